This design comes from an exercise in tuning for small area and a short achievable clock period on the open sky130 flow, not from production work. In this exercise RTL edits were held to simulation tests only and were not proved equivalent to the original. Order is by start time. A run may have started before the one above it ended, and the first run may already hold edits. Some runs may be left out. An edit can pass the tests and still lose a function that they never use. Power is estimated from default activity; no workload was simulated.

**flow/config.mk**
```make
export PLATFORM = sky130hd
export DESIGN_NAME = alu_unit
export DESIGN_NICKNAME = alu_unit
export VERILOG_FILES = /design/flow/design.v
export SDC_FILE = /design/flow/constraint.sdc
export NUM_CORES = 4
export LEC_CHECK = 0
export CAP_MARGIN = 20
export CORE_MARGIN = 2
export CORE_UTILIZATION = 40
export SLEW_MARGIN = 20
```
**flow/constraint.sdc**
```tcl
create_clock -name core_clock -period 100.0 [get_ports {clk}]
set_input_delay 20.0000 -clock core_clock [delete_from_list [all_inputs] [get_ports {clk}]]
set_output_delay 20.0000 -clock core_clock [all_outputs]
set_load 0.01 [all_outputs]
```
**flow/design.v**
```verilog
package alu_pkg;
  localparam int unsigned DATA_W  = 32;
  localparam int unsigned CTRL_W  = 4;
  localparam int unsigned SHAMT_W = 5;
  localparam logic [CTRL_W-1:0] ALU_ADDU = 4'b0000;
  localparam logic [CTRL_W-1:0] ALU_ADD  = 4'b0001;
  localparam logic [CTRL_W-1:0] ALU_AND  = 4'b0010;
  localparam logic [CTRL_W-1:0] ALU_OR   = 4'b0011;
  localparam logic [CTRL_W-1:0] ALU_NOR  = 4'b0101;
  localparam logic [CTRL_W-1:0] ALU_XOR  = 4'b0110;
  localparam logic [CTRL_W-1:0] ALU_SUBU = 4'b1000;
  localparam logic [CTRL_W-1:0] ALU_SUB  = 4'b1001;
  localparam logic [CTRL_W-1:0] ALU_SLTU = 4'b1010;
  localparam logic [CTRL_W-1:0] ALU_SLT  = 4'b1011;
  localparam logic [CTRL_W-1:0] ALU_SLL  = 4'b1100;
  localparam logic [CTRL_W-1:0] ALU_SRL  = 4'b1101;
  localparam logic [CTRL_W-1:0] ALU_SRA  = 4'b1110;
endpackage
module alu_core
(
  input  logic [31:0] rs,
  input  logic [31:0] rt,
  input  logic [3:0]  ctrl,
  input  logic [4:0]  sa,
  output logic [31:0] rd,
  output logic        ovf
);
  logic        sub;
  logic [31:0] bt;
  logic [32:0] s;
  logic        ovf_c;
  logic [31:0] x, y;
  logic        fill;
  logic        left;
  logic [63:0] sh;
  always_comb begin
    sub   = ctrl[3];
    bt    = sub ? ~rt : rt;
    s     = {1'b0, rs} + {1'b0, bt} + {32'd0, sub};
    ovf_c = (rs[31] == bt[31]) && (s[31] != rs[31]);
    left  = (ctrl == alu_pkg::ALU_SLL);
    fill  = (ctrl == alu_pkg::ALU_SRA) & rt[31];
    for (int i = 0; i < 32; i++) x[i] = left ? rt[31-i] : rt[i];
    sh    = {{32{fill}}, x} >> sa;
    for (int i = 0; i < 32; i++) y[i] = left ? sh[31-i] : sh[i];
    rd  = '0;
    ovf = 1'b0;
    case (ctrl)
      alu_pkg::ALU_ADDU: rd = s[31:0];
      alu_pkg::ALU_ADD: begin
        rd  = s[31:0];
        ovf = ovf_c;
      end
      alu_pkg::ALU_AND:  rd = rs & rt;
      alu_pkg::ALU_OR:   rd = rs | rt;
      alu_pkg::ALU_NOR:  rd = ~(rs | rt);
      alu_pkg::ALU_XOR:  rd = rs ^ rt;
      alu_pkg::ALU_SUBU: rd = s[31:0];
      alu_pkg::ALU_SUB: begin
        rd  = s[31:0];
        ovf = ovf_c;
      end
      alu_pkg::ALU_SLTU: rd = {31'd0, ~s[32]};
      alu_pkg::ALU_SLT:  rd = {31'd0, s[31] ^ ovf_c};
      alu_pkg::ALU_SLL:  rd = y;
      alu_pkg::ALU_SRL:  rd = y;
      alu_pkg::ALU_SRA:  rd = y;
      default: begin
        rd  = '0;
        ovf = 1'b0;
      end
    endcase
  end
endmodule
module alu_unit
#(
  parameter int unsigned WIDTH = 32
) (
  input  logic               clk,
  input  logic               rst_n,
  input  logic               in_valid,
  input  logic [WIDTH-1:0]   rs,
  input  logic [WIDTH-1:0]   rt,
  input  logic [alu_pkg::CTRL_W-1:0]  ctrl,
  input  logic [alu_pkg::SHAMT_W-1:0] sa,
  input  logic               div_signed,
  output logic               out_valid,
  output logic [WIDTH-1:0]   rd,
  output logic               overflow,
  output logic [WIDTH-1:0]   quotient,
  output logic [WIDTH-1:0]   remainder
);
  logic        s0_v;
  logic [31:0] s0_rs, s0_rt;
  logic [3:0]  s0_ctrl;
  logic [4:0]  s0_sa;
  logic        s0_ds;
  always_ff @(posedge clk) begin
    s0_v    <= rst_n & in_valid;
    s0_rs   <= rs;
    s0_rt   <= rt;
    s0_ctrl <= ctrl;
    s0_sa   <= sa;
    s0_ds   <= div_signed;
  end
  logic [31:0] alu_rd_c;
  logic        alu_ovf_c;
  alu_core u_alu (.rs(s0_rs), .rt(s0_rt), .ctrl(s0_ctrl), .sa(s0_sa),
                  .rd(alu_rd_c), .ovf(alu_ovf_c));
  logic        neg_a, neg_b;
  logic [31:0] mag_a, mag_b;
  always_comb begin
    neg_a = s0_ds & s0_rs[31];
    neg_b = s0_ds & s0_rt[31];
    mag_a = neg_a ? (32'(0) - s0_rs) : s0_rs;
    mag_b = neg_b ? (32'(0) - s0_rt) : s0_rt;
  end
  logic [31:0] s1_bc;
  assign s1_bc = mag_b;
  logic s1_hz1;
  assign s1_hz1 = ~|s1_bc[31:1];
  logic s1_hz2;
  assign s1_hz2 = ~|s1_bc[31:2];
  logic s1_hz3;
  assign s1_hz3 = ~|s1_bc[31:3];
  logic s1_hz4;
  assign s1_hz4 = ~|s1_bc[31:4];
  logic s1_hz5;
  assign s1_hz5 = ~|s1_bc[31:5];
  logic s1_hz6;
  assign s1_hz6 = ~|s1_bc[31:6];
  logic s1_hz7;
  assign s1_hz7 = ~|s1_bc[31:7];
  logic s1_hz8;
  assign s1_hz8 = ~|s1_bc[31:8];
  logic s1_hz9;
  assign s1_hz9 = ~|s1_bc[31:9];
  logic [31:0] s1_aq0;
  assign s1_aq0 = mag_a;
  logic [0:0] s1_r1;
  assign s1_r1 = s1_aq0[31];
  logic [1:0] s1_d1;
  assign s1_d1 = {1'b0, s1_r1} - {1'b0, s1_bc[0:0]};
  logic s1_ge1;
  assign s1_ge1 = s1_hz1 & ~s1_d1[1];
  logic [0:0] s1_n1;
  assign s1_n1 = s1_ge1 ? s1_d1[0:0] : s1_r1;
  logic [31:0] s1_aq1;
  assign s1_aq1 = {s1_aq0[30:0], s1_ge1};
  logic [1:0] s1_r2;
  assign s1_r2 = {s1_n1, s1_aq1[31]};
  logic [2:0] s1_d2;
  assign s1_d2 = {1'b0, s1_r2} - {1'b0, s1_bc[1:0]};
  logic s1_ge2;
  assign s1_ge2 = s1_hz2 & ~s1_d2[2];
  logic [1:0] s1_n2;
  assign s1_n2 = s1_ge2 ? s1_d2[1:0] : s1_r2;
  logic [31:0] s1_aq2;
  assign s1_aq2 = {s1_aq1[30:0], s1_ge2};
  logic [2:0] s1_r3;
  assign s1_r3 = {s1_n2, s1_aq2[31]};
  logic [3:0] s1_d3;
  assign s1_d3 = {1'b0, s1_r3} - {1'b0, s1_bc[2:0]};
  logic s1_ge3;
  assign s1_ge3 = s1_hz3 & ~s1_d3[3];
  logic [2:0] s1_n3;
  assign s1_n3 = s1_ge3 ? s1_d3[2:0] : s1_r3;
  logic [31:0] s1_aq3;
  assign s1_aq3 = {s1_aq2[30:0], s1_ge3};
  logic [3:0] s1_r4;
  assign s1_r4 = {s1_n3, s1_aq3[31]};
  logic [4:0] s1_d4;
  assign s1_d4 = {1'b0, s1_r4} - {1'b0, s1_bc[3:0]};
  logic s1_ge4;
  assign s1_ge4 = s1_hz4 & ~s1_d4[4];
  logic [3:0] s1_n4;
  assign s1_n4 = s1_ge4 ? s1_d4[3:0] : s1_r4;
  logic [31:0] s1_aq4;
  assign s1_aq4 = {s1_aq3[30:0], s1_ge4};
  logic [4:0] s1_r5;
  assign s1_r5 = {s1_n4, s1_aq4[31]};
  logic [5:0] s1_d5;
  assign s1_d5 = {1'b0, s1_r5} - {1'b0, s1_bc[4:0]};
  logic s1_ge5;
  assign s1_ge5 = s1_hz5 & ~s1_d5[5];
  logic [4:0] s1_n5;
  assign s1_n5 = s1_ge5 ? s1_d5[4:0] : s1_r5;
  logic [31:0] s1_aq5;
  assign s1_aq5 = {s1_aq4[30:0], s1_ge5};
  logic [5:0] s1_r6;
  assign s1_r6 = {s1_n5, s1_aq5[31]};
  logic [6:0] s1_d6;
  assign s1_d6 = {1'b0, s1_r6} - {1'b0, s1_bc[5:0]};
  logic s1_ge6;
  assign s1_ge6 = s1_hz6 & ~s1_d6[6];
  logic [5:0] s1_n6;
  assign s1_n6 = s1_ge6 ? s1_d6[5:0] : s1_r6;
  logic [31:0] s1_aq6;
  assign s1_aq6 = {s1_aq5[30:0], s1_ge6};
  logic [6:0] s1_r7;
  assign s1_r7 = {s1_n6, s1_aq6[31]};
  logic [7:0] s1_d7;
  assign s1_d7 = {1'b0, s1_r7} - {1'b0, s1_bc[6:0]};
  logic s1_ge7;
  assign s1_ge7 = s1_hz7 & ~s1_d7[7];
  logic [6:0] s1_n7;
  assign s1_n7 = s1_ge7 ? s1_d7[6:0] : s1_r7;
  logic [31:0] s1_aq7;
  assign s1_aq7 = {s1_aq6[30:0], s1_ge7};
  logic [7:0] s1_r8;
  assign s1_r8 = {s1_n7, s1_aq7[31]};
  logic [8:0] s1_d8;
  assign s1_d8 = {1'b0, s1_r8} - {1'b0, s1_bc[7:0]};
  logic s1_ge8;
  assign s1_ge8 = s1_hz8 & ~s1_d8[8];
  logic [7:0] s1_n8;
  assign s1_n8 = s1_ge8 ? s1_d8[7:0] : s1_r8;
  logic [31:0] s1_aq8;
  assign s1_aq8 = {s1_aq7[30:0], s1_ge8};
  logic [8:0] s1_r9;
  assign s1_r9 = {s1_n8, s1_aq8[31]};
  logic [9:0] s1_d9;
  assign s1_d9 = {1'b0, s1_r9} - {1'b0, s1_bc[8:0]};
  logic s1_ge9;
  assign s1_ge9 = s1_hz9 & ~s1_d9[9];
  logic [8:0] s1_n9;
  assign s1_n9 = s1_ge9 ? s1_d9[8:0] : s1_r9;
  logic [31:0] s1_aq9;
  assign s1_aq9 = {s1_aq8[30:0], s1_ge9};
  logic        s1_v, s1_ovf, s1_nq, s1_nr;
  logic [31:0] s1_rd, s1_b, s1_aq;
  logic [8:0] s1_rem;
  always_ff @(posedge clk) begin
    s1_v   <= rst_n & s0_v;
    s1_rd  <= alu_rd_c;
    s1_ovf <= alu_ovf_c;
    s1_b   <= s1_bc;
    s1_nq  <= (neg_a ^ neg_b) & (s0_rt != '0);
    s1_nr  <= neg_a;
    s1_aq  <= s1_aq9;
    s1_rem <= s1_n9;
  end
  logic [31:0] s2_bc;
  assign s2_bc = s1_b;
  logic s2_hz10;
  assign s2_hz10 = ~|s2_bc[31:10];
  logic s2_hz11;
  assign s2_hz11 = ~|s2_bc[31:11];
  logic s2_hz12;
  assign s2_hz12 = ~|s2_bc[31:12];
  logic s2_hz13;
  assign s2_hz13 = ~|s2_bc[31:13];
  logic s2_hz14;
  assign s2_hz14 = ~|s2_bc[31:14];
  logic s2_hz15;
  assign s2_hz15 = ~|s2_bc[31:15];
  logic [31:0] s2_aq0;
  assign s2_aq0 = s1_aq;
  logic [9:0] s2_r10;
  assign s2_r10 = {s1_rem, s2_aq0[31]};
  logic [10:0] s2_d10;
  assign s2_d10 = {1'b0, s2_r10} - {1'b0, s2_bc[9:0]};
  logic s2_ge10;
  assign s2_ge10 = s2_hz10 & ~s2_d10[10];
  logic [9:0] s2_n10;
  assign s2_n10 = s2_ge10 ? s2_d10[9:0] : s2_r10;
  logic [31:0] s2_aq1;
  assign s2_aq1 = {s2_aq0[30:0], s2_ge10};
  logic [10:0] s2_r11;
  assign s2_r11 = {s2_n10, s2_aq1[31]};
  logic [11:0] s2_d11;
  assign s2_d11 = {1'b0, s2_r11} - {1'b0, s2_bc[10:0]};
  logic s2_ge11;
  assign s2_ge11 = s2_hz11 & ~s2_d11[11];
  logic [10:0] s2_n11;
  assign s2_n11 = s2_ge11 ? s2_d11[10:0] : s2_r11;
  logic [31:0] s2_aq2;
  assign s2_aq2 = {s2_aq1[30:0], s2_ge11};
  logic [11:0] s2_r12;
  assign s2_r12 = {s2_n11, s2_aq2[31]};
  logic [12:0] s2_d12;
  assign s2_d12 = {1'b0, s2_r12} - {1'b0, s2_bc[11:0]};
  logic s2_ge12;
  assign s2_ge12 = s2_hz12 & ~s2_d12[12];
  logic [11:0] s2_n12;
  assign s2_n12 = s2_ge12 ? s2_d12[11:0] : s2_r12;
  logic [31:0] s2_aq3;
  assign s2_aq3 = {s2_aq2[30:0], s2_ge12};
  logic [12:0] s2_r13;
  assign s2_r13 = {s2_n12, s2_aq3[31]};
  logic [13:0] s2_d13;
  assign s2_d13 = {1'b0, s2_r13} - {1'b0, s2_bc[12:0]};
  logic s2_ge13;
  assign s2_ge13 = s2_hz13 & ~s2_d13[13];
  logic [12:0] s2_n13;
  assign s2_n13 = s2_ge13 ? s2_d13[12:0] : s2_r13;
  logic [31:0] s2_aq4;
  assign s2_aq4 = {s2_aq3[30:0], s2_ge13};
  logic [13:0] s2_r14;
  assign s2_r14 = {s2_n13, s2_aq4[31]};
  logic [14:0] s2_d14;
  assign s2_d14 = {1'b0, s2_r14} - {1'b0, s2_bc[13:0]};
  logic s2_ge14;
  assign s2_ge14 = s2_hz14 & ~s2_d14[14];
  logic [13:0] s2_n14;
  assign s2_n14 = s2_ge14 ? s2_d14[13:0] : s2_r14;
  logic [31:0] s2_aq5;
  assign s2_aq5 = {s2_aq4[30:0], s2_ge14};
  logic [14:0] s2_r15;
  assign s2_r15 = {s2_n14, s2_aq5[31]};
  logic [15:0] s2_d15;
  assign s2_d15 = {1'b0, s2_r15} - {1'b0, s2_bc[14:0]};
  logic s2_ge15;
  assign s2_ge15 = s2_hz15 & ~s2_d15[15];
  logic [14:0] s2_n15;
  assign s2_n15 = s2_ge15 ? s2_d15[14:0] : s2_r15;
  logic [31:0] s2_aq6;
  assign s2_aq6 = {s2_aq5[30:0], s2_ge15};
  logic        s2_v, s2_ovf, s2_nq, s2_nr;
  logic [31:0] s2_rd, s2_b, s2_aq;
  logic [14:0] s2_rem;
  always_ff @(posedge clk) begin
    s2_v   <= rst_n & s1_v;
    s2_rd  <= s1_rd;
    s2_ovf <= s1_ovf;
    s2_b   <= s2_bc;
    s2_nq  <= s1_nq;
    s2_nr  <= s1_nr;
    s2_aq  <= s2_aq6;
    s2_rem <= s2_n15;
  end
  logic [31:0] s3_bc;
  assign s3_bc = s2_b;
  logic s3_hz16;
  assign s3_hz16 = ~|s3_bc[31:16];
  logic s3_hz17;
  assign s3_hz17 = ~|s3_bc[31:17];
  logic s3_hz18;
  assign s3_hz18 = ~|s3_bc[31:18];
  logic s3_hz19;
  assign s3_hz19 = ~|s3_bc[31:19];
  logic s3_hz20;
  assign s3_hz20 = ~|s3_bc[31:20];
  logic s3_hz21;
  assign s3_hz21 = ~|s3_bc[31:21];
  logic [31:0] s3_aq0;
  assign s3_aq0 = s2_aq;
  logic [15:0] s3_r16;
  assign s3_r16 = {s2_rem, s3_aq0[31]};
  logic [16:0] s3_d16;
  assign s3_d16 = {1'b0, s3_r16} - {1'b0, s3_bc[15:0]};
  logic s3_ge16;
  assign s3_ge16 = s3_hz16 & ~s3_d16[16];
  logic [15:0] s3_n16;
  assign s3_n16 = s3_ge16 ? s3_d16[15:0] : s3_r16;
  logic [31:0] s3_aq1;
  assign s3_aq1 = {s3_aq0[30:0], s3_ge16};
  logic [16:0] s3_r17;
  assign s3_r17 = {s3_n16, s3_aq1[31]};
  logic [17:0] s3_d17;
  assign s3_d17 = {1'b0, s3_r17} - {1'b0, s3_bc[16:0]};
  logic s3_ge17;
  assign s3_ge17 = s3_hz17 & ~s3_d17[17];
  logic [16:0] s3_n17;
  assign s3_n17 = s3_ge17 ? s3_d17[16:0] : s3_r17;
  logic [31:0] s3_aq2;
  assign s3_aq2 = {s3_aq1[30:0], s3_ge17};
  logic [17:0] s3_r18;
  assign s3_r18 = {s3_n17, s3_aq2[31]};
  logic [18:0] s3_d18;
  assign s3_d18 = {1'b0, s3_r18} - {1'b0, s3_bc[17:0]};
  logic s3_ge18;
  assign s3_ge18 = s3_hz18 & ~s3_d18[18];
  logic [17:0] s3_n18;
  assign s3_n18 = s3_ge18 ? s3_d18[17:0] : s3_r18;
  logic [31:0] s3_aq3;
  assign s3_aq3 = {s3_aq2[30:0], s3_ge18};
  logic [18:0] s3_r19;
  assign s3_r19 = {s3_n18, s3_aq3[31]};
  logic [19:0] s3_d19;
  assign s3_d19 = {1'b0, s3_r19} - {1'b0, s3_bc[18:0]};
  logic s3_ge19;
  assign s3_ge19 = s3_hz19 & ~s3_d19[19];
  logic [18:0] s3_n19;
  assign s3_n19 = s3_ge19 ? s3_d19[18:0] : s3_r19;
  logic [31:0] s3_aq4;
  assign s3_aq4 = {s3_aq3[30:0], s3_ge19};
  logic [19:0] s3_r20;
  assign s3_r20 = {s3_n19, s3_aq4[31]};
  logic [20:0] s3_d20;
  assign s3_d20 = {1'b0, s3_r20} - {1'b0, s3_bc[19:0]};
  logic s3_ge20;
  assign s3_ge20 = s3_hz20 & ~s3_d20[20];
  logic [19:0] s3_n20;
  assign s3_n20 = s3_ge20 ? s3_d20[19:0] : s3_r20;
  logic [31:0] s3_aq5;
  assign s3_aq5 = {s3_aq4[30:0], s3_ge20};
  logic [20:0] s3_r21;
  assign s3_r21 = {s3_n20, s3_aq5[31]};
  logic [21:0] s3_d21;
  assign s3_d21 = {1'b0, s3_r21} - {1'b0, s3_bc[20:0]};
  logic s3_ge21;
  assign s3_ge21 = s3_hz21 & ~s3_d21[21];
  logic [20:0] s3_n21;
  assign s3_n21 = s3_ge21 ? s3_d21[20:0] : s3_r21;
  logic [31:0] s3_aq6;
  assign s3_aq6 = {s3_aq5[30:0], s3_ge21};
  logic        s3_v, s3_ovf, s3_nq, s3_nr;
  logic [31:0] s3_rd, s3_b, s3_aq;
  logic [20:0] s3_rem;
  always_ff @(posedge clk) begin
    s3_v   <= rst_n & s2_v;
    s3_rd  <= s2_rd;
    s3_ovf <= s2_ovf;
    s3_b   <= s3_bc;
    s3_nq  <= s2_nq;
    s3_nr  <= s2_nr;
    s3_aq  <= s3_aq6;
    s3_rem <= s3_n21;
  end
  logic [31:0] s4_bc;
  assign s4_bc = s3_b;
  logic s4_hz22;
  assign s4_hz22 = ~|s4_bc[31:22];
  logic s4_hz23;
  assign s4_hz23 = ~|s4_bc[31:23];
  logic s4_hz24;
  assign s4_hz24 = ~|s4_bc[31:24];
  logic s4_hz25;
  assign s4_hz25 = ~|s4_bc[31:25];
  logic s4_hz26;
  assign s4_hz26 = ~|s4_bc[31:26];
  logic s4_hz27;
  assign s4_hz27 = ~|s4_bc[31:27];
  logic [31:0] s4_aq0;
  assign s4_aq0 = s3_aq;
  logic [21:0] s4_r22;
  assign s4_r22 = {s3_rem, s4_aq0[31]};
  logic [22:0] s4_d22;
  assign s4_d22 = {1'b0, s4_r22} - {1'b0, s4_bc[21:0]};
  logic s4_ge22;
  assign s4_ge22 = s4_hz22 & ~s4_d22[22];
  logic [21:0] s4_n22;
  assign s4_n22 = s4_ge22 ? s4_d22[21:0] : s4_r22;
  logic [31:0] s4_aq1;
  assign s4_aq1 = {s4_aq0[30:0], s4_ge22};
  logic [22:0] s4_r23;
  assign s4_r23 = {s4_n22, s4_aq1[31]};
  logic [23:0] s4_d23;
  assign s4_d23 = {1'b0, s4_r23} - {1'b0, s4_bc[22:0]};
  logic s4_ge23;
  assign s4_ge23 = s4_hz23 & ~s4_d23[23];
  logic [22:0] s4_n23;
  assign s4_n23 = s4_ge23 ? s4_d23[22:0] : s4_r23;
  logic [31:0] s4_aq2;
  assign s4_aq2 = {s4_aq1[30:0], s4_ge23};
  logic [23:0] s4_r24;
  assign s4_r24 = {s4_n23, s4_aq2[31]};
  logic [24:0] s4_d24;
  assign s4_d24 = {1'b0, s4_r24} - {1'b0, s4_bc[23:0]};
  logic s4_ge24;
  assign s4_ge24 = s4_hz24 & ~s4_d24[24];
  logic [23:0] s4_n24;
  assign s4_n24 = s4_ge24 ? s4_d24[23:0] : s4_r24;
  logic [31:0] s4_aq3;
  assign s4_aq3 = {s4_aq2[30:0], s4_ge24};
  logic [24:0] s4_r25;
  assign s4_r25 = {s4_n24, s4_aq3[31]};
  logic [25:0] s4_d25;
  assign s4_d25 = {1'b0, s4_r25} - {1'b0, s4_bc[24:0]};
  logic s4_ge25;
  assign s4_ge25 = s4_hz25 & ~s4_d25[25];
  logic [24:0] s4_n25;
  assign s4_n25 = s4_ge25 ? s4_d25[24:0] : s4_r25;
  logic [31:0] s4_aq4;
  assign s4_aq4 = {s4_aq3[30:0], s4_ge25};
  logic [25:0] s4_r26;
  assign s4_r26 = {s4_n25, s4_aq4[31]};
  logic [26:0] s4_d26;
  assign s4_d26 = {1'b0, s4_r26} - {1'b0, s4_bc[25:0]};
  logic s4_ge26;
  assign s4_ge26 = s4_hz26 & ~s4_d26[26];
  logic [25:0] s4_n26;
  assign s4_n26 = s4_ge26 ? s4_d26[25:0] : s4_r26;
  logic [31:0] s4_aq5;
  assign s4_aq5 = {s4_aq4[30:0], s4_ge26};
  logic [26:0] s4_r27;
  assign s4_r27 = {s4_n26, s4_aq5[31]};
  logic [27:0] s4_d27;
  assign s4_d27 = {1'b0, s4_r27} - {1'b0, s4_bc[26:0]};
  logic s4_ge27;
  assign s4_ge27 = s4_hz27 & ~s4_d27[27];
  logic [26:0] s4_n27;
  assign s4_n27 = s4_ge27 ? s4_d27[26:0] : s4_r27;
  logic [31:0] s4_aq6;
  assign s4_aq6 = {s4_aq5[30:0], s4_ge27};
  logic        s4_v, s4_ovf, s4_nq, s4_nr;
  logic [31:0] s4_rd, s4_b, s4_aq;
  logic [26:0] s4_rem;
  always_ff @(posedge clk) begin
    s4_v   <= rst_n & s3_v;
    s4_rd  <= s3_rd;
    s4_ovf <= s3_ovf;
    s4_b   <= s4_bc;
    s4_nq  <= s3_nq;
    s4_nr  <= s3_nr;
    s4_aq  <= s4_aq6;
    s4_rem <= s4_n27;
  end
  logic [31:0] s5_bc;
  assign s5_bc = s4_b;
  logic s5_hz28;
  assign s5_hz28 = ~|s5_bc[31:28];
  logic s5_hz29;
  assign s5_hz29 = ~|s5_bc[31:29];
  logic s5_hz30;
  assign s5_hz30 = ~|s5_bc[31:30];
  logic s5_hz31;
  assign s5_hz31 = ~|s5_bc[31:31];
  logic [31:0] s5_aq0;
  assign s5_aq0 = s4_aq;
  logic [27:0] s5_r28;
  assign s5_r28 = {s4_rem, s5_aq0[31]};
  logic [28:0] s5_d28;
  assign s5_d28 = {1'b0, s5_r28} - {1'b0, s5_bc[27:0]};
  logic s5_ge28;
  assign s5_ge28 = s5_hz28 & ~s5_d28[28];
  logic [27:0] s5_n28;
  assign s5_n28 = s5_ge28 ? s5_d28[27:0] : s5_r28;
  logic [31:0] s5_aq1;
  assign s5_aq1 = {s5_aq0[30:0], s5_ge28};
  logic [28:0] s5_r29;
  assign s5_r29 = {s5_n28, s5_aq1[31]};
  logic [29:0] s5_d29;
  assign s5_d29 = {1'b0, s5_r29} - {1'b0, s5_bc[28:0]};
  logic s5_ge29;
  assign s5_ge29 = s5_hz29 & ~s5_d29[29];
  logic [28:0] s5_n29;
  assign s5_n29 = s5_ge29 ? s5_d29[28:0] : s5_r29;
  logic [31:0] s5_aq2;
  assign s5_aq2 = {s5_aq1[30:0], s5_ge29};
  logic [29:0] s5_r30;
  assign s5_r30 = {s5_n29, s5_aq2[31]};
  logic [30:0] s5_d30;
  assign s5_d30 = {1'b0, s5_r30} - {1'b0, s5_bc[29:0]};
  logic s5_ge30;
  assign s5_ge30 = s5_hz30 & ~s5_d30[30];
  logic [29:0] s5_n30;
  assign s5_n30 = s5_ge30 ? s5_d30[29:0] : s5_r30;
  logic [31:0] s5_aq3;
  assign s5_aq3 = {s5_aq2[30:0], s5_ge30};
  logic [30:0] s5_r31;
  assign s5_r31 = {s5_n30, s5_aq3[31]};
  logic [31:0] s5_d31;
  assign s5_d31 = {1'b0, s5_r31} - {1'b0, s5_bc[30:0]};
  logic s5_ge31;
  assign s5_ge31 = s5_hz31 & ~s5_d31[31];
  logic [30:0] s5_n31;
  assign s5_n31 = s5_ge31 ? s5_d31[30:0] : s5_r31;
  logic [31:0] s5_aq4;
  assign s5_aq4 = {s5_aq3[30:0], s5_ge31};
  logic [31:0] s5_r32;
  assign s5_r32 = {s5_n31, s5_aq4[31]};
  logic [32:0] s5_d32;
  assign s5_d32 = {1'b0, s5_r32} - {1'b0, s5_bc[31:0]};
  logic s5_ge32;
  assign s5_ge32 = ~s5_d32[32];
  logic [31:0] s5_n32;
  assign s5_n32 = s5_ge32 ? s5_d32[31:0] : s5_r32;
  logic [31:0] s5_aq5;
  assign s5_aq5 = {s5_aq4[30:0], s5_ge32};
  logic [31:0] q_fix, r_fix;
  assign q_fix = s4_nq ? (32'(0) - s5_aq5) : s5_aq5;
  assign r_fix = s4_nr ? (32'(0) - s5_n32) : s5_n32;
  logic        out_valid_q, overflow_q;
  logic [31:0] rd_q, quotient_q, remainder_q;
  always_ff @(posedge clk) begin
    if (!rst_n) begin
      out_valid_q <= 1'b0;
      rd_q        <= '0;
      overflow_q  <= 1'b0;
      quotient_q  <= '0;
      remainder_q <= '0;
    end else begin
      out_valid_q <= s4_v;
      if (s4_v) begin
        rd_q        <= s4_rd;
        overflow_q  <= s4_ovf;
        quotient_q  <= q_fix;
        remainder_q <= r_fix;
      end
    end
  end
  assign out_valid = out_valid_q;
  assign rd        = rd_q;
  assign overflow  = overflow_q;
  assign quotient  = quotient_q;
  assign remainder = remainder_q;
endmodule
```
**flow/run.sh**
```bash
#!/bin/bash
# synth_recipe.tcl (not shown) runs the flow's synth.tcl, then flattens the netlist and writes it again
# the make line also repeats each setting of config.mk as NAME=value (left out here)
make -C /OpenROAD-flow-scripts/flow DESIGN_CONFIG=/design/flow/config.mk WORK_HOME=/design/flow/orfs CLKGATE_MAP_FILE= SYNTH_SCRIPT=/design/flow/synth_recipe.tcl finish
```
==> results by group, run 1 <==
Status
  • Status: complete, no violations

Die
  • Die area: 0.138 mm²
  • Core Area: 0.134 mm²
  • Die height: about 370 µm
  • Die W: between 300 and 400 µm
  • Initial core utilization: 0.404
  • Io pins: roughly 180
  • FP Rows: 134

Final layout
  • Final std cells w/o fill: between 8,000 and 9,000
  • Commonest non-fill, non-tap cells in the layout: 641 x dfxtp_1, 626 x ha_1, 506 x nor2_1
  • Fraction of layout cells with a size suffix above 1: 0.0740
  • Commonest non-fill, non-tap cell in the layout: dfxtp_1
  • Filler cells: ~13,000
  • P&R area growth vs syn: 11.4%
  • Final nets: ~7,400

GRT
  • Initial antenna violation count: 7
  • Grt total ovfl: 0
  • Vias in the first global route: 46,400
  • Total GRT Usage: 0.238
  • Pin count of the biggest net entering global routing: 87
  • First-pass GRT wire length: 261,000 µm

Place
  • PortBufs: between 150 and 200
  • Placed cells: around 8,400
  • Detailed placer's ending HPWL: approximately 140,000 µm
  • Dpl ws: 74.75 ns
  • RD Place Congestion: 0.949

Setup path
  • RR Endpoint: s4_rem[24]
  • Critical Path Sink Type: flop
  • Setup Crit Path Kind: reg -> reg
  • Reg-to-reg slack, setup: 74.23 ns
  • Crit-path most repeated cell: o21ai_0
  • Critical path required time: ~100 ns
  • Reg-to-Reg Start: s3_b[1]
  • Worst Setup Start Kind: flop
  • Crit-path max cell delay: between 0.9 and 1 ns
  • Slowest stage cell, crit path: clkinv_1
  • Worst-path maximum fanout: 27
  • Crit path launch: s3_b[1]
  • Number of cells on the worst reg-to-reg path: 79
  • Critical Path AT: 26.29 ns

Logic synthesis
  • Sequential fraction of the synthesis area: 0.239
  • Async set or reset register ratio after synthesis: 0
  • Syn avg cell area: 8.19 µm²
  • Post-Synthesis Net Count: about 7,300
  • Synthesis-stage register bit count: approximately 650
  • Area contributors post-synth: dfxtp_1 24%, ha_1 14%, xnor2_1 5.1%, a21oi_1 4.7%, mux2_2 4.3%
  • Post-synth top area share: 0.239
  • Area leader, netlist: dfxtp_1
  • Number of synthesized flops with an enable pin: 0
  • Most common flop cell mapped by yosys: dfxtp_1
  • Synth cell types: just over 90
  • Post-Syn Area: 0.0541 mm²
  • Ys Warns: 2
  • Synthesized instance count: 6,609

Power
  • Leakage power of the design: approximately 26 nW
  • Flop pwr share: 0.244
  • Sw frac: 0.428
  • Switching pwr: 0.523 mW
  • Worst IR drop on VDD: about 0.016 mV
  • Cell Pwr Density: 20.3 mW/mm²
  • Clock power frac: 0.221
  • Logic pwr share: 0.535
  • Power Internal: around 0.70 mW

Routing
  • DR vias: just under 50,000
  • DRC errors left: 0
  • Post-route ant nets: 0
  • Routed WL: between 150,000 and 200,000 µm
  • Per-cell routed wire length: slightly below 20 µm
  • DR pass1 iterations: 5
  • Iteration-0 DRC count of the detailed router: about 3,600
  • Vias per std cell: 5.71

STA
  • Total negative setup slack: 0 ns
  • Tcrit/Tclk final: 0.258
  • RSZ-0062 raised after global routing: no
  • Final setup viols: 0
  • Final worst setup slack: ~74 ns
  • Fmax: ~39 MHz
  • Tmin final: roughly 26 ns
  • Max Slew Vio Count: 0
  • Worst clock skew: ~0.039 ns
  • Relative slew slack: 0.224
  • Final Hold Viols: 0
  • Actual slew at the worst max-slew pin: roughly 1.2 ns

Clock tree
  • CTS hold repair buffers: 0
  • CTS tree: built
  • Cts bufs inserted: between 60 and 70
  • Post-CTS Setup Inserts: 0
  • CTS H-tree depth: 3
  • Sink Count: 645
  • Clk Latency, worst-skew pair: approximately 0.69 ns
  • Post-CTS sizing: 0
  • Root Buffer Master: clkbuf_16
  • CTS clk-pin slew, worst paths: roughly 0.060 ns
  • Max Buffers Root-to-Sink: 3

Hold path
  • Hold Startpoint: s1_aq[9]
  • Worst hold path stage count: 0
  • Path type of the worst min-delay path: reg -> reg
  • Hold EP: s2_aq[15]

Flow run
  • MaxCap Viol Count: 0
[critical path, delay by kind of cell (launching register included)]
kind / cells / cell delay (ns)
AO/OA/AOI/OAI: 49 / 14.79
buffers and inverters: 9 / 3.51
AND/OR/NAND/NOR: 10 / 2.76
multiplexers: 5 / 2.04
adder cells (fa/ha/maj): 6 / 1.97
flip-flops: 1 / 0.49
[power groups by stage]
stage / registers [mW] / clock network [mW] / logic, mW
after CTS: 0.298 / 0.278 / 0.648
final: 0.298 / 0.271 / 0.654
after global routing: 0.300 / 0.287 / 0.728
after detailed placement: 0.304 / 0 / 0.643
after global placement: 0.304 / 0 / 0.635
after floorplan: 0.293 / 0 / 0.502
[logic make-up (layout without fill, tap and decap cells)]
kind of cell / count (synthesis) / in the layout / share of synthesized area
other cells: 0 / 1 / 0
fa+ha+maj: 658 / 658 / 0.157
buf+inv: 669 / 826 / 0.0468
flops: 645 / 645 / 0.239
xor+xnor: 513 / 513 / 0.0830
compound gates: 1952 / 1952 / 0.234
mux: 428 / 428 / 0.0859
simple gates: 1744 / 1744 / 0.156
[synth_stat cells (11+ instances only)]
cell / instances
a2111oi_0: 19
a211o_1: 22
a211oi_1: 101
a21boi_0: 32
a21o_1: 170
a21oi_1: 504
a221oi_1: 38
a311oi_1: 19
a31o_2: 25
a31oi_1: 81
and2_1: 51
and3_1: 63
buf_1: 25
clkbuf_1: 181
dfxtp_1: 645
fa_1: 32
ha_1: 626
inv_1: 450
mux2_2: 208
mux2i_1: 211
nand2_1: 419
nand2b_1: 98
nand3_1: 139
nand4_1: 41
nor2_1: 507
nor2b_1: 75
nor3_1: 137
nor3b_1: 14
nor4_1: 32
o2111ai_1: 22
o211ai_1: 78
o21a_1: 124
o21ai_0: 433
o21bai_1: 47
o221ai_1: 30
o22ai_1: 11
o31a_1: 12
o31ai_1: 54
o41ai_1: 22
or2_2: 36
or3_1: 70
or4_1: 26
xnor2_1: 315
xor2_1: 198
[per-layer routing]
metal  GRT usage  wire [µm]
met1       0.326      79800
met2       0.381      73500
met3      0.0338       9750
met4      0.0797       5730
met5           0         13
[registers in the layout, summed over array words and instances, names as in the netlist, 4 cells and up]
| register | count |
|---|---|
| s2_rd | 32 |
| s4_aq | 32 |
| s4_b | 32 |
| s0_rt | 32 |
| s4_rem | 27 |
| s0_sa | 5 |
| s3_b | 32 |
| s3_aq | 32 |
| s4_rd | 32 |
| s1_rd | 32 |
| s3_rd | 32 |
| s3_rem | 21 |
| s1_aq | 32 |
| s2_rem | 15 |
| rd_q | 32 |
| s0_ctrl | 4 |
| s2_b | 32 |
| s2_aq | 32 |
| s0_rs | 32 |
| s1_b | 32 |
| s1_rem | 9 |
| remainder_q | 32 |
| quotient_q | 32 |
[stage by stage]
step                hold slack (ns)  power, mW  cell area [µm²]  utilization
floorplan                     0.310      0.794            54100            -
global placement              0.310      0.939            57900        0.432
detailed placement            0.312      0.947            57900        0.432
CTS                           0.323       1.22            60300        0.450
global route                  0.328       1.32            60300        0.450
finish                        0.321       1.22            60300        0.450
[area by class of cell]
cell class                 instances  area (µm²)  share of cell area
timing repair buffer             244        2270              0.0376
clock buffer                      92        1930              0.0321
sequential                       645       12900               0.214
multi-input combinational       5295       38800               0.643
inverter                         457        1720              0.0284
tap                             1768        2210              0.0367
clock inverter                    33         480             0.00797
antenna                            1        2.50           0.0000415
[how the worst max path moves through the flow]
stage / end / slack [ns] / depth (start not counted)
6_report: s4_rem[24] / 74.23 / 79
3_5_place_dp: s4_rem[24] / 74.75 / 79
4_1_cts: s4_rem[24] / 74.52 / 80
3_3_place_gp: s4_rem[24] / 75.28 / 79
5_1_grt: s4_rem[24] / 72.08 / 82
2_1_floorplan: remainder_q[18] / 78.95 / 4
==> run 2: changes to the inputs <==
--- a/flow/design.v
+++ b/flow/design.v
@@ -140,90 +140,171 @@
   logic [0:0] s1_r1;
   assign s1_r1 = s1_aq0[31];
-  logic [1:0] s1_d1;
-  assign s1_d1 = {1'b0, s1_r1} - {1'b0, s1_bc[0:0]};
+  logic [1:0] s1_c1;
+  logic [0:0] s1_g1, s1_t1, s1_d1;
+  assign s1_g1 = s1_r1 & ~s1_bc[0:0];
+  assign s1_t1 = s1_r1 | ~s1_bc[0:0];
+  assign s1_c1[0] = 1'b1;
+  assign s1_c1[1] = s1_g1[0] | (s1_t1[0] & s1_c1[0]);
+  assign s1_d1 = s1_r1 ^ s1_bc[0:0] ^ ~s1_c1[0:0];
   logic s1_ge1;
-  assign s1_ge1 = s1_hz1 & ~s1_d1[1];
+  assign s1_ge1 = s1_hz1 & s1_c1[1];
   logic [0:0] s1_n1;
-  assign s1_n1 = s1_ge1 ? s1_d1[0:0] : s1_r1;
+  assign s1_n1 = s1_r1 ^ ({1{s1_ge1}} & (s1_bc[0:0] ^ ~s1_c1[0:0]));
   logic [31:0] s1_aq1;
   assign s1_aq1 = {s1_aq0[30:0], s1_ge1};
   logic [1:0] s1_r2;
   assign s1_r2 = {s1_n1, s1_aq1[31]};
-  logic [2:0] s1_d2;
-  assign s1_d2 = {1'b0, s1_r2} - {1'b0, s1_bc[1:0]};
+  logic [2:0] s1_c2;
+  logic [1:0] s1_g2, s1_t2, s1_d2;
+  assign s1_g2 = s1_r2 & ~s1_bc[1:0];
+  assign s1_t2 = s1_r2 | ~s1_bc[1:0];
+  assign s1_c2[0] = 1'b1;
+  assign s1_c2[1] = s1_g2[0] | (s1_t2[0] & s1_c2[0]);
+  assign s1_c2[2] = s1_g2[1] | (s1_t2[1] & s1_c2[1]);
+  assign s1_d2 = s1_r2 ^ s1_bc[1:0] ^ ~s1_c2[1:0];
   logic s1_ge2;
-  assign s1_ge2 = s1_hz2 & ~s1_d2[2];
+  assign s1_ge2 = s1_hz2 & s1_c2[2];
   logic [1:0] s1_n2;
-  assign s1_n2 = s1_ge2 ? s1_d2[1:0] : s1_r2;
+  assign s1_n2 = s1_r2 ^ ({2{s1_ge2}} & (s1_bc[1:0] ^ ~s1_c2[1:0]));
   logic [31:0] s1_aq2;
   assign s1_aq2 = {s1_aq1[30:0], s1_ge2};
   logic [2:0] s1_r3;
   assign s1_r3 = {s1_n2, s1_aq2[31]};
-  logic [3:0] s1_d3;
-  assign s1_d3 = {1'b0, s1_r3} - {1'b0, s1_bc[2:0]};
+  logic [3:0] s1_c3;
+  logic [2:0] s1_g3, s1_t3, s1_d3;
+  assign s1_g3 = s1_r3 & ~s1_bc[2:0];
+  assign s1_t3 = s1_r3 | ~s1_bc[2:0];
+  assign s1_c3[0] = 1'b1;
+  assign s1_c3[1] = s1_g3[0] | (s1_t3[0] & s1_c3[0]);
+  assign s1_c3[2] = s1_g3[1] | (s1_t3[1] & s1_c3[1]);
+  assign s1_c3[3] = s1_g3[2] | (s1_t3[2] & s1_c3[2]);
+  assign s1_d3 = s1_r3 ^ s1_bc[2:0] ^ ~s1_c3[2:0];
   logic s1_ge3;
-  assign s1_ge3 = s1_hz3 & ~s1_d3[3];
+  assign s1_ge3 = s1_hz3 & s1_c3[3];
   logic [2:0] s1_n3;
-  assign s1_n3 = s1_ge3 ? s1_d3[2:0] : s1_r3;
+  assign s1_n3 = s1_r3 ^ ({3{s1_ge3}} & (s1_bc[2:0] ^ ~s1_c3[2:0]));
   logic [31:0] s1_aq3;
   assign s1_aq3 = {s1_aq2[30:0], s1_ge3};
   logic [3:0] s1_r4;
   assign s1_r4 = {s1_n3, s1_aq3[31]};
-  logic [4:0] s1_d4;
-  assign s1_d4 = {1'b0, s1_r4} - {1'b0, s1_bc[3:0]};
+  logic [4:0] s1_c4;
+  logic [3:0] s1_g4, s1_t4, s1_d4;
+  assign s1_g4 = s1_r4 & ~s1_bc[3:0];
+  assign s1_t4 = s1_r4 | ~s1_bc[3:0];
+  assign s1_c4[0] = 1'b1;
+  assign s1_c4[1] = s1_g4[0] | (s1_t4[0] & s1_c4[0]);
+  assign s1_c4[2] = s1_g4[1] | (s1_t4[1] & s1_c4[1]);
+  assign s1_c4[3] = s1_g4[2] | (s1_t4[2] & s1_c4[2]);
+  assign s1_c4[4] = s1_g4[3] | (s1_t4[3] & s1_c4[3]);
+  assign s1_d4 = s1_r4 ^ s1_bc[3:0] ^ ~s1_c4[3:0];
   logic s1_ge4;
-  assign s1_ge4 = s1_hz4 & ~s1_d4[4];
+  assign s1_ge4 = s1_hz4 & s1_c4[4];
   logic [3:0] s1_n4;
-  assign s1_n4 = s1_ge4 ? s1_d4[3:0] : s1_r4;
+  assign s1_n4 = s1_r4 ^ ({4{s1_ge4}} & (s1_bc[3:0] ^ ~s1_c4[3:0]));
   logic [31:0] s1_aq4;
   assign s1_aq4 = {s1_aq3[30:0], s1_ge4};
   logic [4:0] s1_r5;
   assign s1_r5 = {s1_n4, s1_aq4[31]};
-  logic [5:0] s1_d5;
-  assign s1_d5 = {1'b0, s1_r5} - {1'b0, s1_bc[4:0]};
+  logic [5:0] s1_c5;
+  logic [4:0] s1_g5, s1_t5, s1_d5;
+  assign s1_g5 = s1_r5 & ~s1_bc[4:0];
+  assign s1_t5 = s1_r5 | ~s1_bc[4:0];
+  assign s1_c5[0] = 1'b1;
+  assign s1_c5[1] = s1_g5[0] | (s1_t5[0] & s1_c5[0]);
+  assign s1_c5[2] = s1_g5[1] | (s1_t5[1] & s1_c5[1]);
+  assign s1_c5[3] = s1_g5[2] | (s1_t5[2] & s1_c5[2]);
+  assign s1_c5[4] = s1_g5[3] | (s1_t5[3] & s1_c5[3]);
+  assign s1_c5[5] = s1_g5[4] | (s1_t5[4] & s1_c5[4]);
+  assign s1_d5 = s1_r5 ^ s1_bc[4:0] ^ ~s1_c5[4:0];
   logic s1_ge5;
-  assign s1_ge5 = s1_hz5 & ~s1_d5[5];
+  assign s1_ge5 = s1_hz5 & s1_c5[5];
   logic [4:0] s1_n5;
-  assign s1_n5 = s1_ge5 ? s1_d5[4:0] : s1_r5;
+  assign s1_n5 = s1_r5 ^ ({5{s1_ge5}} & (s1_bc[4:0] ^ ~s1_c5[4:0]));
   logic [31:0] s1_aq5;
   assign s1_aq5 = {s1_aq4[30:0], s1_ge5};
   logic [5:0] s1_r6;
   assign s1_r6 = {s1_n5, s1_aq5[31]};
-  logic [6:0] s1_d6;
-  assign s1_d6 = {1'b0, s1_r6} - {1'b0, s1_bc[5:0]};
+  logic [6:0] s1_c6;
+  logic [5:0] s1_g6, s1_t6, s1_d6;
+  assign s1_g6 = s1_r6 & ~s1_bc[5:0];
+  assign s1_t6 = s1_r6 | ~s1_bc[5:0];
+  assign s1_c6[0] = 1'b1;
+  assign s1_c6[1] = s1_g6[0] | (s1_t6[0] & s1_c6[0]);
+  assign s1_c6[2] = s1_g6[1] | (s1_t6[1] & s1_c6[1]);
+  assign s1_c6[3] = s1_g6[2] | (s1_t6[2] & s1_c6[2]);
+  assign s1_c6[4] = s1_g6[3] | (s1_t6[3] & s1_c6[3]);
+  assign s1_c6[5] = s1_g6[4] | (s1_t6[4] & s1_c6[4]);
+  assign s1_c6[6] = s1_g6[5] | (s1_t6[5] & s1_c6[5]);
+  assign s1_d6 = s1_r6 ^ s1_bc[5:0] ^ ~s1_c6[5:0];
   logic s1_ge6;
-  assign s1_ge6 = s1_hz6 & ~s1_d6[6];
+  assign s1_ge6 = s1_hz6 & s1_c6[6];
   logic [5:0] s1_n6;
-  assign s1_n6 = s1_ge6 ? s1_d6[5:0] : s1_r6;
+  assign s1_n6 = s1_r6 ^ ({6{s1_ge6}} & (s1_bc[5:0] ^ ~s1_c6[5:0]));
   logic [31:0] s1_aq6;
   assign s1_aq6 = {s1_aq5[30:0], s1_ge6};
   logic [6:0] s1_r7;
   assign s1_r7 = {s1_n6, s1_aq6[31]};
-  logic [7:0] s1_d7;
-  assign s1_d7 = {1'b0, s1_r7} - {1'b0, s1_bc[6:0]};
+  logic [7:0] s1_c7;
+  logic [6:0] s1_g7, s1_t7, s1_d7;
+  assign s1_g7 = s1_r7 & ~s1_bc[6:0];
+  assign s1_t7 = s1_r7 | ~s1_bc[6:0];
+  assign s1_c7[0] = 1'b1;
+  assign s1_c7[1] = s1_g7[0] | (s1_t7[0] & s1_c7[0]);
+  assign s1_c7[2] = s1_g7[1] | (s1_t7[1] & s1_c7[1]);
+  assign s1_c7[3] = s1_g7[2] | (s1_t7[2] & s1_c7[2]);
+  assign s1_c7[4] = s1_g7[3] | (s1_t7[3] & s1_c7[3]);
+  assign s1_c7[5] = s1_g7[4] | (s1_t7[4] & s1_c7[4]);
+  assign s1_c7[6] = s1_g7[5] | (s1_t7[5] & s1_c7[5]);
+  assign s1_c7[7] = s1_g7[6] | (s1_t7[6] & s1_c7[6]);
+  assign s1_d7 = s1_r7 ^ s1_bc[6:0] ^ ~s1_c7[6:0];
   logic s1_ge7;
-  assign s1_ge7 = s1_hz7 & ~s1_d7[7];
+  assign s1_ge7 = s1_hz7 & s1_c7[7];
   logic [6:0] s1_n7;
-  assign s1_n7 = s1_ge7 ? s1_d7[6:0] : s1_r7;
+  assign s1_n7 = s1_r7 ^ ({7{s1_ge7}} & (s1_bc[6:0] ^ ~s1_c7[6:0]));
   logic [31:0] s1_aq7;
   assign s1_aq7 = {s1_aq6[30:0], s1_ge7};
   logic [7:0] s1_r8;
   assign s1_r8 = {s1_n7, s1_aq7[31]};
-  logic [8:0] s1_d8;
-  assign s1_d8 = {1'b0, s1_r8} - {1'b0, s1_bc[7:0]};
+  logic [8:0] s1_c8;
+  logic [7:0] s1_g8, s1_t8, s1_d8;
+  assign s1_g8 = s1_r8 & ~s1_bc[7:0];
+  assign s1_t8 = s1_r8 | ~s1_bc[7:0];
+  assign s1_c8[0] = 1'b1;
+  assign s1_c8[1] = s1_g8[0] | (s1_t8[0] & s1_c8[0]);
+  assign s1_c8[2] = s1_g8[1] | (s1_t8[1] & s1_c8[1]);
+  assign s1_c8[3] = s1_g8[2] | (s1_t8[2] & s1_c8[2]);
+  assign s1_c8[4] = s1_g8[3] | (s1_t8[3] & s1_c8[3]);
+  assign s1_c8[5] = s1_g8[4] | (s1_t8[4] & s1_c8[4]);
+  assign s1_c8[6] = s1_g8[5] | (s1_t8[5] & s1_c8[5]);
+  assign s1_c8[7] = s1_g8[6] | (s1_t8[6] & s1_c8[6]);
+  assign s1_c8[8] = s1_g8[7] | (s1_t8[7] & s1_c8[7]);
+  assign s1_d8 = s1_r8 ^ s1_bc[7:0] ^ ~s1_c8[7:0];
   logic s1_ge8;
-  assign s1_ge8 = s1_hz8 & ~s1_d8[8];
+  assign s1_ge8 = s1_hz8 & s1_c8[8];
   logic [7:0] s1_n8;
-  assign s1_n8 = s1_ge8 ? s1_d8[7:0] : s1_r8;
+  assign s1_n8 = s1_r8 ^ ({8{s1_ge8}} & (s1_bc[7:0] ^ ~s1_c8[7:0]));
   logic [31:0] s1_aq8;
   assign s1_aq8 = {s1_aq7[30:0], s1_ge8};
   logic [8:0] s1_r9;
   assign s1_r9 = {s1_n8, s1_aq8[31]};
-  logic [9:0] s1_d9;
-  assign s1_d9 = {1'b0, s1_r9} - {1'b0, s1_bc[8:0]};
+  logic [9:0] s1_c9;
+  logic [8:0] s1_g9, s1_t9, s1_d9;
+  assign s1_g9 = s1_r9 & ~s1_bc[8:0];
+  assign s1_t9 = s1_r9 | ~s1_bc[8:0];
+  assign s1_c9[0] = 1'b1;
+  assign s1_c9[1] = s1_g9[0] | (s1_t9[0] & s1_c9[0]);
+  assign s1_c9[2] = s1_g9[1] | (s1_t9[1] & s1_c9[1]);
+  assign s1_c9[3] = s1_g9[2] | (s1_t9[2] & s1_c9[2]);
+  assign s1_c9[4] = s1_g9[3] | (s1_t9[3] & s1_c9[3]);
+  assign s1_c9[5] = s1_g9[4] | (s1_t9[4] & s1_c9[4]);
+  assign s1_c9[6] = s1_g9[5] | (s1_t9[5] & s1_c9[5]);
+  assign s1_c9[7] = s1_g9[6] | (s1_t9[6] & s1_c9[6]);
+  assign s1_c9[8] = s1_g9[7] | (s1_t9[7] & s1_c9[7]);
+  assign s1_c9[9] = s1_g9[8] | (s1_t9[8] & s1_c9[8]);
+  assign s1_d9 = s1_r9 ^ s1_bc[8:0] ^ ~s1_c9[8:0];
   logic s1_ge9;
-  assign s1_ge9 = s1_hz9 & ~s1_d9[9];
+  assign s1_ge9 = s1_hz9 & s1_c9[9];
   logic [8:0] s1_n9;
-  assign s1_n9 = s1_ge9 ? s1_d9[8:0] : s1_r9;
+  assign s1_n9 = s1_r9 ^ ({9{s1_ge9}} & (s1_bc[8:0] ^ ~s1_c9[8:0]));
   logic [31:0] s1_aq9;
   assign s1_aq9 = {s1_aq8[30:0], s1_ge9};
@@ -259,60 +340,159 @@
   logic [9:0] s2_r10;
   assign s2_r10 = {s1_rem, s2_aq0[31]};
-  logic [10:0] s2_d10;
-  assign s2_d10 = {1'b0, s2_r10} - {1'b0, s2_bc[9:0]};
+  logic [10:0] s2_c10;
+  logic [9:0] s2_g10, s2_t10, s2_d10;
+  assign s2_g10 = s2_r10 & ~s2_bc[9:0];
+  assign s2_t10 = s2_r10 | ~s2_bc[9:0];
+  assign s2_c10[0] = 1'b1;
+  assign s2_c10[1] = s2_g10[0] | (s2_t10[0] & s2_c10[0]);
+  assign s2_c10[2] = s2_g10[1] | (s2_t10[1] & s2_c10[1]);
+  assign s2_c10[3] = s2_g10[2] | (s2_t10[2] & s2_c10[2]);
+  assign s2_c10[4] = s2_g10[3] | (s2_t10[3] & s2_c10[3]);
+  assign s2_c10[5] = s2_g10[4] | (s2_t10[4] & s2_c10[4]);
+  assign s2_c10[6] = s2_g10[5] | (s2_t10[5] & s2_c10[5]);
+  assign s2_c10[7] = s2_g10[6] | (s2_t10[6] & s2_c10[6]);
+  assign s2_c10[8] = s2_g10[7] | (s2_t10[7] & s2_c10[7]);
+  assign s2_c10[9] = s2_g10[8] | (s2_t10[8] & s2_c10[8]);
+  assign s2_c10[10] = s2_g10[9] | (s2_t10[9] & s2_c10[9]);
+  assign s2_d10 = s2_r10 ^ s2_bc[9:0] ^ ~s2_c10[9:0];
   logic s2_ge10;
-  assign s2_ge10 = s2_hz10 & ~s2_d10[10];
+  assign s2_ge10 = s2_hz10 & s2_c10[10];
   logic [9:0] s2_n10;
-  assign s2_n10 = s2_ge10 ? s2_d10[9:0] : s2_r10;
+  assign s2_n10 = s2_r10 ^ ({10{s2_ge10}} & (s2_bc[9:0] ^ ~s2_c10[9:0]));
   logic [31:0] s2_aq1;
   assign s2_aq1 = {s2_aq0[30:0], s2_ge10};
   logic [10:0] s2_r11;
   assign s2_r11 = {s2_n10, s2_aq1[31]};
-  logic [11:0] s2_d11;
-  assign s2_d11 = {1'b0, s2_r11} - {1'b0, s2_bc[10:0]};
+  logic [11:0] s2_c11;
+  logic [10:0] s2_g11, s2_t11, s2_d11;
+  assign s2_g11 = s2_r11 & ~s2_bc[10:0];
+  assign s2_t11 = s2_r11 | ~s2_bc[10:0];
+  assign s2_c11[0] = 1'b1;
+  assign s2_c11[1] = s2_g11[0] | (s2_t11[0] & s2_c11[0]);
+  assign s2_c11[2] = s2_g11[1] | (s2_t11[1] & s2_c11[1]);
+  assign s2_c11[3] = s2_g11[2] | (s2_t11[2] & s2_c11[2]);
+  assign s2_c11[4] = s2_g11[3] | (s2_t11[3] & s2_c11[3]);
+  assign s2_c11[5] = s2_g11[4] | (s2_t11[4] & s2_c11[4]);
+  assign s2_c11[6] = s2_g11[5] | (s2_t11[5] & s2_c11[5]);
+  assign s2_c11[7] = s2_g11[6] | (s2_t11[6] & s2_c11[6]);
+  assign s2_c11[8] = s2_g11[7] | (s2_t11[7] & s2_c11[7]);
+  assign s2_c11[9] = s2_g11[8] | (s2_t11[8] & s2_c11[8]);
+  assign s2_c11[10] = s2_g11[9] | (s2_t11[9] & s2_c11[9]);
+  assign s2_c11[11] = s2_g11[10] | (s2_t11[10] & s2_c11[10]);
+  assign s2_d11 = s2_r11 ^ s2_bc[10:0] ^ ~s2_c11[10:0];
   logic s2_ge11;
-  assign s2_ge11 = s2_hz11 & ~s2_d11[11];
+  assign s2_ge11 = s2_hz11 & s2_c11[11];
   logic [10:0] s2_n11;
-  assign s2_n11 = s2_ge11 ? s2_d11[10:0] : s2_r11;
+  assign s2_n11 = s2_r11 ^ ({11{s2_ge11}} & (s2_bc[10:0] ^ ~s2_c11[10:0]));
   logic [31:0] s2_aq2;
   assign s2_aq2 = {s2_aq1[30:0], s2_ge11};
   logic [11:0] s2_r12;
   assign s2_r12 = {s2_n11, s2_aq2[31]};
-  logic [12:0] s2_d12;
-  assign s2_d12 = {1'b0, s2_r12} - {1'b0, s2_bc[11:0]};
+  logic [12:0] s2_c12;
+  logic [11:0] s2_g12, s2_t12, s2_d12;
+  assign s2_g12 = s2_r12 & ~s2_bc[11:0];
+  assign s2_t12 = s2_r12 | ~s2_bc[11:0];
+  assign s2_c12[0] = 1'b1;
+  assign s2_c12[1] = s2_g12[0] | (s2_t12[0] & s2_c12[0]);
+  assign s2_c12[2] = s2_g12[1] | (s2_t12[1] & s2_c12[1]);
+  assign s2_c12[3] = s2_g12[2] | (s2_t12[2] & s2_c12[2]);
+  assign s2_c12[4] = s2_g12[3] | (s2_t12[3] & s2_c12[3]);
+  assign s2_c12[5] = s2_g12[4] | (s2_t12[4] & s2_c12[4]);
+  assign s2_c12[6] = s2_g12[5] | (s2_t12[5] & s2_c12[5]);
+  assign s2_c12[7] = s2_g12[6] | (s2_t12[6] & s2_c12[6]);
+  assign s2_c12[8] = s2_g12[7] | (s2_t12[7] & s2_c12[7]);
+  assign s2_c12[9] = s2_g12[8] | (s2_t12[8] & s2_c12[8]);
+  assign s2_c12[10] = s2_g12[9] | (s2_t12[9] & s2_c12[9]);
+  assign s2_c12[11] = s2_g12[10] | (s2_t12[10] & s2_c12[10]);
+  assign s2_c12[12] = s2_g12[11] | (s2_t12[11] & s2_c12[11]);
+  assign s2_d12 = s2_r12 ^ s2_bc[11:0] ^ ~s2_c12[11:0];
   logic s2_ge12;
-  assign s2_ge12 = s2_hz12 & ~s2_d12[12];
+  assign s2_ge12 = s2_hz12 & s2_c12[12];
   logic [11:0] s2_n12;
-  assign s2_n12 = s2_ge12 ? s2_d12[11:0] : s2_r12;
+  assign s2_n12 = s2_r12 ^ ({12{s2_ge12}} & (s2_bc[11:0] ^ ~s2_c12[11:0]));
   logic [31:0] s2_aq3;
   assign s2_aq3 = {s2_aq2[30:0], s2_ge12};
   logic [12:0] s2_r13;
   assign s2_r13 = {s2_n12, s2_aq3[31]};
-  logic [13:0] s2_d13;
-  assign s2_d13 = {1'b0, s2_r13} - {1'b0, s2_bc[12:0]};
+  logic [13:0] s2_c13;
+  logic [12:0] s2_g13, s2_t13, s2_d13;
+  assign s2_g13 = s2_r13 & ~s2_bc[12:0];
+  assign s2_t13 = s2_r13 | ~s2_bc[12:0];
+  assign s2_c13[0] = 1'b1;
+  assign s2_c13[1] = s2_g13[0] | (s2_t13[0] & s2_c13[0]);
+  assign s2_c13[2] = s2_g13[1] | (s2_t13[1] & s2_c13[1]);
+  assign s2_c13[3] = s2_g13[2] | (s2_t13[2] & s2_c13[2]);
+  assign s2_c13[4] = s2_g13[3] | (s2_t13[3] & s2_c13[3]);
+  assign s2_c13[5] = s2_g13[4] | (s2_t13[4] & s2_c13[4]);
+  assign s2_c13[6] = s2_g13[5] | (s2_t13[5] & s2_c13[5]);
+  assign s2_c13[7] = s2_g13[6] | (s2_t13[6] & s2_c13[6]);
+  assign s2_c13[8] = s2_g13[7] | (s2_t13[7] & s2_c13[7]);
+  assign s2_c13[9] = s2_g13[8] | (s2_t13[8] & s2_c13[8]);
+  assign s2_c13[10] = s2_g13[9] | (s2_t13[9] & s2_c13[9]);
+  assign s2_c13[11] = s2_g13[10] | (s2_t13[10] & s2_c13[10]);
+  assign s2_c13[12] = s2_g13[11] | (s2_t13[11] & s2_c13[11]);
+  assign s2_c13[13] = s2_g13[12] | (s2_t13[12] & s2_c13[12]);
+  assign s2_d13 = s2_r13 ^ s2_bc[12:0] ^ ~s2_c13[12:0];
   logic s2_ge13;
-  assign s2_ge13 = s2_hz13 & ~s2_d13[13];
+  assign s2_ge13 = s2_hz13 & s2_c13[13];
   logic [12:0] s2_n13;
-  assign s2_n13 = s2_ge13 ? s2_d13[12:0] : s2_r13;
+  assign s2_n13 = s2_r13 ^ ({13{s2_ge13}} & (s2_bc[12:0] ^ ~s2_c13[12:0]));
   logic [31:0] s2_aq4;
   assign s2_aq4 = {s2_aq3[30:0], s2_ge13};
   logic [13:0] s2_r14;
   assign s2_r14 = {s2_n13, s2_aq4[31]};
-  logic [14:0] s2_d14;
-  assign s2_d14 = {1'b0, s2_r14} - {1'b0, s2_bc[13:0]};
+  logic [14:0] s2_c14;
+  logic [13:0] s2_g14, s2_t14, s2_d14;
+  assign s2_g14 = s2_r14 & ~s2_bc[13:0];
+  assign s2_t14 = s2_r14 | ~s2_bc[13:0];
+  assign s2_c14[0] = 1'b1;
+  assign s2_c14[1] = s2_g14[0] | (s2_t14[0] & s2_c14[0]);
+  assign s2_c14[2] = s2_g14[1] | (s2_t14[1] & s2_c14[1]);
+  assign s2_c14[3] = s2_g14[2] | (s2_t14[2] & s2_c14[2]);
+  assign s2_c14[4] = s2_g14[3] | (s2_t14[3] & s2_c14[3]);
+  assign s2_c14[5] = s2_g14[4] | (s2_t14[4] & s2_c14[4]);
+  assign s2_c14[6] = s2_g14[5] | (s2_t14[5] & s2_c14[5]);
+  assign s2_c14[7] = s2_g14[6] | (s2_t14[6] & s2_c14[6]);
+  assign s2_c14[8] = s2_g14[7] | (s2_t14[7] & s2_c14[7]);
+  assign s2_c14[9] = s2_g14[8] | (s2_t14[8] & s2_c14[8]);
+  assign s2_c14[10] = s2_g14[9] | (s2_t14[9] & s2_c14[9]);
+  assign s2_c14[11] = s2_g14[10] | (s2_t14[10] & s2_c14[10]);
+  assign s2_c14[12] = s2_g14[11] | (s2_t14[11] & s2_c14[11]);
+  assign s2_c14[13] = s2_g14[12] | (s2_t14[12] & s2_c14[12]);
+  assign s2_c14[14] = s2_g14[13] | (s2_t14[13] & s2_c14[13]);
+  assign s2_d14 = s2_r14 ^ s2_bc[13:0] ^ ~s2_c14[13:0];
   logic s2_ge14;
-  assign s2_ge14 = s2_hz14 & ~s2_d14[14];
+  assign s2_ge14 = s2_hz14 & s2_c14[14];
   logic [13:0] s2_n14;
-  assign s2_n14 = s2_ge14 ? s2_d14[13:0] : s2_r14;
+  assign s2_n14 = s2_r14 ^ ({14{s2_ge14}} & (s2_bc[13:0] ^ ~s2_c14[13:0]));
   logic [31:0] s2_aq5;
   assign s2_aq5 = {s2_aq4[30:0], s2_ge14};
   logic [14:0] s2_r15;
   assign s2_r15 = {s2_n14, s2_aq5[31]};
-  logic [15:0] s2_d15;
-  assign s2_d15 = {1'b0, s2_r15} - {1'b0, s2_bc[14:0]};
+  logic [15:0] s2_c15;
+  logic [14:0] s2_g15, s2_t15, s2_d15;
+  assign s2_g15 = s2_r15 & ~s2_bc[14:0];
+  assign s2_t15 = s2_r15 | ~s2_bc[14:0];
+  assign s2_c15[0] = 1'b1;
+  assign s2_c15[1] = s2_g15[0] | (s2_t15[0] & s2_c15[0]);
+  assign s2_c15[2] = s2_g15[1] | (s2_t15[1] & s2_c15[1]);
+  assign s2_c15[3] = s2_g15[2] | (s2_t15[2] & s2_c15[2]);
+  assign s2_c15[4] = s2_g15[3] | (s2_t15[3] & s2_c15[3]);
+  assign s2_c15[5] = s2_g15[4] | (s2_t15[4] & s2_c15[4]);
+  assign s2_c15[6] = s2_g15[5] | (s2_t15[5] & s2_c15[5]);
+  assign s2_c15[7] = s2_g15[6] | (s2_t15[6] & s2_c15[6]);
+  assign s2_c15[8] = s2_g15[7] | (s2_t15[7] & s2_c15[7]);
+  assign s2_c15[9] = s2_g15[8] | (s2_t15[8] & s2_c15[8]);
+  assign s2_c15[10] = s2_g15[9] | (s2_t15[9] & s2_c15[9]);
+  assign s2_c15[11] = s2_g15[10] | (s2_t15[10] & s2_c15[10]);
+  assign s2_c15[12] = s2_g15[11] | (s2_t15[11] & s2_c15[11]);
+  assign s2_c15[13] = s2_g15[12] | (s2_t15[12] & s2_c15[12]);
+  assign s2_c15[14] = s2_g15[13] | (s2_t15[13] & s2_c15[13]);
+  assign s2_c15[15] = s2_g15[14] | (s2_t15[14] & s2_c15[14]);
+  assign s2_d15 = s2_r15 ^ s2_bc[14:0] ^ ~s2_c15[14:0];
   logic s2_ge15;
-  assign s2_ge15 = s2_hz15 & ~s2_d15[15];
+  assign s2_ge15 = s2_hz15 & s2_c15[15];
   logic [14:0] s2_n15;
-  assign s2_n15 = s2_ge15 ? s2_d15[14:0] : s2_r15;
+  assign s2_n15 = s2_r15 ^ ({15{s2_ge15}} & (s2_bc[14:0] ^ ~s2_c15[14:0]));
   logic [31:0] s2_aq6;
   assign s2_aq6 = {s2_aq5[30:0], s2_ge15};
@@ -348,60 +528,195 @@
   logic [15:0] s3_r16;
   assign s3_r16 = {s2_rem, s3_aq0[31]};
-  logic [16:0] s3_d16;
-  assign s3_d16 = {1'b0, s3_r16} - {1'b0, s3_bc[15:0]};
+  logic [16:0] s3_c16;
+  logic [15:0] s3_g16, s3_t16, s3_d16;
+  assign s3_g16 = s3_r16 & ~s3_bc[15:0];
+  assign s3_t16 = s3_r16 | ~s3_bc[15:0];
+  assign s3_c16[0] = 1'b1;
+  assign s3_c16[1] = s3_g16[0] | (s3_t16[0] & s3_c16[0]);
+  assign s3_c16[2] = s3_g16[1] | (s3_t16[1] & s3_c16[1]);
+  assign s3_c16[3] = s3_g16[2] | (s3_t16[2] & s3_c16[2]);
+  assign s3_c16[4] = s3_g16[3] | (s3_t16[3] & s3_c16[3]);
+  assign s3_c16[5] = s3_g16[4] | (s3_t16[4] & s3_c16[4]);
+  assign s3_c16[6] = s3_g16[5] | (s3_t16[5] & s3_c16[5]);
+  assign s3_c16[7] = s3_g16[6] | (s3_t16[6] & s3_c16[6]);
+  assign s3_c16[8] = s3_g16[7] | (s3_t16[7] & s3_c16[7]);
+  assign s3_c16[9] = s3_g16[8] | (s3_t16[8] & s3_c16[8]);
+  assign s3_c16[10] = s3_g16[9] | (s3_t16[9] & s3_c16[9]);
+  assign s3_c16[11] = s3_g16[10] | (s3_t16[10] & s3_c16[10]);
+  assign s3_c16[12] = s3_g16[11] | (s3_t16[11] & s3_c16[11]);
+  assign s3_c16[13] = s3_g16[12] | (s3_t16[12] & s3_c16[12]);
+  assign s3_c16[14] = s3_g16[13] | (s3_t16[13] & s3_c16[13]);
+  assign s3_c16[15] = s3_g16[14] | (s3_t16[14] & s3_c16[14]);
+  assign s3_c16[16] = s3_g16[15] | (s3_t16[15] & s3_c16[15]);
+  assign s3_d16 = s3_r16 ^ s3_bc[15:0] ^ ~s3_c16[15:0];
   logic s3_ge16;
-  assign s3_ge16 = s3_hz16 & ~s3_d16[16];
+  assign s3_ge16 = s3_hz16 & s3_c16[16];
   logic [15:0] s3_n16;
-  assign s3_n16 = s3_ge16 ? s3_d16[15:0] : s3_r16;
+  assign s3_n16 = s3_r16 ^ ({16{s3_ge16}} & (s3_bc[15:0] ^ ~s3_c16[15:0]));
   logic [31:0] s3_aq1;
   assign s3_aq1 = {s3_aq0[30:0], s3_ge16};
   logic [16:0] s3_r17;
   assign s3_r17 = {s3_n16, s3_aq1[31]};
-  logic [17:0] s3_d17;
-  assign s3_d17 = {1'b0, s3_r17} - {1'b0, s3_bc[16:0]};
+  logic [17:0] s3_c17;
+  logic [16:0] s3_g17, s3_t17, s3_d17;
+  assign s3_g17 = s3_r17 & ~s3_bc[16:0];
+  assign s3_t17 = s3_r17 | ~s3_bc[16:0];
+  assign s3_c17[0] = 1'b1;
+  assign s3_c17[1] = s3_g17[0] | (s3_t17[0] & s3_c17[0]);
+  assign s3_c17[2] = s3_g17[1] | (s3_t17[1] & s3_c17[1]);
+  assign s3_c17[3] = s3_g17[2] | (s3_t17[2] & s3_c17[2]);
+  assign s3_c17[4] = s3_g17[3] | (s3_t17[3] & s3_c17[3]);
+  assign s3_c17[5] = s3_g17[4] | (s3_t17[4] & s3_c17[4]);
+  assign s3_c17[6] = s3_g17[5] | (s3_t17[5] & s3_c17[5]);
+  assign s3_c17[7] = s3_g17[6] | (s3_t17[6] & s3_c17[6]);
+  assign s3_c17[8] = s3_g17[7] | (s3_t17[7] & s3_c17[7]);
+  assign s3_c17[9] = s3_g17[8] | (s3_t17[8] & s3_c17[8]);
+  assign s3_c17[10] = s3_g17[9] | (s3_t17[9] & s3_c17[9]);
+  assign s3_c17[11] = s3_g17[10] | (s3_t17[10] & s3_c17[10]);
+  assign s3_c17[12] = s3_g17[11] | (s3_t17[11] & s3_c17[11]);
+  assign s3_c17[13] = s3_g17[12] | (s3_t17[12] & s3_c17[12]);
+  assign s3_c17[14] = s3_g17[13] | (s3_t17[13] & s3_c17[13]);
+  assign s3_c17[15] = s3_g17[14] | (s3_t17[14] & s3_c17[14]);
+  assign s3_c17[16] = s3_g17[15] | (s3_t17[15] & s3_c17[15]);
+  assign s3_c17[17] = s3_g17[16] | (s3_t17[16] & s3_c17[16]);
+  assign s3_d17 = s3_r17 ^ s3_bc[16:0] ^ ~s3_c17[16:0];
   logic s3_ge17;
-  assign s3_ge17 = s3_hz17 & ~s3_d17[17];
+  assign s3_ge17 = s3_hz17 & s3_c17[17];
   logic [16:0] s3_n17;
-  assign s3_n17 = s3_ge17 ? s3_d17[16:0] : s3_r17;
+  assign s3_n17 = s3_r17 ^ ({17{s3_ge17}} & (s3_bc[16:0] ^ ~s3_c17[16:0]));
   logic [31:0] s3_aq2;
   assign s3_aq2 = {s3_aq1[30:0], s3_ge17};
   logic [17:0] s3_r18;
   assign s3_r18 = {s3_n17, s3_aq2[31]};
-  logic [18:0] s3_d18;
-  assign s3_d18 = {1'b0, s3_r18} - {1'b0, s3_bc[17:0]};
+  logic [18:0] s3_c18;
+  logic [17:0] s3_g18, s3_t18, s3_d18;
+  assign s3_g18 = s3_r18 & ~s3_bc[17:0];
+  assign s3_t18 = s3_r18 | ~s3_bc[17:0];
+  assign s3_c18[0] = 1'b1;
+  assign s3_c18[1] = s3_g18[0] | (s3_t18[0] & s3_c18[0]);
+  assign s3_c18[2] = s3_g18[1] | (s3_t18[1] & s3_c18[1]);
+  assign s3_c18[3] = s3_g18[2] | (s3_t18[2] & s3_c18[2]);
+  assign s3_c18[4] = s3_g18[3] | (s3_t18[3] & s3_c18[3]);
+  assign s3_c18[5] = s3_g18[4] | (s3_t18[4] & s3_c18[4]);
+  assign s3_c18[6] = s3_g18[5] | (s3_t18[5] & s3_c18[5]);
+  assign s3_c18[7] = s3_g18[6] | (s3_t18[6] & s3_c18[6]);
+  assign s3_c18[8] = s3_g18[7] | (s3_t18[7] & s3_c18[7]);
+  assign s3_c18[9] = s3_g18[8] | (s3_t18[8] & s3_c18[8]);
+  assign s3_c18[10] = s3_g18[9] | (s3_t18[9] & s3_c18[9]);
+  assign s3_c18[11] = s3_g18[10] | (s3_t18[10] & s3_c18[10]);
+  assign s3_c18[12] = s3_g18[11] | (s3_t18[11] & s3_c18[11]);
+  assign s3_c18[13] = s3_g18[12] | (s3_t18[12] & s3_c18[12]);
+  assign s3_c18[14] = s3_g18[13] | (s3_t18[13] & s3_c18[13]);
+  assign s3_c18[15] = s3_g18[14] | (s3_t18[14] & s3_c18[14]);
+  assign s3_c18[16] = s3_g18[15] | (s3_t18[15] & s3_c18[15]);
+  assign s3_c18[17] = s3_g18[16] | (s3_t18[16] & s3_c18[16]);
+  assign s3_c18[18] = s3_g18[17] | (s3_t18[17] & s3_c18[17]);
+  assign s3_d18 = s3_r18 ^ s3_bc[17:0] ^ ~s3_c18[17:0];
   logic s3_ge18;
-  assign s3_ge18 = s3_hz18 & ~s3_d18[18];
+  assign s3_ge18 = s3_hz18 & s3_c18[18];
   logic [17:0] s3_n18;
-  assign s3_n18 = s3_ge18 ? s3_d18[17:0] : s3_r18;
+  assign s3_n18 = s3_r18 ^ ({18{s3_ge18}} & (s3_bc[17:0] ^ ~s3_c18[17:0]));
   logic [31:0] s3_aq3;
   assign s3_aq3 = {s3_aq2[30:0], s3_ge18};
   logic [18:0] s3_r19;
   assign s3_r19 = {s3_n18, s3_aq3[31]};
-  logic [19:0] s3_d19;
-  assign s3_d19 = {1'b0, s3_r19} - {1'b0, s3_bc[18:0]};
+  logic [19:0] s3_c19;
+  logic [18:0] s3_g19, s3_t19, s3_d19;
+  assign s3_g19 = s3_r19 & ~s3_bc[18:0];
+  assign s3_t19 = s3_r19 | ~s3_bc[18:0];
+  assign s3_c19[0] = 1'b1;
+  assign s3_c19[1] = s3_g19[0] | (s3_t19[0] & s3_c19[0]);
+  assign s3_c19[2] = s3_g19[1] | (s3_t19[1] & s3_c19[1]);
+  assign s3_c19[3] = s3_g19[2] | (s3_t19[2] & s3_c19[2]);
+  assign s3_c19[4] = s3_g19[3] | (s3_t19[3] & s3_c19[3]);
+  assign s3_c19[5] = s3_g19[4] | (s3_t19[4] & s3_c19[4]);
+  assign s3_c19[6] = s3_g19[5] | (s3_t19[5] & s3_c19[5]);
+  assign s3_c19[7] = s3_g19[6] | (s3_t19[6] & s3_c19[6]);
+  assign s3_c19[8] = s3_g19[7] | (s3_t19[7] & s3_c19[7]);
+  assign s3_c19[9] = s3_g19[8] | (s3_t19[8] & s3_c19[8]);
+  assign s3_c19[10] = s3_g19[9] | (s3_t19[9] & s3_c19[9]);
+  assign s3_c19[11] = s3_g19[10] | (s3_t19[10] & s3_c19[10]);
+  assign s3_c19[12] = s3_g19[11] | (s3_t19[11] & s3_c19[11]);
+  assign s3_c19[13] = s3_g19[12] | (s3_t19[12] & s3_c19[12]);
+  assign s3_c19[14] = s3_g19[13] | (s3_t19[13] & s3_c19[13]);
+  assign s3_c19[15] = s3_g19[14] | (s3_t19[14] & s3_c19[14]);
+  assign s3_c19[16] = s3_g19[15] | (s3_t19[15] & s3_c19[15]);
+  assign s3_c19[17] = s3_g19[16] | (s3_t19[16] & s3_c19[16]);
+  assign s3_c19[18] = s3_g19[17] | (s3_t19[17] & s3_c19[17]);
+  assign s3_c19[19] = s3_g19[18] | (s3_t19[18] & s3_c19[18]);
+  assign s3_d19 = s3_r19 ^ s3_bc[18:0] ^ ~s3_c19[18:0];
   logic s3_ge19;
-  assign s3_ge19 = s3_hz19 & ~s3_d19[19];
+  assign s3_ge19 = s3_hz19 & s3_c19[19];
   logic [18:0] s3_n19;
-  assign s3_n19 = s3_ge19 ? s3_d19[18:0] : s3_r19;
+  assign s3_n19 = s3_r19 ^ ({19{s3_ge19}} & (s3_bc[18:0] ^ ~s3_c19[18:0]));
   logic [31:0] s3_aq4;
   assign s3_aq4 = {s3_aq3[30:0], s3_ge19};
   logic [19:0] s3_r20;
   assign s3_r20 = {s3_n19, s3_aq4[31]};
-  logic [20:0] s3_d20;
-  assign s3_d20 = {1'b0, s3_r20} - {1'b0, s3_bc[19:0]};
+  logic [20:0] s3_c20;
+  logic [19:0] s3_g20, s3_t20, s3_d20;
+  assign s3_g20 = s3_r20 & ~s3_bc[19:0];
+  assign s3_t20 = s3_r20 | ~s3_bc[19:0];
+  assign s3_c20[0] = 1'b1;
+  assign s3_c20[1] = s3_g20[0] | (s3_t20[0] & s3_c20[0]);
+  assign s3_c20[2] = s3_g20[1] | (s3_t20[1] & s3_c20[1]);
+  assign s3_c20[3] = s3_g20[2] | (s3_t20[2] & s3_c20[2]);
+  assign s3_c20[4] = s3_g20[3] | (s3_t20[3] & s3_c20[3]);
+  assign s3_c20[5] = s3_g20[4] | (s3_t20[4] & s3_c20[4]);
+  assign s3_c20[6] = s3_g20[5] | (s3_t20[5] & s3_c20[5]);
+  assign s3_c20[7] = s3_g20[6] | (s3_t20[6] & s3_c20[6]);
+  assign s3_c20[8] = s3_g20[7] | (s3_t20[7] & s3_c20[7]);
+  assign s3_c20[9] = s3_g20[8] | (s3_t20[8] & s3_c20[8]);
+  assign s3_c20[10] = s3_g20[9] | (s3_t20[9] & s3_c20[9]);
+  assign s3_c20[11] = s3_g20[10] | (s3_t20[10] & s3_c20[10]);
+  assign s3_c20[12] = s3_g20[11] | (s3_t20[11] & s3_c20[11]);
+  assign s3_c20[13] = s3_g20[12] | (s3_t20[12] & s3_c20[12]);
+  assign s3_c20[14] = s3_g20[13] | (s3_t20[13] & s3_c20[13]);
+  assign s3_c20[15] = s3_g20[14] | (s3_t20[14] & s3_c20[14]);
+  assign s3_c20[16] = s3_g20[15] | (s3_t20[15] & s3_c20[15]);
+  assign s3_c20[17] = s3_g20[16] | (s3_t20[16] & s3_c20[16]);
+  assign s3_c20[18] = s3_g20[17] | (s3_t20[17] & s3_c20[17]);
+  assign s3_c20[19] = s3_g20[18] | (s3_t20[18] & s3_c20[18]);
+  assign s3_c20[20] = s3_g20[19] | (s3_t20[19] & s3_c20[19]);
+  assign s3_d20 = s3_r20 ^ s3_bc[19:0] ^ ~s3_c20[19:0];
   logic s3_ge20;
-  assign s3_ge20 = s3_hz20 & ~s3_d20[20];
+  assign s3_ge20 = s3_hz20 & s3_c20[20];
   logic [19:0] s3_n20;
-  assign s3_n20 = s3_ge20 ? s3_d20[19:0] : s3_r20;
+  assign s3_n20 = s3_r20 ^ ({20{s3_ge20}} & (s3_bc[19:0] ^ ~s3_c20[19:0]));
   logic [31:0] s3_aq5;
   assign s3_aq5 = {s3_aq4[30:0], s3_ge20};
   logic [20:0] s3_r21;
   assign s3_r21 = {s3_n20, s3_aq5[31]};
-  logic [21:0] s3_d21;
-  assign s3_d21 = {1'b0, s3_r21} - {1'b0, s3_bc[20:0]};
+  logic [21:0] s3_c21;
+  logic [20:0] s3_g21, s3_t21, s3_d21;
+  assign s3_g21 = s3_r21 & ~s3_bc[20:0];
+  assign s3_t21 = s3_r21 | ~s3_bc[20:0];
+  assign s3_c21[0] = 1'b1;
+  assign s3_c21[1] = s3_g21[0] | (s3_t21[0] & s3_c21[0]);
+  assign s3_c21[2] = s3_g21[1] | (s3_t21[1] & s3_c21[1]);
+  assign s3_c21[3] = s3_g21[2] | (s3_t21[2] & s3_c21[2]);
+  assign s3_c21[4] = s3_g21[3] | (s3_t21[3] & s3_c21[3]);
+  assign s3_c21[5] = s3_g21[4] | (s3_t21[4] & s3_c21[4]);
+  assign s3_c21[6] = s3_g21[5] | (s3_t21[5] & s3_c21[5]);
+  assign s3_c21[7] = s3_g21[6] | (s3_t21[6] & s3_c21[6]);
+  assign s3_c21[8] = s3_g21[7] | (s3_t21[7] & s3_c21[7]);
+  assign s3_c21[9] = s3_g21[8] | (s3_t21[8] & s3_c21[8]);
+  assign s3_c21[10] = s3_g21[9] | (s3_t21[9] & s3_c21[9]);
+  assign s3_c21[11] = s3_g21[10] | (s3_t21[10] & s3_c21[10]);
+  assign s3_c21[12] = s3_g21[11] | (s3_t21[11] & s3_c21[11]);
+  assign s3_c21[13] = s3_g21[12] | (s3_t21[12] & s3_c21[12]);
+  assign s3_c21[14] = s3_g21[13] | (s3_t21[13] & s3_c21[13]);
+  assign s3_c21[15] = s3_g21[14] | (s3_t21[14] & s3_c21[14]);
+  assign s3_c21[16] = s3_g21[15] | (s3_t21[15] & s3_c21[15]);
+  assign s3_c21[17] = s3_g21[16] | (s3_t21[16] & s3_c21[16]);
+  assign s3_c21[18] = s3_g21[17] | (s3_t21[17] & s3_c21[17]);
+  assign s3_c21[19] = s3_g21[18] | (s3_t21[18] & s3_c21[18]);
+  assign s3_c21[20] = s3_g21[19] | (s3_t21[19] & s3_c21[19]);
+  assign s3_c21[21] = s3_g21[20] | (s3_t21[20] & s3_c21[20]);
+  assign s3_d21 = s3_r21 ^ s3_bc[20:0] ^ ~s3_c21[20:0];
   logic s3_ge21;
-  assign s3_ge21 = s3_hz21 & ~s3_d21[21];
+  assign s3_ge21 = s3_hz21 & s3_c21[21];
   logic [20:0] s3_n21;
-  assign s3_n21 = s3_ge21 ? s3_d21[20:0] : s3_r21;
+  assign s3_n21 = s3_r21 ^ ({21{s3_ge21}} & (s3_bc[20:0] ^ ~s3_c21[20:0]));
   logic [31:0] s3_aq6;
   assign s3_aq6 = {s3_aq5[30:0], s3_ge21};
@@ -437,60 +752,231 @@
   logic [21:0] s4_r22;
   assign s4_r22 = {s3_rem, s4_aq0[31]};
-  logic [22:0] s4_d22;
-  assign s4_d22 = {1'b0, s4_r22} - {1'b0, s4_bc[21:0]};
+  logic [22:0] s4_c22;
+  logic [21:0] s4_g22, s4_t22, s4_d22;
+  assign s4_g22 = s4_r22 & ~s4_bc[21:0];
+  assign s4_t22 = s4_r22 | ~s4_bc[21:0];
+  assign s4_c22[0] = 1'b1;
+  assign s4_c22[1] = s4_g22[0] | (s4_t22[0] & s4_c22[0]);
+  assign s4_c22[2] = s4_g22[1] | (s4_t22[1] & s4_c22[1]);
+  assign s4_c22[3] = s4_g22[2] | (s4_t22[2] & s4_c22[2]);
+  assign s4_c22[4] = s4_g22[3] | (s4_t22[3] & s4_c22[3]);
+  assign s4_c22[5] = s4_g22[4] | (s4_t22[4] & s4_c22[4]);
+  assign s4_c22[6] = s4_g22[5] | (s4_t22[5] & s4_c22[5]);
+  assign s4_c22[7] = s4_g22[6] | (s4_t22[6] & s4_c22[6]);
+  assign s4_c22[8] = s4_g22[7] | (s4_t22[7] & s4_c22[7]);
+  assign s4_c22[9] = s4_g22[8] | (s4_t22[8] & s4_c22[8]);
+  assign s4_c22[10] = s4_g22[9] | (s4_t22[9] & s4_c22[9]);
+  assign s4_c22[11] = s4_g22[10] | (s4_t22[10] & s4_c22[10]);
+  assign s4_c22[12] = s4_g22[11] | (s4_t22[11] & s4_c22[11]);
+  assign s4_c22[13] = s4_g22[12] | (s4_t22[12] & s4_c22[12]);
+  assign s4_c22[14] = s4_g22[13] | (s4_t22[13] & s4_c22[13]);
+  assign s4_c22[15] = s4_g22[14] | (s4_t22[14] & s4_c22[14]);
+  assign s4_c22[16] = s4_g22[15] | (s4_t22[15] & s4_c22[15]);
+  assign s4_c22[17] = s4_g22[16] | (s4_t22[16] & s4_c22[16]);
+  assign s4_c22[18] = s4_g22[17] | (s4_t22[17] & s4_c22[17]);
+  assign s4_c22[19] = s4_g22[18] | (s4_t22[18] & s4_c22[18]);
+  assign s4_c22[20] = s4_g22[19] | (s4_t22[19] & s4_c22[19]);
+  assign s4_c22[21] = s4_g22[20] | (s4_t22[20] & s4_c22[20]);
+  assign s4_c22[22] = s4_g22[21] | (s4_t22[21] & s4_c22[21]);
+  assign s4_d22 = s4_r22 ^ s4_bc[21:0] ^ ~s4_c22[21:0];
   logic s4_ge22;
-  assign s4_ge22 = s4_hz22 & ~s4_d22[22];
+  assign s4_ge22 = s4_hz22 & s4_c22[22];
   logic [21:0] s4_n22;
-  assign s4_n22 = s4_ge22 ? s4_d22[21:0] : s4_r22;
+  assign s4_n22 = s4_r22 ^ ({22{s4_ge22}} & (s4_bc[21:0] ^ ~s4_c22[21:0]));
   logic [31:0] s4_aq1;
   assign s4_aq1 = {s4_aq0[30:0], s4_ge22};
   logic [22:0] s4_r23;
   assign s4_r23 = {s4_n22, s4_aq1[31]};
-  logic [23:0] s4_d23;
-  assign s4_d23 = {1'b0, s4_r23} - {1'b0, s4_bc[22:0]};
+  logic [23:0] s4_c23;
+  logic [22:0] s4_g23, s4_t23, s4_d23;
+  assign s4_g23 = s4_r23 & ~s4_bc[22:0];
+  assign s4_t23 = s4_r23 | ~s4_bc[22:0];
+  assign s4_c23[0] = 1'b1;
+  assign s4_c23[1] = s4_g23[0] | (s4_t23[0] & s4_c23[0]);
+  assign s4_c23[2] = s4_g23[1] | (s4_t23[1] & s4_c23[1]);
+  assign s4_c23[3] = s4_g23[2] | (s4_t23[2] & s4_c23[2]);
+  assign s4_c23[4] = s4_g23[3] | (s4_t23[3] & s4_c23[3]);
+  assign s4_c23[5] = s4_g23[4] | (s4_t23[4] & s4_c23[4]);
+  assign s4_c23[6] = s4_g23[5] | (s4_t23[5] & s4_c23[5]);
+  assign s4_c23[7] = s4_g23[6] | (s4_t23[6] & s4_c23[6]);
+  assign s4_c23[8] = s4_g23[7] | (s4_t23[7] & s4_c23[7]);
+  assign s4_c23[9] = s4_g23[8] | (s4_t23[8] & s4_c23[8]);
+  assign s4_c23[10] = s4_g23[9] | (s4_t23[9] & s4_c23[9]);
+  assign s4_c23[11] = s4_g23[10] | (s4_t23[10] & s4_c23[10]);
+  assign s4_c23[12] = s4_g23[11] | (s4_t23[11] & s4_c23[11]);
+  assign s4_c23[13] = s4_g23[12] | (s4_t23[12] & s4_c23[12]);
+  assign s4_c23[14] = s4_g23[13] | (s4_t23[13] & s4_c23[13]);
+  assign s4_c23[15] = s4_g23[14] | (s4_t23[14] & s4_c23[14]);
+  assign s4_c23[16] = s4_g23[15] | (s4_t23[15] & s4_c23[15]);
+  assign s4_c23[17] = s4_g23[16] | (s4_t23[16] & s4_c23[16]);
+  assign s4_c23[18] = s4_g23[17] | (s4_t23[17] & s4_c23[17]);
+  assign s4_c23[19] = s4_g23[18] | (s4_t23[18] & s4_c23[18]);
+  assign s4_c23[20] = s4_g23[19] | (s4_t23[19] & s4_c23[19]);
+  assign s4_c23[21] = s4_g23[20] | (s4_t23[20] & s4_c23[20]);
+  assign s4_c23[22] = s4_g23[21] | (s4_t23[21] & s4_c23[21]);
+  assign s4_c23[23] = s4_g23[22] | (s4_t23[22] & s4_c23[22]);
+  assign s4_d23 = s4_r23 ^ s4_bc[22:0] ^ ~s4_c23[22:0];
   logic s4_ge23;
-  assign s4_ge23 = s4_hz23 & ~s4_d23[23];
+  assign s4_ge23 = s4_hz23 & s4_c23[23];
   logic [22:0] s4_n23;
-  assign s4_n23 = s4_ge23 ? s4_d23[22:0] : s4_r23;
+  assign s4_n23 = s4_r23 ^ ({23{s4_ge23}} & (s4_bc[22:0] ^ ~s4_c23[22:0]));
   logic [31:0] s4_aq2;
   assign s4_aq2 = {s4_aq1[30:0], s4_ge23};
   logic [23:0] s4_r24;
   assign s4_r24 = {s4_n23, s4_aq2[31]};
-  logic [24:0] s4_d24;
-  assign s4_d24 = {1'b0, s4_r24} - {1'b0, s4_bc[23:0]};
+  logic [24:0] s4_c24;
+  logic [23:0] s4_g24, s4_t24, s4_d24;
+  assign s4_g24 = s4_r24 & ~s4_bc[23:0];
+  assign s4_t24 = s4_r24 | ~s4_bc[23:0];
+  assign s4_c24[0] = 1'b1;
+  assign s4_c24[1] = s4_g24[0] | (s4_t24[0] & s4_c24[0]);
+  assign s4_c24[2] = s4_g24[1] | (s4_t24[1] & s4_c24[1]);
+  assign s4_c24[3] = s4_g24[2] | (s4_t24[2] & s4_c24[2]);
+  assign s4_c24[4] = s4_g24[3] | (s4_t24[3] & s4_c24[3]);
+  assign s4_c24[5] = s4_g24[4] | (s4_t24[4] & s4_c24[4]);
+  assign s4_c24[6] = s4_g24[5] | (s4_t24[5] & s4_c24[5]);
+  assign s4_c24[7] = s4_g24[6] | (s4_t24[6] & s4_c24[6]);
+  assign s4_c24[8] = s4_g24[7] | (s4_t24[7] & s4_c24[7]);
+  assign s4_c24[9] = s4_g24[8] | (s4_t24[8] & s4_c24[8]);
+  assign s4_c24[10] = s4_g24[9] | (s4_t24[9] & s4_c24[9]);
+  assign s4_c24[11] = s4_g24[10] | (s4_t24[10] & s4_c24[10]);
+  assign s4_c24[12] = s4_g24[11] | (s4_t24[11] & s4_c24[11]);
+  assign s4_c24[13] = s4_g24[12] | (s4_t24[12] & s4_c24[12]);
+  assign s4_c24[14] = s4_g24[13] | (s4_t24[13] & s4_c24[13]);
+  assign s4_c24[15] = s4_g24[14] | (s4_t24[14] & s4_c24[14]);
+  assign s4_c24[16] = s4_g24[15] | (s4_t24[15] & s4_c24[15]);
+  assign s4_c24[17] = s4_g24[16] | (s4_t24[16] & s4_c24[16]);
+  assign s4_c24[18] = s4_g24[17] | (s4_t24[17] & s4_c24[17]);
+  assign s4_c24[19] = s4_g24[18] | (s4_t24[18] & s4_c24[18]);
+  assign s4_c24[20] = s4_g24[19] | (s4_t24[19] & s4_c24[19]);
+  assign s4_c24[21] = s4_g24[20] | (s4_t24[20] & s4_c24[20]);
+  assign s4_c24[22] = s4_g24[21] | (s4_t24[21] & s4_c24[21]);
+  assign s4_c24[23] = s4_g24[22] | (s4_t24[22] & s4_c24[22]);
+  assign s4_c24[24] = s4_g24[23] | (s4_t24[23] & s4_c24[23]);
+  assign s4_d24 = s4_r24 ^ s4_bc[23:0] ^ ~s4_c24[23:0];
   logic s4_ge24;
-  assign s4_ge24 = s4_hz24 & ~s4_d24[24];
+  assign s4_ge24 = s4_hz24 & s4_c24[24];
   logic [23:0] s4_n24;
-  assign s4_n24 = s4_ge24 ? s4_d24[23:0] : s4_r24;
+  assign s4_n24 = s4_r24 ^ ({24{s4_ge24}} & (s4_bc[23:0] ^ ~s4_c24[23:0]));
   logic [31:0] s4_aq3;
   assign s4_aq3 = {s4_aq2[30:0], s4_ge24};
   logic [24:0] s4_r25;
   assign s4_r25 = {s4_n24, s4_aq3[31]};
-  logic [25:0] s4_d25;
-  assign s4_d25 = {1'b0, s4_r25} - {1'b0, s4_bc[24:0]};
+  logic [25:0] s4_c25;
+  logic [24:0] s4_g25, s4_t25, s4_d25;
+  assign s4_g25 = s4_r25 & ~s4_bc[24:0];
+  assign s4_t25 = s4_r25 | ~s4_bc[24:0];
+  assign s4_c25[0] = 1'b1;
+  assign s4_c25[1] = s4_g25[0] | (s4_t25[0] & s4_c25[0]);
+  assign s4_c25[2] = s4_g25[1] | (s4_t25[1] & s4_c25[1]);
+  assign s4_c25[3] = s4_g25[2] | (s4_t25[2] & s4_c25[2]);
+  assign s4_c25[4] = s4_g25[3] | (s4_t25[3] & s4_c25[3]);
+  assign s4_c25[5] = s4_g25[4] | (s4_t25[4] & s4_c25[4]);
+  assign s4_c25[6] = s4_g25[5] | (s4_t25[5] & s4_c25[5]);
+  assign s4_c25[7] = s4_g25[6] | (s4_t25[6] & s4_c25[6]);
+  assign s4_c25[8] = s4_g25[7] | (s4_t25[7] & s4_c25[7]);
+  assign s4_c25[9] = s4_g25[8] | (s4_t25[8] & s4_c25[8]);
+  assign s4_c25[10] = s4_g25[9] | (s4_t25[9] & s4_c25[9]);
+  assign s4_c25[11] = s4_g25[10] | (s4_t25[10] & s4_c25[10]);
+  assign s4_c25[12] = s4_g25[11] | (s4_t25[11] & s4_c25[11]);
+  assign s4_c25[13] = s4_g25[12] | (s4_t25[12] & s4_c25[12]);
+  assign s4_c25[14] = s4_g25[13] | (s4_t25[13] & s4_c25[13]);
+  assign s4_c25[15] = s4_g25[14] | (s4_t25[14] & s4_c25[14]);
+  assign s4_c25[16] = s4_g25[15] | (s4_t25[15] & s4_c25[15]);
+  assign s4_c25[17] = s4_g25[16] | (s4_t25[16] & s4_c25[16]);
+  assign s4_c25[18] = s4_g25[17] | (s4_t25[17] & s4_c25[17]);
+  assign s4_c25[19] = s4_g25[18] | (s4_t25[18] & s4_c25[18]);
+  assign s4_c25[20] = s4_g25[19] | (s4_t25[19] & s4_c25[19]);
+  assign s4_c25[21] = s4_g25[20] | (s4_t25[20] & s4_c25[20]);
+  assign s4_c25[22] = s4_g25[21] | (s4_t25[21] & s4_c25[21]);
+  assign s4_c25[23] = s4_g25[22] | (s4_t25[22] & s4_c25[22]);
+  assign s4_c25[24] = s4_g25[23] | (s4_t25[23] & s4_c25[23]);
+  assign s4_c25[25] = s4_g25[24] | (s4_t25[24] & s4_c25[24]);
+  assign s4_d25 = s4_r25 ^ s4_bc[24:0] ^ ~s4_c25[24:0];
   logic s4_ge25;
-  assign s4_ge25 = s4_hz25 & ~s4_d25[25];
+  assign s4_ge25 = s4_hz25 & s4_c25[25];
   logic [24:0] s4_n25;
-  assign s4_n25 = s4_ge25 ? s4_d25[24:0] : s4_r25;
+  assign s4_n25 = s4_r25 ^ ({25{s4_ge25}} & (s4_bc[24:0] ^ ~s4_c25[24:0]));
   logic [31:0] s4_aq4;
   assign s4_aq4 = {s4_aq3[30:0], s4_ge25};
   logic [25:0] s4_r26;
   assign s4_r26 = {s4_n25, s4_aq4[31]};
-  logic [26:0] s4_d26;
-  assign s4_d26 = {1'b0, s4_r26} - {1'b0, s4_bc[25:0]};
+  logic [26:0] s4_c26;
+  logic [25:0] s4_g26, s4_t26, s4_d26;
+  assign s4_g26 = s4_r26 & ~s4_bc[25:0];
+  assign s4_t26 = s4_r26 | ~s4_bc[25:0];
+  assign s4_c26[0] = 1'b1;
+  assign s4_c26[1] = s4_g26[0] | (s4_t26[0] & s4_c26[0]);
+  assign s4_c26[2] = s4_g26[1] | (s4_t26[1] & s4_c26[1]);
+  assign s4_c26[3] = s4_g26[2] | (s4_t26[2] & s4_c26[2]);
+  assign s4_c26[4] = s4_g26[3] | (s4_t26[3] & s4_c26[3]);
+  assign s4_c26[5] = s4_g26[4] | (s4_t26[4] & s4_c26[4]);
+  assign s4_c26[6] = s4_g26[5] | (s4_t26[5] & s4_c26[5]);
+  assign s4_c26[7] = s4_g26[6] | (s4_t26[6] & s4_c26[6]);
+  assign s4_c26[8] = s4_g26[7] | (s4_t26[7] & s4_c26[7]);
+  assign s4_c26[9] = s4_g26[8] | (s4_t26[8] & s4_c26[8]);
+  assign s4_c26[10] = s4_g26[9] | (s4_t26[9] & s4_c26[9]);
+  assign s4_c26[11] = s4_g26[10] | (s4_t26[10] & s4_c26[10]);
+  assign s4_c26[12] = s4_g26[11] | (s4_t26[11] & s4_c26[11]);
+  assign s4_c26[13] = s4_g26[12] | (s4_t26[12] & s4_c26[12]);
+  assign s4_c26[14] = s4_g26[13] | (s4_t26[13] & s4_c26[13]);
+  assign s4_c26[15] = s4_g26[14] | (s4_t26[14] & s4_c26[14]);
+  assign s4_c26[16] = s4_g26[15] | (s4_t26[15] & s4_c26[15]);
+  assign s4_c26[17] = s4_g26[16] | (s4_t26[16] & s4_c26[16]);
+  assign s4_c26[18] = s4_g26[17] | (s4_t26[17] & s4_c26[17]);
+  assign s4_c26[19] = s4_g26[18] | (s4_t26[18] & s4_c26[18]);
+  assign s4_c26[20] = s4_g26[19] | (s4_t26[19] & s4_c26[19]);
+  assign s4_c26[21] = s4_g26[20] | (s4_t26[20] & s4_c26[20]);
+  assign s4_c26[22] = s4_g26[21] | (s4_t26[21] & s4_c26[21]);
+  assign s4_c26[23] = s4_g26[22] | (s4_t26[22] & s4_c26[22]);
+  assign s4_c26[24] = s4_g26[23] | (s4_t26[23] & s4_c26[23]);
+  assign s4_c26[25] = s4_g26[24] | (s4_t26[24] & s4_c26[24]);
+  assign s4_c26[26] = s4_g26[25] | (s4_t26[25] & s4_c26[25]);
+  assign s4_d26 = s4_r26 ^ s4_bc[25:0] ^ ~s4_c26[25:0];
   logic s4_ge26;
-  assign s4_ge26 = s4_hz26 & ~s4_d26[26];
+  assign s4_ge26 = s4_hz26 & s4_c26[26];
   logic [25:0] s4_n26;
-  assign s4_n26 = s4_ge26 ? s4_d26[25:0] : s4_r26;
+  assign s4_n26 = s4_r26 ^ ({26{s4_ge26}} & (s4_bc[25:0] ^ ~s4_c26[25:0]));
   logic [31:0] s4_aq5;
   assign s4_aq5 = {s4_aq4[30:0], s4_ge26};
   logic [26:0] s4_r27;
   assign s4_r27 = {s4_n26, s4_aq5[31]};
-  logic [27:0] s4_d27;
-  assign s4_d27 = {1'b0, s4_r27} - {1'b0, s4_bc[26:0]};
+  logic [27:0] s4_c27;
+  logic [26:0] s4_g27, s4_t27, s4_d27;
+  assign s4_g27 = s4_r27 & ~s4_bc[26:0];
+  assign s4_t27 = s4_r27 | ~s4_bc[26:0];
+  assign s4_c27[0] = 1'b1;
+  assign s4_c27[1] = s4_g27[0] | (s4_t27[0] & s4_c27[0]);
+  assign s4_c27[2] = s4_g27[1] | (s4_t27[1] & s4_c27[1]);
+  assign s4_c27[3] = s4_g27[2] | (s4_t27[2] & s4_c27[2]);
+  assign s4_c27[4] = s4_g27[3] | (s4_t27[3] & s4_c27[3]);
+  assign s4_c27[5] = s4_g27[4] | (s4_t27[4] & s4_c27[4]);
+  assign s4_c27[6] = s4_g27[5] | (s4_t27[5] & s4_c27[5]);
+  assign s4_c27[7] = s4_g27[6] | (s4_t27[6] & s4_c27[6]);
+  assign s4_c27[8] = s4_g27[7] | (s4_t27[7] & s4_c27[7]);
+  assign s4_c27[9] = s4_g27[8] | (s4_t27[8] & s4_c27[8]);
+  assign s4_c27[10] = s4_g27[9] | (s4_t27[9] & s4_c27[9]);
+  assign s4_c27[11] = s4_g27[10] | (s4_t27[10] & s4_c27[10]);
+  assign s4_c27[12] = s4_g27[11] | (s4_t27[11] & s4_c27[11]);
+  assign s4_c27[13] = s4_g27[12] | (s4_t27[12] & s4_c27[12]);
+  assign s4_c27[14] = s4_g27[13] | (s4_t27[13] & s4_c27[13]);
+  assign s4_c27[15] = s4_g27[14] | (s4_t27[14] & s4_c27[14]);
+  assign s4_c27[16] = s4_g27[15] | (s4_t27[15] & s4_c27[15]);
+  assign s4_c27[17] = s4_g27[16] | (s4_t27[16] & s4_c27[16]);
+  assign s4_c27[18] = s4_g27[17] | (s4_t27[17] & s4_c27[17]);
+  assign s4_c27[19] = s4_g27[18] | (s4_t27[18] & s4_c27[18]);
+  assign s4_c27[20] = s4_g27[19] | (s4_t27[19] & s4_c27[19]);
+  assign s4_c27[21] = s4_g27[20] | (s4_t27[20] & s4_c27[20]);
+  assign s4_c27[22] = s4_g27[21] | (s4_t27[21] & s4_c27[21]);
+  assign s4_c27[23] = s4_g27[22] | (s4_t27[22] & s4_c27[22]);
+  assign s4_c27[24] = s4_g27[23] | (s4_t27[23] & s4_c27[23]);
+  assign s4_c27[25] = s4_g27[24] | (s4_t27[24] & s4_c27[24]);
+  assign s4_c27[26] = s4_g27[25] | (s4_t27[25] & s4_c27[25]);
+  assign s4_c27[27] = s4_g27[26] | (s4_t27[26] & s4_c27[26]);
+  assign s4_d27 = s4_r27 ^ s4_bc[26:0] ^ ~s4_c27[26:0];
   logic s4_ge27;
-  assign s4_ge27 = s4_hz27 & ~s4_d27[27];
+  assign s4_ge27 = s4_hz27 & s4_c27[27];
   logic [26:0] s4_n27;
-  assign s4_n27 = s4_ge27 ? s4_d27[26:0] : s4_r27;
+  assign s4_n27 = s4_r27 ^ ({27{s4_ge27}} & (s4_bc[26:0] ^ ~s4_c27[26:0]));
   logic [31:0] s4_aq6;
   assign s4_aq6 = {s4_aq5[30:0], s4_ge27};
@@ -522,50 +1008,220 @@
   logic [27:0] s5_r28;
   assign s5_r28 = {s4_rem, s5_aq0[31]};
-  logic [28:0] s5_d28;
-  assign s5_d28 = {1'b0, s5_r28} - {1'b0, s5_bc[27:0]};
+  logic [28:0] s5_c28;
+  logic [27:0] s5_g28, s5_t28, s5_d28;
+  assign s5_g28 = s5_r28 & ~s5_bc[27:0];
+  assign s5_t28 = s5_r28 | ~s5_bc[27:0];
+  assign s5_c28[0] = 1'b1;
+  assign s5_c28[1] = s5_g28[0] | (s5_t28[0] & s5_c28[0]);
+  assign s5_c28[2] = s5_g28[1] | (s5_t28[1] & s5_c28[1]);
+  assign s5_c28[3] = s5_g28[2] | (s5_t28[2] & s5_c28[2]);
+  assign s5_c28[4] = s5_g28[3] | (s5_t28[3] & s5_c28[3]);
+  assign s5_c28[5] = s5_g28[4] | (s5_t28[4] & s5_c28[4]);
+  assign s5_c28[6] = s5_g28[5] | (s5_t28[5] & s5_c28[5]);
+  assign s5_c28[7] = s5_g28[6] | (s5_t28[6] & s5_c28[6]);
+  assign s5_c28[8] = s5_g28[7] | (s5_t28[7] & s5_c28[7]);
+  assign s5_c28[9] = s5_g28[8] | (s5_t28[8] & s5_c28[8]);
+  assign s5_c28[10] = s5_g28[9] | (s5_t28[9] & s5_c28[9]);
+  assign s5_c28[11] = s5_g28[10] | (s5_t28[10] & s5_c28[10]);
+  assign s5_c28[12] = s5_g28[11] | (s5_t28[11] & s5_c28[11]);
+  assign s5_c28[13] = s5_g28[12] | (s5_t28[12] & s5_c28[12]);
+  assign s5_c28[14] = s5_g28[13] | (s5_t28[13] & s5_c28[13]);
+  assign s5_c28[15] = s5_g28[14] | (s5_t28[14] & s5_c28[14]);
+  assign s5_c28[16] = s5_g28[15] | (s5_t28[15] & s5_c28[15]);
+  assign s5_c28[17] = s5_g28[16] | (s5_t28[16] & s5_c28[16]);
+  assign s5_c28[18] = s5_g28[17] | (s5_t28[17] & s5_c28[17]);
+  assign s5_c28[19] = s5_g28[18] | (s5_t28[18] & s5_c28[18]);
+  assign s5_c28[20] = s5_g28[19] | (s5_t28[19] & s5_c28[19]);
+  assign s5_c28[21] = s5_g28[20] | (s5_t28[20] & s5_c28[20]);
+  assign s5_c28[22] = s5_g28[21] | (s5_t28[21] & s5_c28[21]);
+  assign s5_c28[23] = s5_g28[22] | (s5_t28[22] & s5_c28[22]);
+  assign s5_c28[24] = s5_g28[23] | (s5_t28[23] & s5_c28[23]);
+  assign s5_c28[25] = s5_g28[24] | (s5_t28[24] & s5_c28[24]);
+  assign s5_c28[26] = s5_g28[25] | (s5_t28[25] & s5_c28[25]);
+  assign s5_c28[27] = s5_g28[26] | (s5_t28[26] & s5_c28[26]);
+  assign s5_c28[28] = s5_g28[27] | (s5_t28[27] & s5_c28[27]);
+  assign s5_d28 = s5_r28 ^ s5_bc[27:0] ^ ~s5_c28[27:0];
   logic s5_ge28;
-  assign s5_ge28 = s5_hz28 & ~s5_d28[28];
+  assign s5_ge28 = s5_hz28 & s5_c28[28];
   logic [27:0] s5_n28;
-  assign s5_n28 = s5_ge28 ? s5_d28[27:0] : s5_r28;
+  assign s5_n28 = s5_r28 ^ ({28{s5_ge28}} & (s5_bc[27:0] ^ ~s5_c28[27:0]));
   logic [31:0] s5_aq1;
   assign s5_aq1 = {s5_aq0[30:0], s5_ge28};
   logic [28:0] s5_r29;
   assign s5_r29 = {s5_n28, s5_aq1[31]};
-  logic [29:0] s5_d29;
-  assign s5_d29 = {1'b0, s5_r29} - {1'b0, s5_bc[28:0]};
+  logic [29:0] s5_c29;
+  logic [28:0] s5_g29, s5_t29, s5_d29;
+  assign s5_g29 = s5_r29 & ~s5_bc[28:0];
+  assign s5_t29 = s5_r29 | ~s5_bc[28:0];
+  assign s5_c29[0] = 1'b1;
+  assign s5_c29[1] = s5_g29[0] | (s5_t29[0] & s5_c29[0]);
+  assign s5_c29[2] = s5_g29[1] | (s5_t29[1] & s5_c29[1]);
+  assign s5_c29[3] = s5_g29[2] | (s5_t29[2] & s5_c29[2]);
+  assign s5_c29[4] = s5_g29[3] | (s5_t29[3] & s5_c29[3]);
+  assign s5_c29[5] = s5_g29[4] | (s5_t29[4] & s5_c29[4]);
+  assign s5_c29[6] = s5_g29[5] | (s5_t29[5] & s5_c29[5]);
+  assign s5_c29[7] = s5_g29[6] | (s5_t29[6] & s5_c29[6]);
+  assign s5_c29[8] = s5_g29[7] | (s5_t29[7] & s5_c29[7]);
+  assign s5_c29[9] = s5_g29[8] | (s5_t29[8] & s5_c29[8]);
+  assign s5_c29[10] = s5_g29[9] | (s5_t29[9] & s5_c29[9]);
+  assign s5_c29[11] = s5_g29[10] | (s5_t29[10] & s5_c29[10]);
+  assign s5_c29[12] = s5_g29[11] | (s5_t29[11] & s5_c29[11]);
+  assign s5_c29[13] = s5_g29[12] | (s5_t29[12] & s5_c29[12]);
+  assign s5_c29[14] = s5_g29[13] | (s5_t29[13] & s5_c29[13]);
+  assign s5_c29[15] = s5_g29[14] | (s5_t29[14] & s5_c29[14]);
+  assign s5_c29[16] = s5_g29[15] | (s5_t29[15] & s5_c29[15]);
+  assign s5_c29[17] = s5_g29[16] | (s5_t29[16] & s5_c29[16]);
+  assign s5_c29[18] = s5_g29[17] | (s5_t29[17] & s5_c29[17]);
+  assign s5_c29[19] = s5_g29[18] | (s5_t29[18] & s5_c29[18]);
+  assign s5_c29[20] = s5_g29[19] | (s5_t29[19] & s5_c29[19]);
+  assign s5_c29[21] = s5_g29[20] | (s5_t29[20] & s5_c29[20]);
+  assign s5_c29[22] = s5_g29[21] | (s5_t29[21] & s5_c29[21]);
+  assign s5_c29[23] = s5_g29[22] | (s5_t29[22] & s5_c29[22]);
+  assign s5_c29[24] = s5_g29[23] | (s5_t29[23] & s5_c29[23]);
+  assign s5_c29[25] = s5_g29[24] | (s5_t29[24] & s5_c29[24]);
+  assign s5_c29[26] = s5_g29[25] | (s5_t29[25] & s5_c29[25]);
+  assign s5_c29[27] = s5_g29[26] | (s5_t29[26] & s5_c29[26]);
+  assign s5_c29[28] = s5_g29[27] | (s5_t29[27] & s5_c29[27]);
+  assign s5_c29[29] = s5_g29[28] | (s5_t29[28] & s5_c29[28]);
+  assign s5_d29 = s5_r29 ^ s5_bc[28:0] ^ ~s5_c29[28:0];
   logic s5_ge29;
-  assign s5_ge29 = s5_hz29 & ~s5_d29[29];
+  assign s5_ge29 = s5_hz29 & s5_c29[29];
   logic [28:0] s5_n29;
-  assign s5_n29 = s5_ge29 ? s5_d29[28:0] : s5_r29;
+  assign s5_n29 = s5_r29 ^ ({29{s5_ge29}} & (s5_bc[28:0] ^ ~s5_c29[28:0]));
   logic [31:0] s5_aq2;
   assign s5_aq2 = {s5_aq1[30:0], s5_ge29};
   logic [29:0] s5_r30;
   assign s5_r30 = {s5_n29, s5_aq2[31]};
-  logic [30:0] s5_d30;
-  assign s5_d30 = {1'b0, s5_r30} - {1'b0, s5_bc[29:0]};
+  logic [30:0] s5_c30;
+  logic [29:0] s5_g30, s5_t30, s5_d30;
+  assign s5_g30 = s5_r30 & ~s5_bc[29:0];
+  assign s5_t30 = s5_r30 | ~s5_bc[29:0];
+  assign s5_c30[0] = 1'b1;
+  assign s5_c30[1] = s5_g30[0] | (s5_t30[0] & s5_c30[0]);
+  assign s5_c30[2] = s5_g30[1] | (s5_t30[1] & s5_c30[1]);
+  assign s5_c30[3] = s5_g30[2] | (s5_t30[2] & s5_c30[2]);
+  assign s5_c30[4] = s5_g30[3] | (s5_t30[3] & s5_c30[3]);
+  assign s5_c30[5] = s5_g30[4] | (s5_t30[4] & s5_c30[4]);
+  assign s5_c30[6] = s5_g30[5] | (s5_t30[5] & s5_c30[5]);
+  assign s5_c30[7] = s5_g30[6] | (s5_t30[6] & s5_c30[6]);
+  assign s5_c30[8] = s5_g30[7] | (s5_t30[7] & s5_c30[7]);
+  assign s5_c30[9] = s5_g30[8] | (s5_t30[8] & s5_c30[8]);
+  assign s5_c30[10] = s5_g30[9] | (s5_t30[9] & s5_c30[9]);
+  assign s5_c30[11] = s5_g30[10] | (s5_t30[10] & s5_c30[10]);
+  assign s5_c30[12] = s5_g30[11] | (s5_t30[11] & s5_c30[11]);
+  assign s5_c30[13] = s5_g30[12] | (s5_t30[12] & s5_c30[12]);
+  assign s5_c30[14] = s5_g30[13] | (s5_t30[13] & s5_c30[13]);
+  assign s5_c30[15] = s5_g30[14] | (s5_t30[14] & s5_c30[14]);
+  assign s5_c30[16] = s5_g30[15] | (s5_t30[15] & s5_c30[15]);
+  assign s5_c30[17] = s5_g30[16] | (s5_t30[16] & s5_c30[16]);
+  assign s5_c30[18] = s5_g30[17] | (s5_t30[17] & s5_c30[17]);
+  assign s5_c30[19] = s5_g30[18] | (s5_t30[18] & s5_c30[18]);
+  assign s5_c30[20] = s5_g30[19] | (s5_t30[19] & s5_c30[19]);
+  assign s5_c30[21] = s5_g30[20] | (s5_t30[20] & s5_c30[20]);
+  assign s5_c30[22] = s5_g30[21] | (s5_t30[21] & s5_c30[21]);
+  assign s5_c30[23] = s5_g30[22] | (s5_t30[22] & s5_c30[22]);
+  assign s5_c30[24] = s5_g30[23] | (s5_t30[23] & s5_c30[23]);
+  assign s5_c30[25] = s5_g30[24] | (s5_t30[24] & s5_c30[24]);
+  assign s5_c30[26] = s5_g30[25] | (s5_t30[25] & s5_c30[25]);
+  assign s5_c30[27] = s5_g30[26] | (s5_t30[26] & s5_c30[26]);
+  assign s5_c30[28] = s5_g30[27] | (s5_t30[27] & s5_c30[27]);
+  assign s5_c30[29] = s5_g30[28] | (s5_t30[28] & s5_c30[28]);
+  assign s5_c30[30] = s5_g30[29] | (s5_t30[29] & s5_c30[29]);
+  assign s5_d30 = s5_r30 ^ s5_bc[29:0] ^ ~s5_c30[29:0];
   logic s5_ge30;
-  assign s5_ge30 = s5_hz30 & ~s5_d30[30];
+  assign s5_ge30 = s5_hz30 & s5_c30[30];
   logic [29:0] s5_n30;
-  assign s5_n30 = s5_ge30 ? s5_d30[29:0] : s5_r30;
+  assign s5_n30 = s5_r30 ^ ({30{s5_ge30}} & (s5_bc[29:0] ^ ~s5_c30[29:0]));
   logic [31:0] s5_aq3;
   assign s5_aq3 = {s5_aq2[30:0], s5_ge30};
   logic [30:0] s5_r31;
   assign s5_r31 = {s5_n30, s5_aq3[31]};
-  logic [31:0] s5_d31;
-  assign s5_d31 = {1'b0, s5_r31} - {1'b0, s5_bc[30:0]};
+  logic [31:0] s5_c31;
+  logic [30:0] s5_g31, s5_t31, s5_d31;
+  assign s5_g31 = s5_r31 & ~s5_bc[30:0];
+  assign s5_t31 = s5_r31 | ~s5_bc[30:0];
+  assign s5_c31[0] = 1'b1;
+  assign s5_c31[1] = s5_g31[0] | (s5_t31[0] & s5_c31[0]);
+  assign s5_c31[2] = s5_g31[1] | (s5_t31[1] & s5_c31[1]);
+  assign s5_c31[3] = s5_g31[2] | (s5_t31[2] & s5_c31[2]);
+  assign s5_c31[4] = s5_g31[3] | (s5_t31[3] & s5_c31[3]);
+  assign s5_c31[5] = s5_g31[4] | (s5_t31[4] & s5_c31[4]);
+  assign s5_c31[6] = s5_g31[5] | (s5_t31[5] & s5_c31[5]);
+  assign s5_c31[7] = s5_g31[6] | (s5_t31[6] & s5_c31[6]);
+  assign s5_c31[8] = s5_g31[7] | (s5_t31[7] & s5_c31[7]);
+  assign s5_c31[9] = s5_g31[8] | (s5_t31[8] & s5_c31[8]);
+  assign s5_c31[10] = s5_g31[9] | (s5_t31[9] & s5_c31[9]);
+  assign s5_c31[11] = s5_g31[10] | (s5_t31[10] & s5_c31[10]);
+  assign s5_c31[12] = s5_g31[11] | (s5_t31[11] & s5_c31[11]);
+  assign s5_c31[13] = s5_g31[12] | (s5_t31[12] & s5_c31[12]);
+  assign s5_c31[14] = s5_g31[13] | (s5_t31[13] & s5_c31[13]);
+  assign s5_c31[15] = s5_g31[14] | (s5_t31[14] & s5_c31[14]);
+  assign s5_c31[16] = s5_g31[15] | (s5_t31[15] & s5_c31[15]);
+  assign s5_c31[17] = s5_g31[16] | (s5_t31[16] & s5_c31[16]);
+  assign s5_c31[18] = s5_g31[17] | (s5_t31[17] & s5_c31[17]);
+  assign s5_c31[19] = s5_g31[18] | (s5_t31[18] & s5_c31[18]);
+  assign s5_c31[20] = s5_g31[19] | (s5_t31[19] & s5_c31[19]);
+  assign s5_c31[21] = s5_g31[20] | (s5_t31[20] & s5_c31[20]);
+  assign s5_c31[22] = s5_g31[21] | (s5_t31[21] & s5_c31[21]);
+  assign s5_c31[23] = s5_g31[22] | (s5_t31[22] & s5_c31[22]);
+  assign s5_c31[24] = s5_g31[23] | (s5_t31[23] & s5_c31[23]);
+  assign s5_c31[25] = s5_g31[24] | (s5_t31[24] & s5_c31[24]);
+  assign s5_c31[26] = s5_g31[25] | (s5_t31[25] & s5_c31[25]);
+  assign s5_c31[27] = s5_g31[26] | (s5_t31[26] & s5_c31[26]);
+  assign s5_c31[28] = s5_g31[27] | (s5_t31[27] & s5_c31[27]);
+  assign s5_c31[29] = s5_g31[28] | (s5_t31[28] & s5_c31[28]);
+  assign s5_c31[30] = s5_g31[29] | (s5_t31[29] & s5_c31[29]);
+  assign s5_c31[31] = s5_g31[30] | (s5_t31[30] & s5_c31[30]);
+  assign s5_d31 = s5_r31 ^ s5_bc[30:0] ^ ~s5_c31[30:0];
   logic s5_ge31;
-  assign s5_ge31 = s5_hz31 & ~s5_d31[31];
+  assign s5_ge31 = s5_hz31 & s5_c31[31];
   logic [30:0] s5_n31;
-  assign s5_n31 = s5_ge31 ? s5_d31[30:0] : s5_r31;
+  assign s5_n31 = s5_r31 ^ ({31{s5_ge31}} & (s5_bc[30:0] ^ ~s5_c31[30:0]));
   logic [31:0] s5_aq4;
   assign s5_aq4 = {s5_aq3[30:0], s5_ge31};
   logic [31:0] s5_r32;
   assign s5_r32 = {s5_n31, s5_aq4[31]};
-  logic [32:0] s5_d32;
-  assign s5_d32 = {1'b0, s5_r32} - {1'b0, s5_bc[31:0]};
+  logic [32:0] s5_c32;
+  logic [31:0] s5_g32, s5_t32, s5_d32;
+  assign s5_g32 = s5_r32 & ~s5_bc[31:0];
+  assign s5_t32 = s5_r32 | ~s5_bc[31:0];
+  assign s5_c32[0] = 1'b1;
+  assign s5_c32[1] = s5_g32[0] | (s5_t32[0] & s5_c32[0]);
+  assign s5_c32[2] = s5_g32[1] | (s5_t32[1] & s5_c32[1]);
+  assign s5_c32[3] = s5_g32[2] | (s5_t32[2] & s5_c32[2]);
+  assign s5_c32[4] = s5_g32[3] | (s5_t32[3] & s5_c32[3]);
+  assign s5_c32[5] = s5_g32[4] | (s5_t32[4] & s5_c32[4]);
+  assign s5_c32[6] = s5_g32[5] | (s5_t32[5] & s5_c32[5]);
+  assign s5_c32[7] = s5_g32[6] | (s5_t32[6] & s5_c32[6]);
+  assign s5_c32[8] = s5_g32[7] | (s5_t32[7] & s5_c32[7]);
+  assign s5_c32[9] = s5_g32[8] | (s5_t32[8] & s5_c32[8]);
+  assign s5_c32[10] = s5_g32[9] | (s5_t32[9] & s5_c32[9]);
+  assign s5_c32[11] = s5_g32[10] | (s5_t32[10] & s5_c32[10]);
+  assign s5_c32[12] = s5_g32[11] | (s5_t32[11] & s5_c32[11]);
+  assign s5_c32[13] = s5_g32[12] | (s5_t32[12] & s5_c32[12]);
+  assign s5_c32[14] = s5_g32[13] | (s5_t32[13] & s5_c32[13]);
+  assign s5_c32[15] = s5_g32[14] | (s5_t32[14] & s5_c32[14]);
+  assign s5_c32[16] = s5_g32[15] | (s5_t32[15] & s5_c32[15]);
+  assign s5_c32[17] = s5_g32[16] | (s5_t32[16] & s5_c32[16]);
+  assign s5_c32[18] = s5_g32[17] | (s5_t32[17] & s5_c32[17]);
+  assign s5_c32[19] = s5_g32[18] | (s5_t32[18] & s5_c32[18]);
+  assign s5_c32[20] = s5_g32[19] | (s5_t32[19] & s5_c32[19]);
+  assign s5_c32[21] = s5_g32[20] | (s5_t32[20] & s5_c32[20]);
+  assign s5_c32[22] = s5_g32[21] | (s5_t32[21] & s5_c32[21]);
+  assign s5_c32[23] = s5_g32[22] | (s5_t32[22] & s5_c32[22]);
+  assign s5_c32[24] = s5_g32[23] | (s5_t32[23] & s5_c32[23]);
+  assign s5_c32[25] = s5_g32[24] | (s5_t32[24] & s5_c32[24]);
+  assign s5_c32[26] = s5_g32[25] | (s5_t32[25] & s5_c32[25]);
+  assign s5_c32[27] = s5_g32[26] | (s5_t32[26] & s5_c32[26]);
+  assign s5_c32[28] = s5_g32[27] | (s5_t32[27] & s5_c32[27]);
+  assign s5_c32[29] = s5_g32[28] | (s5_t32[28] & s5_c32[28]);
+  assign s5_c32[30] = s5_g32[29] | (s5_t32[29] & s5_c32[29]);
+  assign s5_c32[31] = s5_g32[30] | (s5_t32[30] & s5_c32[30]);
+  assign s5_c32[32] = s5_g32[31] | (s5_t32[31] & s5_c32[31]);
+  assign s5_d32 = s5_r32 ^ s5_bc[31:0] ^ ~s5_c32[31:0];
   logic s5_ge32;
-  assign s5_ge32 = ~s5_d32[32];
+  assign s5_ge32 = s5_c32[32];
   logic [31:0] s5_n32;
-  assign s5_n32 = s5_ge32 ? s5_d32[31:0] : s5_r32;
+  assign s5_n32 = s5_r32 ^ ({32{s5_ge32}} & (s5_bc[31:0] ^ ~s5_c32[31:0]));
   logic [31:0] s5_aq5;
   assign s5_aq5 = {s5_aq4[30:0], s5_ge32};
--- a/flow/config.mk
+++ b/flow/config.mk
@@ -6,4 +6,5 @@
 export NUM_CORES = 4
 export LEC_CHECK = 0
+export ABC_AREA = 1
 export CAP_MARGIN = 20
 export CORE_MARGIN = 2
==> run 2 against run 1 <==
First-iteration DRC count fell by 12%; clock power rose by 2%; total power fell by 18%; critical path depth rose by 95; fmax rose by 16%; sequential cell count did not move; clock skew rose by 0.0080 ns; critical endpoint is now quotient_q[30]; register-to-register slack improved by 3.6 ns.
==> results by group, run 2 <==
Status
  • Status: complete, no violations

Routing
  • Vias per std cell: 4.99 (-13%)
  • Routed WL: 143,000 µm (-15%)
  • DRC errors left: 0 (unchanged)
  • Per-cell routed wire length: 15.6 µm (-21%)
  • DR pass1 iterations: 6 (+1)
  • Iteration-0 DRC count of the detailed router: 3,160 (-12%)
  • DR vias: 45,700 (-6.2%)
  • Post-route ant nets: 0 (unchanged)

GRT
  • Grt total ovfl: 0 (unchanged)
  • Pin count of the biggest net entering global routing: 86 (-1.1%)
  • First-pass GRT wire length: 229,000 µm (-12%)
  • Vias in the first global route: 42,600 (-8.2%)
  • Initial antenna violation count: 4 (-3)
  • Total GRT Usage: 0.226 (-0.0118)

Logic synthesis
  • Async set or reset register ratio after synthesis: 0 (unchanged)
  • Number of synthesized flops with an enable pin: 0 (unchanged)
  • Synthesized instance count: 7,508 (+14%)
  • Synth cell types: 70 (-25%)
  • Most common flop cell mapped by yosys: dfxtp_1
  • Post-synth top area share: 0.266 (+0.0277)
  • Most frequent cells after synthesis: 2,154 x nand2_1, 950 x inv_1, 817 x nand3_1
  • Area leader, netlist: dfxtp_1
  • Area contributors post-synth: dfxtp_1 27%, nand2_1 17%, xor2_1 10%, nand3_1 8.4%, inv_1 7.4%
  • Synthesis-stage register bit count: 645 (unchanged)
  • Post-Synthesis Net Count: 7,685 (+4.6%)
  • Syn avg cell area: 6.46 µm² (-21%)
  • Ys Warns: 2 (unchanged)
  • Post-Syn Area: 0.0485 mm² (-10%)
  • Sequential fraction of the synthesis area: 0.266 (+0.0277)
  • Top-count cell post-synth: nand2_1

Place
  • Detailed placer's ending HPWL: 114,000 µm (-16%)
  • Placed cells: 9,041 (+7.5%)
  • PortBufs: 174 (unchanged)
  • RD Place Congestion: 0.960 (+1.1%)
  • Dpl ws: 77.85 ns (+3.10 ns)
  • Dpl cell area: 0.0506 mm² (-13%)

Power
  • Leakage power of the design: 26.0 nW (-0.11%)
  • Flop pwr share: 0.305 (+0.061)
  • Worst IR drop on VDD: 0.0145 mV (-8.0%)
  • Sw frac: 0.423 (-0.00422)
  • Switching pwr: 0.425 mW (-19%)
  • Clock power frac: 0.276 (+0.055)
  • Power Internal: 0.579 mW (-17%)
  • Logic pwr share: 0.419 (-0.116)
  • Cell Pwr Density: 18.9 mW/mm² (-6.6%)

Flow run
  • MaxCap Viol Count: 0 (unchanged)

Die
  • Core Area: 0.120 mm² (-10%)
  • Io pins: 175 (unchanged)
  • Initial core utilization: 0.404 (about the same)
  • Die area: 0.124 mm² (-10%)
  • FP Rows: 127 (-5.2%)
  • Die height: 352 µm (-5.3%)
  • Die W: 352 µm (-5.3%)

STA
  • Actual slew at the worst max-slew pin: 0.998 ns (-0.155 ns)
  • Fmax: 45.1 MHz (+16%)
  • Final setup viols: 0 (unchanged)
  • Tmin final: 22.15 ns (-3.63 ns)
  • Final Hold Viols: 0 (unchanged)
  • Max Slew Vio Count: 0 (unchanged)
  • Tcrit/Tclk final: 0.221 (-0.0363)
  • Hold slack final: 0.300 ns (-0.0213 ns)
  • Final worst setup slack: 77.85 ns (+3.63 ns)
  • Worst clock skew: 0.0474 ns (+0.00801 ns)
  • Total negative setup slack: 0 ns (unchanged)
  • Relative slew slack: 0.331 (+0.106)
  • RSZ-0062 raised after global routing: no

Final layout
  • Fraction of layout cells with a size suffix above 1: 0.0847 (+0.0106)
  • Final nets: 7,680 (+3.1%)
  • Filler cells: 12,600 (-3.8%)
  • Antenna Cells: 0 (-1)
  • Design area: 0.0530 mm² (-12%)
  • Commonest non-fill, non-tap cell in the layout: nand2_1
  • Commonest non-fill, non-tap cells in the layout: 2,153 x nand2_1, 949 x inv_1, 817 x nand3_1
  • P&R area growth vs syn: 9.33%
  • Final std cells w/o fill: 9,170 (+7.4%)

Setup path
  • Worst-path maximum fanout: 34 (+26%)
  • Critical Path AT: 22.67 ns (-3.62 ns)
  • Worst Setup Start Kind: flop
  • Critical path required time: 100.52 ns (about the same)
  • Critical Path Sink Type: flop
  • Slowest stage cell, crit path: inv_2
  • Setup Crit Path Kind: reg -> reg
  • Crit-path max cell delay: 0.55 ns (-0.39 ns)
  • Crit-path most repeated cell: nand3_2

Clock tree
  • CTS tree: built
  • CTS H-tree depth: 3 (unchanged)
  • Clk Latency, worst-skew pair: 0.64 ns (-0.05 ns)
  • Max Buffers Root-to-Sink: 3 (unchanged)
  • CTS hold repair buffers: 0 (unchanged)
  • Cts bufs inserted: 72 (+4.3%)
  • Root Buffer Master: clkbuf_16
  • Post-CTS Setup Inserts: 0 (unchanged)
  • CTS clk-pin slew, worst paths: 0.06 ns (about the same)
  • Post-CTS sizing: 0 (unchanged)
  • Sink Count: 645 (unchanged)

Hold path
  • Path type of the worst min-delay path: reg -> reg
run 2: cell families after synthesis:
family / share of synthesized area
xor gates and xnor gates: 0.116
adders and majority gates: 0.0279
AOI/OAI and AO/OA: 0.0841
buffers and inverters: 0.120
DFF: 0.266
muxes: 0.00165
and+or+nand+nor: 0.384
run 2: worst paths after layout:
check / startpoint / end / slack (ns) / cells after the start
worst max-delay path: s4_b[3] / quotient_q[30] / 77.85 / 174
worst max register to register: s4_b[3] / quotient_q[30] / 77.85 / 174
worst min register to register: s2_rd[7] / s3_rd[7] / 0.30 / 0
worst min-delay path: s2_rd[7] / s3_rd[7] / 0.30 / 0
run 2: power by group through the flow:
stage / Clock (mW) / Sequential [mW] / Combinational, mW
floorplan: 0 / 0.295 / 0.344
global placement: 0 / 0.312 / 0.411
detailed placement: 0 / 0.312 / 0.417
CTS: 0.284 / 0.306 / 0.419
global route: 0.294 / 0.309 / 0.479
finish: 0.277 / 0.306 / 0.420
run 2: cell type report:
class / instances / area (µm²) / area share
clock buffers: 91 / 1940 / 0.0367
well taps: 1612 / 2020 / 0.0380
repair buffers: 203 / 1960 / 0.0369
clock inverters: 38 / 503 / 0.00949
flip-flops and latches: 645 / 12900 / 0.244
inverters: 1011 / 3880 / 0.0731
multi-input cells: 5570 / 29800 / 0.562
run 2: worst max-delay path: cells and delay by family, from the launching register on:
family	cells	cell delay [ns]
AND/OR/NAND/NOR	160	17.97
flip-flops	1	0.40
AO/OA/AOI/OAI	1	0.14
buffers and inverters	9	2.52
XOR/XNOR	3	0.62
adder cells (fa/ha/maj)	1	0.22
run 2: per-stage QoR:
step | util | power [mW]
6_report | 0.441 | 1.00
5_1_grt | 0.441 | 1.08
4_1_cts | 0.441 | 1.01
3_5_place_dp | 0.421 | 0.729
3_3_place_gp | 0.421 | 0.723
2_1_floorplan | - | 0.639
run 2: layer usage:
metal  part of all wire  global-route usage  wire (µm)  vias up
li1                   -                   -          -    23700
met1               0.45               0.291      64900    20800
met2               0.46               0.389      66500     1035
met3              0.048              0.0262       6870      239
met4              0.036              0.0779       5110        6
met5            0.00028                   0         40        -
==> run 3: changes to the inputs <==
--- a/flow/config.mk
+++ b/flow/config.mk
@@ -7,6 +7,6 @@
 export LEC_CHECK = 0
 export ABC_AREA = 1
-export CAP_MARGIN = 20
+export CAP_MARGIN = 50
 export CORE_MARGIN = 2
-export CORE_UTILIZATION = 40
-export SLEW_MARGIN = 20
+export CORE_UTILIZATION = 60
+export SLEW_MARGIN = 70
==> run 3 against run 2 <==
Clock power down 4%; sequential cell count unchanged; sequential share of layout area up 0.19 points; total power down 0.80%; synthesized cell count unchanged; die area down 33%; register-to-register slack better by 0.81 ns; first-iteration DRC count down 4.8%; fmax up 2.1%; clock skew down 0.012 ns; worst setup slack better by 0.45 ns; largest cell class unchanged.
==> results by group, run 3 <==
Setup path
  • Critical Path AT: 1.70 ns (-20.97 ns)
  • Crit-path cells: clkdlybuf4s50_1
  • Critical Path Sink Type: primary output
  • Slowest stage cell, crit path: clkdlybuf4s50_1
  • Worst Setup Start Kind: flop
  • Crit-path max cell delay: 0.60 ns (+0.05 ns)
  • Setup Crit Path Kind: reg -> out
  • Critical path buffer and inverter count: 1 (-8)
  • CP top delay family: buffers and inverters
  • Critical path required time: 80.00 ns (-20.52 ns)
  • Worst-path maximum fanout: 2 (-94%)

Final layout
  • Commonest non-fill, non-tap cell in the layout: nand2_1
  • P&R area growth vs syn: 9.39% (about the same)
  • Final nets: 7,695 (+0.20%)
  • Commonest non-fill, non-tap cells in the layout: 2,150 x nand2_1, 926 x inv_1, 817 x nand3_1
  • Fraction of layout cells with a size suffix above 1: 0.106 (+0.0214)
  • Design area: 0.0530 mm² (about the same)

Clock tree
  • CTS tree: built
  • Sink Count: 645 (unchanged)
  • Clk Latency, worst-skew pair: 0.65 ns (about the same)
  • Post-CTS Setup Inserts: 0 (unchanged)
  • CTS hold repair buffers: 0 (unchanged)
  • CTS H-tree depth: 3 (unchanged)
  • Max Buffers Root-to-Sink: 3 (unchanged)
  • Post-CTS sizing: 0 (unchanged)
  • Root Buffer Master: clkbuf_16
  • Cts bufs inserted: 69 (-4.2%)
  • CTS clk-pin slew, worst paths: 0.06 ns (about the same)

Logic synthesis
  • Sequential fraction of the synthesis area: 0.266 (unchanged)
  • Simple logic cell fraction of the synthesized area: 0.384 (unchanged)
  • Compound-cell area share of the yosys netlist: 0.0841 (unchanged)
  • Post-Synthesis Net Count: 7,685 (unchanged)
  • Area leader, netlist: dfxtp_1
  • Synthesis-stage register bit count: 645 (unchanged)
  • Async set or reset register ratio after synthesis: 0 (unchanged)
  • Area contributors post-synth: dfxtp_1 27%, nand2_1 17%, xor2_1 10%, nand3_1 8.4%, inv_1 7.4%
  • Top-count cell post-synth: nand2_1
  • Most common flop cell mapped by yosys: dfxtp_1
  • Ys Warns: 2 (unchanged)
  • Syn avg cell area: 6.46 µm² (unchanged)
  • Synth cell types: 70 (unchanged)
  • Synthesized instance count: 7,508 (unchanged)
  • Xor/xnor share of the synthesized area: 0.116 (unchanged)
  • Adder-Cell Fraction of Synth Area: 0.0279 (unchanged)
  • Most frequent cells after synthesis: 2,154 x nand2_1, 950 x inv_1, 817 x nand3_1
  • Mux share of post-synthesis cell area: 0.00165 (unchanged)
  • Main combinational cell family by area after synthesis: simple AND/OR/NAND/NOR gates
  • Post-synth top area share: 0.266 (unchanged)
  • Number of synthesized flops with an enable pin: 0 (unchanged)
  • Post-Syn Area: 0.0485 mm² (unchanged)

STA
  • Tmin final: 21.70 ns (-0.453 ns)
  • Final worst setup slack: 78.30 ns (+0.453 ns)
  • Actual slew at the worst max-slew pin: 0.507 ns (-0.491 ns)
  • RSZ-0062 raised after global routing: no
  • Final setup viols: 0 (unchanged)
  • Fmax: 46.1 MHz (+2.1%)
  • Max Slew Vio Count: 0 (unchanged)
  • Worst clock skew: 0.0355 ns (-0.0119 ns)
  • Final Hold Viols: 0 (unchanged)
  • Tcrit/Tclk final: 0.217 (-0.00453)
  • Relative slew slack: 0.658 (+0.328)
  • Total negative setup slack: 0 ns (unchanged)

Place
  • Dpl ws: 78.82 ns (+0.964 ns)
  • RD Place Congestion: 1.01 (+5.5%)
  • PortBufs: 174 (unchanged)
  • Dpl cell area: 0.0506 mm² (unchanged)
  • Detailed placer's ending HPWL: 110,000 µm (-3.6%)

GRT
  • Pin count of the biggest net entering global routing: 69 (-20%)
  • Vias in the first global route: 42,600 (+0.028%)
  • First-pass GRT wire length: 220,000 µm (-3.7%)
  • Grt total ovfl: 0 (unchanged)
  • Total GRT Usage: 0.328 (+0.102)
  • Initial antenna violation count: 2 (-2)

Routing
  • DRC errors left: 0 (unchanged)
  • DR pass1 iterations: 6 (unchanged)
  • Iteration-0 DRC count of the detailed router: 3,008 (-4.8%)
  • Routed WL: 138,000 µm (-3.5%)
  • Per-cell routed wire length: 16.0 µm (+2.5%)
  • Post-route ant nets: 0 (unchanged)
  • Vias per std cell: 5.38 (+7.9%)
  • DR vias: 46,400 (+1.6%)

Die
  • Io pins: 175 (unchanged)
  • Die area: 0.0831 mm² (-33%)
  • Core Area: 0.0803 mm² (-33%)
  • Die height: 288 µm (-18%)
  • Initial core utilization: 0.604 (+0.200)
  • Die W: 288 µm (-18%)
  • FP Rows: 104 (-18%)

Flow run
  • MaxCap Viol Count: 0 (unchanged)

Power
  • Leakage power of the design: 26.1 nW (+0.68%)
  • Worst IR drop on VDD: 0.0164 mV (+13%)
  • Final Total Pwr: 0.996 mW (-0.80%)
  • Cell Pwr Density: 18.8 mW/mm² (-0.85%)

Status
  • Status: complete, no violations

Hold path
  • Path type of the worst min-delay path: reg -> reg
run 3: cell type report:
class	count	area [µm²]
diodes	2	5.00
clock inverters	29	384
fillers	7458	27200
well taps	1060	1330
clock buffers	95	1980
flip-flops and latches	645	13000
repair buffers	221	2240
inverters	1011	3930
multi-input cells	5570	30200
run 3: per-stage QoR:
| stage | util | hold slack [ns] | cells |
|---|---|---|---|
| after floorplan | - | 0.310 | 7508 |
| after global placement | 0.620 | 0.310 | 8481 |
| after detailed placement | 0.630 | 0.312 | 8506 |
| after CTS | 0.659 | 0.314 | 8630 |
| after global routing | 0.661 | 0.321 | 8631 |
| final | 0.661 | 0.319 | 8633 |
run 3: cell families (layout without fill, tap and decap cells):
logic type               Yosys count  in the layout
flip-flops                       645            645
buffers and inverters           1293           1356
AO/OA/AOI/OAI                    697            697
other                              0              2
AND/OR/NAND/NOR                 4112           4112
multiplexers                       8              8
XOR/XNOR                         644            644
adder cells (fa/ha/maj)          109            109
run 3: final timing paths:
path / to / from / cells past startpoint / slack [ns]
setup / recovery: quotient[20] / quotient_q[20] / 1 / 78.30
hold reg to reg: s2_aq[28] / s1_aq[22] / 0 / 0.32
setup reg to reg: quotient_q[28] / s4_b[2] / 175 / 78.66
hold / removal: s2_aq[28] / s1_aq[22] / 0 / 0.32
run 3: routing by layer:
| layer | global-route usage | up-vias | wire length [µm] |
|---|---|---|---|
| met1 | 0.407 | 21200 | 58600 |
| met3 | 0.0481 | 324 | 8470 |
| met4 | 0.148 | 2 | 6880 |
| met2 | 0.561 | 1229 | 64400 |
| li1 | - | 23700 | - |
| met5 | 0 | - | 13 |
run 3: report_power, final:
group	switching [mW]	leakage [nW]	internal [mW]
Sequential	0.0284	5.37	0.280
Clock	0.111	1.16	0.154
Combinational	0.284	19.6	0.138
==> run 4: changes to the inputs <==
--- a/flow/design.v
+++ b/flow/design.v
@@ -28,42 +28,48 @@
   logic        sub;
   logic [31:0] bt;
-  logic [32:0] s;
+  logic [32:0] c;
+  logic [31:0] s;
   logic        ovf_c;
   logic [31:0] x, y;
   logic        fill;
   logic        left;
-  logic [63:0] sh;
+  logic [31:0] l0, l1, l2, l3, l4;
+  logic [31:0] lg;
   always_comb begin
-    sub   = ctrl[3];
-    bt    = sub ? ~rt : rt;
-    s     = {1'b0, rs} + {1'b0, bt} + {32'd0, sub};
-    ovf_c = (rs[31] == bt[31]) && (s[31] != rs[31]);
-    left  = (ctrl == alu_pkg::ALU_SLL);
-    fill  = (ctrl == alu_pkg::ALU_SRA) & rt[31];
+    sub  = ctrl[3];
+    bt   = rt ^ {32{sub}};
+    c[0] = sub;
+    for (int i = 0; i < 32; i++) begin
+      s[i]   = rs[i] ^ bt[i] ^ c[i];
+      c[i+1] = (rs[i] & bt[i]) | (rs[i] & c[i]) | (bt[i] & c[i]);
+    end
+    ovf_c = c[32] ^ c[31];
+    left = (ctrl[1:0] == 2'b00);
+    fill = ctrl[1] & rt[31];
     for (int i = 0; i < 32; i++) x[i] = left ? rt[31-i] : rt[i];
-    sh    = {{32{fill}}, x} >> sa;
-    for (int i = 0; i < 32; i++) y[i] = left ? sh[31-i] : sh[i];
+    l0 = sa[0] ? {fill, x[31:1]} : x;
+    l1 = sa[1] ? {{2{fill}}, l0[31:2]} : l0;
+    l2 = sa[2] ? {{4{fill}}, l1[31:4]} : l1;
+    l3 = sa[3] ? {{8{fill}}, l2[31:8]} : l2;
+    l4 = sa[4] ? {{16{fill}}, l3[31:16]} : l3;
+    for (int i = 0; i < 32; i++) y[i] = left ? l4[31-i] : l4[i];
+    case ({ctrl[2], ctrl[0]})
+      2'b00:   lg = rs & rt;
+      2'b01:   lg = rs | rt;
+      2'b11:   lg = ~(rs | rt);
+      default: lg = rs ^ rt;
+    endcase
     rd  = '0;
     ovf = 1'b0;
     case (ctrl)
-      alu_pkg::ALU_ADDU: rd = s[31:0];
-      alu_pkg::ALU_ADD: begin
-        rd  = s[31:0];
+      alu_pkg::ALU_ADDU, alu_pkg::ALU_SUBU: rd = s;
+      alu_pkg::ALU_ADD, alu_pkg::ALU_SUB: begin
+        rd  = s;
         ovf = ovf_c;
       end
-      alu_pkg::ALU_AND:  rd = rs & rt;
-      alu_pkg::ALU_OR:   rd = rs | rt;
-      alu_pkg::ALU_NOR:  rd = ~(rs | rt);
-      alu_pkg::ALU_XOR:  rd = rs ^ rt;
-      alu_pkg::ALU_SUBU: rd = s[31:0];
-      alu_pkg::ALU_SUB: begin
-        rd  = s[31:0];
-        ovf = ovf_c;
-      end
-      alu_pkg::ALU_SLTU: rd = {31'd0, ~s[32]};
+      alu_pkg::ALU_AND, alu_pkg::ALU_OR, alu_pkg::ALU_NOR, alu_pkg::ALU_XOR: rd = lg;
+      alu_pkg::ALU_SLTU: rd = {31'd0, ~c[32]};
       alu_pkg::ALU_SLT:  rd = {31'd0, s[31] ^ ovf_c};
-      alu_pkg::ALU_SLL:  rd = y;
-      alu_pkg::ALU_SRL:  rd = y;
-      alu_pkg::ALU_SRA:  rd = y;
+      alu_pkg::ALU_SLL, alu_pkg::ALU_SRL, alu_pkg::ALU_SRA: rd = y;
       default: begin
         rd  = '0;
--- a/flow/config.mk
+++ b/flow/config.mk
@@ -7,6 +7,6 @@
 export LEC_CHECK = 0
 export ABC_AREA = 1
-export CAP_MARGIN = 50
+export CAP_MARGIN = 20
 export CORE_MARGIN = 2
-export CORE_UTILIZATION = 60
-export SLEW_MARGIN = 70
+export CORE_UTILIZATION = 70
+export SLEW_MARGIN = 20
==> run 4 against run 3 <==
Core utilization increased by 9.9 points; sequential cell count unchanged; worst setup slack worse by 0.66 ns; first-iteration DRC count up 50%; sequential power barely moved; clock power down 3%; synthesized cell count down 1.8%; area after synthesis fell by 1.7%; count of clock-buffer cells in the layout fell by 11; wire length is 1.6% lower; combinational power down 4%; largest cell class unchanged.
==> results by group, run 4 <==
Status
  • Status: complete, no violations

Routing
  • DRC errors left: 0 (unchanged)
  • DR pass1 iterations: 8 (+2)
  • Iteration-0 DRC count of the detailed router: 4,497 (+50%)
  • Vias per std cell: 5.67 (+5.4%)
  • Post-route ant nets: 0 (unchanged)
  • Per-cell routed wire length: 16.4 µm (+2.6%)
  • Routed WL: 136,000 µm (-1.6%)
  • DR vias: 46,900 (+1.1%)

Clock tree
  • Post-CTS Setup Inserts: 0 (unchanged)
  • Sink Count: 645 (unchanged)
  • CTS hold repair buffers: 0 (unchanged)
  • CTS H-tree depth: 3 (unchanged)
  • Max Buffers Root-to-Sink: 3 (unchanged)
  • Cts bufs inserted: 68 (-1.4%)
  • Root Buffer Master: clkbuf_16
  • Post-CTS sizing: 0 (unchanged)
  • Clk Latency, worst-skew pair: 0.63 ns (-0.02 ns)
  • CTS tree: built
  • CTS clk-pin slew, worst paths: 0.06 ns (about the same)

Logic synthesis
  • Synth cell types: 66 (-5.7%)
  • Top-count cell post-synth: nand2_1
  • Area leader, netlist: dfxtp_1
  • Synthesis-stage register bit count: 645 (unchanged)
  • Simple logic cell fraction of the synthesized area: 0.382 (-0.00151)
  • Xor/xnor share of the synthesized area: 0.116 (-0.000718)
  • Compound-cell area share of the yosys netlist: 0.0793 (-0.00487)
  • Area contributors post-synth: dfxtp_1 27%, nand2_1 17%, xor2_1 10%, nand3_1 8.7%, inv_1 7.1%
  • Main combinational cell family by area after synthesis: simple AND/OR/NAND/NOR gates
  • Sequential fraction of the synthesis area: 0.271 (+0.00460)
  • Mux share of post-synthesis cell area: 0.00147 (-0.000181)
  • Post-Syn Area: 0.0477 mm² (-1.7%)
  • Post-synth top area share: 0.271 (+0.00460)
  • Ys Warns: 2 (unchanged)
  • Synthesized instance count: 7,371 (-1.8%)
  • Most common flop cell mapped by yosys: dfxtp_1
  • Post-Synthesis Net Count: 7,548 (-1.8%)
  • Syn avg cell area: 6.47 µm² (+0.13%)
  • Most frequent cells after synthesis: 2,203 x nand2_1, 908 x inv_1, 828 x nand3_1
  • Adder-Cell Fraction of Synth Area: 0.0333 (+0.00536)
  • Number of synthesized flops with an enable pin: 0 (unchanged)
  • Async set or reset register ratio after synthesis: 0 (unchanged)

Final layout
  • Filler cells: 5,414 (-27%)
  • P&R area growth vs syn: 7.18%
  • Commonest non-fill, non-tap cell in the layout: nand2_1
  • Fraction of layout cells with a size suffix above 1: 0.0762 (-0.0299)
  • Commonest non-fill, non-tap cells in the layout: 2,203 x nand2_1, 907 x inv_1, 828 x nand3_1
  • Final nets: 7,530 (-2.1%)

STA
  • Worst clock skew: 0.0383 ns (+0.00282 ns)
  • Final Hold Viols: 0 (unchanged)
  • Relative slew slack: 0.260 (-0.398)
  • Final setup viols: 0 (unchanged)
  • Final worst setup slack: 77.64 ns (-0.662 ns)
  • Max Slew Vio Count: 0 (unchanged)
  • Actual slew at the worst max-slew pin: 1.11 ns (+0.603 ns)
  • Fmax: 44.7 MHz (-3.0%)
  • Tcrit/Tclk final: 0.224 (+0.00662)
  • Total negative setup slack: 0 ns (unchanged)
  • Tmin final: 22.36 ns (+0.662 ns)
  • RSZ-0062 raised after global routing: no

GRT
  • Gr busiest metal: met2
  • Met3 Use GR: 0.0721 (+0.0240)
  • Vias in the first global route: 43,200 (+1.4%)
  • Grt total ovfl: 0 (unchanged)
  • First-pass GRT wire length: 218,000 µm (-1.2%)
  • Met2 usage: 0.634 (+0.0735)
  • Initial antenna violation count: 7 (+5)
  • Met1 Track Usage GR: 0.465 (+0.0577)
  • Pin count of the biggest net entering global routing: 103 (+49%)
  • Total GRT Usage: 0.380 (+0.0518)

Setup path
  • Critical path required time: 100.49 ns (+20.49 ns)
  • Critical Path Sink Type: flop
  • Number of cells on the worst reg-to-reg path: 181 (+3.4%)
  • Crit-path most repeated cell: nand3_1
  • Slowest stage cell, crit path: dfxtp_1
  • Reg-to-Reg Start: s4_b[2]
  • Worst-path maximum fanout: 34 (+32)
  • Crit-path max cell delay: 0.54 ns (-0.06 ns)
  • Crit path launch: s4_b[2]
  • Reg-to-reg slack, setup: 77.64 ns (-1.02 ns)
  • Setup Crit Path Kind: reg -> reg
  • Worst Setup Start Kind: flop
  • Critical Path AT: 22.85 ns (+21.15 ns)
  • RR Endpoint: quotient_q[30]

Power
  • Worst IR drop on VDD: 0.0151 mV (-7.8%)
  • Final Total Pwr: 0.972 mW (-2.4%)
  • Cell Pwr Density: 19.0 mW/mm² (+1.4%)
  • Leakage power of the design: 25.2 nW (-3.5%)

Hold path
  • Path type of the worst min-delay path: reg -> reg
  • Hold Startpoint: s1_aq[19]
  • Worst hold path stage count: 0 (unchanged)
  • Hold EP: s2_aq[25]

Place
  • Detailed placer's ending HPWL: 104,000 µm (-5.5%)
  • PortBufs: 174 (unchanged)
  • RD Place Congestion: 1.05 (+4.0%)
  • Dpl ws: 77.92 ns (-0.891 ns)

Die
  • Io pins: 175 (unchanged)
  • Die area: 0.0702 mm² (-16%)
  • Core Area: 0.0673 mm² (-16%)
  • Die W: 265 µm (-8.1%)
  • FP Rows: 95 (-8.7%)
  • Initial core utilization: 0.709 (+0.105)
  • Die height: 265 µm (-8.1%)

Flow run
  • MaxCap Viol Count: 0 (unchanged)
==> run 4: cell count changes after synthesis, moves of 36 or more <==
cell	change
inv_1	-42
a21oi_1	-36
nand3_2	-52
nand2_1	+49
nor2_1	-36
o211ai_1	+62
==> run 4: per-layer routing <==
| metal | part of all wire | routed length, µm | vias up |
|---|---|---|---|
| li1 | - | - | 23200 |
| met1 | 0.40 | 54100 | 21300 |
| met2 | 0.46 | 62200 | 1909 |
| met3 | 0.086 | 11700 | 516 |
| met4 | 0.059 | 8090 | 10 |
| met5 | 0.00041 | 56 | - |
==> run 4: layout make-up <==
| cell class | instances | area, µm² | share of cell area |
|---|---|---|---|
| multi-input cells | 5475 | 29200 | 0.572 |
| flip-flops and latches | 645 | 12900 | 0.253 |
| inverters | 965 | 3640 | 0.0712 |
| repair buffers | 198 | 1940 | 0.0380 |
| clock buffers | 84 | 1810 | 0.0355 |
| well taps | 873 | 1090 | 0.0214 |
| clock inverters | 38 | 479 | 0.00938 |
| diodes | 1 | 2.50 | 0.0000490 |
==> run 4: critical path: cells and delay by family, from the launching register on <==
family	cells	cell delay, ns
fa+ha+maj	1	0.22
compound gates	1	0.18
flops	1	0.54
xor+xnor	1	0.15
simple gates	169	19.28
buf+inv	9	1.80
==> run 4: cells by family (layout without fill, tap and decap cells) <==
kind of cell / after synthesis / in the layout
mux: 7 / 7
simple gates: 4089 / 4089
other cells: 0 / 1
fa+ha+maj: 109 / 109
flops: 645 / 645
xor+xnor: 630 / 630
buf+inv: 1251 / 1285
compound gates: 640 / 640
==> run 4: per-stage QoR <==
stage	util	std cells	hold slack [ns]	instance area (µm²)
floorplan	-	7371	0.310	47700
global placement	0.725	8155	0.310	48800
detailed placement	0.725	8155	0.312	48800
CTS	0.759	8277	0.314	51100
global route	0.759	8278	0.325	51100
finish	0.759	8279	0.316	51100
==> run 4: how the worst max path moves through the flow <==
stage / endpoint / slack [ns] / depth (start not counted)
global route: quotient_q[30] / 75.04 / 181
global placement: quotient_q[30] / 78.44 / 6
finish: quotient_q[30] / 77.64 / 181
detailed placement: s4_rem[21] / 77.92 / 172
CTS: s4_rem[21] / 77.76 / 172
floorplan: quotient_q[16] / 78.85 / 5
==> run 4: report_power, final <==
part	switching [mW]	leakage, nW	internal [mW]	total (mW)
Combinational	0.275	18.7	0.130	0.405
Clock	0.111	1.10	0.148	0.258
Sequential	0.0288	5.37	0.281	0.309
Total	0.414	25.2	0.558	0.972
==> run 5: changes to the inputs <==
--- a/flow/config.mk
+++ b/flow/config.mk
@@ -7,6 +7,8 @@
 export LEC_CHECK = 0
 export ABC_AREA = 1
-export CAP_MARGIN = 20
+export CAP_MARGIN = 50
 export CORE_MARGIN = 2
 export CORE_UTILIZATION = 70
-export SLEW_MARGIN = 20
+export CTS_BUF_LIST = sky130_fd_sc_hd__clkbuf_8
+export CTS_CLUSTER_SIZE = 25
+export SLEW_MARGIN = 70
==> run 5 against run 4 <==
Fmax grew 2.5%; cell area grew 0.91%; total power shrank 1.7%; critical endpoint is now quotient[28]; worst setup slack gained 0.55 ns; global-route usage grew 0.18 points; final cell count grew 0.77%; clock skew grew 0.038 ns; first-iteration DRC count shrank 10%; sequential share of layout area is essentially flat; sequential cell count is the same.
==> results by group, run 5 <==
Flow run
  • MaxCap Viol Count: 0 (unchanged)

Place
  • Placed cells: 8,166 (+0.13%)
  • PortBufs: 174 (unchanged)
  • Detailed placer's ending HPWL: 105,000 µm (+1.0%)
  • RD Place Congestion: 1.05 (unchanged)
  • Dpl cell area: 0.0493 mm² (+1.0%)
  • Dpl ws: 78.82 ns (+0.896 ns)

Routing
  • DRC errors left: 0 (unchanged)
  • Per-cell routed wire length: 16.4 µm (about the same)
  • Iteration-0 DRC count of the detailed router: 4,037 (-10%)
  • DR vias: 47,200 (+0.59%)
  • Post-route ant nets: 0 (unchanged)
  • Routed WL: 137,000 µm (+0.68%)
  • Vias per std cell: 5.66 (-0.18%)
  • DR pass1 iterations: 7 (-1)

Power
  • Sw frac: 0.434 (+0.00777)
  • Power Internal: 0.541 mW (-3.1%)
  • Switching pwr: 0.415 mW (about the same)
  • Clock power frac: 0.247 (-0.019)
  • Logic pwr share: 0.428 (+0.012)
  • Cell Pwr Density: 18.5 mW/mm² (-2.6%)
  • Flop pwr share: 0.325 (+0.007)
  • Leakage power of the design: 25.4 nW (+0.91%)
  • Worst IR drop on VDD: 0.0127 mV (-16%)

Final layout
  • P&R area growth vs syn: 8.15%
  • Final std cells w/o fill: 8,343 (+0.77%)
  • Final nets: 7,573 (+0.57%)
  • Fraction of layout cells with a size suffix above 1: 0.0995 (+0.0233)
  • Final core utilization: 0.766 (+0.00690)
  • Design area: 0.0516 mm² (+0.91%)
  • Commonest non-fill, non-tap cell in the layout: nand2_1
  • Commonest non-fill, non-tap cells in the layout: 2,200 x nand2_1, 913 x inv_1, 828 x nand3_1

STA
  • Tcrit/Tclk final: 0.218 (-0.00550)
  • Final Hold Viols: 0 (unchanged)
  • Actual slew at the worst max-slew pin: 0.499 ns (-0.611 ns)
  • Fmax: 45.9 MHz (+2.5%)
  • RSZ-0062 raised after global routing: no
  • Relative slew slack: 0.667 (+0.407)
  • Final setup viols: 0 (unchanged)
  • Tmin final: 21.81 ns (-0.550 ns)
  • Total negative setup slack: 0 ns (unchanged)
  • Final worst setup slack: 78.19 ns (+0.550 ns)
  • Max Slew Vio Count: 0 (unchanged)
  • Worst clock skew: 0.0763 ns (+0.0380 ns)

Setup path
  • Crit-path cells: clkdlybuf4s50_1
  • Worst-path maximum fanout: 2 (-94%)
  • Crit-path max cell delay: 0.62 ns (+0.08 ns)
  • Critical path buffer and inverter count: 1 (-8)
  • Critical Path AT: 1.81 ns (-21.04 ns)
  • Reg-to-Reg Start: s4_b[2]
  • Worst Setup Start Kind: flop
  • Slowest stage cell, crit path: clkdlybuf4s50_1
  • Crit path launch: quotient_q[28]
  • CP top delay family: buffers and inverters
  • Setup Crit Path Kind: reg -> out
  • Critical Path Sink Type: primary output
  • Critical path required time: 80.00 ns (-20.49 ns)

GRT
  • First-pass GRT wire length: 219,000 µm (+0.44%)
  • Grt total ovfl: 0 (unchanged)
  • Total GRT Usage: 0.381 (+0.00180)
  • Vias in the first global route: 43,800 (+1.2%)
  • Pin count of the biggest net entering global routing: 58 (-44%)
  • Initial antenna violation count: 4 (-3)

Clock tree
  • CTS tree: built
  • Post-CTS sizing: 0 (unchanged)
  • CTS clk-pin slew, worst paths: 0.07 ns (about the same)
  • Cts bufs inserted: 99 (+46%)
  • CTS H-tree depth: 3 (unchanged)
  • Root Buffer Master: clkbuf_8
  • Post-CTS Setup Inserts: 0 (unchanged)
  • CTS hold repair buffers: 0 (unchanged)
  • Clk Latency, worst-skew pair: 0.77 ns (+0.14 ns)
  • Sink Count: 645 (unchanged)
  • Max Buffers Root-to-Sink: 3 (unchanged)

Die
  • Initial core utilization: 0.709 (unchanged)
  • Die area: 0.0702 mm² (unchanged)
  • Io pins: 175 (unchanged)
  • Die height: 265 µm (unchanged)
  • FP Rows: 95 (unchanged)
  • Die W: 265 µm (unchanged)
  • Core Area: 0.0673 mm² (unchanged)

Hold path
  • Path type of the worst min-delay path: reg -> reg
  • Hold Startpoint: s3_aq[23]

Logic synthesis
  • Area contributors post-synth: dfxtp_1 27%, nand2_1 17%, xor2_1 10%, nand3_1 8.7%, inv_1 7.1%
  • Synthesis-stage register bit count: 645 (unchanged)
  • Most frequent cells after synthesis: 2,203 x nand2_1, 908 x inv_1, 828 x nand3_1
  • Post-Synthesis Net Count: 7,548 (unchanged)
  • Number of synthesized flops with an enable pin: 0 (unchanged)
  • Post-Syn Area: 0.0477 mm² (unchanged)
  • Top-count cell post-synth: nand2_1
  • Synthesized instance count: 7,371 (unchanged)
  • Most common flop cell mapped by yosys: dfxtp_1
  • Sequential fraction of the synthesis area: 0.271 (unchanged)
  • Synth cell types: 66 (unchanged)
  • Syn avg cell area: 6.47 µm² (unchanged)
  • Area leader, netlist: dfxtp_1
  • Async set or reset register ratio after synthesis: 0 (unchanged)
  • Post-synth top area share: 0.271 (unchanged)
  • Ys Warns: 2 (unchanged)

Status
  • Status: complete, no violations
## run 5: per-layer routing
layer | part of all wire | GRT usage | vias up
li1 | - | - | 23300
met1 | 0.40 | 0.459 | 21400
met2 | 0.46 | 0.638 | 2018
met3 | 0.086 | 0.0789 | 516
met4 | 0.060 | 0.208 | 6
met5 | 0.00030 | 0 | -
## run 5: logic make-up after synthesis
family | after synthesis | synth area share
compound gates | 640 | 0.0793
xor+xnor | 630 | 0.116
fa+ha+maj | 109 | 0.0333
buf+inv | 1251 | 0.117
flops | 645 | 0.271
mux | 7 | 0.00147
simple gates | 4089 | 0.382
## run 5: stage by stage
stage | total power, mW | hold WS [ns]
after floorplan | 0.626 | 0.310
after global placement | 0.694 | 0.310
after detailed placement | 0.710 | 0.312
after CTS | 0.946 | 0.309
after global routing | 1.02 | 0.313
final | 0.955 | 0.302
## run 5: worst paths after layout
path / slack (ns) / endpoint / depth (start not counted)
setup / recovery: 78.19 / quotient[28] / 1
hold / removal: 0.30 / s4_aq[29] / 0
setup reg to reg: 78.60 / quotient_q[30] / 181
hold reg to reg: 0.30 / s4_aq[29] / 0
## run 5: layout make-up
cell class	instances	area, µm²
Inverter	965	3680
Timing Repair Buffer	210	2150
Sequential cell	645	13000
Clock inverter	58	531
Tap cell	873	1090
Antenna cell	1	2.50
Multi-Input combinational cell	5475	29500
Clock buffer	116	1600
Fill cell	5357	15700
## run 5: power by group through the flow
stage / combinational (mW) / clock (mW) / sequential, mW
6_report: 0.409 / 0.236 / 0.310
5_1_grt: 0.460 / 0.248 / 0.312
3_3_place_gp: 0.382 / 0 / 0.312
4_1_cts: 0.399 / 0.238 / 0.309
3_5_place_dp: 0.396 / 0 / 0.314
2_1_floorplan: 0.330 / 0 / 0.296
==> run 6: changes to the inputs <==
--- a/flow/design.v
+++ b/flow/design.v
@@ -1233,5 +1233,205 @@
   assign s5_aq5 = {s5_aq4[30:0], s5_ge32};
   logic [31:0] q_fix, r_fix;
-  assign q_fix = s4_nq ? (32'(0) - s5_aq5) : s5_aq5;
+  logic [31:0] q_pre;
+  assign q_pre = s5_aq5;
+  logic [31:0] q_neg;
+  logic [31:0] q_neg_p0;
+  assign q_neg_p0[0] = q_pre[0];
+  assign q_neg_p0[1] = q_pre[1] | q_pre[0];
+  assign q_neg_p0[2] = q_pre[2];
+  assign q_neg_p0[3] = q_pre[3] | q_pre[2];
+  assign q_neg_p0[4] = q_pre[4];
+  assign q_neg_p0[5] = q_pre[5] | q_pre[4];
+  assign q_neg_p0[6] = q_pre[6];
+  assign q_neg_p0[7] = q_pre[7] | q_pre[6];
+  assign q_neg_p0[8] = q_pre[8];
+  assign q_neg_p0[9] = q_pre[9] | q_pre[8];
+  assign q_neg_p0[10] = q_pre[10];
+  assign q_neg_p0[11] = q_pre[11] | q_pre[10];
+  assign q_neg_p0[12] = q_pre[12];
+  assign q_neg_p0[13] = q_pre[13] | q_pre[12];
+  assign q_neg_p0[14] = q_pre[14];
+  assign q_neg_p0[15] = q_pre[15] | q_pre[14];
+  assign q_neg_p0[16] = q_pre[16];
+  assign q_neg_p0[17] = q_pre[17] | q_pre[16];
+  assign q_neg_p0[18] = q_pre[18];
+  assign q_neg_p0[19] = q_pre[19] | q_pre[18];
+  assign q_neg_p0[20] = q_pre[20];
+  assign q_neg_p0[21] = q_pre[21] | q_pre[20];
+  assign q_neg_p0[22] = q_pre[22];
+  assign q_neg_p0[23] = q_pre[23] | q_pre[22];
+  assign q_neg_p0[24] = q_pre[24];
+  assign q_neg_p0[25] = q_pre[25] | q_pre[24];
+  assign q_neg_p0[26] = q_pre[26];
+  assign q_neg_p0[27] = q_pre[27] | q_pre[26];
+  assign q_neg_p0[28] = q_pre[28];
+  assign q_neg_p0[29] = q_pre[29] | q_pre[28];
+  assign q_neg_p0[30] = q_pre[30];
+  assign q_neg_p0[31] = q_pre[31] | q_pre[30];
+  logic [31:0] q_neg_p1;
+  assign q_neg_p1[0] = q_neg_p0[0];
+  assign q_neg_p1[1] = q_neg_p0[1];
+  assign q_neg_p1[2] = q_neg_p0[2] | q_neg_p0[1];
+  assign q_neg_p1[3] = q_neg_p0[3] | q_neg_p0[1];
+  assign q_neg_p1[4] = q_neg_p0[4];
+  assign q_neg_p1[5] = q_neg_p0[5];
+  assign q_neg_p1[6] = q_neg_p0[6] | q_neg_p0[5];
+  assign q_neg_p1[7] = q_neg_p0[7] | q_neg_p0[5];
+  assign q_neg_p1[8] = q_neg_p0[8];
+  assign q_neg_p1[9] = q_neg_p0[9];
+  assign q_neg_p1[10] = q_neg_p0[10] | q_neg_p0[9];
+  assign q_neg_p1[11] = q_neg_p0[11] | q_neg_p0[9];
+  assign q_neg_p1[12] = q_neg_p0[12];
+  assign q_neg_p1[13] = q_neg_p0[13];
+  assign q_neg_p1[14] = q_neg_p0[14] | q_neg_p0[13];
+  assign q_neg_p1[15] = q_neg_p0[15] | q_neg_p0[13];
+  assign q_neg_p1[16] = q_neg_p0[16];
+  assign q_neg_p1[17] = q_neg_p0[17];
+  assign q_neg_p1[18] = q_neg_p0[18] | q_neg_p0[17];
+  assign q_neg_p1[19] = q_neg_p0[19] | q_neg_p0[17];
+  assign q_neg_p1[20] = q_neg_p0[20];
+  assign q_neg_p1[21] = q_neg_p0[21];
+  assign q_neg_p1[22] = q_neg_p0[22] | q_neg_p0[21];
+  assign q_neg_p1[23] = q_neg_p0[23] | q_neg_p0[21];
+  assign q_neg_p1[24] = q_neg_p0[24];
+  assign q_neg_p1[25] = q_neg_p0[25];
+  assign q_neg_p1[26] = q_neg_p0[26] | q_neg_p0[25];
+  assign q_neg_p1[27] = q_neg_p0[27] | q_neg_p0[25];
+  assign q_neg_p1[28] = q_neg_p0[28];
+  assign q_neg_p1[29] = q_neg_p0[29];
+  assign q_neg_p1[30] = q_neg_p0[30] | q_neg_p0[29];
+  assign q_neg_p1[31] = q_neg_p0[31] | q_neg_p0[29];
+  logic [31:0] q_neg_p2;
+  assign q_neg_p2[0] = q_neg_p1[0];
+  assign q_neg_p2[1] = q_neg_p1[1];
+  assign q_neg_p2[2] = q_neg_p1[2];
+  assign q_neg_p2[3] = q_neg_p1[3];
+  assign q_neg_p2[4] = q_neg_p1[4] | q_neg_p1[3];
+  assign q_neg_p2[5] = q_neg_p1[5] | q_neg_p1[3];
+  assign q_neg_p2[6] = q_neg_p1[6] | q_neg_p1[3];
+  assign q_neg_p2[7] = q_neg_p1[7] | q_neg_p1[3];
+  assign q_neg_p2[8] = q_neg_p1[8];
+  assign q_neg_p2[9] = q_neg_p1[9];
+  assign q_neg_p2[10] = q_neg_p1[10];
+  assign q_neg_p2[11] = q_neg_p1[11];
+  assign q_neg_p2[12] = q_neg_p1[12] | q_neg_p1[11];
+  assign q_neg_p2[13] = q_neg_p1[13] | q_neg_p1[11];
+  assign q_neg_p2[14] = q_neg_p1[14] | q_neg_p1[11];
+  assign q_neg_p2[15] = q_neg_p1[15] | q_neg_p1[11];
+  assign q_neg_p2[16] = q_neg_p1[16];
+  assign q_neg_p2[17] = q_neg_p1[17];
+  assign q_neg_p2[18] = q_neg_p1[18];
+  assign q_neg_p2[19] = q_neg_p1[19];
+  assign q_neg_p2[20] = q_neg_p1[20] | q_neg_p1[19];
+  assign q_neg_p2[21] = q_neg_p1[21] | q_neg_p1[19];
+  assign q_neg_p2[22] = q_neg_p1[22] | q_neg_p1[19];
+  assign q_neg_p2[23] = q_neg_p1[23] | q_neg_p1[19];
+  assign q_neg_p2[24] = q_neg_p1[24];
+  assign q_neg_p2[25] = q_neg_p1[25];
+  assign q_neg_p2[26] = q_neg_p1[26];
+  assign q_neg_p2[27] = q_neg_p1[27];
+  assign q_neg_p2[28] = q_neg_p1[28] | q_neg_p1[27];
+  assign q_neg_p2[29] = q_neg_p1[29] | q_neg_p1[27];
+  assign q_neg_p2[30] = q_neg_p1[30] | q_neg_p1[27];
+  assign q_neg_p2[31] = q_neg_p1[31] | q_neg_p1[27];
+  logic [31:0] q_neg_p3;
+  assign q_neg_p3[0] = q_neg_p2[0];
+  assign q_neg_p3[1] = q_neg_p2[1];
+  assign q_neg_p3[2] = q_neg_p2[2];
+  assign q_neg_p3[3] = q_neg_p2[3];
+  assign q_neg_p3[4] = q_neg_p2[4];
+  assign q_neg_p3[5] = q_neg_p2[5];
+  assign q_neg_p3[6] = q_neg_p2[6];
+  assign q_neg_p3[7] = q_neg_p2[7];
+  assign q_neg_p3[8] = q_neg_p2[8] | q_neg_p2[7];
+  assign q_neg_p3[9] = q_neg_p2[9] | q_neg_p2[7];
+  assign q_neg_p3[10] = q_neg_p2[10] | q_neg_p2[7];
+  assign q_neg_p3[11] = q_neg_p2[11] | q_neg_p2[7];
+  assign q_neg_p3[12] = q_neg_p2[12] | q_neg_p2[7];
+  assign q_neg_p3[13] = q_neg_p2[13] | q_neg_p2[7];
+  assign q_neg_p3[14] = q_neg_p2[14] | q_neg_p2[7];
+  assign q_neg_p3[15] = q_neg_p2[15] | q_neg_p2[7];
+  assign q_neg_p3[16] = q_neg_p2[16];
+  assign q_neg_p3[17] = q_neg_p2[17];
+  assign q_neg_p3[18] = q_neg_p2[18];
+  assign q_neg_p3[19] = q_neg_p2[19];
+  assign q_neg_p3[20] = q_neg_p2[20];
+  assign q_neg_p3[21] = q_neg_p2[21];
+  assign q_neg_p3[22] = q_neg_p2[22];
+  assign q_neg_p3[23] = q_neg_p2[23];
+  assign q_neg_p3[24] = q_neg_p2[24] | q_neg_p2[23];
+  assign q_neg_p3[25] = q_neg_p2[25] | q_neg_p2[23];
+  assign q_neg_p3[26] = q_neg_p2[26] | q_neg_p2[23];
+  assign q_neg_p3[27] = q_neg_p2[27] | q_neg_p2[23];
+  assign q_neg_p3[28] = q_neg_p2[28] | q_neg_p2[23];
+  assign q_neg_p3[29] = q_neg_p2[29] | q_neg_p2[23];
+  assign q_neg_p3[30] = q_neg_p2[30] | q_neg_p2[23];
+  assign q_neg_p3[31] = q_neg_p2[31] | q_neg_p2[23];
+  logic [31:0] q_neg_p4;
+  assign q_neg_p4[0] = q_neg_p3[0];
+  assign q_neg_p4[1] = q_neg_p3[1];
+  assign q_neg_p4[2] = q_neg_p3[2];
+  assign q_neg_p4[3] = q_neg_p3[3];
+  assign q_neg_p4[4] = q_neg_p3[4];
+  assign q_neg_p4[5] = q_neg_p3[5];
+  assign q_neg_p4[6] = q_neg_p3[6];
+  assign q_neg_p4[7] = q_neg_p3[7];
+  assign q_neg_p4[8] = q_neg_p3[8];
+  assign q_neg_p4[9] = q_neg_p3[9];
+  assign q_neg_p4[10] = q_neg_p3[10];
+  assign q_neg_p4[11] = q_neg_p3[11];
+  assign q_neg_p4[12] = q_neg_p3[12];
+  assign q_neg_p4[13] = q_neg_p3[13];
+  assign q_neg_p4[14] = q_neg_p3[14];
+  assign q_neg_p4[15] = q_neg_p3[15];
+  assign q_neg_p4[16] = q_neg_p3[16] | q_neg_p3[15];
+  assign q_neg_p4[17] = q_neg_p3[17] | q_neg_p3[15];
+  assign q_neg_p4[18] = q_neg_p3[18] | q_neg_p3[15];
+  assign q_neg_p4[19] = q_neg_p3[19] | q_neg_p3[15];
+  assign q_neg_p4[20] = q_neg_p3[20] | q_neg_p3[15];
+  assign q_neg_p4[21] = q_neg_p3[21] | q_neg_p3[15];
+  assign q_neg_p4[22] = q_neg_p3[22] | q_neg_p3[15];
+  assign q_neg_p4[23] = q_neg_p3[23] | q_neg_p3[15];
+  assign q_neg_p4[24] = q_neg_p3[24] | q_neg_p3[15];
+  assign q_neg_p4[25] = q_neg_p3[25] | q_neg_p3[15];
+  assign q_neg_p4[26] = q_neg_p3[26] | q_neg_p3[15];
+  assign q_neg_p4[27] = q_neg_p3[27] | q_neg_p3[15];
+  assign q_neg_p4[28] = q_neg_p3[28] | q_neg_p3[15];
+  assign q_neg_p4[29] = q_neg_p3[29] | q_neg_p3[15];
+  assign q_neg_p4[30] = q_neg_p3[30] | q_neg_p3[15];
+  assign q_neg_p4[31] = q_neg_p3[31] | q_neg_p3[15];
+  assign q_neg[0] = q_pre[0];
+  assign q_neg[1] = q_pre[1] ^ (s4_nq & q_neg_p4[0]);
+  assign q_neg[2] = q_pre[2] ^ (s4_nq & q_neg_p4[1]);
+  assign q_neg[3] = q_pre[3] ^ (s4_nq & q_neg_p4[2]);
+  assign q_neg[4] = q_pre[4] ^ (s4_nq & q_neg_p4[3]);
+  assign q_neg[5] = q_pre[5] ^ (s4_nq & q_neg_p4[4]);
+  assign q_neg[6] = q_pre[6] ^ (s4_nq & q_neg_p4[5]);
+  assign q_neg[7] = q_pre[7] ^ (s4_nq & q_neg_p4[6]);
+  assign q_neg[8] = q_pre[8] ^ (s4_nq & q_neg_p4[7]);
+  assign q_neg[9] = q_pre[9] ^ (s4_nq & q_neg_p4[8]);
+  assign q_neg[10] = q_pre[10] ^ (s4_nq & q_neg_p4[9]);
+  assign q_neg[11] = q_pre[11] ^ (s4_nq & q_neg_p4[10]);
+  assign q_neg[12] = q_pre[12] ^ (s4_nq & q_neg_p4[11]);
+  assign q_neg[13] = q_pre[13] ^ (s4_nq & q_neg_p4[12]);
+  assign q_neg[14] = q_pre[14] ^ (s4_nq & q_neg_p4[13]);
+  assign q_neg[15] = q_pre[15] ^ (s4_nq & q_neg_p4[14]);
+  assign q_neg[16] = q_pre[16] ^ (s4_nq & q_neg_p4[15]);
+  assign q_neg[17] = q_pre[17] ^ (s4_nq & q_neg_p4[16]);
+  assign q_neg[18] = q_pre[18] ^ (s4_nq & q_neg_p4[17]);
+  assign q_neg[19] = q_pre[19] ^ (s4_nq & q_neg_p4[18]);
+  assign q_neg[20] = q_pre[20] ^ (s4_nq & q_neg_p4[19]);
+  assign q_neg[21] = q_pre[21] ^ (s4_nq & q_neg_p4[20]);
+  assign q_neg[22] = q_pre[22] ^ (s4_nq & q_neg_p4[21]);
+  assign q_neg[23] = q_pre[23] ^ (s4_nq & q_neg_p4[22]);
+  assign q_neg[24] = q_pre[24] ^ (s4_nq & q_neg_p4[23]);
+  assign q_neg[25] = q_pre[25] ^ (s4_nq & q_neg_p4[24]);
+  assign q_neg[26] = q_pre[26] ^ (s4_nq & q_neg_p4[25]);
+  assign q_neg[27] = q_pre[27] ^ (s4_nq & q_neg_p4[26]);
+  assign q_neg[28] = q_pre[28] ^ (s4_nq & q_neg_p4[27]);
+  assign q_neg[29] = q_pre[29] ^ (s4_nq & q_neg_p4[28]);
+  assign q_neg[30] = q_pre[30] ^ (s4_nq & q_neg_p4[29]);
+  assign q_neg[31] = q_pre[31] ^ (s4_nq & q_neg_p4[30]);
+  assign q_fix = q_neg;
   assign r_fix = s4_nr ? (32'(0) - s5_n32) : s5_n32;
   logic        out_valid_q, overflow_q;
==> run 6 against run 5 <==
Count of clock-buffer cells in the layout grew 6; fmax is essentially flat; total power grew 0.46%; register-to-register slack got worse by 0.16 ns; clock skew shrank 0.019 ns.
==> results by group, run 6 <==
GRT
  • Pin count of the biggest net entering global routing: 63 (+8.6%)
  • First-pass GRT wire length: 220,000 µm (+0.41%)
  • Initial antenna violation count: 3 (-1)
  • Grt total ovfl: 0 (unchanged)
  • Vias in the first global route: 44,100 (+0.67%)
  • Total GRT Usage: 0.382 (+0.000467)

Setup path
  • Critical Path Sink Type: primary output
  • Critical path buffer and inverter count: 1 (unchanged)
  • Crit-path cells: clkdlybuf4s50_1
  • Worst-path maximum fanout: 2 (unchanged)
  • CP top delay family: buffers and inverters
  • Slowest stage cell, crit path: clkdlybuf4s50_1
  • Worst Setup Start Kind: flop
  • Critical Path AT: 1.83 ns (+0.02 ns)
  • Critical path required time: 80.00 ns (about the same)
  • Setup Crit Path Kind: reg -> out
  • Crit-path max cell delay: 0.61 ns (about the same)

STA
  • Worst clock skew: 0.0569 ns (-0.0193 ns)
  • Total negative setup slack: 0 ns (unchanged)
  • Final setup viols: 0 (unchanged)
  • Tcrit/Tclk final: 0.218 (about the same)
  • Actual slew at the worst max-slew pin: 0.491 ns (-0.00833 ns)
  • Relative slew slack: 0.673 (+0.00556)
  • RSZ-0062 raised after global routing: no
  • Fmax: 45.8 MHz (about the same)
  • Final Hold Viols: 0 (unchanged)
  • Tmin final: 21.83 ns (+0.0215 ns)
  • Max Slew Vio Count: 0 (unchanged)

Die
  • Die height: 266 µm (+0.47%)
  • Io pins: 175 (unchanged)
  • Die area: 0.0709 mm² (+0.95%)
  • Initial core utilization: 0.704 (-0.00436)
  • Core Area: 0.0683 mm² (+1.6%)
  • Die W: 266 µm (+0.47%)
  • FP Rows: 96 (+1.1%)

Hold path
  • Path type of the worst min-delay path: reg -> reg

Final layout
  • Fraction of layout cells with a size suffix above 1: 0.111 (+0.0110)
  • Commonest non-fill, non-tap cells in the layout: 2,165 x nand2_1, 913 x inv_1, 834 x nand3_1
  • P&R area growth vs syn: 7.97%
  • Filler cells: 5,421 (+1.2%)
  • Final core utilization: 0.760 (-0.00601)
  • Final std cells w/o fill: 8,377 (+0.41%)
  • Commonest non-fill, non-tap cell in the layout: nand2_1
  • Final nets: 7,586 (+0.17%)

Routing
  • Per-cell routed wire length: 16.6 µm (+0.77%)
  • DR vias: 47,300 (+0.31%)
  • Iteration-0 DRC count of the detailed router: 3,742 (-7.3%)
  • DR pass1 iterations: 8 (+1)
  • Routed WL: 139,000 µm (+1.2%)
  • DRC errors left: 0 (unchanged)
  • Post-route ant nets: 0 (unchanged)
  • Vias per std cell: 5.65 (about the same)

Clock tree
  • CTS tree: built
  • Post-CTS sizing: 0 (unchanged)
  • Clk Latency, worst-skew pair: 0.77 ns (about the same)
  • CTS hold repair buffers: 0 (unchanged)
  • Post-CTS Setup Inserts: 0 (unchanged)
  • Cts bufs inserted: 101 (+2.0%)
  • Max Buffers Root-to-Sink: 3 (unchanged)
  • Root Buffer Master: clkbuf_8
  • CTS clk-pin slew, worst paths: 0.06 ns (about the same)
  • Sink Count: 645 (unchanged)
  • CTS H-tree depth: 3 (unchanged)

Logic synthesis
  • Number of synthesized flops with an enable pin: 0 (unchanged)
  • Area leader, netlist: dfxtp_1
  • Top-count cell post-synth: nand2_1
  • Synth cell types: 69 (+4.5%)
  • Async set or reset register ratio after synthesis: 0 (unchanged)
  • Most frequent cells after synthesis: 2,168 x nand2_1, 912 x inv_1, 834 x nand3_1
  • Sequential fraction of the synthesis area: 0.268 (-0.00258)
  • Area contributors post-synth: dfxtp_1 27%, nand2_1 17%, xor2_1 10%, nand3_1 8.7%, inv_1 7.1%
  • Synthesized instance count: 7,372 (+0.014%)
  • Synthesis-stage register bit count: 645 (unchanged)
  • Post-Synthesis Net Count: 7,548 (unchanged)
  • Post-Syn Area: 0.0481 mm² (+0.96%)
  • Post-synth top area share: 0.268 (-0.00258)
  • Most common flop cell mapped by yosys: dfxtp_1
  • Syn avg cell area: 6.53 µm² (+0.95%)
  • Ys Warns: 2 (unchanged)

Place
  • Placed cells: 8,187 (+0.26%)
  • PortBufs: 174 (unchanged)
  • RD Place Congestion: 1.02 (-2.9%)
  • Detailed placer's ending HPWL: 107,000 µm (+1.8%)

Power
  • Worst IR drop on VDD: 0.0136 mV (+7.4%)
  • Cell Pwr Density: 18.5 mW/mm² (-0.33%)
  • Leakage power of the design: 25.6 nW (+0.52%)
  • Final Total Pwr: 0.960 mW (+0.46%)

Status
  • Status: complete, no violations

Flow run
  • MaxCap Viol Count: 0 (unchanged)
## run 6: cells by family (layout without fill, tap and decap cells)
logic type / after synthesis / after routing / synth area share
simple gates: 4062 / 4062 / 0.383
buf+inv: 1269 / 1390 / 0.122
compound gates: 650 / 650 / 0.0786
flops: 645 / 645 / 0.268
xor+xnor: 633 / 633 / 0.115
fa+ha+maj: 108 / 108 / 0.0327
mux: 5 / 5 / 0.00104
other cells: 0 / 2 / 0
## run 6: cell type report
type                       instances  area, µm²  share of cell area
antenna                            2       5.00           0.0000963
timing repair buffer             217       2140              0.0411
sequential                       645      13000               0.250
clock buffer                     122       1680              0.0323
multi-input combinational       5458      29700               0.571
inverter                         987       3790              0.0730
clock inverter                    64        574              0.0111
tap                              882       1100              0.0212
## run 6: final timing paths
check	end	slack (ns)	start	depth (start not counted)
setup / recovery	quotient[21]	78.17	quotient_q[21]	1
hold / removal	s4_nq	0.30	s3_nq	0
setup reg to reg	quotient_q[27]	78.44	s4_b[2]	176
hold reg to reg	s4_nq	0.30	s3_nq	0
## run 6: power breakdown
group	total, mW	internal, mW	switching, mW
registers	0.310	0.281	0.0288
clock network	0.244	0.132	0.113
logic	0.406	0.131	0.275
## run 6: routing by layer
layer  track usage  vias up  part of all wire  wire length, µm
li1              -    23300                 -                -
met1         0.450    21700              0.40            55200
met2         0.648     1828              0.46            64200
met3        0.0578      507             0.070             9760
met4         0.245        0             0.069             9590
met5             0        -                 0                0
## run 6: per-stage QoR
stage | cell area (µm²) | worst slack [ns] | hold slack [ns]
global placement | 49100 | 78.49 | 0.310
finish | 52000 | 78.17 | 0.303
detailed placement | 49600 | 78.65 | 0.312
global route | 52000 | 76.27 | 0.300
CTS | 51800 | 78.17 | 0.300
floorplan | 48100 | 78.96 | 0.310
==> run 7: changes to the inputs <==
==> flow/flow/run.sh (new file) <==
#!/bin/bash
# The standard layout (standard synthesis included), with one change: the
# port buffers that global placement inserts are plain sky130 buf_2 cells
# instead of the cell the resizer picks by default (a delay buffer).
# ORFS keeps each step's log under orfs/logs/; make's own output goes to
# layout_make.log in this folder.
set -euo pipefail
bash standard.sh "BUFFER_PORTS_ARGS=-buffer_cell sky130_fd_sc_hd__buf_2" finish > layout_make.log 2>&1
==> flow/standard.sh (new file) <==
#!/bin/bash
# synth_recipe.tcl (not shown) runs the flow's synth.tcl, then flattens the netlist and writes it again
# the make line also repeats each setting of config.mk as NAME=value (left out here)
make -C /OpenROAD-flow-scripts/flow DESIGN_CONFIG=/design/flow/config.mk WORK_HOME=/design/flow/orfs CLKGATE_MAP_FILE= SYNTH_SCRIPT=/design/flow/synth_recipe.tcl "${@:-finish}"
removed: flow/run.sh
==> run 7 against run 6 <==
Die area unchanged; sequential cell count unchanged; via count decreased by 0.94%; clock power is essentially flat; critical endpoint is now remainder_q[28]; largest power group unchanged.
==> results by group, run 7 <==
Setup path
  • Slowest stage cell, crit path: dfxtp_2
  • RR Endpoint: remainder_q[28]
  • Reg-to-Reg Start: s4_b[2]
  • Crit-path most repeated cell: nand3_2
  • Critical path required time: 100.63 ns (+20.63 ns)
  • Crit path launch: s4_b[2]
  • Number of cells on the worst reg-to-reg path: 177 (+0.57%)
  • CP Capture Point: remainder_q[28]
  • Critical Path AT: 22.08 ns (+20.25 ns)
  • Critical Path Sink Type: flop
  • Reg-to-reg slack, setup: 78.55 ns (+0.11 ns)
  • Worst Setup Start Kind: flop
  • Crit-path max cell delay: 0.47 ns (-0.14 ns)
  • Setup Crit Path Kind: reg -> reg
  • Worst-path maximum fanout: 44 (+42)

STA
  • Final setup viols: 0 (unchanged)
  • Tcrit/Tclk final: 0.215 (-0.00377)
  • RSZ-0062 raised after global routing: no
  • Tmin final: 21.45 ns (-0.377 ns)
  • Final Hold Viols: 0 (unchanged)
  • Relative slew slack: 0.648 (-0.0242)
  • Worst clock skew: 0.0554 ns (-0.00158 ns)
  • Actual slew at the worst max-slew pin: 0.527 ns (+0.0362 ns)
  • Fmax: 46.6 MHz (+1.8%)
  • Total negative setup slack: 0 ns (unchanged)
  • Max Slew Vio Count: 0 (unchanged)

Logic synthesis
  • Sequential fraction of the synthesis area: 0.268 (unchanged)
  • Mux share of post-synthesis cell area: 0.00104 (unchanged)
  • Most frequent cells after synthesis: 2,168 x nand2_1, 912 x inv_1, 834 x nand3_1
  • Area contributors post-synth: dfxtp_1 27%, nand2_1 17%, xor2_1 10%, nand3_1 8.7%, inv_1 7.1%
  • Post-synth top area share: 0.268 (unchanged)
  • Post-Synthesis Net Count: 7,548 (unchanged)
  • Xor/xnor share of the synthesized area: 0.115 (unchanged)
  • Compound-cell area share of the yosys netlist: 0.0786 (unchanged)
  • Post-Syn Area: 0.0481 mm² (unchanged)
  • Synth cell types: 69 (unchanged)
  • Syn avg cell area: 6.53 µm² (unchanged)
  • Main combinational cell family by area after synthesis: simple AND/OR/NAND/NOR gates
  • Async set or reset register ratio after synthesis: 0 (unchanged)
  • Ys Warns: 2 (unchanged)
  • Number of synthesized flops with an enable pin: 0 (unchanged)
  • Synthesis-stage register bit count: 645 (unchanged)
  • Simple logic cell fraction of the synthesized area: 0.383 (unchanged)
  • Top-count cell post-synth: nand2_1
  • Synthesized instance count: 7,372 (unchanged)
  • Area leader, netlist: dfxtp_1
  • Adder-Cell Fraction of Synth Area: 0.0327 (unchanged)
  • Most common flop cell mapped by yosys: dfxtp_1

GRT
  • Total GRT Usage: 0.377 (-0.00480)
  • Grt total ovfl: 0 (unchanged)
  • Initial antenna violation count: 2 (-1)
  • Vias in the first global route: 43,500 (-1.3%)
  • Pin count of the biggest net entering global routing: 64 (+1.6%)
  • First-pass GRT wire length: 217,000 µm (-1.2%)

Clock tree
  • Cts bufs inserted: 99 (-2.0%)
  • Sink Count: 645 (unchanged)
  • Root Buffer Master: clkbuf_8
  • Max Buffers Root-to-Sink: 3 (unchanged)
  • CTS hold repair buffers: 0 (unchanged)
  • CTS clk-pin slew, worst paths: 0.06 ns (about the same)
  • Post-CTS Setup Inserts: 0 (unchanged)
  • CTS tree: built
  • CTS H-tree depth: 3 (unchanged)
  • Clk Latency, worst-skew pair: 0.76 ns (about the same)
  • Post-CTS sizing: 0 (unchanged)

Routing
  • Vias per std cell: 5.61 (-0.77%)
  • DR pass1 iterations: 7 (-1)
  • DRC errors left: 0 (unchanged)
  • Routed WL: 137,000 µm (-1.1%)
  • Post-route ant nets: 0 (unchanged)
  • DR vias: 46,900 (-0.94%)
  • Per-cell routed wire length: 16.4 µm (-0.95%)
  • Iteration-0 DRC count of the detailed router: 3,871 (+3.4%)

Hold path
  • Worst hold path stage count: 0 (unchanged)
  • Path type of the worst min-delay path: reg -> reg

Power
  • Final Total Pwr: 0.958 mW (-0.23%)
  • Clock power frac: 0.255 (about the same)
  • Cell Pwr Density: 18.7 mW/mm² (+1.5%)
  • Switching pwr: 0.414 mW (-0.52%)
  • Power Internal: 0.543 mW (about the same)
  • Leakage power of the design: 25.7 nW (+0.59%)
  • Sw frac: 0.433 (-0.00126)
  • Logic pwr share: 0.423 (about the same)
  • Worst IR drop on VDD: 0.0181 mV (+33%)
  • Flop pwr share: 0.322 (about the same)

Final layout
  • Final nets: 7,582 (-0.053%)
  • Design area: 0.0511 mm² (-1.7%)
  • Final core utilization: 0.748 (-0.0128)
  • Area of the multi-input gates: 0.0297 mm² (about the same)
  • Filler cells: 5,589 (+3.1%)
  • Commonest non-fill, non-tap cell in the layout: nand2_1
  • Reg area: 0.0130 mm² (about the same)
  • Commonest non-fill, non-tap cells in the layout: 2,166 x nand2_1, 907 x inv_1, 834 x nand3_1
  • Fraction of layout cells with a size suffix above 1: 0.133 (+0.0221)
  • P&R area growth vs syn: 6.15%

Die
  • Die area: 0.0709 mm² (unchanged)
  • Die W: 266 µm (unchanged)
  • Io pins: 175 (unchanged)
  • FP Rows: 96 (unchanged)
  • Core Area: 0.0683 mm² (unchanged)
  • Die height: 266 µm (unchanged)
  • Initial core utilization: 0.704 (unchanged)

Place
  • Detailed placer's ending HPWL: 105,000 µm (-1.3%)
  • Dpl cell area: 0.0487 mm² (-1.8%)
  • RD Place Congestion: 1.02 (-0.47%)
  • PortBufs: 174 (unchanged)

Flow run
  • MaxCap Viol Count: 0 (unchanged)

Status
  • Status: complete, no violations
-- run 7: worst max-delay path, delay by kind of cell, from the launching register on --
| kind | cells | cell delay [ns] |
|---|---|---|
| xor gates and xnor gates | 1 | 0.21 |
| DFF | 1 | 0.47 |
| and+or+nand+nor | 162 | 18.17 |
| buffers and inverters | 13 | 2.15 |
| adders and majority gates | 1 | 0.19 |
-- run 7: cells by family after synthesis --
logic type / count (synthesis)
mux: 5
simple gates: 4062
fa+ha+maj: 108
xor+xnor: 633
buf+inv: 1269
flops: 645
compound gates: 650
-- run 7: metal layers --
metal,track usage,up-vias,part of all wire
li1,-,23300,-
met1,0.448,21400,0.40
met2,0.645,1749,0.47
met3,0.0559,462,0.070
met4,0.223,0,0.064
met5,0,-,0
-- run 7: metrics by stage --
step / hold WS, ns / cells / setup slack, ns
floorplan: 0.310 / 7372 / 78.96
global placement: 0.310 / 8174 / 78.55
detailed placement: 0.312 / 8186 / 78.54
CTS: 0.310 / 8361 / 78.44
global route: 0.309 / 8363 / 76.24
finish: 0.303 / 8363 / 78.55
-- run 7: layout make-up --
class                      count  share of cell area
antenna                        1           0.0000490
inverter                     987              0.0743
multi-input combinational   5458               0.581
timing repair buffer         215              0.0252
tap                          882              0.0216
clock inverter                49             0.00975
clock buffer                 126              0.0339
sequential                   645               0.255
-- run 7: worst min-delay path by stage --
stage	from	to	slack, ns
global route	s3_aq[10]	s4_aq[16]	0.31
global placement	s1_rd[0]	s2_rd[0]	0.31
detailed placement	s1_rd[6]	s2_rd[6]	0.31
finish	s2_aq[7]	s3_aq[13]	0.30
CTS	s2_aq[7]	s3_aq[13]	0.31
floorplan	s1_aq[4]	s2_aq[10]	0.31
-- run 7: power by group through the flow --
stage | Combinational (mW) | Clock (mW) | Sequential (mW)
2_1_floorplan | 0.332 | 0 | 0.295
3_3_place_gp | 0.382 | 0 | 0.311
3_5_place_dp | 0.395 | 0 | 0.313
4_1_cts | 0.398 | 0.246 | 0.307
5_1_grt | 0.454 | 0.258 | 0.310
6_report | 0.405 | 0.244 | 0.309
==> run 8: changes to the inputs <==
--- a/flow/design.v
+++ b/flow/design.v
@@ -142,4 +142,6 @@
   logic s1_hz9;
   assign s1_hz9 = ~|s1_bc[31:9];
+  logic s1_hz10;
+  assign s1_hz10 = ~|s1_bc[31:10];
   logic [31:0] s1_aq0;
   assign s1_aq0 = mag_a;
@@ -315,7 +317,31 @@
   logic [31:0] s1_aq9;
   assign s1_aq9 = {s1_aq8[30:0], s1_ge9};
+  logic [9:0] s1_r10;
+  assign s1_r10 = {s1_n9, s1_aq9[31]};
+  logic [10:0] s1_c10;
+  logic [9:0] s1_g10, s1_t10, s1_d10;
+  assign s1_g10 = s1_r10 & ~s1_bc[9:0];
+  assign s1_t10 = s1_r10 | ~s1_bc[9:0];
+  assign s1_c10[0] = 1'b1;
+  assign s1_c10[1] = s1_g10[0] | (s1_t10[0] & s1_c10[0]);
+  assign s1_c10[2] = s1_g10[1] | (s1_t10[1] & s1_c10[1]);
+  assign s1_c10[3] = s1_g10[2] | (s1_t10[2] & s1_c10[2]);
+  assign s1_c10[4] = s1_g10[3] | (s1_t10[3] & s1_c10[3]);
+  assign s1_c10[5] = s1_g10[4] | (s1_t10[4] & s1_c10[4]);
+  assign s1_c10[6] = s1_g10[5] | (s1_t10[5] & s1_c10[5]);
+  assign s1_c10[7] = s1_g10[6] | (s1_t10[6] & s1_c10[6]);
+  assign s1_c10[8] = s1_g10[7] | (s1_t10[7] & s1_c10[7]);
+  assign s1_c10[9] = s1_g10[8] | (s1_t10[8] & s1_c10[8]);
+  assign s1_c10[10] = s1_g10[9] | (s1_t10[9] & s1_c10[9]);
+  assign s1_d10 = s1_r10 ^ s1_bc[9:0] ^ ~s1_c10[9:0];
+  logic s1_ge10;
+  assign s1_ge10 = s1_hz10 & s1_c10[10];
+  logic [9:0] s1_n10;
+  assign s1_n10 = s1_r10 ^ ({10{s1_ge10}} & (s1_bc[9:0] ^ ~s1_c10[9:0]));
+  logic [31:0] s1_aq10;
+  assign s1_aq10 = {s1_aq9[30:0], s1_ge10};
   logic        s1_v, s1_ovf, s1_nq, s1_nr;
   logic [31:0] s1_rd, s1_b, s1_aq;
-  logic [8:0] s1_rem;
+  logic [9:0] s1_rem;
   always_ff @(posedge clk) begin
     s1_v   <= rst_n & s0_v;
@@ -325,11 +351,9 @@
     s1_nq  <= (neg_a ^ neg_b) & (s0_rt != '0);
     s1_nr  <= neg_a;
-    s1_aq  <= s1_aq9;
-    s1_rem <= s1_n9;
+    s1_aq  <= s1_aq10;
+    s1_rem <= s1_n10;
   end
   logic [31:0] s2_bc;
   assign s2_bc = s1_b;
-  logic s2_hz10;
-  assign s2_hz10 = ~|s2_bc[31:10];
   logic s2_hz11;
   assign s2_hz11 = ~|s2_bc[31:11];
@@ -342,32 +366,10 @@
   logic s2_hz15;
   assign s2_hz15 = ~|s2_bc[31:15];
+  logic s2_hz16;
+  assign s2_hz16 = ~|s2_bc[31:16];
   logic [31:0] s2_aq0;
   assign s2_aq0 = s1_aq;
-  logic [9:0] s2_r10;
-  assign s2_r10 = {s1_rem, s2_aq0[31]};
-  logic [10:0] s2_c10;
-  logic [9:0] s2_g10, s2_t10, s2_d10;
-  assign s2_g10 = s2_r10 & ~s2_bc[9:0];
-  assign s2_t10 = s2_r10 | ~s2_bc[9:0];
-  assign s2_c10[0] = 1'b1;
-  assign s2_c10[1] = s2_g10[0] | (s2_t10[0] & s2_c10[0]);
-  assign s2_c10[2] = s2_g10[1] | (s2_t10[1] & s2_c10[1]);
-  assign s2_c10[3] = s2_g10[2] | (s2_t10[2] & s2_c10[2]);
-  assign s2_c10[4] = s2_g10[3] | (s2_t10[3] & s2_c10[3]);
-  assign s2_c10[5] = s2_g10[4] | (s2_t10[4] & s2_c10[4]);
-  assign s2_c10[6] = s2_g10[5] | (s2_t10[5] & s2_c10[5]);
-  assign s2_c10[7] = s2_g10[6] | (s2_t10[6] & s2_c10[6]);
-  assign s2_c10[8] = s2_g10[7] | (s2_t10[7] & s2_c10[7]);
-  assign s2_c10[9] = s2_g10[8] | (s2_t10[8] & s2_c10[8]);
-  assign s2_c10[10] = s2_g10[9] | (s2_t10[9] & s2_c10[9]);
-  assign s2_d10 = s2_r10 ^ s2_bc[9:0] ^ ~s2_c10[9:0];
-  logic s2_ge10;
-  assign s2_ge10 = s2_hz10 & s2_c10[10];
-  logic [9:0] s2_n10;
-  assign s2_n10 = s2_r10 ^ ({10{s2_ge10}} & (s2_bc[9:0] ^ ~s2_c10[9:0]));
-  logic [31:0] s2_aq1;
-  assign s2_aq1 = {s2_aq0[30:0], s2_ge10};
   logic [10:0] s2_r11;
-  assign s2_r11 = {s2_n10, s2_aq1[31]};
+  assign s2_r11 = {s1_rem, s2_aq0[31]};
   logic [11:0] s2_c11;
   logic [10:0] s2_g11, s2_t11, s2_d11;
@@ -391,8 +393,8 @@
   logic [10:0] s2_n11;
   assign s2_n11 = s2_r11 ^ ({11{s2_ge11}} & (s2_bc[10:0] ^ ~s2_c11[10:0]));
-  logic [31:0] s2_aq2;
-  assign s2_aq2 = {s2_aq1[30:0], s2_ge11};
+  logic [31:0] s2_aq1;
+  assign s2_aq1 = {s2_aq0[30:0], s2_ge11};
   logic [11:0] s2_r12;
-  assign s2_r12 = {s2_n11, s2_aq2[31]};
+  assign s2_r12 = {s2_n11, s2_aq1[31]};
   logic [12:0] s2_c12;
   logic [11:0] s2_g12, s2_t12, s2_d12;
@@ -417,8 +419,8 @@
   logic [11:0] s2_n12;
   assign s2_n12 = s2_r12 ^ ({12{s2_ge12}} & (s2_bc[11:0] ^ ~s2_c12[11:0]));
-  logic [31:0] s2_aq3;
-  assign s2_aq3 = {s2_aq2[30:0], s2_ge12};
+  logic [31:0] s2_aq2;
+  assign s2_aq2 = {s2_aq1[30:0], s2_ge12};
   logic [12:0] s2_r13;
-  assign s2_r13 = {s2_n12, s2_aq3[31]};
+  assign s2_r13 = {s2_n12, s2_aq2[31]};
   logic [13:0] s2_c13;
   logic [12:0] s2_g13, s2_t13, s2_d13;
@@ -444,8 +446,8 @@
   logic [12:0] s2_n13;
   assign s2_n13 = s2_r13 ^ ({13{s2_ge13}} & (s2_bc[12:0] ^ ~s2_c13[12:0]));
-  logic [31:0] s2_aq4;
-  assign s2_aq4 = {s2_aq3[30:0], s2_ge13};
+  logic [31:0] s2_aq3;
+  assign s2_aq3 = {s2_aq2[30:0], s2_ge13};
   logic [13:0] s2_r14;
-  assign s2_r14 = {s2_n13, s2_aq4[31]};
+  assign s2_r14 = {s2_n13, s2_aq3[31]};
   logic [14:0] s2_c14;
   logic [13:0] s2_g14, s2_t14, s2_d14;
@@ -472,8 +474,8 @@
   logic [13:0] s2_n14;
   assign s2_n14 = s2_r14 ^ ({14{s2_ge14}} & (s2_bc[13:0] ^ ~s2_c14[13:0]));
-  logic [31:0] s2_aq5;
-  assign s2_aq5 = {s2_aq4[30:0], s2_ge14};
+  logic [31:0] s2_aq4;
+  assign s2_aq4 = {s2_aq3[30:0], s2_ge14};
   logic [14:0] s2_r15;
-  assign s2_r15 = {s2_n14, s2_aq5[31]};
+  assign s2_r15 = {s2_n14, s2_aq4[31]};
   logic [15:0] s2_c15;
   logic [14:0] s2_g15, s2_t15, s2_d15;
@@ -501,9 +503,39 @@
   logic [14:0] s2_n15;
   assign s2_n15 = s2_r15 ^ ({15{s2_ge15}} & (s2_bc[14:0] ^ ~s2_c15[14:0]));
+  logic [31:0] s2_aq5;
+  assign s2_aq5 = {s2_aq4[30:0], s2_ge15};
+  logic [15:0] s2_r16;
+  assign s2_r16 = {s2_n15, s2_aq5[31]};
+  logic [16:0] s2_c16;
+  logic [15:0] s2_g16, s2_t16, s2_d16;
+  assign s2_g16 = s2_r16 & ~s2_bc[15:0];
+  assign s2_t16 = s2_r16 | ~s2_bc[15:0];
+  assign s2_c16[0] = 1'b1;
+  assign s2_c16[1] = s2_g16[0] | (s2_t16[0] & s2_c16[0]);
+  assign s2_c16[2] = s2_g16[1] | (s2_t16[1] & s2_c16[1]);
+  assign s2_c16[3] = s2_g16[2] | (s2_t16[2] & s2_c16[2]);
+  assign s2_c16[4] = s2_g16[3] | (s2_t16[3] & s2_c16[3]);
+  assign s2_c16[5] = s2_g16[4] | (s2_t16[4] & s2_c16[4]);
+  assign s2_c16[6] = s2_g16[5] | (s2_t16[5] & s2_c16[5]);
+  assign s2_c16[7] = s2_g16[6] | (s2_t16[6] & s2_c16[6]);
+  assign s2_c16[8] = s2_g16[7] | (s2_t16[7] & s2_c16[7]);
+  assign s2_c16[9] = s2_g16[8] | (s2_t16[8] & s2_c16[8]);
+  assign s2_c16[10] = s2_g16[9] | (s2_t16[9] & s2_c16[9]);
+  assign s2_c16[11] = s2_g16[10] | (s2_t16[10] & s2_c16[10]);
+  assign s2_c16[12] = s2_g16[11] | (s2_t16[11] & s2_c16[11]);
+  assign s2_c16[13] = s2_g16[12] | (s2_t16[12] & s2_c16[12]);
+  assign s2_c16[14] = s2_g16[13] | (s2_t16[13] & s2_c16[13]);
+  assign s2_c16[15] = s2_g16[14] | (s2_t16[14] & s2_c16[14]);
+  assign s2_c16[16] = s2_g16[15] | (s2_t16[15] & s2_c16[15]);
+  assign s2_d16 = s2_r16 ^ s2_bc[15:0] ^ ~s2_c16[15:0];
+  logic s2_ge16;
+  assign s2_ge16 = s2_hz16 & s2_c16[16];
+  logic [15:0] s2_n16;
+  assign s2_n16 = s2_r16 ^ ({16{s2_ge16}} & (s2_bc[15:0] ^ ~s2_c16[15:0]));
   logic [31:0] s2_aq6;
-  assign s2_aq6 = {s2_aq5[30:0], s2_ge15};
+  assign s2_aq6 = {s2_aq5[30:0], s2_ge16};
   logic        s2_v, s2_ovf, s2_nq, s2_nr;
   logic [31:0] s2_rd, s2_b, s2_aq;
-  logic [14:0] s2_rem;
+  logic [15:0] s2_rem;
   always_ff @(posedge clk) begin
     s2_v   <= rst_n & s1_v;
@@ -514,10 +546,8 @@
     s2_nr  <= s1_nr;
     s2_aq  <= s2_aq6;
-    s2_rem <= s2_n15;
+    s2_rem <= s2_n16;
   end
   logic [31:0] s3_bc;
   assign s3_bc = s2_b;
-  logic s3_hz16;
-  assign s3_hz16 = ~|s3_bc[31:16];
   logic s3_hz17;
   assign s3_hz17 = ~|s3_bc[31:17];
@@ -530,38 +560,10 @@
   logic s3_hz21;
   assign s3_hz21 = ~|s3_bc[31:21];
+  logic s3_hz22;
+  assign s3_hz22 = ~|s3_bc[31:22];
   logic [31:0] s3_aq0;
   assign s3_aq0 = s2_aq;
-  logic [15:0] s3_r16;
-  assign s3_r16 = {s2_rem, s3_aq0[31]};
-  logic [16:0] s3_c16;
-  logic [15:0] s3_g16, s3_t16, s3_d16;
-  assign s3_g16 = s3_r16 & ~s3_bc[15:0];
-  assign s3_t16 = s3_r16 | ~s3_bc[15:0];
-  assign s3_c16[0] = 1'b1;
-  assign s3_c16[1] = s3_g16[0] | (s3_t16[0] & s3_c16[0]);
-  assign s3_c16[2] = s3_g16[1] | (s3_t16[1] & s3_c16[1]);
-  assign s3_c16[3] = s3_g16[2] | (s3_t16[2] & s3_c16[2]);
-  assign s3_c16[4] = s3_g16[3] | (s3_t16[3] & s3_c16[3]);
-  assign s3_c16[5] = s3_g16[4] | (s3_t16[4] & s3_c16[4]);
-  assign s3_c16[6] = s3_g16[5] | (s3_t16[5] & s3_c16[5]);
-  assign s3_c16[7] = s3_g16[6] | (s3_t16[6] & s3_c16[6]);
-  assign s3_c16[8] = s3_g16[7] | (s3_t16[7] & s3_c16[7]);
-  assign s3_c16[9] = s3_g16[8] | (s3_t16[8] & s3_c16[8]);
-  assign s3_c16[10] = s3_g16[9] | (s3_t16[9] & s3_c16[9]);
-  assign s3_c16[11] = s3_g16[10] | (s3_t16[10] & s3_c16[10]);
-  assign s3_c16[12] = s3_g16[11] | (s3_t16[11] & s3_c16[11]);
-  assign s3_c16[13] = s3_g16[12] | (s3_t16[12] & s3_c16[12]);
-  assign s3_c16[14] = s3_g16[13] | (s3_t16[13] & s3_c16[13]);
-  assign s3_c16[15] = s3_g16[14] | (s3_t16[14] & s3_c16[14]);
-  assign s3_c16[16] = s3_g16[15] | (s3_t16[15] & s3_c16[15]);
-  assign s3_d16 = s3_r16 ^ s3_bc[15:0] ^ ~s3_c16[15:0];
-  logic s3_ge16;
-  assign s3_ge16 = s3_hz16 & s3_c16[16];
-  logic [15:0] s3_n16;
-  assign s3_n16 = s3_r16 ^ ({16{s3_ge16}} & (s3_bc[15:0] ^ ~s3_c16[15:0]));
-  logic [31:0] s3_aq1;
-  assign s3_aq1 = {s3_aq0[30:0], s3_ge16};
   logic [16:0] s3_r17;
-  assign s3_r17 = {s3_n16, s3_aq1[31]};
+  assign s3_r17 = {s2_rem, s3_aq0[31]};
   logic [17:0] s3_c17;
   logic [16:0] s3_g17, s3_t17, s3_d17;
@@ -591,8 +593,8 @@
   logic [16:0] s3_n17;
   assign s3_n17 = s3_r17 ^ ({17{s3_ge17}} & (s3_bc[16:0] ^ ~s3_c17[16:0]));
-  logic [31:0] s3_aq2;
-  assign s3_aq2 = {s3_aq1[30:0], s3_ge17};
+  logic [31:0] s3_aq1;
+  assign s3_aq1 = {s3_aq0[30:0], s3_ge17};
   logic [17:0] s3_r18;
-  assign s3_r18 = {s3_n17, s3_aq2[31]};
+  assign s3_r18 = {s3_n17, s3_aq1[31]};
   logic [18:0] s3_c18;
   logic [17:0] s3_g18, s3_t18, s3_d18;
@@ -623,8 +625,8 @@
   logic [17:0] s3_n18;
   assign s3_n18 = s3_r18 ^ ({18{s3_ge18}} & (s3_bc[17:0] ^ ~s3_c18[17:0]));
-  logic [31:0] s3_aq3;
-  assign s3_aq3 = {s3_aq2[30:0], s3_ge18};
+  logic [31:0] s3_aq2;
+  assign s3_aq2 = {s3_aq1[30:0], s3_ge18};
   logic [18:0] s3_r19;
-  assign s3_r19 = {s3_n18, s3_aq3[31]};
+  assign s3_r19 = {s3_n18, s3_aq2[31]};
   logic [19:0] s3_c19;
   logic [18:0] s3_g19, s3_t19, s3_d19;
@@ -656,8 +658,8 @@
   logic [18:0] s3_n19;
   assign s3_n19 = s3_r19 ^ ({19{s3_ge19}} & (s3_bc[18:0] ^ ~s3_c19[18:0]));
-  logic [31:0] s3_aq4;
-  assign s3_aq4 = {s3_aq3[30:0], s3_ge19};
+  logic [31:0] s3_aq3;
+  assign s3_aq3 = {s3_aq2[30:0], s3_ge19};
   logic [19:0] s3_r20;
-  assign s3_r20 = {s3_n19, s3_aq4[31]};
+  assign s3_r20 = {s3_n19, s3_aq3[31]};
   logic [20:0] s3_c20;
   logic [19:0] s3_g20, s3_t20, s3_d20;
@@ -690,8 +692,8 @@
   logic [19:0] s3_n20;
   assign s3_n20 = s3_r20 ^ ({20{s3_ge20}} & (s3_bc[19:0] ^ ~s3_c20[19:0]));
-  logic [31:0] s3_aq5;
-  assign s3_aq5 = {s3_aq4[30:0], s3_ge20};
+  logic [31:0] s3_aq4;
+  assign s3_aq4 = {s3_aq3[30:0], s3_ge20};
   logic [20:0] s3_r21;
-  assign s3_r21 = {s3_n20, s3_aq5[31]};
+  assign s3_r21 = {s3_n20, s3_aq4[31]};
   logic [21:0] s3_c21;
   logic [20:0] s3_g21, s3_t21, s3_d21;
@@ -725,9 +727,45 @@
   logic [20:0] s3_n21;
   assign s3_n21 = s3_r21 ^ ({21{s3_ge21}} & (s3_bc[20:0] ^ ~s3_c21[20:0]));
+  logic [31:0] s3_aq5;
+  assign s3_aq5 = {s3_aq4[30:0], s3_ge21};
+  logic [21:0] s3_r22;
+  assign s3_r22 = {s3_n21, s3_aq5[31]};
+  logic [22:0] s3_c22;
+  logic [21:0] s3_g22, s3_t22, s3_d22;
+  assign s3_g22 = s3_r22 & ~s3_bc[21:0];
+  assign s3_t22 = s3_r22 | ~s3_bc[21:0];
+  assign s3_c22[0] = 1'b1;
+  assign s3_c22[1] = s3_g22[0] | (s3_t22[0] & s3_c22[0]);
+  assign s3_c22[2] = s3_g22[1] | (s3_t22[1] & s3_c22[1]);
+  assign s3_c22[3] = s3_g22[2] | (s3_t22[2] & s3_c22[2]);
+  assign s3_c22[4] = s3_g22[3] | (s3_t22[3] & s3_c22[3]);
+  assign s3_c22[5] = s3_g22[4] | (s3_t22[4] & s3_c22[4]);
+  assign s3_c22[6] = s3_g22[5] | (s3_t22[5] & s3_c22[5]);
+  assign s3_c22[7] = s3_g22[6] | (s3_t22[6] & s3_c22[6]);
+  assign s3_c22[8] = s3_g22[7] | (s3_t22[7] & s3_c22[7]);
+  assign s3_c22[9] = s3_g22[8] | (s3_t22[8] & s3_c22[8]);
+  assign s3_c22[10] = s3_g22[9] | (s3_t22[9] & s3_c22[9]);
+  assign s3_c22[11] = s3_g22[10] | (s3_t22[10] & s3_c22[10]);
+  assign s3_c22[12] = s3_g22[11] | (s3_t22[11] & s3_c22[11]);
+  assign s3_c22[13] = s3_g22[12] | (s3_t22[12] & s3_c22[12]);
+  assign s3_c22[14] = s3_g22[13] | (s3_t22[13] & s3_c22[13]);
+  assign s3_c22[15] = s3_g22[14] | (s3_t22[14] & s3_c22[14]);
+  assign s3_c22[16] = s3_g22[15] | (s3_t22[15] & s3_c22[15]);
+  assign s3_c22[17] = s3_g22[16] | (s3_t22[16] & s3_c22[16]);
+  assign s3_c22[18] = s3_g22[17] | (s3_t22[17] & s3_c22[17]);
+  assign s3_c22[19] = s3_g22[18] | (s3_t22[18] & s3_c22[18]);
+  assign s3_c22[20] = s3_g22[19] | (s3_t22[19] & s3_c22[19]);
+  assign s3_c22[21] = s3_g22[20] | (s3_t22[20] & s3_c22[20]);
+  assign s3_c22[22] = s3_g22[21] | (s3_t22[21] & s3_c22[21]);
+  assign s3_d22 = s3_r22 ^ s3_bc[21:0] ^ ~s3_c22[21:0];
+  logic s3_ge22;
+  assign s3_ge22 = s3_hz22 & s3_c22[22];
+  logic [21:0] s3_n22;
+  assign s3_n22 = s3_r22 ^ ({22{s3_ge22}} & (s3_bc[21:0] ^ ~s3_c22[21:0]));
   logic [31:0] s3_aq6;
-  assign s3_aq6 = {s3_aq5[30:0], s3_ge21};
+  assign s3_aq6 = {s3_aq5[30:0], s3_ge22};
   logic        s3_v, s3_ovf, s3_nq, s3_nr;
   logic [31:0] s3_rd, s3_b, s3_aq;
-  logic [20:0] s3_rem;
+  logic [21:0] s3_rem;
   always_ff @(posedge clk) begin
     s3_v   <= rst_n & s2_v;
@@ -738,10 +776,8 @@
     s3_nr  <= s2_nr;
     s3_aq  <= s3_aq6;
-    s3_rem <= s3_n21;
+    s3_rem <= s3_n22;
   end
   logic [31:0] s4_bc;
   assign s4_bc = s3_b;
-  logic s4_hz22;
-  assign s4_hz22 = ~|s4_bc[31:22];
   logic s4_hz23;
   assign s4_hz23 = ~|s4_bc[31:23];
@@ -754,44 +790,10 @@
   logic s4_hz27;
   assign s4_hz27 = ~|s4_bc[31:27];
+  logic s4_hz28;
+  assign s4_hz28 = ~|s4_bc[31:28];
   logic [31:0] s4_aq0;
   assign s4_aq0 = s3_aq;
-  logic [21:0] s4_r22;
-  assign s4_r22 = {s3_rem, s4_aq0[31]};
-  logic [22:0] s4_c22;
-  logic [21:0] s4_g22, s4_t22, s4_d22;
-  assign s4_g22 = s4_r22 & ~s4_bc[21:0];
-  assign s4_t22 = s4_r22 | ~s4_bc[21:0];
-  assign s4_c22[0] = 1'b1;
-  assign s4_c22[1] = s4_g22[0] | (s4_t22[0] & s4_c22[0]);
-  assign s4_c22[2] = s4_g22[1] | (s4_t22[1] & s4_c22[1]);
-  assign s4_c22[3] = s4_g22[2] | (s4_t22[2] & s4_c22[2]);
-  assign s4_c22[4] = s4_g22[3] | (s4_t22[3] & s4_c22[3]);
-  assign s4_c22[5] = s4_g22[4] | (s4_t22[4] & s4_c22[4]);
-  assign s4_c22[6] = s4_g22[5] | (s4_t22[5] & s4_c22[5]);
-  assign s4_c22[7] = s4_g22[6] | (s4_t22[6] & s4_c22[6]);
-  assign s4_c22[8] = s4_g22[7] | (s4_t22[7] & s4_c22[7]);
-  assign s4_c22[9] = s4_g22[8] | (s4_t22[8] & s4_c22[8]);
-  assign s4_c22[10] = s4_g22[9] | (s4_t22[9] & s4_c22[9]);
-  assign s4_c22[11] = s4_g22[10] | (s4_t22[10] & s4_c22[10]);
-  assign s4_c22[12] = s4_g22[11] | (s4_t22[11] & s4_c22[11]);
-  assign s4_c22[13] = s4_g22[12] | (s4_t22[12] & s4_c22[12]);
-  assign s4_c22[14] = s4_g22[13] | (s4_t22[13] & s4_c22[13]);
-  assign s4_c22[15] = s4_g22[14] | (s4_t22[14] & s4_c22[14]);
-  assign s4_c22[16] = s4_g22[15] | (s4_t22[15] & s4_c22[15]);
-  assign s4_c22[17] = s4_g22[16] | (s4_t22[16] & s4_c22[16]);
-  assign s4_c22[18] = s4_g22[17] | (s4_t22[17] & s4_c22[17]);
-  assign s4_c22[19] = s4_g22[18] | (s4_t22[18] & s4_c22[18]);
-  assign s4_c22[20] = s4_g22[19] | (s4_t22[19] & s4_c22[19]);
-  assign s4_c22[21] = s4_g22[20] | (s4_t22[20] & s4_c22[20]);
-  assign s4_c22[22] = s4_g22[21] | (s4_t22[21] & s4_c22[21]);
-  assign s4_d22 = s4_r22 ^ s4_bc[21:0] ^ ~s4_c22[21:0];
-  logic s4_ge22;
-  assign s4_ge22 = s4_hz22 & s4_c22[22];
-  logic [21:0] s4_n22;
-  assign s4_n22 = s4_r22 ^ ({22{s4_ge22}} & (s4_bc[21:0] ^ ~s4_c22[21:0]));
-  logic [31:0] s4_aq1;
-  assign s4_aq1 = {s4_aq0[30:0], s4_ge22};
   logic [22:0] s4_r23;
-  assign s4_r23 = {s4_n22, s4_aq1[31]};
+  assign s4_r23 = {s3_rem, s4_aq0[31]};
   logic [23:0] s4_c23;
   logic [22:0] s4_g23, s4_t23, s4_d23;
@@ -827,8 +829,8 @@
   logic [22:0] s4_n23;
   assign s4_n23 = s4_r23 ^ ({23{s4_ge23}} & (s4_bc[22:0] ^ ~s4_c23[22:0]));
-  logic [31:0] s4_aq2;
-  assign s4_aq2 = {s4_aq1[30:0], s4_ge23};
+  logic [31:0] s4_aq1;
+  assign s4_aq1 = {s4_aq0[30:0], s4_ge23};
   logic [23:0] s4_r24;
-  assign s4_r24 = {s4_n23, s4_aq2[31]};
+  assign s4_r24 = {s4_n23, s4_aq1[31]};
   logic [24:0] s4_c24;
   logic [23:0] s4_g24, s4_t24, s4_d24;
@@ -865,8 +867,8 @@
   logic [23:0] s4_n24;
   assign s4_n24 = s4_r24 ^ ({24{s4_ge24}} & (s4_bc[23:0] ^ ~s4_c24[23:0]));
-  logic [31:0] s4_aq3;
-  assign s4_aq3 = {s4_aq2[30:0], s4_ge24};
+  logic [31:0] s4_aq2;
+  assign s4_aq2 = {s4_aq1[30:0], s4_ge24};
   logic [24:0] s4_r25;
-  assign s4_r25 = {s4_n24, s4_aq3[31]};
+  assign s4_r25 = {s4_n24, s4_aq2[31]};
   logic [25:0] s4_c25;
   logic [24:0] s4_g25, s4_t25, s4_d25;
@@ -904,8 +906,8 @@
   logic [24:0] s4_n25;
   assign s4_n25 = s4_r25 ^ ({25{s4_ge25}} & (s4_bc[24:0] ^ ~s4_c25[24:0]));
-  logic [31:0] s4_aq4;
-  assign s4_aq4 = {s4_aq3[30:0], s4_ge25};
+  logic [31:0] s4_aq3;
+  assign s4_aq3 = {s4_aq2[30:0], s4_ge25};
   logic [25:0] s4_r26;
-  assign s4_r26 = {s4_n25, s4_aq4[31]};
+  assign s4_r26 = {s4_n25, s4_aq3[31]};
   logic [26:0] s4_c26;
   logic [25:0] s4_g26, s4_t26, s4_d26;
@@ -944,8 +946,8 @@
   logic [25:0] s4_n26;
   assign s4_n26 = s4_r26 ^ ({26{s4_ge26}} & (s4_bc[25:0] ^ ~s4_c26[25:0]));
-  logic [31:0] s4_aq5;
-  assign s4_aq5 = {s4_aq4[30:0], s4_ge26};
+  logic [31:0] s4_aq4;
+  assign s4_aq4 = {s4_aq3[30:0], s4_ge26};
   logic [26:0] s4_r27;
-  assign s4_r27 = {s4_n26, s4_aq5[31]};
+  assign s4_r27 = {s4_n26, s4_aq4[31]};
   logic [27:0] s4_c27;
   logic [26:0] s4_g27, s4_t27, s4_d27;
@@ -985,9 +987,51 @@
   logic [26:0] s4_n27;
   assign s4_n27 = s4_r27 ^ ({27{s4_ge27}} & (s4_bc[26:0] ^ ~s4_c27[26:0]));
+  logic [31:0] s4_aq5;
+  assign s4_aq5 = {s4_aq4[30:0], s4_ge27};
+  logic [27:0] s4_r28;
+  assign s4_r28 = {s4_n27, s4_aq5[31]};
+  logic [28:0] s4_c28;
+  logic [27:0] s4_g28, s4_t28, s4_d28;
+  assign s4_g28 = s4_r28 & ~s4_bc[27:0];
+  assign s4_t28 = s4_r28 | ~s4_bc[27:0];
+  assign s4_c28[0] = 1'b1;
+  assign s4_c28[1] = s4_g28[0] | (s4_t28[0] & s4_c28[0]);
+  assign s4_c28[2] = s4_g28[1] | (s4_t28[1] & s4_c28[1]);
+  assign s4_c28[3] = s4_g28[2] | (s4_t28[2] & s4_c28[2]);
+  assign s4_c28[4] = s4_g28[3] | (s4_t28[3] & s4_c28[3]);
+  assign s4_c28[5] = s4_g28[4] | (s4_t28[4] & s4_c28[4]);
+  assign s4_c28[6] = s4_g28[5] | (s4_t28[5] & s4_c28[5]);
+  assign s4_c28[7] = s4_g28[6] | (s4_t28[6] & s4_c28[6]);
+  assign s4_c28[8] = s4_g28[7] | (s4_t28[7] & s4_c28[7]);
+  assign s4_c28[9] = s4_g28[8] | (s4_t28[8] & s4_c28[8]);
+  assign s4_c28[10] = s4_g28[9] | (s4_t28[9] & s4_c28[9]);
+  assign s4_c28[11] = s4_g28[10] | (s4_t28[10] & s4_c28[10]);
+  assign s4_c28[12] = s4_g28[11] | (s4_t28[11] & s4_c28[11]);
+  assign s4_c28[13] = s4_g28[12] | (s4_t28[12] & s4_c28[12]);
+  assign s4_c28[14] = s4_g28[13] | (s4_t28[13] & s4_c28[13]);
+  assign s4_c28[15] = s4_g28[14] | (s4_t28[14] & s4_c28[14]);
+  assign s4_c28[16] = s4_g28[15] | (s4_t28[15] & s4_c28[15]);
+  assign s4_c28[17] = s4_g28[16] | (s4_t28[16] & s4_c28[16]);
+  assign s4_c28[18] = s4_g28[17] | (s4_t28[17] & s4_c28[17]);
+  assign s4_c28[19] = s4_g28[18] | (s4_t28[18] & s4_c28[18]);
+  assign s4_c28[20] = s4_g28[19] | (s4_t28[19] & s4_c28[19]);
+  assign s4_c28[21] = s4_g28[20] | (s4_t28[20] & s4_c28[20]);
+  assign s4_c28[22] = s4_g28[21] | (s4_t28[21] & s4_c28[21]);
+  assign s4_c28[23] = s4_g28[22] | (s4_t28[22] & s4_c28[22]);
+  assign s4_c28[24] = s4_g28[23] | (s4_t28[23] & s4_c28[23]);
+  assign s4_c28[25] = s4_g28[24] | (s4_t28[24] & s4_c28[24]);
+  assign s4_c28[26] = s4_g28[25] | (s4_t28[25] & s4_c28[25]);
+  assign s4_c28[27] = s4_g28[26] | (s4_t28[26] & s4_c28[26]);
+  assign s4_c28[28] = s4_g28[27] | (s4_t28[27] & s4_c28[27]);
+  assign s4_d28 = s4_r28 ^ s4_bc[27:0] ^ ~s4_c28[27:0];
+  logic s4_ge28;
+  assign s4_ge28 = s4_hz28 & s4_c28[28];
+  logic [27:0] s4_n28;
+  assign s4_n28 = s4_r28 ^ ({28{s4_ge28}} & (s4_bc[27:0] ^ ~s4_c28[27:0]));
   logic [31:0] s4_aq6;
-  assign s4_aq6 = {s4_aq5[30:0], s4_ge27};
+  assign s4_aq6 = {s4_aq5[30:0], s4_ge28};
   logic        s4_v, s4_ovf, s4_nq, s4_nr;
   logic [31:0] s4_rd, s4_b, s4_aq;
-  logic [26:0] s4_rem;
+  logic [27:0] s4_rem;
   always_ff @(posedge clk) begin
     s4_v   <= rst_n & s3_v;
@@ -998,10 +1042,8 @@
     s4_nr  <= s3_nr;
     s4_aq  <= s4_aq6;
-    s4_rem <= s4_n27;
+    s4_rem <= s4_n28;
   end
   logic [31:0] s5_bc;
   assign s5_bc = s4_b;
-  logic s5_hz28;
-  assign s5_hz28 = ~|s5_bc[31:28];
   logic s5_hz29;
   assign s5_hz29 = ~|s5_bc[31:29];
@@ -1012,48 +1054,6 @@
   logic [31:0] s5_aq0;
   assign s5_aq0 = s4_aq;
-  logic [27:0] s5_r28;
-  assign s5_r28 = {s4_rem, s5_aq0[31]};
-  logic [28:0] s5_c28;
-  logic [27:0] s5_g28, s5_t28, s5_d28;
-  assign s5_g28 = s5_r28 & ~s5_bc[27:0];
-  assign s5_t28 = s5_r28 | ~s5_bc[27:0];
-  assign s5_c28[0] = 1'b1;
-  assign s5_c28[1] = s5_g28[0] | (s5_t28[0] & s5_c28[0]);
-  assign s5_c28[2] = s5_g28[1] | (s5_t28[1] & s5_c28[1]);
-  assign s5_c28[3] = s5_g28[2] | (s5_t28[2] & s5_c28[2]);
-  assign s5_c28[4] = s5_g28[3] | (s5_t28[3] & s5_c28[3]);
-  assign s5_c28[5] = s5_g28[4] | (s5_t28[4] & s5_c28[4]);
-  assign s5_c28[6] = s5_g28[5] | (s5_t28[5] & s5_c28[5]);
-  assign s5_c28[7] = s5_g28[6] | (s5_t28[6] & s5_c28[6]);
-  assign s5_c28[8] = s5_g28[7] | (s5_t28[7] & s5_c28[7]);
-  assign s5_c28[9] = s5_g28[8] | (s5_t28[8] & s5_c28[8]);
-  assign s5_c28[10] = s5_g28[9] | (s5_t28[9] & s5_c28[9]);
-  assign s5_c28[11] = s5_g28[10] | (s5_t28[10] & s5_c28[10]);
-  assign s5_c28[12] = s5_g28[11] | (s5_t28[11] & s5_c28[11]);
-  assign s5_c28[13] = s5_g28[12] | (s5_t28[12] & s5_c28[12]);
-  assign s5_c28[14] = s5_g28[13] | (s5_t28[13] & s5_c28[13]);
-  assign s5_c28[15] = s5_g28[14] | (s5_t28[14] & s5_c28[14]);
-  assign s5_c28[16] = s5_g28[15] | (s5_t28[15] & s5_c28[15]);
-  assign s5_c28[17] = s5_g28[16] | (s5_t28[16] & s5_c28[16]);
-  assign s5_c28[18] = s5_g28[17] | (s5_t28[17] & s5_c28[17]);
-  assign s5_c28[19] = s5_g28[18] | (s5_t28[18] & s5_c28[18]);
-  assign s5_c28[20] = s5_g28[19] | (s5_t28[19] & s5_c28[19]);
-  assign s5_c28[21] = s5_g28[20] | (s5_t28[20] & s5_c28[20]);
-  assign s5_c28[22] = s5_g28[21] | (s5_t28[21] & s5_c28[21]);
-  assign s5_c28[23] = s5_g28[22] | (s5_t28[22] & s5_c28[22]);
-  assign s5_c28[24] = s5_g28[23] | (s5_t28[23] & s5_c28[23]);
-  assign s5_c28[25] = s5_g28[24] | (s5_t28[24] & s5_c28[24]);
-  assign s5_c28[26] = s5_g28[25] | (s5_t28[25] & s5_c28[25]);
-  assign s5_c28[27] = s5_g28[26] | (s5_t28[26] & s5_c28[26]);
-  assign s5_c28[28] = s5_g28[27] | (s5_t28[27] & s5_c28[27]);
-  assign s5_d28 = s5_r28 ^ s5_bc[27:0] ^ ~s5_c28[27:0];
-  logic s5_ge28;
-  assign s5_ge28 = s5_hz28 & s5_c28[28];
-  logic [27:0] s5_n28;
-  assign s5_n28 = s5_r28 ^ ({28{s5_ge28}} & (s5_bc[27:0] ^ ~s5_c28[27:0]));
-  logic [31:0] s5_aq1;
-  assign s5_aq1 = {s5_aq0[30:0], s5_ge28};
   logic [28:0] s5_r29;
-  assign s5_r29 = {s5_n28, s5_aq1[31]};
+  assign s5_r29 = {s4_rem, s5_aq0[31]};
   logic [29:0] s5_c29;
   logic [28:0] s5_g29, s5_t29, s5_d29;
@@ -1095,8 +1095,8 @@
   logic [28:0] s5_n29;
   assign s5_n29 = s5_r29 ^ ({29{s5_ge29}} & (s5_bc[28:0] ^ ~s5_c29[28:0]));
-  logic [31:0] s5_aq2;
-  assign s5_aq2 = {s5_aq1[30:0], s5_ge29};
+  logic [31:0] s5_aq1;
+  assign s5_aq1 = {s5_aq0[30:0], s5_ge29};
   logic [29:0] s5_r30;
-  assign s5_r30 = {s5_n29, s5_aq2[31]};
+  assign s5_r30 = {s5_n29, s5_aq1[31]};
   logic [30:0] s5_c30;
   logic [29:0] s5_g30, s5_t30, s5_d30;
@@ -1139,8 +1139,8 @@
   logic [29:0] s5_n30;
   assign s5_n30 = s5_r30 ^ ({30{s5_ge30}} & (s5_bc[29:0] ^ ~s5_c30[29:0]));
-  logic [31:0] s5_aq3;
-  assign s5_aq3 = {s5_aq2[30:0], s5_ge30};
+  logic [31:0] s5_aq2;
+  assign s5_aq2 = {s5_aq1[30:0], s5_ge30};
   logic [30:0] s5_r31;
-  assign s5_r31 = {s5_n30, s5_aq3[31]};
+  assign s5_r31 = {s5_n30, s5_aq2[31]};
   logic [31:0] s5_c31;
   logic [30:0] s5_g31, s5_t31, s5_d31;
@@ -1184,8 +1184,8 @@
   logic [30:0] s5_n31;
   assign s5_n31 = s5_r31 ^ ({31{s5_ge31}} & (s5_bc[30:0] ^ ~s5_c31[30:0]));
-  logic [31:0] s5_aq4;
-  assign s5_aq4 = {s5_aq3[30:0], s5_ge31};
+  logic [31:0] s5_aq3;
+  assign s5_aq3 = {s5_aq2[30:0], s5_ge31};
   logic [31:0] s5_r32;
-  assign s5_r32 = {s5_n31, s5_aq4[31]};
+  assign s5_r32 = {s5_n31, s5_aq3[31]};
   logic [32:0] s5_c32;
   logic [31:0] s5_g32, s5_t32, s5_d32;
@@ -1230,9 +1230,9 @@
   logic [31:0] s5_n32;
   assign s5_n32 = s5_r32 ^ ({32{s5_ge32}} & (s5_bc[31:0] ^ ~s5_c32[31:0]));
-  logic [31:0] s5_aq5;
-  assign s5_aq5 = {s5_aq4[30:0], s5_ge32};
+  logic [31:0] s5_aq4;
+  assign s5_aq4 = {s5_aq3[30:0], s5_ge32};
   logic [31:0] q_fix, r_fix;
   logic [31:0] q_pre;
-  assign q_pre = s5_aq5;
+  assign q_pre = s5_aq4;
   logic [31:0] q_neg;
   logic [31:0] q_neg_p0;
==> run 8 against run 7 <==
Sequential cell count rose by 4; worst hold slack gained 0.0026 ns; synthesized cell count shrank 1.2%; area after synthesis grew 0.73%; non-clock buffer count rose by 1; sequential power up 1%; via count down 1.3%; clock skew grew 0.030 ns; still clean; clock power up 5%; register-to-register slack better by 1.1 ns; first-iteration DRC count fell by 5.1%; core utilization increased by 0.31 points.
==> results by group, run 8 <==
Status
  • Status: complete, no violations

Logic synthesis
  • Post-Synthesis Net Count: 7,463 (-1.1%)
  • Top-count cell post-synth: nand2_1
  • Synthesized instance count: 7,287 (-1.2%)
  • Area leader, netlist: dfxtp_1
  • Synthesis-stage register bit count: 649 (+0.62%)
  • Sequential fraction of the synthesis area: 0.268 (-0.000301)
  • Post-synth top area share: 0.268 (-0.000301)
  • Area contributors post-synth: dfxtp_1 27%, nand2_1 16%, xor2_1 11%, nand3_1 8.8%, inv_1 6.5%
  • Async set or reset register ratio after synthesis: 0 (unchanged)
  • Post-Syn Area: 0.0485 mm² (+0.73%)
  • Most frequent cells after synthesis: 2,069 x nand2_1, 849 x nand3_1, 846 x inv_1
  • Number of synthesized flops with an enable pin: 0 (unchanged)
  • Synth cell types: 73 (+5.8%)
  • Syn avg cell area: 6.65 µm² (+1.9%)
  • Ys Warns: 2 (unchanged)
  • Most common flop cell mapped by yosys: dfxtp_1

Final layout
  • P&R area growth vs syn: 6.20% (about the same)
  • Area of the multi-input gates: 0.0300 mm² (+1.2%)
  • Final nets: 7,491 (-1.2%)
  • Fraction of layout cells with a size suffix above 1: 0.148 (+0.0157)
  • Design area: 0.0515 mm² (+0.77%)
  • Filler cells: 5,620 (+0.55%)
  • Reg area: 0.0131 mm² (+0.51%)
  • Commonest non-fill, non-tap cells in the layout: 2,066 x nand2_1, 849 x nand3_1, 827 x inv_1
  • Commonest non-fill, non-tap cell in the layout: nand2_1

Place
  • Dpl ws: 79.01 ns (+0.472 ns)
  • RD Place Congestion: 1.01 (-0.52%)
  • PortBufs: 174 (unchanged)
  • Dpl cell area: 0.0490 mm² (+0.56%)
  • Detailed placer's ending HPWL: 103,000 µm (-2.1%)

STA
  • Relative slew slack: 0.668 (+0.0198)
  • Fmax: 47.1 MHz (+1.1%)
  • Tmin final: 21.22 ns (-0.234 ns)
  • Worst clock skew: 0.0851 ns (+0.0297 ns)
  • Actual slew at the worst max-slew pin: 0.493 ns (-0.0342 ns)
  • Hold slack final: 0.306 ns (+0.00258 ns)
  • Total negative setup slack: 0 ns (unchanged)
  • Final setup viols: 0 (unchanged)
  • Final Hold Viols: 0 (unchanged)
  • RSZ-0062 raised after global routing: no
  • Max Slew Vio Count: 0 (unchanged)
  • Tcrit/Tclk final: 0.212 (-0.00234)
  • Final worst setup slack: 78.78 ns (+0.234 ns)

Hold path
  • Path type of the worst min-delay path: reg -> reg
  • Worst hold path stage count: 0 (unchanged)
  • Hold Startpoint: s1_aq[18]
  • Hold EP: s2_aq[24]

Setup path
  • Critical path required time: 80.00 ns (-20.63 ns)
  • Reg-to-Reg Start: s0_rt[0]
  • Setup Crit Path Kind: reg -> out
  • Worst Setup Start Kind: flop
  • Slowest stage cell, crit path: dfxtp_1
  • Worst-path maximum fanout: 2 (-95%)
  • Critical Path AT: 1.22 ns (-20.86 ns)
  • Critical path buffer and inverter count: 1 (-12)
  • Number of cells on the worst reg-to-reg path: 142 (-20%)
  • CP top delay family: flip-flops
  • Reg-to-reg slack, setup: 79.69 ns (+1.14 ns)
  • RR Endpoint: s1_rem[1]
  • Crit-path cells: buf_2
  • Critical Path Sink Type: primary output
  • Crit-path max cell delay: 0.34 ns (-0.13 ns)

GRT
  • Grt total ovfl: 0 (unchanged)
  • Initial antenna violation count: 2 (unchanged)
  • First-pass GRT wire length: 213,000 µm (-1.9%)
  • Total GRT Usage: 0.367 (-0.00987)
  • Vias in the first global route: 42,900 (-1.3%)
  • Pin count of the biggest net entering global routing: 78 (+22%)

Power
  • Sw frac: 0.429 (-0.00304)
  • Final Total Pwr: 0.990 mW (+3.3%)
  • Flop pwr share: 0.316 (-0.006)
  • Cell Pwr Density: 19.2 mW/mm² (+2.6%)
  • Clock power frac: 0.258 (+0.003)
  • Worst IR drop on VDD: 0.0177 mV (-2.3%)
  • Logic pwr share: 0.426 (+0.003)
  • Leakage power of the design: 25.5 nW (-0.89%)
  • Power Internal: 0.565 mW (+3.9%)
  • Switching pwr: 0.425 mW (+2.6%)

Die
  • Die height: 267 µm (+0.36%)
  • FP Rows: 96 (unchanged)
  • Io pins: 175 (unchanged)
  • Die W: 267 µm (+0.36%)
  • Initial core utilization: 0.707 (+0.00268)
  • Core Area: 0.0686 mm² (+0.35%)
  • Die area: 0.0714 mm² (+0.72%)

Clock tree
  • Post-CTS Setup Inserts: 0 (unchanged)
  • Clk Latency, worst-skew pair: 0.75 ns (about the same)
  • CTS clk-pin slew, worst paths: 0.07 ns (about the same)
  • CTS hold repair buffers: 0 (unchanged)
  • Cts bufs inserted: 101 (+2.0%)
  • Root Buffer Master: clkbuf_8
  • CTS H-tree depth: 3 (unchanged)
  • Sink Count: 649 (+0.62%)
  • Max Buffers Root-to-Sink: 3 (unchanged)
  • CTS tree: built
  • Post-CTS sizing: 0 (unchanged)

Flow run
  • MaxCap Viol Count: 0 (unchanged)

Routing
  • Vias per std cell: 5.56 (-0.92%)
  • Iteration-0 DRC count of the detailed router: 3,675 (-5.1%)
  • DRC errors left: 0 (unchanged)
  • Routed WL: 133,000 µm (-2.7%)
  • Per-cell routed wire length: 16.0 µm (-2.3%)
  • DR pass1 iterations: 8 (+1)
  • Post-route ant nets: 0 (unchanged)
  • DR vias: 46,300 (-1.3%)
[run 8: stage by stage]
stage / util / std cells
2_1_floorplan: - / 7287
3_3_place_gp: 0.706 / 8130
3_5_place_dp: 0.714 / 8142
4_1_cts: 0.749 / 8327
5_1_grt: 0.751 / 8330
6_report: 0.751 / 8331
[run 8: layout make-up]
cell class | instances | area share
Clock buffer | 131 | 0.0350
Antenna cell | 3 | 0.000146
Inverter | 927 | 0.0684
Tap cell | 931 | 0.0226
Multi-Input combinational cell | 5420 | 0.583
Timing Repair Buffer | 216 | 0.0257
Clock inverter | 54 | 0.0114
Sequential cell | 649 | 0.254
[run 8: power groups by stage]
stage               clock network (mW)  registers (mW)  logic (mW)
floorplan                            0           0.298       0.352
finish                           0.256           0.313       0.422
detailed placement                   0           0.316       0.412
global placement                     0           0.315       0.398
global route                     0.270           0.314       0.475
CTS                              0.259           0.311       0.415
[run 8: logic make-up after synthesis]
family	count (synthesis)	synth area share
compound gates	654	0.0796
mux	7	0.00145
simple gates	3988	0.378
buf+inv	1218	0.120
fa+ha+maj	110	0.0330
xor+xnor	661	0.120
flops	649	0.268
[run 8: routing by layer]
layer / vias up / wire (µm) / GRT usage
met3: 441 / 8330 / 0.0503
met1: 21200 / 53400 / 0.436
met2: 1597 / 63200 / 0.633
met5: - / 0 / 0
li1: 23100 / - / -
met4: 0 / 8540 / 0.217
[run 8: worst max-delay path by stage]
| stage | start | to | slack, ns | cells after the start |
|---|---|---|---|---|
| floorplan | rst_n | quotient_q[14] | 78.90 | 5 |
| global placement | rst_n | quotient_q[14] | 78.28 | 6 |
| detailed placement | rst_n | quotient_q[18] | 79.01 | 5 |
| CTS | quotient_q[28] | quotient[28] | 78.74 | 1 |
| global route | s3_b[1] | s4_rem[25] | 77.39 | 167 |
| finish | quotient_q[28] | quotient[28] | 78.78 | 1 |
==> run 9: changes to the inputs <==
--- a/flow/design.v
+++ b/flow/design.v
@@ -119,7 +119,403 @@
     neg_a = s0_ds & s0_rs[31];
     neg_b = s0_ds & s0_rt[31];
-    mag_a = neg_a ? (32'(0) - s0_rs) : s0_rs;
-    mag_b = neg_b ? (32'(0) - s0_rt) : s0_rt;
   end
+  logic [31:0] mag_a_n;
+  logic [31:0] mag_a_n_p0;
+  assign mag_a_n_p0[0] = s0_rs[0];
+  assign mag_a_n_p0[1] = s0_rs[1] | s0_rs[0];
+  assign mag_a_n_p0[2] = s0_rs[2];
+  assign mag_a_n_p0[3] = s0_rs[3] | s0_rs[2];
+  assign mag_a_n_p0[4] = s0_rs[4];
+  assign mag_a_n_p0[5] = s0_rs[5] | s0_rs[4];
+  assign mag_a_n_p0[6] = s0_rs[6];
+  assign mag_a_n_p0[7] = s0_rs[7] | s0_rs[6];
+  assign mag_a_n_p0[8] = s0_rs[8];
+  assign mag_a_n_p0[9] = s0_rs[9] | s0_rs[8];
+  assign mag_a_n_p0[10] = s0_rs[10];
+  assign mag_a_n_p0[11] = s0_rs[11] | s0_rs[10];
+  assign mag_a_n_p0[12] = s0_rs[12];
+  assign mag_a_n_p0[13] = s0_rs[13] | s0_rs[12];
+  assign mag_a_n_p0[14] = s0_rs[14];
+  assign mag_a_n_p0[15] = s0_rs[15] | s0_rs[14];
+  assign mag_a_n_p0[16] = s0_rs[16];
+  assign mag_a_n_p0[17] = s0_rs[17] | s0_rs[16];
+  assign mag_a_n_p0[18] = s0_rs[18];
+  assign mag_a_n_p0[19] = s0_rs[19] | s0_rs[18];
+  assign mag_a_n_p0[20] = s0_rs[20];
+  assign mag_a_n_p0[21] = s0_rs[21] | s0_rs[20];
+  assign mag_a_n_p0[22] = s0_rs[22];
+  assign mag_a_n_p0[23] = s0_rs[23] | s0_rs[22];
+  assign mag_a_n_p0[24] = s0_rs[24];
+  assign mag_a_n_p0[25] = s0_rs[25] | s0_rs[24];
+  assign mag_a_n_p0[26] = s0_rs[26];
+  assign mag_a_n_p0[27] = s0_rs[27] | s0_rs[26];
+  assign mag_a_n_p0[28] = s0_rs[28];
+  assign mag_a_n_p0[29] = s0_rs[29] | s0_rs[28];
+  assign mag_a_n_p0[30] = s0_rs[30];
+  assign mag_a_n_p0[31] = s0_rs[31] | s0_rs[30];
+  logic [31:0] mag_a_n_p1;
+  assign mag_a_n_p1[0] = mag_a_n_p0[0];
+  assign mag_a_n_p1[1] = mag_a_n_p0[1];
+  assign mag_a_n_p1[2] = mag_a_n_p0[2] | mag_a_n_p0[1];
+  assign mag_a_n_p1[3] = mag_a_n_p0[3] | mag_a_n_p0[1];
+  assign mag_a_n_p1[4] = mag_a_n_p0[4];
+  assign mag_a_n_p1[5] = mag_a_n_p0[5];
+  assign mag_a_n_p1[6] = mag_a_n_p0[6] | mag_a_n_p0[5];
+  assign mag_a_n_p1[7] = mag_a_n_p0[7] | mag_a_n_p0[5];
+  assign mag_a_n_p1[8] = mag_a_n_p0[8];
+  assign mag_a_n_p1[9] = mag_a_n_p0[9];
+  assign mag_a_n_p1[10] = mag_a_n_p0[10] | mag_a_n_p0[9];
+  assign mag_a_n_p1[11] = mag_a_n_p0[11] | mag_a_n_p0[9];
+  assign mag_a_n_p1[12] = mag_a_n_p0[12];
+  assign mag_a_n_p1[13] = mag_a_n_p0[13];
+  assign mag_a_n_p1[14] = mag_a_n_p0[14] | mag_a_n_p0[13];
+  assign mag_a_n_p1[15] = mag_a_n_p0[15] | mag_a_n_p0[13];
+  assign mag_a_n_p1[16] = mag_a_n_p0[16];
+  assign mag_a_n_p1[17] = mag_a_n_p0[17];
+  assign mag_a_n_p1[18] = mag_a_n_p0[18] | mag_a_n_p0[17];
+  assign mag_a_n_p1[19] = mag_a_n_p0[19] | mag_a_n_p0[17];
+  assign mag_a_n_p1[20] = mag_a_n_p0[20];
+  assign mag_a_n_p1[21] = mag_a_n_p0[21];
+  assign mag_a_n_p1[22] = mag_a_n_p0[22] | mag_a_n_p0[21];
+  assign mag_a_n_p1[23] = mag_a_n_p0[23] | mag_a_n_p0[21];
+  assign mag_a_n_p1[24] = mag_a_n_p0[24];
+  assign mag_a_n_p1[25] = mag_a_n_p0[25];
+  assign mag_a_n_p1[26] = mag_a_n_p0[26] | mag_a_n_p0[25];
+  assign mag_a_n_p1[27] = mag_a_n_p0[27] | mag_a_n_p0[25];
+  assign mag_a_n_p1[28] = mag_a_n_p0[28];
+  assign mag_a_n_p1[29] = mag_a_n_p0[29];
+  assign mag_a_n_p1[30] = mag_a_n_p0[30] | mag_a_n_p0[29];
+  assign mag_a_n_p1[31] = mag_a_n_p0[31] | mag_a_n_p0[29];
+  logic [31:0] mag_a_n_p2;
+  assign mag_a_n_p2[0] = mag_a_n_p1[0];
+  assign mag_a_n_p2[1] = mag_a_n_p1[1];
+  assign mag_a_n_p2[2] = mag_a_n_p1[2];
+  assign mag_a_n_p2[3] = mag_a_n_p1[3];
+  assign mag_a_n_p2[4] = mag_a_n_p1[4] | mag_a_n_p1[3];
+  assign mag_a_n_p2[5] = mag_a_n_p1[5] | mag_a_n_p1[3];
+  assign mag_a_n_p2[6] = mag_a_n_p1[6] | mag_a_n_p1[3];
+  assign mag_a_n_p2[7] = mag_a_n_p1[7] | mag_a_n_p1[3];
+  assign mag_a_n_p2[8] = mag_a_n_p1[8];
+  assign mag_a_n_p2[9] = mag_a_n_p1[9];
+  assign mag_a_n_p2[10] = mag_a_n_p1[10];
+  assign mag_a_n_p2[11] = mag_a_n_p1[11];
+  assign mag_a_n_p2[12] = mag_a_n_p1[12] | mag_a_n_p1[11];
+  assign mag_a_n_p2[13] = mag_a_n_p1[13] | mag_a_n_p1[11];
+  assign mag_a_n_p2[14] = mag_a_n_p1[14] | mag_a_n_p1[11];
+  assign mag_a_n_p2[15] = mag_a_n_p1[15] | mag_a_n_p1[11];
+  assign mag_a_n_p2[16] = mag_a_n_p1[16];
+  assign mag_a_n_p2[17] = mag_a_n_p1[17];
+  assign mag_a_n_p2[18] = mag_a_n_p1[18];
+  assign mag_a_n_p2[19] = mag_a_n_p1[19];
+  assign mag_a_n_p2[20] = mag_a_n_p1[20] | mag_a_n_p1[19];
+  assign mag_a_n_p2[21] = mag_a_n_p1[21] | mag_a_n_p1[19];
+  assign mag_a_n_p2[22] = mag_a_n_p1[22] | mag_a_n_p1[19];
+  assign mag_a_n_p2[23] = mag_a_n_p1[23] | mag_a_n_p1[19];
+  assign mag_a_n_p2[24] = mag_a_n_p1[24];
+  assign mag_a_n_p2[25] = mag_a_n_p1[25];
+  assign mag_a_n_p2[26] = mag_a_n_p1[26];
+  assign mag_a_n_p2[27] = mag_a_n_p1[27];
+  assign mag_a_n_p2[28] = mag_a_n_p1[28] | mag_a_n_p1[27];
+  assign mag_a_n_p2[29] = mag_a_n_p1[29] | mag_a_n_p1[27];
+  assign mag_a_n_p2[30] = mag_a_n_p1[30] | mag_a_n_p1[27];
+  assign mag_a_n_p2[31] = mag_a_n_p1[31] | mag_a_n_p1[27];
+  logic [31:0] mag_a_n_p3;
+  assign mag_a_n_p3[0] = mag_a_n_p2[0];
+  assign mag_a_n_p3[1] = mag_a_n_p2[1];
+  assign mag_a_n_p3[2] = mag_a_n_p2[2];
+  assign mag_a_n_p3[3] = mag_a_n_p2[3];
+  assign mag_a_n_p3[4] = mag_a_n_p2[4];
+  assign mag_a_n_p3[5] = mag_a_n_p2[5];
+  assign mag_a_n_p3[6] = mag_a_n_p2[6];
+  assign mag_a_n_p3[7] = mag_a_n_p2[7];
+  assign mag_a_n_p3[8] = mag_a_n_p2[8] | mag_a_n_p2[7];
+  assign mag_a_n_p3[9] = mag_a_n_p2[9] | mag_a_n_p2[7];
+  assign mag_a_n_p3[10] = mag_a_n_p2[10] | mag_a_n_p2[7];
+  assign mag_a_n_p3[11] = mag_a_n_p2[11] | mag_a_n_p2[7];
+  assign mag_a_n_p3[12] = mag_a_n_p2[12] | mag_a_n_p2[7];
+  assign mag_a_n_p3[13] = mag_a_n_p2[13] | mag_a_n_p2[7];
+  assign mag_a_n_p3[14] = mag_a_n_p2[14] | mag_a_n_p2[7];
+  assign mag_a_n_p3[15] = mag_a_n_p2[15] | mag_a_n_p2[7];
+  assign mag_a_n_p3[16] = mag_a_n_p2[16];
+  assign mag_a_n_p3[17] = mag_a_n_p2[17];
+  assign mag_a_n_p3[18] = mag_a_n_p2[18];
+  assign mag_a_n_p3[19] = mag_a_n_p2[19];
+  assign mag_a_n_p3[20] = mag_a_n_p2[20];
+  assign mag_a_n_p3[21] = mag_a_n_p2[21];
+  assign mag_a_n_p3[22] = mag_a_n_p2[22];
+  assign mag_a_n_p3[23] = mag_a_n_p2[23];
+  assign mag_a_n_p3[24] = mag_a_n_p2[24] | mag_a_n_p2[23];
+  assign mag_a_n_p3[25] = mag_a_n_p2[25] | mag_a_n_p2[23];
+  assign mag_a_n_p3[26] = mag_a_n_p2[26] | mag_a_n_p2[23];
+  assign mag_a_n_p3[27] = mag_a_n_p2[27] | mag_a_n_p2[23];
+  assign mag_a_n_p3[28] = mag_a_n_p2[28] | mag_a_n_p2[23];
+  assign mag_a_n_p3[29] = mag_a_n_p2[29] | mag_a_n_p2[23];
+  assign mag_a_n_p3[30] = mag_a_n_p2[30] | mag_a_n_p2[23];
+  assign mag_a_n_p3[31] = mag_a_n_p2[31] | mag_a_n_p2[23];
+  logic [31:0] mag_a_n_p4;
+  assign mag_a_n_p4[0] = mag_a_n_p3[0];
+  assign mag_a_n_p4[1] = mag_a_n_p3[1];
+  assign mag_a_n_p4[2] = mag_a_n_p3[2];
+  assign mag_a_n_p4[3] = mag_a_n_p3[3];
+  assign mag_a_n_p4[4] = mag_a_n_p3[4];
+  assign mag_a_n_p4[5] = mag_a_n_p3[5];
+  assign mag_a_n_p4[6] = mag_a_n_p3[6];
+  assign mag_a_n_p4[7] = mag_a_n_p3[7];
+  assign mag_a_n_p4[8] = mag_a_n_p3[8];
+  assign mag_a_n_p4[9] = mag_a_n_p3[9];
+  assign mag_a_n_p4[10] = mag_a_n_p3[10];
+  assign mag_a_n_p4[11] = mag_a_n_p3[11];
+  assign mag_a_n_p4[12] = mag_a_n_p3[12];
+  assign mag_a_n_p4[13] = mag_a_n_p3[13];
+  assign mag_a_n_p4[14] = mag_a_n_p3[14];
+  assign mag_a_n_p4[15] = mag_a_n_p3[15];
+  assign mag_a_n_p4[16] = mag_a_n_p3[16] | mag_a_n_p3[15];
+  assign mag_a_n_p4[17] = mag_a_n_p3[17] | mag_a_n_p3[15];
+  assign mag_a_n_p4[18] = mag_a_n_p3[18] | mag_a_n_p3[15];
+  assign mag_a_n_p4[19] = mag_a_n_p3[19] | mag_a_n_p3[15];
+  assign mag_a_n_p4[20] = mag_a_n_p3[20] | mag_a_n_p3[15];
+  assign mag_a_n_p4[21] = mag_a_n_p3[21] | mag_a_n_p3[15];
+  assign mag_a_n_p4[22] = mag_a_n_p3[22] | mag_a_n_p3[15];
+  assign mag_a_n_p4[23] = mag_a_n_p3[23] | mag_a_n_p3[15];
+  assign mag_a_n_p4[24] = mag_a_n_p3[24] | mag_a_n_p3[15];
+  assign mag_a_n_p4[25] = mag_a_n_p3[25] | mag_a_n_p3[15];
+  assign mag_a_n_p4[26] = mag_a_n_p3[26] | mag_a_n_p3[15];
+  assign mag_a_n_p4[27] = mag_a_n_p3[27] | mag_a_n_p3[15];
+  assign mag_a_n_p4[28] = mag_a_n_p3[28] | mag_a_n_p3[15];
+  assign mag_a_n_p4[29] = mag_a_n_p3[29] | mag_a_n_p3[15];
+  assign mag_a_n_p4[30] = mag_a_n_p3[30] | mag_a_n_p3[15];
+  assign mag_a_n_p4[31] = mag_a_n_p3[31] | mag_a_n_p3[15];
+  assign mag_a_n[0] = s0_rs[0];
+  assign mag_a_n[1] = s0_rs[1] ^ (neg_a & mag_a_n_p4[0]);
+  assign mag_a_n[2] = s0_rs[2] ^ (neg_a & mag_a_n_p4[1]);
+  assign mag_a_n[3] = s0_rs[3] ^ (neg_a & mag_a_n_p4[2]);
+  assign mag_a_n[4] = s0_rs[4] ^ (neg_a & mag_a_n_p4[3]);
+  assign mag_a_n[5] = s0_rs[5] ^ (neg_a & mag_a_n_p4[4]);
+  assign mag_a_n[6] = s0_rs[6] ^ (neg_a & mag_a_n_p4[5]);
+  assign mag_a_n[7] = s0_rs[7] ^ (neg_a & mag_a_n_p4[6]);
+  assign mag_a_n[8] = s0_rs[8] ^ (neg_a & mag_a_n_p4[7]);
+  assign mag_a_n[9] = s0_rs[9] ^ (neg_a & mag_a_n_p4[8]);
+  assign mag_a_n[10] = s0_rs[10] ^ (neg_a & mag_a_n_p4[9]);
+  assign mag_a_n[11] = s0_rs[11] ^ (neg_a & mag_a_n_p4[10]);
+  assign mag_a_n[12] = s0_rs[12] ^ (neg_a & mag_a_n_p4[11]);
+  assign mag_a_n[13] = s0_rs[13] ^ (neg_a & mag_a_n_p4[12]);
+  assign mag_a_n[14] = s0_rs[14] ^ (neg_a & mag_a_n_p4[13]);
+  assign mag_a_n[15] = s0_rs[15] ^ (neg_a & mag_a_n_p4[14]);
+  assign mag_a_n[16] = s0_rs[16] ^ (neg_a & mag_a_n_p4[15]);
+  assign mag_a_n[17] = s0_rs[17] ^ (neg_a & mag_a_n_p4[16]);
+  assign mag_a_n[18] = s0_rs[18] ^ (neg_a & mag_a_n_p4[17]);
+  assign mag_a_n[19] = s0_rs[19] ^ (neg_a & mag_a_n_p4[18]);
+  assign mag_a_n[20] = s0_rs[20] ^ (neg_a & mag_a_n_p4[19]);
+  assign mag_a_n[21] = s0_rs[21] ^ (neg_a & mag_a_n_p4[20]);
+  assign mag_a_n[22] = s0_rs[22] ^ (neg_a & mag_a_n_p4[21]);
+  assign mag_a_n[23] = s0_rs[23] ^ (neg_a & mag_a_n_p4[22]);
+  assign mag_a_n[24] = s0_rs[24] ^ (neg_a & mag_a_n_p4[23]);
+  assign mag_a_n[25] = s0_rs[25] ^ (neg_a & mag_a_n_p4[24]);
+  assign mag_a_n[26] = s0_rs[26] ^ (neg_a & mag_a_n_p4[25]);
+  assign mag_a_n[27] = s0_rs[27] ^ (neg_a & mag_a_n_p4[26]);
+  assign mag_a_n[28] = s0_rs[28] ^ (neg_a & mag_a_n_p4[27]);
+  assign mag_a_n[29] = s0_rs[29] ^ (neg_a & mag_a_n_p4[28]);
+  assign mag_a_n[30] = s0_rs[30] ^ (neg_a & mag_a_n_p4[29]);
+  assign mag_a_n[31] = s0_rs[31] ^ (neg_a & mag_a_n_p4[30]);
+  logic [31:0] mag_b_n;
+  logic [31:0] mag_b_n_p0;
+  assign mag_b_n_p0[0] = s0_rt[0];
+  assign mag_b_n_p0[1] = s0_rt[1] | s0_rt[0];
+  assign mag_b_n_p0[2] = s0_rt[2];
+  assign mag_b_n_p0[3] = s0_rt[3] | s0_rt[2];
+  assign mag_b_n_p0[4] = s0_rt[4];
+  assign mag_b_n_p0[5] = s0_rt[5] | s0_rt[4];
+  assign mag_b_n_p0[6] = s0_rt[6];
+  assign mag_b_n_p0[7] = s0_rt[7] | s0_rt[6];
+  assign mag_b_n_p0[8] = s0_rt[8];
+  assign mag_b_n_p0[9] = s0_rt[9] | s0_rt[8];
+  assign mag_b_n_p0[10] = s0_rt[10];
+  assign mag_b_n_p0[11] = s0_rt[11] | s0_rt[10];
+  assign mag_b_n_p0[12] = s0_rt[12];
+  assign mag_b_n_p0[13] = s0_rt[13] | s0_rt[12];
+  assign mag_b_n_p0[14] = s0_rt[14];
+  assign mag_b_n_p0[15] = s0_rt[15] | s0_rt[14];
+  assign mag_b_n_p0[16] = s0_rt[16];
+  assign mag_b_n_p0[17] = s0_rt[17] | s0_rt[16];
+  assign mag_b_n_p0[18] = s0_rt[18];
+  assign mag_b_n_p0[19] = s0_rt[19] | s0_rt[18];
+  assign mag_b_n_p0[20] = s0_rt[20];
+  assign mag_b_n_p0[21] = s0_rt[21] | s0_rt[20];
+  assign mag_b_n_p0[22] = s0_rt[22];
+  assign mag_b_n_p0[23] = s0_rt[23] | s0_rt[22];
+  assign mag_b_n_p0[24] = s0_rt[24];
+  assign mag_b_n_p0[25] = s0_rt[25] | s0_rt[24];
+  assign mag_b_n_p0[26] = s0_rt[26];
+  assign mag_b_n_p0[27] = s0_rt[27] | s0_rt[26];
+  assign mag_b_n_p0[28] = s0_rt[28];
+  assign mag_b_n_p0[29] = s0_rt[29] | s0_rt[28];
+  assign mag_b_n_p0[30] = s0_rt[30];
+  assign mag_b_n_p0[31] = s0_rt[31] | s0_rt[30];
+  logic [31:0] mag_b_n_p1;
+  assign mag_b_n_p1[0] = mag_b_n_p0[0];
+  assign mag_b_n_p1[1] = mag_b_n_p0[1];
+  assign mag_b_n_p1[2] = mag_b_n_p0[2] | mag_b_n_p0[1];
+  assign mag_b_n_p1[3] = mag_b_n_p0[3] | mag_b_n_p0[1];
+  assign mag_b_n_p1[4] = mag_b_n_p0[4];
+  assign mag_b_n_p1[5] = mag_b_n_p0[5];
+  assign mag_b_n_p1[6] = mag_b_n_p0[6] | mag_b_n_p0[5];
+  assign mag_b_n_p1[7] = mag_b_n_p0[7] | mag_b_n_p0[5];
+  assign mag_b_n_p1[8] = mag_b_n_p0[8];
+  assign mag_b_n_p1[9] = mag_b_n_p0[9];
+  assign mag_b_n_p1[10] = mag_b_n_p0[10] | mag_b_n_p0[9];
+  assign mag_b_n_p1[11] = mag_b_n_p0[11] | mag_b_n_p0[9];
+  assign mag_b_n_p1[12] = mag_b_n_p0[12];
+  assign mag_b_n_p1[13] = mag_b_n_p0[13];
+  assign mag_b_n_p1[14] = mag_b_n_p0[14] | mag_b_n_p0[13];
+  assign mag_b_n_p1[15] = mag_b_n_p0[15] | mag_b_n_p0[13];
+  assign mag_b_n_p1[16] = mag_b_n_p0[16];
+  assign mag_b_n_p1[17] = mag_b_n_p0[17];
+  assign mag_b_n_p1[18] = mag_b_n_p0[18] | mag_b_n_p0[17];
+  assign mag_b_n_p1[19] = mag_b_n_p0[19] | mag_b_n_p0[17];
+  assign mag_b_n_p1[20] = mag_b_n_p0[20];
+  assign mag_b_n_p1[21] = mag_b_n_p0[21];
+  assign mag_b_n_p1[22] = mag_b_n_p0[22] | mag_b_n_p0[21];
+  assign mag_b_n_p1[23] = mag_b_n_p0[23] | mag_b_n_p0[21];
+  assign mag_b_n_p1[24] = mag_b_n_p0[24];
+  assign mag_b_n_p1[25] = mag_b_n_p0[25];
+  assign mag_b_n_p1[26] = mag_b_n_p0[26] | mag_b_n_p0[25];
+  assign mag_b_n_p1[27] = mag_b_n_p0[27] | mag_b_n_p0[25];
+  assign mag_b_n_p1[28] = mag_b_n_p0[28];
+  assign mag_b_n_p1[29] = mag_b_n_p0[29];
+  assign mag_b_n_p1[30] = mag_b_n_p0[30] | mag_b_n_p0[29];
+  assign mag_b_n_p1[31] = mag_b_n_p0[31] | mag_b_n_p0[29];
+  logic [31:0] mag_b_n_p2;
+  assign mag_b_n_p2[0] = mag_b_n_p1[0];
+  assign mag_b_n_p2[1] = mag_b_n_p1[1];
+  assign mag_b_n_p2[2] = mag_b_n_p1[2];
+  assign mag_b_n_p2[3] = mag_b_n_p1[3];
+  assign mag_b_n_p2[4] = mag_b_n_p1[4] | mag_b_n_p1[3];
+  assign mag_b_n_p2[5] = mag_b_n_p1[5] | mag_b_n_p1[3];
+  assign mag_b_n_p2[6] = mag_b_n_p1[6] | mag_b_n_p1[3];
+  assign mag_b_n_p2[7] = mag_b_n_p1[7] | mag_b_n_p1[3];
+  assign mag_b_n_p2[8] = mag_b_n_p1[8];
+  assign mag_b_n_p2[9] = mag_b_n_p1[9];
+  assign mag_b_n_p2[10] = mag_b_n_p1[10];
+  assign mag_b_n_p2[11] = mag_b_n_p1[11];
+  assign mag_b_n_p2[12] = mag_b_n_p1[12] | mag_b_n_p1[11];
+  assign mag_b_n_p2[13] = mag_b_n_p1[13] | mag_b_n_p1[11];
+  assign mag_b_n_p2[14] = mag_b_n_p1[14] | mag_b_n_p1[11];
+  assign mag_b_n_p2[15] = mag_b_n_p1[15] | mag_b_n_p1[11];
+  assign mag_b_n_p2[16] = mag_b_n_p1[16];
+  assign mag_b_n_p2[17] = mag_b_n_p1[17];
+  assign mag_b_n_p2[18] = mag_b_n_p1[18];
+  assign mag_b_n_p2[19] = mag_b_n_p1[19];
+  assign mag_b_n_p2[20] = mag_b_n_p1[20] | mag_b_n_p1[19];
+  assign mag_b_n_p2[21] = mag_b_n_p1[21] | mag_b_n_p1[19];
+  assign mag_b_n_p2[22] = mag_b_n_p1[22] | mag_b_n_p1[19];
+  assign mag_b_n_p2[23] = mag_b_n_p1[23] | mag_b_n_p1[19];
+  assign mag_b_n_p2[24] = mag_b_n_p1[24];
+  assign mag_b_n_p2[25] = mag_b_n_p1[25];
+  assign mag_b_n_p2[26] = mag_b_n_p1[26];
+  assign mag_b_n_p2[27] = mag_b_n_p1[27];
+  assign mag_b_n_p2[28] = mag_b_n_p1[28] | mag_b_n_p1[27];
+  assign mag_b_n_p2[29] = mag_b_n_p1[29] | mag_b_n_p1[27];
+  assign mag_b_n_p2[30] = mag_b_n_p1[30] | mag_b_n_p1[27];
+  assign mag_b_n_p2[31] = mag_b_n_p1[31] | mag_b_n_p1[27];
+  logic [31:0] mag_b_n_p3;
+  assign mag_b_n_p3[0] = mag_b_n_p2[0];
+  assign mag_b_n_p3[1] = mag_b_n_p2[1];
+  assign mag_b_n_p3[2] = mag_b_n_p2[2];
+  assign mag_b_n_p3[3] = mag_b_n_p2[3];
+  assign mag_b_n_p3[4] = mag_b_n_p2[4];
+  assign mag_b_n_p3[5] = mag_b_n_p2[5];
+  assign mag_b_n_p3[6] = mag_b_n_p2[6];
+  assign mag_b_n_p3[7] = mag_b_n_p2[7];
+  assign mag_b_n_p3[8] = mag_b_n_p2[8] | mag_b_n_p2[7];
+  assign mag_b_n_p3[9] = mag_b_n_p2[9] | mag_b_n_p2[7];
+  assign mag_b_n_p3[10] = mag_b_n_p2[10] | mag_b_n_p2[7];
+  assign mag_b_n_p3[11] = mag_b_n_p2[11] | mag_b_n_p2[7];
+  assign mag_b_n_p3[12] = mag_b_n_p2[12] | mag_b_n_p2[7];
+  assign mag_b_n_p3[13] = mag_b_n_p2[13] | mag_b_n_p2[7];
+  assign mag_b_n_p3[14] = mag_b_n_p2[14] | mag_b_n_p2[7];
+  assign mag_b_n_p3[15] = mag_b_n_p2[15] | mag_b_n_p2[7];
+  assign mag_b_n_p3[16] = mag_b_n_p2[16];
+  assign mag_b_n_p3[17] = mag_b_n_p2[17];
+  assign mag_b_n_p3[18] = mag_b_n_p2[18];
+  assign mag_b_n_p3[19] = mag_b_n_p2[19];
+  assign mag_b_n_p3[20] = mag_b_n_p2[20];
+  assign mag_b_n_p3[21] = mag_b_n_p2[21];
+  assign mag_b_n_p3[22] = mag_b_n_p2[22];
+  assign mag_b_n_p3[23] = mag_b_n_p2[23];
+  assign mag_b_n_p3[24] = mag_b_n_p2[24] | mag_b_n_p2[23];
+  assign mag_b_n_p3[25] = mag_b_n_p2[25] | mag_b_n_p2[23];
+  assign mag_b_n_p3[26] = mag_b_n_p2[26] | mag_b_n_p2[23];
+  assign mag_b_n_p3[27] = mag_b_n_p2[27] | mag_b_n_p2[23];
+  assign mag_b_n_p3[28] = mag_b_n_p2[28] | mag_b_n_p2[23];
+  assign mag_b_n_p3[29] = mag_b_n_p2[29] | mag_b_n_p2[23];
+  assign mag_b_n_p3[30] = mag_b_n_p2[30] | mag_b_n_p2[23];
+  assign mag_b_n_p3[31] = mag_b_n_p2[31] | mag_b_n_p2[23];
+  logic [31:0] mag_b_n_p4;
+  assign mag_b_n_p4[0] = mag_b_n_p3[0];
+  assign mag_b_n_p4[1] = mag_b_n_p3[1];
+  assign mag_b_n_p4[2] = mag_b_n_p3[2];
+  assign mag_b_n_p4[3] = mag_b_n_p3[3];
+  assign mag_b_n_p4[4] = mag_b_n_p3[4];
+  assign mag_b_n_p4[5] = mag_b_n_p3[5];
+  assign mag_b_n_p4[6] = mag_b_n_p3[6];
+  assign mag_b_n_p4[7] = mag_b_n_p3[7];
+  assign mag_b_n_p4[8] = mag_b_n_p3[8];
+  assign mag_b_n_p4[9] = mag_b_n_p3[9];
+  assign mag_b_n_p4[10] = mag_b_n_p3[10];
+  assign mag_b_n_p4[11] = mag_b_n_p3[11];
+  assign mag_b_n_p4[12] = mag_b_n_p3[12];
+  assign mag_b_n_p4[13] = mag_b_n_p3[13];
+  assign mag_b_n_p4[14] = mag_b_n_p3[14];
+  assign mag_b_n_p4[15] = mag_b_n_p3[15];
+  assign mag_b_n_p4[16] = mag_b_n_p3[16] | mag_b_n_p3[15];
+  assign mag_b_n_p4[17] = mag_b_n_p3[17] | mag_b_n_p3[15];
+  assign mag_b_n_p4[18] = mag_b_n_p3[18] | mag_b_n_p3[15];
+  assign mag_b_n_p4[19] = mag_b_n_p3[19] | mag_b_n_p3[15];
+  assign mag_b_n_p4[20] = mag_b_n_p3[20] | mag_b_n_p3[15];
+  assign mag_b_n_p4[21] = mag_b_n_p3[21] | mag_b_n_p3[15];
+  assign mag_b_n_p4[22] = mag_b_n_p3[22] | mag_b_n_p3[15];
+  assign mag_b_n_p4[23] = mag_b_n_p3[23] | mag_b_n_p3[15];
+  assign mag_b_n_p4[24] = mag_b_n_p3[24] | mag_b_n_p3[15];
+  assign mag_b_n_p4[25] = mag_b_n_p3[25] | mag_b_n_p3[15];
+  assign mag_b_n_p4[26] = mag_b_n_p3[26] | mag_b_n_p3[15];
+  assign mag_b_n_p4[27] = mag_b_n_p3[27] | mag_b_n_p3[15];
+  assign mag_b_n_p4[28] = mag_b_n_p3[28] | mag_b_n_p3[15];
+  assign mag_b_n_p4[29] = mag_b_n_p3[29] | mag_b_n_p3[15];
+  assign mag_b_n_p4[30] = mag_b_n_p3[30] | mag_b_n_p3[15];
+  assign mag_b_n_p4[31] = mag_b_n_p3[31] | mag_b_n_p3[15];
+  assign mag_b_n[0] = s0_rt[0];
+  assign mag_b_n[1] = s0_rt[1] ^ (neg_b & mag_b_n_p4[0]);
+  assign mag_b_n[2] = s0_rt[2] ^ (neg_b & mag_b_n_p4[1]);
+  assign mag_b_n[3] = s0_rt[3] ^ (neg_b & mag_b_n_p4[2]);
+  assign mag_b_n[4] = s0_rt[4] ^ (neg_b & mag_b_n_p4[3]);
+  assign mag_b_n[5] = s0_rt[5] ^ (neg_b & mag_b_n_p4[4]);
+  assign mag_b_n[6] = s0_rt[6] ^ (neg_b & mag_b_n_p4[5]);
+  assign mag_b_n[7] = s0_rt[7] ^ (neg_b & mag_b_n_p4[6]);
+  assign mag_b_n[8] = s0_rt[8] ^ (neg_b & mag_b_n_p4[7]);
+  assign mag_b_n[9] = s0_rt[9] ^ (neg_b & mag_b_n_p4[8]);
+  assign mag_b_n[10] = s0_rt[10] ^ (neg_b & mag_b_n_p4[9]);
+  assign mag_b_n[11] = s0_rt[11] ^ (neg_b & mag_b_n_p4[10]);
+  assign mag_b_n[12] = s0_rt[12] ^ (neg_b & mag_b_n_p4[11]);
+  assign mag_b_n[13] = s0_rt[13] ^ (neg_b & mag_b_n_p4[12]);
+  assign mag_b_n[14] = s0_rt[14] ^ (neg_b & mag_b_n_p4[13]);
+  assign mag_b_n[15] = s0_rt[15] ^ (neg_b & mag_b_n_p4[14]);
+  assign mag_b_n[16] = s0_rt[16] ^ (neg_b & mag_b_n_p4[15]);
+  assign mag_b_n[17] = s0_rt[17] ^ (neg_b & mag_b_n_p4[16]);
+  assign mag_b_n[18] = s0_rt[18] ^ (neg_b & mag_b_n_p4[17]);
+  assign mag_b_n[19] = s0_rt[19] ^ (neg_b & mag_b_n_p4[18]);
+  assign mag_b_n[20] = s0_rt[20] ^ (neg_b & mag_b_n_p4[19]);
+  assign mag_b_n[21] = s0_rt[21] ^ (neg_b & mag_b_n_p4[20]);
+  assign mag_b_n[22] = s0_rt[22] ^ (neg_b & mag_b_n_p4[21]);
+  assign mag_b_n[23] = s0_rt[23] ^ (neg_b & mag_b_n_p4[22]);
+  assign mag_b_n[24] = s0_rt[24] ^ (neg_b & mag_b_n_p4[23]);
+  assign mag_b_n[25] = s0_rt[25] ^ (neg_b & mag_b_n_p4[24]);
+  assign mag_b_n[26] = s0_rt[26] ^ (neg_b & mag_b_n_p4[25]);
+  assign mag_b_n[27] = s0_rt[27] ^ (neg_b & mag_b_n_p4[26]);
+  assign mag_b_n[28] = s0_rt[28] ^ (neg_b & mag_b_n_p4[27]);
+  assign mag_b_n[29] = s0_rt[29] ^ (neg_b & mag_b_n_p4[28]);
+  assign mag_b_n[30] = s0_rt[30] ^ (neg_b & mag_b_n_p4[29]);
+  assign mag_b_n[31] = s0_rt[31] ^ (neg_b & mag_b_n_p4[30]);
+  assign mag_a = mag_a_n;
+  assign mag_b = mag_b_n;
   logic [31:0] s1_bc;
   assign s1_bc = mag_b;
@@ -1233,6 +1629,7 @@
   assign s5_aq4 = {s5_aq3[30:0], s5_ge32};
   logic [31:0] q_fix, r_fix;
-  logic [31:0] q_pre;
+  logic [31:0] q_pre, r_pre;
   assign q_pre = s5_aq4;
+  assign r_pre = s5_n32;
   logic [31:0] q_neg;
   logic [31:0] q_neg_p0;
@@ -1433,6 +1830,204 @@
   assign q_neg[30] = q_pre[30] ^ (s4_nq & q_neg_p4[29]);
   assign q_neg[31] = q_pre[31] ^ (s4_nq & q_neg_p4[30]);
+  logic [31:0] r_neg;
+  logic [31:0] r_neg_p0;
+  assign r_neg_p0[0] = r_pre[0];
+  assign r_neg_p0[1] = r_pre[1] | r_pre[0];
+  assign r_neg_p0[2] = r_pre[2];
+  assign r_neg_p0[3] = r_pre[3] | r_pre[2];
+  assign r_neg_p0[4] = r_pre[4];
+  assign r_neg_p0[5] = r_pre[5] | r_pre[4];
+  assign r_neg_p0[6] = r_pre[6];
+  assign r_neg_p0[7] = r_pre[7] | r_pre[6];
+  assign r_neg_p0[8] = r_pre[8];
+  assign r_neg_p0[9] = r_pre[9] | r_pre[8];
+  assign r_neg_p0[10] = r_pre[10];
+  assign r_neg_p0[11] = r_pre[11] | r_pre[10];
+  assign r_neg_p0[12] = r_pre[12];
+  assign r_neg_p0[13] = r_pre[13] | r_pre[12];
+  assign r_neg_p0[14] = r_pre[14];
+  assign r_neg_p0[15] = r_pre[15] | r_pre[14];
+  assign r_neg_p0[16] = r_pre[16];
+  assign r_neg_p0[17] = r_pre[17] | r_pre[16];
+  assign r_neg_p0[18] = r_pre[18];
+  assign r_neg_p0[19] = r_pre[19] | r_pre[18];
+  assign r_neg_p0[20] = r_pre[20];
+  assign r_neg_p0[21] = r_pre[21] | r_pre[20];
+  assign r_neg_p0[22] = r_pre[22];
+  assign r_neg_p0[23] = r_pre[23] | r_pre[22];
+  assign r_neg_p0[24] = r_pre[24];
+  assign r_neg_p0[25] = r_pre[25] | r_pre[24];
+  assign r_neg_p0[26] = r_pre[26];
+  assign r_neg_p0[27] = r_pre[27] | r_pre[26];
+  assign r_neg_p0[28] = r_pre[28];
+  assign r_neg_p0[29] = r_pre[29] | r_pre[28];
+  assign r_neg_p0[30] = r_pre[30];
+  assign r_neg_p0[31] = r_pre[31] | r_pre[30];
+  logic [31:0] r_neg_p1;
+  assign r_neg_p1[0] = r_neg_p0[0];
+  assign r_neg_p1[1] = r_neg_p0[1];
+  assign r_neg_p1[2] = r_neg_p0[2] | r_neg_p0[1];
+  assign r_neg_p1[3] = r_neg_p0[3] | r_neg_p0[1];
+  assign r_neg_p1[4] = r_neg_p0[4];
+  assign r_neg_p1[5] = r_neg_p0[5];
+  assign r_neg_p1[6] = r_neg_p0[6] | r_neg_p0[5];
+  assign r_neg_p1[7] = r_neg_p0[7] | r_neg_p0[5];
+  assign r_neg_p1[8] = r_neg_p0[8];
+  assign r_neg_p1[9] = r_neg_p0[9];
+  assign r_neg_p1[10] = r_neg_p0[10] | r_neg_p0[9];
+  assign r_neg_p1[11] = r_neg_p0[11] | r_neg_p0[9];
+  assign r_neg_p1[12] = r_neg_p0[12];
+  assign r_neg_p1[13] = r_neg_p0[13];
+  assign r_neg_p1[14] = r_neg_p0[14] | r_neg_p0[13];
+  assign r_neg_p1[15] = r_neg_p0[15] | r_neg_p0[13];
+  assign r_neg_p1[16] = r_neg_p0[16];
+  assign r_neg_p1[17] = r_neg_p0[17];
+  assign r_neg_p1[18] = r_neg_p0[18] | r_neg_p0[17];
+  assign r_neg_p1[19] = r_neg_p0[19] | r_neg_p0[17];
+  assign r_neg_p1[20] = r_neg_p0[20];
+  assign r_neg_p1[21] = r_neg_p0[21];
+  assign r_neg_p1[22] = r_neg_p0[22] | r_neg_p0[21];
+  assign r_neg_p1[23] = r_neg_p0[23] | r_neg_p0[21];
+  assign r_neg_p1[24] = r_neg_p0[24];
+  assign r_neg_p1[25] = r_neg_p0[25];
+  assign r_neg_p1[26] = r_neg_p0[26] | r_neg_p0[25];
+  assign r_neg_p1[27] = r_neg_p0[27] | r_neg_p0[25];
+  assign r_neg_p1[28] = r_neg_p0[28];
+  assign r_neg_p1[29] = r_neg_p0[29];
+  assign r_neg_p1[30] = r_neg_p0[30] | r_neg_p0[29];
+  assign r_neg_p1[31] = r_neg_p0[31] | r_neg_p0[29];
+  logic [31:0] r_neg_p2;
+  assign r_neg_p2[0] = r_neg_p1[0];
+  assign r_neg_p2[1] = r_neg_p1[1];
+  assign r_neg_p2[2] = r_neg_p1[2];
+  assign r_neg_p2[3] = r_neg_p1[3];
+  assign r_neg_p2[4] = r_neg_p1[4] | r_neg_p1[3];
+  assign r_neg_p2[5] = r_neg_p1[5] | r_neg_p1[3];
+  assign r_neg_p2[6] = r_neg_p1[6] | r_neg_p1[3];
+  assign r_neg_p2[7] = r_neg_p1[7] | r_neg_p1[3];
+  assign r_neg_p2[8] = r_neg_p1[8];
+  assign r_neg_p2[9] = r_neg_p1[9];
+  assign r_neg_p2[10] = r_neg_p1[10];
+  assign r_neg_p2[11] = r_neg_p1[11];
+  assign r_neg_p2[12] = r_neg_p1[12] | r_neg_p1[11];
+  assign r_neg_p2[13] = r_neg_p1[13] | r_neg_p1[11];
+  assign r_neg_p2[14] = r_neg_p1[14] | r_neg_p1[11];
+  assign r_neg_p2[15] = r_neg_p1[15] | r_neg_p1[11];
+  assign r_neg_p2[16] = r_neg_p1[16];
+  assign r_neg_p2[17] = r_neg_p1[17];
+  assign r_neg_p2[18] = r_neg_p1[18];
+  assign r_neg_p2[19] = r_neg_p1[19];
+  assign r_neg_p2[20] = r_neg_p1[20] | r_neg_p1[19];
+  assign r_neg_p2[21] = r_neg_p1[21] | r_neg_p1[19];
+  assign r_neg_p2[22] = r_neg_p1[22] | r_neg_p1[19];
+  assign r_neg_p2[23] = r_neg_p1[23] | r_neg_p1[19];
+  assign r_neg_p2[24] = r_neg_p1[24];
+  assign r_neg_p2[25] = r_neg_p1[25];
+  assign r_neg_p2[26] = r_neg_p1[26];
+  assign r_neg_p2[27] = r_neg_p1[27];
+  assign r_neg_p2[28] = r_neg_p1[28] | r_neg_p1[27];
+  assign r_neg_p2[29] = r_neg_p1[29] | r_neg_p1[27];
+  assign r_neg_p2[30] = r_neg_p1[30] | r_neg_p1[27];
+  assign r_neg_p2[31] = r_neg_p1[31] | r_neg_p1[27];
+  logic [31:0] r_neg_p3;
+  assign r_neg_p3[0] = r_neg_p2[0];
+  assign r_neg_p3[1] = r_neg_p2[1];
+  assign r_neg_p3[2] = r_neg_p2[2];
+  assign r_neg_p3[3] = r_neg_p2[3];
+  assign r_neg_p3[4] = r_neg_p2[4];
+  assign r_neg_p3[5] = r_neg_p2[5];
+  assign r_neg_p3[6] = r_neg_p2[6];
+  assign r_neg_p3[7] = r_neg_p2[7];
+  assign r_neg_p3[8] = r_neg_p2[8] | r_neg_p2[7];
+  assign r_neg_p3[9] = r_neg_p2[9] | r_neg_p2[7];
+  assign r_neg_p3[10] = r_neg_p2[10] | r_neg_p2[7];
+  assign r_neg_p3[11] = r_neg_p2[11] | r_neg_p2[7];
+  assign r_neg_p3[12] = r_neg_p2[12] | r_neg_p2[7];
+  assign r_neg_p3[13] = r_neg_p2[13] | r_neg_p2[7];
+  assign r_neg_p3[14] = r_neg_p2[14] | r_neg_p2[7];
+  assign r_neg_p3[15] = r_neg_p2[15] | r_neg_p2[7];
+  assign r_neg_p3[16] = r_neg_p2[16];
+  assign r_neg_p3[17] = r_neg_p2[17];
+  assign r_neg_p3[18] = r_neg_p2[18];
+  assign r_neg_p3[19] = r_neg_p2[19];
+  assign r_neg_p3[20] = r_neg_p2[20];
+  assign r_neg_p3[21] = r_neg_p2[21];
+  assign r_neg_p3[22] = r_neg_p2[22];
+  assign r_neg_p3[23] = r_neg_p2[23];
+  assign r_neg_p3[24] = r_neg_p2[24] | r_neg_p2[23];
+  assign r_neg_p3[25] = r_neg_p2[25] | r_neg_p2[23];
+  assign r_neg_p3[26] = r_neg_p2[26] | r_neg_p2[23];
+  assign r_neg_p3[27] = r_neg_p2[27] | r_neg_p2[23];
+  assign r_neg_p3[28] = r_neg_p2[28] | r_neg_p2[23];
+  assign r_neg_p3[29] = r_neg_p2[29] | r_neg_p2[23];
+  assign r_neg_p3[30] = r_neg_p2[30] | r_neg_p2[23];
+  assign r_neg_p3[31] = r_neg_p2[31] | r_neg_p2[23];
+  logic [31:0] r_neg_p4;
+  assign r_neg_p4[0] = r_neg_p3[0];
+  assign r_neg_p4[1] = r_neg_p3[1];
+  assign r_neg_p4[2] = r_neg_p3[2];
+  assign r_neg_p4[3] = r_neg_p3[3];
+  assign r_neg_p4[4] = r_neg_p3[4];
+  assign r_neg_p4[5] = r_neg_p3[5];
+  assign r_neg_p4[6] = r_neg_p3[6];
+  assign r_neg_p4[7] = r_neg_p3[7];
+  assign r_neg_p4[8] = r_neg_p3[8];
+  assign r_neg_p4[9] = r_neg_p3[9];
+  assign r_neg_p4[10] = r_neg_p3[10];
+  assign r_neg_p4[11] = r_neg_p3[11];
+  assign r_neg_p4[12] = r_neg_p3[12];
+  assign r_neg_p4[13] = r_neg_p3[13];
+  assign r_neg_p4[14] = r_neg_p3[14];
+  assign r_neg_p4[15] = r_neg_p3[15];
+  assign r_neg_p4[16] = r_neg_p3[16] | r_neg_p3[15];
+  assign r_neg_p4[17] = r_neg_p3[17] | r_neg_p3[15];
+  assign r_neg_p4[18] = r_neg_p3[18] | r_neg_p3[15];
+  assign r_neg_p4[19] = r_neg_p3[19] | r_neg_p3[15];
+  assign r_neg_p4[20] = r_neg_p3[20] | r_neg_p3[15];
+  assign r_neg_p4[21] = r_neg_p3[21] | r_neg_p3[15];
+  assign r_neg_p4[22] = r_neg_p3[22] | r_neg_p3[15];
+  assign r_neg_p4[23] = r_neg_p3[23] | r_neg_p3[15];
+  assign r_neg_p4[24] = r_neg_p3[24] | r_neg_p3[15];
+  assign r_neg_p4[25] = r_neg_p3[25] | r_neg_p3[15];
+  assign r_neg_p4[26] = r_neg_p3[26] | r_neg_p3[15];
+  assign r_neg_p4[27] = r_neg_p3[27] | r_neg_p3[15];
+  assign r_neg_p4[28] = r_neg_p3[28] | r_neg_p3[15];
+  assign r_neg_p4[29] = r_neg_p3[29] | r_neg_p3[15];
+  assign r_neg_p4[30] = r_neg_p3[30] | r_neg_p3[15];
+  assign r_neg_p4[31] = r_neg_p3[31] | r_neg_p3[15];
+  assign r_neg[0] = r_pre[0];
+  assign r_neg[1] = r_pre[1] ^ (s4_nr & r_neg_p4[0]);
+  assign r_neg[2] = r_pre[2] ^ (s4_nr & r_neg_p4[1]);
+  assign r_neg[3] = r_pre[3] ^ (s4_nr & r_neg_p4[2]);
+  assign r_neg[4] = r_pre[4] ^ (s4_nr & r_neg_p4[3]);
+  assign r_neg[5] = r_pre[5] ^ (s4_nr & r_neg_p4[4]);
+  assign r_neg[6] = r_pre[6] ^ (s4_nr & r_neg_p4[5]);
+  assign r_neg[7] = r_pre[7] ^ (s4_nr & r_neg_p4[6]);
+  assign r_neg[8] = r_pre[8] ^ (s4_nr & r_neg_p4[7]);
+  assign r_neg[9] = r_pre[9] ^ (s4_nr & r_neg_p4[8]);
+  assign r_neg[10] = r_pre[10] ^ (s4_nr & r_neg_p4[9]);
+  assign r_neg[11] = r_pre[11] ^ (s4_nr & r_neg_p4[10]);
+  assign r_neg[12] = r_pre[12] ^ (s4_nr & r_neg_p4[11]);
+  assign r_neg[13] = r_pre[13] ^ (s4_nr & r_neg_p4[12]);
+  assign r_neg[14] = r_pre[14] ^ (s4_nr & r_neg_p4[13]);
+  assign r_neg[15] = r_pre[15] ^ (s4_nr & r_neg_p4[14]);
+  assign r_neg[16] = r_pre[16] ^ (s4_nr & r_neg_p4[15]);
+  assign r_neg[17] = r_pre[17] ^ (s4_nr & r_neg_p4[16]);
+  assign r_neg[18] = r_pre[18] ^ (s4_nr & r_neg_p4[17]);
+  assign r_neg[19] = r_pre[19] ^ (s4_nr & r_neg_p4[18]);
+  assign r_neg[20] = r_pre[20] ^ (s4_nr & r_neg_p4[19]);
+  assign r_neg[21] = r_pre[21] ^ (s4_nr & r_neg_p4[20]);
+  assign r_neg[22] = r_pre[22] ^ (s4_nr & r_neg_p4[21]);
+  assign r_neg[23] = r_pre[23] ^ (s4_nr & r_neg_p4[22]);
+  assign r_neg[24] = r_pre[24] ^ (s4_nr & r_neg_p4[23]);
+  assign r_neg[25] = r_pre[25] ^ (s4_nr & r_neg_p4[24]);
+  assign r_neg[26] = r_pre[26] ^ (s4_nr & r_neg_p4[25]);
+  assign r_neg[27] = r_pre[27] ^ (s4_nr & r_neg_p4[26]);
+  assign r_neg[28] = r_pre[28] ^ (s4_nr & r_neg_p4[27]);
+  assign r_neg[29] = r_pre[29] ^ (s4_nr & r_neg_p4[28]);
+  assign r_neg[30] = r_pre[30] ^ (s4_nr & r_neg_p4[29]);
+  assign r_neg[31] = r_pre[31] ^ (s4_nr & r_neg_p4[30]);
   assign q_fix = q_neg;
-  assign r_fix = s4_nr ? (32'(0) - s5_n32) : s5_n32;
+  assign r_fix = r_neg;
   logic        out_valid_q, overflow_q;
   logic [31:0] rd_q, quotient_q, remainder_q;
==> run 9 against run 8 <==
Synthesized cell count shrank 1.2%; wire length is 4.2% lower; non-clock buffer count down 2; cell area fell by 3.6%; sequential power is essentially flat; die area down 4.2%; worst setup slack got worse by 0.42 ns; fmax fell by 1.9%; highest routed layer is now met5; total power shrank 4.1%; combinational power down 5.2%.
==> results by group, run 9 <==
Setup path
  • Crit-path max cell delay: 0.51 ns (+0.17 ns)
  • Worst Setup Start Kind: flop
  • Worst-path maximum fanout: 25 (+23)
  • Setup Crit Path Kind: reg -> reg
  • Critical path required time: 100.62 ns (+20.62 ns)
  • Critical Path Sink Type: flop
  • Critical Path AT: 22.25 ns (+21.03 ns)
  • Crit-path most repeated cell: nand3_1
  • Slowest stage cell, crit path: dfxtp_2

Final layout
  • Commonest non-fill, non-tap cell in the layout: nand2_1
  • Final core utilization: 0.755 (+0.00423)
  • Reg area: 0.0131 mm² (about the same)
  • Final nets: 7,398 (-1.2%)
  • Area of the multi-input gates: 0.0284 mm² (-5.2%)
  • Fraction of layout cells with a size suffix above 1: 0.101 (-0.0477)
  • Filler cells: 5,429 (-3.4%)
  • P&R area growth vs syn: 6.89%
  • Commonest non-fill, non-tap cells in the layout: 2,197 x nand2_1, 975 x nand3_1, 862 x inv_1

STA
  • RSZ-0062 raised after global routing: no
  • Tmin final: 21.63 ns (+0.415 ns)
  • Tcrit/Tclk final: 0.216 (+0.00415)
  • Total negative setup slack: 0 ns (unchanged)
  • Max Slew Vio Count: 0 (unchanged)
  • Relative slew slack: 0.667 (-0.000771)
  • Actual slew at the worst max-slew pin: 0.497 ns (+0.00468 ns)
  • Worst clock skew: 0.0467 ns (-0.0384 ns)
  • Final Hold Viols: 0 (unchanged)
  • Fmax: 46.2 MHz (-1.9%)
  • Final setup viols: 0 (unchanged)

Logic synthesis
  • Number of synthesized flops with an enable pin: 0 (unchanged)
  • Async set or reset register ratio after synthesis: 0 (unchanged)
  • Synthesis-stage register bit count: 649 (unchanged)
  • Ys Warns: 2 (unchanged)
  • Synth cell types: 72 (-1.4%)
  • Syn avg cell area: 6.45 µm² (-3.0%)
  • Most common flop cell mapped by yosys: dfxtp_1
  • Most frequent cells after synthesis: 2,200 x nand2_1, 976 x nand3_1, 856 x inv_1
  • Top-count cell post-synth: nand2_1
  • Post-synth top area share: 0.280 (+0.0118)
  • Sequential fraction of the synthesis area: 0.280 (+0.0118)
  • Post-Syn Area: 0.0464 mm² (-4.2%)
  • Synthesized instance count: 7,197 (-1.2%)
  • Post-Synthesis Net Count: 7,370 (-1.2%)
  • Area contributors post-synth: dfxtp_1 28%, nand2_1 18%, xor2_1 11%, nand3_1 11%, inv_1 6.9%
  • Area leader, netlist: dfxtp_1

Routing
  • Routed WL: 128,000 µm (-4.2%)
  • DR pass1 iterations: 6 (-2)
  • Per-cell routed wire length: 15.7 µm (-2.3%)
  • DRC errors left: 0 (unchanged)
  • WL met1: 50,800 µm (-4.7%)
  • Post-route ant nets: 0 (unchanged)
  • Top sig layer: met5
  • DR vias: 45,500 (-1.8%)
  • Routed wl met2: 60,500 µm (-4.3%)
  • Met3 wire length: 8950 µm (+7.5%)
  • Vias per std cell: 5.57 (+0.20%)
  • Iteration-0 DRC count of the detailed router: 3,751 (+2.1%)

Die
  • FP Rows: 94 (-2.1%)
  • Die area: 0.0684 mm² (-4.2%)
  • Die W: 262 µm (-2.1%)
  • Io pins: 175 (unchanged)
  • Initial core utilization: 0.706 (about the same)
  • Core Area: 0.0657 mm² (-4.1%)
  • Die height: 262 µm (-2.1%)

Flow run
  • MaxCap Viol Count: 0 (unchanged)

Power
  • Worst IR drop on VDD: 0.0147 mV (-17%)
  • Leakage power of the design: 25.1 nW (-1.6%)
  • Cell Pwr Density: 19.1 mW/mm² (-0.55%)

Clock tree
  • Root Buffer Master: clkbuf_8
  • CTS hold repair buffers: 0 (unchanged)
  • Post-CTS sizing: 0 (unchanged)
  • Cts bufs inserted: 102 (+0.99%)
  • CTS clk-pin slew, worst paths: 0.07 ns (about the same)
  • Sink Count: 649 (unchanged)
  • Clk Latency, worst-skew pair: 0.74 ns (about the same)
  • CTS H-tree depth: 3 (unchanged)
  • CTS tree: built
  • Post-CTS Setup Inserts: 0 (unchanged)
  • Max Buffers Root-to-Sink: 3 (unchanged)

GRT
  • Pin count of the biggest net entering global routing: 70 (-10%)
  • Initial antenna violation count: 6 (+4)
  • Total GRT Usage: 0.366 (-0.000764)
  • First-pass GRT wire length: 204,000 µm (-4.3%)
  • Grt total ovfl: 0 (unchanged)
  • Vias in the first global route: 41,600 (-3.1%)

Place
  • RD Place Congestion: 0.993 (-2.0%)
  • Detailed placer's ending HPWL: 97,800 µm (-5.2%)
  • PortBufs: 174 (unchanged)

Status
  • Status: complete, no violations

Hold path
  • Path type of the worst min-delay path: reg -> reg
-- run 9: cell types whose count changed after synthesis, moves of 12 or more --
cell,delta
nand4_1,-12
a31oi_1,-12
nand3_1,+127
o22ai_1,+12
a21boi_1,+14
nand2_1,+131
nor3_1,-23
clkbuf_1,+46
nand2_2,-170
clkbuf_8,-33
nand3_2,-118
o21ai_2,-22
-- run 9: per-layer routing --
| layer | vias to the layer above | global-route usage |
|---|---|---|
| li1 | 22700 | - |
| met1 | 20800 | 0.437 |
| met2 | 1584 | 0.632 |
| met3 | 404 | 0.0553 |
| met4 | 8 | 0.203 |
| met5 | - | 0 |
-- run 9: area by class of cell --
class                           instances  area share
Tap cell                              864      0.0218
Inverter                              929      0.0714
Multi-Input combinational cell       5329       0.573
Antenna cell                            2    0.000101
Sequential cell                       649       0.263
Clock buffer                          122      0.0338
Timing Repair Buffer                  214      0.0268
Clock inverter                         60     0.00950
-- run 9: path summary, 6_finish.rpt --
path / startpoint / end / slack (ns) / cells after the start
max: s3_b[3] / s4_rem[18] / 78.37 / 170
min: s3_rd[31] / s4_rd[31] / 0.30 / 0
max reg2reg: s3_b[3] / s4_rem[18] / 78.37 / 170
min reg2reg: s3_rd[31] / s4_rd[31] / 0.30 / 0
-- run 9: critical path, delay by kind of cell (launching register included) --
kind                      cells  cell delay, ns
buffers and inverters        11            1.96
xor gates and xnor gates      3            0.69
and+or+nand+nor             156           18.28
DFF                           1            0.51
-- run 9: per-stage QoR --
stage               setup slack (ns)  instance area [µm²]  hold WS (ns)  cells  total power, mW
CTS                            78.33                49500         0.309   8165            0.943
detailed placement             78.34                47300         0.312   7983            0.708
floorplan                      79.08                46400         0.310   7197            0.628
finish                         78.37                49600         0.300   8169            0.949
global route                   75.41                49600         0.304   8169             1.02
global placement               77.58                46800         0.310   7971            0.691
-- run 9: cells by family (layout without fill, tap and decap cells) --
logic type      count (synthesis)  in the layout  synth area share
flops                         649            649             0.280
buf+inv                      1219           1325             0.114
simple gates                 3926           3926             0.366
mux                             5              5           0.00108
other cells                     0              2                 0
fa+ha+maj                     107            107            0.0335
compound gates                632            632            0.0804
xor+xnor                      659            659             0.125
-- run 9: where the power goes --
| part | switching (mW) | leakage, nW | internal [mW] |
|---|---|---|---|
| sequential | 0.0298 | 5.40 | 0.283 |
| clock | 0.109 | 1.21 | 0.127 |
| combinational | 0.270 | 18.5 | 0.130 |
| total | 0.408 | 25.1 | 0.540 |
==> run 10: changes to the inputs <==
==> flow/design.v: back to that of run 8 <==
--- a/flow/config.mk
+++ b/flow/config.mk
@@ -10,5 +10,6 @@
 export CORE_MARGIN = 2
 export CORE_UTILIZATION = 70
-export CTS_BUF_LIST = sky130_fd_sc_hd__clkbuf_8
-export CTS_CLUSTER_SIZE = 25
+export CTS_BUF_LIST = sky130_fd_sc_hd__clkbuf_16
+export CTS_CLUSTER_DIAMETER = 100
+export CTS_CLUSTER_SIZE = 30
 export SLEW_MARGIN = 70
==> run 10 against run 9 <==
Critical path depth fell by 169; largest cell class unchanged; combinational power up 5.0%; critical path type is now reg -> out; first-iteration DRC count down 5.0%.
==> results by group, run 10 <==
Status
  • Status: complete, no violations

Routing
  • DR pass1 iterations: 7 (+1)
  • DR vias: 45,600 (+0.20%)
  • Post-route ant nets: 0 (unchanged)
  • DRC errors left: 0 (unchanged)
  • Vias per std cell: 5.56 (about the same)
  • Iteration-0 DRC count of the detailed router: 3,564 (-5.0%)
  • Routed WL: 131,000 µm (+2.4%)
  • Per-cell routed wire length: 16.0 µm (+2.2%)

Power
  • Final Total Pwr: 0.876 mW (-7.7%)
  • Leakage power of the design: 24.7 nW (-1.5%)
  • Flop pwr share: 0.356 (+0.026)
  • Clock power frac: 0.164 (-0.085)
  • Worst IR drop on VDD: 0.0167 mV (+14%)
  • Sw frac: 0.458 (+0.0276)
  • Cell Pwr Density: 17.5 mW/mm² (-8.4%)
  • Logic pwr share: 0.480 (+0.059)
  • Power Internal: 0.475 mW (-12%)
  • Switching pwr: 0.401 mW (-1.8%)

STA
  • Actual slew at the worst max-slew pin: 0.511 ns (+0.0135 ns)
  • Worst clock skew: 0.0422 ns (-0.00454 ns)
  • Tcrit/Tclk final: 0.212 (-0.00472)
  • Tmin final: 21.16 ns (-0.472 ns)
  • Total negative setup slack: 0 ns (unchanged)
  • Hold slack final: 0.327 ns (+0.0271 ns)
  • Fmax: 47.3 MHz (+2.2%)
  • Relative slew slack: 0.659 (-0.00836)
  • Max Slew Vio Count: 0 (unchanged)
  • Final setup viols: 0 (unchanged)
  • Final Hold Viols: 0 (unchanged)
  • RSZ-0062 raised after global routing: no

Setup path
  • Crit-path max cell delay: 0.35 ns (-0.16 ns)
  • Reg-to-reg slack, setup: 79.81 ns (+1.44 ns)
  • Critical Path Sink Type: primary output
  • Worst-path maximum fanout: 2 (-92%)
  • RR Endpoint: s1_rem[1]
  • Worst Setup Start Kind: flop
  • Critical path buffer and inverter count: 1 (-10)
  • Critical path required time: 80.00 ns (-20.62 ns)
  • Slowest stage cell, crit path: dfxtp_1
  • CP top delay family: flip-flops
  • Crit-path cells: buf_2
  • Reg-to-Reg Start: s0_rt[0]
  • Setup Crit Path Kind: reg -> out
  • Number of cells on the worst reg-to-reg path: 142 (-16%)
  • Critical Path AT: 1.16 ns (-21.09 ns)

Hold path
  • Hold EP: s4_aq[30]
  • Worst hold path stage count: 0 (unchanged)
  • Path type of the worst min-delay path: reg -> reg
  • Hold Startpoint: s3_aq[24]

Clock tree
  • Cts bufs inserted: 29 (-72%)
  • Post-CTS sizing: 0 (unchanged)
  • CTS tree: built
  • Root Buffer Master: clkbuf_16
  • Clk Latency, worst-skew pair: 0.66 ns (-0.08 ns)
  • Sink Count: 649 (unchanged)
  • CTS hold repair buffers: 0 (unchanged)
  • Post-CTS Setup Inserts: 0 (unchanged)
  • Max Buffers Root-to-Sink: 3 (unchanged)
  • CTS clk-pin slew, worst paths: 0.11 ns (+0.04 ns)
  • CTS H-tree depth: 1 (-2)

GRT
  • Vias in the first global route: 41,800 (+0.45%)
  • First-pass GRT wire length: 209,000 µm (+2.5%)
  • Initial antenna violation count: 2 (-4)
  • Total GRT Usage: 0.358 (-0.00808)
  • Pin count of the biggest net entering global routing: 78 (+11%)
  • Grt total ovfl: 0 (unchanged)

Logic synthesis
  • Number of synthesized flops with an enable pin: 0 (unchanged)
  • Post-synth top area share: 0.268 (-0.0118)
  • Most frequent cells after synthesis: 2,069 x nand2_1, 849 x nand3_1, 846 x inv_1
  • Top-count cell post-synth: nand2_1
  • Syn avg cell area: 6.65 µm² (+3.1%)
  • Post-Syn Area: 0.0485 mm² (+4.4%)
  • Synthesis-stage register bit count: 649 (unchanged)
  • Area leader, netlist: dfxtp_1
  • Ys Warns: 2 (unchanged)
  • Synth cell types: 73 (+1.4%)
  • Most common flop cell mapped by yosys: dfxtp_1
  • Area contributors post-synth: dfxtp_1 27%, nand2_1 16%, xor2_1 11%, nand3_1 8.8%, inv_1 6.5%
  • Async set or reset register ratio after synthesis: 0 (unchanged)
  • Sequential fraction of the synthesis area: 0.268 (-0.0118)
  • Post-Synthesis Net Count: 7,463 (+1.3%)
  • Synthesized instance count: 7,287 (+1.3%)

Die
  • FP Rows: 96 (+2.1%)
  • Die W: 267 µm (+2.2%)
  • Initial core utilization: 0.707 (about the same)
  • Core Area: 0.0686 mm² (+4.3%)
  • Die area: 0.0714 mm² (+4.3%)
  • Io pins: 175 (unchanged)
  • Die height: 267 µm (+2.2%)

Place
  • RD Place Congestion: 1.01 (+2.0%)
  • PortBufs: 174 (unchanged)
  • Detailed placer's ending HPWL: 103,000 µm (+5.5%)

Final layout
  • Commonest non-fill, non-tap cells in the layout: 2,066 x nand2_1, 849 x nand3_1, 822 x inv_1
  • P&R area growth vs syn: 3.18%
  • Fraction of layout cells with a size suffix above 1: 0.133 (+0.0328)
  • Commonest non-fill, non-tap cell in the layout: nand2_1
  • Final nets: 7,420 (+0.30%)

Flow run
  • MaxCap Viol Count: 0 (unchanged)
run 10: changes by cell type after synthesis, moves of 14 or more:
cell and change:
o21ai_2 +22, clkbuf_8 +33, a21boi_1 -14, nor3_1 +23, nand3_2 +118, nand2_2 +170, nand3_1 -127, clkbuf_1 -46
nand2_1 -131
run 10: power by group through the flow:
stage / Combinational (mW) / Sequential [mW] / Clock, mW
2_1_floorplan: 0.352 / 0.298 / 0
3_3_place_gp: 0.398 / 0.315 / 0
3_5_place_dp: 0.412 / 0.316 / 0
4_1_cts: 0.415 / 0.310 / 0.146
5_1_grt: 0.474 / 0.314 / 0.153
6_report: 0.420 / 0.312 / 0.143
run 10: kinds of logic after synthesis:
group,after synthesis,synth area share
adders and majority gates,110,0.0330
AOI/OAI and AO/OA,654,0.0796
xor gates and xnor gates,661,0.120
buffers and inverters,1218,0.120
and+or+nand+nor,3988,0.378
DFF,649,0.268
muxes,7,0.00145
run 10: worst max-delay path by stage:
stage,slack [ns],startpoint,cells after the start,end
floorplan,78.90,rst_n,5,quotient_q[14]
global placement,78.28,rst_n,6,quotient_q[14]
detailed placement,79.01,rst_n,5,quotient_q[18]
CTS,78.82,quotient_q[28],1,quotient[28]
global route,77.55,s3_b[1],167,s4_rem[25]
finish,78.84,quotient_q[22],1,quotient[22]
run 10: cell type report:
type / count / area, µm²
Multi-Input combinational cell: 5420 / 30000
Fill cell: 5863 / 18600
Sequential cell: 649 / 13100
Inverter: 927 / 3520
Timing Repair Buffer: 217 / 1330
Tap cell: 931 / 1160
Clock buffer: 29 / 726
Clock inverter: 18 / 201
Antenna cell: 1 / 2.50
run 10: per-layer routing:
metal,routed length [µm],up-vias,GRT usage,share of wire
li1,-,22900,-,-
met1,53300,20900,0.437,0.41
met2,61400,1445,0.618,0.47
met3,7800,389,0.0366,0.060
met4,8460,0,0.201,0.065
met5,0,-,0,0
run 10: stage by stage:
stage                     std cells  instance area (µm²)   util  setup WS (ns)
after floorplan                7287                48500      -          78.90
after global placement         8130                48500  0.706          78.28
after detailed placement       8142                49000  0.714          79.01
after CTS                      8189                49900  0.728          78.82
after global routing           8191                50000  0.729          77.55
final                          8192                50000  0.729          78.84
==> run 11: changes to the inputs <==
--- a/flow/design.v
+++ b/flow/design.v
@@ -119,7 +119,403 @@
     neg_a = s0_ds & s0_rs[31];
     neg_b = s0_ds & s0_rt[31];
-    mag_a = neg_a ? (32'(0) - s0_rs) : s0_rs;
-    mag_b = neg_b ? (32'(0) - s0_rt) : s0_rt;
   end
+  logic [31:0] mag_a_n;
+  logic [31:0] mag_a_n_p0;
+  assign mag_a_n_p0[0] = s0_rs[0];
+  assign mag_a_n_p0[1] = s0_rs[1] | s0_rs[0];
+  assign mag_a_n_p0[2] = s0_rs[2];
+  assign mag_a_n_p0[3] = s0_rs[3] | s0_rs[2];
+  assign mag_a_n_p0[4] = s0_rs[4];
+  assign mag_a_n_p0[5] = s0_rs[5] | s0_rs[4];
+  assign mag_a_n_p0[6] = s0_rs[6];
+  assign mag_a_n_p0[7] = s0_rs[7] | s0_rs[6];
+  assign mag_a_n_p0[8] = s0_rs[8];
+  assign mag_a_n_p0[9] = s0_rs[9] | s0_rs[8];
+  assign mag_a_n_p0[10] = s0_rs[10];
+  assign mag_a_n_p0[11] = s0_rs[11] | s0_rs[10];
+  assign mag_a_n_p0[12] = s0_rs[12];
+  assign mag_a_n_p0[13] = s0_rs[13] | s0_rs[12];
+  assign mag_a_n_p0[14] = s0_rs[14];
+  assign mag_a_n_p0[15] = s0_rs[15] | s0_rs[14];
+  assign mag_a_n_p0[16] = s0_rs[16];
+  assign mag_a_n_p0[17] = s0_rs[17] | s0_rs[16];
+  assign mag_a_n_p0[18] = s0_rs[18];
+  assign mag_a_n_p0[19] = s0_rs[19] | s0_rs[18];
+  assign mag_a_n_p0[20] = s0_rs[20];
+  assign mag_a_n_p0[21] = s0_rs[21] | s0_rs[20];
+  assign mag_a_n_p0[22] = s0_rs[22];
+  assign mag_a_n_p0[23] = s0_rs[23] | s0_rs[22];
+  assign mag_a_n_p0[24] = s0_rs[24];
+  assign mag_a_n_p0[25] = s0_rs[25] | s0_rs[24];
+  assign mag_a_n_p0[26] = s0_rs[26];
+  assign mag_a_n_p0[27] = s0_rs[27] | s0_rs[26];
+  assign mag_a_n_p0[28] = s0_rs[28];
+  assign mag_a_n_p0[29] = s0_rs[29] | s0_rs[28];
+  assign mag_a_n_p0[30] = s0_rs[30];
+  assign mag_a_n_p0[31] = s0_rs[31] | s0_rs[30];
+  logic [31:0] mag_a_n_p1;
+  assign mag_a_n_p1[0] = mag_a_n_p0[0];
+  assign mag_a_n_p1[1] = mag_a_n_p0[1];
+  assign mag_a_n_p1[2] = mag_a_n_p0[2] | mag_a_n_p0[1];
+  assign mag_a_n_p1[3] = mag_a_n_p0[3] | mag_a_n_p0[1];
+  assign mag_a_n_p1[4] = mag_a_n_p0[4];
+  assign mag_a_n_p1[5] = mag_a_n_p0[5];
+  assign mag_a_n_p1[6] = mag_a_n_p0[6] | mag_a_n_p0[5];
+  assign mag_a_n_p1[7] = mag_a_n_p0[7] | mag_a_n_p0[5];
+  assign mag_a_n_p1[8] = mag_a_n_p0[8];
+  assign mag_a_n_p1[9] = mag_a_n_p0[9];
+  assign mag_a_n_p1[10] = mag_a_n_p0[10] | mag_a_n_p0[9];
+  assign mag_a_n_p1[11] = mag_a_n_p0[11] | mag_a_n_p0[9];
+  assign mag_a_n_p1[12] = mag_a_n_p0[12];
+  assign mag_a_n_p1[13] = mag_a_n_p0[13];
+  assign mag_a_n_p1[14] = mag_a_n_p0[14] | mag_a_n_p0[13];
+  assign mag_a_n_p1[15] = mag_a_n_p0[15] | mag_a_n_p0[13];
+  assign mag_a_n_p1[16] = mag_a_n_p0[16];
+  assign mag_a_n_p1[17] = mag_a_n_p0[17];
+  assign mag_a_n_p1[18] = mag_a_n_p0[18] | mag_a_n_p0[17];
+  assign mag_a_n_p1[19] = mag_a_n_p0[19] | mag_a_n_p0[17];
+  assign mag_a_n_p1[20] = mag_a_n_p0[20];
+  assign mag_a_n_p1[21] = mag_a_n_p0[21];
+  assign mag_a_n_p1[22] = mag_a_n_p0[22] | mag_a_n_p0[21];
+  assign mag_a_n_p1[23] = mag_a_n_p0[23] | mag_a_n_p0[21];
+  assign mag_a_n_p1[24] = mag_a_n_p0[24];
+  assign mag_a_n_p1[25] = mag_a_n_p0[25];
+  assign mag_a_n_p1[26] = mag_a_n_p0[26] | mag_a_n_p0[25];
+  assign mag_a_n_p1[27] = mag_a_n_p0[27] | mag_a_n_p0[25];
+  assign mag_a_n_p1[28] = mag_a_n_p0[28];
+  assign mag_a_n_p1[29] = mag_a_n_p0[29];
+  assign mag_a_n_p1[30] = mag_a_n_p0[30] | mag_a_n_p0[29];
+  assign mag_a_n_p1[31] = mag_a_n_p0[31] | mag_a_n_p0[29];
+  logic [31:0] mag_a_n_p2;
+  assign mag_a_n_p2[0] = mag_a_n_p1[0];
+  assign mag_a_n_p2[1] = mag_a_n_p1[1];
+  assign mag_a_n_p2[2] = mag_a_n_p1[2];
+  assign mag_a_n_p2[3] = mag_a_n_p1[3];
+  assign mag_a_n_p2[4] = mag_a_n_p1[4] | mag_a_n_p1[3];
+  assign mag_a_n_p2[5] = mag_a_n_p1[5] | mag_a_n_p1[3];
+  assign mag_a_n_p2[6] = mag_a_n_p1[6] | mag_a_n_p1[3];
+  assign mag_a_n_p2[7] = mag_a_n_p1[7] | mag_a_n_p1[3];
+  assign mag_a_n_p2[8] = mag_a_n_p1[8];
+  assign mag_a_n_p2[9] = mag_a_n_p1[9];
+  assign mag_a_n_p2[10] = mag_a_n_p1[10];
+  assign mag_a_n_p2[11] = mag_a_n_p1[11];
+  assign mag_a_n_p2[12] = mag_a_n_p1[12] | mag_a_n_p1[11];
+  assign mag_a_n_p2[13] = mag_a_n_p1[13] | mag_a_n_p1[11];
+  assign mag_a_n_p2[14] = mag_a_n_p1[14] | mag_a_n_p1[11];
+  assign mag_a_n_p2[15] = mag_a_n_p1[15] | mag_a_n_p1[11];
+  assign mag_a_n_p2[16] = mag_a_n_p1[16];
+  assign mag_a_n_p2[17] = mag_a_n_p1[17];
+  assign mag_a_n_p2[18] = mag_a_n_p1[18];
+  assign mag_a_n_p2[19] = mag_a_n_p1[19];
+  assign mag_a_n_p2[20] = mag_a_n_p1[20] | mag_a_n_p1[19];
+  assign mag_a_n_p2[21] = mag_a_n_p1[21] | mag_a_n_p1[19];
+  assign mag_a_n_p2[22] = mag_a_n_p1[22] | mag_a_n_p1[19];
+  assign mag_a_n_p2[23] = mag_a_n_p1[23] | mag_a_n_p1[19];
+  assign mag_a_n_p2[24] = mag_a_n_p1[24];
+  assign mag_a_n_p2[25] = mag_a_n_p1[25];
+  assign mag_a_n_p2[26] = mag_a_n_p1[26];
+  assign mag_a_n_p2[27] = mag_a_n_p1[27];
+  assign mag_a_n_p2[28] = mag_a_n_p1[28] | mag_a_n_p1[27];
+  assign mag_a_n_p2[29] = mag_a_n_p1[29] | mag_a_n_p1[27];
+  assign mag_a_n_p2[30] = mag_a_n_p1[30] | mag_a_n_p1[27];
+  assign mag_a_n_p2[31] = mag_a_n_p1[31] | mag_a_n_p1[27];
+  logic [31:0] mag_a_n_p3;
+  assign mag_a_n_p3[0] = mag_a_n_p2[0];
+  assign mag_a_n_p3[1] = mag_a_n_p2[1];
+  assign mag_a_n_p3[2] = mag_a_n_p2[2];
+  assign mag_a_n_p3[3] = mag_a_n_p2[3];
+  assign mag_a_n_p3[4] = mag_a_n_p2[4];
+  assign mag_a_n_p3[5] = mag_a_n_p2[5];
+  assign mag_a_n_p3[6] = mag_a_n_p2[6];
+  assign mag_a_n_p3[7] = mag_a_n_p2[7];
+  assign mag_a_n_p3[8] = mag_a_n_p2[8] | mag_a_n_p2[7];
+  assign mag_a_n_p3[9] = mag_a_n_p2[9] | mag_a_n_p2[7];
+  assign mag_a_n_p3[10] = mag_a_n_p2[10] | mag_a_n_p2[7];
+  assign mag_a_n_p3[11] = mag_a_n_p2[11] | mag_a_n_p2[7];
+  assign mag_a_n_p3[12] = mag_a_n_p2[12] | mag_a_n_p2[7];
+  assign mag_a_n_p3[13] = mag_a_n_p2[13] | mag_a_n_p2[7];
+  assign mag_a_n_p3[14] = mag_a_n_p2[14] | mag_a_n_p2[7];
+  assign mag_a_n_p3[15] = mag_a_n_p2[15] | mag_a_n_p2[7];
+  assign mag_a_n_p3[16] = mag_a_n_p2[16];
+  assign mag_a_n_p3[17] = mag_a_n_p2[17];
+  assign mag_a_n_p3[18] = mag_a_n_p2[18];
+  assign mag_a_n_p3[19] = mag_a_n_p2[19];
+  assign mag_a_n_p3[20] = mag_a_n_p2[20];
+  assign mag_a_n_p3[21] = mag_a_n_p2[21];
+  assign mag_a_n_p3[22] = mag_a_n_p2[22];
+  assign mag_a_n_p3[23] = mag_a_n_p2[23];
+  assign mag_a_n_p3[24] = mag_a_n_p2[24] | mag_a_n_p2[23];
+  assign mag_a_n_p3[25] = mag_a_n_p2[25] | mag_a_n_p2[23];
+  assign mag_a_n_p3[26] = mag_a_n_p2[26] | mag_a_n_p2[23];
+  assign mag_a_n_p3[27] = mag_a_n_p2[27] | mag_a_n_p2[23];
+  assign mag_a_n_p3[28] = mag_a_n_p2[28] | mag_a_n_p2[23];
+  assign mag_a_n_p3[29] = mag_a_n_p2[29] | mag_a_n_p2[23];
+  assign mag_a_n_p3[30] = mag_a_n_p2[30] | mag_a_n_p2[23];
+  assign mag_a_n_p3[31] = mag_a_n_p2[31] | mag_a_n_p2[23];
+  logic [31:0] mag_a_n_p4;
+  assign mag_a_n_p4[0] = mag_a_n_p3[0];
+  assign mag_a_n_p4[1] = mag_a_n_p3[1];
+  assign mag_a_n_p4[2] = mag_a_n_p3[2];
+  assign mag_a_n_p4[3] = mag_a_n_p3[3];
+  assign mag_a_n_p4[4] = mag_a_n_p3[4];
+  assign mag_a_n_p4[5] = mag_a_n_p3[5];
+  assign mag_a_n_p4[6] = mag_a_n_p3[6];
+  assign mag_a_n_p4[7] = mag_a_n_p3[7];
+  assign mag_a_n_p4[8] = mag_a_n_p3[8];
+  assign mag_a_n_p4[9] = mag_a_n_p3[9];
+  assign mag_a_n_p4[10] = mag_a_n_p3[10];
+  assign mag_a_n_p4[11] = mag_a_n_p3[11];
+  assign mag_a_n_p4[12] = mag_a_n_p3[12];
+  assign mag_a_n_p4[13] = mag_a_n_p3[13];
+  assign mag_a_n_p4[14] = mag_a_n_p3[14];
+  assign mag_a_n_p4[15] = mag_a_n_p3[15];
+  assign mag_a_n_p4[16] = mag_a_n_p3[16] | mag_a_n_p3[15];
+  assign mag_a_n_p4[17] = mag_a_n_p3[17] | mag_a_n_p3[15];
+  assign mag_a_n_p4[18] = mag_a_n_p3[18] | mag_a_n_p3[15];
+  assign mag_a_n_p4[19] = mag_a_n_p3[19] | mag_a_n_p3[15];
+  assign mag_a_n_p4[20] = mag_a_n_p3[20] | mag_a_n_p3[15];
+  assign mag_a_n_p4[21] = mag_a_n_p3[21] | mag_a_n_p3[15];
+  assign mag_a_n_p4[22] = mag_a_n_p3[22] | mag_a_n_p3[15];
+  assign mag_a_n_p4[23] = mag_a_n_p3[23] | mag_a_n_p3[15];
+  assign mag_a_n_p4[24] = mag_a_n_p3[24] | mag_a_n_p3[15];
+  assign mag_a_n_p4[25] = mag_a_n_p3[25] | mag_a_n_p3[15];
+  assign mag_a_n_p4[26] = mag_a_n_p3[26] | mag_a_n_p3[15];
+  assign mag_a_n_p4[27] = mag_a_n_p3[27] | mag_a_n_p3[15];
+  assign mag_a_n_p4[28] = mag_a_n_p3[28] | mag_a_n_p3[15];
+  assign mag_a_n_p4[29] = mag_a_n_p3[29] | mag_a_n_p3[15];
+  assign mag_a_n_p4[30] = mag_a_n_p3[30] | mag_a_n_p3[15];
+  assign mag_a_n_p4[31] = mag_a_n_p3[31] | mag_a_n_p3[15];
+  assign mag_a_n[0] = s0_rs[0];
+  assign mag_a_n[1] = s0_rs[1] ^ (neg_a & mag_a_n_p4[0]);
+  assign mag_a_n[2] = s0_rs[2] ^ (neg_a & mag_a_n_p4[1]);
+  assign mag_a_n[3] = s0_rs[3] ^ (neg_a & mag_a_n_p4[2]);
+  assign mag_a_n[4] = s0_rs[4] ^ (neg_a & mag_a_n_p4[3]);
+  assign mag_a_n[5] = s0_rs[5] ^ (neg_a & mag_a_n_p4[4]);
+  assign mag_a_n[6] = s0_rs[6] ^ (neg_a & mag_a_n_p4[5]);
+  assign mag_a_n[7] = s0_rs[7] ^ (neg_a & mag_a_n_p4[6]);
+  assign mag_a_n[8] = s0_rs[8] ^ (neg_a & mag_a_n_p4[7]);
+  assign mag_a_n[9] = s0_rs[9] ^ (neg_a & mag_a_n_p4[8]);
+  assign mag_a_n[10] = s0_rs[10] ^ (neg_a & mag_a_n_p4[9]);
+  assign mag_a_n[11] = s0_rs[11] ^ (neg_a & mag_a_n_p4[10]);
+  assign mag_a_n[12] = s0_rs[12] ^ (neg_a & mag_a_n_p4[11]);
+  assign mag_a_n[13] = s0_rs[13] ^ (neg_a & mag_a_n_p4[12]);
+  assign mag_a_n[14] = s0_rs[14] ^ (neg_a & mag_a_n_p4[13]);
+  assign mag_a_n[15] = s0_rs[15] ^ (neg_a & mag_a_n_p4[14]);
+  assign mag_a_n[16] = s0_rs[16] ^ (neg_a & mag_a_n_p4[15]);
+  assign mag_a_n[17] = s0_rs[17] ^ (neg_a & mag_a_n_p4[16]);
+  assign mag_a_n[18] = s0_rs[18] ^ (neg_a & mag_a_n_p4[17]);
+  assign mag_a_n[19] = s0_rs[19] ^ (neg_a & mag_a_n_p4[18]);
+  assign mag_a_n[20] = s0_rs[20] ^ (neg_a & mag_a_n_p4[19]);
+  assign mag_a_n[21] = s0_rs[21] ^ (neg_a & mag_a_n_p4[20]);
+  assign mag_a_n[22] = s0_rs[22] ^ (neg_a & mag_a_n_p4[21]);
+  assign mag_a_n[23] = s0_rs[23] ^ (neg_a & mag_a_n_p4[22]);
+  assign mag_a_n[24] = s0_rs[24] ^ (neg_a & mag_a_n_p4[23]);
+  assign mag_a_n[25] = s0_rs[25] ^ (neg_a & mag_a_n_p4[24]);
+  assign mag_a_n[26] = s0_rs[26] ^ (neg_a & mag_a_n_p4[25]);
+  assign mag_a_n[27] = s0_rs[27] ^ (neg_a & mag_a_n_p4[26]);
+  assign mag_a_n[28] = s0_rs[28] ^ (neg_a & mag_a_n_p4[27]);
+  assign mag_a_n[29] = s0_rs[29] ^ (neg_a & mag_a_n_p4[28]);
+  assign mag_a_n[30] = s0_rs[30] ^ (neg_a & mag_a_n_p4[29]);
+  assign mag_a_n[31] = s0_rs[31] ^ (neg_a & mag_a_n_p4[30]);
+  logic [31:0] mag_b_n;
+  logic [31:0] mag_b_n_p0;
+  assign mag_b_n_p0[0] = s0_rt[0];
+  assign mag_b_n_p0[1] = s0_rt[1] | s0_rt[0];
+  assign mag_b_n_p0[2] = s0_rt[2];
+  assign mag_b_n_p0[3] = s0_rt[3] | s0_rt[2];
+  assign mag_b_n_p0[4] = s0_rt[4];
+  assign mag_b_n_p0[5] = s0_rt[5] | s0_rt[4];
+  assign mag_b_n_p0[6] = s0_rt[6];
+  assign mag_b_n_p0[7] = s0_rt[7] | s0_rt[6];
+  assign mag_b_n_p0[8] = s0_rt[8];
+  assign mag_b_n_p0[9] = s0_rt[9] | s0_rt[8];
+  assign mag_b_n_p0[10] = s0_rt[10];
+  assign mag_b_n_p0[11] = s0_rt[11] | s0_rt[10];
+  assign mag_b_n_p0[12] = s0_rt[12];
+  assign mag_b_n_p0[13] = s0_rt[13] | s0_rt[12];
+  assign mag_b_n_p0[14] = s0_rt[14];
+  assign mag_b_n_p0[15] = s0_rt[15] | s0_rt[14];
+  assign mag_b_n_p0[16] = s0_rt[16];
+  assign mag_b_n_p0[17] = s0_rt[17] | s0_rt[16];
+  assign mag_b_n_p0[18] = s0_rt[18];
+  assign mag_b_n_p0[19] = s0_rt[19] | s0_rt[18];
+  assign mag_b_n_p0[20] = s0_rt[20];
+  assign mag_b_n_p0[21] = s0_rt[21] | s0_rt[20];
+  assign mag_b_n_p0[22] = s0_rt[22];
+  assign mag_b_n_p0[23] = s0_rt[23] | s0_rt[22];
+  assign mag_b_n_p0[24] = s0_rt[24];
+  assign mag_b_n_p0[25] = s0_rt[25] | s0_rt[24];
+  assign mag_b_n_p0[26] = s0_rt[26];
+  assign mag_b_n_p0[27] = s0_rt[27] | s0_rt[26];
+  assign mag_b_n_p0[28] = s0_rt[28];
+  assign mag_b_n_p0[29] = s0_rt[29] | s0_rt[28];
+  assign mag_b_n_p0[30] = s0_rt[30];
+  assign mag_b_n_p0[31] = s0_rt[31] | s0_rt[30];
+  logic [31:0] mag_b_n_p1;
+  assign mag_b_n_p1[0] = mag_b_n_p0[0];
+  assign mag_b_n_p1[1] = mag_b_n_p0[1];
+  assign mag_b_n_p1[2] = mag_b_n_p0[2] | mag_b_n_p0[1];
+  assign mag_b_n_p1[3] = mag_b_n_p0[3] | mag_b_n_p0[1];
+  assign mag_b_n_p1[4] = mag_b_n_p0[4];
+  assign mag_b_n_p1[5] = mag_b_n_p0[5];
+  assign mag_b_n_p1[6] = mag_b_n_p0[6] | mag_b_n_p0[5];
+  assign mag_b_n_p1[7] = mag_b_n_p0[7] | mag_b_n_p0[5];
+  assign mag_b_n_p1[8] = mag_b_n_p0[8];
+  assign mag_b_n_p1[9] = mag_b_n_p0[9];
+  assign mag_b_n_p1[10] = mag_b_n_p0[10] | mag_b_n_p0[9];
+  assign mag_b_n_p1[11] = mag_b_n_p0[11] | mag_b_n_p0[9];
+  assign mag_b_n_p1[12] = mag_b_n_p0[12];
+  assign mag_b_n_p1[13] = mag_b_n_p0[13];
+  assign mag_b_n_p1[14] = mag_b_n_p0[14] | mag_b_n_p0[13];
+  assign mag_b_n_p1[15] = mag_b_n_p0[15] | mag_b_n_p0[13];
+  assign mag_b_n_p1[16] = mag_b_n_p0[16];
+  assign mag_b_n_p1[17] = mag_b_n_p0[17];
+  assign mag_b_n_p1[18] = mag_b_n_p0[18] | mag_b_n_p0[17];
+  assign mag_b_n_p1[19] = mag_b_n_p0[19] | mag_b_n_p0[17];
+  assign mag_b_n_p1[20] = mag_b_n_p0[20];
+  assign mag_b_n_p1[21] = mag_b_n_p0[21];
+  assign mag_b_n_p1[22] = mag_b_n_p0[22] | mag_b_n_p0[21];
+  assign mag_b_n_p1[23] = mag_b_n_p0[23] | mag_b_n_p0[21];
+  assign mag_b_n_p1[24] = mag_b_n_p0[24];
+  assign mag_b_n_p1[25] = mag_b_n_p0[25];
+  assign mag_b_n_p1[26] = mag_b_n_p0[26] | mag_b_n_p0[25];
+  assign mag_b_n_p1[27] = mag_b_n_p0[27] | mag_b_n_p0[25];
+  assign mag_b_n_p1[28] = mag_b_n_p0[28];
+  assign mag_b_n_p1[29] = mag_b_n_p0[29];
+  assign mag_b_n_p1[30] = mag_b_n_p0[30] | mag_b_n_p0[29];
+  assign mag_b_n_p1[31] = mag_b_n_p0[31] | mag_b_n_p0[29];
+  logic [31:0] mag_b_n_p2;
+  assign mag_b_n_p2[0] = mag_b_n_p1[0];
+  assign mag_b_n_p2[1] = mag_b_n_p1[1];
+  assign mag_b_n_p2[2] = mag_b_n_p1[2];
+  assign mag_b_n_p2[3] = mag_b_n_p1[3];
+  assign mag_b_n_p2[4] = mag_b_n_p1[4] | mag_b_n_p1[3];
+  assign mag_b_n_p2[5] = mag_b_n_p1[5] | mag_b_n_p1[3];
+  assign mag_b_n_p2[6] = mag_b_n_p1[6] | mag_b_n_p1[3];
+  assign mag_b_n_p2[7] = mag_b_n_p1[7] | mag_b_n_p1[3];
+  assign mag_b_n_p2[8] = mag_b_n_p1[8];
+  assign mag_b_n_p2[9] = mag_b_n_p1[9];
+  assign mag_b_n_p2[10] = mag_b_n_p1[10];
+  assign mag_b_n_p2[11] = mag_b_n_p1[11];
+  assign mag_b_n_p2[12] = mag_b_n_p1[12] | mag_b_n_p1[11];
+  assign mag_b_n_p2[13] = mag_b_n_p1[13] | mag_b_n_p1[11];
+  assign mag_b_n_p2[14] = mag_b_n_p1[14] | mag_b_n_p1[11];
+  assign mag_b_n_p2[15] = mag_b_n_p1[15] | mag_b_n_p1[11];
+  assign mag_b_n_p2[16] = mag_b_n_p1[16];
+  assign mag_b_n_p2[17] = mag_b_n_p1[17];
+  assign mag_b_n_p2[18] = mag_b_n_p1[18];
+  assign mag_b_n_p2[19] = mag_b_n_p1[19];
+  assign mag_b_n_p2[20] = mag_b_n_p1[20] | mag_b_n_p1[19];
+  assign mag_b_n_p2[21] = mag_b_n_p1[21] | mag_b_n_p1[19];
+  assign mag_b_n_p2[22] = mag_b_n_p1[22] | mag_b_n_p1[19];
+  assign mag_b_n_p2[23] = mag_b_n_p1[23] | mag_b_n_p1[19];
+  assign mag_b_n_p2[24] = mag_b_n_p1[24];
+  assign mag_b_n_p2[25] = mag_b_n_p1[25];
+  assign mag_b_n_p2[26] = mag_b_n_p1[26];
+  assign mag_b_n_p2[27] = mag_b_n_p1[27];
+  assign mag_b_n_p2[28] = mag_b_n_p1[28] | mag_b_n_p1[27];
+  assign mag_b_n_p2[29] = mag_b_n_p1[29] | mag_b_n_p1[27];
+  assign mag_b_n_p2[30] = mag_b_n_p1[30] | mag_b_n_p1[27];
+  assign mag_b_n_p2[31] = mag_b_n_p1[31] | mag_b_n_p1[27];
+  logic [31:0] mag_b_n_p3;
+  assign mag_b_n_p3[0] = mag_b_n_p2[0];
+  assign mag_b_n_p3[1] = mag_b_n_p2[1];
+  assign mag_b_n_p3[2] = mag_b_n_p2[2];
+  assign mag_b_n_p3[3] = mag_b_n_p2[3];
+  assign mag_b_n_p3[4] = mag_b_n_p2[4];
+  assign mag_b_n_p3[5] = mag_b_n_p2[5];
+  assign mag_b_n_p3[6] = mag_b_n_p2[6];
+  assign mag_b_n_p3[7] = mag_b_n_p2[7];
+  assign mag_b_n_p3[8] = mag_b_n_p2[8] | mag_b_n_p2[7];
+  assign mag_b_n_p3[9] = mag_b_n_p2[9] | mag_b_n_p2[7];
+  assign mag_b_n_p3[10] = mag_b_n_p2[10] | mag_b_n_p2[7];
+  assign mag_b_n_p3[11] = mag_b_n_p2[11] | mag_b_n_p2[7];
+  assign mag_b_n_p3[12] = mag_b_n_p2[12] | mag_b_n_p2[7];
+  assign mag_b_n_p3[13] = mag_b_n_p2[13] | mag_b_n_p2[7];
+  assign mag_b_n_p3[14] = mag_b_n_p2[14] | mag_b_n_p2[7];
+  assign mag_b_n_p3[15] = mag_b_n_p2[15] | mag_b_n_p2[7];
+  assign mag_b_n_p3[16] = mag_b_n_p2[16];
+  assign mag_b_n_p3[17] = mag_b_n_p2[17];
+  assign mag_b_n_p3[18] = mag_b_n_p2[18];
+  assign mag_b_n_p3[19] = mag_b_n_p2[19];
+  assign mag_b_n_p3[20] = mag_b_n_p2[20];
+  assign mag_b_n_p3[21] = mag_b_n_p2[21];
+  assign mag_b_n_p3[22] = mag_b_n_p2[22];
+  assign mag_b_n_p3[23] = mag_b_n_p2[23];
+  assign mag_b_n_p3[24] = mag_b_n_p2[24] | mag_b_n_p2[23];
+  assign mag_b_n_p3[25] = mag_b_n_p2[25] | mag_b_n_p2[23];
+  assign mag_b_n_p3[26] = mag_b_n_p2[26] | mag_b_n_p2[23];
+  assign mag_b_n_p3[27] = mag_b_n_p2[27] | mag_b_n_p2[23];
+  assign mag_b_n_p3[28] = mag_b_n_p2[28] | mag_b_n_p2[23];
+  assign mag_b_n_p3[29] = mag_b_n_p2[29] | mag_b_n_p2[23];
+  assign mag_b_n_p3[30] = mag_b_n_p2[30] | mag_b_n_p2[23];
+  assign mag_b_n_p3[31] = mag_b_n_p2[31] | mag_b_n_p2[23];
+  logic [31:0] mag_b_n_p4;
+  assign mag_b_n_p4[0] = mag_b_n_p3[0];
+  assign mag_b_n_p4[1] = mag_b_n_p3[1];
+  assign mag_b_n_p4[2] = mag_b_n_p3[2];
+  assign mag_b_n_p4[3] = mag_b_n_p3[3];
+  assign mag_b_n_p4[4] = mag_b_n_p3[4];
+  assign mag_b_n_p4[5] = mag_b_n_p3[5];
+  assign mag_b_n_p4[6] = mag_b_n_p3[6];
+  assign mag_b_n_p4[7] = mag_b_n_p3[7];
+  assign mag_b_n_p4[8] = mag_b_n_p3[8];
+  assign mag_b_n_p4[9] = mag_b_n_p3[9];
+  assign mag_b_n_p4[10] = mag_b_n_p3[10];
+  assign mag_b_n_p4[11] = mag_b_n_p3[11];
+  assign mag_b_n_p4[12] = mag_b_n_p3[12];
+  assign mag_b_n_p4[13] = mag_b_n_p3[13];
+  assign mag_b_n_p4[14] = mag_b_n_p3[14];
+  assign mag_b_n_p4[15] = mag_b_n_p3[15];
+  assign mag_b_n_p4[16] = mag_b_n_p3[16] | mag_b_n_p3[15];
+  assign mag_b_n_p4[17] = mag_b_n_p3[17] | mag_b_n_p3[15];
+  assign mag_b_n_p4[18] = mag_b_n_p3[18] | mag_b_n_p3[15];
+  assign mag_b_n_p4[19] = mag_b_n_p3[19] | mag_b_n_p3[15];
+  assign mag_b_n_p4[20] = mag_b_n_p3[20] | mag_b_n_p3[15];
+  assign mag_b_n_p4[21] = mag_b_n_p3[21] | mag_b_n_p3[15];
+  assign mag_b_n_p4[22] = mag_b_n_p3[22] | mag_b_n_p3[15];
+  assign mag_b_n_p4[23] = mag_b_n_p3[23] | mag_b_n_p3[15];
+  assign mag_b_n_p4[24] = mag_b_n_p3[24] | mag_b_n_p3[15];
+  assign mag_b_n_p4[25] = mag_b_n_p3[25] | mag_b_n_p3[15];
+  assign mag_b_n_p4[26] = mag_b_n_p3[26] | mag_b_n_p3[15];
+  assign mag_b_n_p4[27] = mag_b_n_p3[27] | mag_b_n_p3[15];
+  assign mag_b_n_p4[28] = mag_b_n_p3[28] | mag_b_n_p3[15];
+  assign mag_b_n_p4[29] = mag_b_n_p3[29] | mag_b_n_p3[15];
+  assign mag_b_n_p4[30] = mag_b_n_p3[30] | mag_b_n_p3[15];
+  assign mag_b_n_p4[31] = mag_b_n_p3[31] | mag_b_n_p3[15];
+  assign mag_b_n[0] = s0_rt[0];
+  assign mag_b_n[1] = s0_rt[1] ^ (neg_b & mag_b_n_p4[0]);
+  assign mag_b_n[2] = s0_rt[2] ^ (neg_b & mag_b_n_p4[1]);
+  assign mag_b_n[3] = s0_rt[3] ^ (neg_b & mag_b_n_p4[2]);
+  assign mag_b_n[4] = s0_rt[4] ^ (neg_b & mag_b_n_p4[3]);
+  assign mag_b_n[5] = s0_rt[5] ^ (neg_b & mag_b_n_p4[4]);
+  assign mag_b_n[6] = s0_rt[6] ^ (neg_b & mag_b_n_p4[5]);
+  assign mag_b_n[7] = s0_rt[7] ^ (neg_b & mag_b_n_p4[6]);
+  assign mag_b_n[8] = s0_rt[8] ^ (neg_b & mag_b_n_p4[7]);
+  assign mag_b_n[9] = s0_rt[9] ^ (neg_b & mag_b_n_p4[8]);
+  assign mag_b_n[10] = s0_rt[10] ^ (neg_b & mag_b_n_p4[9]);
+  assign mag_b_n[11] = s0_rt[11] ^ (neg_b & mag_b_n_p4[10]);
+  assign mag_b_n[12] = s0_rt[12] ^ (neg_b & mag_b_n_p4[11]);
+  assign mag_b_n[13] = s0_rt[13] ^ (neg_b & mag_b_n_p4[12]);
+  assign mag_b_n[14] = s0_rt[14] ^ (neg_b & mag_b_n_p4[13]);
+  assign mag_b_n[15] = s0_rt[15] ^ (neg_b & mag_b_n_p4[14]);
+  assign mag_b_n[16] = s0_rt[16] ^ (neg_b & mag_b_n_p4[15]);
+  assign mag_b_n[17] = s0_rt[17] ^ (neg_b & mag_b_n_p4[16]);
+  assign mag_b_n[18] = s0_rt[18] ^ (neg_b & mag_b_n_p4[17]);
+  assign mag_b_n[19] = s0_rt[19] ^ (neg_b & mag_b_n_p4[18]);
+  assign mag_b_n[20] = s0_rt[20] ^ (neg_b & mag_b_n_p4[19]);
+  assign mag_b_n[21] = s0_rt[21] ^ (neg_b & mag_b_n_p4[20]);
+  assign mag_b_n[22] = s0_rt[22] ^ (neg_b & mag_b_n_p4[21]);
+  assign mag_b_n[23] = s0_rt[23] ^ (neg_b & mag_b_n_p4[22]);
+  assign mag_b_n[24] = s0_rt[24] ^ (neg_b & mag_b_n_p4[23]);
+  assign mag_b_n[25] = s0_rt[25] ^ (neg_b & mag_b_n_p4[24]);
+  assign mag_b_n[26] = s0_rt[26] ^ (neg_b & mag_b_n_p4[25]);
+  assign mag_b_n[27] = s0_rt[27] ^ (neg_b & mag_b_n_p4[26]);
+  assign mag_b_n[28] = s0_rt[28] ^ (neg_b & mag_b_n_p4[27]);
+  assign mag_b_n[29] = s0_rt[29] ^ (neg_b & mag_b_n_p4[28]);
+  assign mag_b_n[30] = s0_rt[30] ^ (neg_b & mag_b_n_p4[29]);
+  assign mag_b_n[31] = s0_rt[31] ^ (neg_b & mag_b_n_p4[30]);
+  assign mag_a = mag_a_n;
+  assign mag_b = mag_b_n;
   logic [31:0] s1_bc;
   assign s1_bc = mag_b;
==> run 11 against run 10 <==
Global-route usage grew 0.45 points; fmax decreased by 0.85%; critical path depth up 167; via count is 1.9% lower; clock skew down 0.019 ns; clock power is 3% higher; combinational power shrank 4%; sequential cell count unchanged; register-to-register slack got worse by 1.1 ns; still clean on timing, DRC and antenna; worst setup slack got worse by 0.18 ns; critical path type is now reg -> reg; largest power group unchanged; area after synthesis decreased by 4.0%; cell area shrank 2.7%.
==> results by group, run 11 <==
Status
  • Status: complete, no violations

GRT
  • First-pass GRT wire length: 203,000 µm (-2.9%)
  • Grt total ovfl: 0 (unchanged)
  • Total GRT Usage: 0.363 (+0.00446)
  • Vias in the first global route: 41,000 (-1.8%)
  • Initial antenna violation count: 0 (-2)
  • Pin count of the biggest net entering global routing: 81 (+3.8%)

Setup path
  • RR Endpoint: s4_rem[0]
  • Crit-path most repeated cell: nand3_1
  • Reg-to-reg slack, setup: 78.66 ns (-1.15 ns)
  • Crit-path max cell delay: 0.41 ns (+0.06 ns)
  • Reg-to-Reg Start: s3_b[2]
  • Slowest stage cell, crit path: dfxtp_2
  • Number of cells on the worst reg-to-reg path: 168 (+18%)
  • Critical path required time: 100.60 ns (+20.60 ns)
  • Critical Path Sink Type: flop
  • Worst Setup Start Kind: flop
  • Critical Path AT: 21.94 ns (+20.78 ns)
  • Setup Crit Path Kind: reg -> reg
  • Worst-path maximum fanout: 26 (+24)

Place
  • RD Place Congestion: 1.01 (-0.78%)
  • Dpl cell area: 0.0475 mm² (-3.0%)
  • Detailed placer's ending HPWL: 101,000 µm (-2.4%)
  • PortBufs: 174 (unchanged)
  • Dpl ws: 78.85 ns (-0.166 ns)

Logic synthesis
  • Ys Warns: 2 (unchanged)
  • Synth cell types: 70 (-4.1%)
  • Synthesis-stage register bit count: 649 (unchanged)
  • Syn avg cell area: 6.52 µm² (-2.1%)
  • Area leader, netlist: dfxtp_1
  • Most common flop cell mapped by yosys: dfxtp_1
  • Async set or reset register ratio after synthesis: 0 (unchanged)
  • Post-synth top area share: 0.279 (+0.0111)
  • Post-Synthesis Net Count: 7,318 (-1.9%)
  • Post-Syn Area: 0.0466 mm² (-4.0%)
  • Most frequent cells after synthesis: 2,167 x nand2_1, 862 x nand3_1, 852 x inv_1
  • Top-count cell post-synth: nand2_1
  • Area contributors post-synth: dfxtp_1 28%, nand2_1 17%, xor2_1 11%, nand3_1 9.3%, inv_1 6.9%
  • Number of synthesized flops with an enable pin: 0 (unchanged)
  • Synthesized instance count: 7,144 (-2.0%)
  • Sequential fraction of the synthesis area: 0.279 (+0.0111)

Routing
  • Iteration-0 DRC count of the detailed router: 3,070 (-14%)
  • Routed WL: 128,000 µm (-2.4%)
  • DRC errors left: 0 (unchanged)
  • Post-route ant nets: 0 (unchanged)
  • Vias per std cell: 5.60 (+0.61%)
  • Per-cell routed wire length: 16.0 µm (about the same)
  • DR vias: 44,700 (-1.9%)
  • DR pass1 iterations: 7 (unchanged)

Clock tree
  • Post-CTS sizing: 0 (unchanged)
  • Max Buffers Root-to-Sink: 3 (unchanged)
  • Clk Latency, worst-skew pair: 0.65 ns (about the same)
  • CTS H-tree depth: 1 (unchanged)
  • CTS hold repair buffers: 0 (unchanged)
  • CTS tree: built
  • CTS clk-pin slew, worst paths: 0.10 ns (about the same)
  • Post-CTS Setup Inserts: 0 (unchanged)
  • Cts bufs inserted: 30 (+3.4%)
  • Root Buffer Master: clkbuf_16
  • Sink Count: 649 (unchanged)

Die
  • Die W: 262 µm (-2.0%)
  • Core Area: 0.0657 mm² (-4.1%)
  • Initial core utilization: 0.708 (+0.00121)
  • Die height: 262 µm (-2.0%)
  • FP Rows: 94 (-2.1%)
  • Die area: 0.0686 mm² (-3.9%)
  • Io pins: 175 (unchanged)

STA
  • Final worst setup slack: 78.66 ns (-0.180 ns)
  • Final setup viols: 0 (unchanged)
  • Tcrit/Tclk final: 0.213 (+0.00180)
  • Relative slew slack: 0.658 (-0.00133)
  • RSZ-0062 raised after global routing: no
  • Max Slew Vio Count: 0 (unchanged)
  • Worst clock skew: 0.0230 ns (-0.0192 ns)
  • Fmax: 46.9 MHz (-0.85%)
  • Total negative setup slack: 0 ns (unchanged)
  • Final Hold Viols: 0 (unchanged)
  • Tmin final: 21.34 ns (+0.180 ns)
  • Hold slack final: 0.325 ns (-0.00206 ns)
  • Actual slew at the worst max-slew pin: 0.512 ns (+0.000962 ns)

Final layout
  • Commonest non-fill, non-tap cell in the layout: nand2_1
  • Fraction of layout cells with a size suffix above 1: 0.101 (-0.0320)
  • Filler cells: 5,517 (-5.9%)
  • Design area: 0.0487 mm² (-2.7%)
  • P&R area growth vs syn: 4.51%
  • Final nets: 7,286 (-1.8%)
  • Commonest non-fill, non-tap cells in the layout: 2,163 x nand2_1, 862 x nand3_1, 829 x inv_1
  • Antenna Cells: 0 (-1)

Flow run
  • MaxCap Viol Count: 0 (unchanged)

Hold path
  • Hold EP: s3_aq[18]
  • Path type of the worst min-delay path: reg -> reg
  • Worst hold path stage count: 0 (unchanged)
  • Hold Startpoint: s2_aq[12]

Power
  • Cell Pwr Density: 17.7 mW/mm² (+1.2%)
  • Power Internal: 0.470 mW (-0.88%)
  • Clock power frac: 0.171 (+0.007)
  • Final Total Pwr: 0.862 mW (-1.6%)
  • Worst IR drop on VDD: 0.0231 mV (+38%)
  • Sw frac: 0.454 (-0.00401)
  • Flop pwr share: 0.360 (+0.004)
  • Leakage power of the design: 24.3 nW (-1.6%)
  • Switching pwr: 0.391 mW (-2.5%)
  • Logic pwr share: 0.469 (-0.011)
-- run 11: worst max path at each step --
stage,startpoint,to
after global routing,s3_b[0],s4_rem[0]
after floorplan,rst_n,remainder_q[22]
after global placement,s3_b[2],s4_rem[10]
final,s3_b[2],s4_rem[0]
after CTS,s3_b[2],s4_rem[0]
after detailed placement,s3_b[2],s4_rem[12]
-- run 11: cells by family after synthesis --
kind of cell,after synthesis,synth area share
AND/OR/NAND/NOR,3825,0.361
buffers and inverters,1198,0.111
AO/OA/AOI/OAI,692,0.0888
XOR/XNOR,668,0.126
flip-flops,649,0.279
adder cells (fa/ha/maj),108,0.0337
multiplexers,4,0.000860
-- run 11: power by group through the flow --
stage	registers, mW	clock network (mW)	logic [mW]
5_1_grt	0.313	0.157	0.457
2_1_floorplan	0.299	0	0.326
3_5_place_dp	0.315	0	0.395
3_3_place_gp	0.314	0	0.382
4_1_cts	0.309	0.149	0.397
6_report	0.311	0.147	0.404
-- run 11: area by class of cell --
type / instances / area [µm²] / share of cell area
clock buffers: 30 / 751 / 0.0154
clock inverters: 16 / 230 / 0.00473
inverters: 918 / 3490 / 0.0718
multi-input cells: 5297 / 28700 / 0.590
flip-flops and latches: 649 / 13100 / 0.269
well taps: 864 / 1080 / 0.0222
repair buffers: 216 / 1310 / 0.0270
-- run 11: worst max-delay path, delay by kind of cell, from the launching register on --
family                 cells  cell delay (ns)
AND/OR/NAND/NOR          153            17.84
buffers and inverters     10             2.00
XOR/XNOR                   4             0.78
flip-flops                 1             0.41
AO/OA/AOI/OAI              1             0.20
-- run 11: routing by layer --
layer  share of wire  vias up  track usage
met2            0.48     1464        0.630
met3           0.060      395       0.0397
li1                -    22400            -
met4           0.068        0        0.226
met1            0.40    20400        0.429
met5               0        -            0
-- run 11: stage by stage --
step                cells  utilization
CTS                  7987        0.738
global placement     7927        0.716
detailed placement   7941        0.723
global route         7990        0.740
finish               7990        0.740
floorplan            7144            -
==> run 12: changes to the inputs <==
--- a/flow/config.mk
+++ b/flow/config.mk
@@ -11,5 +11,5 @@
 export CORE_UTILIZATION = 70
 export CTS_BUF_LIST = sky130_fd_sc_hd__clkbuf_16
-export CTS_CLUSTER_DIAMETER = 100
-export CTS_CLUSTER_SIZE = 30
+export CTS_CLUSTER_DIAMETER = 70
+export CTS_CLUSTER_SIZE = 20
 export SLEW_MARGIN = 70
==> run 12 against run 11 <==
Clock skew grew 0.0046 ns; fmax shrank 0.30%; clock power grew 28%; die area is the same; cell area grew 0.95%; synthesized cell count is the same; area after synthesis is the same; still clean on timing, DRC and antenna; critical path type unchanged.
==> results by group, run 12 <==
Status
  • Status: complete, no violations

STA
  • Relative slew slack: 0.668 (+0.0105)
  • Tmin final: 21.40 ns (+0.0648 ns)
  • Final Hold Viols: 0 (unchanged)
  • RSZ-0062 raised after global routing: no
  • Total negative setup slack: 0 ns (unchanged)
  • Fmax: 46.7 MHz (-0.30%)
  • Final setup viols: 0 (unchanged)
  • Max Slew Vio Count: 0 (unchanged)
  • Tcrit/Tclk final: 0.214 (+0.000648)
  • Actual slew at the worst max-slew pin: 0.496 ns (-0.0157 ns)
  • Worst clock skew: 0.0276 ns (+0.00459 ns)

Clock tree
  • Root Buffer Master: clkbuf_16
  • Cts bufs inserted: 46 (+53%)
  • CTS hold repair buffers: 0 (unchanged)
  • Sink Count: 649 (unchanged)
  • CTS clk-pin slew, worst paths: 0.08 ns (-0.02 ns)
  • Max Buffers Root-to-Sink: 3 (unchanged)
  • Clk Latency, worst-skew pair: 0.63 ns (-0.02 ns)
  • Post-CTS Setup Inserts: 0 (unchanged)
  • CTS H-tree depth: 2 (+1)
  • Post-CTS sizing: 0 (unchanged)
  • CTS tree: built

Hold path
  • Hold Startpoint: s1_aq[21]
  • Path type of the worst min-delay path: reg -> reg
  • Worst hold path stage count: 0 (unchanged)
  • Hold EP: s2_aq[27]

Setup path
  • Worst Setup Start Kind: flop
  • Critical Path AT: 21.92 ns (-0.02 ns)
  • Number of cells on the worst reg-to-reg path: 170 (+1.2%)
  • Reg-to-reg slack, setup: 78.60 ns (-0.06 ns)
  • Critical path buffer and inverter count: 10 (unchanged)
  • Worst-path maximum fanout: 26 (unchanged)
  • Crit-path max cell delay: 0.54 ns (+0.13 ns)
  • Slowest stage cell, crit path: dfxtp_1
  • CP top delay family: simple AND/OR/NAND/NOR gates
  • Setup Crit Path Kind: reg -> reg
  • Crit-path most repeated cell: nand3_1
  • Reg-to-Reg Start: s3_b[0]
  • Critical path required time: 100.51 ns (-0.09 ns)
  • RR Endpoint: s4_rem[5]
  • Critical Path Sink Type: flop

Routing
  • WL met1: 50,700 µm (+0.43%)
  • Post-route ant nets: 0 (unchanged)
  • Vias per std cell: 5.60 (about the same)
  • DR vias: 44,900 (+0.30%)
  • Top sig layer: met5
  • Per-cell routed wire length: 16.1 µm (+0.63%)
  • DRC errors left: 0 (unchanged)
  • Routed wl met2: 61,300 µm (+0.68%)
  • Met3 wire length: 7900 µm (+2.9%)
  • DR pass1 iterations: 8 (+1)
  • Routed WL: 129,000 µm (+0.93%)
  • Iteration-0 DRC count of the detailed router: 3,542 (+15%)

Flow run
  • MaxCap Viol Count: 0 (unchanged)

Power
  • Worst IR drop on VDD: 0.0193 mV (-17%)
  • Leakage power of the design: 24.6 nW (+0.96%)
  • Cell Pwr Density: 18.4 mW/mm² (+3.8%)

Final layout
  • Final nets: 7,301 (+0.21%)
  • Antenna Cells: 0 (unchanged)
  • Final core utilization: 0.747 (+0.00706)
  • Commonest non-fill, non-tap cell in the layout: nand2_1
  • Filler cells: 5,411 (-1.9%)
  • Fraction of layout cells with a size suffix above 1: 0.104 (+0.00288)
  • Area of the multi-input gates: 0.0287 mm² (about the same)
  • P&R area growth vs syn: 5.51%
  • Commonest non-fill, non-tap cells in the layout: 2,163 x nand2_1, 862 x nand3_1, 830 x inv_1
  • Reg area: 0.0131 mm² (about the same)

Die
  • Initial core utilization: 0.708 (unchanged)
  • Die height: 262 µm (unchanged)
  • Core Area: 0.0657 mm² (unchanged)
  • Die area: 0.0686 mm² (unchanged)
  • FP Rows: 94 (unchanged)
  • Io pins: 175 (unchanged)
  • Die W: 262 µm (unchanged)

Logic synthesis
  • Post-Synthesis Net Count: 7,318 (unchanged)
  • Post-synth top area share: 0.279 (unchanged)
  • Synth cell types: 70 (unchanged)
  • Top-count cell post-synth: nand2_1
  • Async set or reset register ratio after synthesis: 0 (unchanged)
  • Area leader, netlist: dfxtp_1
  • Synthesized instance count: 7,144 (unchanged)
  • Post-Syn Area: 0.0466 mm² (unchanged)
  • Area contributors post-synth: dfxtp_1 28%, nand2_1 17%, xor2_1 11%, nand3_1 9.3%, inv_1 6.9%
  • Most common flop cell mapped by yosys: dfxtp_1
  • Synthesis-stage register bit count: 649 (unchanged)
  • Sequential fraction of the synthesis area: 0.279 (unchanged)
  • Most frequent cells after synthesis: 2,167 x nand2_1, 862 x nand3_1, 852 x inv_1
  • Ys Warns: 2 (unchanged)
  • Number of synthesized flops with an enable pin: 0 (unchanged)
  • Syn avg cell area: 6.52 µm² (unchanged)

Place
  • PortBufs: 174 (unchanged)
  • Detailed placer's ending HPWL: 101,000 µm (unchanged)
  • RD Place Congestion: 1.01 (unchanged)

GRT
  • Vias in the first global route: 41,500 (+1.2%)
  • Total GRT Usage: 0.369 (+0.00611)
  • First-pass GRT wire length: 205,000 µm (+1.2%)
  • Pin count of the biggest net entering global routing: 81 (unchanged)
  • Initial antenna violation count: 2 (+2)
  • Grt total ovfl: 0 (unchanged)
## run 12: cell types whose count changed in the layout (fill, tap and decap cells not counted), moves of 2 or more
cell / previous run / this run
inv_12: 2 / 4
inv_8: 3 / 5
xor2_1: 582 / 580
clkinv_8: 2 / 4
clkbuf_16: 30 / 46
clkinv_16: 3 / 1
xor2_2: 8 / 10
## run 12: worst max path at each step
stage / startpoint / end / slack, ns / cells after the start
2_1_floorplan: rst_n / remainder_q[22] / 79.18 / 4
3_3_place_gp: s3_b[2] / s4_rem[10] / 78.12 / 167
3_5_place_dp: s3_b[2] / s4_rem[12] / 78.85 / 168
4_1_cts: s3_b[2] / s4_rem[5] / 78.71 / 170
5_1_grt: s3_b[0] / s4_rem[11] / 75.64 / 174
6_report: s3_b[0] / s4_rem[5] / 78.60 / 170
## run 12: worst register-to-register path: cells and delay by family (launching register included)
family	cells	cell delay, ns
AND/OR/NAND/NOR	156	18.12
buffers and inverters	10	1.82
XOR/XNOR	4	0.78
flip-flops	1	0.54
## run 12: per-stage QoR
stage	cell area, µm²	setup slack, ns	cells	total power, mW	hold slack [ns]
finish	49100	78.60	8014	0.903	0.313
floorplan	46600	79.18	7144	0.625	0.310
global placement	47000	78.12	7927	0.695	0.310
detailed placement	47500	78.85	7941	0.710	0.312
CTS	49000	78.71	8012	0.898	0.327
global route	49100	75.64	8014	0.970	0.315
## run 12: metal layers
| layer | vias to the layer above | GRT usage |
|---|---|---|
| met5 | - | 0 |
| met4 | 2 | 0.237 |
| met3 | 419 | 0.0508 |
| met2 | 1508 | 0.637 |
| met1 | 20500 | 0.431 |
| li1 | 22500 | - |
## run 12: cell families after synthesis
kind of cell               count (synthesis)  share of synthesized area
muxes                                      4                   0.000860
and+or+nand+nor                         3825                      0.361
adders and majority gates                108                     0.0337
DFF                                      649                      0.279
AOI/OAI and AO/OA                        692                     0.0888
buffers and inverters                   1198                      0.111
xor gates and xnor gates                 668                      0.126
## run 12: cell type report
class | count | share of cell area
clock buffers | 46 | 0.0234
clock inverters | 25 | 0.00629
inverters | 918 | 0.0711
multi-input cells | 5297 | 0.585
flip-flops and latches | 649 | 0.266
well taps | 864 | 0.0220
repair buffers | 215 | 0.0262
## run 12: report_power, final
part | internal, mW | total (mW) | leakage [nW] | switching, mW
registers | 0.283 | 0.311 | 5.40 | 0.0280
logic | 0.129 | 0.404 | 18.4 | 0.275
clock network | 0.0904 | 0.188 | 0.728 | 0.0975
==> run 13: changes to the inputs <==
==> flow/flow/run.sh (replaced) <==
#!/bin/bash
# The standard layout with two changes to how the layout is made:
#  1. Synthesis is standard.sh's own (ORFS synthesis through synth_recipe.tcl,
#     ABC_AREA=1 from config.mk), except that ABC's area script maps with
#     "map -D 13500": every combinational path gets a required time of 13.5 ns
#     in ABC's delay model (the pipeline stages' target), and ABC recovers area
#     up to it. SCRIPTS_DIR points at a copy of ORFS's scripts in which only
#     abc_area.script differs (flow/abc_area.script). Registers are untouched.
#  2. The port buffers that global placement inserts are buf_2 cells instead of
#     the cell the resizer picks by default (a delay buffer).
# ORFS keeps each step's log under orfs/logs/; make's own output goes to
# synth_make.log and layout_make.log in this folder.
set -euo pipefail
rm -rf orfs_scripts
cp -r "$FLOW_HOME/scripts" orfs_scripts
cp flow/abc_area.script orfs_scripts/abc_area.script
bash standard.sh "SCRIPTS_DIR=$PWD/orfs_scripts" synth > synth_make.log 2>&1
bash standard.sh "BUFFER_PORTS_ARGS=-buffer_cell sky130_fd_sc_hd__buf_2" finish > layout_make.log 2>&1
==> flow/flow/abc_area.script (new file) <==
strash
dch
map -D 13500
topo
stime -c
buffer -c
upsize -c
dnsize -c
--- a/flow/config.mk
+++ b/flow/config.mk
@@ -11,5 +11,5 @@
 export CORE_UTILIZATION = 70
 export CTS_BUF_LIST = sky130_fd_sc_hd__clkbuf_16
-export CTS_CLUSTER_DIAMETER = 70
-export CTS_CLUSTER_SIZE = 20
+export CTS_CLUSTER_DIAMETER = 100
+export CTS_CLUSTER_SIZE = 30
 export SLEW_MARGIN = 70
==> run 13 against run 12 <==
Fmax up 0.49%; non-clock buffer count up 15; synthesized cell count down 0.98%; clock skew up 0.034 ns; cell area up 1.1%; largest power group unchanged; sequential power about the same; sequential share of layout area down 0.26 points; total power down 0.84%; clock power down 26%.
==> results by group, run 13 <==
Status
  • Status: complete, no violations

STA
  • Tmin final: 21.30 ns (-0.105 ns)
  • Final Hold Viols: 0 (unchanged)
  • Max Slew Vio Count: 0 (unchanged)
  • Final setup viols: 0 (unchanged)
  • Total negative setup slack: 0 ns (unchanged)
  • RSZ-0062 raised after global routing: no
  • Hold slack final: 0.316 ns (+0.00306 ns)
  • Tcrit/Tclk final: 0.213 (-0.00105)
  • Final worst setup slack: 78.70 ns (+0.105 ns)
  • Fmax: 47.0 MHz (+0.49%)
  • Actual slew at the worst max-slew pin: 0.482 ns (-0.0143 ns)
  • Relative slew slack: 0.678 (+0.0102)
  • Worst clock skew: 0.0617 ns (+0.0341 ns)

Die
  • Die W: 264 µm (+0.98%)
  • Die height: 264 µm (+0.98%)
  • FP Rows: 95 (+1.1%)
  • Core Area: 0.0672 mm² (+2.1%)
  • Initial core utilization: 0.707 (-0.00109)
  • Io pins: 175 (unchanged)
  • Die area: 0.0699 mm² (+2.0%)

Power
  • Leakage power of the design: 23.4 nW (-4.8%)
  • Cell Pwr Density: 18.0 mW/mm² (-1.9%)
  • Worst IR drop on VDD: 0.0163 mV (-15%)

Final layout
  • Final core utilization: 0.739 (-0.00795)
  • Commonest non-fill, non-tap cell in the layout: nand2_1
  • Filler cells: 5,470 (+1.1%)
  • Reg area: 0.0131 mm² (about the same)
  • Antenna Cells: 0 (unchanged)
  • Area of the multi-input gates: 0.0298 mm² (+3.8%)
  • Fraction of layout cells with a size suffix above 1: 0.0965 (-0.00785)
  • Final nets: 7,210 (-1.2%)
  • Final std cells w/o fill: 7,921 (-1.2%)
  • Commonest non-fill, non-tap cells in the layout: 1,692 x nand2_1, 795 x inv_1, 709 x xor2_1
  • P&R area growth vs syn: 4.55%

Setup path
  • Critical Path Sink Type: primary output
  • Setup Crit Path Kind: reg -> out
  • Critical path buffer and inverter count: 1 (-9)
  • Slowest stage cell, crit path: dfxtp_1
  • Critical Path AT: 1.30 ns (-20.62 ns)
  • CP top delay family: flip-flops
  • Crit-path max cell delay: 0.44 ns (-0.10 ns)
  • Critical path required time: 80.00 ns (-20.51 ns)
  • Worst Setup Start Kind: flop
  • Worst-path maximum fanout: 2 (-92%)
  • Reg-to-reg slack, setup: 80.03 ns (+1.43 ns)
  • Crit-path cells: buf_2

Clock tree
  • Root Buffer Master: clkbuf_16
  • CTS tree: built
  • Post-CTS sizing: 0 (unchanged)
  • CTS hold repair buffers: 0 (unchanged)
  • Max Buffers Root-to-Sink: 3 (unchanged)
  • Sink Count: 649 (unchanged)
  • CTS H-tree depth: 1 (-1)
  • Cts bufs inserted: 28 (-39%)
  • CTS clk-pin slew, worst paths: 0.12 ns (+0.04 ns)
  • Clk Latency, worst-skew pair: 0.66 ns (+0.03 ns)
  • Post-CTS Setup Inserts: 0 (unchanged)

Logic synthesis
  • Sequential fraction of the synthesis area: 0.274 (-0.00545)
  • Number of synthesized flops with an enable pin: 0 (unchanged)
  • Post-Syn Area: 0.0475 mm² (+2.0%)
  • Most frequent cells after synthesis: 1,693 x nand2_1, 814 x inv_1, 718 x xor2_1
  • Synthesized instance count: 7,074 (-0.98%)
  • Most common flop cell mapped by yosys: dfxtp_1
  • Syn avg cell area: 6.71 µm² (+3.0%)
  • Post-Synthesis Net Count: 7,248 (-0.96%)
  • Async set or reset register ratio after synthesis: 0 (unchanged)
  • Synthesis-stage register bit count: 649 (unchanged)
  • Post-synth top area share: 0.274 (-0.00545)
  • Ys Warns: 2 (unchanged)
  • Area contributors post-synth: dfxtp_1 27%, nand2_1 13%, xor2_1 13%, inv_1 6.4%, nor2_1 5.5%
  • Area leader, netlist: dfxtp_1
  • Synth cell types: 87 (+24%)
  • Top-count cell post-synth: nand2_1

GRT
  • Total GRT Usage: 0.376 (+0.00707)
  • Pin count of the biggest net entering global routing: 63 (-22%)
  • Initial antenna violation count: 0 (-2)
  • Vias in the first global route: 42,600 (+2.6%)
  • Grt total ovfl: 0 (unchanged)
  • First-pass GRT wire length: 215,000 µm (+4.8%)

Flow run
  • MaxCap Viol Count: 0 (unchanged)

Hold path
  • Path type of the worst min-delay path: reg -> reg

Place
  • PortBufs: 174 (unchanged)
  • RD Place Congestion: 1.04 (+3.8%)
  • Placed cells: 7,878 (-0.79%)
  • Dpl ws: 79.14 ns (+0.292 ns)
  • Detailed placer's ending HPWL: 107,000 µm (+6.2%)

Routing
  • Iteration-0 DRC count of the detailed router: 3,684 (+4.0%)
  • DR pass1 iterations: 6 (-2)
  • Routed WL: 135,000 µm (+4.9%)
  • Vias per std cell: 5.80 (+3.6%)
  • DRC errors left: 0 (unchanged)
  • Per-cell routed wire length: 17.1 µm (+6.1%)
  • Post-route ant nets: 0 (unchanged)
  • DR vias: 45,900 (+2.4%)
run 13: cell count changes in the layout (fill, tap and decap cells not counted), moves of 97 or more:
cell	change
nand3_1	-389
xor2_1	+129
nand4_1	+97
a21oi_1	+110
nor2_1	+287
nand2_1	-471
run 13: where the power goes:
group	leakage (nW)	internal, mW	switching, mW
registers	5.40	0.283	0.0300
logic	17.6	0.147	0.296
clock network	0.433	0.0537	0.0858
run 13: metrics by stage:
stage               area (µm²)  total power [mW]
floorplan                47500             0.652
global placement         48000             0.731
detailed placement       48700             0.748
CTS                      49500             0.885
global route             49600             0.958
finish                   49600             0.895
run 13: final timing paths:
kind / startpoint / endpoint / cells past startpoint
setup / recovery: quotient_q[21] / quotient[21] / 1
hold / removal: s2_aq[25] / s3_aq[31] / 0
setup reg to reg: s3_b[2] / s4_rem[9] / 154
hold reg to reg: s2_aq[25] / s3_aq[31] / 0
run 13: kinds of logic (layout without fill, tap and decap cells):
| logic type | after synthesis | count (layout) | share of synthesized area |
|---|---|---|---|
| simple gates | 3259 | 3259 | 0.297 |
| xor+xnor | 832 | 832 | 0.154 |
| buf+inv | 1168 | 1142 | 0.105 |
| mux | 2 | 2 | 0.000422 |
| fa+ha+maj | 109 | 109 | 0.0334 |
| compound gates | 1055 | 1055 | 0.137 |
| flops | 649 | 649 | 0.274 |
run 13: area by class of cell:
type                       count  share of cell area
tap                          873              0.0220
sequential                   649               0.264
multi-input combinational   5257               0.601
inverter                     870              0.0661
clock inverter                14             0.00343
timing repair buffer         230              0.0300
clock buffer                  28              0.0141
run 13: per-layer routing:
layer	GRT usage	wire [µm]	up-vias
met5	0	0	-
met1	0.450	53600	21300
met3	0.0515	9460	405
met4	0.203	8170	0
met2	0.653	64100	1654
li1	-	-	22600
==> run 14: changes to the inputs <==
--- a/flow/flow/run.sh
+++ b/flow/flow/run.sh
@@ -2,8 +2,8 @@
 # The standard layout with two changes to how the layout is made:
 #  1. Synthesis is standard.sh's own (ORFS synthesis through synth_recipe.tcl,
-#     ABC_AREA=1 from config.mk), except that ABC's area script maps with
-#     "map -D 13500": every combinational path gets a required time of 13.5 ns
-#     in ABC's delay model (the pipeline stages' target), and ABC recovers area
-#     up to it. SCRIPTS_DIR points at a copy of ORFS's scripts in which only
+#     ABC_AREA=1 from config.mk), except that ABC's area script runs two rounds
+#     of "dch; map -D 13500": every combinational path gets a required time of
+#     13.5 ns in ABC's delay model (the pipeline stages' target), and ABC
+#     recovers area up to it. SCRIPTS_DIR points at a copy of ORFS's scripts in which only
 #     abc_area.script differs (flow/abc_area.script). Registers are untouched.
 #  2. The port buffers that global placement inserts are buf_2 cells instead of
==> flow/flow/abc_area.script (replaced) <==
strash
dch
map -D 13500
strash
dch
map -D 13500
topo
stime -c
buffer -c
upsize -c
dnsize -c
==> run 14 against run 13 <==
Wire length rose by 1.2%; highest routed layer unchanged; critical path depth unchanged; combinational power fell by 2%; still clean; register-to-register slack got worse by 1.0 ns; sequential share of layout area increased by 0.32 points.
==> results by group, run 14 <==
Status
  • Status: complete, no violations

Die
  • Initial core utilization: 0.708 (about the same)
  • Die W: 262 µm (-0.92%)
  • Core Area: 0.0659 mm² (-1.9%)
  • FP Rows: 94 (-1.1%)
  • Io pins: 175 (unchanged)
  • Die height: 262 µm (-0.92%)
  • Die area: 0.0687 mm² (-1.8%)

Routing
  • Per-cell routed wire length: 17.7 µm (+3.7%)
  • Vias per std cell: 5.80 (+0.13%)
  • Iteration-0 DRC count of the detailed router: 3,606 (-2.1%)
  • DRC errors left: 0 (unchanged)
  • Post-route ant nets: 0 (unchanged)
  • Routed WL: 137,000 µm (+1.2%)
  • DR pass1 iterations: 8 (+2)
  • DR vias: 44,900 (-2.3%)

Clock tree
  • CTS H-tree depth: 1 (unchanged)
  • Sink Count: 649 (unchanged)
  • CTS hold repair buffers: 0 (unchanged)
  • Root Buffer Master: clkbuf_16
  • CTS clk-pin slew, worst paths: 0.12 ns (about the same)
  • Cts bufs inserted: 30 (+7.1%)
  • Post-CTS sizing: 0 (unchanged)
  • Post-CTS Setup Inserts: 0 (unchanged)
  • Clk Latency, worst-skew pair: 0.67 ns (about the same)
  • CTS tree: built
  • Max Buffers Root-to-Sink: 3 (unchanged)

Setup path
  • Crit-path cells: buf_2
  • Critical path required time: 80.00 ns (about the same)
  • Critical path buffer and inverter count: 1 (unchanged)
  • Critical Path Sink Type: primary output
  • Crit-path max cell delay: 0.59 ns (+0.15 ns)
  • Slowest stage cell, crit path: dfxtp_1
  • Number of cells on the worst reg-to-reg path: 159 (+3.2%)
  • CP Depth: 1 (unchanged)
  • CP top delay family: flip-flops
  • Critical Path AT: 1.48 ns (+0.18 ns)
  • Worst Setup Start Kind: flop
  • Worst-path maximum fanout: 1 (-1)
  • Setup Crit Path Kind: reg -> out

Final layout
  • P&R area growth vs syn: 5.20%
  • Antenna Cells: 0 (unchanged)
  • Fraction of layout cells with a size suffix above 1: 0.102 (+0.00572)
  • Commonest non-fill, non-tap cells in the layout: 1,719 x nand2_1, 740 x xor2_1, 712 x inv_1
  • Commonest non-fill, non-tap cell in the layout: nand2_1
  • Final nets: 7,029 (-2.5%)
  • Final core utilization: 0.744 (+0.00511)

GRT
  • Vias in the first global route: 41,200 (-3.4%)
  • Pin count of the biggest net entering global routing: 64 (+1.6%)
  • Met1 Track Usage GR: 0.443 (-0.00735)
  • Initial antenna violation count: 2 (+2)
  • Met2 usage: 0.662 (+0.00914)
  • Met3 Use GR: 0.0548 (+0.00332)
  • Gr busiest metal: met2
  • Total GRT Usage: 0.388 (+0.0119)
  • Grt total ovfl: 0 (unchanged)
  • First-pass GRT wire length: 213,000 µm (-1.2%)

Power
  • Worst IR drop on VDD: 0.0178 mV (+9.3%)
  • Clock power frac: 0.172 (+0.016)
  • Switching pwr: 0.416 mW (+1.2%)
  • Flop pwr share: 0.346 (-0.004)
  • Logic pwr share: 0.481 (-0.013)
  • Leakage power of the design: 23.0 nW (-1.6%)
  • Sw frac: 0.462 (+0.00211)
  • Power Internal: 0.485 mW (+0.30%)
  • Final Total Pwr: 0.901 mW (+0.69%)
  • Cell Pwr Density: 18.4 mW/mm² (+2.0%)

STA
  • RSZ-0062 raised after global routing: no
  • Tmin final: 21.48 ns (+0.180 ns)
  • Relative slew slack: 0.673 (-0.00516)
  • Total negative setup slack: 0 ns (unchanged)
  • Worst clock skew: 0.0354 ns (-0.0263 ns)
  • Fmax: 46.6 MHz (-0.84%)
  • Max Slew Vio Count: 0 (unchanged)
  • Hold slack final: 0.326 ns (+0.0102 ns)
  • Final Hold Viols: 0 (unchanged)
  • Actual slew at the worst max-slew pin: 0.490 ns (+0.00839 ns)
  • Tcrit/Tclk final: 0.215 (+0.00180)
  • Final worst setup slack: 78.52 ns (-0.180 ns)
  • Final setup viols: 0 (unchanged)

Hold path
  • Path type of the worst min-delay path: reg -> reg
  • Worst hold path stage count: 0 (unchanged)

Logic synthesis
  • Area leader, netlist: dfxtp_1
  • Adder-Cell Fraction of Synth Area: 0.0318 (-0.00151)
  • Synth cell types: 88 (+1.1%)
  • Top-count cell post-synth: nand2_1
  • Main combinational cell family by area after synthesis: simple AND/OR/NAND/NOR gates
  • Xor/xnor share of the synthesized area: 0.159 (+0.00536)
  • Async set or reset register ratio after synthesis: 0 (unchanged)
  • Syn avg cell area: 6.79 µm² (+1.2%)
  • Simple logic cell fraction of the synthesized area: 0.286 (-0.0103)
  • Most frequent cells after synthesis: 1,724 x nand2_1, 749 x xor2_1, 734 x inv_1
  • Mux share of post-synthesis cell area: 0.00215 (+0.00173)
  • Post-synth top area share: 0.279 (+0.00519)
  • Ys Warns: 2 (unchanged)
  • Area contributors post-synth: dfxtp_1 28%, xor2_1 14%, nand2_1 14%, nand3_1 6.3%, inv_1 5.9%
  • Synthesis-stage register bit count: 649 (unchanged)
  • Most common flop cell mapped by yosys: dfxtp_1
  • Synthesized instance count: 6,859 (-3.0%)
  • Compound-cell area share of the yosys netlist: 0.140 (+0.00284)
  • Sequential fraction of the synthesis area: 0.279 (+0.00519)
  • Post-Synthesis Net Count: 7,033 (-3.0%)
  • Post-Syn Area: 0.0466 mm² (-1.9%)
  • Number of synthesized flops with an enable pin: 0 (unchanged)

Place
  • PortBufs: 174 (unchanged)
  • RD Place Congestion: 1.08 (+3.6%)
  • Detailed placer's ending HPWL: 107,000 µm (-0.29%)
  • Dpl ws: 78.88 ns (-0.258 ns)

Flow run
  • MaxCap Viol Count: 0 (unchanged)
-- run 14: cell count changes in the layout (fill, tap and decap cells not counted), sizes merged, moves of 14 or more --
cell    previous run  this run
a21oi            241       215
a31o               4        18
and2              20         4
inv              846       761
nand2           1714      1757
nand3            531       613
nand4            176       108
nor2             709       503
o211ai            91        48
o21ai            460       590
o22ai             83        23
xnor2            113        94
xor2             719       751
-- run 14: path summary, 6_finish.rpt --
path | startpoint | slack (ns) | to
worst max-delay path | out_valid_q | 78.52 | out_valid
worst min-delay path | s3_nr | 0.33 | s4_nr
worst max register to register | s4_b[0] | 78.98 | remainder_q[30]
worst min register to register | s3_nr | 0.33 | s4_nr
-- run 14: power groups by stage --
stage,logic (mW),clock network [mW],registers [mW]
6_report,0.434,0.155,0.312
5_1_grt,0.481,0.165,0.314
4_1_cts,0.418,0.156,0.310
3_5_place_dp,0.416,0,0.316
3_3_place_gp,0.399,0,0.315
2_1_floorplan,0.331,0,0.298
-- run 14: cells by family (layout without fill, tap and decap cells) --
| logic type | count (synthesis) | count (layout) |
|---|---|---|
| AOI/OAI and AO/OA | 1082 | 1082 |
| xor gates and xnor gates | 845 | 845 |
| adders and majority gates | 100 | 100 |
| buffers and inverters | 1069 | 1079 |
| DFF | 649 | 649 |
| muxes | 10 | 10 |
| and+or+nand+nor | 3104 | 3104 |
-- run 14: stage by stage --
stage	cell area, µm²	cells
final	49000	7733
after global routing	49000	7733
after CTS	48800	7726
after detailed placement	47800	7680
after global placement	47200	7660
after floorplan	46600	6859
-- run 14: metal layers --
metal / vias up / share of wire
met5: - / 0
met4: 0 / 0.085
met3: 506 / 0.070
met2: 1737 / 0.47
met1: 20600 / 0.38
li1: 22000 / -
-- run 14: cell type report --
type	count	area, µm²
multi-input combinational	5141	29300
tap	864	1080
sequential	649	13100
clock inverter	16	274
inverter	789	2990
fill	5365	16800
timing repair buffer	244	1570
clock buffer	30	751
==> run 15: changes to the inputs <==
--- a/flow/flow/run.sh
+++ b/flow/flow/run.sh
@@ -3,6 +3,6 @@
 #  1. Synthesis is standard.sh's own (ORFS synthesis through synth_recipe.tcl,
 #     ABC_AREA=1 from config.mk), except that ABC's area script runs two rounds
-#     of "dch; map -D 13500": every combinational path gets a required time of
-#     13.5 ns in ABC's delay model (the pipeline stages' target), and ABC
+#     of "dch; map -D 13000": every combinational path gets a required time of
+#     13 ns in ABC's delay model (the pipeline stages' target), and ABC
 #     recovers area up to it. SCRIPTS_DIR points at a copy of ORFS's scripts in which only
 #     abc_area.script differs (flow/abc_area.script). Registers are untouched.
==> flow/flow/abc_area.script (replaced) <==
strash
dch
map -D 13000
strash
dch
map -D 13000
topo
stime -c
buffer -c
upsize -c
dnsize -c
--- a/flow/config.mk
+++ b/flow/config.mk
@@ -12,4 +12,4 @@
 export CTS_BUF_LIST = sky130_fd_sc_hd__clkbuf_16
 export CTS_CLUSTER_DIAMETER = 100
-export CTS_CLUSTER_SIZE = 30
+export CTS_CLUSTER_SIZE = 25
 export SLEW_MARGIN = 70
==> run 15 against run 14 <==
Critical path depth is the same; register-to-register slack gained 0.60 ns; largest cell class unchanged; worst hold slack gained 0.0033 ns; worst setup slack gained 0.088 ns; count of clock-buffer cells in the layout grew 8; clock skew grew 0.0013 ns; final cell count grew 1.5%; wire length grew 2.0%; highest routed layer is now met5; global-route usage grew 0.93 points; core utilization grew 1.1 points; area after synthesis shrank 0.66%.
==> results by group, run 15 <==
Logic synthesis
  • Number of synthesized flops with an enable pin: 0 (unchanged)
  • Synthesis-stage register bit count: 649 (unchanged)
  • Syn avg cell area: 6.65 µm² (-2.2%)
  • Area leader, netlist: dfxtp_1
  • Top-count cell post-synth: nand2_1
  • Ys Warns: 2 (unchanged)
  • Area contributors post-synth: dfxtp_1 28%, nand2_1 14%, xor2_1 14%, nand3_1 7.0%, inv_1 6.2%
  • Async set or reset register ratio after synthesis: 0 (unchanged)
  • Post-Syn Area: 0.0463 mm² (-0.66%)
  • Post-synth top area share: 0.281 (+0.00184)
  • Post-Synthesis Net Count: 7,139 (+1.5%)
  • Most common flop cell mapped by yosys: dfxtp_1
  • Synthesized instance count: 6,965 (+1.5%)
  • Synth cell types: 78 (-11%)
  • Most frequent cells after synthesis: 1,769 x nand2_1, 760 x inv_1, 743 x xor2_1
  • Sequential fraction of the synthesis area: 0.281 (+0.00184)

GRT
  • Grt total ovfl: 0 (unchanged)
  • First-pass GRT wire length: 217,000 µm (+2.2%)
  • Initial antenna violation count: 4 (+2)
  • Total GRT Usage: 0.397 (+0.00932)
  • Pin count of the biggest net entering global routing: 96 (+50%)
  • Vias in the first global route: 42,400 (+3.0%)

Final layout
  • Antenna Cells: 0 (unchanged)
  • Fraction of layout cells with a size suffix above 1: 0.0940 (-0.00818)
  • P&R area growth vs syn: 7.03%
  • Final core utilization: 0.755 (+0.0107)
  • Filler cells: 5,226 (-2.6%)
  • Final nets: 7,146 (+1.7%)
  • Commonest non-fill, non-tap cell in the layout: nand2_1
  • Final std cells w/o fill: 7,852 (+1.5%)
  • Commonest non-fill, non-tap cells in the layout: 1,765 x nand2_1, 736 x inv_1, 733 x xor2_1

Die
  • Initial core utilization: 0.705 (-0.00212)
  • FP Rows: 94 (unchanged)
  • Core Area: 0.0656 mm² (-0.36%)
  • Die height: 261 µm (-0.32%)
  • Io pins: 175 (unchanged)
  • Die W: 261 µm (-0.32%)
  • Die area: 0.0682 mm² (-0.65%)

Setup path
  • Crit-path max cell delay: 0.56 ns (-0.03 ns)
  • Critical path buffer and inverter count: 1 (unchanged)
  • Slowest stage cell, crit path: dfxtp_1
  • CP top delay family: flip-flops
  • Worst-path maximum fanout: 1 (unchanged)
  • Setup Crit Path Kind: reg -> out
  • Worst Setup Start Kind: flop
  • Crit-path cells: buf_2
  • Critical Path Sink Type: primary output
  • Critical Path AT: 1.39 ns (-0.09 ns)
  • Critical path required time: 80.00 ns (about the same)

STA
  • Total negative setup slack: 0 ns (unchanged)
  • Tcrit/Tclk final: 0.214 (-0.000884)
  • Relative slew slack: 0.687 (+0.0138)
  • Tmin final: 21.39 ns (-0.0884 ns)
  • Final setup viols: 0 (unchanged)
  • Max Slew Vio Count: 0 (unchanged)
  • Worst clock skew: 0.0367 ns (+0.00134 ns)
  • RSZ-0062 raised after global routing: no
  • Actual slew at the worst max-slew pin: 0.469 ns (-0.0214 ns)
  • Final Hold Viols: 0 (unchanged)
  • Fmax: 46.7 MHz (+0.41%)

Routing
  • DRC errors left: 0 (unchanged)
  • Post-route ant nets: 0 (unchanged)
  • Iteration-0 DRC count of the detailed router: 4,189 (+16%)
  • Per-cell routed wire length: 17.8 µm (+0.50%)
  • DR pass1 iterations: 7 (-1)
  • DR vias: 45,900 (+2.3%)
  • Routed WL: 140,000 µm (+2.0%)
  • Vias per std cell: 5.85 (+0.80%)

Clock tree
  • Post-CTS sizing: 0 (unchanged)
  • CTS clk-pin slew, worst paths: 0.10 ns (-0.02 ns)
  • CTS tree: built
  • Clk Latency, worst-skew pair: 0.62 ns (-0.05 ns)
  • Post-CTS Setup Inserts: 0 (unchanged)
  • Root Buffer Master: clkbuf_16
  • CTS hold repair buffers: 0 (unchanged)
  • Max Buffers Root-to-Sink: 3 (unchanged)
  • Sink Count: 649 (unchanged)
  • CTS H-tree depth: 2 (+1)
  • Cts bufs inserted: 37 (+23%)

Power
  • Final Total Pwr: 0.928 mW (+3.0%)
  • Leakage power of the design: 23.4 nW (+1.5%)
  • Worst IR drop on VDD: 0.0184 mV (+3.2%)
  • Cell Pwr Density: 18.7 mW/mm² (+1.9%)

Place
  • Placed cells: 7,785 (+1.4%)
  • PortBufs: 174 (unchanged)
  • RD Place Congestion: 1.05 (-2.7%)
  • Detailed placer's ending HPWL: 108,000 µm (+1.6%)

Status
  • Status: complete, no violations

Flow run
  • MaxCap Viol Count: 0 (unchanged)

Hold path
  • Path type of the worst min-delay path: reg -> reg
## run 15: cell types whose count changed in the layout (fill, tap and decap cells not counted), sizes merged, moves of 9 or more
cell	previous run	this run
nand3	613	672
nand4	108	122
inv	761	788
clkbuf	33	42
nand2	1757	1780
## run 15: layer usage
layer	share of wire	vias to the layer above	wire length, µm	track usage
li1	-	22400	-	-
met1	0.37	21100	52000	0.446
met2	0.47	1893	65800	0.684
met3	0.074	506	10300	0.0602
met4	0.083	6	11700	0.293
met5	0.00031	-	43	0
## run 15: cell families after synthesis
logic type	synth area share
AND/OR/NAND/NOR	0.296
adder cells (fa/ha/maj)	0.0318
buffers and inverters	0.0931
flip-flops	0.281
AO/OA/AOI/OAI	0.138
multiplexers	0.00216
XOR/XNOR	0.158
## run 15: path summary, 6_finish.rpt
| check | startpoint | end | slack (ns) | depth (start not counted) |
|---|---|---|---|---|
| max reg2reg | s4_b[0] | remainder_q[31] | 79.58 | 152 |
| max | out_valid_q | out_valid | 78.61 | 1 |
| min reg2reg | s2_rd[1] | s3_rd[1] | 0.33 | 0 |
| min | s2_rd[1] | s3_rd[1] | 0.33 | 0 |
## run 15: where the power goes
part	leakage [nW]	switching, mW	total, mW	internal, mW
registers	5.40	0.0294	0.312	0.283
clock network	0.591	0.0964	0.172	0.0761
logic	17.4	0.303	0.444	0.141
total	23.4	0.428	0.928	0.500
## run 15: final cells by class
type,instances,area (µm²),area share
clock inverter,17,256,0.00518
clock buffer,38,951,0.0192
sequential,649,13100,0.264
timing repair buffer,245,1560,0.0314
inverter,819,3100,0.0625
tap,864,1080,0.0218
multi-input combinational,5220,29500,0.596
## run 15: stage by stage
step                      setup slack, ns  hold WS, ns  cell area [µm²]
final                               78.61        0.330            49600
after global routing                77.33        0.335            49600
after CTS                           78.63        0.328            49300
after detailed placement            78.99        0.312            48100
after global placement              78.67        0.310            47300
after floorplan                     79.30        0.310            46300
## run 15: worst register-to-register path: cells and delay by family (launching register included)
| family | cells | cell delay, ns |
|---|---|---|
| compound gates | 51 | 7.24 |
| simple gates | 99 | 12.05 |
| buf+inv | 2 | 0.60 |
| flops | 1 | 0.42 |
==> run 16: changes to the inputs <==
--- a/flow/config.mk
+++ b/flow/config.mk
@@ -12,4 +12,4 @@
 export CTS_BUF_LIST = sky130_fd_sc_hd__clkbuf_16
 export CTS_CLUSTER_DIAMETER = 100
-export CTS_CLUSTER_SIZE = 25
+export CTS_CLUSTER_SIZE = 30
 export SLEW_MARGIN = 70
==> run 16 against run 15 <==
Worst setup slack got worse by 0.079 ns; final cell count fell by 0.11%; count of clock-buffer cells in the layout fell by 7; critical path depth did not move; highest routed layer unchanged.
==> results by group, run 16 <==
Status
  • Status: complete, no violations

Logic synthesis
  • Number of synthesized flops with an enable pin: 0 (unchanged)
  • Post-Syn Area: 0.0463 mm² (unchanged)
  • Synthesis-stage register bit count: 649 (unchanged)
  • Top-count cell post-synth: nand2_1
  • Syn avg cell area: 6.65 µm² (unchanged)
  • Ys Warns: 2 (unchanged)
  • Area contributors post-synth: dfxtp_1 28%, nand2_1 14%, xor2_1 14%, nand3_1 7.0%, inv_1 6.2%
  • Synthesized instance count: 6,965 (unchanged)
  • Most common flop cell mapped by yosys: dfxtp_1
  • Post-Synthesis Net Count: 7,139 (unchanged)
  • Async set or reset register ratio after synthesis: 0 (unchanged)
  • Sequential fraction of the synthesis area: 0.281 (unchanged)
  • Most frequent cells after synthesis: 1,769 x nand2_1, 760 x inv_1, 743 x xor2_1
  • Post-synth top area share: 0.281 (unchanged)
  • Synth cell types: 78 (unchanged)
  • Area leader, netlist: dfxtp_1

GRT
  • Pin count of the biggest net entering global routing: 96 (unchanged)
  • Vias in the first global route: 42,300 (-0.37%)
  • Initial antenna violation count: 4 (unchanged)
  • First-pass GRT wire length: 216,000 µm (-0.70%)
  • Total GRT Usage: 0.394 (-0.00356)
  • Grt total ovfl: 0 (unchanged)

Clock tree
  • Post-CTS Setup Inserts: 0 (unchanged)
  • Sink Count: 649 (unchanged)
  • Cts bufs inserted: 31 (-16%)
  • CTS H-tree depth: 1 (-1)
  • CTS hold repair buffers: 0 (unchanged)
  • Root Buffer Master: clkbuf_16
  • CTS clk-pin slew, worst paths: 0.11 ns (about the same)
  • Clk Latency, worst-skew pair: 0.68 ns (+0.06 ns)
  • Post-CTS sizing: 0 (unchanged)
  • CTS tree: built
  • Max Buffers Root-to-Sink: 3 (unchanged)

Die
  • Die W: 261 µm (unchanged)
  • FP Rows: 94 (unchanged)
  • Die height: 261 µm (unchanged)
  • Die area: 0.0682 mm² (unchanged)
  • Io pins: 175 (unchanged)
  • Core Area: 0.0656 mm² (unchanged)
  • Initial core utilization: 0.705 (unchanged)

Power
  • Leakage power of the design: 23.3 nW (-0.37%)
  • Switching pwr: 0.426 mW (-0.67%)
  • Final Total Pwr: 0.913 mW (-1.6%)
  • Sw frac: 0.466 (+0.00435)
  • Flop pwr share: 0.341 (+0.005)
  • Logic pwr share: 0.487 (+0.009)
  • Worst IR drop on VDD: 0.0186 mV (+0.86%)
  • Power Internal: 0.488 mW (-2.4%)
  • Clock power frac: 0.172 (-0.014)
  • Cell Pwr Density: 18.5 mW/mm² (-1.3%)

STA
  • Final Hold Viols: 0 (unchanged)
  • RSZ-0062 raised after global routing: no
  • Relative slew slack: 0.678 (-0.00865)
  • Tmin final: 21.47 ns (+0.0792 ns)
  • Hold slack final: 0.321 ns (-0.00844 ns)
  • Final worst setup slack: 78.53 ns (-0.0792 ns)
  • Max Slew Vio Count: 0 (unchanged)
  • Fmax: 46.6 MHz (-0.37%)
  • Actual slew at the worst max-slew pin: 0.477 ns (+0.00857 ns)
  • Worst clock skew: 0.0360 ns (-0.000697 ns)
  • Final setup viols: 0 (unchanged)
  • Tcrit/Tclk final: 0.215 (+0.000792)
  • Total negative setup slack: 0 ns (unchanged)

Setup path
  • Worst Setup Start Kind: flop
  • Worst-path maximum fanout: 1 (unchanged)
  • Slowest stage cell, crit path: dfxtp_1
  • Critical Path Sink Type: primary output
  • Critical Path AT: 1.47 ns (+0.08 ns)
  • CP top delay family: flip-flops
  • Crit-path cells: buf_2
  • Setup Crit Path Kind: reg -> out
  • Crit-path max cell delay: 0.57 ns (about the same)
  • Critical path buffer and inverter count: 1 (unchanged)
  • Critical path required time: 80.00 ns (about the same)

Hold path
  • Path type of the worst min-delay path: reg -> reg

Place
  • Detailed placer's ending HPWL: 108,000 µm (unchanged)
  • Dpl ws: 78.99 ns (unchanged)
  • PortBufs: 174 (unchanged)
  • RD Place Congestion: 1.05 (unchanged)

Final layout
  • P&R area growth vs syn: 6.68%
  • Fraction of layout cells with a size suffix above 1: 0.0924 (-0.00160)
  • Final nets: 7,140 (-0.084%)
  • Antenna Cells: 0 (unchanged)
  • Commonest non-fill, non-tap cell in the layout: nand2_1
  • Commonest non-fill, non-tap cells in the layout: 1,766 x nand2_1, 735 x inv_1, 732 x xor2_1

Routing
  • DRC errors left: 0 (unchanged)
  • Iteration-0 DRC count of the detailed router: 3,971 (-5.2%)
  • DR vias: 45,800 (-0.28%)
  • Routed WL: 139,000 µm (-0.91%)
  • DR pass1 iterations: 8 (+1)
  • Per-cell routed wire length: 17.7 µm (-0.79%)
  • Vias per std cell: 5.84 (-0.17%)
  • Post-route ant nets: 0 (unchanged)

Flow run
  • MaxCap Viol Count: 0 (unchanged)
run 16: cell counts after synthesis:
Identical to the previous run, type by type.
run 16: kinds of logic (layout without fill, tap and decap cells):
logic type | count (synthesis) | in the layout | share of synthesized area
compound gates | 1071 | 1071 | 0.138
xor+xnor | 833 | 833 | 0.158
fa+ha+maj | 99 | 99 | 0.0318
buf+inv | 1096 | 1110 | 0.0931
flops | 649 | 649 | 0.281
mux | 10 | 10 | 0.00216
simple gates | 3207 | 3207 | 0.296
run 16: cell type report:
type | instances | area, µm²
clock buffer | 31 | 776
clock inverter | 15 | 272
fill | 5257 | 16200
inverter | 819 | 3100
multi-input combinational | 5220 | 29500
sequential | 649 | 13100
tap | 864 | 1080
timing repair buffer | 245 | 1560
run 16: metrics by stage:
stage / util / std cells / instance area, µm²
global placement: 0.721 / 7761 / 47300
floorplan: - / 6965 / 46300
CTS: 0.749 / 7831 / 49100
global route: 0.753 / 7843 / 49400
detailed placement: 0.733 / 7785 / 48100
finish: 0.753 / 7843 / 49400
run 16: layer usage:
metal	wire [µm]	up-vias	track usage
li1	-	22400	-
met1	51700	21000	0.447
met2	65500	1918	0.678
met3	10200	471	0.0580
met4	11200	4	0.280
met5	30	-	0
run 16: power groups by stage:
stage	sequential [mW]	combinational, mW	clock (mW)
floorplan	0.298	0.330	0
global placement	0.315	0.404	0
detailed placement	0.316	0.426	0
CTS	0.310	0.429	0.158
global route	0.314	0.491	0.167
finish	0.312	0.444	0.157
run 16: final timing paths:
path	slack, ns	cells past startpoint	to	start
setup / recovery	78.53	1	out_valid	out_valid_q
setup reg to reg	79.60	152	remainder_q[31]	s4_b[0]
hold reg to reg	0.32	0	s3_rd[1]	s2_rd[1]
hold / removal	0.32	0	s3_rd[1]	s2_rd[1]

[re-timing with driven ports]
The flow's constraints put no driver on any port. The routed layouts listed below were extracted and timed again, unchanged, in two steps.
Step 1, drivers: a clkbuf_16 drives clk and a buf_2 each remaining input, both assumed.
Step 2 also shifts input and output timing later by t, the mid clock arrival at the registers, as if the neighbouring blocks saw the same clock.
Slacks: no drivers / after step 1 / after step 2; pairs: no drivers / after step 1.
run	t, ns	setup slack, ns	worst setup path after step 2
run 1	0.739	74.225 / 74.225 / 74.225	register to register
run 2	0.692	77.851 / 77.851 / 77.851	register to register
run 3	0.697	78.305 / 78.237 / 78.657	register to register
run 4	0.679	77.643 / 77.643 / 77.643	register to register
run 5	0.804	78.193 / 78.122 / 78.597	register to register
run 6	0.806	78.171 / 78.109 / 78.440	register to register
run 7	0.795	78.549 / 78.506 / 78.549	register to register
run 8	0.778	78.783 / 78.712 / 78.882	input to register
run 9	0.778	78.368 / 78.368 / 78.368	register to register
run 10	0.711	78.841 / 78.771 / 78.961	input to register
run 11	0.708	78.660 / 78.660 / 78.660	register to register
run 12	0.681	78.596 / 78.596 / 78.596	register to register
run 13	0.712	78.701 / 78.630 / 79.103	input to register
run 14	0.716	78.520 / 78.453 / 78.870	input to register
run 15	0.665	78.609 / 78.541 / 78.955	input to register
run 16	0.730	78.530 / 78.459 / 78.961	input to register
After both steps every run listed still meets setup and hold.
